This design comes from an exercise in tuning for small area, a short achievable clock period and few clock cycles per item on the open sky130 flow, not from production work. RTL that was checked went through simulation tests only; none was proved equivalent to the original. Runs are listed by start time; runs that overlapped did not see each other's results, and the first one shown may already differ from the original design. Not every run is shown, and edits may drop behaviour that the tests do not exercise. For runs 4, 5, 7 to 15, 21, 28, 30, 43, 49, 51, 56 and 64, only the layout was checked, not whether the RTL still works. Power figures rest on the tool's default switching activity, not on a simulated workload.

### flow/config.mk
export PLATFORM = sky130hd
export DESIGN_NAME = pipelineCpu
export DESIGN_NICKNAME = pipelineCpu
export VERILOG_FILES = /design/flow/design.v
export SDC_FILE = /design/flow/constraint.sdc
export NUM_CORES = 4
export LEC_CHECK = 0
export CAP_MARGIN = 20
export CORE_MARGIN = 2
export CORE_UTILIZATION = 40
export SLEW_MARGIN = 20
### flow/constraint.sdc
create_clock -name core_clock -period 6.2 [get_ports {CLK}]
set_input_delay 1.2400 -clock core_clock [delete_from_list [all_inputs] [get_ports {CLK}]]
set_output_delay 1.2400 -clock core_clock [all_outputs]
set_load 0.01 [all_outputs]
### flow/design.v
package cpuPkg;
	localparam int dataWidth = 16;
	localparam int regCount = 8;
	localparam int regIdxWidth = $clog2(regCount);
	typedef logic [dataWidth-1:0] wordT;
	typedef logic [regIdxWidth-1:0] regIdxT;
	localparam logic [4:0] opNop   = 5'd0;
	localparam logic [4:0] opAddu  = 5'd1;
	localparam logic [4:0] opSubu  = 5'd2;
	localparam logic [4:0] opAnd   = 5'd3;
	localparam logic [4:0] opOr    = 5'd4;
	localparam logic [4:0] opSlt   = 5'd5;
	localparam logic [4:0] opAddiu = 5'd6;
	localparam logic [4:0] opLi    = 5'd7;
	localparam logic [4:0] opLw    = 5'd8;
	localparam logic [4:0] opSw    = 5'd9;
	localparam logic [4:0] opBeqz  = 5'd10;
	localparam logic [4:0] opBnez  = 5'd11;
	localparam logic [4:0] opB     = 5'd12;
	localparam logic [4:0] opJr    = 5'd13;
endpackage
package pipePkg;
	typedef enum logic [2:0] {
		aluAdd   = 3'd0,
		aluSub   = 3'd1,
		aluAnd   = 3'd2,
		aluOr    = 3'd3,
		aluSlt   = 3'd4,
		aluPassB = 3'd5
	} aluOpT;
	typedef struct packed {
		aluOpT aluOp;
		logic  srcImm;
		logic  regWrite;
		logic  memRead;
		logic  memWrite;
		logic  branchZero;
		logic  branchNonZero;
		logic  jump;
		logic  jumpReg;
		logic  destIsRz;
		logic  destIsRy;
	} ctrlT;
endpackage
module pipeReg #(
	parameter int width = 1
) (
	input  logic             CLK,
	input  logic             RST,
	input  logic [width-1:0] d,
	output logic [width-1:0] q
);
	always_ff @(posedge CLK or negedge RST)
	begin
		if (!RST)
			q <= '0;
		else
			q <= d;
	end
endmodule
module instrDecoder (
	input  cpuPkg::wordT  instr,
	output pipePkg::ctrlT ctrl,
	output cpuPkg::wordT  imm
);
	logic [4:0] op;
	assign op = instr[15:11];
	always_comb
	begin
		ctrl = '0;
		imm = {{8{instr[7]}}, instr[7:0]};
		case (op)
			cpuPkg::opAddu,
			cpuPkg::opSubu,
			cpuPkg::opAnd,
			cpuPkg::opOr,
			cpuPkg::opSlt:
			begin
				ctrl.regWrite = 1'b1;
				ctrl.destIsRz = 1'b1;
				case (op)
					cpuPkg::opSubu: ctrl.aluOp = pipePkg::aluSub;
					cpuPkg::opAnd:  ctrl.aluOp = pipePkg::aluAnd;
					cpuPkg::opOr:   ctrl.aluOp = pipePkg::aluOr;
					cpuPkg::opSlt:  ctrl.aluOp = pipePkg::aluSlt;
					default:        ctrl.aluOp = pipePkg::aluAdd;
				endcase
			end
			cpuPkg::opAddiu:
			begin
				ctrl.regWrite = 1'b1;
				ctrl.srcImm = 1'b1;
			end
			cpuPkg::opLi:
			begin
				ctrl.aluOp = pipePkg::aluPassB;
				ctrl.regWrite = 1'b1;
				ctrl.srcImm = 1'b1;
				imm = {8'h00, instr[7:0]};
			end
			cpuPkg::opLw:
			begin
				ctrl.regWrite = 1'b1;
				ctrl.memRead = 1'b1;
				ctrl.srcImm = 1'b1;
				ctrl.destIsRy = 1'b1;
				imm = {{11{instr[4]}}, instr[4:0]};
			end
			cpuPkg::opSw:
			begin
				ctrl.memWrite = 1'b1;
				ctrl.srcImm = 1'b1;
				imm = {{11{instr[4]}}, instr[4:0]};
			end
			cpuPkg::opBeqz: ctrl.branchZero = 1'b1;
			cpuPkg::opBnez: ctrl.branchNonZero = 1'b1;
			cpuPkg::opB:
			begin
				ctrl.jump = 1'b1;
				imm = {{5{instr[10]}}, instr[10:0]};
			end
			cpuPkg::opJr: ctrl.jumpReg = 1'b1;
			default: ;
		endcase
	end
endmodule
module regFile (
	input  logic           CLK,
	input  logic           RST,
	input  cpuPkg::regIdxT rdA,
	input  cpuPkg::regIdxT rdB,
	output cpuPkg::wordT   valA,
	output cpuPkg::wordT   valB,
	input  logic           we,
	input  cpuPkg::regIdxT wAddr,
	input  cpuPkg::wordT   wData
);
	cpuPkg::wordT regs [cpuPkg::regCount];
	always_ff @(posedge CLK or negedge RST)
	begin
		if (!RST)
			for (int i = 0; i < cpuPkg::regCount; i++)
				regs[i] <= '0;
		else if (we)
			regs[wAddr] <= wData;
	end
	assign valA = regs[rdA];
	assign valB = regs[rdB];
endmodule
module hazardUnit (
	input  cpuPkg::regIdxT rx,
	input  cpuPkg::regIdxT ry,
	input  logic           memWrites,
	input  cpuPkg::regIdxT memDest,
	output logic           fwdA,
	output logic           fwdB
);
	assign fwdA = memWrites && memDest == rx;
	assign fwdB = memWrites && memDest == ry;
endmodule
module executeStage (
	input  pipePkg::ctrlT ctrl,
	input  cpuPkg::wordT  pc,
	input  cpuPkg::wordT  imm,
	input  cpuPkg::wordT  opA,
	input  cpuPkg::wordT  opB,
	output cpuPkg::wordT  aluResult,
	output cpuPkg::wordT  nextPc
);
	cpuPkg::wordT aluB;
	logic         taken;
	assign aluB = ctrl.srcImm ? imm : opB;
	always_comb
	begin
		case (ctrl.aluOp)
			pipePkg::aluSub:   aluResult = opA - aluB;
			pipePkg::aluAnd:   aluResult = opA & aluB;
			pipePkg::aluOr:    aluResult = opA | aluB;
			pipePkg::aluSlt:   aluResult = ($signed(opA) < $signed(aluB)) ?
				cpuPkg::wordT'(1) : '0;
			pipePkg::aluPassB: aluResult = aluB;
			default:           aluResult = opA + aluB;
		endcase
	end
	assign taken = ctrl.jump || (ctrl.branchZero && opA == '0) ||
		(ctrl.branchNonZero && opA != '0);
	assign nextPc = ctrl.jumpReg ? opA : (taken ? pc + 16'd1 + imm : pc + 16'd1);
endmodule
module pipelineCpu (
	input  logic           CLK,
	input  logic           RST,
	output cpuPkg::wordT   imemAddr,
	input  cpuPkg::wordT   imemData,
	output cpuPkg::wordT   dmemAddr,
	output cpuPkg::wordT   dmemWData,
	output logic           dmemRead,
	output logic           dmemWrite,
	input  cpuPkg::wordT   dmemRData,
	output logic           wbValid,
	output cpuPkg::regIdxT wbReg,
	output cpuPkg::wordT   wbData
);
	cpuPkg::wordT   pc;
	cpuPkg::wordT   nextPc;
	pipePkg::ctrlT  ctrl;
	cpuPkg::wordT   imm;
	cpuPkg::regIdxT rx;
	cpuPkg::regIdxT ry;
	cpuPkg::regIdxT dest;
	cpuPkg::wordT   valA;
	cpuPkg::wordT   valB;
	cpuPkg::wordT   opA;
	cpuPkg::wordT   opB;
	logic           fwdA;
	logic           fwdB;
	cpuPkg::wordT   aluResult;
	logic [2:0]     memFlags;
	logic           memRegWrite;
	logic           memRead;
	logic           memWrite;
	cpuPkg::regIdxT memDest;
	cpuPkg::wordT   memAlu;
	cpuPkg::wordT   memStore;
	cpuPkg::wordT   memResult;
	cpuPkg::regIdxT wbDest;
	cpuPkg::wordT   wbResult;
	always_ff @(posedge CLK or negedge RST)
	begin
		if (!RST)
			pc <= '0;
		else
			pc <= nextPc;
	end
	assign imemAddr = pc;
	assign rx = imemData[10:8];
	assign ry = imemData[7:5];
	instrDecoder decoder (.instr(imemData), .ctrl(ctrl), .imm(imm));
	assign dest = ctrl.destIsRz ? imemData[4:2] : (ctrl.destIsRy ? ry : rx);
	regFile regs (.CLK(CLK), .RST(RST), .rdA(rx), .rdB(ry), .valA(valA), .valB(valB),
		.we(memRegWrite), .wAddr(memDest), .wData(memResult));
	hazardUnit hazard (.rx(rx), .ry(ry), .memWrites(memRegWrite), .memDest(memDest),
		.fwdA(fwdA), .fwdB(fwdB));
	assign opA = fwdA ? memResult : valA;
	assign opB = fwdB ? memResult : valB;
	executeStage execute (.ctrl(ctrl), .pc(pc), .imm(imm), .opA(opA), .opB(opB),
		.aluResult(aluResult), .nextPc(nextPc));
	pipeReg #(.width(3)) memFlagReg (.CLK(CLK), .RST(RST),
		.d({ctrl.regWrite, ctrl.memRead, ctrl.memWrite}), .q(memFlags));
	assign {memRegWrite, memRead, memWrite} = memFlags;
	always_ff @(posedge CLK)
	begin
		memDest <= dest;
		memAlu <= aluResult;
		memStore <= opB;
	end
	assign dmemAddr = memAlu;
	assign dmemWData = memStore;
	assign dmemRead = memRead;
	assign dmemWrite = memWrite;
	assign memResult = memRead ? dmemRData : memAlu;
	pipeReg #(.width(1)) wbFlagReg (.CLK(CLK), .RST(RST), .d(memRegWrite), .q(wbValid));
	always_ff @(posedge CLK)
	begin
		wbDest <= memDest;
		wbResult <= memResult;
	end
	assign wbReg = wbDest;
	assign wbData = wbResult;
endmodule
### flow/run.sh
#!/bin/bash
# synth_recipe.tcl (not shown) runs the flow's synth.tcl, then flattens the netlist and writes it again
# the make line also repeats each setting of config.mk as NAME=value (left out here)
make -C /OpenROAD-flow-scripts/flow DESIGN_CONFIG=/design/flow/config.mk WORK_HOME=/design/flow/orfs CLKGATE_MAP_FILE= SYNTH_SCRIPT=/design/flow/synth_recipe.tcl finish
==> parameters.txt, run 1 <==
Parameter                              Value

STA
  Final clock period utilization by the worst path    between 90% and 100%
  Setup repair after global routing missed its margin    false
  Final count of hold timing violations    0
  Worst hold margin    0.501 ns
  Time the final worst path needs with I/O delays and setup    about 5.7 ns
  Setup violations, final    0
  Slew HR    24.3%
  Total Negative Setup Slacks    0 ns
  Transition time of the tightest slew-check pin    1.14 ns
  Number of pins with negative max-slew slack in the final report    0
  Setup skew after layout    around 0.022 ns
  Max Clk Rate    176 MHz

Place
  Instance area at placement    about 14,000 µm²
  Global placer's final weighted congestion    around 0.9
  Post-detailed-placement half-perimeter wirelength    29,900 µm
  Count of port buffers added during placement    a little over 100

Logic synthesis
  Most used standard cell by instance count after synthesis    sky130_fd_sc_hd__dfrtp_1
  Top cell types by occurrence after synthesis    148 x sky130_fd_sc_hd__dfrtp_1, 137 x sky130_fd_sc_hd__nand2_1, 136 x sky130_fd_sc_hd__nor2_1
  Cell types occupying the most area after synthesis    sky130_fd_sc_hd__dfrtp_1 30%, sky130_fd_sc_hd__dfxtp_1 8.6%, sky130_fd_sc_hd__ha_1 6.4%, sky130_fd_sc_hd__a21oi_1 5.3%, sky130_fd_sc_hd__mux4_2 5.0%
  Number of warnings reported in the yosys synthesis log    7
  Post-synth top area share    between 20% and 30%
  Mapped Nets    1,499
  Post-synth top area cell    sky130_fd_sc_hd__dfrtp_1
  Count of flip-flops with a built-in enable after synthesis    0
  Mean post-synth cell area    ~9.0 µm²
  Count of state elements after synthesis    a little over 200
  Synth async-reset ratio    73.3%
  Synthesized instance count    between 1,000 and 1,500
  Share of synthesized area occupied by flip-flops and latches    between 30% and 40%
  Most used flip-flop cell after synthesis    sky130_fd_sc_hd__dfrtp_1
  Post-synthesis instance area    approximately 13,000 µm²
  Distinct cell type count after synthesis    81

Clocking
  Clock Latency Late Sink    approximately 0.54 ns
  Clock transition time at the flip-flop clock pins of the worst setup and hold paths    0.06 ns
  CTS root buf    sky130_fd_sc_hd__clkbuf_16
  Cts hold-fix bufs    0
  # Post-CTS Setup Buffers    0
  PostCTS Resize Cnt    0
  Maximum buffer depth of the clock tree    3
  Htree depth    1
  Clock buffer count from CTS    25
  Clock sink count    between 200 and 250
  CTS tree    done

Flow run
  # Max-Cap Violations    0

GRT
  Total gr overflow    0
  Number of global-route vias before repair    10,700
  Antenna violations before repair    0
  Global-route wire length before repair    roughly 65,000 µm
  Maximum number of pins on one net before global-route repair    just over 90
  Tot GR Track Use    between 20% and 30%

Routing
  DR iter-0 viols    1,101
  Routed len/inst    ~22 µm
  Vias    between 10,000 and 15,000
  Via density per instance    5.82
  Final wirelength    41,800 µm
  Post-route antenna net violation count    0
  Remaining design rule violation count    0
  First-pass detailed-route iteration total    6

Power
  Lkg Pwr    between 6 and 7 nW
  Power, Total    around 7.8 mW
  Power per unit of standard cell area    about 520 nW/µm²
  Maximum ir drop on the vdd rail    0.309 mV

Critical path
  Most numerous cell on the critical path    sky130_fd_sc_hd__nor2_1
  Nature of the critical path startpoint    input port
  Type of the worst setup path    in -> reg
  Cells along the critical path    clkdlybuf4s50_1 -> nand2b_1 -> nor3b_1 -> and2_1 -> o31ai_1 -> a21oi_1 -> nor2_1 -> a21oi_1 -> ha_1 -> nor2_1 -> nor2_1 -> nor2_1 -> nor3_1 -> o311ai_0 -> a311oi_1 -> o221ai_1 -> a221o_1
  Setup crit end kind    flip-flop
  Number of buffer and inverter stages on the critical path    1
  Worst path top cell family by delay    compound AO/OA/AOI/OAI gates
  CP arrival    ~6.1 ns
  Highest cell delay on the worst timing path    0.60 ns
  Required arrival time at the worst endpoint    6.61 ns
  Cell at the slowest stage of the critical path    sky130_fd_sc_hd__clkdlybuf4s50_1
  Crit path max fanout    12

Die
  Boundary pin count    about 100
  Die Width    181 µm
  Full die area    around 33,000 µm²
  Die Span Y    roughly 180 µm
  Std cell rows    64
  Effective utilization at floorplan    about two fifths
  Placeable core region    between 30,000 and 40,000 µm²

Layout
  Post-route design area    approximately 15,000 µm²
  Post-route core utilization    48.6%
  Share of final-layout standard cells stronger than drive strength 1    11.7%
  Area Overhead vs Synth    19.3%
  Ant. Diodes    0
  Nets    approximately 1,600

Min path
  Path class of the lowest-slack min-delay path    reg -> reg

Status
  Status  no timing/DRC/antenna violations
==> sequential cells by signal, summed over array words and instances, names as in the netlist <==
register	count
memStore	16
pc	16
memAlu	16
memFlagReg.q	3
wbResult	16
regs.regs	128
memDest	3
wbDest	3
wbFlagReg.q	1
==> metrics by stage <==
step | setup WS, ns | instances
finish | 0.524 | 1913
global placement | 0.234 | 1867
floorplan | 0.973 | 1398
detailed placement | 0.117 | 1867
CTS | 0.635 | 1913
global route | 0.140 | 1913
==> layout by cell type, fill, tap and decap left out, drive strengths merged, types with 15 or more instances in the layout <==
| cell | n |
|---|---|
| a21oi | 132 |
| a221oi | 21 |
| buf | 68 |
| clkbuf | 36 |
| clkdlybuf4s50 | 98 |
| dfrtp | 148 |
| dfxtp | 54 |
| ha | 64 |
| inv | 85 |
| mux2 | 17 |
| mux2i | 55 |
| mux4 | 28 |
| nand2 | 137 |
| nand2b | 21 |
| nor2 | 136 |
| nor2b | 15 |
| nor3 | 27 |
| o21ai | 122 |
| o22ai | 16 |
| xnor2 | 23 |
| xor2 | 15 |
==> area by class of cell <==
cell class / count / area [µm²]
tap: 396 / 495
multi-input combinational: 1022 / 7060
sequential: 202 / 4780
timing repair buffer: 166 / 1490
clock buffer: 36 / 728
fill: 2963 / 15800
inverter: 81 / 304
clock inverter: 10 / 93.8
==> tightest hold or removal path, cell delays in order, from the launching register on <==
cell                      delay, ns
sky130_fd_sc_hd__dfrtp_1       0.36
sky130_fd_sc_hd__nand2_1       0.05
sky130_fd_sc_hd__o21ai_0       0.06
==> worst paths after layout <==
kind | from | to | slack, ns | cells after the start
worst min register to register | regs.regs[3][8]$_DFFE_PN0P_ | regs.regs[3][8]$_DFFE_PN0P_ | 0.50 | 2
max in group asynchronous | RST | regs.regs[1][13]$_DFFE_PN0P_ | 4.05 | 2
worst min-delay path | regs.regs[3][8]$_DFFE_PN0P_ | regs.regs[3][8]$_DFFE_PN0P_ | 0.50 | 2
min in group asynchronous | RST | regs.regs[4][6]$_DFFE_PN0P_ | 0.80 | 1
worst max register to register | memFlagReg.q[1]$_DFF_PN0_ | memAlu[14]$_DFF_P_ | 1.39 | 19
worst max-delay path | imemData[15] | memAlu[13]$_DFF_P_ | 0.52 | 17
==> routing by layer <==
| layer | track usage, % | vias to the layer above | part of all wire (%) |
|---|---|---|---|
| met1 | 36.2 | 5383 | 45 |
| met3 | 5.70 | 78 | 8.3 |
| met2 | 38.1 | 471 | 43 |
| li1 | - | 5202 | - |
| met4 | 8.46 | 0 | 3.4 |
| met5 | 0 | - | 0 |
==> logic make-up after synthesis <==
logic type               share of synthesized area (%)
AO/OA/AOI/OAI                                     20.7
flip-flops                                        38.2
buffers and inverters                             5.71
AND/OR/NAND/NOR                                   14.7
adder cells (fa/ha/maj)                           6.87
multiplexers                                      11.0
XOR/XNOR                                          2.84
==> power breakdown <==
| group | internal (mW) | switching, mW |
|---|---|---|
| logic | 1.75 | 2.16 |
| registers | 1.95 | 0.502 |
| clock network | 0.863 | 0.596 |
Testbench counts, summed over its fixed seeds: cycles 10,215, instrs 10,210.
==> inputs of run 2 (changes only) <==
--- a/flow/config.mk
+++ b/flow/config.mk
@@ -5,7 +5,9 @@
 export SDC_FILE = /design/flow/constraint.sdc
 export NUM_CORES = 4
 export LEC_CHECK = 0
+export ABC_CLOCK_PERIOD_IN_PS = 3500
 export CAP_MARGIN = 20
 export CORE_MARGIN = 2
 export CORE_UTILIZATION = 40
+export SETUP_SLACK_MARGIN = 2.0
 export SLEW_MARGIN = 20
==> run 2 against run 1 <==
Compared with the run above: still clean; sequential share of layout area decreased by 3.1 points; highest routed layer unchanged; largest cell class unchanged; critical path depth grew 2; largest power group unchanged; final cell count up 4.1%.
==> parameters.txt, run 2 <==
Parameter                              Value

Routing
  Post-route antenna net violation count    0
  Wl on met1    20,000 µm
  Remaining design rule violation count    0
  First-pass detailed-route iteration total    5
  Met2 layer wire length in the routed design    20,000 µm
  Final wirelength    between 40,000 and 50,000 µm
  Vias    11,800
  Via density per instance    about 6

Place
  DP Cell Count    ~1,900
  Worst setup slack after placement    ~0.28 ns
  Count of port buffers added during placement    103

Critical path
  Crit path max fanout    4
  Type of the worst setup path    in -> reg
  Highest cell delay on the worst timing path    0.42 ns
  Setup crit end kind    flip-flop
  Worst path top cell family by delay    compound AO/OA/AOI/OAI gates
  Most numerous cell on the critical path    sky130_fd_sc_hd__a21oi_2
  Slack of the worst reg-to-reg path    ~2.2 ns
  Number of buffer and inverter stages on the critical path    4

Status
  Status  no timing/DRC/antenna violations

GRT
  Tot GR Track Use    a little over a quarter
  Total gr overflow    0
  Grt met1 use    37.4%
  Global-route wire length before repair    ~66,000 µm
  Gr busiest metal    met2

Layout
  Share of final-layout standard cells stronger than drive strength 1    23.7%
  Proportion of final cell area spent on non-clock buffers    around 14%
  Nets    roughly 1,700
  Count of multi-input gates    slightly above 1,000
  Commonest non-fill, non-tap cells in the layout    147 x sky130_fd_sc_hd__dfrtp_1, 132 x sky130_fd_sc_hd__nand2_1, 127 x sky130_fd_sc_hd__nor2_1
  Area Overhead vs Synth    32.3%
  Count of inverters not on the clock network in the layout    between 80 and 90
  Signal buffers    about 250
  Multi-input gate share of the layout cell area    a little under half
  Sequential cell count    between 200 and 250
  Fraction of area in clock buffers and inverters    under 10%
  Post-route design area    approximately 17,000 µm²
  Total area of sequential cells    4790 µm²
  Most common library cell in the layout ignoring fill and taps    sky130_fd_sc_hd__dfrtp_1
  Fill cell instance count of the final layout    about 2,800
  Clock buffer count    32

Logic synthesis
  Number of warnings reported in the yosys synthesis log    7
  Count of state elements after synthesis    ~200
  Distinct cell type count after synthesis    81
  Top cell types by occurrence after synthesis    148 x sky130_fd_sc_hd__dfrtp_1, 137 x sky130_fd_sc_hd__nand2_1, 136 x sky130_fd_sc_hd__nor2_1
  Count of flip-flops with a built-in enable after synthesis    0
  Post-synth top area cell    sky130_fd_sc_hd__dfrtp_1

STA
  Total Negative Setup Slacks    0 ns
  Transition time of the tightest slew-check pin    roughly 1.1 ns
  Max Clk Rate    240 MHz
  Smallest setup slack after layout    just over 2 ns
  Final count of hold timing violations    0
  Number of pins with negative max-slew slack in the final report    0
  Worst hold margin    0.497 ns
  Setup skew after layout    approximately 0.027 ns

Clocking
  Clock transition time at the flip-flop clock pins of the worst setup and hold paths    0.06 ns
  # Post-CTS Setup Buffers    27
  CTS root buf    sky130_fd_sc_hd__clkbuf_16
  Maximum buffer depth of the clock tree    3
  CTS tree    done

Die
  Effective utilization at floorplan    roughly two fifths
  Full die area    between 30,000 and 40,000 µm²
  Placeable core region    slightly above 30,000 µm²
  Die Width    181 µm
  Std cell rows    between 60 and 70

Flow run
  # Max-Cap Violations    0

Power
  Combinational Power    around 4.7 mW
  Lkg Pwr    roughly 7 nW
  Flip-flop and latch power    2.46 mW
  Fraction of power consumed by sequential logic    ~29%

Min path
  Path class of the lowest-slack min-delay path    reg -> reg
## run 2: cell types whose count changed in the layout (fill, tap and decap cells not counted), moves of 8 or more
cell and change:
sky130_fd_sc_hd__mux2i_1 -13, sky130_fd_sc_hd__a21oi_2 +16, sky130_fd_sc_hd__nor2_1 -9, sky130_fd_sc_hd__buf_6 +12, sky130_fd_sc_hd__o21ai_0 -17, sky130_fd_sc_hd__inv_1 -8, sky130_fd_sc_hd__buf_4 +58, sky130_fd_sc_hd__a21oi_1 -19
sky130_fd_sc_hd__ha_4 +12, sky130_fd_sc_hd__o21ai_1 +10, sky130_fd_sc_hd__clkdlybuf4s50_1 -9, sky130_fd_sc_hd__ha_1 -18
## run 2: kinds of logic (layout without fill, tap and decap cells)
group,count (synthesis),count (layout),share of synthesized area (%)
multiplexers,100,100,11.0
buffers and inverters,174,372,5.71
flip-flops,202,202,38.2
AO/OA/AOI/OAI,413,413,20.7
adder cells (fa/ha/maj),67,67,6.87
AND/OR/NAND/NOR,404,404,14.7
XOR/XNOR,38,38,2.84
## run 2: path summary, 6_finish.rpt
path | from | end | depth (start not counted)
max in group asynchronous | RST | memFlagReg.q[1]$_DFF_PN0_ | 2
min reg2reg | regs.regs[6][2]$_DFFE_PN0P_ | regs.regs[6][2]$_DFFE_PN0P_ | 2
max reg2reg | memDest[2]$_DFF_P_ | memAlu[14]$_DFF_P_ | 18
min in group asynchronous | RST | regs.regs[4][6]$_DFFE_PN0P_ | 1
max | dmemRData[1] | memAlu[14]$_DFF_P_ | 19
min | regs.regs[6][2]$_DFFE_PN0P_ | regs.regs[6][2]$_DFFE_PN0P_ | 2
==> inputs of run 3 (changes only) <==
--- a/flow/config.mk
+++ b/flow/config.mk
@@ -5,9 +5,9 @@
 export SDC_FILE = /design/flow/constraint.sdc
 export NUM_CORES = 4
 export LEC_CHECK = 0
-export ABC_CLOCK_PERIOD_IN_PS = 3500
+export ABC_CLOCK_PERIOD_IN_PS = 4500
 export CAP_MARGIN = 20
 export CORE_MARGIN = 2
 export CORE_UTILIZATION = 40
-export SETUP_SLACK_MARGIN = 2.0
+export SETUP_SLACK_MARGIN = 1.0
 export SLEW_MARGIN = 20
==> run 3 against run 2 <==
Compared with the run above: still clean on timing, DRC and antenna; via count fell by 5.2%; clock skew decreased by 0.0040 ns; utilization decreased by 4.7 points; die area stayed put; global-route usage fell by 0.74 points; clock power up 9%; final cell count fell by 3.9%; total power shrank 7.1%; sequential share of layout area grew 2.7 points; count of clock-buffer cells in the layout stayed put; cell area shrank 8.7%; routed wire length decreased by 6.3%; critical path type unchanged; largest power group unchanged.
==> parameters.txt, run 3 <==
Parameter                              Value

STA
  Max Clk Rate    197 MHz
  Worst hold margin    about 0.50 ns
  Final count of hold timing violations    0
  Final clock period utilization by the worst path    81.8%

Critical path
  Setup crit end kind    flip-flop
  Worst path top cell family by delay    compound AO/OA/AOI/OAI gates
  Nature of the critical path startpoint    input port

Clocking
  Htree depth    1
  CTS tree    done
  Clock sink count    202
  Clock Latency Late Sink    roughly 0.54 ns

Place
  Post-detailed-placement half-perimeter wirelength    about 30,000 µm
  Global placer's final weighted congestion    0.954
  Count of port buffers added during placement    103

Logic synthesis
  Cell types occupying the most area after synthesis    sky130_fd_sc_hd__dfrtp_1 30%, sky130_fd_sc_hd__dfxtp_1 8.6%, sky130_fd_sc_hd__ha_1 6.4%, sky130_fd_sc_hd__a21oi_1 5.3%, sky130_fd_sc_hd__mux4_2 5.0%
  Post-synthesis instance area    between 10,000 and 15,000 µm²
  Post-synth top area share    between 20% and 30%
  Synth async-reset ratio    73.3%
  Mapped Nets    1,499
  Share of synthesized area occupied by flip-flops and latches    a little under two fifths
  Most used standard cell by instance count after synthesis    sky130_fd_sc_hd__dfrtp_1
  Top cell types by occurrence after synthesis    148 x sky130_fd_sc_hd__dfrtp_1, 137 x sky130_fd_sc_hd__nand2_1, 136 x sky130_fd_sc_hd__nor2_1

GRT
  Antenna violations before repair    2
  Number of global-route vias before repair    around 11,000

Layout
  Total area of sequential cells    ~4800 µm²
  Fraction of area in registers    between 30% and 40%
  Fraction of area in clock buffers and inverters    ~5.9%
  Count of inverters not on the clock network in the layout    81
  Nets    between 1,500 and 2,000
  Max FFs per register    128
  Sequential cell count    about 200
  Clock buffer count    32

Power
  Power per unit of standard cell area    528 nW/µm²
  Combinational Power    roughly 4 mW
  Power, Total    7.99 mW
  Dominant power group    combinational cells
  Lkg Pwr    about 6.5 nW
  Flip-flop and latch power    2.45 mW
  Switching Power    ~3.3 mW
  Switching portion of total power    ~41%
  Maximum ir drop on the vdd rail    around 0.31 mV

Status
  Status  no timing/DRC/antenna violations

Routing
  Routed len/inst    about 22 µm
  Remaining design rule violation count    0
  Vias    between 10,000 and 15,000
  DR iter-0 viols    around 1,100
  First-pass detailed-route iteration total    7

Min path
  Path class of the lowest-slack min-delay path    reg -> reg

Die
  Full die area    32,800 µm²
run 3: cell counts after synthesis:
No cell type changed its count.
run 3: worst paths after layout:
| check | startpoint | endpoint | slack (ns) | cells past startpoint |
|---|---|---|---|---|
| worst max-delay path | imemData[13] | memAlu[13]$_DFF_P_ | 1.13 | 16 |
| worst min-delay path | regs.regs[6][2]$_DFFE_PN0P_ | regs.regs[6][2]$_DFFE_PN0P_ | 0.50 | 2 |
| worst max register to register | memFlagReg.q[1]$_DFF_PN0_ | memAlu[14]$_DFF_P_ | 1.76 | 19 |
| worst min register to register | regs.regs[6][2]$_DFFE_PN0P_ | regs.regs[6][2]$_DFFE_PN0P_ | 0.50 | 2 |
| max in group asynchronous | RST | pc[12]$_DFF_PN0_ | 4.20 | 2 |
| min in group asynchronous | RST | regs.regs[6][6]$_DFFE_PN0P_ | 0.83 | 1 |
run 3: logic make-up (layout without fill, tap and decap cells):
| kind of cell | after synthesis | count (layout) | share of synthesized area (%) |
|---|---|---|---|
| AO/OA/AOI/OAI | 413 | 413 | 20.7 |
| adder cells (fa/ha/maj) | 67 | 67 | 6.87 |
| AND/OR/NAND/NOR | 404 | 404 | 14.7 |
| multiplexers | 100 | 100 | 11.0 |
| XOR/XNOR | 38 | 38 | 2.84 |
| buffers and inverters | 174 | 294 | 5.71 |
| flip-flops | 202 | 202 | 38.2 |
run 3: routing by layer:
| layer | share of wire (%) | track usage, % | vias to the layer above |
|---|---|---|---|
| li1 | - | - | 5233 |
| met1 | 46 | 37.1 | 5451 |
| met2 | 43 | 37.6 | 423 |
| met3 | 7.8 | 4.94 | 88 |
| met4 | 3.3 | 8.39 | 2 |
| met5 | 0.031 | 0 | - |
==> inputs of run 4 (changes only) <==
--- a/flow/design.v
+++ b/flow/design.v
@@ -160,15 +160,13 @@
 endmodule
 module executeStage (
 	input  pipePkg::ctrlT ctrl,
-	input  cpuPkg::wordT  pc,
 	input  cpuPkg::wordT  imm,
 	input  cpuPkg::wordT  opA,
 	input  cpuPkg::wordT  opB,
 	output cpuPkg::wordT  aluResult,
-	output cpuPkg::wordT  nextPc
+	output logic          condTaken
 );
 	cpuPkg::wordT aluB;
-	logic         taken;
 	assign aluB = ctrl.srcImm ? imm : opB;
 	always_comb
 	begin
@@ -182,9 +180,7 @@
 			default:           aluResult = opA + aluB;
 		endcase
 	end
-	assign taken = ctrl.jump || (ctrl.branchZero && opA == '0) ||
-		(ctrl.branchNonZero && opA != '0);
-	assign nextPc = ctrl.jumpReg ? opA : (taken ? pc + 16'd1 + imm : pc + 16'd1);
+	assign condTaken = (opA == '0) ^ ctrl.branchNonZero;
 endmodule
 module pipelineCpu (
 	input  logic           CLK,
@@ -202,6 +198,17 @@
 );
 	cpuPkg::wordT   pc;
 	cpuPkg::wordT   nextPc;
+	cpuPkg::wordT   seqPc;
+	cpuPkg::wordT   targetPc;
+	logic [4:0]     fOp;
+	logic           fIsB;
+	logic           fIsBr;
+	logic           fPred;
+	logic           irValid;
+	cpuPkg::wordT   irInstr;
+	cpuPkg::wordT   irAlt;
+	logic           irPred;
+	logic           irCheck;
 	pipePkg::ctrlT  ctrl;
 	cpuPkg::wordT   imm;
 	cpuPkg::regIdxT rx;
@@ -214,6 +221,9 @@
 	logic           fwdA;
 	logic           fwdB;
 	cpuPkg::wordT   aluResult;
+	logic           condTaken;
+	logic           redirect;
+	cpuPkg::wordT   redirectPc;
 	logic [2:0]     memFlags;
 	logic           memRegWrite;
 	logic           memRead;
@@ -224,6 +234,15 @@
 	cpuPkg::wordT   memResult;
 	cpuPkg::regIdxT wbDest;
 	cpuPkg::wordT   wbResult;
+	assign imemAddr = pc;
+	assign fOp = imemData[15:11];
+	assign fIsB = fOp == cpuPkg::opB;
+	assign fIsBr = fOp == cpuPkg::opBeqz || fOp == cpuPkg::opBnez;
+	assign fPred = fIsB || (fIsBr && imemData[7]);
+	assign seqPc = pc + 16'd1;
+	assign targetPc = seqPc + (fIsB ? {{5{imemData[10]}}, imemData[10:0]} :
+		{{8{imemData[7]}}, imemData[7:0]});
+	assign nextPc = redirect ? redirectPc : (fPred ? targetPc : seqPc);
 	always_ff @(posedge CLK or negedge RST)
 	begin
 		if (!RST)
@@ -231,21 +250,31 @@
 		else
 			pc <= nextPc;
 	end
-	assign imemAddr = pc;
-	assign rx = imemData[10:8];
-	assign ry = imemData[7:5];
-	instrDecoder decoder (.instr(imemData), .ctrl(ctrl), .imm(imm));
-	assign dest = ctrl.destIsRz ? imemData[4:2] : (ctrl.destIsRy ? ry : rx);
+	pipeReg #(.width(1)) irValidReg (.CLK(CLK), .RST(RST), .d(!redirect), .q(irValid));
+	always_ff @(posedge CLK)
+	begin
+		irInstr <= imemData;
+		irAlt <= fPred ? seqPc : targetPc;
+		irPred <= fPred;
+		irCheck <= fIsBr && imemData[7:0] != 8'd0;
+	end
+	assign rx = irInstr[10:8];
+	assign ry = irInstr[7:5];
+	instrDecoder decoder (.instr(irInstr), .ctrl(ctrl), .imm(imm));
+	assign dest = ctrl.destIsRz ? irInstr[4:2] : (ctrl.destIsRy ? ry : rx);
 	regFile regs (.CLK(CLK), .RST(RST), .rdA(rx), .rdB(ry), .valA(valA), .valB(valB),
 		.we(memRegWrite), .wAddr(memDest), .wData(memResult));
 	hazardUnit hazard (.rx(rx), .ry(ry), .memWrites(memRegWrite), .memDest(memDest),
 		.fwdA(fwdA), .fwdB(fwdB));
 	assign opA = fwdA ? memResult : valA;
 	assign opB = fwdB ? memResult : valB;
-	executeStage execute (.ctrl(ctrl), .pc(pc), .imm(imm), .opA(opA), .opB(opB),
-		.aluResult(aluResult), .nextPc(nextPc));
+	executeStage execute (.ctrl(ctrl), .imm(imm), .opA(opA), .opB(opB),
+		.aluResult(aluResult), .condTaken(condTaken));
+	assign redirect = irValid && (ctrl.jumpReg || (irCheck && condTaken != irPred));
+	assign redirectPc = ctrl.jumpReg ? opA : irAlt;
 	pipeReg #(.width(3)) memFlagReg (.CLK(CLK), .RST(RST),
-		.d({ctrl.regWrite, ctrl.memRead, ctrl.memWrite}), .q(memFlags));
+		.d({irValid && ctrl.regWrite, irValid && ctrl.memRead, irValid && ctrl.memWrite}),
+		.q(memFlags));
 	assign {memRegWrite, memRead, memWrite} = memFlags;
 	always_ff @(posedge CLK)
 	begin
--- a/flow/config.mk
+++ b/flow/config.mk
@@ -5,9 +5,9 @@
 export SDC_FILE = /design/flow/constraint.sdc
 export NUM_CORES = 4
 export LEC_CHECK = 0
-export ABC_CLOCK_PERIOD_IN_PS = 4500
+export ABC_CLOCK_PERIOD_IN_PS = 3500
 export CAP_MARGIN = 20
 export CORE_MARGIN = 2
 export CORE_UTILIZATION = 40
-export SETUP_SLACK_MARGIN = 1.0
+export SETUP_SLACK_MARGIN = 2.0
 export SLEW_MARGIN = 20
==> run 4 against run 3 <==
Compared with the run above: synthesized area rose by 12%; combinational power rose by 9.6%; total power rose by 12%; clock power rose by 14%; largest power group unchanged; first-iteration DRC count rose by 5.9%.
==> parameters.txt, run 4 <==
Parameter                              Value

Status
  Status  no timing/DRC/antenna violations

Logic synthesis
  Most used standard cell by instance count after synthesis    sky130_fd_sc_hd__nor2_1
  Xor/xnor share of the synthesized area    2.44%
  Synthesized instance count    approximately 1,600
  Number of warnings reported in the yosys synthesis log    7
  Mean post-synth cell area    8.84 µm²
  Mapped Nets    approximately 1,700
  Cell types occupying the most area after synthesis    sky130_fd_sc_hd__dfrtp_1 27%, sky130_fd_sc_hd__dfxtp_1 13%, sky130_fd_sc_hd__ha_1 5.7%, sky130_fd_sc_hd__mux2i_1 5.6%, sky130_fd_sc_hd__a21oi_1 4.9%
  Count of flip-flops with a built-in enable after synthesis    0
  Share of synthesized area occupied by flip-flops and latches    between 30% and 40%

Routing
  Final wirelength    about 48,000 µm
  First-pass detailed-route iteration total    6
  DR iter-0 viols    around 1,100
  Via density per instance    5.70
  Post-route antenna net violation count    0
  Wl on met1    20,700 µm

Critical path
  CP arrival    about 4.6 ns
  Depth of the worst register-to-register path    16
  Cells along the critical path    clkdlybuf4s50_1 -> mux2i_2 -> o21ai_0 -> a21boi_0 -> ha_1 -> or3_1 -> o31a_1 -> buf_4 -> a221o_1 -> a221o_1
  Worst path top cell family by delay    compound AO/OA/AOI/OAI gates
  Highest cell delay on the worst timing path    a little under 0.7 ns
  Worst path depth    10
  Most numerous cell on the critical path    sky130_fd_sc_hd__a221o_1
  Number of buffer and inverter stages on the critical path    2
  Cell at the slowest stage of the critical path    sky130_fd_sc_hd__o21ai_0

STA
  Number of pins with negative max-slew slack in the final report    0
  Max Clk Rate    roughly 240 MHz
  Setup skew after layout    approximately 0.01 ns
  Final clock period utilization by the worst path    between 60% and 70%
  Slew HR    between 30% and 40%
  Total Negative Setup Slacks    0 ns

GRT
  Number of global-route vias before repair    12,000
  Global Route met3 Usage    3.71%

Power
  Maximum ir drop on the vdd rail    0.255 mV
  Lkg Pwr    between 7 and 8 nW
  Power per unit of standard cell area    around 510 nW/µm²
  Power, Total    about 9 mW

Layout
  Ant. Diodes    0
  Total area of sequential cells    5520 µm²
  Fill cell instance count of the final layout    3,188
  Multi-input gate area    approximately 8100 µm²
  Post-route core utilization    50.9%

Clocking
  Maximum buffer depth of the clock tree    3
  CTS root buf    sky130_fd_sc_hd__clkbuf_16

Place
  Post-detailed-placement half-perimeter wirelength    ~32,000 µm
  Worst setup slack after placement    just over 0.8 ns
  Global placer's final weighted congestion    ~0.89

Flow run
  # Max-Cap Violations    0

Min path
  Hold Crit Depth    0
run 4: path summary, 6_finish.rpt:
kind | startpoint | end | slack [ns]
worst max register to register | irInstr[7]$_DFF_P_ | memAlu[13]$_DFF_P_ | 2.11
worst min register to register | memDest[2]$_DFF_P_ | wbDest[2]$_DFF_P_ | 0.47
worst max-delay path | dmemRData[11] | memAlu[12]$_DFF_P_ | 2.07
max in group asynchronous | RST | regs.regs[4][14]$_DFFE_PN0P_ | 4.25
min in group asynchronous | RST | regs.regs[7][2]$_DFFE_PN0P_ | 0.83
worst min-delay path | memDest[2]$_DFF_P_ | wbDest[2]$_DFF_P_ | 0.47
run 4: cells by family (layout without fill, tap and decap cells):
logic type	after synthesis	in the layout
and+or+nand+nor	459	459
DFF	237	237
xor gates and xnor gates	39	39
AOI/OAI and AO/OA	462	462
adders and majority gates	67	67
muxes	122	122
buffers and inverters	197	345
run 4: where the power goes:
| group | internal [mW] | leakage, nW | switching, mW |
|---|---|---|---|
| registers | 2.24 | 2.42 | 0.560 |
| logic | 2.01 | 4.47 | 2.32 |
| clock network | 1.09 | 0.509 | 0.724 |
run 4: metrics by stage:
stage,instances,area (µm²),hold slack (ns)
global route,2186,17600,0.473
floorplan,1583,14000,0.332
global placement,2083,15500,0.479
detailed placement,2083,15500,0.489
CTS,2151,16900,0.462
finish,2186,17600,0.466
run 4: final cells by class:
type / count / area share, %
timing repair buffer: 206 / 11.2
clock inverter: 10 / 0.563
sequential: 237 / 31.5
clock buffer: 42 / 5.35
multi-input combinational: 1149 / 46.2
inverter: 87 / 1.92
tap: 455 / 3.24
run 4: timing repair:
item                       in CTS  in global routing
resized for setup              55                 80
setup endpoints to repair      23                 10
pin swaps                       7                 26
setup buffers                  16                 33
cloned                          0                  2
==> inputs of run 5 (changes only) <==
--- a/flow/config.mk
+++ b/flow/config.mk
@@ -5,9 +5,9 @@
 export SDC_FILE = /design/flow/constraint.sdc
 export NUM_CORES = 4
 export LEC_CHECK = 0
-export ABC_CLOCK_PERIOD_IN_PS = 3500
+export ABC_CLOCK_PERIOD_IN_PS = 2500
 export CAP_MARGIN = 20
 export CORE_MARGIN = 2
 export CORE_UTILIZATION = 40
-export SETUP_SLACK_MARGIN = 2.0
+export SETUP_SLACK_MARGIN = 3.0
 export SLEW_MARGIN = 20
==> run 5 against run 4 <==
Compared with the run above: still clean; first-iteration DRC count increased by 19%; critical path type unchanged; synthesized area unchanged; utilization increased by 3.5 points.
==> parameters.txt, run 5 <==
Parameter                              Value

STA
  Setup skew after layout    around 0.014 ns
  Slew HR    about a quarter
  Time the final worst path needs with I/O delays and setup    just under 4 ns
  Final clock period utilization by the worst path    63.2%
  Worst hold margin    0.475 ns
  Smallest setup slack after layout    between 2 and 2.5 ns
  Final count of hold timing violations    0
  Setup violations, final    0
  Max Clk Rate    between 200 and 300 MHz

Critical path
  Highest cell delay on the worst timing path    around 0.45 ns
  Number of buffer and inverter stages on the critical path    4
  Cell at the slowest stage of the critical path    sky130_fd_sc_hd__clkdlybuf4s50_1
  Slack of the worst reg-to-reg path    approximately 2.3 ns
  Nature of the critical path startpoint    input port
  Setup crit end kind    flip-flop
  Worst path top cell family by delay    compound AO/OA/AOI/OAI gates
  Type of the worst setup path    in -> reg

Routing
  Topmost layer with routed signal wires    met4
  Remaining design rule violation count    0
  Via density per instance    around 5.7
  Final wirelength    50,500 µm
  Post-route antenna net violation count    0
  Routed len/inst    about 23 µm
  DR iter-0 viols    around 1,300
  Wire length on met3    slightly below 4000 µm
  First-pass detailed-route iteration total    8
  Met2 layer wire length in the routed design    roughly 23,000 µm

GRT
  Grt met1 use    between 30% and 40%
  Antenna violations before repair    0
  Gr busiest metal    met2
  Tot GR Track Use    ~27%
  GR met2 Demand/Resource    ~45%
  Maximum number of pins on one net before global-route repair    100

Status
  Status  no timing/DRC/antenna violations

Layout
  Ant. Diodes    0
  Top reg by flops    regs.regs
  Share of final-layout standard cells stronger than drive strength 1    25.4%
  Fill cell instance count of the final layout    about 3,100
  Non-Filler Instances    2,240
  Nets    1,864
  Post-route core utilization    54.5%
  Max FFs per register    about 130

Power
  Lkg Pwr    ~7.9 nW
  Part of the total power dissipated in combinational logic    52.0%
  Part of the power in the clock network    between 15 and 20%
  Maximum ir drop on the vdd rail    ~0.23 mV
  Pint    between 5 and 6 mW

Logic synthesis
  Top cell types by occurrence after synthesis    181 x sky130_fd_sc_hd__nor2_1, 149 x sky130_fd_sc_hd__dfrtp_1, 145 x sky130_fd_sc_hd__nand2_1
  Mapped Nets    1,684
  Cell types occupying the most area after synthesis    sky130_fd_sc_hd__dfrtp_1 27%, sky130_fd_sc_hd__dfxtp_1 13%, sky130_fd_sc_hd__ha_1 5.7%, sky130_fd_sc_hd__mux2i_1 5.6%, sky130_fd_sc_hd__a21oi_1 4.9%
  Synthesized instance count    between 1,500 and 2,000
  Share of synthesized area occupied by flip-flops and latches    approximately two fifths
  Post-synth top area cell    sky130_fd_sc_hd__dfrtp_1
  Most used standard cell by instance count after synthesis    sky130_fd_sc_hd__nor2_1
  Post-synthesis instance area    approximately 14,000 µm²
  Distinct cell type count after synthesis    76
  Count of flip-flops with a built-in enable after synthesis    0

Die
  Die Width    191 µm
  Std cell rows    just under 70
  Boundary pin count    about 100
  Placeable core region    around 34,000 µm²
  Full die area    between 30,000 and 40,000 µm²
  Effective utilization at floorplan    about two fifths
  Die Span Y    between 150 and 200 µm

Place
  Instance area at placement    roughly 16,000 µm²
  Count of port buffers added during placement    103
  Post-detailed-placement half-perimeter wirelength    ~32,000 µm
  Worst setup slack after placement    around 1.2 ns
  DP Cell Count    a little over 2,000

Flow run
  # Max-Cap Violations    0

Clocking
  CTS tree    done
run 5: cell counts after synthesis:
Identical to the previous run, type by type.
run 5: what timing repair did:
item,CTS,global route
resized for setup,217,63
pin swaps,54,38
setup endpoints to repair,45,36
hold buffers,0,0
cloned,2,2
setup buffers,88,22
run 5: cells by family after synthesis:
group,share of synthesized area [%]
DFF,39.2
xor gates and xnor gates,2.44
AOI/OAI and AO/OA,21.0
adders and majority gates,6.15
buffers and inverters,6.09
muxes,10.4
and+or+nand+nor,14.7
run 5: worst register-to-register path, delay by kind of cell, from the launching register on:
kind                     cells  cell delay [ns]
AO/OA/AOI/OAI                8             1.46
AND/OR/NAND/NOR              4             0.79
buffers and inverters        3             0.61
flip-flops                   1             0.46
multiplexers                 1             0.19
adder cells (fa/ha/maj)      1             0.18
XOR/XNOR                     1             0.12
run 5: final cells by class:
class | instances | area [µm²] | share of cell area [%]
multi-input cells | 1149 | 8810 | 46.9
inverters | 87 | 343 | 1.83
clock buffers | 43 | 861 | 4.58
clock inverters | 9 | 110 | 0.586
repair buffers | 260 | 2550 | 13.6
flip-flops and latches | 237 | 5530 | 29.5
well taps | 455 | 569 | 3.03
run 5: worst paths after layout:
kind,from,end,depth (start not counted)
setup reg to reg,irInstr[6]$_DFF_P_,memAlu[12]$_DFF_P_,18
hold / removal,memDest[0]$_DFF_P_,wbDest[0]$_DFF_P_,0
min in group asynchronous,RST,regs.regs[2][2]$_DFFE_PN0P_,1
max in group asynchronous,RST,memFlagReg.q[1]$_DFF_PN0_,2
hold reg to reg,memDest[0]$_DFF_P_,wbDest[0]$_DFF_P_,0
setup / recovery,dmemRData[4],memAlu[13]$_DFF_P_,14
==> inputs of run 6 (changes only) <==
==> flow/design.v: back to that of run 1 <==
==> run 6 against run 5 <==
Compared with the run above: combinational power increased by 7.7%; non-clock buffer count increased by 60; critical endpoint is now memAlu[8]$_DFF_P_; hold slack improved by 0.033 ns; maximum frequency decreased by 3.8%; routed wire length decreased by 4.0%; count of clock-buffer cells in the layout decreased by 10; synthesized area decreased by 10%; via count decreased by 2.8%; total power decreased by 2.6%; clock power decreased by 18%; sequential cell count decreased by 35; utilization increased by 4.7 points.
==> parameters.txt, run 6 <==
Parameter                              Value

Status
  Status  no timing/DRC/antenna violations

Power
  Pint    5.34 mW
  Combinational Power    roughly 5.3 mW
  Flip-flop and latch power    approximately 2.5 mW
  Part of the power in the clock network    15.4%
  Switching Power    slightly below 4 mW
  Total clock network power    1.42 mW

STA
  Number of pins with negative max-slew slack in the final report    0
  Max Clk Rate    about 250 MHz
  Transition time of the tightest slew-check pin    approximately 1 ns
  Setup violations, final    0
  Time the final worst path needs with I/O delays and setup    about 4.1 ns

Routing
  Wl on met1    21,000 µm
  Vias    ~12,000
  Topmost layer with routed signal wires    met4
  Final wirelength    48,500 µm
  Post-route antenna net violation count    0
  DR iter-0 viols    1,296
  First-pass detailed-route iteration total    6
  Via density per instance    approximately 6.0

Place
  Global placer's final weighted congestion    between 0.9 and 1

Clocking
  Clock Latency Late Sink    approximately 0.54 ns
  Cts hold-fix bufs    0
  Clock sink count    approximately 200
  # Post-CTS Setup Buffers    around 110
  PostCTS Resize Cnt    roughly 280

Layout
  Top reg by flops    regs.regs
  Area Overhead vs Synth    45.2%
  Share of final-layout standard cells stronger than drive strength 1    approximately a third
  Post-route core utilization    roughly 59%

GRT
  GR met2 Demand/Resource    about 45%
  Gr busiest metal    met2
  Maximum number of pins on one net before global-route repair    65
  Total gr overflow    0

Die
  Boundary pin count    approximately 100
  Die Span Y    between 150 and 200 µm

Critical path
  Depth of the worst register-to-register path    17
  Cell at the slowest stage of the critical path    sky130_fd_sc_hd__mux4_2
  Reg-to-Reg Start    memDest[2]$_DFF_P_
  Crit path max fanout    7
  Setup crit end kind    flip-flop
  Critical R2R Capture    memAlu[8]$_DFF_P_

Logic synthesis
  Post-synth top area cell    sky130_fd_sc_hd__dfrtp_1
  Number of warnings reported in the yosys synthesis log    7
  Post-synth top area share    slightly below 30%
  Mapped Nets    about 1,500
  Most used flip-flop cell after synthesis    sky130_fd_sc_hd__dfrtp_1

Min path
  Worst min-delay path endpoint    regs.regs[6][6]$_DFFE_PN0P_
  Hold Crit Depth    2
[run 6: cell type report]
class / count / area share [%]
timing repair buffer: 320 / 18.0
clock buffer: 33 / 3.71
tap: 396 / 2.72
clock inverter: 11 / 0.584
sequential: 202 / 26.3
multi-input combinational: 1024 / 46.9
inverter: 81 / 1.82
[run 6: logic make-up after synthesis]
group	share of synthesized area [%]
adder cells (fa/ha/maj)	6.87
multiplexers	11.0
flip-flops	38.2
AND/OR/NAND/NOR	14.7
XOR/XNOR	2.84
buffers and inverters	5.71
AO/OA/AOI/OAI	20.7
[run 6: worst max-delay path by stage]
stage | start | end | slack, ns | cells past startpoint
floorplan | imemData[5] | memAlu[14]$_DFF_P_ | 1.86 | 18
global placement | imemData[7] | memAlu[14]$_DFF_P_ | 0.66 | 18
detailed placement | imemData[7] | memAlu[14]$_DFF_P_ | 0.60 | 18
finish | imemData[5] | memAlu[8]$_DFF_P_ | 2.12 | 17
CTS | imemData[5] | memAlu[14]$_DFF_P_ | 2.23 | 18
global route | imemData[5] | memAlu[14]$_DFF_P_ | 1.98 | 20
[run 6: per-stage QoR]
stage               hold WS [ns]  std cells  setup WS, ns
floorplan                  0.326       1398          1.86
global placement           0.475       1858         0.661
detailed placement         0.489       1858         0.597
CTS                        0.501       2022          2.23
global route               0.532       2067          1.98
finish                     0.509       2067          2.12
[run 6: worst max-delay path: cells and delay by family]
| kind | cells | cell delay, ns |
|---|---|---|
| buf+inv | 3 | 0.29 |
| simple gates | 2 | 0.22 |
| fa+ha+maj | 1 | 0.24 |
| mux | 3 | 0.88 |
| compound gates | 8 | 1.62 |
Testbench counts for the RTL of run 6, summed over its fixed seeds: cycles 10,215, instrs 10,210.
==> inputs of run 7 (changes only) <==
--- a/flow/design.v
+++ b/flow/design.v
@@ -40,6 +40,7 @@
 		logic  jumpReg;
 		logic  destIsRz;
 		logic  destIsRy;
+		logic  useRx;
 	} ctrlT;
 endpackage
 module pipeReg #(
@@ -69,6 +70,7 @@
 	begin
 		ctrl = '0;
 		imm = {{8{instr[7]}}, instr[7:0]};
+		ctrl.useRx = 1'b1;
 		case (op)
 			cpuPkg::opAddu,
 			cpuPkg::opSubu,
@@ -94,6 +96,7 @@
 			cpuPkg::opLi:
 			begin
 				ctrl.aluOp = pipePkg::aluPassB;
+				ctrl.useRx = 1'b0;
 				ctrl.regWrite = 1'b1;
 				ctrl.srcImm = 1'b1;
 				imm = {8'h00, instr[7:0]};
@@ -117,10 +120,11 @@
 			cpuPkg::opB:
 			begin
 				ctrl.jump = 1'b1;
+				ctrl.useRx = 1'b0;
 				imm = {{5{instr[10]}}, instr[10:0]};
 			end
 			cpuPkg::opJr: ctrl.jumpReg = 1'b1;
-			default: ;
+			default: ctrl.useRx = 1'b0;
 		endcase
 	end
 endmodule
@@ -160,15 +164,13 @@
 endmodule
 module executeStage (
 	input  pipePkg::ctrlT ctrl,
-	input  cpuPkg::wordT  pc,
 	input  cpuPkg::wordT  imm,
 	input  cpuPkg::wordT  opA,
 	input  cpuPkg::wordT  opB,
 	output cpuPkg::wordT  aluResult,
-	output cpuPkg::wordT  nextPc
+	output logic          condTaken
 );
 	cpuPkg::wordT aluB;
-	logic         taken;
 	assign aluB = ctrl.srcImm ? imm : opB;
 	always_comb
 	begin
@@ -182,9 +184,7 @@
 			default:           aluResult = opA + aluB;
 		endcase
 	end
-	assign taken = ctrl.jump || (ctrl.branchZero && opA == '0) ||
-		(ctrl.branchNonZero && opA != '0);
-	assign nextPc = ctrl.jumpReg ? opA : (taken ? pc + 16'd1 + imm : pc + 16'd1);
+	assign condTaken = (opA == '0) ^ ctrl.branchNonZero;
 endmodule
 module pipelineCpu (
 	input  logic           CLK,
@@ -202,6 +202,17 @@
 );
 	cpuPkg::wordT   pc;
 	cpuPkg::wordT   nextPc;
+	cpuPkg::wordT   seqPc;
+	cpuPkg::wordT   targetPc;
+	logic [4:0]     fOp;
+	logic           fIsB;
+	logic           fIsBr;
+	logic           fPred;
+	logic           irValid;
+	cpuPkg::wordT   irInstr;
+	cpuPkg::wordT   irAlt;
+	logic           irPred;
+	logic           irCheck;
 	pipePkg::ctrlT  ctrl;
 	cpuPkg::wordT   imm;
 	cpuPkg::regIdxT rx;
@@ -214,6 +225,14 @@
 	logic           fwdA;
 	logic           fwdB;
 	cpuPkg::wordT   aluResult;
+	logic           condTaken;
+	logic           redirect;
+	cpuPkg::wordT   redirectPc;
+	logic           stall;
+	logic           exValid;
+	logic           useRx;
+	logic           useRy;
+	cpuPkg::wordT   storeData;
 	logic [2:0]     memFlags;
 	logic           memRegWrite;
 	logic           memRead;
@@ -224,6 +243,15 @@
 	cpuPkg::wordT   memResult;
 	cpuPkg::regIdxT wbDest;
 	cpuPkg::wordT   wbResult;
+	assign imemAddr = pc;
+	assign fOp = imemData[15:11];
+	assign fIsB = fOp == cpuPkg::opB;
+	assign fIsBr = fOp == cpuPkg::opBeqz || fOp == cpuPkg::opBnez;
+	assign fPred = fIsB || (fIsBr && imemData[7]);
+	assign seqPc = pc + 16'd1;
+	assign targetPc = seqPc + (fIsB ? {{5{imemData[10]}}, imemData[10:0]} :
+		{{8{imemData[7]}}, imemData[7:0]});
+	assign nextPc = redirect ? redirectPc : (stall ? pc : (fPred ? targetPc : seqPc));
 	always_ff @(posedge CLK or negedge RST)
 	begin
 		if (!RST)
@@ -231,27 +259,44 @@
 		else
 			pc <= nextPc;
 	end
-	assign imemAddr = pc;
-	assign rx = imemData[10:8];
-	assign ry = imemData[7:5];
-	instrDecoder decoder (.instr(imemData), .ctrl(ctrl), .imm(imm));
-	assign dest = ctrl.destIsRz ? imemData[4:2] : (ctrl.destIsRy ? ry : rx);
+	pipeReg #(.width(1)) irValidReg (.CLK(CLK), .RST(RST), .d(!redirect && (irValid || !stall)),
+		.q(irValid));
+	always_ff @(posedge CLK)
+	if (!stall)
+	begin
+		irInstr <= imemData;
+		irAlt <= fPred ? seqPc : targetPc;
+		irPred <= fPred;
+		irCheck <= fIsBr && imemData[7:0] != 8'd0;
+	end
+	assign rx = irInstr[10:8];
+	assign ry = irInstr[7:5];
+	instrDecoder decoder (.instr(irInstr), .ctrl(ctrl), .imm(imm));
+	assign dest = ctrl.destIsRz ? irInstr[4:2] : (ctrl.destIsRy ? ry : rx);
 	regFile regs (.CLK(CLK), .RST(RST), .rdA(rx), .rdB(ry), .valA(valA), .valB(valB),
 		.we(memRegWrite), .wAddr(memDest), .wData(memResult));
 	hazardUnit hazard (.rx(rx), .ry(ry), .memWrites(memRegWrite), .memDest(memDest),
 		.fwdA(fwdA), .fwdB(fwdB));
-	assign opA = fwdA ? memResult : valA;
-	assign opB = fwdB ? memResult : valB;
-	executeStage execute (.ctrl(ctrl), .pc(pc), .imm(imm), .opA(opA), .opB(opB),
-		.aluResult(aluResult), .nextPc(nextPc));
+	assign useRx = ctrl.useRx;
+	assign useRy = ctrl.destIsRz;
+	assign stall = irValid && memRead && ((useRx && fwdA) || (useRy && fwdB));
+	assign exValid = irValid && !stall;
+	assign opA = fwdA ? memAlu : valA;
+	assign opB = fwdB ? memAlu : valB;
+	assign storeData = fwdB ? memResult : valB;
+	executeStage execute (.ctrl(ctrl), .imm(imm), .opA(opA), .opB(opB),
+		.aluResult(aluResult), .condTaken(condTaken));
+	assign redirect = exValid && (ctrl.jumpReg || (irCheck && condTaken != irPred));
+	assign redirectPc = ctrl.jumpReg ? opA : irAlt;
 	pipeReg #(.width(3)) memFlagReg (.CLK(CLK), .RST(RST),
-		.d({ctrl.regWrite, ctrl.memRead, ctrl.memWrite}), .q(memFlags));
+		.d({exValid && ctrl.regWrite, exValid && ctrl.memRead, exValid && ctrl.memWrite}),
+		.q(memFlags));
 	assign {memRegWrite, memRead, memWrite} = memFlags;
 	always_ff @(posedge CLK)
 	begin
 		memDest <= dest;
 		memAlu <= aluResult;
-		memStore <= opB;
+		memStore <= storeData;
 	end
 	assign dmemAddr = memAlu;
 	assign dmemWData = memStore;
--- a/flow/config.mk
+++ b/flow/config.mk
@@ -5,9 +5,9 @@
 export SDC_FILE = /design/flow/constraint.sdc
 export NUM_CORES = 4
 export LEC_CHECK = 0
-export ABC_CLOCK_PERIOD_IN_PS = 2500
+export ABC_CLOCK_PERIOD_IN_PS = 3500
 export CAP_MARGIN = 20
 export CORE_MARGIN = 2
 export CORE_UTILIZATION = 40
-export SETUP_SLACK_MARGIN = 3.0
+export SETUP_SLACK_MARGIN = 2.8
 export SLEW_MARGIN = 20
==> run 7 against run 6 <==
Compared with the run above: still clean; routed wire length is 11% higher; first-iteration DRC count increased by 11%; sequential cell count rose by 35; total power rose by 6.3%; sequential share of layout area increased by 3.5 points; utilization shrank 4.2 points; synthesized area is 15% higher; non-clock buffer count is 31 lower; largest power group unchanged.
==> parameters.txt, run 7 <==
Parameter                              Value

Status
  Status  no timing/DRC/antenna violations

Critical path
  Nature of the critical path startpoint    flip-flop
  Crit path max fanout    8
  Setup crit end kind    flip-flop
  Setup crit start    irInstr[8]$_DFFE_PN_
  Most numerous cell on the critical path    sky130_fd_sc_hd__buf_4
  Required arrival time at the worst endpoint    approximately 6.7 ns
  Cell at the slowest stage of the critical path    sky130_fd_sc_hd__edfxtp_1
  Critical R2R Capture    memAlu[14]$_DFF_P_
  Highest cell delay on the worst timing path    ~0.42 ns

Die
  Std cell rows    69
  Die Span Y    roughly 190 µm
  Boundary pin count    between 100 and 150
  Die Width    a little under 200 µm
  Effective utilization at floorplan    between 40% and 50%
  Placeable core region    ~36,000 µm²

Routing
  First-pass detailed-route iteration total    6
  Vias    approximately 14,000
  Topmost layer with routed signal wires    met4
  Via density per instance    roughly 6.0
  Wl on met1    around 23,000 µm
  Remaining design rule violation count    0
  Routed len/inst    ~23 µm
  Met2 layer wire length in the routed design    23,600 µm

Min path
  Hold Startpoint    memDest[1]$_DFF_P_
  Worst min-delay path endpoint    wbDest[1]$_DFF_P_
  Path class of the lowest-slack min-delay path    reg -> reg

Logic synthesis
  Mean post-synth cell area    around 8.9 µm²
  Most used flip-flop cell after synthesis    sky130_fd_sc_hd__dfrtp_1
  Mapped Nets    1,719
  Synthesized instance count    1,618
  Synth async-reset ratio    a little over three fifths
  Post-synthesis instance area    14,400 µm²
  Count of flip-flops with a built-in enable after synthesis    34
  Most used standard cell by instance count after synthesis    sky130_fd_sc_hd__nor2_1
  Share of synthesized area occupied by flip-flops and latches    slightly above 40%
  Number of warnings reported in the yosys synthesis log    7

Power
  Power, Total    just under 10 mW
  Power per unit of standard cell area    503 nW/µm²
  Lkg Pwr    ~8.3 nW
  Maximum ir drop on the vdd rail    0.299 mV

GRT
  GR met2 Demand/Resource    40.8%
  Maximum number of pins on one net before global-route repair    102
  Total gr overflow    0
  Global-route wire length before repair    slightly below 80,000 µm
  Grt met1 use    between 30% and 40%
  Global Route met3 Usage    roughly 4.5%
  Antenna violations before repair    1

Clocking
  Clock sink count    237
  Htree depth    1
  Maximum buffer depth of the clock tree    3
  CTS tree    done
  CTS root buf    sky130_fd_sc_hd__clkbuf_16
  Clock Latency Late Sink    roughly 0.57 ns

Layout
  Share of final-layout standard cells stronger than drive strength 1    between 20 and 30%
  Max FFs per register    approximately 130
  Post-route design area    between 15,000 and 20,000 µm²
  Top reg by flops    regs.regs
  Most common library cell in the layout ignoring fill and taps    sky130_fd_sc_hd__nor2_1
  Post-route core utilization    between 50 and 60%
  Nets    1,931

STA
  Number of pins with negative max-slew slack in the final report    0
  Final clock period utilization by the worst path    66.8%
  Total Negative Setup Slacks    0 ns
  Final count of hold timing violations    0
  Worst hold margin    around 0.51 ns
  Slew HR    22.9%
  Setup repair after global routing missed its margin    true

Flow run
  # Max-Cap Violations    0

Place
  Global placer's final weighted congestion    between 0.9 and 1
  Instance area at placement    ~16,000 µm²
## run 7: cell types whose count changed after synthesis, moves of 15 or more
| cell | previous run | this run |
|---|---|---|
| sky130_fd_sc_hd__nor2_1 | 136 | 176 |
| sky130_fd_sc_hd__edfxtp_1 | 0 | 34 |
| sky130_fd_sc_hd__a21oi_1 | 132 | 159 |
| sky130_fd_sc_hd__mux2i_1 | 55 | 78 |
| sky130_fd_sc_hd__o21ai_0 | 115 | 134 |
| sky130_fd_sc_hd__nand2_1 | 137 | 152 |
| sky130_fd_sc_hd__nand3_1 | 13 | 28 |
## run 7: timing repair
action,4_1_cts,5_1_grt
endpoints found under the setup margin,73,69
setup buffers,83,56
cloned,5,9
resized for setup,158,118
pin swaps,52,63
hold buffers,0,0
## run 7: critical path: cells and delay by family (launching register included)
kind	cells	cell delay, ns
and+or+nand+nor	2	0.21
buffers and inverters	4	0.51
DFF	1	0.42
muxes	1	0.15
AOI/OAI and AO/OA	10	2.13
adders and majority gates	2	0.62
## run 7: layout make-up
class / count / area (µm²)
Sequential cell: 237 / 5840
Clock buffer: 40 / 903
Antenna cell: 1 / 2.50
Tap cell: 461 / 577
Fill cell: 3149 / 16000
Clock inverter: 12 / 109
Inverter: 87 / 353
Multi-Input combinational cell: 1187 / 8880
Timing Repair Buffer: 289 / 2910
## run 7: cell families after synthesis
logic type      after synthesis  synth area share (%)
simple gates                476                  14.8
buf+inv                     195                  5.72
compound gates              489                  21.2
xor+xnor                     45                  2.73
fa+ha+maj                    67                  5.96
flops                       237                  40.4
mux                         109                  9.25
## run 7: power by group
part	internal (mW)	total, mW	switching [mW]
Combinational	2.39	5.04	2.64
Clock	1.06	1.79	0.729
Sequential	2.31	3.01	0.702
==> inputs of run 8 (changes only) <==
--- a/flow/config.mk
+++ b/flow/config.mk
@@ -9,5 +9,5 @@
 export CAP_MARGIN = 20
 export CORE_MARGIN = 2
 export CORE_UTILIZATION = 40
-export SETUP_SLACK_MARGIN = 2.8
+export SETUP_SLACK_MARGIN = 2.0
 export SLEW_MARGIN = 20
==> run 8 against run 7 <==
Compared with the run above: still clean; worst setup slack worse by 0.061 ns; via count is 5.6% lower; die area stayed put; non-clock buffer count is 86 lower; largest power group unchanged.
==> parameters.txt, run 8 <==
Parameter                              Value

GRT
  Tot GR Track Use    about a quarter
  Gr busiest metal    met2
  Global Route met3 Usage    4.85%
  Global-route wire length before repair    between 70,000 and 80,000 µm
  Maximum number of pins on one net before global-route repair    108
  Total gr overflow    0
  GR met2 Demand/Resource    approximately two fifths

STA
  Setup repair after global routing missed its margin    true
  Final count of hold timing violations    0
  Worst hold margin    slightly above 0.5 ns
  Total Negative Setup Slacks    0 ns
  Time the final worst path needs with I/O delays and setup    approximately 4.2 ns
  Setup violations, final    0

Logic synthesis
  Top cell types by occurrence after synthesis    176 x sky130_fd_sc_hd__nor2_1, 159 x sky130_fd_sc_hd__a21oi_1, 152 x sky130_fd_sc_hd__nand2_1
  Share of the synthesized area in compound gates (AO/OA/AOI/OAI)    about a fifth
  Share of synthesized area occupied by flip-flops and latches    roughly two fifths
  Post-synth top area share    approximately a quarter
  Count of state elements after synthesis    roughly 240
  Mapped Nets    between 1,500 and 2,000
  Synthesized instance count    roughly 1,600

Die
  Boundary pin count    roughly 100
  Placeable core region    between 30,000 and 40,000 µm²
  Full die area    37,600 µm²

Clocking
  CTS tree    done
  Maximum buffer depth of the clock tree    3
  Clock sink count    about 240
  CTS root buf    sky130_fd_sc_hd__clkbuf_16
  Cts hold-fix bufs    0

Power
  Dominant power group    combinational cells
  Power, Total    9.15 mW
  Switching portion of total power    a little over 40%
  Maximum ir drop on the vdd rail    0.278 mV
  Part of the power in the clock network    between 10% and 20%

Routing
  First-pass detailed-route iteration total    5
  Topmost layer with routed signal wires    met4
  Final wirelength    ~50,000 µm
  Met2 layer wire length in the routed design    between 20,000 and 25,000 µm
  Via density per instance    ~5.9
  Remaining design rule violation count    0

Critical path
  CP arrival    ~4.7 ns
  Type of the worst setup path    reg -> reg
  Nature of the critical path startpoint    flip-flop

Layout
  Non-Filler Instances    2,231
  Post-route design area    18,000 µm²
  Commonest non-fill, non-tap cells in the layout    172 x sky130_fd_sc_hd__nor2_1, 151 x sky130_fd_sc_hd__nand2_1, 149 x sky130_fd_sc_hd__a21oi_1, 149 x sky130_fd_sc_hd__dfrtp_1, 120 x sky130_fd_sc_hd__o21ai_0
  Max FFs per register    128

Place
  Worst setup slack after placement    1.03 ns
  Global placer's final weighted congestion    between 0.9 and 1

Status
  Status  no timing/DRC/antenna violations
-- run 8: cell counts after synthesis --
Identical to the previous run, type by type.
-- run 8: cell type report --
| type | instances | share of cell area [%] |
|---|---|---|
| multi-input combinational | 1187 | 46.1 |
| inverter | 87 | 1.86 |
| antenna | 2 | 0.0278 |
| clock inverter | 19 | 1.10 |
| timing repair buffer | 203 | 11.0 |
| sequential | 237 | 32.4 |
| clock buffer | 35 | 4.34 |
| tap | 461 | 3.21 |
-- run 8: worst max-delay path: cells and delay by family (launching register included) --
family          cells  cell delay, ns
flops               1            0.50
fa+ha+maj           2            0.67
simple gates        3            0.46
buf+inv             2            0.23
compound gates     10            2.27
-- run 8: what timing repair did --
| action | in CTS | in global routing |
|---|---|---|
| pin swaps | 12 | 25 |
| resized for setup | 64 | 65 |
| setup buffers | 35 | 21 |
| setup endpoints to repair | 17 | 19 |
| gates cloned | 3 | 3 |
-- run 8: path summary, 6_finish.rpt --
path / startpoint / endpoint / cells past startpoint / slack, ns
min in group asynchronous: RST / regs.regs[2][2]$_DFFE_PN0P_ / 1 / 0.53
max in group asynchronous: RST / pc[14]$_DFFE_PN0P_ / 2 / 4.67
worst max-delay path: irInstr[8]$_DFFE_PN_ / memAlu[14]$_DFF_P_ / 17 / 2.00
worst min register to register: regs.regs[5][5]$_DFFE_PN0P_ / regs.regs[5][5]$_DFFE_PN0P_ / 2 / 0.51
worst min-delay path: regs.regs[5][5]$_DFFE_PN0P_ / regs.regs[5][5]$_DFFE_PN0P_ / 2 / 0.51
worst max register to register: irInstr[8]$_DFFE_PN_ / memAlu[14]$_DFF_P_ / 17 / 2.00
==> inputs of run 9 (changes only) <==
--- a/flow/design.v
+++ b/flow/design.v
@@ -171,17 +171,43 @@
 	output logic          condTaken
 );
 	cpuPkg::wordT aluB;
+	cpuPkg::wordT addB;
+	cpuPkg::wordT sum;
+	logic         sub;
+	logic         less;
 	assign aluB = ctrl.srcImm ? imm : opB;
+	assign sub = ctrl.aluOp == pipePkg::aluSub || ctrl.aluOp == pipePkg::aluSlt;
+	assign addB = aluB ^ {16{sub}};
+	logic [15:0] gen [5];
+	logic [15:0] prop [5];
+	always_comb
+	begin
+		gen[0] = opA & addB;
+		prop[0] = opA ^ addB;
+		gen[0][0] = (opA[0] & addB[0]) | (prop[0][0] & sub);
+		for (int l = 0; l < 4; l++)
+			for (int i = 0; i < 16; i++)
+				if (i >= (1 << l))
+				begin
+					gen[l+1][i] = gen[l][i] | (prop[l][i] & gen[l][i - (1 << l)]);
+					prop[l+1][i] = prop[l][i] & prop[l][i - (1 << l)];
+				end
+				else
+				begin
+					gen[l+1][i] = gen[l][i];
+					prop[l+1][i] = prop[l][i];
+				end
+		sum = prop[0] ^ {gen[4][14:0], sub};
+	end
+	assign less = (opA[15] ^ aluB[15]) ? opA[15] : sum[15];
 	always_comb
 	begin
 		case (ctrl.aluOp)
-			pipePkg::aluSub:   aluResult = opA - aluB;
 			pipePkg::aluAnd:   aluResult = opA & aluB;
 			pipePkg::aluOr:    aluResult = opA | aluB;
-			pipePkg::aluSlt:   aluResult = ($signed(opA) < $signed(aluB)) ?
-				cpuPkg::wordT'(1) : '0;
+			pipePkg::aluSlt:   aluResult = {15'd0, less};
 			pipePkg::aluPassB: aluResult = aluB;
-			default:           aluResult = opA + aluB;
+			default:           aluResult = sum;
 		endcase
 	end
 	assign condTaken = (opA == '0) ^ ctrl.branchNonZero;
==> run 9 against run 8 <==
Compared with the run above: clock power is 3% lower; utilization is 0.18 points lower; via count is 2.5% lower; hold slack worse by 0.010 ns; first-iteration DRC count is 17% higher; die area is 2.5% lower; cell area is 3.0% lower; worst setup slack better by 0.085 ns; non-clock buffer count stayed put; sequential share of layout area is 1.0 points higher; largest cell class unchanged; largest power group unchanged.
==> parameters.txt, run 9 <==
Parameter                              Value

Status
  Status  no timing/DRC/antenna violations

Logic synthesis
  Cell types occupying the most area after synthesis    sky130_fd_sc_hd__dfrtp_1 26%, sky130_fd_sc_hd__dfxtp_1 7.7%, sky130_fd_sc_hd__edfxtp_1 7.3%, sky130_fd_sc_hd__a21oi_1 5.1%, sky130_fd_sc_hd__nor2_1 4.4%
  Post-synth top area cell    sky130_fd_sc_hd__dfrtp_1
  Most used flip-flop cell after synthesis    sky130_fd_sc_hd__dfrtp_1
  Mean post-synth cell area    9.17 µm²
  Share of synthesized area occupied by flip-flops and latches    roughly 41%
  Top cell types by occurrence after synthesis    165 x sky130_fd_sc_hd__nor2_1, 149 x sky130_fd_sc_hd__dfrtp_1, 145 x sky130_fd_sc_hd__nand2_1
  Count of flip-flops with a built-in enable after synthesis    34
  Synth async-reset ratio    a little over three fifths

Routing
  DR iter-0 viols    approximately 1,300
  Wire length on met3    roughly 4400 µm
  Wl on met1    between 20,000 and 25,000 µm
  Met2 layer wire length in the routed design    about 21,000 µm
  Vias    about 13,000
  Routed len/inst    around 23 µm

Layout
  Nets    about 1,700
  Area Overhead vs Synth    24.0%
  Post-route core utilization    roughly half
  Non-Filler Instances    2,139
  Share of final-layout standard cells stronger than drive strength 1    16.9%
  Ant. Diodes    0

Die
  Full die area    approximately 37,000 µm²
  Effective utilization at floorplan    40.6%

GRT
  Global-route wire length before repair    72,300 µm
  Grt met1 use    roughly 38%
  Number of global-route vias before repair    roughly 12,000
  Maximum number of pins on one net before global-route repair    roughly 70
  Tot GR Track Use    between 20% and 30%

Power
  Pint    5.17 mW
  Maximum ir drop on the vdd rail    approximately 0.25 mV
  Switching Power    roughly 3.6 mW
  Lkg Pwr    approximately 7.0 nW
  Power per unit of standard cell area    between 400 and 500 nW/µm²

Min path
  Hold Startpoint    memDest[2]$_DFF_P_

Clocking
  PostCTS Resize Cnt    33
  Clock transition time at the flip-flop clock pins of the worst setup and hold paths    around 0.060 ns
  CTS root buf    sky130_fd_sc_hd__clkbuf_16

STA
  Time the final worst path needs with I/O delays and setup    between 4 and 5 ns
  Total Negative Setup Slacks    0 ns
  Number of pins with negative max-slew slack in the final report    0

Critical path
  CP arrival    approximately 4.6 ns
  Number of buffer and inverter stages on the critical path    3
  Highest cell delay on the worst timing path    between 0.5 and 0.6 ns
  Setup crit end kind    flip-flop
  Setup crit start    irInstr[5]$_DFFE_PN_
  Crit path max fanout    20
  Worst path top cell family by delay    compound AO/OA/AOI/OAI gates

Place
  DP Cell Count    just over 2,000

Flow run
  # Max-Cap Violations    0
-- run 9: cell types whose count changed after synthesis, sizes merged, moves of 12 or more --
cell	delta
o21ai	-25
mux2i	-21
a21oi	-16
inv	-32
nor2	-12
xnor2	+18
ha	-32
a221oi	-18
nand3b	+14
mux2	+18
-- run 9: cell type report --
type                            instances  area, µm²
Timing Repair inverter                  1       7.51
Inverter                               56        224
Fill cell                            3208      17200
Clock inverter                         17        146
Clock buffer                           35        800
Timing Repair Buffer                  203       1970
Sequential cell                       237       5840
Multi-Input combinational cell       1135       7890
Tap cell                              455        569
-- run 9: worst paths after layout --
kind                                                to  cells past startpoint  slack [ns]
max                                  memAlu[7]$_DFF_P_                     18        2.08
min                                  wbDest[2]$_DFF_P_                      0        0.50
max reg2reg                          memAlu[7]$_DFF_P_                     18        2.08
min reg2reg                          wbDest[2]$_DFF_P_                      0        0.50
max in group asynchronous    memFlagReg.q[2]$_DFF_PN0_                      2        4.24
min in group asynchronous  regs.regs[2][4]$_DFFE_PN0P_                      1        0.61
-- run 9: power groups by stage --
| stage | Combinational, mW | Clock (mW) | Sequential (mW) |
|---|---|---|---|
| 6_report | 4.04 | 1.69 | 2.99 |
| 4_1_cts | 3.84 | 1.72 | 2.96 |
| 3_5_place_dp | 3.77 | 0 | 2.98 |
| 3_3_place_gp | 3.70 | 0 | 2.98 |
| 5_1_grt | 4.42 | 1.77 | 3.06 |
| 2_1_floorplan | 2.49 | 0 | 2.81 |
-- run 9: logic make-up (layout without fill, tap and decap cells) --
group,after synthesis,count (layout),synth area share (%)
simple gates,477,479,16.0
flops,237,237,41.4
fa+ha+maj,34,34,3.13
compound gates,448,448,20.5
mux,110,110,10.1
xor+xnor,64,64,3.98
buf+inv,165,312,4.87
==> inputs of run 10 (changes only) <==
--- a/flow/config.mk
+++ b/flow/config.mk
@@ -5,9 +5,9 @@
 export SDC_FILE = /design/flow/constraint.sdc
 export NUM_CORES = 4
 export LEC_CHECK = 0
-export ABC_CLOCK_PERIOD_IN_PS = 3500
+export ABC_CLOCK_PERIOD_IN_PS = 3000
 export CAP_MARGIN = 20
 export CORE_MARGIN = 2
 export CORE_UTILIZATION = 40
-export SETUP_SLACK_MARGIN = 2.0
+export SETUP_SLACK_MARGIN = 2.8
 export SLEW_MARGIN = 20
==> run 10 against run 9 <==
Compared with the run above: still clean on timing, DRC and antenna; combinational power grew 23%; utilization grew 5.4 points; hold slack improved by 0.010 ns; sequential cell count did not move; largest cell class unchanged.
==> parameters.txt, run 10 <==
Parameter                              Value

Critical path
  Highest cell delay on the worst timing path    roughly 0.61 ns
  Number of buffer and inverter stages on the critical path    5
  Cells along the critical path    buf_6 -> buf_12 -> mux2_1 -> mux4_2 -> a22oi_2 -> buf_4 -> o211ai_1 -> or4_4 -> or4_4 -> nand3_4 -> buf_6 -> clkinv_8 -> a311oi_1
  Slack of the worst reg-to-reg path    2.36 ns
  Nature of the critical path startpoint    flip-flop
  CP arrival    4.29 ns
  Setup crit end kind    flip-flop
  Depth of the worst register-to-register path    13
  Required arrival time at the worst endpoint    ~6.7 ns
  Worst path depth    13
  Cell at the slowest stage of the critical path    sky130_fd_sc_hd__or4_4
  Reg-to-Reg Start    irInstr[10]$_DFFE_PN_

Logic synthesis
  Synth async-reset ratio    a little over three fifths
  Number of warnings reported in the yosys synthesis log    9
  Most used standard cell by instance count after synthesis    sky130_fd_sc_hd__nor2_1
  Mapped Nets    ~1,600
  Most used flip-flop cell after synthesis    sky130_fd_sc_hd__dfrtp_1
  Mean post-synth cell area    a little over 9 µm²
  Basic-gate share of the synthesized area counting and, or, nand and nor cells    about 16%
  Synthesized instance count    approximately 1,500
  Post-synthesis instance area    ~14,000 µm²
  Share of the synthesized area in compound gates (AO/OA/AOI/OAI)    20.5%

STA
  Final clock period utilization by the worst path    61.9%
  Setup repair after global routing missed its margin    true
  Number of pins with negative max-slew slack in the final report    0
  Final count of hold timing violations    0
  Total Negative Setup Slacks    0 ns
  Transition time of the tightest slew-check pin    ~1.1 ns
  Smallest setup slack after layout    2.36 ns
  Max Clk Rate    roughly 260 MHz

Place
  DP Cell Count    just over 2,000
  Worst setup slack after placement    around 1.5 ns
  Count of port buffers added during placement    between 100 and 150
  Instance area at placement    between 15,000 and 20,000 µm²
  Post-detailed-placement half-perimeter wirelength    around 34,000 µm
  Global placer's final weighted congestion    roughly 1

Layout
  Post-route design area    slightly below 20,000 µm²
  Most common library cell in the layout ignoring fill and taps    sky130_fd_sc_hd__nor2_1
  Share of final-layout standard cells stronger than drive strength 1    28.6%
  Total area of sequential cells    approximately 5800 µm²
  Fill cell instance count of the final layout    a little under 3,000
  Commonest non-fill, non-tap cells in the layout    150 x sky130_fd_sc_hd__nor2_1, 144 x sky130_fd_sc_hd__buf_4, 143 x sky130_fd_sc_hd__dfrtp_1
  Post-route core utilization    between 50% and 60%
  Ant. Diodes    0

Power
  Lkg Pwr    7.76 nW
  Dominant power group    combinational cells
  Total clock network power    around 1.5 mW
  Pint    ~5.6 mW
  Power, Total    between 9 and 10 mW
  Part of the total power dissipated in combinational logic    a little over half

Routing
  Via density per instance    a little over 6
  Vias    13,500
  Topmost layer with routed signal wires    met4
  Wl on met1    between 20,000 and 25,000 µm
  Remaining design rule violation count    0
  First-pass detailed-route iteration total    5
  Wire length on met3    approximately 4800 µm

Status
  Status  no timing/DRC/antenna violations

Clocking
  Maximum buffer depth of the clock tree    3
  # Post-CTS Setup Buffers    100
  Cts hold-fix bufs    0
  Clock sink count    approximately 240
  Clock transition time at the flip-flop clock pins of the worst setup and hold paths    ~0.07 ns
  CTS root buf    sky130_fd_sc_hd__clkbuf_16
  Htree depth    1

Die
  Die Span Y    around 190 µm
  Boundary pin count    104
  Full die area    approximately 37,000 µm²

GRT
  Maximum number of pins on one net before global-route repair    between 70 and 80
  Grt met1 use    39.5%

Flow run
  # Max-Cap Violations    0
-- run 10: cell types whose count changed in the layout (fill, tap and decap cells not counted), moves of 8 or more --
cell                              previous run  this run
sky130_fd_sc_hd__buf_4                      78       144
sky130_fd_sc_hd__nor2_2                      2        10
sky130_fd_sc_hd__nor2_1                    163       150
sky130_fd_sc_hd__ha_1                       31        13
sky130_fd_sc_hd__buf_6                       8        25
sky130_fd_sc_hd__clkbuf_1                    2        13
sky130_fd_sc_hd__buf_12                      5        14
sky130_fd_sc_hd__a21oi_1                   135       122
sky130_fd_sc_hd__a21oi_2                     8        17
sky130_fd_sc_hd__clkdlybuf4s50_1           102        89
sky130_fd_sc_hd__ha_4                        0        11
-- run 10: worst reg2reg max path, cell delays in order, from the launching register on --
cell,delay [ns]
sky130_fd_sc_hd__edfxtp_1,0.46
sky130_fd_sc_hd__buf_6,0.16
sky130_fd_sc_hd__buf_12,0.13
sky130_fd_sc_hd__mux2_1,0.30
sky130_fd_sc_hd__mux4_2,0.49
sky130_fd_sc_hd__a22oi_2,0.17
sky130_fd_sc_hd__buf_4,0.16
sky130_fd_sc_hd__o211ai_1,0.09
sky130_fd_sc_hd__or4_4,0.52
sky130_fd_sc_hd__or4_4,0.61
sky130_fd_sc_hd__nand3_4,0.16
sky130_fd_sc_hd__buf_6,0.15
sky130_fd_sc_hd__clkinv_8,0.08
sky130_fd_sc_hd__a311oi_1,0.25
-- run 10: final cells by class --
class,count,area share (%)
sequential,237,30.3
inverter,56,1.26
multi-input combinational,1138,46.4
clock inverter,9,0.408
timing repair buffer,293,14.9
tap,455,2.95
clock buffer,41,3.82
==> inputs of run 11 (changes only) <==
--- a/flow/design.v
+++ b/flow/design.v
@@ -40,7 +40,6 @@
 		logic  jumpReg;
 		logic  destIsRz;
 		logic  destIsRy;
-		logic  useRx;
 	} ctrlT;
 endpackage
 module pipeReg #(
@@ -70,7 +69,6 @@
 	begin
 		ctrl = '0;
 		imm = {{8{instr[7]}}, instr[7:0]};
-		ctrl.useRx = 1'b1;
 		case (op)
 			cpuPkg::opAddu,
 			cpuPkg::opSubu,
@@ -96,7 +94,6 @@
 			cpuPkg::opLi:
 			begin
 				ctrl.aluOp = pipePkg::aluPassB;
-				ctrl.useRx = 1'b0;
 				ctrl.regWrite = 1'b1;
 				ctrl.srcImm = 1'b1;
 				imm = {8'h00, instr[7:0]};
@@ -120,11 +117,10 @@
 			cpuPkg::opB:
 			begin
 				ctrl.jump = 1'b1;
-				ctrl.useRx = 1'b0;
 				imm = {{5{instr[10]}}, instr[10:0]};
 			end
 			cpuPkg::opJr: ctrl.jumpReg = 1'b1;
-			default: ctrl.useRx = 1'b0;
+			default: ;
 		endcase
 	end
 endmodule
@@ -164,11 +160,12 @@
 endmodule
 module executeStage (
 	input  pipePkg::ctrlT ctrl,
+	input  cpuPkg::wordT  pc,
 	input  cpuPkg::wordT  imm,
 	input  cpuPkg::wordT  opA,
 	input  cpuPkg::wordT  opB,
 	output cpuPkg::wordT  aluResult,
-	output logic          condTaken
+	output cpuPkg::wordT  nextPc
 );
 	cpuPkg::wordT aluB;
 	cpuPkg::wordT addB;
@@ -210,7 +207,10 @@
 			default:           aluResult = sum;
 		endcase
 	end
-	assign condTaken = (opA == '0) ^ ctrl.branchNonZero;
+	logic taken;
+	assign taken = ctrl.jump || (ctrl.branchZero && opA == '0) ||
+		(ctrl.branchNonZero && opA != '0);
+	assign nextPc = ctrl.jumpReg ? opA : (taken ? pc + 16'd1 + imm : pc + 16'd1);
 endmodule
 module pipelineCpu (
 	input  logic           CLK,
@@ -228,17 +228,6 @@
 );
 	cpuPkg::wordT   pc;
 	cpuPkg::wordT   nextPc;
-	cpuPkg::wordT   seqPc;
-	cpuPkg::wordT   targetPc;
-	logic [4:0]     fOp;
-	logic           fIsB;
-	logic           fIsBr;
-	logic           fPred;
-	logic           irValid;
-	cpuPkg::wordT   irInstr;
-	cpuPkg::wordT   irAlt;
-	logic           irPred;
-	logic           irCheck;
 	pipePkg::ctrlT  ctrl;
 	cpuPkg::wordT   imm;
 	cpuPkg::regIdxT rx;
@@ -251,14 +240,6 @@
 	logic           fwdA;
 	logic           fwdB;
 	cpuPkg::wordT   aluResult;
-	logic           condTaken;
-	logic           redirect;
-	cpuPkg::wordT   redirectPc;
-	logic           stall;
-	logic           exValid;
-	logic           useRx;
-	logic           useRy;
-	cpuPkg::wordT   storeData;
 	logic [2:0]     memFlags;
 	logic           memRegWrite;
 	logic           memRead;
@@ -269,15 +250,6 @@
 	cpuPkg::wordT   memResult;
 	cpuPkg::regIdxT wbDest;
 	cpuPkg::wordT   wbResult;
-	assign imemAddr = pc;
-	assign fOp = imemData[15:11];
-	assign fIsB = fOp == cpuPkg::opB;
-	assign fIsBr = fOp == cpuPkg::opBeqz || fOp == cpuPkg::opBnez;
-	assign fPred = fIsB || (fIsBr && imemData[7]);
-	assign seqPc = pc + 16'd1;
-	assign targetPc = seqPc + (fIsB ? {{5{imemData[10]}}, imemData[10:0]} :
-		{{8{imemData[7]}}, imemData[7:0]});
-	assign nextPc = redirect ? redirectPc : (stall ? pc : (fPred ? targetPc : seqPc));
 	always_ff @(posedge CLK or negedge RST)
 	begin
 		if (!RST)
@@ -285,44 +257,27 @@
 		else
 			pc <= nextPc;
 	end
-	pipeReg #(.width(1)) irValidReg (.CLK(CLK), .RST(RST), .d(!redirect && (irValid || !stall)),
-		.q(irValid));
-	always_ff @(posedge CLK)
-	if (!stall)
-	begin
-		irInstr <= imemData;
-		irAlt <= fPred ? seqPc : targetPc;
-		irPred <= fPred;
-		irCheck <= fIsBr && imemData[7:0] != 8'd0;
-	end
-	assign rx = irInstr[10:8];
-	assign ry = irInstr[7:5];
-	instrDecoder decoder (.instr(irInstr), .ctrl(ctrl), .imm(imm));
-	assign dest = ctrl.destIsRz ? irInstr[4:2] : (ctrl.destIsRy ? ry : rx);
+	assign imemAddr = pc;
+	assign rx = imemData[10:8];
+	assign ry = imemData[7:5];
+	instrDecoder decoder (.instr(imemData), .ctrl(ctrl), .imm(imm));
+	assign dest = ctrl.destIsRz ? imemData[4:2] : (ctrl.destIsRy ? ry : rx);
 	regFile regs (.CLK(CLK), .RST(RST), .rdA(rx), .rdB(ry), .valA(valA), .valB(valB),
 		.we(memRegWrite), .wAddr(memDest), .wData(memResult));
 	hazardUnit hazard (.rx(rx), .ry(ry), .memWrites(memRegWrite), .memDest(memDest),
 		.fwdA(fwdA), .fwdB(fwdB));
-	assign useRx = ctrl.useRx;
-	assign useRy = ctrl.destIsRz;
-	assign stall = irValid && memRead && ((useRx && fwdA) || (useRy && fwdB));
-	assign exValid = irValid && !stall;
-	assign opA = fwdA ? memAlu : valA;
-	assign opB = fwdB ? memAlu : valB;
-	assign storeData = fwdB ? memResult : valB;
-	executeStage execute (.ctrl(ctrl), .imm(imm), .opA(opA), .opB(opB),
-		.aluResult(aluResult), .condTaken(condTaken));
-	assign redirect = exValid && (ctrl.jumpReg || (irCheck && condTaken != irPred));
-	assign redirectPc = ctrl.jumpReg ? opA : irAlt;
+	assign opA = fwdA ? memResult : valA;
+	assign opB = fwdB ? memResult : valB;
+	executeStage execute (.ctrl(ctrl), .pc(pc), .imm(imm), .opA(opA), .opB(opB),
+		.aluResult(aluResult), .nextPc(nextPc));
 	pipeReg #(.width(3)) memFlagReg (.CLK(CLK), .RST(RST),
-		.d({exValid && ctrl.regWrite, exValid && ctrl.memRead, exValid && ctrl.memWrite}),
-		.q(memFlags));
+		.d({ctrl.regWrite, ctrl.memRead, ctrl.memWrite}), .q(memFlags));
 	assign {memRegWrite, memRead, memWrite} = memFlags;
 	always_ff @(posedge CLK)
 	begin
 		memDest <= dest;
 		memAlu <= aluResult;
-		memStore <= storeData;
+		memStore <= opB;
 	end
 	assign dmemAddr = memAlu;
 	assign dmemWData = memStore;
--- a/flow/config.mk
+++ b/flow/config.mk
@@ -5,9 +5,9 @@
 export SDC_FILE = /design/flow/constraint.sdc
 export NUM_CORES = 4
 export LEC_CHECK = 0
-export ABC_CLOCK_PERIOD_IN_PS = 3000
+export ABC_CLOCK_PERIOD_IN_PS = 3500
 export CAP_MARGIN = 20
 export CORE_MARGIN = 2
 export CORE_UTILIZATION = 40
-export SETUP_SLACK_MARGIN = 2.8
+export SETUP_SLACK_MARGIN = 2.5
 export SLEW_MARGIN = 20
==> run 11 against run 10 <==
Compared with the run above: still clean; synthesized area decreased by 15%; via count shrank 17%; register-to-register slack got worse by 0.14 ns; hold slack worse by 0.0014 ns; utilization shrank 0.84 points; combinational power is 16% lower; maximum frequency down 11%; clock power barely moved; global-route usage down 1.6 points; critical endpoint is now memAlu[0]$_DFF_P_.
==> parameters.txt, run 11 <==
Parameter                              Value

Routing
  Via density per instance    slightly below 6
  Routed len/inst    between 20 and 25 µm

Logic synthesis
  Post-synthesis instance area    ~12,000 µm²
  Most used standard cell by instance count after synthesis    sky130_fd_sc_hd__dfrtp_1
  Count of flip-flops with a built-in enable after synthesis    0
  Synth async-reset ratio    about three quarters
  Top cell types by occurrence after synthesis    148 x sky130_fd_sc_hd__dfrtp_1, 140 x sky130_fd_sc_hd__nor2_1, 125 x sky130_fd_sc_hd__a21oi_1
  Synthesized instance count    approximately 1,300

GRT
  Number of global-route vias before repair    between 10,000 and 15,000
  Global-route wire length before repair    approximately 64,000 µm
  Total gr overflow    0

STA
  Slew HR    between 20% and 30%
  Setup violations, final    0
  Smallest setup slack after layout    roughly 1.9 ns
  Transition time of the tightest slew-check pin    1.10 ns
  Total Negative Setup Slacks    0 ns
  Final clock period utilization by the worst path    between 60 and 70%

Flow run
  # Max-Cap Violations    0

Power
  Lkg Pwr    between 6 and 7 nW
  Part of the total power dissipated in combinational logic    around 51%
  Pint    ~4.9 mW
  Maximum ir drop on the vdd rail    around 0.18 mV
  Switching Power    3.20 mW

Layout
  Most common library cell in the layout ignoring fill and taps    sky130_fd_sc_hd__dfrtp_1
  Share of final-layout standard cells stronger than drive strength 1    a little under a quarter
  Total area of sequential cells    approximately 4800 µm²
  Post-route design area    about 16,000 µm²
  Ant. Diodes    0
  Sequential cell count    between 200 and 250
  Top reg by flops    regs.regs
  Non-Filler Instances    approximately 1,900
  Fraction of area in registers    29.5%
  Count of multi-input gates    between 900 and 1,000
  Clock buffer count    35

Status
  Status  no timing/DRC/antenna violations

Die
  Placeable core region    29,600 µm²
  Boundary pin count    104
  Die Width    roughly 180 µm

Critical path
  Critical R2R Capture    memAlu[0]$_DFF_P_
  Reg-to-Reg Start    memDest[0]$_DFF_P_
  Required arrival time at the worst endpoint    6.62 ns
  Highest cell delay on the worst timing path    approximately 0.5 ns
  Slack of the worst reg-to-reg path    around 2.2 ns

Min path
  Hold Startpoint    regs.regs[6][9]$_DFFE_PN0P_
  Worst min-delay path endpoint    regs.regs[6][9]$_DFFE_PN0P_

Place
  Global placer's final weighted congestion    just over 0.9
  Count of port buffers added during placement    approximately 100

Clocking
  CTS tree    done
  Maximum buffer depth of the clock tree    3
[run 11: kinds of logic after synthesis]
kind of cell | share of synthesized area, %
AOI/OAI and AO/OA | 20.5
and+or+nand+nor | 15.3
DFF | 40.1
buffers and inverters | 5.05
muxes | 11.0
xor gates and xnor gates | 4.47
adders and majority gates | 3.69
[run 11: metal layers]
| layer | GRT usage (%) | part of all wire (%) |
|---|---|---|
| met1 | 34.7 | 42 |
| met2 | 43.6 | 47 |
| met3 | 3.52 | 6.5 |
| met4 | 11.8 | 4.9 |
| met5 | 0 | 0 |
[run 11: repair_timing]
item                       in CTS  in global routing
setup endpoints to repair      32                 29
gates cloned                    9                  1
resized for setup             191                 72
pin swaps                      56                 46
setup buffers                  68                 19
hold endpoints to repair        0                  0
[run 11: power by group through the flow]
stage | logic [mW] | clock network, mW | registers, mW
2_1_floorplan | 2.17 | 0 | 2.40
6_report | 4.15 | 1.53 | 2.47
4_1_cts | 3.94 | 1.55 | 2.45
3_5_place_dp | 3.40 | 0 | 2.46
5_1_grt | 4.53 | 1.61 | 2.54
3_3_place_gp | 3.35 | 0 | 2.44
[run 11: worst max-delay path by stage]
stage | from | end | slack, ns | depth (start not counted)
global placement | imemData[14] | memAlu[0]$_DFF_P_ | 0.65 | 17
floorplan | imemData[5] | memAlu[0]$_DFF_P_ | 1.43 | 18
CTS | imemData[5] | memAlu[0]$_DFF_P_ | 1.89 | 18
finish | imemData[5] | memAlu[0]$_DFF_P_ | 1.87 | 17
detailed placement | imemData[14] | memAlu[0]$_DFF_P_ | 0.57 | 17
global route | imemData[6] | memAlu[0]$_DFF_P_ | 1.76 | 18
==> inputs of run 12 (changes only) <==
--- a/flow/design.v
+++ b/flow/design.v
@@ -136,13 +136,11 @@
 	input  cpuPkg::wordT   wData
 );
 	cpuPkg::wordT regs [cpuPkg::regCount];
-	always_ff @(posedge CLK or negedge RST)
-	begin
-		if (!RST)
-			for (int i = 0; i < cpuPkg::regCount; i++)
-				regs[i] <= '0;
-		else if (we)
-			regs[wAddr] <= wData;
+	always_ff @(posedge CLK)
+	begin
+		for (int i = 0; i < cpuPkg::regCount; i++)
+			if (!RST || (we && wAddr == cpuPkg::regIdxT'(i)))
+				regs[i] <= RST ? wData : '0;
 	end
 	assign valA = regs[rdA];
 	assign valB = regs[rdB];
--- a/flow/config.mk
+++ b/flow/config.mk
@@ -5,7 +5,7 @@
 export SDC_FILE = /design/flow/constraint.sdc
 export NUM_CORES = 4
 export LEC_CHECK = 0
-export ABC_CLOCK_PERIOD_IN_PS = 3500
+export ABC_CLOCK_PERIOD_IN_PS = 2000
 export CAP_MARGIN = 20
 export CORE_MARGIN = 2
 export CORE_UTILIZATION = 40
==> run 12 against run 11 <==
Compared with the run above: still clean; synthesized cell count down 21%; cell area down 4.7%; sequential cell count unchanged; register-to-register slack better by 0.15 ns; clock skew up 0.0014 ns; maximum frequency up 8.5%; largest cell class unchanged; largest power group unchanged.
==> parameters.txt, run 12 <==
Parameter                              Value

Power
  Lkg Pwr    6.00 nW

Layout
  Ant. Diodes    0
  Non-Filler Instances    around 1,700
  Fill cell instance count of the final layout    2,361
  Nets    between 1,000 and 1,500
  Most common library cell in the layout ignoring fill and taps    sky130_fd_sc_hd__edfxtp_1

Routing
  Topmost layer with routed signal wires    met5
  First-pass detailed-route iteration total    6
  Wl on met1    16,900 µm
  DR iter-0 viols    between 1,000 and 1,500
  Wire length on met3    slightly above 4000 µm
  Vias    approximately 10,000
  Post-route antenna net violation count    0

Logic synthesis
  Cell types occupying the most area after synthesis    sky130_fd_sc_hd__edfxtp_1 34%, sky130_fd_sc_hd__dfxtp_1 9.5%, sky130_fd_sc_hd__dfrtp_1 4.4%, sky130_fd_sc_hd__a21oi_1 4.2%, sky130_fd_sc_hd__mux2i_1 3.7%
  Count of state elements after synthesis    ~200
  Mean post-synth cell area    about 11 µm²
  Most used flip-flop cell after synthesis    sky130_fd_sc_hd__edfxtp_1
  Distinct cell type count after synthesis    between 70 and 80
  Synthesized instance count    ~1,100
  Number of warnings reported in the yosys synthesis log    9

Die
  Std cell rows    61
  Placeable core region    roughly 28,000 µm²

STA
  Time the final worst path needs with I/O delays and setup    about 4 ns
  Setup repair after global routing missed its margin    true
  Max Clk Rate    251 MHz
  Slew HR    between 20% and 30%
  Transition time of the tightest slew-check pin    about 1.1 ns

Clocking
  Cts hold-fix bufs    0
  # Post-CTS Setup Buffers    51
  Maximum buffer depth of the clock tree    3
  Clock sink count    ~200
  Clock buffer count from CTS    23
  Clock Latency Late Sink    between 0.5 and 0.6 ns

Place
  Post-detailed-placement half-perimeter wirelength    between 20,000 and 30,000 µm
  Instance area at placement    between 10,000 and 15,000 µm²
  Global placer's final weighted congestion    0.925

GRT
  Total gr overflow    0
  Gr busiest metal    met2

Status
  Status  no timing/DRC/antenna violations

Critical path
  Worst path top cell family by delay    compound AO/OA/AOI/OAI gates
  Type of the worst setup path    in -> reg
  CP arrival    between 4 and 5 ns
  Setup crit end kind    flip-flop
  Number of buffer and inverter stages on the critical path    3
  Required arrival time at the worst endpoint    6.61 ns
  Cells along the critical path    buf_4 -> buf_12 -> or4_1 -> o221a_1 -> nand3_2 -> o21ai_1 -> buf_4 -> nand2_4 -> o21ai_2 -> fa_2 -> a21o_1 -> a21oi_4 -> o21bai_1 -> a21oi_2 -> o21bai_2 -> a21oi_2 -> a21oi_2 -> a21oi_2 -> xor2_1 -> o22ai_1
  Crit path max fanout    9
  Cell at the slowest stage of the critical path    sky130_fd_sc_hd__or4_1

Min path
  Path class of the lowest-slack min-delay path    reg -> reg
## run 12: logic make-up (layout without fill, tap and decap cells)
logic type                 Yosys count  in the layout  synth area share (%)
AOI/OAI and AO/OA                  304            306                  17.7
and+or+nand+nor                    273            273                  11.9
buffers and inverters               89            310                  3.72
adders and majority gates           34             34                  3.89
muxes                               87             87                  10.1
xor gates and xnor gates            62             62                  4.79
DFF                                202            202                  47.9
## run 12: final timing paths
check                                               start                   endpoint  slack (ns)  depth (start not counted)
worst min-delay path                   memDest[2]$_DFF_P_          wbDest[2]$_DFF_P_        0.49                          0
min in group asynchronous                             RST  memFlagReg.q[2]$_DFF_PN0_        0.78                          2
worst min register to register         memDest[2]$_DFF_P_          wbDest[2]$_DFF_P_        0.49                          0
worst max-delay path                          imemData[9]         memAlu[14]$_DFF_P_        2.21                         20
worst max register to register  memFlagReg.q[1]$_DFF_PN0_         memAlu[13]$_DFF_P_        2.37                         16
max in group asynchronous                             RST      wbFlagReg.q$_DFF_PN0_        5.04                          2
## run 12: area by class of cell
type	instances	area, µm²	area share (%)
clock inverter	16	153	0.987
inverter	33	128	0.825
sequential	202	5430	35.1
timing repair buffer	235	2320	15.0
multi-input combinational	762	6340	41.0
tap	378	473	3.06
clock buffer	26	617	3.99
## run 12: metrics by stage
stage / power (mW) / util [%] / setup WS [ns]
final: 6.23 / 55.5 / 2.21
after global routing: 6.52 / 55.5 / 2.06
after CTS: 5.94 / 52.8 / 2.25
after detailed placement: 4.35 / 46.5 / 0.611
after global placement: 4.35 / 46.5 / 0.624
after floorplan: 3.44 / - / 1.73
## run 12: where the power goes
group	leakage [nW]	internal (mW)	switching (mW)
clock	0.374	0.804	0.579
combinational	3.61	1.35	1.42
sequential	2.01	1.86	0.223
total	6.00	4.01	2.22
==> inputs of run 13 (changes only) <==
--- a/flow/config.mk
+++ b/flow/config.mk
@@ -5,9 +5,9 @@
 export SDC_FILE = /design/flow/constraint.sdc
 export NUM_CORES = 4
 export LEC_CHECK = 0
-export ABC_CLOCK_PERIOD_IN_PS = 2000
+export ABC_CLOCK_PERIOD_IN_PS = 2500
 export CAP_MARGIN = 20
 export CORE_MARGIN = 2
 export CORE_UTILIZATION = 40
-export SETUP_SLACK_MARGIN = 2.5
+export SETUP_SLACK_MARGIN = 2.0
 export SLEW_MARGIN = 20
==> run 13 against run 12 <==
Compared with the run above: still clean; clock power decreased by 4%; sequential power about the same; non-clock buffer count decreased by 52; worst setup slack got worse by 0.091 ns; count of clock-buffer cells in the layout increased by 9.
==> parameters.txt, run 13 <==
Parameter                              Value

Status
  Status  no timing/DRC/antenna violations

Min path
  Path class of the lowest-slack min-delay path    reg -> reg

Layout
  Commonest non-fill, non-tap cells in the layout    128 x sky130_fd_sc_hd__edfxtp_1, 91 x sky130_fd_sc_hd__clkdlybuf4s50_1, 81 x sky130_fd_sc_hd__a21oi_1
  Fill cell instance count of the final layout    ~2,500
  Post-route core utilization    approximately 52%
  Multi-input gate area    5760 µm²
  Max FFs per register    about 130
  Nets    ~1,300
  Area Overhead vs Synth    27.0%
  Post-route design area    around 14,000 µm²

Critical path
  CP arrival    about 4.5 ns
  Type of the worst setup path    in -> reg
  Cell at the slowest stage of the critical path    sky130_fd_sc_hd__clkdlybuf4s50_1
  Cells along the critical path    clkdlybuf4s50_1 -> mux2i_1 -> buf_4 -> a311o_1 -> o2bb2a_4 -> o21ai_4 -> o21ai_2 -> fa_2 -> a21o_1 -> a21oi_2 -> o21bai_1 -> a21oi_2 -> o21bai_2 -> a21oi_2 -> nand2b_1 -> a21oi_2 -> xor2_1 -> o21ai_1

Logic synthesis
  Number of warnings reported in the yosys synthesis log    9
  Xor/xnor share of the synthesized area    under 10%
  Count of state elements after synthesis    202
  Most used standard cell by instance count after synthesis    sky130_fd_sc_hd__edfxtp_1
  Share of the synthesized area in compound gates (AO/OA/AOI/OAI)    ~18%
  Mean post-synth cell area    about 11 µm²
  Dominant combinational cell family by area after synthesis    compound AO/OA/AOI/OAI gates
  Synthesized instance count    around 1,100
  Cell types occupying the most area after synthesis    sky130_fd_sc_hd__edfxtp_1 34%, sky130_fd_sc_hd__dfxtp_1 9.5%, sky130_fd_sc_hd__dfrtp_1 4.4%, sky130_fd_sc_hd__a21oi_1 4.2%, sky130_fd_sc_hd__mux2i_1 3.7%

Power
  Part of the power in the clock network    between 20% and 30%
  Flip-flop and latch power    2.06 mW
  Maximum ir drop on the vdd rail    0.258 mV
  Total clock network power    about 1.3 mW
  Power per unit of standard cell area    between 400 and 500 nW/µm²
  Fraction of power consumed by sequential logic    35.5%

Routing
  Routed len/inst    approximately 24 µm
  Via density per instance    roughly 6
  Wire length on met3    3320 µm

STA
  Setup skew after layout    0.0110 ns
  Max Clk Rate    about 240 MHz
  Setup repair after global routing missed its margin    true

GRT
  Global-route wire length before repair    between 50,000 and 60,000 µm
  GR met2 Demand/Resource    approximately two fifths
  Tot GR Track Use    between 20% and 30%
  Maximum number of pins on one net before global-route repair    45
  Antenna violations before repair    1

Clocking
  CTS root buf    sky130_fd_sc_hd__clkbuf_16
  Clock sink count    between 200 and 250
  Htree depth    1
  Cts hold-fix bufs    0

Die
  Effective utilization at floorplan    between 40% and 50%
  Std cell rows    61
  Die Span Y    172 µm
  Placeable core region    between 20,000 and 30,000 µm²

Flow run
  # Max-Cap Violations    0
[run 13: changes by cell type in the layout (fill, tap and decap cells not counted), sizes merged, moves of 3 or more]
cell           change
buf               -56
clkbuf            +15
clkinv             -5
clkinvlp           -5
clkdlybuf4s50      +3
[run 13: through the flow]
| stage | setup slack [ns] | total power, mW | hold WS, ns | std cells |
|---|---|---|---|---|
| 4_1_cts | 1.99 | 5.71 | 0.445 | 1566 |
| 2_1_floorplan | 1.73 | 3.41 | 0.329 | 1051 |
| 6_report | 2.12 | 5.82 | 0.449 | 1596 |
| 5_1_grt | 1.89 | 6.11 | 0.462 | 1596 |
| 3_3_place_gp | 0.676 | 4.34 | 0.425 | 1514 |
| 3_5_place_dp | 0.709 | 4.35 | 0.437 | 1514 |
[run 13: final timing paths]
kind / start / endpoint / slack [ns] / cells past startpoint
min in group asynchronous: RST / memFlagReg.q[2]$_DFF_PN0_ / 0.68 / 1
hold reg to reg: memDest[2]$_DFF_P_ / wbDest[2]$_DFF_P_ / 0.45 / 0
setup reg to reg: memDest[1]$_DFF_P_ / memAlu[12]$_DFF_P_ / 2.39 / 19
setup / recovery: dmemRData[0] / memAlu[12]$_DFF_P_ / 2.12 / 18
hold / removal: memDest[2]$_DFF_P_ / wbDest[2]$_DFF_P_ / 0.45 / 0
max in group asynchronous: RST / memFlagReg.q[1]$_DFF_PN0_ / 5.01 / 2
[run 13: final cells by class]
type | count | share of cell area [%]
Inverter | 33 | 0.860
Clock inverter | 5 | 0.261
Clock buffer | 35 | 4.81
Timing Repair Buffer | 183 | 13.1
Tap cell | 378 | 3.29
Multi-Input combinational cell | 760 | 40.0
Sequential cell | 202 | 37.7
==> inputs of run 14 (changes only) <==
==> flow/flow/run.sh (new file) <==
#!/bin/bash
# standard layout, with port buffers of a small plain buffer cell
export BUFFER_PORTS_ARGS="-buffer_cell sky130_fd_sc_hd__buf_1"
bash standard.sh > standard.log 2>&1
==> flow/standard.sh (new file) <==
#!/bin/bash
# synth_recipe.tcl (not shown) runs the flow's synth.tcl, then flattens the netlist and writes it again
# the make line also repeats each setting of config.mk as NAME=value (left out here)
make -C /OpenROAD-flow-scripts/flow DESIGN_CONFIG=/design/flow/config.mk WORK_HOME=/design/flow/orfs CLKGATE_MAP_FILE= SYNTH_SCRIPT=/design/flow/synth_recipe.tcl "${@:-finish}"
removed: flow/run.sh
==> run 14 against run 13 <==
Compared with the run above: die area unchanged; combinational power fell by 14%; utilization shrank 2.6 points; largest cell class unchanged; largest power group unchanged; highest routed layer is now met4; hold slack better by 0.0025 ns; critical path depth up 2.
==> parameters.txt, run 14 <==
Parameter                              Value

Power
  Power per unit of standard cell area    slightly above 400 nW/µm²
  Part of the total power dissipated in combinational logic    a little under two fifths
  Flip-flop and latch power    ~2.1 mW
  Power, Total    5.57 mW
  Pint    roughly 3.5 mW
  Maximum ir drop on the vdd rail    approximately 0.29 mV
  Switching Power    around 2.0 mW
  Part of the power in the clock network    25.1%
  Combinational Power    about 2.1 mW

Flow run
  # Max-Cap Violations    0

Clocking
  CTS tree    done
  Htree depth    1
  Clock sink count    about 200
  Clock transition time at the flip-flop clock pins of the worst setup and hold paths    approximately 0.060 ns
  CTS root buf    sky130_fd_sc_hd__clkbuf_16
  Maximum buffer depth of the clock tree    3

Critical path
  Most numerous cell on the critical path    sky130_fd_sc_hd__a21oi_2
  Setup crit end    memAlu[14]$_DFF_P_
  Slack of the worst reg-to-reg path    ~2.2 ns
  Depth of the worst register-to-register path    17
  Setup crit start    imemData[5]
  Type of the worst setup path    in -> reg
  Cell at the slowest stage of the critical path    sky130_fd_sc_hd__ha_1
  Setup crit end kind    flip-flop
  Critical R2R Capture    memAlu[14]$_DFF_P_
  Worst path top cell family by delay    compound AO/OA/AOI/OAI gates
  Required arrival time at the worst endpoint    approximately 6.6 ns
  Crit path max fanout    8

GRT
  Global-route wire length before repair    52,500 µm
  Tot GR Track Use    between 20% and 30%
  Antenna violations before repair    1
  Grt met1 use    between 30% and 40%
  Gr busiest metal    met2
  Total gr overflow    0
  GR met2 Demand/Resource    38.7%
  Maximum number of pins on one net before global-route repair    45
  Global Route met3 Usage    under 10%

Logic synthesis
  Count of state elements after synthesis    ~200
  Number of warnings reported in the yosys synthesis log    9
  Synth async-reset ratio    9.90%
  Post-synthesis instance area    11,300 µm²
  Mapped Nets    roughly 1,100
  Mean post-synth cell area    between 10 and 15 µm²
  Synthesized instance count    about 1,100
  Cell types occupying the most area after synthesis    sky130_fd_sc_hd__edfxtp_1 34%, sky130_fd_sc_hd__dfxtp_1 9.5%, sky130_fd_sc_hd__dfrtp_1 4.4%, sky130_fd_sc_hd__a21oi_1 4.2%, sky130_fd_sc_hd__mux2i_1 3.7%
  Count of flip-flops with a built-in enable after synthesis    roughly 130
  Share of synthesized area occupied by flip-flops and latches    47.9%

STA
  Slew HR    34.4%
  Setup violations, final    0
  Time the final worst path needs with I/O delays and setup    a little over 4 ns
  Final count of hold timing violations    0
  Setup skew after layout    0.0112 ns

Layout
  Max FFs per register    roughly 130
  Total area of sequential cells    roughly 5400 µm²
  Ant. Diodes    0
  Nets    1,258
  Non-Filler Instances    between 1,500 and 2,000
  Top reg by flops    regs.regs
  Post-route design area    around 14,000 µm²

Routing
  Vias    roughly 9,300
  Via density per instance    about 6
  Final wirelength    roughly 37,000 µm

Place
  Global placer's final weighted congestion    ~0.96
  Worst setup slack after placement    roughly 1.0 ns
  DP Cell Count    between 1,500 and 2,000

Die
  Die Width    between 150 and 200 µm
  Boundary pin count    roughly 100
  Full die area    approximately 30,000 µm²

Status
  Status  no timing/DRC/antenna violations

Min path
  Hold Startpoint    memDest[2]$_DFF_P_
  Path class of the lowest-slack min-delay path    reg -> reg
## run 14: worst min path at each step
| stage | depth (start not counted) | to |
|---|---|---|
| 3_3_place_gp | 0 | wbDest[2]$_DFF_P_ |
| 2_1_floorplan | 0 | wbDest[0]$_DFF_P_ |
| 6_report | 0 | wbDest[2]$_DFF_P_ |
| 3_5_place_dp | 0 | wbDest[2]$_DFF_P_ |
| 5_1_grt | 0 | wbDest[2]$_DFF_P_ |
| 4_1_cts | 0 | wbDest[2]$_DFF_P_ |
## run 14: per-layer routing
| layer | part of all wire [%] | vias up |
|---|---|---|
| met4 | 3.8 | 0 |
| met2 | 46 | 423 |
| met5 | 0 | - |
| met3 | 8.2 | 79 |
| met1 | 42 | 4551 |
| li1 | - | 4263 |
## run 14: logic make-up (layout without fill, tap and decap cells)
logic type	Yosys count	in the layout	synth area share, %
AND/OR/NAND/NOR	273	273	11.9
multiplexers	87	87	10.1
adder cells (fa/ha/maj)	34	34	3.89
XOR/XNOR	62	62	4.79
flip-flops	202	202	47.9
AO/OA/AOI/OAI	304	304	17.7
buffers and inverters	89	246	3.72
## run 14: repair_timing
| item | 4_1_cts | 5_1_grt |
|---|---|---|
| resized for setup | 34 | 43 |
| pin swaps | 4 | 16 |
| setup buffers | 5 | 19 |
| setup endpoints to repair | 15 | 13 |
| cloned | 1 | 4 |
## run 14: area by class of cell
class / count / share of cell area [%]
Multi-Input combinational cell: 760 / 41.7
Sequential cell: 202 / 39.7
Timing Repair Buffer: 169 / 8.28
Clock buffer: 29 / 4.82
Tap cell: 378 / 3.46
Clock inverter: 15 / 1.08
Inverter: 33 / 0.933
==> inputs of run 15 (changes only) <==
--- a/flow/design.v
+++ b/flow/design.v
@@ -142,8 +142,16 @@
 			if (!RST || (we && wAddr == cpuPkg::regIdxT'(i)))
 				regs[i] <= RST ? wData : '0;
 	end
-	assign valA = regs[rdA];
-	assign valB = regs[rdB];
+	always_comb
+	begin
+		valA = '0;
+		valB = '0;
+		for (int i = 0; i < cpuPkg::regCount; i++)
+		begin
+			valA |= regs[i] & {cpuPkg::dataWidth{rdA == cpuPkg::regIdxT'(i)}};
+			valB |= regs[i] & {cpuPkg::dataWidth{rdB == cpuPkg::regIdxT'(i)}};
+		end
+	end
 endmodule
 module hazardUnit (
 	input  cpuPkg::regIdxT rx,
==> flow/flow/run.sh (replaced) <==
#!/bin/bash
# standard layout, with port buffers of a small plain buffer cell
export BUFFER_PORTS_ARGS="-buffer_cell sky130_fd_sc_hd__buf_2"
bash standard.sh > standard.log 2>&1
==> run 15 against run 14 <==
Compared with the run above: synthesized area down 0.12%; register-to-register slack improved by 0.21 ns; critical path depth shrank 3; sequential share of layout area down 0.71 points; cell area is 1.8% higher; sequential power about the same; combinational power rose by 9.5%; sequential cell count stayed put; first-iteration DRC count down 29%; via count shrank 4.6%; clock power is 4% higher; critical endpoint is now memAlu[15]$_DFF_P_; largest cell class unchanged; largest power group unchanged.
==> parameters.txt, run 15 <==
Parameter                              Value

Layout
  Fraction of area in registers    about two fifths
  Top reg by flops    regs.regs
  Signal buffers    about 170
  Multi-input gate share of the layout cell area    42.1%
  Nets    ~1,200
  Total area of sequential cells    5430 µm²
  Fill cell instance count of the final layout    2,491
  Count of inverters not on the clock network in the layout    20
  Ant. Diodes    0
  Count of multi-input gates    ~720

Critical path
  Depth of the worst register-to-register path    16
  Setup crit end kind    flip-flop
  Slack of the worst reg-to-reg path    between 2 and 2.5 ns
  Reg-to-Reg Start    memDest[0]$_DFF_P_
  Highest cell delay on the worst timing path    between 0.3 and 0.4 ns
  Setup crit end    memAlu[15]$_DFF_P_
  Setup crit start    imemData[5]
  Critical R2R Capture    memAlu[15]$_DFF_P_
  Type of the worst setup path    in -> reg

Routing
  Remaining design rule violation count    0
  Post-route antenna net violation count    0
  Final wirelength    about 35,000 µm
  First-pass detailed-route iteration total    5
  Via density per instance    approximately 5.8

Die
  Effective utilization at floorplan    about two fifths
  Boundary pin count    approximately 100
  Die Width    ~170 µm
  Tap Cells    roughly 380

GRT
  Global-route wire length before repair    a little over 50,000 µm
  Total gr overflow    0
  Maximum number of pins on one net before global-route repair    45

STA
  Transition time of the tightest slew-check pin    between 1 and 1.5 ns
  Time the final worst path needs with I/O delays and setup    around 4.1 ns
  Worst hold margin    about 0.46 ns
  Number of pins with negative max-slew slack in the final report    0
  Setup skew after layout    roughly 0.02 ns

Logic synthesis
  Basic-gate share of the synthesized area counting and, or, nand and nor cells    between 10% and 20%
  Share of the synthesized area in compound gates (AO/OA/AOI/OAI)    14.4%
  Dominant combinational cell family by area after synthesis    compound AO/OA/AOI/OAI gates
  Mapped Nets    1,076
  Share of cell area taken by muxes after synthesis    a little over an eighth
  Cell types occupying the most area after synthesis    sky130_fd_sc_hd__edfxtp_1 34%, sky130_fd_sc_hd__dfxtp_1 9.6%, sky130_fd_sc_hd__mux4_2 6.6%, sky130_fd_sc_hd__dfrtp_1 4.4%, sky130_fd_sc_hd__mux2i_1 4.3%
  Distinct cell type count after synthesis    a little over 70

Min path
  Path class of the lowest-slack min-delay path    reg -> reg

Status
  Status  no timing/DRC/antenna violations

Power
  Lkg Pwr    5.61 nW

Clocking
  Maximum buffer depth of the clock tree    3

Place
  Count of port buffers added during placement    ~100

Flow run
  # Max-Cap Violations    0
==> run 15: worst min-delay path by stage <==
stage,from,to,cells past startpoint
3_3_place_gp,memDest[2]$_DFF_P_,wbDest[2]$_DFF_P_,0
2_1_floorplan,memDest[0]$_DFF_P_,wbDest[0]$_DFF_P_,0
6_report,memDest[2]$_DFF_P_,wbDest[2]$_DFF_P_,0
4_1_cts,memDest[2]$_DFF_P_,wbDest[2]$_DFF_P_,0
3_5_place_dp,memDest[2]$_DFF_P_,wbDest[2]$_DFF_P_,0
5_1_grt,memDest[2]$_DFF_P_,wbDest[2]$_DFF_P_,0
==> run 15: routing by layer <==
layer,global-route usage [%],wire length (µm),up-vias
met5,0,0,-
met4,11.0,1450,0
met3,3.48,1980,81
met2,39.6,17100,359
li1,-,-,4072
met1,28.8,14100,4375
==> run 15: what timing repair did <==
item | 4_1_cts | 5_1_grt
setup endpoints to repair | 28 | 23
endpoints found under the hold margin | 0 | 0
resized for setup | 59 | 52
pin swaps | 19 | 22
setup buffers | 14 | 23
gates cloned | 2 | 1
==> run 15: power breakdown <==
part           total (mW)  switching (mW)  internal [mW]
logic                2.31            1.29           1.02
registers            2.08           0.222           1.86
clock network        1.45           0.550          0.903
==> run 15: per-stage QoR <==
stage | utilization (%) | instance area, µm² | cells | worst slack (ns)
after global routing | 50.0 | 13900 | 1537 | 1.92
final | 50.0 | 13900 | 1537 | 2.06
after global placement | 44.1 | 12300 | 1454 | 0.838
after CTS | 48.5 | 13500 | 1513 | 2.00
after floorplan | - | 11500 | 1008 | 1.62
after detailed placement | 44.1 | 12300 | 1455 | 0.745
==> inputs of run 16 (changes only) <==
==> flow/design.v (replaced) <==
package cpuPkg;
	localparam int dataWidth = 16;
	localparam int regCount = 8;
	localparam int regIdxWidth = $clog2(regCount);
	typedef logic [dataWidth-1:0] wordT;
	typedef logic [regIdxWidth-1:0] regIdxT;
	localparam logic [4:0] opNop   = 5'd0;
	localparam logic [4:0] opAddu  = 5'd1;
	localparam logic [4:0] opSubu  = 5'd2;
	localparam logic [4:0] opAnd   = 5'd3;
	localparam logic [4:0] opOr    = 5'd4;
	localparam logic [4:0] opSlt   = 5'd5;
	localparam logic [4:0] opAddiu = 5'd6;
	localparam logic [4:0] opLi    = 5'd7;
	localparam logic [4:0] opLw    = 5'd8;
	localparam logic [4:0] opSw    = 5'd9;
	localparam logic [4:0] opBeqz  = 5'd10;
	localparam logic [4:0] opBnez  = 5'd11;
	localparam logic [4:0] opB     = 5'd12;
	localparam logic [4:0] opJr    = 5'd13;
endpackage
package pipePkg;
	typedef struct packed {
		logic sum;
		logic andOp;
		logic orOp;
		logic slt;
		logic passB;
	} resSelT;
	typedef struct packed {
		logic   sub;         
		resSelT resSel;
		logic   srcImm;
		logic   regWrite;
		logic   memRead;
		logic   memWrite;
		logic   branch;      
		logic   branchNonZero;
		logic   pred;        
		logic   jumpReg;     
		logic   fwdA;        
		logic   fwdB;
		logic   loadB;       
	} exCtrlT;
endpackage
module pipeReg #(
	parameter int width = 1
) (
	input  logic             CLK,
	input  logic             RST,
	input  logic [width-1:0] d,
	output logic [width-1:0] q
);
	always_ff @(posedge CLK or negedge RST)
	begin
		if (!RST)
			q <= '0;
		else
			q <= d;
	end
endmodule
module instrDecoder (
	input  cpuPkg::wordT   instr,
	output logic           useRx,
	output logic           useRy,      
	output logic           isLoad,
	output logic           isStore,
	output logic           isLi,
	output logic           regWrite,
	output logic           isB,
	output logic           isCond,
	output logic           isJr,
	output logic           sub,
	output pipePkg::resSelT resSel,
	output logic           srcImm,
	output cpuPkg::regIdxT dest,
	output logic [8:0]     imm         
);
	logic [4:0] op;
	logic       isReg;
	logic       isAddiu;
	assign op = instr[15:11];
	assign isReg = op >= cpuPkg::opAddu && op <= cpuPkg::opSlt;
	assign isAddiu = op == cpuPkg::opAddiu;
	assign isLi = op == cpuPkg::opLi;
	assign isLoad = op == cpuPkg::opLw;
	assign isStore = op == cpuPkg::opSw;
	assign isB = op == cpuPkg::opB;
	assign isCond = op == cpuPkg::opBeqz || op == cpuPkg::opBnez;
	assign isJr = op == cpuPkg::opJr;
	assign useRx = isReg || isAddiu || isLoad || isStore || isCond || isJr;
	assign useRy = isReg;
	assign regWrite = isReg || isAddiu || isLi || isLoad;
	assign srcImm = isAddiu || isLi || isLoad || isStore;
	assign sub = op == cpuPkg::opSubu || op == cpuPkg::opSlt;
	assign resSel.sum = op == cpuPkg::opAddu || op == cpuPkg::opSubu || isAddiu || isLoad ||
		isStore;
	assign resSel.andOp = op == cpuPkg::opAnd;
	assign resSel.orOp = op == cpuPkg::opOr;
	assign resSel.slt = op == cpuPkg::opSlt;
	assign resSel.passB = isLi;
	assign dest = isReg ? instr[4:2] : (isLoad ? instr[7:5] : instr[10:8]);
	always_comb
	begin
		if (isLoad || isStore)
			imm = {instr[4], {3{instr[4]}}, instr[4:0]};
		else
			imm = {instr[7] && !isLi, instr[7:0]};
	end
endmodule
module regFile (
	input  logic           CLK,
	input  logic           RST,
	input  logic [7:0]     selA,       
	input  logic [7:0]     selB,
	output cpuPkg::wordT   valA,
	output cpuPkg::wordT   valB,
	input  logic           we,
	input  cpuPkg::regIdxT wAddr,
	input  cpuPkg::wordT   wData
);
	cpuPkg::wordT regs [cpuPkg::regCount];
	always_ff @(posedge CLK)
	begin
		for (int i = 0; i < cpuPkg::regCount; i++)
			if (!RST || (we && wAddr == cpuPkg::regIdxT'(i)))
				regs[i] <= RST ? wData : '0;
	end
	always_comb
	begin
		valA = '0;
		valB = '0;
		for (int i = 0; i < cpuPkg::regCount; i++)
		begin
			valA |= regs[i] & {cpuPkg::dataWidth{selA[i]}};
			valB |= regs[i] & {cpuPkg::dataWidth{selB[i]}};
		end
	end
endmodule
module hazardUnit (
	input  cpuPkg::regIdxT rx,
	input  cpuPkg::regIdxT ry,
	input  logic           useRx,
	input  logic           useRy,
	input  logic           exValid,
	input  logic           exRegWrite,
	input  logic           exLoad,
	input  cpuPkg::regIdxT exDest,
	output logic           fwdA,
	output logic           fwdB,
	output logic           loadB,
	output logic           stall
);
	logic hitA;
	logic hitB;
	assign hitA = exValid && exRegWrite && exDest == rx;
	assign hitB = exValid && exRegWrite && exDest == ry;
	assign fwdA = hitA && !exLoad;
	assign fwdB = hitB && !exLoad;
	assign loadB = hitB && exLoad;
	assign stall = exLoad && ((useRx && hitA) || (useRy && hitB));
endmodule
module executeStage (
	input  pipePkg::exCtrlT ctrl,
	input  logic [8:0]      imm,
	input  cpuPkg::wordT    opA,
	input  cpuPkg::wordT    opB,
	output cpuPkg::wordT    aluResult,
	output logic            condTaken
);
	cpuPkg::wordT aluB;
	cpuPkg::wordT addB;
	cpuPkg::wordT sum;
	logic         less;
	assign aluB = ctrl.srcImm ? {{7{imm[8]}}, imm} : opB;
	assign addB = aluB ^ {16{ctrl.sub}};
	logic [15:0] gen [5];
	logic [15:0] prop [5];
	always_comb
	begin
		gen[0] = opA & addB;
		prop[0] = opA ^ addB;
		gen[0][0] = (opA[0] & addB[0]) | (prop[0][0] & ctrl.sub);
		for (int l = 0; l < 4; l++)
			for (int i = 0; i < 16; i++)
				if (i >= (1 << l))
				begin
					gen[l+1][i] = gen[l][i] | (prop[l][i] & gen[l][i - (1 << l)]);
					prop[l+1][i] = prop[l][i] & prop[l][i - (1 << l)];
				end
				else
				begin
					gen[l+1][i] = gen[l][i];
					prop[l+1][i] = prop[l][i];
				end
		sum = prop[0] ^ {gen[4][14:0], ctrl.sub};
	end
	assign less = (opA[15] ^ aluB[15]) ? opA[15] : sum[15];
	assign aluResult = ({16{ctrl.resSel.sum}} & sum) |
		({16{ctrl.resSel.andOp}} & (opA & aluB)) |
		({16{ctrl.resSel.orOp}} & (opA | aluB)) |
		({16{ctrl.resSel.slt}} & {15'd0, less}) |
		({16{ctrl.resSel.passB}} & aluB);
	assign condTaken = (opA == '0) ^ ctrl.branchNonZero;
endmodule
module pipelineCpu (
	input  logic           CLK,
	input  logic           RST,
	output cpuPkg::wordT   imemAddr,
	input  cpuPkg::wordT   imemData,
	output cpuPkg::wordT   dmemAddr,
	output cpuPkg::wordT   dmemWData,
	output logic           dmemRead,
	output logic           dmemWrite,
	input  cpuPkg::wordT   dmemRData,
	output logic           wbValid,
	output cpuPkg::regIdxT wbReg,
	output cpuPkg::wordT   wbData
);
	cpuPkg::wordT    pc;
	cpuPkg::wordT    nextPc;
	cpuPkg::wordT    seqPc;
	cpuPkg::wordT    brTarget;
	cpuPkg::regIdxT  fRx;
	cpuPkg::regIdxT  fRy;
	logic            fUseRx;
	logic            fUseRy;
	logic            fLoad;
	logic            fStore;
	logic            fLi;
	logic            fRegWrite;
	logic            fB;
	logic            fCond;
	logic            fJr;
	logic            fSub;
	pipePkg::resSelT fResSel;
	logic            fSrcImm;
	cpuPkg::regIdxT  fDest;
	logic [8:0]      fImm;
	logic            fFwdA;
	logic            fFwdB;
	logic            fLoadB;
	logic            fStall;
	logic            fJrFused;
	logic            fBranch;
	logic            fPred;
	pipePkg::exCtrlT fCtrl;
	logic            exValid;
	pipePkg::exCtrlT ex;
	logic [7:0]      exSelA;
	logic [7:0]      exSelB;
	cpuPkg::regIdxT  exDest;
	logic [8:0]      exImm;
	cpuPkg::wordT    exAlt;
	cpuPkg::wordT    valA;
	cpuPkg::wordT    valB;
	cpuPkg::wordT    opA;
	cpuPkg::wordT    opB;
	cpuPkg::wordT    aluResult;
	logic            condTaken;
	logic            redirect;
	cpuPkg::wordT    redirectPc;
	logic [2:0]      memFlags;
	logic            memRegWrite;
	logic            memRead;
	logic            memWrite;
	cpuPkg::regIdxT  memDest;
	cpuPkg::wordT    memAlu;
	cpuPkg::wordT    memStore;
	cpuPkg::wordT    memResult;
	cpuPkg::regIdxT  wbDest;
	cpuPkg::wordT    wbResult;
	assign imemAddr = pc;
	assign fRx = imemData[10:8];
	assign fRy = imemData[7:5];
	instrDecoder decoder (.instr(imemData), .useRx(fUseRx), .useRy(fUseRy), .isLoad(fLoad),
		.isStore(fStore), .isLi(fLi), .regWrite(fRegWrite), .isB(fB), .isCond(fCond),
		.isJr(fJr), .sub(fSub), .resSel(fResSel), .srcImm(fSrcImm), .dest(fDest),
		.imm(fImm));
	hazardUnit hazard (.rx(fRx), .ry(fRy), .useRx(fUseRx), .useRy(fUseRy),
		.exValid(exValid), .exRegWrite(ex.regWrite), .exLoad(ex.memRead), .exDest(exDest),
		.fwdA(fFwdA), .fwdB(fFwdB), .loadB(fLoadB), .stall(fStall));
	assign fJrFused = fJr && exValid && ex.resSel.passB && exDest == fRx;
	assign fBranch = fCond && imemData[7:0] != 8'd0;
	assign fPred = fB || (fCond && imemData[7]) || fJrFused;
	assign seqPc = pc + 16'd1;
	assign brTarget = seqPc + (fB ? {{5{imemData[10]}}, imemData[10:0]} :
		{{8{imemData[7]}}, imemData[7:0]});
	always_comb
	begin
		if (redirect)
			nextPc = redirectPc;
		else if (fStall)
			nextPc = pc;
		else if (fJrFused)
			nextPc = {8'd0, exImm[7:0]};
		else if (fPred)
			nextPc = brTarget;
		else
			nextPc = seqPc;
	end
	always_ff @(posedge CLK or negedge RST)
	begin
		if (!RST)
			pc <= '0;
		else
			pc <= nextPc;
	end
	always_comb
	begin
		fCtrl.sub = fSub;
		fCtrl.resSel = fResSel;
		fCtrl.srcImm = fSrcImm;
		fCtrl.regWrite = fRegWrite;
		fCtrl.memRead = fLoad;
		fCtrl.memWrite = fStore;
		fCtrl.branch = fBranch;
		fCtrl.branchNonZero = imemData[11];
		fCtrl.pred = fPred;
		fCtrl.jumpReg = fJr && !fJrFused;
		fCtrl.fwdA = fFwdA;
		fCtrl.fwdB = fFwdB;
		fCtrl.loadB = fLoadB;
	end
	pipeReg #(.width(1)) exValidReg (.CLK(CLK), .RST(RST), .d(!redirect && !fStall),
		.q(exValid));
	always_ff @(posedge CLK)
	begin
		ex <= fCtrl;
		exSelA <= fFwdA ? 8'd0 : 8'd1 << fRx;
		exSelB <= fFwdB ? 8'd0 : 8'd1 << fRy;
		exDest <= fDest;
		exImm <= fImm;
		exAlt <= fPred ? seqPc : brTarget;
	end
	regFile regs (.CLK(CLK), .RST(RST), .selA(exSelA), .selB(exSelB), .valA(valA),
		.valB(valB), .we(memRegWrite), .wAddr(memDest), .wData(memResult));
	assign opA = valA | (memAlu & {16{ex.fwdA}});
	assign opB = valB | (memAlu & {16{ex.fwdB}});
	executeStage execute (.ctrl(ex), .imm(exImm), .opA(opA), .opB(opB),
		.aluResult(aluResult), .condTaken(condTaken));
	assign redirect = exValid && (ex.jumpReg || (ex.branch && condTaken != ex.pred));
	assign redirectPc = ex.jumpReg ? opA : exAlt;
	pipeReg #(.width(3)) memFlagReg (.CLK(CLK), .RST(RST),
		.d({exValid && ex.regWrite, exValid && ex.memRead, exValid && ex.memWrite}),
		.q(memFlags));
	assign {memRegWrite, memRead, memWrite} = memFlags;
	always_ff @(posedge CLK)
	begin
		memDest <= exDest;
		memAlu <= aluResult;
		memStore <= ex.loadB ? dmemRData : opB;
	end
	assign dmemAddr = memAlu;
	assign dmemWData = memStore;
	assign dmemRead = memRead;
	assign dmemWrite = memWrite;
	assign memResult = memRead ? dmemRData : memAlu;
	pipeReg #(.width(1)) wbFlagReg (.CLK(CLK), .RST(RST), .d(memRegWrite), .q(wbValid));
	always_ff @(posedge CLK)
	begin
		wbDest <= memDest;
		wbResult <= memResult;
	end
	assign wbReg = wbDest;
	assign wbData = wbResult;
endmodule
==> flow/flow/run.sh (replaced) <==
#!/bin/bash
# standard layout, with port buffers of a small plain buffer cell
export BUFFER_PORTS_ARGS="-buffer_cell sky130_fd_sc_hd__buf_1"
bash standard.sh > standard.log 2>&1
--- a/flow/config.mk
+++ b/flow/config.mk
@@ -9,5 +9,5 @@
 export CAP_MARGIN = 20
 export CORE_MARGIN = 2
 export CORE_UTILIZATION = 40
-export SETUP_SLACK_MARGIN = 2.0
+export SETUP_SLACK_MARGIN = 3.0
 export SLEW_MARGIN = 20
==> run 16 against run 15 <==
Compared with the run above: count of clock-buffer cells in the layout is 13 higher; non-clock buffer count is 49 higher; register-to-register slack better by 0.43 ns; sequential power is 13% higher; synthesized cell count is 17% higher; die area is 12% higher; global-route usage is 1.5 points higher; synthesized area is 13% higher; still clean on timing, DRC and antenna; clock power is 17% higher; worst setup slack better by 0.76 ns; sequential cell count is 62 higher; hold slack worse by 0.079 ns.
==> parameters.txt, run 16 <==
Parameter                              Value

Status
  Status  no timing/DRC/antenna violations

Clocking
  Cts hold-fix bufs    0
  Clock transition time at the flip-flop clock pins of the worst setup and hold paths    about 0.06 ns
  PostCTS Resize Cnt    99
  Clock buffer count from CTS    29
  # Post-CTS Setup Buffers    37
  CTS tree    done

STA
  Time the final worst path needs with I/O delays and setup    roughly 3.4 ns
  Setup violations, final    0
  Setup repair after global routing missed its margin    true

Die
  Boundary pin count    ~100
  Effective utilization at floorplan    slightly above 40%
  Die Span Y    183 µm
  Die Width    around 180 µm
  Full die area    33,300 µm²

Logic synthesis
  Synthesized instance count    between 1,000 and 1,500
  Synth async-reset ratio    under 10%
  Count of state elements after synthesis    around 260
  Basic-gate share of the synthesized area counting and, or, nand and nor cells    between 10% and 20%
  Most used flip-flop cell after synthesis    sky130_fd_sc_hd__edfxtp_1
  Count of flip-flops with a built-in enable after synthesis    128
  Dominant combinational cell family by area after synthesis    compound AO/OA/AOI/OAI gates
  Distinct cell type count after synthesis    73
  Top cell types by occurrence after synthesis    128 x sky130_fd_sc_hd__edfxtp_1, 115 x sky130_fd_sc_hd__dfxtp_1, 102 x sky130_fd_sc_hd__nand2_1
  Post-synthesis instance area    around 13,000 µm²

Layout
  Nets    roughly 1,400
  Largest registers in the final layout    regs.regs: 128 flops, ex: 17 flops
  Area Overhead vs Synth    26.1%
  Non-Filler Instances    between 1,500 and 2,000
  Share of final-layout standard cells stronger than drive strength 1    25.6%
  Max FFs per register    128
  Most common library cell in the layout ignoring fill and taps    sky130_fd_sc_hd__edfxtp_1
  Fill cell instance count of the final layout    between 2,000 and 3,000
  Top reg by flops    regs.regs

Critical path
  Depth of the worst register-to-register path    17
  Highest cell delay on the worst timing path    around 0.32 ns
  Reg-to-Reg Start    exSelB[1]$_SDFF_PP0_
  Critical R2R Capture    memAlu[10]$_DFF_P_
  Required arrival time at the worst endpoint    6.62 ns

Min path
  Hold Startpoint    memDest[1]$_DFF_P_
  Worst min-delay path endpoint    wbDest[1]$_DFF_P_

Routing
  Routed len/inst    approximately 24 µm
  Final wirelength    42,800 µm
  Via density per instance    slightly above 6

Place
  DP Cell Count    1,642
  Global placer's final weighted congestion    about 0.9

Flow run
  # Max-Cap Violations    0

GRT
  Total gr overflow    0
  Antenna violations before repair    0
[run 16: worst max path at each step]
stage,to,slack [ns],depth (start not counted)
after floorplan,pc[15]$_DFFE_PN0P_,2.57,11
after global placement,pc[15]$_DFFE_PN0P_,2.02,10
after detailed placement,pc[15]$_DFFE_PN0P_,1.99,10
after CTS,memAlu[12]$_DFF_P_,2.76,15
after global routing,memAlu[10]$_DFF_P_,2.68,16
final,memAlu[10]$_DFF_P_,2.82,17
[run 16: area by class of cell]
cell class | instances | area share, %
Inverter | 35 | 0.824
Timing Repair Buffer | 220 | 8.85
Clock buffer | 40 | 4.97
Sequential cell | 264 | 41.8
Multi-Input combinational cell | 813 | 39.6
Tap cell | 402 | 3.12
Clock inverter | 14 | 0.808
[run 16: critical path, delay by kind of cell (launching register included)]
kind	cells	cell delay (ns)
compound gates	8	1.34
simple gates	3	0.53
buf+inv	3	0.35
flops	1	0.32
fa+ha+maj	1	0.30
mux	1	0.25
xor+xnor	1	0.15
[run 16: layer usage]
metal	GRT usage (%)	share of wire (%)	vias to the layer above
li1	-	-	4889
met1	34.2	41	5164
met2	38.1	45	672
met3	5.27	11	98
met4	9.03	3.8	0
met5	0	0	-
[run 16: power by group]
| group | switching (mW) | internal (mW) | total, mW | leakage, nW |
|---|---|---|---|---|
| registers | 0.234 | 2.11 | 2.34 | 2.53 |
| clock network | 0.703 | 0.986 | 1.69 | 0.463 |
| logic | 1.21 | 0.996 | 2.21 | 3.16 |
| total | 2.15 | 4.09 | 6.24 | 6.16 |
[run 16: metrics by stage]
step                      setup slack, ns  cell area, µm²
after global routing                 2.68           16100
after detailed placement             1.99           13600
after CTS                            2.76           15300
after global placement               2.02           13600
after floorplan                      2.57           12900
final                                2.82           16100
Testbench counts for the RTL of run 16, summed over its fixed seeds: cycles 10,648, instrs 10,210.
==> inputs of run 17 (changes only) <==
--- a/flow/config.mk
+++ b/flow/config.mk
@@ -9,5 +9,5 @@
 export CAP_MARGIN = 20
 export CORE_MARGIN = 2
 export CORE_UTILIZATION = 40
-export SETUP_SLACK_MARGIN = 3.0
+export SETUP_SLACK_MARGIN = 2.5
 export SLEW_MARGIN = 20
==> run 17 against run 16 <==
Compared with the run above: still clean on timing, DRC and antenna; cell area is 7.4% lower; total power is 5.6% lower; first-iteration DRC count is 7.3% lower; worst setup slack worse by 0.19 ns; sequential power hardly changed; final cell count is 4.6% lower; sequential cell count stayed put; critical path type unchanged; largest cell class unchanged.
==> parameters.txt, run 17 <==
Parameter                              Value

Status
  Status  no timing/DRC/antenna violations

Layout
  Post-route design area    approximately 15,000 µm²
  Max FFs per register    roughly 130
  Fill cell instance count of the final layout    2,842
  Commonest non-fill, non-tap cells in the layout    128 x sky130_fd_sc_hd__edfxtp_1, 102 x sky130_fd_sc_hd__nand2_1, 99 x sky130_fd_sc_hd__buf_1
  Largest registers in the final layout    regs.regs: 128 flops, ex: 17 flops
  Most common library cell in the layout ignoring fill and taps    sky130_fd_sc_hd__edfxtp_1
  Top reg by flops    regs.regs
  Non-Filler Instances    between 1,500 and 2,000

Min path
  Hold Startpoint    memDest[1]$_DFF_P_
  Path class of the lowest-slack min-delay path    reg -> reg

Logic synthesis
  Synthesized instance count    about 1,200
  Mapped Nets    between 1,000 and 1,500
  Count of state elements after synthesis    264
  Share of the synthesized area in compound gates (AO/OA/AOI/OAI)    between 10% and 20%
  Synth async-reset ratio    7.95%
  Dominant combinational cell family by area after synthesis    compound AO/OA/AOI/OAI gates
  Post-synthesis instance area    roughly 13,000 µm²
  Basic-gate share of the synthesized area counting and, or, nand and nor cells    around an eighth
  Mean post-synth cell area    roughly 11 µm²
  Xor/xnor share of the synthesized area    3.84%
  Post-synth top area cell    sky130_fd_sc_hd__edfxtp_1
  Count of flip-flops with a built-in enable after synthesis    around 130

Clocking
  Clock Latency Late Sink    between 0.5 and 0.6 ns
  CTS tree    done

Routing
  Routed len/inst    about 24 µm
  First-pass detailed-route iteration total    8
  Vias    10,400
  DR iter-0 viols    ~1,300

Critical path
  CP arrival    4.07 ns
  Cell at the slowest stage of the critical path    sky130_fd_sc_hd__dfxtp_4
  Depth of the worst register-to-register path    16
  Highest cell delay on the worst timing path    ~0.43 ns
  Setup crit start    exSelB[3]$_SDFF_PP0_
  Crit path max fanout    16

Place
  Count of port buffers added during placement    103
  Worst setup slack after placement    between 1.5 and 2 ns
  Instance area at placement    around 14,000 µm²

GRT
  Tot GR Track Use    about a quarter

Die
  Effective utilization at floorplan    40.5%
  Die Width    between 150 and 200 µm
  Full die area    roughly 33,000 µm²
  Std cell rows    65

STA
  Time the final worst path needs with I/O delays and setup    between 3 and 4 ns
  Setup violations, final    0
  Number of pins with negative max-slew slack in the final report    0
  Setup skew after layout    ~0.011 ns

Power
  Power per unit of standard cell area    between 300 and 400 nW/µm²
  Power, Total    5.89 mW
==> run 17: cell types whose count changed in the layout (fill, tap and decap cells not counted), sizes merged <==
| cell | before | now |
|---|---|---|
| bufinv | 2 | 3 |
| buf | 216 | 136 |
| inv | 37 | 38 |
| clkinv | 9 | 8 |
| clkbuf | 44 | 41 |
| nor2 | 72 | 71 |
| clkinvlp | 1 | 2 |
==> run 17: where the power goes <==
group / total [mW] / internal, mW / switching [mW]
Clock: 1.84 / 1.09 / 0.747
Combinational: 1.71 / 0.713 / 0.999
Sequential: 2.34 / 2.10 / 0.241
Total: 5.89 / 3.91 / 1.99
==> run 17: layer usage <==
metal,wire length [µm],vias up,global-route usage (%)
met5,0,-,0
met3,3810,85,3.91
met2,18400,554,37.7
met1,17800,5031,34.2
met4,1230,0,7.65
li1,-,4718,-
==> run 17: timing repair <==
item,in CTS,in global routing
setup buffers,0,16
gates resized for setup,30,40
hold endpoints to repair,0,0
endpoints found under the setup margin,21,23
pin swaps,1,14
hold buffers,0,0
==> run 17: layout make-up <==
| type | instances | area (µm²) | share of cell area (%) |
|---|---|---|---|
| sequential | 264 | 6720 | 45.0 |
| multi-input combinational | 812 | 5870 | 39.4 |
| clock buffer | 38 | 843 | 5.65 |
| timing repair buffer | 139 | 662 | 4.44 |
| tap | 402 | 503 | 3.37 |
| clock inverter | 16 | 183 | 1.22 |
| inverter | 35 | 131 | 0.881 |
==> run 17: cells by family (layout without fill, tap and decap cells) <==
kind of cell	after synthesis	in the layout
flops	264	264
buf+inv	107	228
compound gates	341	341
xor+xnor	56	56
mux	62	62
simple gates	319	319
fa+ha+maj	34	34
==> inputs of run 18 (changes only) <==
--- a/flow/config.mk
+++ b/flow/config.mk
@@ -9,5 +9,7 @@
 export CAP_MARGIN = 20
 export CORE_MARGIN = 2
 export CORE_UTILIZATION = 40
+export CTS_BUF_LIST = sky130_fd_sc_hd__clkbuf_8
+export CTS_CLUSTER_SIZE = 30
 export SETUP_SLACK_MARGIN = 2.5
 export SLEW_MARGIN = 20
==> run 18 against run 17 <==
Compared with the run above: still clean; first-iteration DRC count rose by 11%; critical path depth stayed put; utilization shrank 0.29 points; synthesized cell count is the same; count of clock-buffer cells in the layout grew 15; total power shrank 4.1%; register-to-register slack improved by 0.05 ns; non-clock buffer count grew 2; cell area is 0.61% lower; final cell count rose by 1.7%; die area unchanged; sequential power is essentially flat; critical path type unchanged; largest power group unchanged; highest routed layer unchanged.
==> parameters.txt, run 18 <==
Parameter                              Value

Status
  Status  no timing/DRC/antenna violations

Routing
  Wl on met1    17,900 µm
  Remaining design rule violation count    0
  Vias    10,600
  Post-route antenna net violation count    0
  First-pass detailed-route iteration total    8
  Final wirelength    approximately 41,000 µm
  Wire length on met3    a little under 4000 µm

Logic synthesis
  Distinct cell type count after synthesis    73
  Count of state elements after synthesis    approximately 260
  Most used flip-flop cell after synthesis    sky130_fd_sc_hd__edfxtp_1
  Post-synth top area share    approximately 30%
  Share of synthesized area occupied by flip-flops and latches    between 50% and 60%
  Xor/xnor share of the synthesized area    under 10%
  Mean post-synth cell area    10.8 µm²
  Cell types occupying the most area after synthesis    sky130_fd_sc_hd__edfxtp_1 30%, sky130_fd_sc_hd__dfxtp_1 18%, sky130_fd_sc_hd__dfrtp_1 4.1%, sky130_fd_sc_hd__a22oi_1 3.2%, sky130_fd_sc_hd__mux2_2 3.2%
  Count of flip-flops with a built-in enable after synthesis    128
  Most used standard cell by instance count after synthesis    sky130_fd_sc_hd__edfxtp_1
  Synth async-reset ratio    about 8.0%

STA
  Setup violations, final    0
  Setup repair after global routing missed its margin    false
  Number of pins with negative max-slew slack in the final report    0

Layout
  Share of final-layout standard cells stronger than drive strength 1    roughly 16%
  Fraction of area in registers    about 45%
  Largest registers in the final layout    regs.regs: 128 flops, ex: 17 flops
  Post-route core utilization    between 40% and 50%
  Post-route design area    between 10,000 and 15,000 µm²
  Non-Filler Instances    1,735
  Multi-input gate area    5890 µm²
  Clock buffer count    53
  Proportion of final cell area spent on non-clock buffers    around 4.6%
  Count of inverters not on the clock network in the layout    35
  Count of multi-input gates    812
  Ant. Diodes    0
  Area Overhead vs Synth    16.1%

Critical path
  Required arrival time at the worst endpoint    6.69 ns
  Setup crit end kind    flip-flop

Min path
  Path class of the lowest-slack min-delay path    reg -> reg
  Worst min-delay path endpoint    wbDest[1]$_DFF_P_

GRT
  Tot GR Track Use    24.3%
  GR met2 Demand/Resource    37.9%
  Gr busiest metal    met2
  Total gr overflow    0

Power
  Fraction of power consumed by sequential logic    between 40% and 50%
  Flip-flop and latch power    between 2 and 2.5 mW
  Combinational Power    around 1.7 mW
  Power per unit of standard cell area    between 300 and 400 nW/µm²

Clocking
  Clock Latency Late Sink    roughly 0.6 ns

Die
  Std cell rows    65
run 18: worst max-delay path by stage:
stage | from | end | cells past startpoint
detailed placement | imemData[13] | pc[15]$_DFFE_PN0P_ | 10
CTS | exSelB[3]$_SDFF_PP0_ | memAlu[12]$_DFF_P_ | 16
global placement | imemData[13] | pc[15]$_DFFE_PN0P_ | 10
floorplan | imemData[12] | pc[15]$_DFFE_PN0P_ | 10
finish | exSelB[3]$_SDFF_PP0_ | memAlu[12]$_DFF_P_ | 16
global route | regs.regs[3][1]$_DFFE_PP_ | memAlu[12]$_DFF_P_ | 16
run 18: worst max-delay path, cell delays in order, from the launching register on:
cell and delay (ns):
sky130_fd_sc_hd__dfxtp_4 0.43, sky130_fd_sc_hd__a22o_1 0.23, sky130_fd_sc_hd__a221oi_1 0.20, sky130_fd_sc_hd__nand3_1 0.27, sky130_fd_sc_hd__mux2i_4 0.27, sky130_fd_sc_hd__xnor2_2 0.15, sky130_fd_sc_hd__inv_1 0.09, sky130_fd_sc_hd__fa_2 0.39
sky130_fd_sc_hd__nor2b_1 0.12, sky130_fd_sc_hd__o21ai_0 0.11, sky130_fd_sc_hd__a21boi_1 0.19, sky130_fd_sc_hd__o21ai_2 0.09, sky130_fd_sc_hd__a21oi_2 0.16, sky130_fd_sc_hd__o21a_2 0.19, sky130_fd_sc_hd__o31ai_4 0.08, sky130_fd_sc_hd__a2111o_1 0.37
sky130_fd_sc_hd__o211ai_1 0.09
run 18: cell families (layout without fill, tap and decap cells):
group,count (synthesis),after routing
buffers and inverters,107,257
adder cells (fa/ha/maj),34,34
AND/OR/NAND/NOR,319,319
XOR/XNOR,56,56
flip-flops,264,264
multiplexers,62,62
AO/OA/AOI/OAI,341,341
==> inputs of run 19 (changes only) <==
--- a/flow/config.mk
+++ b/flow/config.mk
@@ -9,7 +9,7 @@
 export CAP_MARGIN = 20
 export CORE_MARGIN = 2
 export CORE_UTILIZATION = 40
-export CTS_BUF_LIST = sky130_fd_sc_hd__clkbuf_8
-export CTS_CLUSTER_SIZE = 30
+export CTS_BUF_LIST = sky130_fd_sc_hd__clkbuf_4
+export CTS_CLUSTER_SIZE = 40
 export SETUP_SLACK_MARGIN = 2.5
 export SLEW_MARGIN = 20
==> run 19 against run 18 <==
Compared with the run above: still clean; utilization rose by 0.091 points; register-to-register slack worse by 0.06 ns; non-clock buffer count decreased by 2; maximum frequency down 1.7%; synthesized cell count did not move; routed wire length grew 1.1%; sequential power barely moved; worst setup slack got worse by 0.062 ns; critical path depth decreased by 4; clock power increased by 3%; largest power group unchanged; highest routed layer unchanged.
==> parameters.txt, run 19 <==
Parameter                              Value

Status
  Status  no timing/DRC/antenna violations

Place
  DP Cell Count    1,636
  Count of port buffers added during placement    just over 100
  Instance area at placement    13,500 µm²
  Global placer's final weighted congestion    between 0.8 and 0.9
  Worst setup slack after placement    1.92 ns

Logic synthesis
  Dominant combinational cell family by area after synthesis    compound AO/OA/AOI/OAI gates
  Most used flip-flop cell after synthesis    sky130_fd_sc_hd__edfxtp_1
  Most used standard cell by instance count after synthesis    sky130_fd_sc_hd__edfxtp_1
  Mapped Nets    ~1,300
  Mean post-synth cell area    approximately 11 µm²
  Synthesized instance count    roughly 1,200
  Adder and majority cell fraction of the synthesized area    3.45%
  Share of cell area taken by muxes after synthesis    under 10%
  Synth async-reset ratio    under 10%
  Post-synthesis instance area    12,800 µm²
  Distinct cell type count after synthesis    between 70 and 80
  Count of state elements after synthesis    roughly 260
  Cell types occupying the most area after synthesis    sky130_fd_sc_hd__edfxtp_1 30%, sky130_fd_sc_hd__dfxtp_1 18%, sky130_fd_sc_hd__dfrtp_1 4.1%, sky130_fd_sc_hd__a22oi_1 3.2%, sky130_fd_sc_hd__mux2_2 3.2%
  Share of synthesized area occupied by flip-flops and latches    52.3%
  Number of warnings reported in the yosys synthesis log    9

GRT
  Tot GR Track Use    between 20% and 30%
  Number of global-route vias before repair    a little over 10,000
  Global-route wire length before repair    62,000 µm

Power
  Power, Total    5.69 mW
  Maximum ir drop on the vdd rail    ~0.16 mV
  Lkg Pwr    5.66 nW

Clocking
  Clock sink count    264
  Clock transition time at the flip-flop clock pins of the worst setup and hold paths    ~0.06 ns
  Clock buffer count from CTS    72
  CTS root buf    sky130_fd_sc_hd__clkbuf_4

Routing
  DR iter-0 viols    ~1,300
  First-pass detailed-route iteration total    9

Die
  Effective utilization at floorplan    between 40% and 50%
  Full die area    33,300 µm²

STA
  Max Clk Rate    ~280 MHz
  Number of pins with negative max-slew slack in the final report    0
  Final count of hold timing violations    0
  Setup violations, final    0
  Smallest setup slack after layout    2.61 ns
  Setup repair after global routing missed its margin    true

Critical path
  Slack of the worst reg-to-reg path    between 2 and 3 ns
  CP arrival    between 4 and 5 ns
  Required arrival time at the worst endpoint    a little under 7 ns
  Nature of the critical path startpoint    flip-flop

Layout
  Nets    1,392
  Post-route core utilization    between 40 and 50%
  Max FFs per register    between 100 and 150

Flow run
  # Max-Cap Violations    0
-- run 19: cell count changes in the layout (fill, tap and decap cells not counted), sizes merged --
| cell | previous run | this run |
|---|---|---|
| diode | 0 | 1 |
| buf | 138 | 135 |
| clkinvlp | 0 | 1 |
| bufinv | 2 | 1 |
| inv | 52 | 36 |
| clkbuf | 56 | 116 |
| clkinv | 9 | 17 |
-- run 19: layer usage --
metal	track usage [%]	routed length, µm
met1	34.1	18100
met4	10.0	1220
met2	38.4	18600
met3	4.33	3830
met5	0	0
-- run 19: critical path: stages, from the launching register on --
cell,delay [ns]
sky130_fd_sc_hd__edfxtp_1,0.45
sky130_fd_sc_hd__a22o_1,0.26
sky130_fd_sc_hd__a221oi_1,0.23
sky130_fd_sc_hd__nand3_1,0.18
sky130_fd_sc_hd__o21ai_0,0.46
sky130_fd_sc_hd__xnor2_1,0.12
sky130_fd_sc_hd__ha_1,0.41
sky130_fd_sc_hd__a21oi_1,0.26
sky130_fd_sc_hd__o21bai_1,0.10
sky130_fd_sc_hd__a21oi_1,0.35
sky130_fd_sc_hd__o311ai_0,0.19
sky130_fd_sc_hd__o31ai_2,0.34
sky130_fd_sc_hd__nand2_1,0.12
-- run 19: report_power, final --
part | switching (mW) | internal [mW]
Sequential | 0.241 | 2.10
Combinational | 0.997 | 0.714
Clock | 0.762 | 0.869
Total | 2.00 | 3.68
-- run 19: final cells by class --
cell class                 count  area [µm²]  area share (%)
antenna                        1        2.50          0.0169
clock buffer                 112         841            5.66
clock inverter                20         121           0.817
inverter                      35         131           0.885
multi-input combinational    812        5870            39.5
sequential                   264        6720            45.3
tap                          402         503            3.39
timing repair buffer         139         662            4.46
==> inputs of run 20 (changes only) <==
--- a/flow/config.mk
+++ b/flow/config.mk
@@ -8,8 +8,9 @@
 export ABC_CLOCK_PERIOD_IN_PS = 2500
 export CAP_MARGIN = 20
 export CORE_MARGIN = 2
-export CORE_UTILIZATION = 40
-export CTS_BUF_LIST = sky130_fd_sc_hd__clkbuf_4
-export CTS_CLUSTER_SIZE = 40
+export CORE_UTILIZATION = 60
+export CTS_BUF_LIST = sky130_fd_sc_hd__clkbuf_8
+export CTS_CLUSTER_SIZE = 30
+export PLACE_DENSITY = 0.75
 export SETUP_SLACK_MARGIN = 2.5
 export SLEW_MARGIN = 20
==> run 20 against run 19 <==
Compared with the run above: still clean; clock skew down 0.024 ns; maximum frequency down 0.61%; final cell count down 10%; via count about the same; critical path depth up 3; first-iteration DRC count up 12%; sequential cell count unchanged; worst setup slack worse by 0.022 ns; highest routed layer unchanged.
==> parameters.txt, run 20 <==
Parameter                              Value

Status
  Status  no timing/DRC/antenna violations

Critical path
  Setup crit end kind    flip-flop
  Setup crit end    memAlu[12]$_DFF_P_
  Cells along the critical path    a222oi_1 -> nand3_1 -> mux2i_2 -> xnor2_1 -> inv_1 -> fa_1 -> nor2b_1 -> o21ai_0 -> a21boi_1 -> o21ai_1 -> a21oi_2 -> o21a_2 -> o31ai_4 -> a2111o_1 -> o211ai_1
  Highest cell delay on the worst timing path    0.48 ns
  Slack of the worst reg-to-reg path    2.59 ns
  Type of the worst setup path    reg -> reg
  Critical R2R Capture    memAlu[12]$_DFF_P_
  Crit path max fanout    16
  Reg-to-Reg Start    exSelB[1]$_SDFF_PP0_

Logic synthesis
  Most used standard cell by instance count after synthesis    sky130_fd_sc_hd__edfxtp_1
  Number of warnings reported in the yosys synthesis log    9
  Cell types occupying the most area after synthesis    sky130_fd_sc_hd__edfxtp_1 30%, sky130_fd_sc_hd__dfxtp_1 18%, sky130_fd_sc_hd__dfrtp_1 4.1%, sky130_fd_sc_hd__a22oi_1 3.2%, sky130_fd_sc_hd__mux2_2 3.2%
  Post-synth top area share    a little under a third
  Synth async-reset ratio    7.95%
  Mapped Nets    around 1,300
  Distinct cell type count after synthesis    73
  Mean post-synth cell area    between 10 and 15 µm²

Power
  Pint    ~3.6 mW
  Switching Power    2.02 mW
  Total clock network power    approximately 1.5 mW
  Fraction of power consumed by sequential logic    about two fifths
  Power, Total    about 5.6 mW
  Switching portion of total power    a little over a third
  Power per unit of standard cell area    ~390 nW/µm²

STA
  Slew HR    25.6%
  Final clock period utilization by the worst path    about three fifths
  Final count of hold timing violations    0
  Transition time of the tightest slew-check pin    about 1.1 ns

Clocking
  CTS root buf    sky130_fd_sc_hd__clkbuf_8
  Htree depth    2
  CTS tree    done
  # Post-CTS Setup Buffers    7
  Clock buffer count from CTS    43

Layout
  Max FFs per register    approximately 130
  Ant. Diodes    0
  Area Overhead vs Synth    14.0%
  Commonest non-fill, non-tap cells in the layout    128 x sky130_fd_sc_hd__edfxtp_1, 102 x sky130_fd_sc_hd__nand2_1, 101 x sky130_fd_sc_hd__dfxtp_1
  Most common library cell in the layout ignoring fill and taps    sky130_fd_sc_hd__edfxtp_1
  Nets    around 1,400

Routing
  Routed len/inst    24.7 µm
  Via density per instance    about 6.7

Flow run
  # Max-Cap Violations    0

GRT
  Tot GR Track Use    34.3%
  Global-route wire length before repair    57,500 µm

Die
  Boundary pin count    ~100
  Placeable core region    between 20,000 and 25,000 µm²

Min path
  Path class of the lowest-slack min-delay path    reg -> reg
  Hold Startpoint    memDest[1]$_DFF_P_
-- run 20: cell counts after synthesis --
No cell type changed its count.
-- run 20: worst register-to-register path, delay by kind of cell, from the launching register on --
kind | cells | cell delay (ns)
AND/OR/NAND/NOR | 2 | 0.35
AO/OA/AOI/OAI | 9 | 1.73
adder cells (fa/ha/maj) | 1 | 0.45
flip-flops | 1 | 0.48
XOR/XNOR | 1 | 0.18
multiplexers | 1 | 0.27
buffers and inverters | 1 | 0.09
-- run 20: stage by stage --
step                      std cells  worst slack, ns
after floorplan                1183             2.50
after global placement         1507             2.03
after detailed placement       1507             1.94
after CTS                      1594             2.49
after global routing           1603             2.35
final                          1603             2.59
-- run 20: logic make-up (layout without fill, tap and decap cells) --
group | count (synthesis) | in the layout | share of synthesized area (%)
DFF | 264 | 264 | 52.3
xor gates and xnor gates | 56 | 56 | 3.84
AOI/OAI and AO/OA | 341 | 341 | 19.7
adders and majority gates | 34 | 34 | 3.45
muxes | 62 | 62 | 5.23
buffers and inverters | 107 | 252 | 3.66
and+or+nand+nor | 319 | 319 | 11.9
-- run 20: layout make-up --
| cell class | count | area, µm² |
|---|---|---|
| sequential | 264 | 6700 |
| clock buffer | 48 | 661 |
| timing repair buffer | 137 | 647 |
| clock inverter | 32 | 200 |
| multi-input combinational | 812 | 5860 |
| inverter | 35 | 131 |
| fill | 1589 | 6410 |
| tap | 275 | 344 |
-- run 20: metal layers --
layer,vias up,track usage (%),routed length (µm)
li1,4759,-,-
met1,5046,47.4,15300
met2,782,52.5,17900
met3,134,7.47,4730
met4,0,14.5,1680
met5,-,0,0
==> inputs of run 21 (changes only) <==
--- a/flow/design.v
+++ b/flow/design.v
@@ -25,12 +25,10 @@
 		logic andOp;
 		logic orOp;
 		logic slt;
-		logic passB;
 	} resSelT;
 	typedef struct packed {
 		logic   sub;         
 		resSelT resSel;
-		logic   srcImm;
 		logic   regWrite;
 		logic   memRead;
 		logic   memWrite;
@@ -40,7 +38,7 @@
 		logic   jumpReg;     
 		logic   fwdA;        
 		logic   fwdB;
-		logic   loadB;       
+		logic   isLi;
 	} exCtrlT;
 endpackage
 module pipeReg #(
@@ -60,21 +58,20 @@
 	end
 endmodule
 module instrDecoder (
-	input  cpuPkg::wordT   instr,
-	output logic           useRx,
-	output logic           useRy,      
-	output logic           isLoad,
-	output logic           isStore,
-	output logic           isLi,
-	output logic           regWrite,
-	output logic           isB,
-	output logic           isCond,
-	output logic           isJr,
-	output logic           sub,
+	input  cpuPkg::wordT    instr,
+	output logic            useRx,
+	output logic            useRy,      
+	output logic            isLoad,
+	output logic            isStore,
+	output logic            isLi,
+	output logic            regWrite,
+	output logic            isB,
+	output logic            isCond,
+	output logic            isJr,
+	output logic            sub,
 	output pipePkg::resSelT resSel,
-	output logic           srcImm,
-	output cpuPkg::regIdxT dest,
-	output logic [8:0]     imm         
+	output cpuPkg::regIdxT  dest,
+	output logic [8:0]      imm         
 );
 	logic [4:0] op;
 	logic       isReg;
@@ -91,21 +88,21 @@
 	assign useRx = isReg || isAddiu || isLoad || isStore || isCond || isJr;
 	assign useRy = isReg;
 	assign regWrite = isReg || isAddiu || isLi || isLoad;
-	assign srcImm = isAddiu || isLi || isLoad || isStore;
 	assign sub = op == cpuPkg::opSubu || op == cpuPkg::opSlt;
-	assign resSel.sum = op == cpuPkg::opAddu || op == cpuPkg::opSubu || isAddiu || isLoad ||
-		isStore;
+	assign resSel.sum = op == cpuPkg::opAddu || op == cpuPkg::opSubu || isAddiu || isLi ||
+		isLoad || isStore;
 	assign resSel.andOp = op == cpuPkg::opAnd;
 	assign resSel.orOp = op == cpuPkg::opOr;
 	assign resSel.slt = op == cpuPkg::opSlt;
-	assign resSel.passB = isLi;
 	assign dest = isReg ? instr[4:2] : (isLoad ? instr[7:5] : instr[10:8]);
 	always_comb
 	begin
 		if (isLoad || isStore)
 			imm = {instr[4], {3{instr[4]}}, instr[4:0]};
-		else
+		else if (isAddiu || isLi)
 			imm = {instr[7] && !isLi, instr[7:0]};
+		else
+			imm = '0;
 	end
 endmodule
 module regFile (
@@ -113,27 +110,38 @@
 	input  logic           RST,
 	input  logic [7:0]     selA,       
 	input  logic [7:0]     selB,
+	input  logic [7:0]     selS,
 	output cpuPkg::wordT   valA,
 	output cpuPkg::wordT   valB,
+	output cpuPkg::wordT   valS,
+	output logic           zeroA,      
 	input  logic           we,
 	input  cpuPkg::regIdxT wAddr,
 	input  cpuPkg::wordT   wData
 );
 	cpuPkg::wordT regs [cpuPkg::regCount];
+	logic [7:0]   zero;
 	always_ff @(posedge CLK)
 	begin
 		for (int i = 0; i < cpuPkg::regCount; i++)
 			if (!RST || (we && wAddr == cpuPkg::regIdxT'(i)))
+			begin
 				regs[i] <= RST ? wData : '0;
+				zero[i] <= !RST || wData == '0;
+			end
 	end
 	always_comb
 	begin
 		valA = '0;
 		valB = '0;
+		valS = '0;
+		zeroA = 1'b0;
 		for (int i = 0; i < cpuPkg::regCount; i++)
 		begin
 			valA |= regs[i] & {cpuPkg::dataWidth{selA[i]}};
 			valB |= regs[i] & {cpuPkg::dataWidth{selB[i]}};
+			valS |= regs[i] & {cpuPkg::dataWidth{selS[i]}};
+			zeroA |= zero[i] && selA[i];
 		end
 	end
 endmodule
@@ -148,32 +156,26 @@
 	input  cpuPkg::regIdxT exDest,
 	output logic           fwdA,
 	output logic           fwdB,
-	output logic           loadB,
 	output logic           stall
 );
 	logic hitA;
 	logic hitB;
-	assign hitA = exValid && exRegWrite && exDest == rx;
-	assign hitB = exValid && exRegWrite && exDest == ry;
+	assign hitA = exValid && exRegWrite && exDest == rx && useRx;
+	assign hitB = exValid && exRegWrite && exDest == ry && useRy;
 	assign fwdA = hitA && !exLoad;
 	assign fwdB = hitB && !exLoad;
-	assign loadB = hitB && exLoad;
-	assign stall = exLoad && ((useRx && hitA) || (useRy && hitB));
+	assign stall = exLoad && (hitA || hitB);
 endmodule
 module executeStage (
 	input  pipePkg::exCtrlT ctrl,
-	input  logic [8:0]      imm,
 	input  cpuPkg::wordT    opA,
-	input  cpuPkg::wordT    opB,
-	output cpuPkg::wordT    aluResult,
-	output logic            condTaken
+	input  cpuPkg::wordT    opB,       
+	output cpuPkg::wordT    aluResult
 );
-	cpuPkg::wordT aluB;
 	cpuPkg::wordT addB;
 	cpuPkg::wordT sum;
 	logic         less;
-	assign aluB = ctrl.srcImm ? {{7{imm[8]}}, imm} : opB;
-	assign addB = aluB ^ {16{ctrl.sub}};
+	assign addB = opB ^ {16{ctrl.sub}};
 	logic [15:0] gen [5];
 	logic [15:0] prop [5];
 	always_comb
@@ -195,13 +197,11 @@
 				end
 		sum = prop[0] ^ {gen[4][14:0], ctrl.sub};
 	end
-	assign less = (opA[15] ^ aluB[15]) ? opA[15] : sum[15];
+	assign less = (opA[15] ^ opB[15]) ? opA[15] : sum[15];
 	assign aluResult = ({16{ctrl.resSel.sum}} & sum) |
-		({16{ctrl.resSel.andOp}} & (opA & aluB)) |
-		({16{ctrl.resSel.orOp}} & (opA | aluB)) |
-		({16{ctrl.resSel.slt}} & {15'd0, less}) |
-		({16{ctrl.resSel.passB}} & aluB);
-	assign condTaken = (opA == '0) ^ ctrl.branchNonZero;
+		({16{ctrl.resSel.andOp}} & (opA & opB)) |
+		({16{ctrl.resSel.orOp}} & (opA | opB)) |
+		({16{ctrl.resSel.slt}} & {15'd0, less});
 endmodule
 module pipelineCpu (
 	input  logic           CLK,
@@ -234,12 +234,10 @@
 	logic            fJr;
 	logic            fSub;
 	pipePkg::resSelT fResSel;
-	logic            fSrcImm;
 	cpuPkg::regIdxT  fDest;
 	logic [8:0]      fImm;
 	logic            fFwdA;
 	logic            fFwdB;
-	logic            fLoadB;
 	logic            fStall;
 	logic            fJrFused;
 	logic            fBranch;
@@ -249,11 +247,16 @@
 	pipePkg::exCtrlT ex;
 	logic [7:0]      exSelA;
 	logic [7:0]      exSelB;
+	logic [7:0]      exSelS;
+	logic [7:0]      memSelS;
 	cpuPkg::regIdxT  exDest;
 	logic [8:0]      exImm;
 	cpuPkg::wordT    exAlt;
 	cpuPkg::wordT    valA;
 	cpuPkg::wordT    valB;
+	cpuPkg::wordT    valS;
+	logic            zeroA;
+	logic            zeroOpA;
 	cpuPkg::wordT    opA;
 	cpuPkg::wordT    opB;
 	cpuPkg::wordT    aluResult;
@@ -266,7 +269,6 @@
 	logic            memWrite;
 	cpuPkg::regIdxT  memDest;
 	cpuPkg::wordT    memAlu;
-	cpuPkg::wordT    memStore;
 	cpuPkg::wordT    memResult;
 	cpuPkg::regIdxT  wbDest;
 	cpuPkg::wordT    wbResult;
@@ -275,12 +277,12 @@
 	assign fRy = imemData[7:5];
 	instrDecoder decoder (.instr(imemData), .useRx(fUseRx), .useRy(fUseRy), .isLoad(fLoad),
 		.isStore(fStore), .isLi(fLi), .regWrite(fRegWrite), .isB(fB), .isCond(fCond),
-		.isJr(fJr), .sub(fSub), .resSel(fResSel), .srcImm(fSrcImm), .dest(fDest),
+		.isJr(fJr), .sub(fSub), .resSel(fResSel), .dest(fDest),
 		.imm(fImm));
 	hazardUnit hazard (.rx(fRx), .ry(fRy), .useRx(fUseRx), .useRy(fUseRy),
 		.exValid(exValid), .exRegWrite(ex.regWrite), .exLoad(ex.memRead), .exDest(exDest),
-		.fwdA(fFwdA), .fwdB(fFwdB), .loadB(fLoadB), .stall(fStall));
-	assign fJrFused = fJr && exValid && ex.resSel.passB && exDest == fRx;
+		.fwdA(fFwdA), .fwdB(fFwdB), .stall(fStall));
+	assign fJrFused = fJr && exValid && ex.isLi && exDest == fRx;
 	assign fBranch = fCond && imemData[7:0] != 8'd0;
 	assign fPred = fB || (fCond && imemData[7]) || fJrFused;
 	assign seqPc = pc + 16'd1;
@@ -310,7 +312,6 @@
 	begin
 		fCtrl.sub = fSub;
 		fCtrl.resSel = fResSel;
-		fCtrl.srcImm = fSrcImm;
 		fCtrl.regWrite = fRegWrite;
 		fCtrl.memRead = fLoad;
 		fCtrl.memWrite = fStore;
@@ -320,25 +321,28 @@
 		fCtrl.jumpReg = fJr && !fJrFused;
 		fCtrl.fwdA = fFwdA;
 		fCtrl.fwdB = fFwdB;
-		fCtrl.loadB = fLoadB;
+		fCtrl.isLi = fLi;
 	end
 	pipeReg #(.width(1)) exValidReg (.CLK(CLK), .RST(RST), .d(!redirect && !fStall),
 		.q(exValid));
 	always_ff @(posedge CLK)
 	begin
 		ex <= fCtrl;
-		exSelA <= fFwdA ? 8'd0 : 8'd1 << fRx;
-		exSelB <= fFwdB ? 8'd0 : 8'd1 << fRy;
+		exSelA <= fFwdA || !fUseRx ? 8'd0 : 8'd1 << fRx;
+		exSelB <= fFwdB || !fUseRy ? 8'd0 : 8'd1 << fRy;
+		exSelS <= 8'd1 << fRy;
 		exDest <= fDest;
 		exImm <= fImm;
 		exAlt <= fPred ? seqPc : brTarget;
 	end
-	regFile regs (.CLK(CLK), .RST(RST), .selA(exSelA), .selB(exSelB), .valA(valA),
-		.valB(valB), .we(memRegWrite), .wAddr(memDest), .wData(memResult));
+	regFile regs (.CLK(CLK), .RST(RST), .selA(exSelA), .selB(exSelB), .selS(memSelS),
+		.valA(valA), .valB(valB), .valS(valS), .zeroA(zeroA), .we(memRegWrite),
+		.wAddr(memDest), .wData(memResult));
 	assign opA = valA | (memAlu & {16{ex.fwdA}});
-	assign opB = valB | (memAlu & {16{ex.fwdB}});
-	executeStage execute (.ctrl(ex), .imm(exImm), .opA(opA), .opB(opB),
-		.aluResult(aluResult), .condTaken(condTaken));
+	assign opB = valB | (memAlu & {16{ex.fwdB}}) | {{7{exImm[8]}}, exImm};
+	executeStage execute (.ctrl(ex), .opA(opA), .opB(opB), .aluResult(aluResult));
+	assign zeroOpA = ex.fwdA ? memAlu == '0 : zeroA;
+	assign condTaken = zeroOpA ^ ex.branchNonZero;
 	assign redirect = exValid && (ex.jumpReg || (ex.branch && condTaken != ex.pred));
 	assign redirectPc = ex.jumpReg ? opA : exAlt;
 	pipeReg #(.width(3)) memFlagReg (.CLK(CLK), .RST(RST),
@@ -349,10 +353,10 @@
 	begin
 		memDest <= exDest;
 		memAlu <= aluResult;
-		memStore <= ex.loadB ? dmemRData : opB;
+		memSelS <= exSelS;
 	end
 	assign dmemAddr = memAlu;
-	assign dmemWData = memStore;
+	assign dmemWData = valS;
 	assign dmemRead = memRead;
 	assign dmemWrite = memWrite;
 	assign memResult = memRead ? dmemRData : memAlu;
--- a/flow/config.mk
+++ b/flow/config.mk
@@ -8,9 +8,8 @@
 export ABC_CLOCK_PERIOD_IN_PS = 2500
 export CAP_MARGIN = 20
 export CORE_MARGIN = 2
-export CORE_UTILIZATION = 60
+export CORE_UTILIZATION = 40
 export CTS_BUF_LIST = sky130_fd_sc_hd__clkbuf_8
 export CTS_CLUSTER_SIZE = 30
-export PLACE_DENSITY = 0.75
 export SETUP_SLACK_MARGIN = 2.5
 export SLEW_MARGIN = 20
==> run 21 against run 20 <==
Compared with the run above: still clean; non-clock buffer count is 11 higher; count of clock-buffer cells in the layout is 7 higher; sequential share of layout area is 2.1 points lower; sequential power hardly changed; clock skew is 0.021 ns higher; routed wire length is 24% higher; worst setup slack better by 0.051 ns; total power is 2.8% lower; critical path type unchanged; highest routed layer is now met5.
==> parameters.txt, run 21 <==
Parameter                              Value

Logic synthesis
  Synthesized instance count    1,305
  Count of flip-flops with a built-in enable after synthesis    136
  Count of state elements after synthesis    270
  Cell types occupying the most area after synthesis    sky130_fd_sc_hd__edfxtp_1 30%, sky130_fd_sc_hd__dfxtp_1 17%, sky130_fd_sc_hd__a22oi_1 7.6%, sky130_fd_sc_hd__dfrtp_1 3.9%, sky130_fd_sc_hd__ha_1 3.0%
  Distinct cell type count after synthesis    roughly 80
  Mapped Nets    roughly 1,400
  Most used flip-flop cell after synthesis    sky130_fd_sc_hd__edfxtp_1
  Post-synth top area share    ~30%

Critical path
  Required arrival time at the worst endpoint    6.71 ns
  Depth of the worst register-to-register path    13
  Cell at the slowest stage of the critical path    sky130_fd_sc_hd__or4b_1
  CP arrival    ~4.1 ns
  Worst path depth    13
  Nature of the critical path startpoint    flip-flop
  Worst path top cell family by delay    compound AO/OA/AOI/OAI gates
  Setup crit end kind    flip-flop
  Cells along the critical path    a22o_1 -> a221oi_1 -> nand3_1 -> a211oi_2 -> xnor2_1 -> ha_1 -> a21oi_2 -> nand2b_1 -> or3_1 -> o22a_2 -> a31o_2 -> or4b_1 -> o2111ai_1

Die
  Effective utilization at floorplan    about two fifths
  Full die area    35,300 µm²
  Boundary pin count    104

Routing
  Vias    about 12,000
  Routed len/inst    roughly 26 µm
  Remaining design rule violation count    0

Clocking
  CTS tree    done
  Clock sink count    270
  Clock Latency Late Sink    between 0.5 and 0.6 ns
  Clock transition time at the flip-flop clock pins of the worst setup and hold paths    roughly 0.060 ns

GRT
  Maximum number of pins on one net before global-route repair    36
  Number of global-route vias before repair    approximately 12,000

Power
  Part of the total power dissipated in combinational logic    a little over a quarter
  Flip-flop and latch power    2.33 mW
  Switching portion of total power    ~35%
  Pint    approximately 3.6 mW
  Maximum ir drop on the vdd rail    between 0.15 and 0.2 mV
  Switching Power    around 1.9 mW

Min path
  Worst min-delay path endpoint    memSelS[6]$_DFF_P_

Place
  Count of port buffers added during placement    103
  Worst setup slack after placement    1.96 ns
  Post-detailed-placement half-perimeter wirelength    31,900 µm

STA
  Final count of hold timing violations    0
  Setup skew after layout    0.0369 ns
  Time the final worst path needs with I/O delays and setup    around 3.6 ns
  Setup violations, final    0
  Smallest setup slack after layout    2.64 ns
  Max Clk Rate    approximately 280 MHz
  Slew HR    25.9%

Status
  Status  no timing/DRC/antenna violations

Layout
  Commonest non-fill, non-tap cells in the layout    136 x sky130_fd_sc_hd__a22oi_1, 136 x sky130_fd_sc_hd__edfxtp_1, 107 x sky130_fd_sc_hd__dfxtp_1
  Fill cell instance count of the final layout    around 3,200
-- run 21: cell types whose count changed after synthesis, sizes merged, moves of 14 or more --
cell / before / now
nand2: 102 / 78
nand4: 11 / 27
a211oi: 5 / 20
nor2: 71 / 98
mux2: 37 / 2
inv: 35 / 55
a222oi: 34 / 19
a22oi: 55 / 136
nor2b: 2 / 30
and2: 21 / 7
clkbuf: 56 / 70
-- run 21: cells by family (layout without fill, tap and decap cells) --
family | count (synthesis) | in the layout | synth area share [%]
compound gates | 406 | 406 | 22.2
xor+xnor | 58 | 58 | 3.76
fa+ha+maj | 34 | 34 | 3.26
buf+inv | 139 | 291 | 4.08
flops | 270 | 270 | 50.8
mux | 27 | 27 | 2.02
other cells | 0 | 1 | 0
simple gates | 371 | 371 | 13.9
-- run 21: final cells by class --
| cell class | count | area, µm² | share of cell area, % |
|---|---|---|---|
| sequential | 270 | 6890 | 44.0 |
| clock inverter | 33 | 208 | 1.33 |
| antenna | 1 | 2.50 | 0.0160 |
| tap | 448 | 561 | 3.58 |
| timing repair buffer | 148 | 739 | 4.72 |
| inverter | 55 | 206 | 1.32 |
| clock buffer | 55 | 757 | 4.83 |
| multi-input combinational | 896 | 6300 | 40.2 |
-- run 21: routing by layer --
layer,wire length (µm),track usage (%),vias up,part of all wire (%)
li1,-,-,5233,-
met1,19500,37.4,5628,40
met2,20500,39.2,948,42
met3,6510,7.58,183,13
met4,2670,13.2,2,5.4
met5,8,0,-,0.016
-- run 21: repair_timing --
| item | 4_1_cts | 5_1_grt |
|---|---|---|
| pin swaps | 0 | 9 |
| setup buffers | 0 | 10 |
| resized for setup | 17 | 23 |
| hold buffers | 0 | 0 |
| cloned | 0 | 0 |
| setup endpoints to repair | 8 | 21 |
==> inputs of run 22 (changes only) <==
--- a/flow/design.v
+++ b/flow/design.v
@@ -39,6 +39,7 @@
 		logic   fwdA;        
 		logic   fwdB;
 		logic   isLi;
+		logic   loadB;       
 	} exCtrlT;
 endpackage
 module pipeReg #(
@@ -110,10 +111,8 @@
 	input  logic           RST,
 	input  logic [7:0]     selA,       
 	input  logic [7:0]     selB,
-	input  logic [7:0]     selS,
 	output cpuPkg::wordT   valA,
 	output cpuPkg::wordT   valB,
-	output cpuPkg::wordT   valS,
 	output logic           zeroA,      
 	input  logic           we,
 	input  cpuPkg::regIdxT wAddr,
@@ -134,13 +133,11 @@
 	begin
 		valA = '0;
 		valB = '0;
-		valS = '0;
 		zeroA = 1'b0;
 		for (int i = 0; i < cpuPkg::regCount; i++)
 		begin
 			valA |= regs[i] & {cpuPkg::dataWidth{selA[i]}};
 			valB |= regs[i] & {cpuPkg::dataWidth{selB[i]}};
-			valS |= regs[i] & {cpuPkg::dataWidth{selS[i]}};
 			zeroA |= zero[i] && selA[i];
 		end
 	end
@@ -150,21 +147,24 @@
 	input  cpuPkg::regIdxT ry,
 	input  logic           useRx,
 	input  logic           useRy,
+	input  logic           storeRy,    
 	input  logic           exValid,
 	input  logic           exRegWrite,
 	input  logic           exLoad,
 	input  cpuPkg::regIdxT exDest,
 	output logic           fwdA,
 	output logic           fwdB,
+	output logic           loadB,
 	output logic           stall
 );
 	logic hitA;
 	logic hitB;
 	assign hitA = exValid && exRegWrite && exDest == rx && useRx;
-	assign hitB = exValid && exRegWrite && exDest == ry && useRy;
+	assign hitB = exValid && exRegWrite && exDest == ry && (useRy || storeRy);
 	assign fwdA = hitA && !exLoad;
 	assign fwdB = hitB && !exLoad;
-	assign stall = exLoad && (hitA || hitB);
+	assign loadB = hitB && exLoad;
+	assign stall = exLoad && (hitA || (useRy && hitB));
 endmodule
 module executeStage (
 	input  pipePkg::exCtrlT ctrl,
@@ -247,14 +247,12 @@
 	pipePkg::exCtrlT ex;
 	logic [7:0]      exSelA;
 	logic [7:0]      exSelB;
-	logic [7:0]      exSelS;
-	logic [7:0]      memSelS;
 	cpuPkg::regIdxT  exDest;
 	logic [8:0]      exImm;
 	cpuPkg::wordT    exAlt;
 	cpuPkg::wordT    valA;
 	cpuPkg::wordT    valB;
-	cpuPkg::wordT    valS;
+	cpuPkg::wordT    regB;
 	logic            zeroA;
 	logic            zeroOpA;
 	cpuPkg::wordT    opA;
@@ -268,6 +266,8 @@
 	logic            memRead;
 	logic            memWrite;
 	cpuPkg::regIdxT  memDest;
+	cpuPkg::wordT    memStore;
+	logic            fLoadB;
 	cpuPkg::wordT    memAlu;
 	cpuPkg::wordT    memResult;
 	cpuPkg::regIdxT  wbDest;
@@ -279,9 +279,9 @@
 		.isStore(fStore), .isLi(fLi), .regWrite(fRegWrite), .isB(fB), .isCond(fCond),
 		.isJr(fJr), .sub(fSub), .resSel(fResSel), .dest(fDest),
 		.imm(fImm));
-	hazardUnit hazard (.rx(fRx), .ry(fRy), .useRx(fUseRx), .useRy(fUseRy),
+	hazardUnit hazard (.rx(fRx), .ry(fRy), .useRx(fUseRx), .useRy(fUseRy), .storeRy(fStore),
 		.exValid(exValid), .exRegWrite(ex.regWrite), .exLoad(ex.memRead), .exDest(exDest),
-		.fwdA(fFwdA), .fwdB(fFwdB), .stall(fStall));
+		.fwdA(fFwdA), .fwdB(fFwdB), .loadB(fLoadB), .stall(fStall));
 	assign fJrFused = fJr && exValid && ex.isLi && exDest == fRx;
 	assign fBranch = fCond && imemData[7:0] != 8'd0;
 	assign fPred = fB || (fCond && imemData[7]) || fJrFused;
@@ -322,6 +322,7 @@
 		fCtrl.fwdA = fFwdA;
 		fCtrl.fwdB = fFwdB;
 		fCtrl.isLi = fLi;
+		fCtrl.loadB = fLoadB;
 	end
 	pipeReg #(.width(1)) exValidReg (.CLK(CLK), .RST(RST), .d(!redirect && !fStall),
 		.q(exValid));
@@ -329,17 +330,16 @@
 	begin
 		ex <= fCtrl;
 		exSelA <= fFwdA || !fUseRx ? 8'd0 : 8'd1 << fRx;
-		exSelB <= fFwdB || !fUseRy ? 8'd0 : 8'd1 << fRy;
-		exSelS <= 8'd1 << fRy;
+		exSelB <= fFwdB || !(fUseRy || fStore) ? 8'd0 : 8'd1 << fRy;
 		exDest <= fDest;
 		exImm <= fImm;
 		exAlt <= fPred ? seqPc : brTarget;
 	end
-	regFile regs (.CLK(CLK), .RST(RST), .selA(exSelA), .selB(exSelB), .selS(memSelS),
-		.valA(valA), .valB(valB), .valS(valS), .zeroA(zeroA), .we(memRegWrite),
-		.wAddr(memDest), .wData(memResult));
+	regFile regs (.CLK(CLK), .RST(RST), .selA(exSelA), .selB(exSelB), .valA(valA),
+		.valB(valB), .zeroA(zeroA), .we(memRegWrite), .wAddr(memDest), .wData(memResult));
 	assign opA = valA | (memAlu & {16{ex.fwdA}});
-	assign opB = valB | (memAlu & {16{ex.fwdB}}) | {{7{exImm[8]}}, exImm};
+	assign regB = valB | (memAlu & {16{ex.fwdB}});
+	assign opB = (regB & {16{!ex.memWrite}}) | {{7{exImm[8]}}, exImm};
 	executeStage execute (.ctrl(ex), .opA(opA), .opB(opB), .aluResult(aluResult));
 	assign zeroOpA = ex.fwdA ? memAlu == '0 : zeroA;
 	assign condTaken = zeroOpA ^ ex.branchNonZero;
@@ -353,10 +353,10 @@
 	begin
 		memDest <= exDest;
 		memAlu <= aluResult;
-		memSelS <= exSelS;
+		memStore <= ex.loadB ? dmemRData : regB;
 	end
 	assign dmemAddr = memAlu;
-	assign dmemWData = valS;
+	assign dmemWData = memStore;
 	assign dmemRead = memRead;
 	assign dmemWrite = memWrite;
 	assign memResult = memRead ? dmemRData : memAlu;
==> run 22 against run 21 <==
Compared with the run above: sequential cell count up 1; synthesized area down 2.5%; synthesized cell count down 4.4%; critical path depth unchanged; total power up 0.83%; first-iteration DRC count down 15%; routed wire length down 8.2%; global-route usage down 0.91 points; critical path type unchanged; largest power group unchanged.
==> parameters.txt, run 22 <==
Parameter                              Value

Routing
  Topmost layer with routed signal wires    met5
  First-pass detailed-route iteration total    7
  Wl on met1    approximately 19,000 µm
  Routed len/inst    approximately 25 µm
  Final wirelength    45,200 µm
  Post-route antenna net violation count    0

Power
  Part of the total power dissipated in combinational logic    26.7%
  Combinational Power    between 1 and 1.5 mW
  Switching Power    approximately 1.8 mW
  Total clock network power    around 1.7 mW
  Part of the power in the clock network    about a third
  Lkg Pwr    6.01 nW
  Fraction of power consumed by sequential logic    between 40% and 50%

Place
  Instance area at placement    around 14,000 µm²
  Worst setup slack after placement    around 2.1 ns
  Post-detailed-placement half-perimeter wirelength    between 30,000 and 40,000 µm

Layout
  Commonest non-fill, non-tap cells in the layout    136 x sky130_fd_sc_hd__edfxtp_1, 100 x sky130_fd_sc_hd__dfxtp_1, 100 x sky130_fd_sc_hd__buf_1
  Clock buffer count    55
  Multi-input gate share of the layout cell area    38.6%
  Signal buffers    around 140
  Sequential cell count    roughly 270
  Proportion of final cell area spent on non-clock buffers    roughly 4.5%
  Ant. Diodes    0
  Count of inverters not on the clock network in the layout    64
  Multi-input gate area    5920 µm²
  Nets    roughly 1,400
  Max FFs per register    about 130
  Fraction of area in clock buffers and inverters    6.62%
  Top class by area    sequential cells
  Count of multi-input gates    836
  Fraction of area in registers    between 40% and 50%
  Total area of sequential cells    a little under 7000 µm²
  Post-route design area    around 15,000 µm²

Logic synthesis
  Xor/xnor share of the synthesized area    about 4.3%
  Number of warnings reported in the yosys synthesis log    9
  Share of the synthesized area in compound gates (AO/OA/AOI/OAI)    18.1%
  Cell types occupying the most area after synthesis    sky130_fd_sc_hd__edfxtp_1 31%, sky130_fd_sc_hd__dfxtp_1 17%, sky130_fd_sc_hd__dfrtp_1 4.0%, sky130_fd_sc_hd__a22oi_1 3.3%, sky130_fd_sc_hd__ha_1 3.0%
  Share of cell area taken by muxes after synthesis    4.38%
  Post-synthesis instance area    around 13,000 µm²
  Basic-gate share of the synthesized area counting and, or, nand and nor cells    13.4%
  Count of flip-flops with a built-in enable after synthesis    136

Critical path
  Worst path depth    13
  Depth of the worst register-to-register path    13
  Crit path max fanout    16
  Cell at the slowest stage of the critical path    sky130_fd_sc_hd__dfxtp_4
  Worst path top cell family by delay    compound AO/OA/AOI/OAI gates
  Required arrival time at the worst endpoint    between 6 and 7 ns

GRT
  Total gr overflow    0
  Global-route wire length before repair    around 66,000 µm
  Number of global-route vias before repair    approximately 10,000
  Maximum number of pins on one net before global-route repair    32

Clocking
  Clock transition time at the flip-flop clock pins of the worst setup and hold paths    around 0.070 ns
  Htree depth    2
  Clock buffer count from CTS    between 40 and 50
  Clock Latency Late Sink    0.60 ns
  # Post-CTS Setup Buffers    0
  CTS tree    done

Status
  Status  no timing/DRC/antenna violations

Die
  Std cell rows    66
  Placeable core region    roughly 33,000 µm²
  Die Span Y    roughly 190 µm
  Die Width    186 µm
  Tap Cells    between 400 and 500

STA
  Final count of hold timing violations    0
  Smallest setup slack after layout    2.66 ns
  Slew HR    about two fifths
  Total Negative Setup Slacks    0 ns
  Setup skew after layout    around 0.036 ns
  Max Clk Rate    ~280 MHz

Min path
  Hold Crit Depth    0

Flow run
  # Max-Cap Violations    0
[run 22: cell count changes after synthesis, moves of 8 or more]
cell,before,now
sky130_fd_sc_hd__nor2_1,97,89
sky130_fd_sc_hd__nand2_1,77,89
sky130_fd_sc_hd__clkbuf_1,70,56
sky130_fd_sc_hd__nand3_1,44,52
sky130_fd_sc_hd__inv_1,54,63
sky130_fd_sc_hd__mux2i_1,25,36
sky130_fd_sc_hd__a222oi_1,19,32
sky130_fd_sc_hd__a22oi_1,136,58
sky130_fd_sc_hd__mux2_2,2,18
sky130_fd_sc_hd__a21oi_1,59,68
sky130_fd_sc_hd__nand4_1,27,8
sky130_fd_sc_hd__nor3_1,18,27
[run 22: final timing paths]
| path | to | from | slack, ns |
|---|---|---|---|
| setup / recovery | memAlu[14]$_DFF_P_ | exSelB[6]$_SDFF_PP0_ | 2.66 |
| hold / removal | wbDest[1]$_DFF_P_ | memDest[1]$_DFF_P_ | 0.38 |
| setup reg to reg | memAlu[14]$_DFF_P_ | exSelB[6]$_SDFF_PP0_ | 2.66 |
| hold reg to reg | wbDest[1]$_DFF_P_ | memDest[1]$_DFF_P_ | 0.38 |
| max in group asynchronous | pc[0]$_DFFE_PN0P_ | RST | 4.62 |
| min in group asynchronous | pc[10]$_DFFE_PN0P_ | RST | 0.74 |
[run 22: metrics by stage]
step | hold WS [ns] | std cells
2_1_floorplan | 0.343 | 1247
3_3_place_gp | 0.374 | 1747
3_5_place_dp | 0.373 | 1747
4_1_cts | 0.387 | 1833
5_1_grt | 0.405 | 1840
6_report | 0.382 | 1840
[run 22: layer usage]
metal	GRT usage, %	up-vias
met4	10.9	2
li1	-	4922
met2	37.9	749
met3	6.18	140
met1	37.6	5255
met5	0	-
Testbench counts for the RTL of run 22, summed over its fixed seeds: cycles 10,648, instrs 10,210.
==> inputs of run 23 (changes only) <==
==> flow/design.v: back to that of run 16 <==
--- a/flow/config.mk
+++ b/flow/config.mk
@@ -11,5 +11,5 @@
 export CORE_UTILIZATION = 40
 export CTS_BUF_LIST = sky130_fd_sc_hd__clkbuf_8
 export CTS_CLUSTER_SIZE = 30
-export SETUP_SLACK_MARGIN = 2.5
+export SETUP_SLACK_MARGIN = 2.0
 export SLEW_MARGIN = 20
==> run 23 against run 22 <==
Compared with the run above: still clean; critical path depth decreased by 3; clock skew increased by 0.012 ns; combinational power increased by 14%; non-clock buffer count decreased by 14; critical endpoint is now pc[11]$_DFFE_PN0P_; largest power group unchanged; highest routed layer is now met4.
==> parameters.txt, run 23 <==
Parameter                              Value

Status
  Status  no timing/DRC/antenna violations

Logic synthesis
  Count of state elements after synthesis    264
  Most used flip-flop cell after synthesis    sky130_fd_sc_hd__edfxtp_1
  Dominant combinational cell family by area after synthesis    compound AO/OA/AOI/OAI gates
  Number of warnings reported in the yosys synthesis log    9
  Synth async-reset ratio    between 7 and 8%
  Top cell types by occurrence after synthesis    128 x sky130_fd_sc_hd__edfxtp_1, 115 x sky130_fd_sc_hd__dfxtp_1, 102 x sky130_fd_sc_hd__nand2_1
  Cell types occupying the most area after synthesis    sky130_fd_sc_hd__edfxtp_1 30%, sky130_fd_sc_hd__dfxtp_1 18%, sky130_fd_sc_hd__dfrtp_1 4.1%, sky130_fd_sc_hd__a22oi_1 3.2%, sky130_fd_sc_hd__mux2_2 3.2%
  Basic-gate share of the synthesized area counting and, or, nand and nor cells    a little under an eighth

GRT
  Total gr overflow    0
  Maximum number of pins on one net before global-route repair    34
  Number of global-route vias before repair    10,000

Power
  Switching Power    approximately 2 mW
  Lkg Pwr    around 5.5 nW
  Maximum ir drop on the vdd rail    a little over 0.2 mV
  Power, Total    5.60 mW
  Total clock network power    roughly 1.6 mW
  Flip-flop and latch power    between 2 and 2.5 mW

Layout
  Fraction of area in clock buffers and inverters    about 6.3%
  Signal buffers    127
  Clock buffer count    55
  Post-route design area    roughly 14,000 µm²
  Largest registers in the final layout    regs.regs: 128 flops, ex: 17 flops
  Proportion of final cell area spent on non-clock buffers    about 3.9%
  Nets    1,354

Flow run
  # Max-Cap Violations    0

Critical path
  Cells along the critical path    a222oi_1 -> nand3_1 -> a221oi_2 -> nand4_1 -> nor4_2 -> xnor2_1 -> a21oi_2 -> nor2_2 -> buf_4 -> mux2_1
  Nature of the critical path startpoint    flip-flop
  Required arrival time at the worst endpoint    6.62 ns
  Crit path max fanout    16

Die
  Full die area    33,300 µm²
  Boundary pin count    104
  Die Width    183 µm
  Tap Cells    402
  Die Span Y    roughly 180 µm

STA
  Transition time of the tightest slew-check pin    roughly 1.2 ns
  Final clock period utilization by the worst path    65.3%
  Number of pins with negative max-slew slack in the final report    0
  Total Negative Setup Slacks    0 ns

Routing
  Wire length on met3    a little under 4000 µm
  Met2 layer wire length in the routed design    ~18,000 µm
  Post-route antenna net violation count    0
  Topmost layer with routed signal wires    met4
  Wl on met1    between 15,000 and 20,000 µm

Place
  Instance area at placement    between 10,000 and 15,000 µm²
  Global placer's final weighted congestion    0.880

Clocking
  Clock buffer count from CTS    between 40 and 50
  # Post-CTS Setup Buffers    0

Min path
  Path class of the lowest-slack min-delay path    reg -> reg
==> run 23: cell types whose count changed after synthesis, sizes merged, moves of 6 or more <==
cell / change
a211oi: -11
and2: +16
edfxtp: -8
inv: -28
mux2: +19
mux2i: -12
nand2: +12
nand3: -8
nor2: -19
nor2b: -27
o21ai: +7
o221ai: +6
o31ai: +7
==> run 23: final timing paths <==
check,start,to,slack [ns],depth (start not counted)
hold reg to reg,memDest[1]$_DFF_P_,wbDest[1]$_DFF_P_,0.37,0
setup reg to reg,exSelA[0]$_SDFF_PP0_,pc[11]$_DFFE_PN0P_,2.15,10
max in group asynchronous,RST,pc[0]$_DFFE_PN0P_,4.59,2
min in group asynchronous,RST,pc[7]$_DFFE_PN0P_,0.78,1
setup / recovery,exSelA[0]$_SDFF_PP0_,pc[11]$_DFFE_PN0P_,2.15,10
hold / removal,memDest[1]$_DFF_P_,wbDest[1]$_DFF_P_,0.37,0
==> run 23: logic make-up after synthesis <==
family                   count (synthesis)
XOR/XNOR                                56
multiplexers                            62
adder cells (fa/ha/maj)                 34
flip-flops                             264
AND/OR/NAND/NOR                        319
AO/OA/AOI/OAI                          341
buffers and inverters                  107
==> run 23: critical path, delay by kind of cell, from the launching register on <==
family | cells | cell delay [ns]
DFF | 1 | 0.61
AOI/OAI and AO/OA | 3 | 1.22
xor gates and xnor gates | 1 | 0.23
buffers and inverters | 1 | 0.34
and+or+nand+nor | 4 | 1.14
muxes | 1 | 0.36
==> run 23: routing by layer <==
layer / vias to the layer above / track usage [%]
met5: - / 0
met4: 0 / 8.19
met3: 93 / 4.09
met2: 600 / 37.2
met1: 5073 / 35.5
li1: 4733 / -
Testbench counts for the RTL of run 23, summed over its fixed seeds: cycles 10,648, instrs 10,210.
==> inputs of run 24 (changes only) <==
--- a/flow/config.mk
+++ b/flow/config.mk
@@ -11,5 +11,5 @@
 export CORE_UTILIZATION = 40
 export CTS_BUF_LIST = sky130_fd_sc_hd__clkbuf_8
 export CTS_CLUSTER_SIZE = 30
-export SETUP_SLACK_MARGIN = 2.0
+export SETUP_SLACK_MARGIN = 2.25
 export SLEW_MARGIN = 20
==> run 24 against run 23 <==
Compared with the run above: largest cell class unchanged; cell area up 0.72%; synthesized cell count unchanged; hold slack better by 0.00054 ns; routed wire length up 0.18%; still clean; via count up 0.71%; non-clock buffer count up 4; worst setup slack better by 0.26 ns; critical path type unchanged; global-route usage up 0.053 points; die area unchanged; clock skew down 0.0023 ns; total power up 0.49%.
==> parameters.txt, run 24 <==
Parameter                              Value

Status
  Status  no timing/DRC/antenna violations

Power
  Power per unit of standard cell area    between 300 and 400 nW/µm²
  Part of the power in the clock network    ~28%
  Maximum ir drop on the vdd rail    between 0.2 and 0.25 mV
  Part of the total power dissipated in combinational logic    between 30 and 40%

STA
  Transition time of the tightest slew-check pin    1.20 ns
  Number of pins with negative max-slew slack in the final report    0
  Setup repair after global routing missed its margin    false
  Final clock period utilization by the worst path    between 60% and 70%
  Setup skew after layout    0.0461 ns

Critical path
  Highest cell delay on the worst timing path    slightly below 0.4 ns
  Setup crit end    memAlu[12]$_DFF_P_
  Worst path depth    16
  Nature of the critical path startpoint    flip-flop
  Number of buffer and inverter stages on the critical path    1
  Reg-to-Reg Start    exSelB[5]$_SDFF_PP0_
  Cells along the critical path    buf_4 -> a22o_1 -> a221oi_1 -> nand3_1 -> mux2i_2 -> xnor2_1 -> ha_1 -> nor2b_1 -> o21ai_0 -> a21boi_1 -> o21ai_0 -> a21oi_1 -> o21a_2 -> o31ai_4 -> a2111o_1 -> o211ai_1
  Setup crit start    exSelB[5]$_SDFF_PP0_

GRT
  Global-route wire length before repair    between 60,000 and 70,000 µm
  Maximum number of pins on one net before global-route repair    34
  Gr busiest metal    met2
  GR met2 Demand/Resource    a little under two fifths
  Tot GR Track Use    between 20 and 25%
  Global Route met3 Usage    under 10%
  Number of global-route vias before repair    between 10,000 and 15,000
  Grt met1 use    a little over a third

Logic synthesis
  Most used flip-flop cell after synthesis    sky130_fd_sc_hd__edfxtp_1
  Post-synthesis instance area    roughly 13,000 µm²
  Synth async-reset ratio    7.95%
  Most used standard cell by instance count after synthesis    sky130_fd_sc_hd__edfxtp_1
  Top cell types by occurrence after synthesis    128 x sky130_fd_sc_hd__edfxtp_1, 115 x sky130_fd_sc_hd__dfxtp_1, 102 x sky130_fd_sc_hd__nand2_1
  Post-synth top area cell    sky130_fd_sc_hd__edfxtp_1

Layout
  Fill cell instance count of the final layout    just under 3,000
  Top reg by flops    regs.regs
  Max FFs per register    128
  Area Overhead vs Synth    14.3%
  Post-route design area    approximately 15,000 µm²
  Share of final-layout standard cells stronger than drive strength 1    between 10% and 20%
  Non-Filler Instances    1,730

Routing
  Post-route antenna net violation count    0
  Via density per instance    roughly 6.1
  First-pass detailed-route iteration total    9
  Remaining design rule violation count    0

Clocking
  CTS root buf    sky130_fd_sc_hd__clkbuf_8
  Clock Latency Late Sink    just under 0.6 ns
  Htree depth    2

Die
  Boundary pin count    between 100 and 150

Place
  Global placer's final weighted congestion    slightly below 0.9
  Worst setup slack after placement    about 1.8 ns
run 24: logic make-up (layout without fill, tap and decap cells):
group                    count (synthesis)  after routing  share of synthesized area [%]
flip-flops                             264            264                           52.3
multiplexers                            62             62                           5.23
adder cells (fa/ha/maj)                 34             34                           3.45
XOR/XNOR                                56             56                           3.84
buffers and inverters                  107            252                           3.66
AO/OA/AOI/OAI                          341            341                           19.7
AND/OR/NAND/NOR                        319            319                           11.9
run 24: power groups by stage:
| stage | Clock (mW) | Combinational, mW | Sequential [mW] |
|---|---|---|---|
| 6_report | 1.57 | 1.72 | 2.34 |
| 2_1_floorplan | 0 | 1.15 | 2.31 |
| 3_5_place_dp | 0 | 1.63 | 2.36 |
| 4_1_cts | 1.59 | 1.65 | 2.33 |
| 3_3_place_gp | 0 | 1.61 | 2.36 |
| 5_1_grt | 1.66 | 1.89 | 2.36 |
run 24: metal layers:
| metal | vias to the layer above | share of wire [%] |
|---|---|---|
| met5 | - | 0 |
| met4 | 0 | 2.8 |
| met3 | 99 | 9.9 |
| met2 | 635 | 44 |
| met1 | 5099 | 43 |
| li1 | 4741 | - |
run 24: layout make-up:
class	instances	area share (%)
multi-input cells	812	39.4
repair buffers	131	4.11
inverters	35	0.901
clock inverters	31	1.10
well taps	402	3.45
flip-flops and latches	264	45.9
clock buffers	55	5.19
run 24: through the flow:
stage | hold WS (ns) | power [mW]
2_1_floorplan | 0.343 | 3.46
3_3_place_gp | 0.367 | 3.97
3_5_place_dp | 0.362 | 3.99
4_1_cts | 0.374 | 5.57
5_1_grt | 0.381 | 5.91
6_report | 0.375 | 5.63
run 24: timing repair:
item,4_1_cts,5_1_grt
hold buffers,0,0
resized for setup,7,28
setup buffers,0,4
pin swaps,0,7
setup endpoints to repair,5,8
==> inputs of run 25 (changes only) <==
==> flow/flow/run.sh (replaced) <==
#!/bin/bash
# standard layout, with port buffers of a small plain buffer cell
export BUFFER_PORTS_ARGS="-buffer_cell sky130_fd_sc_hd__buf_1"
export CTS_ARGS="-sink_clustering_enable -repair_clock_nets -buf_list sky130_fd_sc_hd__clkbuf_8 -sink_clustering_size 30 -dont_use_dummy_load"
bash standard.sh > standard.log 2>&1
--- a/flow/config.mk
+++ b/flow/config.mk
@@ -11,5 +11,5 @@
 export CORE_UTILIZATION = 40
 export CTS_BUF_LIST = sky130_fd_sc_hd__clkbuf_8
 export CTS_CLUSTER_SIZE = 30
-export SETUP_SLACK_MARGIN = 2.25
+export SETUP_SLACK_MARGIN = 2.5
 export SLEW_MARGIN = 20
==> run 25 against run 24 <==
Compared with the run above: synthesized area is the same; sequential power is essentially flat; synthesized cell count is the same; sequential cell count is the same; utilization shrank 0.12 points; non-clock buffer count grew 9; highest routed layer unchanged; combinational power is essentially flat; still clean; critical endpoint is now pc[4]$_DFFE_PN0P_; final cell count shrank 1.8%.
==> parameters.txt, run 25 <==
Parameter                              Value

Status
  Status  no timing/DRC/antenna violations

STA
  Final clock period utilization by the worst path    between 50% and 60%
  Setup repair after global routing missed its margin    false
  Setup violations, final    0
  Number of pins with negative max-slew slack in the final report    0
  Total Negative Setup Slacks    0 ns
  Transition time of the tightest slew-check pin    roughly 1.1 ns
  Slew HR    ~28%

Logic synthesis
  Top cell types by occurrence after synthesis    128 x sky130_fd_sc_hd__edfxtp_1, 115 x sky130_fd_sc_hd__dfxtp_1, 102 x sky130_fd_sc_hd__nand2_1
  Xor/xnor share of the synthesized area    under 10%
  Share of synthesized area occupied by flip-flops and latches    between 50% and 60%
  Post-synth top area share    between 30% and 40%
  Cell types occupying the most area after synthesis    sky130_fd_sc_hd__edfxtp_1 30%, sky130_fd_sc_hd__dfxtp_1 18%, sky130_fd_sc_hd__dfrtp_1 4.1%, sky130_fd_sc_hd__a22oi_1 3.2%, sky130_fd_sc_hd__mux2_2 3.2%
  Number of warnings reported in the yosys synthesis log    9
  Share of the synthesized area in compound gates (AO/OA/AOI/OAI)    19.7%

Critical path
  Number of buffer and inverter stages on the critical path    1
  Nature of the critical path startpoint    flip-flop
  Worst path top cell family by delay    simple AND/OR/NAND/NOR gates
  Required arrival time at the worst endpoint    6.64 ns
  Crit path max fanout    16
  Cells along the critical path    a222oi_1 -> nand3_1 -> a221oi_4 -> nand4_1 -> nor4_2 -> xnor2_1 -> a21oi_2 -> nor2_4 -> buf_4 -> mux2i_1
  Setup crit end kind    flip-flop

Layout
  Top reg by flops    regs.regs
  Commonest non-fill, non-tap cells in the layout    128 x sky130_fd_sc_hd__edfxtp_1, 102 x sky130_fd_sc_hd__nand2_1, 99 x sky130_fd_sc_hd__buf_1
  Most common library cell in the layout ignoring fill and taps    sky130_fd_sc_hd__edfxtp_1
  Area Overhead vs Synth    14.0%
  Ant. Diodes    0
  Non-Filler Instances    roughly 1,700
  Largest registers in the final layout    regs.regs: 128 flops, ex: 17 flops

Power
  Combinational Power    1.72 mW
  Fraction of power consumed by sequential logic    a little over two fifths
  Flip-flop and latch power    2.35 mW
  Switching Power    1.87 mW
  Power per unit of standard cell area    367 nW/µm²
  Power, Total    roughly 5.3 mW
  Lkg Pwr    about 5.4 nW

Die
  Die Span Y    around 180 µm
  Placeable core region    31,500 µm²
  Boundary pin count    about 100
  Std cell rows    between 60 and 70
  Full die area    about 33,000 µm²

Clocking
  CTS root buf    sky130_fd_sc_hd__clkbuf_8
  Clock buffer count from CTS    45
  Cts hold-fix bufs    0
  Clock transition time at the flip-flop clock pins of the worst setup and hold paths    0.06 ns

GRT
  Tot GR Track Use    24.3%

Place
  DP Cell Count    roughly 1,600
  Global placer's final weighted congestion    0.875

Min path
  Path class of the lowest-slack min-delay path    reg -> reg
[run 25: cell type report]
| type | count | area [µm²] |
|---|---|---|
| clock buffer | 45 | 619 |
| fill | 2896 | 16900 |
| inverter | 35 | 131 |
| multi-input combinational | 812 | 5900 |
| sequential | 264 | 6720 |
| tap | 402 | 503 |
| timing repair buffer | 140 | 669 |
[run 25: through the flow]
stage                     hold slack [ns]  area (µm²)  utilization (%)  worst slack [ns]
after floorplan                     0.343       12800                -              2.50
after global placement              0.366       13500             42.9              2.03
after detailed placement            0.364       13500             42.9              1.92
after CTS                           0.336       14300             45.4              2.45
after global routing                0.344       14500             46.2              2.47
final                               0.348       14500             46.2              2.64
[run 25: per-layer routing]
metal	vias to the layer above	GRT usage [%]	share of wire, %
met3	90	4.13	9.1
met1	5086	34.2	43
met2	583	37.9	45
li1	4730	-	-
met4	0	8.77	3.0
met5	-	0	0
[run 25: repair_timing]
action	in CTS	in global routing
setup endpoints to repair	25	23
gates resized for setup	37	40
setup buffers	4	13
cloned	0	0
endpoints found under the hold margin	0	0
pin swaps	3	14
[run 25: worst paths after layout]
path	start	to	slack (ns)	cells after the start
max	exSelA[0]$_SDFF_PP0_	pc[4]$_DFFE_PN0P_	2.64	10
max in group asynchronous	RST	pc[0]$_DFFE_PN0P_	4.61	2
min	memDest[1]$_DFF_P_	wbDest[1]$_DFF_P_	0.35	0
max reg2reg	exSelA[0]$_SDFF_PP0_	pc[4]$_DFFE_PN0P_	2.64	10
min reg2reg	memDest[1]$_DFF_P_	wbDest[1]$_DFF_P_	0.35	0
min in group asynchronous	RST	pc[14]$_DFFE_PN0P_	0.82	1
==> inputs of run 26 (changes only) <==
==> flow/flow/run.sh (replaced) <==
#!/bin/bash
# standard layout, with port buffers of a small plain buffer cell
export BUFFER_PORTS_ARGS="-buffer_cell sky130_fd_sc_hd__buf_1"
export RECOVER_POWER=100
bash standard.sh > standard.log 2>&1
==> run 26 against run 25 <==
Compared with the run above: now fails the layout checks on capacitance limit, slew limit; synthesized area unchanged; clock skew decreased by 0.027 ns; routed wire length decreased by 0.13%; critical path type unchanged; critical endpoint unchanged; highest routed layer unchanged.
==> parameters.txt, run 26 <==
Parameter                              Value

Layout
  Most common library cell in the layout ignoring fill and taps    sky130_fd_sc_hd__edfxtp_1
  Post-route core utilization    between 40% and 50%
  Share of final-layout standard cells stronger than drive strength 1    about an eighth
  Multi-input gate area    about 5800 µm²
  Commonest non-fill, non-tap cells in the layout    128 x sky130_fd_sc_hd__edfxtp_1, 102 x sky130_fd_sc_hd__nand2_1, 97 x sky130_fd_sc_hd__dfxtp_1

Routing
  First-pass detailed-route iteration total    8
  Final wirelength    41,300 µm
  Via density per instance    about 6
  Post-route antenna net violation count    0
  DR iter-0 viols    approximately 1,300

Critical path
  Highest cell delay on the worst timing path    about 1.1 ns
  Nature of the critical path startpoint    flip-flop
  Slack of the worst reg-to-reg path    roughly 1.4 ns
  Crit path max fanout    16
  Required arrival time at the worst endpoint    between 6 and 7 ns
  Depth of the worst register-to-register path    10

Logic synthesis
  Adder and majority cell fraction of the synthesized area    roughly 3.5%
  Count of state elements after synthesis    roughly 260
  Post-synth top area share    ~30%
  Top cell types by occurrence after synthesis    128 x sky130_fd_sc_hd__edfxtp_1, 115 x sky130_fd_sc_hd__dfxtp_1, 102 x sky130_fd_sc_hd__nand2_1
  Mapped Nets    1,251
  Share of cell area taken by muxes after synthesis    under 10%
  Share of the synthesized area in compound gates (AO/OA/AOI/OAI)    roughly a fifth
  Cell types occupying the most area after synthesis    sky130_fd_sc_hd__edfxtp_1 30%, sky130_fd_sc_hd__dfxtp_1 18%, sky130_fd_sc_hd__dfrtp_1 4.1%, sky130_fd_sc_hd__a22oi_1 3.2%, sky130_fd_sc_hd__mux2_2 3.2%
  Post-synth top area cell    sky130_fd_sc_hd__edfxtp_1

Die
  Effective utilization at floorplan    about two fifths
  Placeable core region    around 31,000 µm²
  Die Width    roughly 180 µm

Clocking
  CTS root buf    sky130_fd_sc_hd__clkbuf_8
  Htree depth    2
  Maximum buffer depth of the clock tree    3
  Clock sink count    roughly 260

STA
  Setup skew after layout    approximately 0.040 ns
  Setup violations, final    0
  Time the final worst path needs with I/O delays and setup    roughly 4.8 ns
  Total Negative Setup Slacks    0 ns
  Setup repair after global routing missed its margin    false
  Number of pins with negative max-slew slack in the final report    47
  Max Clk Rate    about 210 MHz

Flow run
  # Max-Cap Violations    2

Power
  Maximum ir drop on the vdd rail    around 0.20 mV
  Lkg Pwr    5.56 nW

Status
  Status    complete, but fails checks
  Violated layout checks      capacitance limit, slew limit

GRT
  Number of global-route vias before repair    about 10,000
  Antenna violations before repair    0
  Maximum number of pins on one net before global-route repair    34

Place
  Post-detailed-placement half-perimeter wirelength    between 20,000 and 30,000 µm
  Global placer's final weighted congestion    slightly below 0.9
-- run 26: per-layer routing --
metal | vias to the layer above | share of wire, % | wire length, µm | global-route usage [%]
met4 | 0 | 3.0 | 1250 | 8.32
li1 | 4766 | - | - | -
met3 | 98 | 9.5 | 3940 | 4.19
met2 | 583 | 45 | 18400 | 37.9
met5 | - | 0 | 0 | 0
met1 | 5079 | 43 | 17700 | 34.3
-- run 26: how the worst max path moves through the flow --
stage                               endpoint  cells past startpoint            startpoint  slack (ns)
after detailed placement  pc[15]$_DFFE_PN0P_                     10          imemData[13]        1.92
final                      pc[4]$_DFFE_PN0P_                     10  exSelA[0]$_SDFF_PP0_        1.45
after floorplan           pc[15]$_DFFE_PN0P_                     10          imemData[12]        2.50
after global placement    pc[15]$_DFFE_PN0P_                     10          imemData[13]        2.03
after CTS                 memAlu[12]$_DFF_P_                     16  exSelB[3]$_SDFF_PP0_        2.37
after global routing       pc[1]$_DFFE_PN0P_                     10  exSelA[0]$_SDFF_PP0_        1.27
-- run 26: area by class of cell --
type | instances | share of cell area [%]
clock buffers | 53 | 4.97
clock inverters | 28 | 1.21
inverters | 35 | 0.895
multi-input cells | 812 | 39.5
flip-flops and latches | 264 | 45.7
well taps | 402 | 3.43
repair buffers | 141 | 4.25
-- run 26: metrics by stage --
step	area [µm²]	std cells
2_1_floorplan	12800	1183
3_3_place_gp	13500	1636
3_5_place_dp	13500	1636
4_1_cts	14500	1717
5_1_grt	14700	1735
6_report	14700	1735
-- run 26: report_power, final --
group / total [mW] / internal [mW] / switching (mW)
registers: 2.35 / 2.11 / 0.239
clock network: 1.59 / 0.863 / 0.722
logic: 1.69 / 0.698 / 0.992
total: 5.62 / 3.67 / 1.95
==> inputs of run 27 (changes only) <==
==> flow/flow/run.sh (replaced) <==
#!/bin/bash
# standard layout, with port buffers of a small plain buffer cell
export BUFFER_PORTS_ARGS="-buffer_cell sky130_fd_sc_hd__buf_1"
bash standard.sh > standard.log 2>&1
--- a/flow/config.mk
+++ b/flow/config.mk
@@ -5,7 +5,7 @@
 export SDC_FILE = /design/flow/constraint.sdc
 export NUM_CORES = 4
 export LEC_CHECK = 0
-export ABC_CLOCK_PERIOD_IN_PS = 2500
+export ABC_AREA = 1
 export CAP_MARGIN = 20
 export CORE_MARGIN = 2
 export CORE_UTILIZATION = 40
==> run 27 against run 26 <==
Compared with the run above: now clean on timing, DRC and antenna; via count grew 17%; die area is 8.0% higher; first-iteration DRC count decreased by 5.8%; synthesized cell count grew 44%; clock skew rose by 0.0044 ns; global-route usage rose by 1.1 points; largest power group unchanged; largest cell class unchanged; combinational power increased by 6%.
==> parameters.txt, run 27 <==
Parameter                              Value

Status
  Status  no timing/DRC/antenna violations

GRT
  Antenna violations before repair    0
  Number of global-route vias before repair    roughly 12,000
  Gr busiest metal    met2
  Global Route met3 Usage    between 4 and 5%
  Maximum number of pins on one net before global-route repair    35
  Total gr overflow    0
  GR met2 Demand/Resource    38.9%

STA
  Final count of hold timing violations    0
  Smallest setup slack after layout    about 2.7 ns
  Total Negative Setup Slacks    0 ns
  Setup skew after layout    0.0445 ns
  Setup repair after global routing missed its margin    true

Layout
  Area Overhead vs Synth    12.7%
  Post-route design area    15,600 µm²
  Commonest non-fill, non-tap cells in the layout    515 x sky130_fd_sc_hd__nand2_1, 169 x sky130_fd_sc_hd__inv_1, 128 x sky130_fd_sc_hd__edfxtp_1
  Ant. Diodes    0
  Largest registers in the final layout    regs.regs: 128 flops, ex: 17 flops
  Most common library cell in the layout ignoring fill and taps    sky130_fd_sc_hd__nand2_1
  Max FFs per register    between 100 and 150

Routing
  Remaining design rule violation count    0
  Met2 layer wire length in the routed design    approximately 20,000 µm
  Routed len/inst    just under 20 µm
  Vias    12,300
  DR iter-0 viols    1,237
  First-pass detailed-route iteration total    5

Power
  Power per unit of standard cell area    373 nW/µm²
  Maximum ir drop on the vdd rail    0.159 mV
  Power, Total    5.80 mW

Place
  Worst setup slack after placement    about 2.0 ns
  Global placer's final weighted congestion    between 0.9 and 1
  Count of port buffers added during placement    a little over 100
  Post-detailed-placement half-perimeter wirelength    roughly 33,000 µm
  Instance area at placement    between 10,000 and 15,000 µm²

Logic synthesis
  Number of warnings reported in the yosys synthesis log    9
  Synthesized instance count    between 1,500 and 2,000
  Distinct cell type count after synthesis    between 50 and 60
  Count of state elements after synthesis    about 260
  Post-synth top area cell    sky130_fd_sc_hd__edfxtp_1

Clocking
  CTS root buf    sky130_fd_sc_hd__clkbuf_8
  PostCTS Resize Cnt    4
  Clock Latency Late Sink    roughly 0.60 ns
  Maximum buffer depth of the clock tree    3

Critical path
  Crit path max fanout    9
  Required arrival time at the worst endpoint    around 6.7 ns
  Worst path top cell family by delay    compound AO/OA/AOI/OAI gates

Flow run
  # Max-Cap Violations    0

Min path
  Path class of the lowest-slack min-delay path    reg -> reg

Die
  Placeable core region    ~34,000 µm²
==> run 27: metrics by stage <==
| step | hold WS [ns] | std cells |
|---|---|---|
| 3_5_place_dp | 0.378 | 2204 |
| 4_1_cts | 0.386 | 2290 |
| 6_report | 0.383 | 2299 |
| 2_1_floorplan | 0.351 | 1699 |
| 5_1_grt | 0.394 | 2299 |
| 3_3_place_gp | 0.378 | 2204 |
==> run 27: logic make-up after synthesis <==
group | count (synthesis) | share of synthesized area, %
compound gates | 298 | 11.9
xor+xnor | 41 | 2.60
fa+ha+maj | 34 | 3.19
buf+inv | 236 | 7.61
flops | 264 | 48.3
simple gates | 826 | 26.3
==> run 27: path summary, 6_finish.rpt <==
check | slack, ns | depth (start not counted) | startpoint | to
max in group asynchronous | 5.19 | 2 | RST | pc[0]$_DFFE_PN0P_
worst max register to register | 2.66 | 20 | exSelB[1]$_SDFF_PP0_ | memAlu[14]$_DFF_P_
worst min register to register | 0.38 | 0 | memDest[2]$_DFF_P_ | wbDest[2]$_DFF_P_
worst min-delay path | 0.38 | 0 | memDest[2]$_DFF_P_ | wbDest[2]$_DFF_P_
worst max-delay path | 2.66 | 20 | exSelB[1]$_SDFF_PP0_ | memAlu[14]$_DFF_P_
min in group asynchronous | 0.67 | 2 | RST | pc[3]$_DFFE_PN0P_
==> run 27: final cells by class <==
class,instances,area (µm²)
well taps,455,569
inverters,173,667
multi-input cells,1199,6120
clock inverters,29,195
fillers,3431,18700
repair buffers,122,531
clock buffers,57,785
flip-flops and latches,264,6690
==> run 27: power by group <==
group	switching, mW	total, mW	internal, mW
registers	0.228	2.33	2.10
clock network	0.761	1.68	0.922
logic	1.21	1.79	0.577
total	2.20	5.80	3.60
==> inputs of run 28 (changes only) <==
==> flow/design.v: back to that of run 15 <==
--- a/flow/config.mk
+++ b/flow/config.mk
@@ -11,5 +11,5 @@
 export CORE_UTILIZATION = 40
 export CTS_BUF_LIST = sky130_fd_sc_hd__clkbuf_8
 export CTS_CLUSTER_SIZE = 30
-export SETUP_SLACK_MARGIN = 2.5
+export SETUP_SLACK_MARGIN = 2.0
 export SLEW_MARGIN = 20
==> run 28 against run 27 <==
Compared with the run above: hold slack improved by 0.055 ns; critical endpoint is now memAlu[12]$_DFF_P_; clock skew decreased by 0.018 ns; still clean; cell area is 13% lower; sequential share of layout area decreased by 3.1 points; clock power shrank 16%; worst setup slack got worse by 0.55 ns; largest power group is now combinational cells; first-iteration DRC count rose by 1.9%; total power is 4.3% lower; register-to-register slack worse by 0.26 ns.
==> parameters.txt, run 28 <==
Parameter                              Value

Clocking
  Maximum buffer depth of the clock tree    3
  Clock buffer count from CTS    38
  Clock Latency Late Sink    roughly 0.57 ns
  CTS tree    done
  # Post-CTS Setup Buffers    4

Layout
  Commonest non-fill, non-tap cells in the layout    247 x sky130_fd_sc_hd__nand2_1, 242 x sky130_fd_sc_hd__inv_1, 128 x sky130_fd_sc_hd__edfxtp_1
  Top reg by flops    regs.regs
  Share of final-layout standard cells stronger than drive strength 1    12.1%

STA
  Final clock period utilization by the worst path    66.0%
  Transition time of the tightest slew-check pin    around 1.1 ns
  Max Clk Rate    244 MHz
  Number of pins with negative max-slew slack in the final report    0
  Setup violations, final    0

Status
  Status  no timing/DRC/antenna violations

Routing
  Wire length on met3    a little under 4000 µm
  Routed len/inst    roughly 21 µm
  Met2 layer wire length in the routed design    roughly 17,000 µm
  Final wirelength    around 40,000 µm
  First-pass detailed-route iteration total    7
  Remaining design rule violation count    0

Logic synthesis
  Count of flip-flops with a built-in enable after synthesis    ~130
  Mean post-synth cell area    8.37 µm²
  Adder and majority cell fraction of the synthesized area    under 10%
  Xor/xnor share of the synthesized area    3.76%
  Basic-gate share of the synthesized area counting and, or, nand and nor cells    between 10% and 20%
  Post-synthesis instance area    11,300 µm²
  Most used standard cell by instance count after synthesis    sky130_fd_sc_hd__nand2_1
  Cell types occupying the most area after synthesis    sky130_fd_sc_hd__edfxtp_1 34%, sky130_fd_sc_hd__dfxtp_1 9.5%, sky130_fd_sc_hd__nand2_1 8.4%, sky130_fd_sc_hd__inv_1 7.7%, sky130_fd_sc_hd__o21ai_0 4.7%
  Post-synth top area cell    sky130_fd_sc_hd__edfxtp_1
  Share of cell area taken by muxes after synthesis    0%

GRT
  Gr busiest metal    met2
  Tot GR Track Use    between 20% and 30%
  Global-route wire length before repair    58,800 µm

Die
  Std cell rows    61
  Die Span Y    roughly 170 µm
  Placeable core region    around 28,000 µm²
  Die Width    between 150 and 200 µm

Critical path
  Nature of the critical path startpoint    input port
  Cell at the slowest stage of the critical path    sky130_fd_sc_hd__fa_2
  Depth of the worst register-to-register path    18
  Setup crit end kind    flip-flop
  Cells along the critical path    buf_1 -> buf_6 -> buf_4 -> nand3_4 -> o22ai_2 -> a2111oi_4 -> a41oi_2 -> nand2_1 -> nand2_1 -> xor2_2 -> fa_2 -> nand3_1 -> nand2_2 -> a31oi_4 -> o21ai_2 -> nand2_1 -> nand2_1 -> a21oi_2 -> o21ai_0 -> xor2_1 -> nand2_1 -> nand3_1
  CP arrival    4.53 ns

Place
  Count of port buffers added during placement    103
  Global placer's final weighted congestion    a little under 1

Power
  Total clock network power    1.41 mW
  Part of the total power dissipated in combinational logic    a little under two fifths
  Power per unit of standard cell area    409 nW/µm²

Min path
  Hold Crit Depth    0
run 28: cell types whose count changed in the layout (fill, tap and decap cells not counted), sizes merged, moves of 5 or more:
cell	change
clkbuf	-11
o22ai	+62
nand3b	-5
nand2	-278
clkinv	-8
buf	+29
a21oi	-45
nand3	-36
a221oi	+7
o21ai	-19
dfxtp	-61
nand4	-8
inv	+71
nor3	-10
run 28: worst paths after layout:
kind                            slack, ns                       from                   endpoint
max in group asynchronous            5.21                        RST  memFlagReg.q[1]$_DFF_PN0_
worst max-delay path                 2.11                imemData[7]         memAlu[12]$_DFF_P_
worst max register to register       2.40  memFlagReg.q[1]$_DFF_PN0_         memAlu[12]$_DFF_P_
worst min-delay path                 0.44         memDest[2]$_DFF_P_          wbDest[2]$_DFF_P_
min in group asynchronous            0.69                        RST            pc[7]$_DFF_PN0_
worst min register to register       0.44         memDest[2]$_DFF_P_          wbDest[2]$_DFF_P_
run 28: layout make-up:
class | instances | area, µm² | share of cell area, %
clock buffers | 44 | 606 | 4.46
clock inverters | 26 | 230 | 1.69
inverters | 242 | 947 | 6.97
multi-input cells | 875 | 5070 | 37.3
flip-flops and latches | 202 | 5430 | 39.9
well taps | 378 | 473 | 3.48
repair buffers | 153 | 835 | 6.14
repair inverters | 1 | 7.51 | 0.0552
run 28: stage by stage:
step                cells  total power, mW  area [µm²]  hold WS (ns)  setup slack (ns)
finish               1921             5.55       13600         0.438              2.11
global route         1921             5.90       13600         0.463              1.98
CTS                  1898             5.45       13200         0.438              2.02
detailed placement   1823             4.00       12200         0.417             0.786
global placement     1823             4.00       12200         0.414             0.953
floorplan            1355             3.33       11400         0.376              2.01
==> inputs of run 29 (changes only) <==
==> flow/design.v: back to that of run 16 <==
--- a/flow/config.mk
+++ b/flow/config.mk
@@ -11,5 +11,5 @@
 export CORE_UTILIZATION = 40
 export CTS_BUF_LIST = sky130_fd_sc_hd__clkbuf_8
 export CTS_CLUSTER_SIZE = 30
-export SETUP_SLACK_MARGIN = 2.0
+export SETUP_SLACK_MARGIN = 3.0
 export SLEW_MARGIN = 20
==> run 29 against run 28 <==
Compared with the run above: die area up 21%; via count up 19%; critical path type is now reg -> reg; hold slack worse by 0.064 ns; sequential cell count is 62 higher; worst setup slack improved by 0.92 ns; clock skew decreased by 0.0072 ns; cell area increased by 20%; count of clock-buffer cells in the layout increased by 7; largest power group is now registers; sequential share of layout area up 1.1 points.
==> parameters.txt, run 29 <==
Parameter                              Value

Die
  Die Width    between 150 and 200 µm
  Tap Cells    455
  Placeable core region    ~34,000 µm²
  Effective utilization at floorplan    about two fifths
  Die Span Y    between 150 and 200 µm

Logic synthesis
  Count of state elements after synthesis    roughly 260
  Post-synth top area cell    sky130_fd_sc_hd__edfxtp_1
  Count of flip-flops with a built-in enable after synthesis    roughly 130
  Synth async-reset ratio    between 7 and 8%
  Most used standard cell by instance count after synthesis    sky130_fd_sc_hd__nand2_1
  Share of the synthesized area in compound gates (AO/OA/AOI/OAI)    a little under an eighth

Routing
  Final wirelength    between 40,000 and 50,000 µm
  Via density per instance    between 5 and 6

Clocking
  Maximum buffer depth of the clock tree    3
  Htree depth    2
  Clock sink count    264
  CTS root buf    sky130_fd_sc_hd__clkbuf_8
  Clock buffer count from CTS    47
  CTS tree    done
  Clock Latency Late Sink    approximately 0.6 ns

Power
  Dominant power group    registers
  Fraction of power consumed by sequential logic    about two fifths
  Lkg Pwr    ~7 nW
  Flip-flop and latch power    between 2 and 2.5 mW
  Part of the power in the clock network    27.1%
  Combinational Power    2.08 mW
  Power, Total    roughly 6.1 mW
  Total clock network power    1.64 mW
  Maximum ir drop on the vdd rail    between 0.15 and 0.2 mV

Layout
  Top reg by flops    regs.regs
  Most common library cell in the layout ignoring fill and taps    sky130_fd_sc_hd__nand2_1
  Signal buffers    ~160
  Total area of sequential cells    approximately 6700 µm²
  Count of multi-input gates    around 1,200
  Count of inverters not on the clock network in the layout    174
  Post-route design area    16,300 µm²
  Commonest non-fill, non-tap cells in the layout    495 x sky130_fd_sc_hd__nand2_1, 164 x sky130_fd_sc_hd__inv_1, 128 x sky130_fd_sc_hd__edfxtp_1
  Post-route core utilization    47.7%
  Fill cell instance count of the final layout    around 3,300
  Multi-input gate share of the layout cell area    40.4%
  Top class by area    sequential cells

STA
  Final clock period utilization by the worst path    51.1%
  Slew HR    43.0%
  Time the final worst path needs with I/O delays and setup    ~3.2 ns

Place
  Post-detailed-placement half-perimeter wirelength    between 30,000 and 40,000 µm

Critical path
  Required arrival time at the worst endpoint    6.67 ns

Status
  Status  no timing/DRC/antenna violations

GRT
  Global-route wire length before repair    slightly below 70,000 µm
  Number of global-route vias before repair    ~12,000
## run 29: how the worst max path moves through the flow
stage	from	end	slack, ns	depth (start not counted)
after floorplan	imemData[12]	pc[15]$_DFFE_PN0P_	3.02	17
after global placement	imemData[9]	pc[4]$_DFFE_PN0P_	2.16	12
after detailed placement	imemData[9]	pc[14]$_DFFE_PN0P_	2.16	13
after CTS	exSelB[1]$_SDFF_PP0_	memAlu[14]$_DFF_P_	2.97	22
after global routing	exSelB[0]$_SDFF_PP0_	memAlu[0]$_DFF_P_	2.88	23
final	exSelA[6]$_SDFF_PP0_	memAlu[14]$_DFF_P_	3.03	19
## run 29: layer usage
metal	track usage (%)	routed length (µm)
met1	36.9	20700
met2	36.9	19700
met3	4.81	4520
met4	10.6	1820
met5	0	0
## run 29: worst max-delay path, cell delays in order (launching register included)
cell and delay [ns]:
sky130_fd_sc_hd__dfxtp_2 0.72, sky130_fd_sc_hd__nand2_1 0.13, sky130_fd_sc_hd__nand3_2 0.12, sky130_fd_sc_hd__nor2_4 0.05, sky130_fd_sc_hd__nand2_2 0.09, sky130_fd_sc_hd__nand3_1 0.13
sky130_fd_sc_hd__nand2_1 0.22, sky130_fd_sc_hd__inv_1 0.10, sky130_fd_sc_hd__fa_2 0.39, sky130_fd_sc_hd__inv_2 0.08, sky130_fd_sc_hd__a21oi_2 0.07, sky130_fd_sc_hd__o21bai_4 0.18
sky130_fd_sc_hd__nand4_1 0.10, sky130_fd_sc_hd__nand4_1 0.11, sky130_fd_sc_hd__nand2_1 0.08, sky130_fd_sc_hd__nand2_1 0.08, sky130_fd_sc_hd__a21oi_2 0.06, sky130_fd_sc_hd__or2_4 0.23
sky130_fd_sc_hd__nand3_2 0.05, sky130_fd_sc_hd__nand2_1 0.05
Testbench counts for the RTL of run 29, summed over its fixed seeds: cycles 10,648, instrs 10,210.
==> inputs of run 30 (changes only) <==
==> flow/design.v: back to that of run 15 <==
--- a/flow/config.mk
+++ b/flow/config.mk
@@ -11,5 +11,5 @@
 export CORE_UTILIZATION = 40
 export CTS_BUF_LIST = sky130_fd_sc_hd__clkbuf_8
 export CTS_CLUSTER_SIZE = 30
-export SETUP_SLACK_MARGIN = 3.0
+export SETUP_SLACK_MARGIN = 2.5
 export SLEW_MARGIN = 20
==> run 30 against run 29 <==
Compared with the run above: total power down 3.8%; via count down 11%; final cell count shrank 14%; sequential share of layout area down 4.3 points; count of clock-buffer cells in the layout down 10; sequential cell count decreased by 62; utilization is 5.4 points higher; routed wire length decreased by 7.6%; die area shrank 17%; worst setup slack got worse by 0.88 ns; highest routed layer is now met5.
==> parameters.txt, run 30 <==
Parameter                              Value

Status
  Status  no timing/DRC/antenna violations

Layout
  Post-route core utilization    53.0%
  Top reg by flops    regs.regs
  Max FFs per register    about 130
  Commonest non-fill, non-tap cells in the layout    236 x sky130_fd_sc_hd__inv_1, 227 x sky130_fd_sc_hd__nand2_1, 128 x sky130_fd_sc_hd__edfxtp_1
  Area Overhead vs Synth    30.2%
  Share of final-layout standard cells stronger than drive strength 1    22.5%
  Nets    around 1,700

Critical path
  Most numerous cell on the critical path    sky130_fd_sc_hd__nand2_1
  Worst path top cell family by delay    compound AO/OA/AOI/OAI gates
  Type of the worst setup path    in -> reg
  Required arrival time at the worst endpoint    approximately 6.7 ns
  Highest cell delay on the worst timing path    0.34 ns
  Number of buffer and inverter stages on the critical path    5
  Setup crit end kind    flip-flop

Logic synthesis
  Most used flip-flop cell after synthesis    sky130_fd_sc_hd__edfxtp_1
  Mean post-synth cell area    approximately 8.4 µm²
  Synthesized instance count    about 1,400
  Share of synthesized area occupied by flip-flops and latches    between 40% and 50%
  Count of flip-flops with a built-in enable after synthesis    128
  Post-synthesis instance area    11,300 µm²
  Post-synth top area share    around a third
  Synth async-reset ratio    under 10%

GRT
  Number of global-route vias before repair    10,400
  Antenna violations before repair    1
  Gr busiest metal    met2
  Maximum number of pins on one net before global-route repair    30
  Grt met1 use    roughly two fifths
  Global-route wire length before repair    roughly 62,000 µm

Clocking
  Clock Latency Late Sink    between 0.5 and 0.6 ns
  PostCTS Resize Cnt    102
  Cts hold-fix bufs    0
  Clock sink count    approximately 200
  Clock buffer count from CTS    37

STA
  Setup skew after layout    about 0.032 ns
  Final clock period utilization by the worst path    65.4%

Routing
  Remaining design rule violation count    0
  First-pass detailed-route iteration total    5
  Routed len/inst    around 21 µm
  Wire length on met3    a little under 5000 µm
  Post-route antenna net violation count    0

Place
  Global placer's final weighted congestion    approximately 0.95
  Count of port buffers added during placement    103

Power
  Maximum ir drop on the vdd rail    0.215 mV
  Combinational Power    roughly 2.5 mW
  Flip-flop and latch power    between 2 and 2.5 mW

Die
  Boundary pin count    104
  Die Span Y    about 170 µm
  Die Width    172 µm
==> run 30: path summary, 6_finish.rpt <==
kind / endpoint / cells past startpoint / startpoint / slack (ns)
worst max-delay path: memAlu[10]$_DFF_P_ / 23 / imemData[6] / 2.15
worst min-delay path: wbDest[2]$_DFF_P_ / 0 / memDest[2]$_DFF_P_ / 0.45
worst max register to register: memAlu[10]$_DFF_P_ / 18 / memFlagReg.q[1]$_DFF_PN0_ / 2.52
worst min register to register: wbDest[2]$_DFF_P_ / 0 / memDest[2]$_DFF_P_ / 0.45
max in group asynchronous: wbFlagReg.q$_DFF_PN0_ / 1 / RST / 4.97
min in group asynchronous: pc[11]$_DFF_PN0_ / 1 / RST / 0.74
==> run 30: layout make-up <==
type	count	area, µm²
inverters	242	973
clock buffers	41	564
clock inverters	26	180
fillers	2606	13100
well taps	378	473
flip-flops and latches	202	5430
multi-input cells	876	5570
repair buffers	246	1590
==> run 30: logic make-up (layout without fill, tap and decap cells) <==
family | Yosys count | after routing | synth area share, %
flip-flops | 202 | 202 | 47.8
XOR/XNOR | 47 | 47 | 3.76
adder cells (fa/ha/maj) | 34 | 34 | 3.88
buffers and inverters | 278 | 555 | 10.1
AO/OA/AOI/OAI | 311 | 311 | 16.1
AND/OR/NAND/NOR | 483 | 484 | 18.3
==> run 30: stage by stage <==
step           hold WS (ns)  instance area [µm²]  cells  power, mW  setup slack [ns]
6_report              0.446                14800   2011       5.82              2.15
3_3_place_gp          0.425                12300   1822       4.06             0.842
4_1_cts               0.436                14000   1971       5.58              2.31
5_1_grt               0.458                14800   2011       6.18              1.98
2_1_floorplan         0.376                11600   1355       3.36              2.22
3_5_place_dp          0.424                12300   1822       4.05             0.799
==> inputs of run 31 (changes only) <==
==> flow/design.v: back to that of run 16 <==
==> flow/flow/run.sh (replaced) <==
#!/bin/bash
# standard layout, with port buffers of a small plain buffer cell
export BUFFER_PORTS_ARGS="-buffer_cell sky130_fd_sc_hd__buf_1"
export CTS_ARGS="-sink_clustering_enable -repair_clock_nets -buf_list sky130_fd_sc_hd__clkbuf_8 -sink_clustering_size 30 -dont_use_dummy_load"
bash standard.sh > standard.log 2>&1
--- a/flow/config.mk
+++ b/flow/config.mk
@@ -5,11 +5,11 @@
 export SDC_FILE = /design/flow/constraint.sdc
 export NUM_CORES = 4
 export LEC_CHECK = 0
-export ABC_AREA = 1
+export ABC_CLOCK_PERIOD_IN_PS = 2500
 export CAP_MARGIN = 20
 export CORE_MARGIN = 2
 export CORE_UTILIZATION = 40
 export CTS_BUF_LIST = sky130_fd_sc_hd__clkbuf_8
 export CTS_CLUSTER_SIZE = 30
-export SETUP_SLACK_MARGIN = 2.5
+export SETUP_SLACK_MARGIN = 2.75
 export SLEW_MARGIN = 20
==> run 31 against run 30 <==
Compared with the run above: final cell count is 13% lower; first-iteration DRC count down 10%; sequential share of layout area is 6.9 points higher; maximum frequency increased by 14%; clock power about the same; synthesized cell count shrank 13%; still clean on timing, DRC and antenna; highest routed layer is now met4; die area up 12%; sequential power increased by 14%; hold slack worse by 0.13 ns; sequential cell count rose by 62; non-clock buffer count is 46 lower; utilization decreased by 4.0 points.
==> parameters.txt, run 31 <==
Parameter                              Value

STA
  Smallest setup slack after layout    between 2 and 3 ns
  Number of pins with negative max-slew slack in the final report    0
  Max Clk Rate    282 MHz
  Setup skew after layout    about 0.083 ns

Layout
  Nets    between 1,000 and 1,500
  Clock buffer count    44
  Fraction of area in registers    between 40% and 50%
  Most common library cell in the layout ignoring fill and taps    sky130_fd_sc_hd__edfxtp_1
  Count of multi-input gates    ~810
  Commonest non-fill, non-tap cells in the layout    128 x sky130_fd_sc_hd__edfxtp_1, 101 x sky130_fd_sc_hd__nand2_1, 98 x sky130_fd_sc_hd__dfxtp_1

Routing
  First-pass detailed-route iteration total    7
  Wl on met1    approximately 18,000 µm
  Routed len/inst    between 20 and 25 µm
  Final wirelength    42,800 µm
  Vias    between 10,000 and 15,000
  Remaining design rule violation count    0
  Met2 layer wire length in the routed design    between 15,000 and 20,000 µm
  Wire length on met3    between 4000 and 5000 µm
  DR iter-0 viols    between 1,000 and 1,500

Status
  Status  no timing/DRC/antenna violations

Logic synthesis
  Cell types occupying the most area after synthesis    sky130_fd_sc_hd__edfxtp_1 30%, sky130_fd_sc_hd__dfxtp_1 18%, sky130_fd_sc_hd__dfrtp_1 4.1%, sky130_fd_sc_hd__a22oi_1 3.2%, sky130_fd_sc_hd__mux2_2 3.2%
  Number of warnings reported in the yosys synthesis log    9
  Mean post-synth cell area    around 11 µm²
  Post-synth top area cell    sky130_fd_sc_hd__edfxtp_1
  Synth async-reset ratio    under 10%
  Post-synthesis instance area    about 13,000 µm²
  Synthesized instance count    roughly 1,200

Clocking
  Maximum buffer depth of the clock tree    3
  # Post-CTS Setup Buffers    24
  PostCTS Resize Cnt    67
  Clock transition time at the flip-flop clock pins of the worst setup and hold paths    about 0.060 ns
  CTS root buf    sky130_fd_sc_hd__clkbuf_8
  Clock Latency Late Sink    around 0.58 ns
  Cts hold-fix bufs    0
  Htree depth    2

Power
  Power per unit of standard cell area    approximately 370 nW/µm²
  Part of the total power dissipated in combinational logic    ~37%
  Dominant power group    registers
  Switching portion of total power    a little over a third

Critical path
  Highest cell delay on the worst timing path    approximately 0.42 ns
  Cell at the slowest stage of the critical path    sky130_fd_sc_hd__a2111o_1
  Setup crit end kind    flip-flop
  Worst path top cell family by delay    compound AO/OA/AOI/OAI gates
  CP arrival    a little under 4 ns
  Type of the worst setup path    reg -> reg

Die
  Die Span Y    roughly 180 µm

GRT
  Total gr overflow    0
  Global-route wire length before repair    62,700 µm

Place
  Global placer's final weighted congestion    between 0.9 and 1
[run 31: cell count changes after synthesis, moves of 34 or more]
cell	change
sky130_fd_sc_hd__mux2_2	+36
sky130_fd_sc_hd__a22oi_1	+52
sky130_fd_sc_hd__o22ai_1	-72
sky130_fd_sc_hd__dfxtp_1	+61
sky130_fd_sc_hd__nor2_1	-41
sky130_fd_sc_hd__clkbuf_1	+46
sky130_fd_sc_hd__inv_1	-198
sky130_fd_sc_hd__a222oi_1	+34
sky130_fd_sc_hd__nand2_1	-151
sky130_fd_sc_hd__o21ai_0	-59
[run 31: worst paths after layout]
path,slack [ns],cells after the start,end,from
setup / recovery,2.65,17,memAlu[12]$_DFF_P_,exSelB[3]$_SDFF_PP0_
hold / removal,0.31,0,memDest[0]$_DFF_P_,exDest[0]$_DFF_P_
setup reg to reg,2.65,17,memAlu[12]$_DFF_P_,exSelB[3]$_SDFF_PP0_
hold reg to reg,0.31,0,memDest[0]$_DFF_P_,exDest[0]$_DFF_P_
max in group asynchronous,4.60,2,pc[3]$_DFFE_PN0P_,RST
min in group asynchronous,0.81,1,pc[15]$_DFFE_PN0P_,RST
[run 31: stage by stage]
step / hold WS [ns] / util [%]
5_1_grt: 0.316 / 49.0
4_1_cts: 0.315 / 46.3
3_3_place_gp: 0.366 / 43.1
6_report: 0.313 / 49.1
3_5_place_dp: 0.368 / 43.1
2_1_floorplan: 0.343 / -
[run 31: kinds of logic after synthesis]
kind of cell,after synthesis,share of synthesized area (%)
DFF,264,52.3
AOI/OAI and AO/OA,341,19.7
muxes,62,5.23
adders and majority gates,34,3.45
and+or+nand+nor,319,11.9
xor gates and xnor gates,56,3.84
buffers and inverters,107,3.66
Testbench counts for the RTL of run 31, summed over its fixed seeds: cycles 10,648, instrs 10,210.
==> inputs of run 32 (changes only) <==
==> flow/config.mk (replaced) <==
export PLATFORM = sky130hd
export DESIGN_NAME = pipelineCpu
export DESIGN_NICKNAME = pipelineCpu
export VERILOG_FILES = /design/flow/design.v
export SDC_FILE = /design/flow/constraint.sdc
export NUM_CORES = 4
export LEC_CHECK = 0
export ABC_AREA = 1
export CAP_MARGIN = 20
export CORE_MARGIN = 2
export CORE_UTILIZATION = 40
export CTS_BUF_LIST = sky130_fd_sc_hd__clkbuf_8
export CTS_CLUSTER_SIZE = 30
export SETUP_SLACK_MARGIN = 3.0
export SLEW_MARGIN = 20
==> run 32 against run 31 <==
Compared with the run above: routed wire length rose by 8.4%; register-to-register slack gained 0.33 ns; synthesized area increased by 8.2%; utilization is 2.4 points lower; via count rose by 15%; critical endpoint is now memAlu[14]$_DFF_P_.
==> parameters.txt, run 32 <==
Parameter                              Value

Status
  Status  no timing/DRC/antenna violations

Routing
  First-pass detailed-route iteration total    5
  Routed len/inst    just over 20 µm
  DR iter-0 viols    1,381

Place
  Count of port buffers added during placement    between 100 and 150
  Post-detailed-placement half-perimeter wirelength    roughly 33,000 µm

Die
  Placeable core region    between 30,000 and 40,000 µm²
  Full die area    36,000 µm²
  Die Width    between 150 and 200 µm
  Effective utilization at floorplan    about two fifths

Power
  Part of the total power dissipated in combinational logic    between 30% and 40%
  Lkg Pwr    around 6.9 nW
  Pint    between 3 and 4 mW
  Part of the power in the clock network    a little under a quarter
  Fraction of power consumed by sequential logic    41.0%

Logic synthesis
  Share of the synthesized area in compound gates (AO/OA/AOI/OAI)    roughly an eighth
  Number of warnings reported in the yosys synthesis log    9
  Cell types occupying the most area after synthesis    sky130_fd_sc_hd__edfxtp_1 28%, sky130_fd_sc_hd__dfxtp_1 17%, sky130_fd_sc_hd__nand2_1 14%, sky130_fd_sc_hd__o21ai_0 4.6%, sky130_fd_sc_hd__inv_1 4.2%
  Top cell types by occurrence after synthesis    515 x sky130_fd_sc_hd__nand2_1, 156 x sky130_fd_sc_hd__inv_1, 128 x sky130_fd_sc_hd__edfxtp_1, 128 x sky130_fd_sc_hd__o21ai_0, 115 x sky130_fd_sc_hd__dfxtp_1
  Basic-gate share of the synthesized area counting and, or, nand and nor cells    26.3%
  Post-synth top area cell    sky130_fd_sc_hd__edfxtp_1
  Mapped Nets    approximately 1,800
  Share of cell area taken by muxes after synthesis    0%
  Post-synthesis instance area    13,800 µm²

Critical path
  Highest cell delay on the worst timing path    approximately 0.38 ns
  Setup crit end kind    flip-flop
  Worst path top cell family by delay    simple AND/OR/NAND/NOR gates
  Number of buffer and inverter stages on the critical path    2
  Type of the worst setup path    reg -> reg
  Required arrival time at the worst endpoint    about 6.6 ns

GRT
  GR met2 Demand/Resource    37.4%
  Global Route met3 Usage    between 4 and 5%
  Gr busiest metal    met2
  Maximum number of pins on one net before global-route repair    35
  Tot GR Track Use    between 20 and 30%
  Number of global-route vias before repair    between 10,000 and 15,000
  Grt met1 use    36.7%

STA
  Slew HR    a little over two fifths
  Time the final worst path needs with I/O delays and setup    between 3 and 4 ns
  Total Negative Setup Slacks    0 ns
  Setup skew after layout    about 0.033 ns

Clocking
  Clock sink count    between 200 and 300
  CTS root buf    sky130_fd_sc_hd__clkbuf_8
  Clock transition time at the flip-flop clock pins of the worst setup and hold paths    0.06 ns
  Maximum buffer depth of the clock tree    3

Layout
  Share of final-layout standard cells stronger than drive strength 1    between 15 and 20%
  Post-route core utilization    46.6%
  Nets    ~1,900

Flow run
  # Max-Cap Violations    0
-- run 32: cell count changes after synthesis, sizes merged, moves of 31 or more --
cell	before	now
a222oi	34	0
a22oi	55	0
o21ai	50	149
mux2	37	0
xnor2	40	9
a21oi	63	103
nand2	102	533
inv	35	169
nand3	46	118
nor2	71	111
-- run 32: stage by stage --
step	hold WS, ns	cell area, µm²
after floorplan	0.351	13800
after global placement	0.376	14500
after detailed placement	0.365	14500
after CTS	0.387	15300
after global routing	0.399	16000
final	0.386	16000
-- run 32: timing repair --
action,in CTS,in global routing
gates resized for setup,40,133
pin swaps,10,59
cloned,1,0
setup endpoints to repair,30,32
setup buffers,11,29
-- run 32: how the worst max path moves through the flow --
stage / from / end / slack, ns / cells after the start
floorplan: imemData[12] / pc[15]$_DFFE_PN0P_ / 3.02 / 17
global placement: imemData[9] / pc[4]$_DFFE_PN0P_ / 2.16 / 12
detailed placement: imemData[9] / pc[14]$_DFFE_PN0P_ / 2.16 / 13
CTS: exSelB[2]$_SDFF_PP0_ / memAlu[14]$_DFF_P_ / 2.84 / 17
global route: exSelB[0]$_SDFF_PP0_ / memAlu[14]$_DFF_P_ / 2.82 / 20
finish: exSelB[1]$_SDFF_PP0_ / memAlu[14]$_DFF_P_ / 2.98 / 20
-- run 32: layout make-up --
type / count / area, µm² / share of cell area [%]
Sequential cell: 264 / 6710 / 42.0
Inverter: 173 / 676 / 4.22
Timing Repair inverter: 1 / 7.51 / 0.0469
Multi-Input combinational cell: 1199 / 6570 / 41.1
Clock buffer: 47 / 647 / 4.04
Timing Repair Buffer: 155 / 815 / 5.09
Tap cell: 455 / 569 / 3.56
==> inputs of run 33 (changes only) <==
--- a/flow/config.mk
+++ b/flow/config.mk
@@ -11,5 +11,5 @@
 export CORE_UTILIZATION = 40
 export CTS_BUF_LIST = sky130_fd_sc_hd__clkbuf_8
 export CTS_CLUSTER_SIZE = 30
-export SETUP_SLACK_MARGIN = 3.0
+export SETUP_SLACK_MARGIN = 2.8
 export SLEW_MARGIN = 20
==> run 33 against run 32 <==
Compared with the run above: cell area is 2.0% lower; maximum frequency fell by 1.8%; sequential cell count did not move; critical endpoint is now memAlu[0]$_DFF_P_; sequential power barely moved; synthesized cell count unchanged; still clean; highest routed layer unchanged.
==> parameters.txt, run 33 <==
Parameter                              Value

Die
  Std cell rows    68
  Full die area    36,000 µm²
  Boundary pin count    approximately 100

Logic synthesis
  Post-synthesis instance area    approximately 14,000 µm²
  Xor/xnor share of the synthesized area    2.60%
  Most used flip-flop cell after synthesis    sky130_fd_sc_hd__edfxtp_1
  Count of flip-flops with a built-in enable after synthesis    128
  Post-synth top area share    between 20% and 30%
  Synth async-reset ratio    7.95%
  Share of synthesized area occupied by flip-flops and latches    between 40% and 50%
  Count of state elements after synthesis    264

Routing
  Post-route antenna net violation count    0
  Remaining design rule violation count    0
  Routed len/inst    20.2 µm
  Vias    ~12,000
  Final wirelength    between 40,000 and 50,000 µm
  DR iter-0 viols    ~1,300

GRT
  Tot GR Track Use    25.3%
  Number of global-route vias before repair    11,800
  Grt met1 use    36.9%
  Total gr overflow    0
  Antenna violations before repair    0
  Global-route wire length before repair    around 70,000 µm
  GR met2 Demand/Resource    between 30% and 40%

STA
  Setup violations, final    0
  Final count of hold timing violations    0
  Transition time of the tightest slew-check pin    roughly 0.88 ns
  Slew HR    41.5%
  Setup skew after layout    ~0.086 ns

Critical path
  Most numerous cell on the critical path    sky130_fd_sc_hd__nand2_1
  Type of the worst setup path    reg -> reg
  CP arrival    about 3.7 ns
  Nature of the critical path startpoint    flip-flop
  Crit path max fanout    4

Clocking
  Cts hold-fix bufs    0
  Clock transition time at the flip-flop clock pins of the worst setup and hold paths    roughly 0.060 ns
  Clock buffer count from CTS    46
  Clock Latency Late Sink    roughly 0.59 ns
  CTS tree    done
  CTS root buf    sky130_fd_sc_hd__clkbuf_8

Layout
  Fill cell instance count of the final layout    approximately 3,400
  Most common library cell in the layout ignoring fill and taps    sky130_fd_sc_hd__nand2_1
  Top reg by flops    regs.regs
  Post-route core utilization    a little under half
  Multi-input gate area    roughly 6400 µm²

Power
  Maximum ir drop on the vdd rail    about 0.14 mV

Flow run
  # Max-Cap Violations    0

Min path
  Path class of the lowest-slack min-delay path    reg -> reg

Status
  Status  no timing/DRC/antenna violations
## run 33: layout make-up
cell class	count	share of cell area [%]
repair buffers	140	4.34
multi-input cells	1199	40.8
clock buffers	46	4.04
diodes	1	0.0160
flip-flops and latches	264	42.9
well taps	455	3.63
inverters	173	4.26
## run 33: worst paths after layout
check                      cells past startpoint                   endpoint            startpoint  slack (ns)
setup / recovery                              24          memAlu[0]$_DFF_P_  exSelB[0]$_SDFF_PP0_        2.93
hold / removal                                 0         memDest[2]$_DFF_P_     exDest[2]$_DFF_P_        0.37
setup reg to reg                              24          memAlu[0]$_DFF_P_  exSelB[0]$_SDFF_PP0_        2.93
hold reg to reg                                0         memDest[2]$_DFF_P_     exDest[2]$_DFF_P_        0.37
max in group asynchronous                      2  memFlagReg.q[0]$_DFF_PN0_                   RST        5.14
min in group asynchronous                      2  memFlagReg.q[2]$_DFF_PN0_                   RST        0.70
## run 33: report_power, final
group / internal, mW / total, mW / switching [mW] / leakage (nW)
clock: 0.651 / 1.30 / 0.646 / 0.331
combinational: 0.652 / 1.93 / 1.27 / 3.95
sequential: 2.11 / 2.34 / 0.233 / 2.53
## run 33: layer usage
| metal | wire length [µm] | share of wire [%] | vias to the layer above |
|---|---|---|---|
| met3 | 3890 | 8.5 | 90 |
| met5 | 0 | 0 | - |
| met4 | 1260 | 2.7 | 0 |
| met2 | 20100 | 44 | 598 |
| li1 | - | - | 5857 |
| met1 | 20700 | 45 | 5881 |
## run 33: what timing repair did
| item | CTS | global route |
|---|---|---|
| pin swaps | 1 | 34 |
| resized for setup | 24 | 102 |
| endpoints found under the setup margin | 24 | 26 |
| setup buffers | 7 | 20 |
==> inputs of run 34 (changes only) <==
==> flow/flow/run.sh (replaced) <==
#!/bin/bash
# standard layout, with port buffers of a small plain buffer cell
export BUFFER_PORTS_ARGS="-buffer_cell sky130_fd_sc_hd__buf_1"
export CTS_ARGS="-sink_clustering_enable -repair_clock_nets -buf_list sky130_fd_sc_hd__clkbuf_8 -sink_clustering_size 16 -sink_clustering_max_diameter 100 -dont_use_dummy_load"
bash standard.sh > standard.log 2>&1
--- a/flow/config.mk
+++ b/flow/config.mk
@@ -5,11 +5,11 @@
 export SDC_FILE = /design/flow/constraint.sdc
 export NUM_CORES = 4
 export LEC_CHECK = 0
-export ABC_AREA = 1
+export ABC_CLOCK_PERIOD_IN_PS = 2500
 export CAP_MARGIN = 20
 export CORE_MARGIN = 2
 export CORE_UTILIZATION = 40
 export CTS_BUF_LIST = sky130_fd_sc_hd__clkbuf_8
 export CTS_CLUSTER_SIZE = 30
-export SETUP_SLACK_MARGIN = 2.8
+export SETUP_SLACK_MARGIN = 2.5
 export SLEW_MARGIN = 20
==> run 34 against run 33 <==
Compared with the run above: critical path type unchanged; die area down 7.4%; clock skew down 0.054 ns; synthesized area down 7.6%; final cell count down 27%; sequential share of layout area up 4.5 points; global-route usage down 1.4 points; hold slack better by 0.0075 ns; critical path depth down 12.
==> parameters.txt, run 34 <==
Parameter                              Value

Clocking
  # Post-CTS Setup Buffers    1
  CTS root buf    sky130_fd_sc_hd__clkbuf_8
  Clock buffer count from CTS    20
  Clock transition time at the flip-flop clock pins of the worst setup and hold paths    ~0.1 ns
  Clock sink count    264
  PostCTS Resize Cnt    36

Critical path
  Crit path max fanout    7
  Setup crit end kind    flip-flop
  CP arrival    ~4.0 ns
  Depth of the worst register-to-register path    12
  Most numerous cell on the critical path    sky130_fd_sc_hd__a21oi_1
  Highest cell delay on the worst timing path    0.46 ns
  Nature of the critical path startpoint    flip-flop
  Required arrival time at the worst endpoint    between 6 and 7 ns

Layout
  Largest registers in the final layout    regs.regs: 128 flops, ex: 17 flops
  Share of final-layout standard cells stronger than drive strength 1    between 10% and 20%
  Most common library cell in the layout ignoring fill and taps    sky130_fd_sc_hd__edfxtp_1
  Commonest non-fill, non-tap cells in the layout    128 x sky130_fd_sc_hd__edfxtp_1, 102 x sky130_fd_sc_hd__nand2_1, 99 x sky130_fd_sc_hd__buf_1

Logic synthesis
  Mapped Nets    between 1,000 and 1,500
  Mean post-synth cell area    roughly 11 µm²
  Share of synthesized area occupied by flip-flops and latches    52.3%
  Synthesized instance count    1,183
  Number of warnings reported in the yosys synthesis log    9
  Synth async-reset ratio    approximately 8.0%
  Most used flip-flop cell after synthesis    sky130_fd_sc_hd__edfxtp_1

Routing
  First-pass detailed-route iteration total    6
  Vias    between 10,000 and 15,000
  Remaining design rule violation count    0
  Final wirelength    between 40,000 and 50,000 µm

STA
  Setup repair after global routing missed its margin    true
  Number of pins with negative max-slew slack in the final report    0
  Setup violations, final    0
  Slew HR    between 20% and 30%
  Transition time of the tightest slew-check pin    approximately 1.1 ns

GRT
  Total gr overflow    0
  Maximum number of pins on one net before global-route repair    34
  Number of global-route vias before repair    between 9,000 and 10,000
  Antenna violations before repair    0

Min path
  Path class of the lowest-slack min-delay path    reg -> reg
  Hold Startpoint    memDest[1]$_DFF_P_

Die
  Die Span Y    between 150 and 200 µm
  Full die area    ~33,000 µm²
  Die Width    between 150 and 200 µm
  Std cell rows    65

Place
  Instance area at placement    roughly 14,000 µm²
  Count of port buffers added during placement    between 100 and 150
  Global placer's final weighted congestion    ~0.87

Status
  Status  no timing/DRC/antenna violations

Power
  Power per unit of standard cell area    between 300 and 400 nW/µm²
## run 34: changes by cell type after synthesis, moves of 36 or more
cell,delta
sky130_fd_sc_hd__nand2_1,-413
sky130_fd_sc_hd__inv_1,-122
sky130_fd_sc_hd__o21ai_0,-80
sky130_fd_sc_hd__a22oi_1,+55
sky130_fd_sc_hd__nand3_1,-52
sky130_fd_sc_hd__mux2_2,+36
## run 34: worst max-delay path: cells and delay by family (launching register included)
kind / cells / cell delay, ns
compound gates: 8 / 2.17
xor+xnor: 1 / 0.12
fa+ha+maj: 1 / 0.41
flops: 1 / 0.46
simple gates: 2 / 0.29
## run 34: cell type report
class | instances | area, µm²
fill | 2924 | 17300
sequential | 264 | 6710
multi-input combinational | 812 | 5870
timing repair buffer | 140 | 669
tap | 402 | 503
clock buffer | 20 | 275
inverter | 35 | 131
antenna | 1 | 2.50
## run 34: logic make-up after synthesis
kind of cell	synth area share, %
compound gates	19.7
simple gates	11.9
flops	52.3
buf+inv	3.66
mux	5.23
xor+xnor	3.84
fa+ha+maj	3.45
## run 34: power by group
group	internal [mW]	switching [mW]	leakage (nW)	total (mW)
combinational	0.715	1.00	2.55	1.72
sequential	2.10	0.238	2.54	2.34
clock	0.291	0.545	0.144	0.836
## run 34: metal layers
metal  wire, µm  track usage (%)  vias up
li1           -                -     4677
met2      18200             37.8      547
met1      17900             34.4     4957
met5          0                0        -
met4       1240             7.52        0
met3       3350             2.75       84
## run 34: through the flow
step           utilization, %  total power, mW
2_1_floorplan               -             3.47
3_3_place_gp             42.9             3.94
3_5_place_dp             42.9             3.96
4_1_cts                  44.2             4.81
5_1_grt                  45.0             5.17
6_report                 45.0             4.89
==> inputs of run 35 (changes only) <==
==> flow/flow/run.sh (replaced) <==
#!/bin/bash
# standard layout, with port buffers of a small plain buffer cell
export BUFFER_PORTS_ARGS="-buffer_cell sky130_fd_sc_hd__buf_1"
export CTS_ARGS="-sink_clustering_enable -repair_clock_nets -buf_list sky130_fd_sc_hd__clkbuf_8 -sink_clustering_size 30 -dont_use_dummy_load"
bash standard.sh > standard.log 2>&1
==> flow/config.mk (replaced) <==
export PLATFORM = sky130hd
export DESIGN_NAME = pipelineCpu
export DESIGN_NICKNAME = pipelineCpu
export VERILOG_FILES = /design/flow/design.v
export SDC_FILE = /design/flow/constraint.sdc
export NUM_CORES = 4
export LEC_CHECK = 0
export ABC_AREA = 1
export CAP_MARGIN = 5
export CORE_MARGIN = 2
export CORE_UTILIZATION = 40
export CTS_BUF_LIST = sky130_fd_sc_hd__clkbuf_8
export CTS_CLUSTER_SIZE = 30
export SETUP_SLACK_MARGIN = 3.0
export SLEW_MARGIN = 5
==> run 35 against run 34 <==
Compared with the run above: still clean on timing, DRC and antenna; cell area is 13% higher; worst setup slack better by 0.35 ns; critical path depth is 8 higher; register-to-register slack better by 0.35 ns; sequential cell count stayed put; maximum frequency is 11% higher; combinational power is 19% higher.
==> parameters.txt, run 35 <==
Parameter                              Value

Critical path
  Slack of the worst reg-to-reg path    approximately 3.0 ns
  Cells along the critical path    clkinvlp_4 -> buf_12 -> o22ai_1 -> a21oi_1 -> nand3_1 -> a21oi_2 -> nand4_1 -> o21ai_2 -> xor2_1 -> ha_1 -> nand2_2 -> o21ai_4 -> nand3_1 -> nand4_1 -> nand2_1 -> nand2_1 -> a21oi_2 -> or2_4 -> nand3_2 -> nand2_1
  Highest cell delay on the worst timing path    about 0.38 ns
  Required arrival time at the worst endpoint    between 6 and 7 ns
  CP arrival    between 3 and 4 ns

Power
  Lkg Pwr    6.92 nW
  Fraction of power consumed by sequential logic    between 40% and 50%
  Part of the power in the clock network    between 20% and 30%
  Pint    3.49 mW
  Switching portion of total power    between 30% and 40%

Min path
  Hold Startpoint    memDest[1]$_DFF_P_
  Path class of the lowest-slack min-delay path    reg -> reg
  Hold Crit Depth    0

Layout
  Largest registers in the final layout    regs.regs: 128 flops, ex: 17 flops
  Top reg by flops    regs.regs
  Commonest non-fill, non-tap cells in the layout    499 x sky130_fd_sc_hd__nand2_1, 147 x sky130_fd_sc_hd__inv_1, 128 x sky130_fd_sc_hd__edfxtp_1
  Nets    roughly 1,900
  Max FFs per register    128

Clocking
  Htree depth    2
  Maximum buffer depth of the clock tree    3
  PostCTS Resize Cnt    40
  # Post-CTS Setup Buffers    11
  CTS root buf    sky130_fd_sc_hd__clkbuf_8
  Clock Latency Late Sink    a little under 0.6 ns

Routing
  Wire length on met3    4310 µm
  Met2 layer wire length in the routed design    ~20,000 µm
  Via density per instance    5.45
  Vias    12,500

Logic synthesis
  Cell types occupying the most area after synthesis    sky130_fd_sc_hd__edfxtp_1 28%, sky130_fd_sc_hd__dfxtp_1 17%, sky130_fd_sc_hd__nand2_1 14%, sky130_fd_sc_hd__o21ai_0 4.6%, sky130_fd_sc_hd__inv_1 4.2%
  Synth async-reset ratio    7.95%
  Most used standard cell by instance count after synthesis    sky130_fd_sc_hd__nand2_1
  Post-synth top area share    between 20% and 30%
  Synthesized instance count    between 1,500 and 2,000
  Number of warnings reported in the yosys synthesis log    9

STA
  Max Clk Rate    roughly 310 MHz
  Total Negative Setup Slacks    0 ns
  Slew HR    a little over two fifths
  Final count of hold timing violations    0
  Time the final worst path needs with I/O delays and setup    ~3.2 ns

GRT
  Antenna violations before repair    0
  Total gr overflow    0
  Maximum number of pins on one net before global-route repair    35
  Grt met1 use    between 30% and 40%
  Global-route wire length before repair    slightly below 70,000 µm

Status
  Status  no timing/DRC/antenna violations

Place
  Worst setup slack after placement    around 2.2 ns
  Post-detailed-placement half-perimeter wirelength    ~33,000 µm

Die
  Effective utilization at floorplan    approximately two fifths
  Placeable core region    34,300 µm²
## run 35: changes by cell type after synthesis, moves of 25 or more
cell                       delta
sky130_fd_sc_hd__a222oi_1    -34
sky130_fd_sc_hd__mux2_2      -36
sky130_fd_sc_hd__inv_1      +122
sky130_fd_sc_hd__xnor2_1     -31
sky130_fd_sc_hd__mux2i_1     -25
sky130_fd_sc_hd__nor2_1      +32
sky130_fd_sc_hd__nand2_1    +413
sky130_fd_sc_hd__o21ai_0     +80
sky130_fd_sc_hd__a21oi_1     +31
sky130_fd_sc_hd__a22oi_1     -55
sky130_fd_sc_hd__nand3_1     +52
## run 35: cells by family after synthesis
family / Yosys count / share of synthesized area [%]
AO/OA/AOI/OAI: 298 / 11.9
XOR/XNOR: 41 / 2.60
adder cells (fa/ha/maj): 34 / 3.19
buffers and inverters: 236 / 7.61
flip-flops: 264 / 48.3
AND/OR/NAND/NOR: 826 / 26.3
## run 35: stage by stage
step / cells / cell area, µm² / hold slack [ns] / util, %
after floorplan: 1699 / 13800 / 0.351 / -
after global placement: 2206 / 14500 / 0.376 / 42.3
after detailed placement: 2206 / 14500 / 0.365 / 42.3
after CTS: 2265 / 15300 / 0.387 / 44.7
after global routing: 2294 / 16000 / 0.399 / 46.6
final: 2294 / 16000 / 0.386 / 46.6
## run 35: layout make-up
cell class | instances | area (µm²) | share of cell area (%)
inverter | 173 | 676 | 4.22
timing repair buffer | 155 | 815 | 5.09
clock buffer | 47 | 647 | 4.04
tap | 455 | 569 | 3.56
sequential | 264 | 6710 | 42.0
multi-input combinational | 1199 | 6570 | 41.1
timing repair inverter | 1 | 7.51 | 0.0469
==> inputs of run 36 (changes only) <==
==> flow/flow/run.sh (replaced) <==
#!/bin/bash
# standard layout, with port buffers of a small plain buffer cell
export BUFFER_PORTS_ARGS="-buffer_cell sky130_fd_sc_hd__buf_1"
export CTS_ARGS="-sink_clustering_enable -repair_clock_nets -buf_list sky130_fd_sc_hd__clkbuf_16 -sink_clustering_size 24 -sink_clustering_max_diameter 100 -dont_use_dummy_load"
bash standard.sh > standard.log 2>&1
==> flow/config.mk (replaced) <==
export PLATFORM = sky130hd
export DESIGN_NAME = pipelineCpu
export DESIGN_NICKNAME = pipelineCpu
export VERILOG_FILES = /design/flow/design.v
export SDC_FILE = /design/flow/constraint.sdc
export NUM_CORES = 4
export LEC_CHECK = 0
export ABC_CLOCK_PERIOD_IN_PS = 2500
export CAP_MARGIN = 20
export CORE_MARGIN = 2
export CORE_UTILIZATION = 40
export CTS_BUF_LIST = sky130_fd_sc_hd__clkbuf_8
export CTS_CLUSTER_SIZE = 30
export SETUP_SLACK_MARGIN = 2.5
export SLEW_MARGIN = 20
==> run 36 against run 35 <==
Compared with the run above: sequential share of layout area grew 5.0 points; synthesized area shrank 7.6%; clock skew grew 0.0070 ns; first-iteration DRC count shrank 5.5%; routed wire length shrank 12%; largest power group unchanged.
==> parameters.txt, run 36 <==
Parameter                              Value

Routing
  Post-route antenna net violation count    0
  Met2 layer wire length in the routed design    about 18,000 µm
  Final wirelength    a little over 40,000 µm
  Vias    between 10,000 and 15,000
  First-pass detailed-route iteration total    7
  Remaining design rule violation count    0

STA
  Time the final worst path needs with I/O delays and setup    approximately 3.5 ns
  Final count of hold timing violations    0
  Worst hold margin    about 0.37 ns
  Total Negative Setup Slacks    0 ns
  Setup skew after layout    between 0.03 and 0.04 ns

Min path
  Worst min-delay path endpoint    wbDest[1]$_DFF_P_

Layout
  Non-Filler Instances    between 1,500 and 2,000
  Fill cell instance count of the final layout    between 2,000 and 3,000
  Clock buffer count    15
  Ant. Diodes    0
  Max FFs per register    128
  Proportion of final cell area spent on non-clock buffers    approximately 4.7%
  Count of multi-input gates    just over 800

Power
  Part of the total power dissipated in combinational logic    around a third
  Fraction of power consumed by sequential logic    between 40 and 50%
  Maximum ir drop on the vdd rail    about 0.17 mV
  Lkg Pwr    between 5 and 6 nW
  Flip-flop and latch power    between 2 and 2.5 mW
  Power per unit of standard cell area    353 nW/µm²

Logic synthesis
  Distinct cell type count after synthesis    73
  Post-synthesis instance area    about 13,000 µm²
  Synth async-reset ratio    approximately 8.0%
  Post-synth top area cell    sky130_fd_sc_hd__edfxtp_1
  Mapped Nets    roughly 1,300

Die
  Die Width    183 µm
  Std cell rows    65
  Placeable core region    approximately 31,000 µm²
  Boundary pin count    around 100

Status
  Status  no timing/DRC/antenna violations

Clocking
  Clock transition time at the flip-flop clock pins of the worst setup and hold paths    0.09 ns
  # Post-CTS Setup Buffers    5
  Clock sink count    264
  Htree depth    1
  Cts hold-fix bufs    0

Critical path
  Setup crit end kind    flip-flop
  Cells along the critical path    a22o_1 -> a221oi_1 -> nand3_1 -> o21ai_0 -> xnor2_1 -> ha_1 -> a21oi_1 -> o21bai_1 -> a21oi_1 -> o311ai_0 -> o31ai_2 -> nand2_1
  CP arrival    slightly below 4 ns
  Type of the worst setup path    reg -> reg

GRT
  Tot GR Track Use    around 24%
  Global-route wire length before repair    approximately 61,000 µm
  GR met2 Demand/Resource    37.6%

Place
  Worst setup slack after placement    a little under 2 ns

Flow run
  # Max-Cap Violations    0
run 36: cell count changes in the layout (fill, tap and decap cells not counted), sizes merged, moves of 31 or more:
cell	before	now
clkbuf	54	19
nor2	111	71
nand2	533	102
nand3	118	46
o21ai	149	50
mux2	0	37
a222oi	0	34
a21oi	103	63
a22oi	0	55
inv	168	35
xnor2	9	40
run 36: metrics by stage:
stage / util (%) / total power [mW]
2_1_floorplan: - / 3.47
3_3_place_gp: 42.9 / 3.94
3_5_place_dp: 42.9 / 3.96
4_1_cts: 44.6 / 4.97
5_1_grt: 45.4 / 5.34
6_report: 45.4 / 5.04
run 36: worst max-delay path by stage:
| stage | from | to | slack, ns |
|---|---|---|---|
| floorplan | imemData[12] | pc[15]$_DFFE_PN0P_ | 2.50 |
| global placement | imemData[13] | pc[15]$_DFFE_PN0P_ | 2.03 |
| detailed placement | imemData[13] | pc[15]$_DFFE_PN0P_ | 1.92 |
| CTS | regs.regs[3][1]$_DFFE_PP_ | memAlu[12]$_DFF_P_ | 2.46 |
| global route | pc[1]$_DFFE_PN0P_ | pc[15]$_DFFE_PN0P_ | 2.48 |
| finish | regs.regs[0][12]$_DFFE_PP_ | memAlu[0]$_DFF_P_ | 2.66 |
run 36: logic make-up (layout without fill, tap and decap cells):
logic type                 count (synthesis)  after routing  share of synthesized area (%)
AOI/OAI and AO/OA                        341            341                           19.7
xor gates and xnor gates                  56             56                           3.84
adders and majority gates                 34             34                           3.45
buffers and inverters                    107            190                           3.66
DFF                                      264            264                           52.3
muxes                                     62             62                           5.23
and+or+nand+nor                          319            319                           11.9
==> inputs of run 37 (changes only) <==
==> flow/flow/run.sh (replaced) <==
#!/bin/bash
# standard layout, with port buffers of a small plain buffer cell
export BUFFER_PORTS_ARGS="-buffer_cell sky130_fd_sc_hd__buf_1"
export CTS_ARGS="-sink_clustering_enable -repair_clock_nets -buf_list sky130_fd_sc_hd__clkbuf_8 -sink_clustering_size 16 -sink_clustering_max_diameter 100 -dont_use_dummy_load"
bash standard.sh > standard.log 2>&1
==> flow/config.mk (replaced) <==
export PLATFORM = sky130hd
export DESIGN_NAME = pipelineCpu
export DESIGN_NICKNAME = pipelineCpu
export VERILOG_FILES = /design/flow/design.v
export SDC_FILE = /design/flow/constraint.sdc
export NUM_CORES = 4
export LEC_CHECK = 0
export ABC_AREA = 1
export CAP_MARGIN = 20
export CORE_MARGIN = 2
export CORE_UTILIZATION = 40
export CTS_BUF_LIST = sky130_fd_sc_hd__clkbuf_8
export CTS_CLUSTER_SIZE = 30
export SETUP_SLACK_MARGIN = 3.0
export SLEW_MARGIN = 20
==> run 37 against run 36 <==
Compared with the run above: still clean on timing, DRC and antenna; global-route usage up 0.88 points; first-iteration DRC count up 9.5%; count of clock-buffer cells in the layout increased by 6; synthesized area is 8.2% higher; combinational power grew 18%.
==> parameters.txt, run 37 <==
Parameter                              Value

Place
  DP Cell Count    roughly 2,200
  Count of port buffers added during placement    103
  Instance area at placement    about 14,000 µm²
  Post-detailed-placement half-perimeter wirelength    around 33,000 µm

GRT
  Global-route wire length before repair    between 60,000 and 70,000 µm
  Global Route met3 Usage    around 3.8%
  GR met2 Demand/Resource    37.1%
  Number of global-route vias before repair    between 10,000 and 15,000
  Tot GR Track Use    24.9%
  Maximum number of pins on one net before global-route repair    35

Power
  Maximum ir drop on the vdd rail    roughly 0.16 mV
  Lkg Pwr    between 6 and 7 nW
  Switching portion of total power    between 40% and 50%
  Fraction of power consumed by sequential logic    44.6%
  Total clock network power    around 860 µW
  Combinational Power    around 2.0 mW
  Part of the power in the clock network    16.5%
  Power per unit of standard cell area    336 nW/µm²

Routing
  Routed len/inst    about 20 µm
  Wl on met1    20,500 µm
  First-pass detailed-route iteration total    6
  Wire length on met3    ~4500 µm
  Met2 layer wire length in the routed design    just under 20,000 µm
  Post-route antenna net violation count    0
  Topmost layer with routed signal wires    met4
  DR iter-0 viols    roughly 1,400

Critical path
  Nature of the critical path startpoint    flip-flop
  Setup crit end    memAlu[14]$_DFF_P_
  Slack of the worst reg-to-reg path    ~3 ns
  Depth of the worst register-to-register path    19
  Critical R2R Capture    memAlu[14]$_DFF_P_
  Required arrival time at the worst endpoint    ~6.7 ns
  Type of the worst setup path    reg -> reg
  CP arrival    3.67 ns
  Setup crit end kind    flip-flop
  Setup crit start    exSelB[0]$_SDFF_PP0_

Layout
  Ant. Diodes    0
  Non-Filler Instances    roughly 2,300
  Fill cell instance count of the final layout    between 3,000 and 4,000
  Top reg by flops    regs.regs
  Commonest non-fill, non-tap cells in the layout    499 x sky130_fd_sc_hd__nand2_1, 149 x sky130_fd_sc_hd__inv_1, 128 x sky130_fd_sc_hd__edfxtp_1
  Multi-input gate area    6530 µm²
  Max FFs per register    128
  Post-route design area    about 16,000 µm²
  Share of final-layout standard cells stronger than drive strength 1    ~15%
  Total area of sequential cells    6700 µm²

Clocking
  CTS root buf    sky130_fd_sc_hd__clkbuf_8
  Htree depth    1
  CTS tree    done
  Clock Latency Late Sink    roughly 0.56 ns
  Cts hold-fix bufs    0
  Clock sink count    between 200 and 300

STA
  Slew HR    43.1%
  Time the final worst path needs with I/O delays and setup    roughly 3.2 ns
  Total Negative Setup Slacks    0 ns
  Final clock period utilization by the worst path    roughly half

Logic synthesis
  Distinct cell type count after synthesis    57
  Most used standard cell by instance count after synthesis    sky130_fd_sc_hd__nand2_1
  Post-synth top area cell    sky130_fd_sc_hd__edfxtp_1
  Count of flip-flops with a built-in enable after synthesis    approximately 130
  Post-synth top area share    27.8%
  Mapped Nets    roughly 1,800
  Number of warnings reported in the yosys synthesis log    9
  Count of state elements after synthesis    264
  Most used flip-flop cell after synthesis    sky130_fd_sc_hd__edfxtp_1
  Share of synthesized area occupied by flip-flops and latches    between 40% and 50%

Die
  Die Width    approximately 190 µm
  Effective utilization at floorplan    slightly above 40%
  Boundary pin count    about 100

Min path
  Hold Startpoint    memDest[1]$_DFF_P_

Status
  Status  no timing/DRC/antenna violations
==> run 37: cell families after synthesis <==
group	synth area share [%]
buffers and inverters	7.61
and+or+nand+nor	26.3
DFF	48.3
adders and majority gates	3.19
AOI/OAI and AO/OA	11.9
xor gates and xnor gates	2.60
==> run 37: layout make-up <==
cell class / instances / area share (%)
well taps: 455 / 3.66
repair inverters: 1 / 0.0483
repair buffers: 153 / 5.05
flip-flops and latches: 264 / 43.1
inverters: 173 / 4.34
multi-input cells: 1199 / 42.0
clock buffers: 21 / 1.86
==> run 37: critical path: stages (launching register included) <==
cell and delay, ns:
sky130_fd_sc_hd__dfxtp_4 0.40, sky130_fd_sc_hd__clkinvlp_4 0.15, sky130_fd_sc_hd__o22ai_1 0.10, sky130_fd_sc_hd__a21oi_1 0.12, sky130_fd_sc_hd__nand3_1 0.12, sky130_fd_sc_hd__a21oi_2 0.16, sky130_fd_sc_hd__nand4_1 0.27, sky130_fd_sc_hd__o21ai_2 0.25
sky130_fd_sc_hd__xor2_1 0.09, sky130_fd_sc_hd__ha_1 0.35, sky130_fd_sc_hd__inv_1 0.09, sky130_fd_sc_hd__o21bai_4 0.20, sky130_fd_sc_hd__nand4_1 0.10, sky130_fd_sc_hd__nand4_1 0.11, sky130_fd_sc_hd__nand2_1 0.09, sky130_fd_sc_hd__nand2_1 0.09
sky130_fd_sc_hd__a21oi_2 0.07, sky130_fd_sc_hd__or2_4 0.25, sky130_fd_sc_hd__nand3_2 0.05, sky130_fd_sc_hd__nand2_1 0.05
==> run 37: stage by stage <==
stage,hold WS (ns),setup slack (ns)
CTS,0.362,3.00
global route,0.376,2.83
detailed placement,0.365,2.16
finish,0.364,2.98
floorplan,0.351,3.02
global placement,0.376,2.16
==> inputs of run 38 (changes only) <==
==> flow/flow/run.sh (replaced) <==
#!/bin/bash
# standard layout, with port buffers of a small plain buffer cell
export BUFFER_PORTS_ARGS="-buffer_cell sky130_fd_sc_hd__buf_1"
export CTS_ARGS="-sink_clustering_enable -repair_clock_nets -buf_list sky130_fd_sc_hd__clkbuf_8 -sink_clustering_size 14 -sink_clustering_max_diameter 100 -dont_use_dummy_load"
bash standard.sh > standard.log 2>&1
==> run 38 against run 37 <==
Compared with the run above: utilization rose by 0.38 points; still clean on timing, DRC and antenna; worst setup slack better by 0.066 ns; cell area rose by 0.83%; combinational power hardly changed; total power up 0.36%; largest cell class unchanged; critical path depth up 7; non-clock buffer count increased by 8; sequential share of layout area shrank 0.29 points; clock skew shrank 0.010 ns; hold slack improved by 0.013 ns; count of clock-buffer cells in the layout up 1.
==> parameters.txt, run 38 <==
Parameter                              Value

Status
  Status  no timing/DRC/antenna violations

Routing
  Post-route antenna net violation count    0
  DR iter-0 viols    1,400
  Vias    between 10,000 and 15,000
  Via density per instance    ~5.5

STA
  Setup repair after global routing missed its margin    true
  Max Clk Rate    317 MHz
  Worst hold margin    between 0.3 and 0.4 ns
  Slew HR    a little over two fifths
  Final clock period utilization by the worst path    50.9%
  Final count of hold timing violations    0

Die
  Die Width    around 190 µm
  Effective utilization at floorplan    40.3%
  Full die area    36,000 µm²

Logic synthesis
  Mapped Nets    about 1,800
  Share of synthesized area occupied by flip-flops and latches    approximately half
  Count of state elements after synthesis    approximately 260
  Synth async-reset ratio    7.95%
  Count of flip-flops with a built-in enable after synthesis    128
  Post-synth top area cell    sky130_fd_sc_hd__edfxtp_1
  Synthesized instance count    1,699
  Cell types occupying the most area after synthesis    sky130_fd_sc_hd__edfxtp_1 28%, sky130_fd_sc_hd__dfxtp_1 17%, sky130_fd_sc_hd__nand2_1 14%, sky130_fd_sc_hd__o21ai_0 4.6%, sky130_fd_sc_hd__inv_1 4.2%

Power
  Power per unit of standard cell area    335 nW/µm²
  Lkg Pwr    between 6 and 7 nW

Critical path
  Nature of the critical path startpoint    flip-flop
  Crit path max fanout    6
  Depth of the worst register-to-register path    26
  Required arrival time at the worst endpoint    ~6.6 ns
  CP arrival    roughly 3.6 ns
  Number of buffer and inverter stages on the critical path    4
  Highest cell delay on the worst timing path    approximately 0.37 ns

Layout
  Nets    about 1,900
  Share of final-layout standard cells stronger than drive strength 1    around 16%
  Post-route design area    ~16,000 µm²
  Ant. Diodes    0
  Non-Filler Instances    approximately 2,300

GRT
  Total gr overflow    0
  Tot GR Track Use    between 20% and 30%
  Maximum number of pins on one net before global-route repair    35

Place
  Global placer's final weighted congestion    0.883
  Instance area at placement    about 14,000 µm²
  Worst setup slack after placement    about 2.2 ns
  Count of port buffers added during placement    103

Clocking
  Maximum buffer depth of the clock tree    3
  Cts hold-fix bufs    0
  Clock sink count    roughly 260
  Clock Latency Late Sink    roughly 0.56 ns
  CTS root buf    sky130_fd_sc_hd__clkbuf_8

Min path
  Hold Crit Depth    0
-- run 38: cell counts after synthesis --
No cell type changed its count.
-- run 38: cells by family after synthesis --
kind of cell,count (synthesis),synth area share [%]
AOI/OAI and AO/OA,298,11.9
DFF,264,48.3
adders and majority gates,34,3.19
buffers and inverters,236,7.61
xor gates and xnor gates,41,2.60
and+or+nand+nor,826,26.3
-- run 38: how the worst max path moves through the flow --
stage                          to  cells after the start            startpoint  slack (ns)
2_1_floorplan  pc[15]$_DFFE_PN0P_                     17          imemData[12]        3.02
3_3_place_gp    pc[4]$_DFFE_PN0P_                     12           imemData[9]        2.16
3_5_place_dp   pc[14]$_DFFE_PN0P_                     13           imemData[9]        2.16
4_1_cts        memAlu[14]$_DFF_P_                     22  exSelB[0]$_SDFF_PP0_        2.97
5_1_grt        memAlu[14]$_DFF_P_                     20  exSelB[1]$_SDFF_PP0_        2.85
6_report        memAlu[0]$_DFF_P_                     26  exSelB[1]$_SDFF_PP0_        3.04
-- run 38: cell type report --
cell class | count | area (µm²) | area share, %
multi-input cells | 1199 | 6570 | 41.9
repair buffers | 161 | 853 | 5.44
well taps | 455 | 569 | 3.63
inverters | 173 | 678 | 4.32
flip-flops and latches | 264 | 6710 | 42.8
clock buffers | 22 | 303 | 1.93
-- run 38: metal layers --
layer	wire (µm)	share of wire, %	vias up
met5	0	0	-
met1	20600	45	5897
met4	1470	3.2	0
met2	19800	43	637
li1	-	-	5845
met3	4260	9.2	90
-- run 38: report_power, final --
part / leakage, nW / internal, mW / switching, mW
Sequential: 2.53 / 2.10 / 0.233
Clock: 0.158 / 0.319 / 0.565
Combinational: 4.08 / 0.711 / 1.32
==> inputs of run 39 (changes only) <==
==> flow/design.v: back to that of run 22 <==
==> flow/flow/run.sh (replaced) <==
#!/bin/bash
# standard layout, with port buffers of a small plain buffer cell
export BUFFER_PORTS_ARGS="-buffer_cell sky130_fd_sc_hd__buf_1"
export CTS_ARGS="-sink_clustering_enable -repair_clock_nets -buf_list sky130_fd_sc_hd__clkbuf_8 -sink_clustering_size 16 -sink_clustering_max_diameter 100 -dont_use_dummy_load"
bash standard.sh > standard.log 2>&1
==> run 39 against run 38 <==
Compared with the run above: routed wire length decreased by 0.53%; hold slack better by 0.012 ns; still clean; largest cell class unchanged; cell area about the same; highest routed layer unchanged; first-iteration DRC count fell by 23%; count of clock-buffer cells in the layout fell by 2; maximum frequency rose by 0.48%.
==> parameters.txt, run 39 <==
Parameter                              Value

Critical path
  Critical R2R Capture    memAlu[10]$_DFF_P_
  CP arrival    between 3 and 4 ns
  Depth of the worst register-to-register path    16
  Required arrival time at the worst endpoint    approximately 6.6 ns
  Worst path top cell family by delay    simple AND/OR/NAND/NOR gates
  Cell at the slowest stage of the critical path    sky130_fd_sc_hd__dfxtp_2
  Setup crit end kind    flip-flop
  Highest cell delay on the worst timing path    0.43 ns

Die
  Full die area    approximately 36,000 µm²
  Boundary pin count    between 100 and 150
  Placeable core region    approximately 34,000 µm²
  Die Width    approximately 190 µm
  Die Span Y    around 190 µm

Power
  Maximum ir drop on the vdd rail    about 0.15 mV
  Power, Total    between 4 and 5 mW
  Power per unit of standard cell area    around 310 nW/µm²
  Lkg Pwr    roughly 6.6 nW

Clocking
  Maximum buffer depth of the clock tree    3
  Clock Latency Late Sink    between 0.5 and 0.6 ns
  Clock sink count    271
  Clock transition time at the flip-flop clock pins of the worst setup and hold paths    0.11 ns

GRT
  GR met2 Demand/Resource    slightly below 40%
  Grt met1 use    a little over a third
  Global Route met3 Usage    about 4%
  Tot GR Track Use    between 20% and 30%
  Total gr overflow    0
  Number of global-route vias before repair    roughly 11,000
  Global-route wire length before repair    approximately 67,000 µm
  Gr busiest metal    met2

Routing
  Final wirelength    about 46,000 µm
  Met2 layer wire length in the routed design    slightly above 20,000 µm
  First-pass detailed-route iteration total    5
  Routed len/inst    between 20 and 25 µm
  Topmost layer with routed signal wires    met4
  Wl on met1    20,000 µm
  Vias    about 12,000
  Wire length on met3    roughly 3700 µm

Logic synthesis
  Post-synth top area share    between 20% and 30%
  Synthesized instance count    ~1,600
  Count of state elements after synthesis    approximately 270
  Top cell types by occurrence after synthesis    468 x sky130_fd_sc_hd__nand2_1, 160 x sky130_fd_sc_hd__inv_1, 136 x sky130_fd_sc_hd__edfxtp_1
  Post-synthesis instance area    approximately 14,000 µm²
  Mapped Nets    roughly 1,700
  Most used flip-flop cell after synthesis    sky130_fd_sc_hd__edfxtp_1
  Distinct cell type count after synthesis    60
  Share of synthesized area occupied by flip-flops and latches    about half
  Most used standard cell by instance count after synthesis    sky130_fd_sc_hd__nand2_1

Layout
  Post-route core utilization    46.8%
  Max FFs per register    roughly 130
  Ant. Diodes    0
  Nets    approximately 1,800
  Fill cell instance count of the final layout    between 3,000 and 4,000
  Non-Filler Instances    between 2,000 and 2,500
  Area Overhead vs Synth    15.2%
  Most common library cell in the layout ignoring fill and taps    sky130_fd_sc_hd__nand2_1

Min path
  Hold Startpoint    memDest[2]$_DFF_P_
  Path class of the lowest-slack min-delay path    reg -> reg

Place
  Count of port buffers added during placement    roughly 100
  Worst setup slack after placement    approximately 2.4 ns
  Global placer's final weighted congestion    ~0.9
  Instance area at placement    14,500 µm²

STA
  Worst hold margin    about 0.39 ns
  Final count of hold timing violations    0
  Slew HR    25.1%
  Max Clk Rate    between 300 and 400 MHz
  Setup repair after global routing missed its margin    true
  Smallest setup slack after layout    3.06 ns
  Transition time of the tightest slew-check pin    roughly 1.1 ns
  Time the final worst path needs with I/O delays and setup    roughly 3.1 ns

Status
  Status  no timing/DRC/antenna violations

Flow run
  # Max-Cap Violations    0
## run 39: kinds of logic (layout without fill, tap and decap cells)
family,Yosys count,count (layout),synth area share (%)
AND/OR/NAND/NOR,745,745,23.6
adder cells (fa/ha/maj),34,34,3.23
XOR/XNOR,38,38,2.44
AO/OA/AOI/OAI,296,296,13.2
buffers and inverters,233,356,6.93
flip-flops,271,271,50.6
## run 39: where the power goes
group | switching (mW) | leakage, nW | internal, mW
clock network | 0.566 | 0.144 | 0.292
registers | 0.178 | 2.59 | 2.11
logic | 1.09 | 3.88 | 0.603
total | 1.84 | 6.61 | 3.00
## run 39: cell type report
cell class,instances,area (µm²),share of cell area [%]
well taps,448,561,3.57
multi-input cells,1113,6400,40.8
clock buffers,20,275,1.75
flip-flops and latches,271,6920,44.1
inverters,175,681,4.34
repair buffers,161,841,5.36
## run 39: timing repair
action,4_1_cts,5_1_grt
endpoints found under the setup margin,21,29
pin swaps,6,46
setup buffers,7,32
gates resized for setup,27,141
## run 39: worst max path at each step
stage | from | to | slack, ns | depth (start not counted)
after floorplan | imemData[13] | pc[9]$_DFFE_PN0P_ | 2.99 | 20
after global placement | imemData[7] | pc[14]$_DFFE_PN0P_ | 2.42 | 20
after detailed placement | imemData[7] | pc[15]$_DFFE_PN0P_ | 2.43 | 14
after CTS | exSelB[0]$_SDFF_PP0_ | memAlu[12]$_DFF_P_ | 2.92 | 23
after global routing | exSelB[0]$_SDFF_PP0_ | memAlu[12]$_DFF_P_ | 2.88 | 23
final | ex[3]$_DFF_P_ | memAlu[10]$_DFF_P_ | 3.06 | 16
Testbench counts for the RTL of run 39, summed over its fixed seeds: cycles 10,648, instrs 10,210.
==> inputs of run 40 (changes only) <==
--- a/flow/config.mk
+++ b/flow/config.mk
@@ -11,5 +11,5 @@
 export CORE_UTILIZATION = 40
 export CTS_BUF_LIST = sky130_fd_sc_hd__clkbuf_8
 export CTS_CLUSTER_SIZE = 30
-export SETUP_SLACK_MARGIN = 3.0
+export SETUP_SLACK_MARGIN = 3.25
 export SLEW_MARGIN = 20
==> run 40 against run 39 <==
Compared with the run above: still clean; utilization grew 1.6 points; synthesized area did not move; critical path depth is 9 higher; clock power is 1% lower; sequential power about the same; sequential cell count stayed put; total power increased by 5.3%; sequential share of layout area fell by 1.4 points; via count up 0.28%; hold slack got worse by 0.0092 ns; register-to-register slack better by 0.08 ns.
==> parameters.txt, run 40 <==
Parameter                              Value

Logic synthesis
  Post-synth top area share    around 30%
  Distinct cell type count after synthesis    60
  Mapped Nets    1,685
  Count of state elements after synthesis    around 270
  Number of warnings reported in the yosys synthesis log    9
  Post-synthesis instance area    13,600 µm²
  Mean post-synth cell area    around 8.4 µm²

Place
  Instance area at placement    14,600 µm²
  DP Cell Count    about 2,100
  Count of port buffers added during placement    ~100

GRT
  Total gr overflow    0
  GR met2 Demand/Resource    roughly 39%

Layout
  Commonest non-fill, non-tap cells in the layout    437 x sky130_fd_sc_hd__nand2_1, 149 x sky130_fd_sc_hd__inv_1, 136 x sky130_fd_sc_hd__edfxtp_1
  Ant. Diodes    0
  Post-route design area    16,200 µm²
  Share of final-layout standard cells stronger than drive strength 1    between 10% and 20%
  Non-Filler Instances    2,214

STA
  Smallest setup slack after layout    between 3 and 4 ns
  Max Clk Rate    ~330 MHz
  Number of pins with negative max-slew slack in the final report    0
  Transition time of the tightest slew-check pin    ~1.2 ns
  Setup skew after layout    about 0.022 ns
  Worst hold margin    about 0.38 ns
  Slew HR    between 10% and 20%
  Final count of hold timing violations    0
  Setup violations, final    0

Clocking
  Maximum buffer depth of the clock tree    3
  Clock buffer count from CTS    20
  Clock transition time at the flip-flop clock pins of the worst setup and hold paths    roughly 0.11 ns
  Htree depth    1
  Clock sink count    about 270
  CTS tree    done

Power
  Power per unit of standard cell area    about 310 nW/µm²
  Maximum ir drop on the vdd rail    about 0.16 mV
  Lkg Pwr    around 6.9 nW

Critical path
  Type of the worst setup path    reg -> reg
  Highest cell delay on the worst timing path    ~0.39 ns
  Number of buffer and inverter stages on the critical path    4

Routing
  Vias    12,200
  DR iter-0 viols    1,164
  Wl on met1    about 20,000 µm
  Met2 layer wire length in the routed design    between 20,000 and 25,000 µm
  Topmost layer with routed signal wires    met4
  Wire length on met3    3830 µm

Min path
  Path class of the lowest-slack min-delay path    reg -> reg

Flow run
  # Max-Cap Violations    0

Status
  Status  no timing/DRC/antenna violations

Die
  Full die area    between 30,000 and 40,000 µm²
  Effective utilization at floorplan    40.6%
-- run 40: changes by cell type in the layout (fill, tap and decap cells not counted), moves of 5 or more --
cell / change
sky130_fd_sc_hd__nand2_4: +5
sky130_fd_sc_hd__a21oi_2: +5
sky130_fd_sc_hd__a21oi_1: -8
sky130_fd_sc_hd__nand2_1: -10
sky130_fd_sc_hd__buf_4: +25
sky130_fd_sc_hd__nand2_2: +5
-- run 40: logic make-up after synthesis --
group	count (synthesis)	share of synthesized area, %
AO/OA/AOI/OAI	296	13.2
XOR/XNOR	38	2.44
adder cells (fa/ha/maj)	34	3.23
buffers and inverters	233	6.93
flip-flops	271	50.6
AND/OR/NAND/NOR	745	23.6
-- run 40: path summary, 6_finish.rpt --
path,start,end,slack (ns),depth (start not counted)
max,exSelB[2]$_SDFF_PP0_,memAlu[12]$_DFF_P_,3.13,25
min,memDest[2]$_DFF_P_,wbDest[2]$_DFF_P_,0.38,0
max reg2reg,exSelB[2]$_SDFF_PP0_,memAlu[12]$_DFF_P_,3.13,25
min reg2reg,memDest[2]$_DFF_P_,wbDest[2]$_DFF_P_,0.38,0
max in group asynchronous,RST,pc[0]$_DFFE_PN0P_,5.04,2
min in group asynchronous,RST,pc[12]$_DFFE_PN0P_,0.75,2
-- run 40: power by group --
part | leakage [nW] | internal (mW) | switching (mW)
registers | 2.59 | 2.11 | 0.179
logic | 4.13 | 0.761 | 1.20
clock network | 0.144 | 0.291 | 0.557
total | 6.86 | 3.16 | 1.94
-- run 40: cell type report --
| class | count | share of cell area, % |
|---|---|---|
| clock buffers | 20 | 1.70 |
| inverters | 175 | 4.28 |
| multi-input cells | 1113 | 41.1 |
| flip-flops and latches | 271 | 42.8 |
| well taps | 448 | 3.46 |
| repair buffers | 187 | 6.70 |
==> inputs of run 41 (changes only) <==
--- a/flow/config.mk
+++ b/flow/config.mk
@@ -11,5 +11,5 @@
 export CORE_UTILIZATION = 40
 export CTS_BUF_LIST = sky130_fd_sc_hd__clkbuf_8
 export CTS_CLUSTER_SIZE = 30
-export SETUP_SLACK_MARGIN = 3.25
+export SETUP_SLACK_MARGIN = 2.75
 export SLEW_MARGIN = 20
==> run 41 against run 40 <==
Compared with the run above: first-iteration DRC count is 16% higher; still clean on timing, DRC and antenna; largest power group unchanged; register-to-register slack worse by 0.26 ns; clock power increased by 2.5%; clock skew up 0.058 ns; routed wire length down 3.2%; utilization down 3.3 points; critical path type unchanged; hold slack better by 0.0086 ns; final cell count shrank 2.4%.
==> parameters.txt, run 41 <==
Parameter                              Value

Status
  Status  no timing/DRC/antenna violations

GRT
  Number of global-route vias before repair    11,300
  Global Route met3 Usage    under 10%
  GR met2 Demand/Resource    about two fifths

Logic synthesis
  Share of cell area taken by muxes after synthesis    0%
  Post-synthesis instance area    ~14,000 µm²
  Cell types occupying the most area after synthesis    sky130_fd_sc_hd__edfxtp_1 30%, sky130_fd_sc_hd__dfxtp_1 17%, sky130_fd_sc_hd__nand2_1 13%, sky130_fd_sc_hd__inv_1 4.4%, sky130_fd_sc_hd__o21ai_0 4.3%
  Most used standard cell by instance count after synthesis    sky130_fd_sc_hd__nand2_1
  Synthesized instance count    1,617
  Share of the synthesized area in compound gates (AO/OA/AOI/OAI)    approximately an eighth
  Dominant combinational cell family by area after synthesis    simple AND/OR/NAND/NOR gates
  Count of state elements after synthesis    about 270
  Share of synthesized area occupied by flip-flops and latches    around half
  Adder and majority cell fraction of the synthesized area    between 3 and 4%
  Basic-gate share of the synthesized area counting and, or, nand and nor cells    23.6%

STA
  Setup violations, final    0
  Transition time of the tightest slew-check pin    approximately 1.2 ns
  Worst hold margin    between 0.3 and 0.4 ns
  Setup skew after layout    just under 0.08 ns
  Time the final worst path needs with I/O delays and setup    3.33 ns
  Max Clk Rate    approximately 300 MHz

Clocking
  CTS root buf    sky130_fd_sc_hd__clkbuf_8
  Clock Latency Late Sink    between 0.5 and 0.6 ns
  Clock buffer count from CTS    21

Power
  Power, Total    4.72 mW
  Part of the total power dissipated in combinational logic    33.2%
  Combinational Power    approximately 1.6 mW
  Switching portion of total power    about 38%

Routing
  DR iter-0 viols    1,351
  Vias    12,100

Layout
  Post-route core utilization    between 40% and 50%
  Max FFs per register    ~130
  Nets    1,783
  Ant. Diodes    0
  Share of final-layout standard cells stronger than drive strength 1    10.0%

Critical path
  Slack of the worst reg-to-reg path    around 2.9 ns
  Required arrival time at the worst endpoint    approximately 6.6 ns
  Most numerous cell on the critical path    sky130_fd_sc_hd__nand2_1
  Setup crit end    pc[9]$_DFFE_PN0P_
  Crit path max fanout    5
  Setup crit end kind    flip-flop
  Depth of the worst register-to-register path    24

Die
  Die Span Y    189 µm
  Die Width    roughly 190 µm
  Boundary pin count    between 100 and 150
  Effective utilization at floorplan    between 40% and 50%
  Std cell rows    67

Place
  DP Cell Count    approximately 2,100
  Post-detailed-placement half-perimeter wirelength    about 33,000 µm
-- run 41: worst min-delay path by stage --
| stage | start | endpoint | depth (start not counted) |
|---|---|---|---|
| after floorplan | memDest[2]$_DFF_P_ | wbDest[2]$_DFF_P_ | 0 |
| after global placement | memDest[2]$_DFF_P_ | wbDest[2]$_DFF_P_ | 0 |
| after detailed placement | memDest[2]$_DFF_P_ | wbDest[2]$_DFF_P_ | 0 |
| after CTS | memDest[2]$_DFF_P_ | wbDest[2]$_DFF_P_ | 0 |
| after global routing | memDest[2]$_DFF_P_ | wbDest[2]$_DFF_P_ | 0 |
| final | memDest[2]$_DFF_P_ | wbDest[2]$_DFF_P_ | 0 |
-- run 41: kinds of logic after synthesis --
| family | count (synthesis) |
|---|---|
| AND/OR/NAND/NOR | 745 |
| AO/OA/AOI/OAI | 296 |
| flip-flops | 271 |
| buffers and inverters | 233 |
| XOR/XNOR | 38 |
| adder cells (fa/ha/maj) | 34 |
-- run 41: worst max-delay path, delay by kind of cell (launching register included) --
family | cells | cell delay (ns)
flops | 1 | 0.40
compound gates | 5 | 0.62
simple gates | 15 | 1.44
buf+inv | 2 | 0.21
fa+ha+maj | 2 | 0.57
-- run 41: final cells by class --
class	instances	area, µm²
Sequential cell	271	6920
Fill cell	3369	18400
Clock buffer	21	289
Tap cell	448	561
Multi-Input combinational cell	1113	6040
Timing Repair Buffer	133	629
Inverter	175	674
-- run 41: timing repair --
action | 4_1_cts | 5_1_grt
setup endpoints to repair | 10 | 23
hold buffers | 0 | 0
pin swaps | 3 | 17
gates resized for setup | 17 | 61
setup buffers | 3 | 12
==> inputs of run 42 (changes only) <==
--- a/flow/config.mk
+++ b/flow/config.mk
@@ -11,5 +11,5 @@
 export CORE_UTILIZATION = 40
 export CTS_BUF_LIST = sky130_fd_sc_hd__clkbuf_8
 export CTS_CLUSTER_SIZE = 30
-export SETUP_SLACK_MARGIN = 2.75
+export SETUP_SLACK_MARGIN = 3.5
 export SLEW_MARGIN = 20
==> run 42 against run 41 <==
Compared with the run above: critical path depth fell by 4; routed wire length rose by 7.5%; maximum frequency rose by 5.9%; cell area rose by 15%; register-to-register slack improved by 0.18 ns; worst setup slack improved by 0.18 ns; hold slack got worse by 0.014 ns; final cell count rose by 5.8%; synthesized cell count did not move; utilization rose by 6.6 points; clock power rose by 0.5%; largest cell class is now multi-input gates; highest routed layer unchanged.
==> parameters.txt, run 42 <==
Parameter                              Value

Min path
  Hold Startpoint    memDest[2]$_DFF_P_
  Path class of the lowest-slack min-delay path    reg -> reg

Routing
  Final wirelength    about 48,000 µm
  Routed len/inst    21.0 µm
  Post-route antenna net violation count    0
  Remaining design rule violation count    0

Layout
  Ant. Diodes    0
  Top reg by flops    regs.regs
  Nets    between 1,500 and 2,000
  Most common library cell in the layout ignoring fill and taps    sky130_fd_sc_hd__nand2_1
  Non-Filler Instances    between 2,000 and 2,500
  Post-route core utilization    51.7%
  Max FFs per register    128
  Multi-input gate area    roughly 7100 µm²
  Area Overhead vs Synth    27.2%

GRT
  Global-route wire length before repair    ~70,000 µm
  Tot GR Track Use    26.1%
  Maximum number of pins on one net before global-route repair    34
  Antenna violations before repair    0

Power
  Switching Power    about 2.1 mW
  Part of the power in the clock network    between 10% and 20%
  Power per unit of standard cell area    around 320 nW/µm²
  Part of the total power dissipated in combinational logic    42.4%
  Pint    around 3.4 mW
  Maximum ir drop on the vdd rail    ~0.18 mV

Critical path
  CP arrival    about 3.6 ns
  Reg-to-Reg Start    regs.regs[6][1]$_DFFE_PP_
  Slack of the worst reg-to-reg path    around 3 ns
  Critical R2R Capture    memAlu[1]$_DFF_P_
  Cell at the slowest stage of the critical path    sky130_fd_sc_hd__edfxtp_1
  Most numerous cell on the critical path    sky130_fd_sc_hd__buf_4
  Number of buffer and inverter stages on the critical path    13

Logic synthesis
  Synthesized instance count    between 1,500 and 2,000
  Count of flip-flops with a built-in enable after synthesis    about 140
  Cell types occupying the most area after synthesis    sky130_fd_sc_hd__edfxtp_1 30%, sky130_fd_sc_hd__dfxtp_1 17%, sky130_fd_sc_hd__nand2_1 13%, sky130_fd_sc_hd__inv_1 4.4%, sky130_fd_sc_hd__o21ai_0 4.3%
  Most used standard cell by instance count after synthesis    sky130_fd_sc_hd__nand2_1
  Synth async-reset ratio    7.75%

STA
  Final count of hold timing violations    0
  Time the final worst path needs with I/O delays and setup    around 3.1 ns
  Setup skew after layout    between 0.05 and 0.06 ns
  Total Negative Setup Slacks    0 ns

Clocking
  CTS root buf    sky130_fd_sc_hd__clkbuf_8
  Cts hold-fix bufs    0
  Clock Latency Late Sink    approximately 0.57 ns
  Clock sink count    about 270
  Maximum buffer depth of the clock tree    3

Flow run
  # Max-Cap Violations    0

Die
  Die Span Y    around 190 µm

Status
  Status  no timing/DRC/antenna violations
-- run 42: final cells by class --
type                       count  area share (%)
clock buffer                  21            1.67
inverter                     175            4.06
multi-input combinational   1114            41.2
sequential                   271            40.0
tap                          448            3.24
timing repair buffer         258            9.84
-- run 42: what timing repair did --
item	in CTS	in global routing
endpoints found under the setup margin	53	49
cloned	0	1
gates resized for setup	211	139
pin swaps	86	72
setup buffers	106	36
-- run 42: logic make-up after synthesis --
group           Yosys count  synth area share (%)
fa+ha+maj                34                  3.23
compound gates          296                  13.2
buf+inv                 233                  6.93
simple gates            745                  23.6
flops                   271                  50.6
xor+xnor                 38                  2.44
-- run 42: per-layer routing --
metal	GRT usage, %	up-vias	routed length, µm
met5	0	-	0
met4	9.34	0	1690
met2	41.8	563	22100
met3	4.92	97	3980
met1	35.4	6002	20300
li1	-	5884	-
-- run 42: worst max-delay path by stage --
stage | cells past startpoint | to | start | slack, ns
6_report | 20 | memAlu[1]$_DFF_P_ | regs.regs[6][1]$_DFFE_PP_ | 3.06
2_1_floorplan | 21 | pc[9]$_DFFE_PN0P_ | imemData[13] | 3.10
3_3_place_gp | 19 | pc[12]$_DFFE_PN0P_ | imemData[13] | 2.49
3_5_place_dp | 19 | pc[12]$_DFFE_PN0P_ | imemData[13] | 2.45
5_1_grt | 23 | memAlu[12]$_DFF_P_ | exSelB[0]$_SDFF_PP0_ | 2.86
4_1_cts | 23 | memAlu[12]$_DFF_P_ | exSelB[6]$_SDFF_PP0_ | 3.16
-- run 42: power by group through the flow --
stage	logic, mW	registers (mW)	clock network, mW
floorplan	1.06	2.29	0
CTS	1.96	2.28	0.877
detailed placement	1.55	2.32	0
finish	2.33	2.29	0.873
global route	2.51	2.31	0.941
global placement	1.54	2.32	0
==> inputs of run 43 (changes only) <==
--- a/flow/design.v
+++ b/flow/design.v
@@ -113,32 +113,25 @@
 	input  logic [7:0]     selB,
 	output cpuPkg::wordT   valA,
 	output cpuPkg::wordT   valB,
-	output logic           zeroA,      
 	input  logic           we,
 	input  cpuPkg::regIdxT wAddr,
 	input  cpuPkg::wordT   wData
 );
 	cpuPkg::wordT regs [cpuPkg::regCount];
-	logic [7:0]   zero;
 	always_ff @(posedge CLK)
 	begin
 		for (int i = 0; i < cpuPkg::regCount; i++)
 			if (!RST || (we && wAddr == cpuPkg::regIdxT'(i)))
-			begin
 				regs[i] <= RST ? wData : '0;
-				zero[i] <= !RST || wData == '0;
-			end
 	end
 	always_comb
 	begin
 		valA = '0;
 		valB = '0;
-		zeroA = 1'b0;
 		for (int i = 0; i < cpuPkg::regCount; i++)
 		begin
 			valA |= regs[i] & {cpuPkg::dataWidth{selA[i]}};
 			valB |= regs[i] & {cpuPkg::dataWidth{selB[i]}};
-			zeroA |= zero[i] && selA[i];
 		end
 	end
 endmodule
@@ -253,8 +246,6 @@
 	cpuPkg::wordT    valA;
 	cpuPkg::wordT    valB;
 	cpuPkg::wordT    regB;
-	logic            zeroA;
-	logic            zeroOpA;
 	cpuPkg::wordT    opA;
 	cpuPkg::wordT    opB;
 	cpuPkg::wordT    aluResult;
@@ -336,13 +327,12 @@
 		exAlt <= fPred ? seqPc : brTarget;
 	end
 	regFile regs (.CLK(CLK), .RST(RST), .selA(exSelA), .selB(exSelB), .valA(valA),
-		.valB(valB), .zeroA(zeroA), .we(memRegWrite), .wAddr(memDest), .wData(memResult));
+		.valB(valB), .we(memRegWrite), .wAddr(memDest), .wData(memResult));
 	assign opA = valA | (memAlu & {16{ex.fwdA}});
 	assign regB = valB | (memAlu & {16{ex.fwdB}});
 	assign opB = (regB & {16{!ex.memWrite}}) | {{7{exImm[8]}}, exImm};
 	executeStage execute (.ctrl(ex), .opA(opA), .opB(opB), .aluResult(aluResult));
-	assign zeroOpA = ex.fwdA ? memAlu == '0 : zeroA;
-	assign condTaken = zeroOpA ^ ex.branchNonZero;
+	assign condTaken = (opA == '0) ^ ex.branchNonZero;
 	assign redirect = exValid && (ex.jumpReg || (ex.branch && condTaken != ex.pred));
 	assign redirectPc = ex.jumpReg ? opA : exAlt;
 	pipeReg #(.width(3)) memFlagReg (.CLK(CLK), .RST(RST),
--- a/flow/config.mk
+++ b/flow/config.mk
@@ -11,5 +11,5 @@
 export CORE_UTILIZATION = 40
 export CTS_BUF_LIST = sky130_fd_sc_hd__clkbuf_8
 export CTS_CLUSTER_SIZE = 30
-export SETUP_SLACK_MARGIN = 3.5
+export SETUP_SLACK_MARGIN = 3.0
 export SLEW_MARGIN = 20
==> run 43 against run 42 <==
Compared with the run above: sequential cell count fell by 8; register-to-register slack got worse by 0.10 ns; hold slack improved by 0.024 ns; critical path type unchanged; maximum frequency fell by 3.2%; cell area fell by 11%; final cell count fell by 2.6%; clock power fell by 3.4%; critical endpoint is now memAlu[0]$_DFF_P_; total power fell by 13%; worst setup slack got worse by 0.10 ns; clock skew fell by 0.027 ns; utilization fell by 4.5 points; routed wire length fell by 3.9%.
==> parameters.txt, run 43 <==
Parameter                              Value

Status
  Status  no timing/DRC/antenna violations

Power
  Switching Power    1.82 mW
  Power per unit of standard cell area    309 nW/µm²
  Part of the power in the clock network    approximately 18%
  Fraction of power consumed by sequential logic    46.8%
  Maximum ir drop on the vdd rail    around 0.17 mV

Clocking
  Clock buffer count from CTS    20
  Maximum buffer depth of the clock tree    3
  PostCTS Resize Cnt    74

Place
  Worst setup slack after placement    between 1.5 and 2 ns
  Count of port buffers added during placement    slightly above 100
  Instance area at placement    ~14,000 µm²

Min path
  Hold Startpoint    memDest[2]$_DFF_P_
  Worst min-delay path endpoint    wbDest[2]$_DFF_P_

Logic synthesis
  Post-synthesis instance area    between 10,000 and 15,000 µm²
  Post-synth top area share    between 20 and 30%
  Synth async-reset ratio    approximately 8.0%

STA
  Number of pins with negative max-slew slack in the final report    0
  Final clock period utilization by the worst path    between 50% and 60%
  Final count of hold timing violations    0
  Time the final worst path needs with I/O delays and setup    3.25 ns
  Transition time of the tightest slew-check pin    0.886 ns
  Total Negative Setup Slacks    0 ns

Layout
  Ant. Diodes    0
  Nets    roughly 1,900
  Max FFs per register    approximately 130
  Count of inverters not on the clock network in the layout    between 100 and 150
  Area Overhead vs Synth    15.6%
  Proportion of final cell area spent on non-clock buffers    6.35%
  Count of multi-input gates    1,188
  Share of final-layout standard cells stronger than drive strength 1    12.9%
  Fraction of area in registers    43.4%
  Post-route design area    roughly 15,000 µm²
  Fill cell instance count of the final layout    between 3,000 and 4,000

GRT
  Maximum number of pins on one net before global-route repair    42
  Global-route wire length before repair    slightly below 70,000 µm
  Antenna violations before repair    2
  Number of global-route vias before repair    11,500

Critical path
  Depth of the worst register-to-register path    21
  Most numerous cell on the critical path    sky130_fd_sc_hd__nand2_1
  Critical R2R Capture    memAlu[0]$_DFF_P_
  Crit path max fanout    6
  Nature of the critical path startpoint    flip-flop
  Highest cell delay on the worst timing path    ~0.4 ns
  Required arrival time at the worst endpoint    around 6.6 ns

Die
  Full die area    between 30,000 and 40,000 µm²
  Effective utilization at floorplan    a little over 40%

Routing
  Post-route antenna net violation count    0
  Routed len/inst    between 20 and 25 µm
## run 43: cell count changes after synthesis, sizes merged, moves of 8 or more
cell    before  now
nand2      478  576
a21oi       74  109
inv        170  137
nand4       44   22
o21ai      129  110
o211ai      14    2
a221oi      24   13
nand3       84   95
nand3b       3   14
or2         14    3
edfxtp     136  128
## run 43: critical path: cells and delay by family, from the launching register on
| kind | cells | cell delay [ns] |
|---|---|---|
| compound gates | 6 | 0.88 |
| xor+xnor | 1 | 0.15 |
| fa+ha+maj | 1 | 0.33 |
| buf+inv | 3 | 0.35 |
| flops | 1 | 0.40 |
| simple gates | 10 | 1.02 |
## run 43: cell families after synthesis
kind of cell             Yosys count  synth area share [%]
XOR/XNOR                          39                  2.56
flip-flops                       263                  49.8
AND/OR/NAND/NOR                  831                  25.8
adder cells (fa/ha/maj)           34                  3.30
buffers and inverters            200                  6.38
AO/OA/AOI/OAI                    284                  12.1
## run 43: how the worst max path moves through the flow
stage                         startpoint  slack (ns)                 end
CTS                 exSelB[1]$_SDFF_PP0_        2.95  memAlu[12]$_DFF_P_
detailed placement           imemData[9]        1.94   pc[5]$_DFFE_PN0P_
finish              exSelB[1]$_SDFF_PP0_        2.95   memAlu[0]$_DFF_P_
global route        exSelB[1]$_SDFF_PP0_        2.80   memAlu[0]$_DFF_P_
global placement            imemData[12]        1.98  pc[14]$_DFFE_PN0P_
floorplan                   imemData[11]        3.00  pc[13]$_DFFE_PN0P_
## run 43: metal layers
metal  share of wire (%)  global-route usage, %  up-vias
met3                 9.9                   4.31       88
met5               0.035                      0        -
met1                  44                   37.7     5885
li1                    -                      -     5745
met2                  43                   38.7      645
met4                 3.1                   8.15        2
==> inputs of run 44 (changes only) <==
--- a/flow/design.v
+++ b/flow/design.v
@@ -113,25 +113,32 @@
 	input  logic [7:0]     selB,
 	output cpuPkg::wordT   valA,
 	output cpuPkg::wordT   valB,
+	output logic           zeroA,      
 	input  logic           we,
 	input  cpuPkg::regIdxT wAddr,
 	input  cpuPkg::wordT   wData
 );
 	cpuPkg::wordT regs [cpuPkg::regCount];
+	logic [7:0]   zero;
 	always_ff @(posedge CLK)
 	begin
 		for (int i = 0; i < cpuPkg::regCount; i++)
 			if (!RST || (we && wAddr == cpuPkg::regIdxT'(i)))
+			begin
 				regs[i] <= RST ? wData : '0;
+				zero[i] <= !RST || wData == '0;
+			end
 	end
 	always_comb
 	begin
 		valA = '0;
 		valB = '0;
+		zeroA = 1'b0;
 		for (int i = 0; i < cpuPkg::regCount; i++)
 		begin
 			valA |= regs[i] & {cpuPkg::dataWidth{selA[i]}};
 			valB |= regs[i] & {cpuPkg::dataWidth{selB[i]}};
+			zeroA |= zero[i] && selA[i];
 		end
 	end
 endmodule
@@ -246,6 +253,8 @@
 	cpuPkg::wordT    valA;
 	cpuPkg::wordT    valB;
 	cpuPkg::wordT    regB;
+	logic            zeroA;
+	logic            zeroOpA;
 	cpuPkg::wordT    opA;
 	cpuPkg::wordT    opB;
 	cpuPkg::wordT    aluResult;
@@ -327,12 +336,13 @@
 		exAlt <= fPred ? seqPc : brTarget;
 	end
 	regFile regs (.CLK(CLK), .RST(RST), .selA(exSelA), .selB(exSelB), .valA(valA),
-		.valB(valB), .we(memRegWrite), .wAddr(memDest), .wData(memResult));
+		.valB(valB), .zeroA(zeroA), .we(memRegWrite), .wAddr(memDest), .wData(memResult));
 	assign opA = valA | (memAlu & {16{ex.fwdA}});
 	assign regB = valB | (memAlu & {16{ex.fwdB}});
 	assign opB = (regB & {16{!ex.memWrite}}) | {{7{exImm[8]}}, exImm};
 	executeStage execute (.ctrl(ex), .opA(opA), .opB(opB), .aluResult(aluResult));
-	assign condTaken = (opA == '0) ^ ex.branchNonZero;
+	assign zeroOpA = ex.fwdA ? memAlu == '0 : zeroA;
+	assign condTaken = zeroOpA ^ ex.branchNonZero;
 	assign redirect = exValid && (ex.jumpReg || (ex.branch && condTaken != ex.pred));
 	assign redirectPc = ex.jumpReg ? opA : exAlt;
 	pipeReg #(.width(3)) memFlagReg (.CLK(CLK), .RST(RST),
--- a/flow/config.mk
+++ b/flow/config.mk
@@ -13,3 +13,4 @@
 export CTS_CLUSTER_SIZE = 30
 export SETUP_SLACK_MARGIN = 3.0
 export SLEW_MARGIN = 20
+export TNS_END_PERCENT = 0
==> run 44 against run 43 <==
Compared with the run above: still clean on timing, DRC and antenna; cell area decreased by 0.45%; combinational power shrank 3%; via count fell by 2.8%; utilization is 1.4 points lower; synthesized area grew 2.1%; worst setup slack improved by 0.10 ns; die area increased by 2.0%; sequential share of layout area is 1.6 points higher; clock skew rose by 0.059 ns; global-route usage decreased by 0.99 points; final cell count down 2.6%; sequential cell count up 8.
==> parameters.txt, run 44 <==
Parameter                              Value

Status
  Status  no timing/DRC/antenna violations

Clocking
  Maximum buffer depth of the clock tree    3
  CTS root buf    sky130_fd_sc_hd__clkbuf_8
  Clock buffer count from CTS    21

GRT
  Global Route met3 Usage    approximately 3.8%
  Number of global-route vias before repair    between 10,000 and 15,000
  Tot GR Track Use    24.7%
  Maximum number of pins on one net before global-route repair    34
  GR met2 Demand/Resource    between 30% and 40%
  Grt met1 use    about a third

STA
  Setup repair after global routing missed its margin    true
  Smallest setup slack after layout    around 3.1 ns
  Slew HR    between 20 and 25%
  Number of pins with negative max-slew slack in the final report    0

Logic synthesis
  Count of flip-flops with a built-in enable after synthesis    about 140
  Most used standard cell by instance count after synthesis    sky130_fd_sc_hd__nand2_1
  Mean post-synth cell area    roughly 8.4 µm²
  Post-synthesis instance area    approximately 14,000 µm²
  Post-synth top area share    30.0%

Routing
  Remaining design rule violation count    0
  Vias    12,000
  Post-route antenna net violation count    0
  Met2 layer wire length in the routed design    between 20,000 and 25,000 µm
  Routed len/inst    ~21 µm

Die
  Effective utilization at floorplan    approximately two fifths
  Full die area    35,500 µm²

Layout
  Most common library cell in the layout ignoring fill and taps    sky130_fd_sc_hd__nand2_1
  Nets    roughly 1,800
  Share of final-layout standard cells stronger than drive strength 1    about an eighth
  Non-Filler Instances    ~2,200
  Top reg by flops    regs.regs

Power
  Combinational Power    approximately 1.7 mW
  Power per unit of standard cell area    313 nW/µm²
  Total clock network power    roughly 870 µW
  Fraction of power consumed by sequential logic    ~48%
  Flip-flop and latch power    2.29 mW
  Pint    2.98 mW
  Part of the total power dissipated in combinational logic    34.3%

Critical path
  Setup crit end kind    flip-flop
  Most numerous cell on the critical path    sky130_fd_sc_hd__nand2_1
  Required arrival time at the worst endpoint    6.65 ns
  Cell at the slowest stage of the critical path    sky130_fd_sc_hd__dfxtp_2
  Worst path depth    21
  Number of buffer and inverter stages on the critical path    4
  Worst path top cell family by delay    simple AND/OR/NAND/NOR gates
  Critical R2R Capture    memAlu[0]$_DFF_P_

Place
  DP Cell Count    2,124
  Post-detailed-placement half-perimeter wirelength    roughly 33,000 µm

Min path
  Hold Crit Depth    0
run 44: cell type report:
class	instances	share of cell area [%]
Timing Repair Buffer	141	4.45
Clock buffer	21	1.88
Multi-Input combinational cell	1113	40.6
Sequential cell	271	45.1
Tap cell	448	3.65
Inverter	175	4.37
run 44: how the worst max path moves through the flow:
stage                         start            endpoint  slack [ns]
5_1_grt        exSelB[0]$_SDFF_PP0_  memAlu[12]$_DFF_P_        2.86
4_1_cts        exSelB[0]$_SDFF_PP0_  memAlu[12]$_DFF_P_        2.93
2_1_floorplan          imemData[13]  pc[14]$_DFFE_PN0P_        2.99
3_3_place_gp            imemData[7]  pc[15]$_DFFE_PN0P_        2.44
6_report       exSelB[0]$_SDFF_PP0_   memAlu[0]$_DFF_P_        3.05
3_5_place_dp           imemData[11]  pc[13]$_DFFE_PN0P_        2.42
run 44: timing repair:
action | CTS | global route
cloned | 0 | 1
pin swaps | 8 | 34
endpoints found under the setup margin | 20 | 27
gates resized for setup | 23 | 98
setup buffers | 10 | 13
run 44: through the flow:
| stage | area (µm²) | util [%] | power [mW] | hold slack (ns) |
|---|---|---|---|---|
| after floorplan | 13600 | - | 3.27 | 0.351 |
| after global placement | 14400 | 43.0 | 3.77 | 0.369 |
| after detailed placement | 14500 | 43.1 | 3.78 | 0.375 |
| after CTS | 14900 | 44.4 | 4.65 | 0.390 |
| after global routing | 15400 | 45.8 | 5.06 | 0.410 |
| final | 15400 | 45.8 | 4.81 | 0.383 |
run 44: kinds of logic after synthesis:
kind of cell | synth area share [%]
flip-flops | 50.6
AND/OR/NAND/NOR | 23.6
XOR/XNOR | 2.44
AO/OA/AOI/OAI | 13.2
adder cells (fa/ha/maj) | 3.23
buffers and inverters | 6.93
Testbench counts for the RTL of run 44, summed over its fixed seeds: cycles 10,648, instrs 10,210.
==> inputs of run 45 (changes only) <==
--- a/flow/config.mk
+++ b/flow/config.mk
@@ -13,4 +13,4 @@
 export CTS_CLUSTER_SIZE = 30
 export SETUP_SLACK_MARGIN = 3.0
 export SLEW_MARGIN = 20
-export TNS_END_PERCENT = 0
+export TNS_END_PERCENT = 25
==> run 45 against run 44 <==
Compared with the run above: sequential share of layout area fell by 0.52 points; hold slack worse by 0.0027 ns; highest routed layer unchanged; clock skew rose by 0.0069 ns; maximum frequency is 0.25% lower; final cell count increased by 0.65%; still clean; die area unchanged; register-to-register slack is essentially flat; routed wire length increased by 0.64%; synthesized area is the same.
==> parameters.txt, run 45 <==
Parameter                              Value

Status
  Status  no timing/DRC/antenna violations

STA
  Setup violations, final    0
  Final count of hold timing violations    0
  Time the final worst path needs with I/O delays and setup    3.15 ns
  Final clock period utilization by the worst path    50.9%

Routing
  Remaining design rule violation count    0
  Via density per instance    between 5 and 6
  First-pass detailed-route iteration total    6
  Routed len/inst    roughly 21 µm
  Vias    around 12,000
  DR iter-0 viols    around 1,100

GRT
  Antenna violations before repair    0
  Number of global-route vias before repair    11,100
  Global-route wire length before repair    approximately 67,000 µm
  Total gr overflow    0
  Maximum number of pins on one net before global-route repair    34

Clocking
  CTS root buf    sky130_fd_sc_hd__clkbuf_8
  Clock sink count    approximately 270
  # Post-CTS Setup Buffers    11
  Htree depth    1
  Clock Latency Late Sink    0.57 ns
  Clock buffer count from CTS    21
  Maximum buffer depth of the clock tree    3
  Cts hold-fix bufs    0

Layout
  Post-route core utilization    46.4%
  Most common library cell in the layout ignoring fill and taps    sky130_fd_sc_hd__nand2_1
  Ant. Diodes    0
  Top reg by flops    regs.regs
  Commonest non-fill, non-tap cells in the layout    452 x sky130_fd_sc_hd__nand2_1, 152 x sky130_fd_sc_hd__inv_1, 136 x sky130_fd_sc_hd__edfxtp_1
  Share of final-layout standard cells stronger than drive strength 1    ~14%

Min path
  Path class of the lowest-slack min-delay path    reg -> reg

Logic synthesis
  Distinct cell type count after synthesis    60
  Most used flip-flop cell after synthesis    sky130_fd_sc_hd__edfxtp_1
  Number of warnings reported in the yosys synthesis log    9
  Synthesized instance count    1,617

Critical path
  Slack of the worst reg-to-reg path    around 3.0 ns
  Critical R2R Capture    memAlu[0]$_DFF_P_
  Highest cell delay on the worst timing path    0.35 ns
  Reg-to-Reg Start    exSelB[0]$_SDFF_PP0_
  Most numerous cell on the critical path    sky130_fd_sc_hd__nand2_1
  CP arrival    approximately 3.6 ns
  Depth of the worst register-to-register path    21

Die
  Boundary pin count    between 100 and 150
  Full die area    ~36,000 µm²

Place
  Count of port buffers added during placement    around 100
  Instance area at placement    14,500 µm²
  Worst setup slack after placement    2.42 ns

Power
  Maximum ir drop on the vdd rail    roughly 0.26 mV
  Power per unit of standard cell area    roughly 320 nW/µm²
-- run 45: changes by cell type in the layout (fill, tap and decap cells not counted), sizes merged --
cell,delta
buf,+13
clkbuf,+1
clkinvlp,+1
inv,-1
-- run 45: area by class of cell --
type	count	area [µm²]
Multi-Input combinational cell	1113	6300
Timing Repair Buffer	155	801
Fill cell	3310	18000
Clock buffer	21	289
Inverter	175	674
Tap cell	448	561
Sequential cell	271	6920
-- run 45: per-stage QoR --
stage                     cells  hold slack [ns]
after floorplan            1617            0.351
after global placement     2123            0.369
after CTS                  2156            0.390
final                      2183            0.380
after global routing       2183            0.410
after detailed placement   2124            0.375
-- run 45: cells by family after synthesis --
| kind of cell | Yosys count | share of synthesized area (%) |
|---|---|---|
| flops | 271 | 50.6 |
| fa+ha+maj | 34 | 3.23 |
| xor+xnor | 38 | 2.44 |
| simple gates | 745 | 23.6 |
| buf+inv | 233 | 6.93 |
| compound gates | 296 | 13.2 |
-- run 45: worst max-delay path, delay by kind of cell (launching register included) --
family                     cells  cell delay (ns)
AOI/OAI and AO/OA              5             0.87
xor gates and xnor gates       1             0.16
buffers and inverters          2             0.25
DFF                            1             0.35
and+or+nand+nor               12             1.08
adders and majority gates      1             0.35
-- run 45: power by group --
part	switching, mW	total [mW]	leakage, nW	internal, mW
registers	0.182	2.29	2.59	2.11
logic	1.12	1.74	3.80	0.624
clock network	0.569	0.874	0.151	0.305
-- run 45: routing by layer --
metal | share of wire [%] | up-vias | wire length [µm] | global-route usage (%)
met3 | 8.8 | 77 | 3990 | 3.78
met5 | 0 | - | 0 | 0
met4 | 3.4 | 0 | 1540 | 7.03
li1 | - | 5668 | - | -
met2 | 45 | 615 | 20400 | 39.6
met1 | 43 | 5759 | 19600 | 34.8
==> inputs of run 46 (changes only) <==
--- a/flow/config.mk
+++ b/flow/config.mk
@@ -11,6 +11,6 @@
 export CORE_UTILIZATION = 40
 export CTS_BUF_LIST = sky130_fd_sc_hd__clkbuf_8
 export CTS_CLUSTER_SIZE = 30
-export SETUP_SLACK_MARGIN = 3.0
+export SETUP_SLACK_MARGIN = 3.25
 export SLEW_MARGIN = 20
-export TNS_END_PERCENT = 25
+export TNS_END_PERCENT = 0
==> run 46 against run 45 <==
Compared with the run above: worst setup slack worse by 0.0042 ns; cell area is 2.8% higher; routed wire length is 2.5% higher; critical path depth is 1 higher; count of clock-buffer cells in the layout stayed put; synthesized area stayed put; register-to-register slack hardly changed; utilization is 1.3 points higher; critical endpoint is now memStore[1]$_DFF_P_; largest cell class unchanged; largest power group unchanged; highest routed layer is now met5.
==> parameters.txt, run 46 <==
Parameter                              Value

Logic synthesis
  Distinct cell type count after synthesis    60
  Post-synthesis instance area    around 14,000 µm²
  Count of state elements after synthesis    approximately 270
  Share of cell area taken by muxes after synthesis    0%
  Xor/xnor share of the synthesized area    under 10%
  Dominant combinational cell family by area after synthesis    simple AND/OR/NAND/NOR gates
  Post-synth top area cell    sky130_fd_sc_hd__edfxtp_1
  Number of warnings reported in the yosys synthesis log    9
  Count of flip-flops with a built-in enable after synthesis    between 100 and 150
  Most used flip-flop cell after synthesis    sky130_fd_sc_hd__edfxtp_1
  Share of synthesized area occupied by flip-flops and latches    50.6%

Critical path
  Depth of the worst register-to-register path    22
  Required arrival time at the worst endpoint    about 6.6 ns
  Crit path max fanout    4
  CP arrival    roughly 3.6 ns
  Critical R2R Capture    memStore[1]$_DFF_P_
  Most numerous cell on the critical path    sky130_fd_sc_hd__buf_4
  Highest cell delay on the worst timing path    approximately 0.34 ns
  Type of the worst setup path    reg -> reg
  Reg-to-Reg Start    exSelB[6]$_SDFF_PP0_
  Worst path top cell family by delay    buffers and inverters
  Cell at the slowest stage of the critical path    sky130_fd_sc_hd__dfxtp_2
  Number of buffer and inverter stages on the critical path    17

Layout
  Area Overhead vs Synth    17.4%
  Clock buffer count    21
  Total area of sequential cells    between 6000 and 7000 µm²
  Sequential cell count    between 200 and 300
  Signal buffers    a little under 200
  Count of multi-input gates    roughly 1,100
  Share of final-layout standard cells stronger than drive strength 1    between 10% and 20%
  Ant. Diodes    1
  Proportion of final cell area spent on non-clock buffers    between 7 and 8%
  Multi-input gate share of the layout cell area    about 40%
  Nets    roughly 1,800
  Top reg by flops    regs.regs
  Fraction of area in clock buffers and inverters    ~1.8%

Die
  Tap Cells    around 450
  Std cell rows    67
  Boundary pin count    ~100
  Effective utilization at floorplan    40.6%
  Die Span Y    ~190 µm

Routing
  DR iter-0 viols    around 1,200
  Via density per instance    between 5 and 6
  First-pass detailed-route iteration total    6
  Vias    around 12,000

GRT
  Total gr overflow    0
  Antenna violations before repair    2
  Number of global-route vias before repair    roughly 12,000

STA
  Final count of hold timing violations    0
  Total Negative Setup Slacks    0 ns
  Smallest setup slack after layout    3.04 ns
  Slew HR    around a quarter
  Transition time of the tightest slew-check pin    around 1.1 ns
  Setup repair after global routing missed its margin    true
  Final clock period utilization by the worst path    50.9%
  Setup skew after layout    slightly below 0.07 ns
  Time the final worst path needs with I/O delays and setup    about 3.2 ns

Clocking
  CTS root buf    sky130_fd_sc_hd__clkbuf_8
  Maximum buffer depth of the clock tree    3
  Clock buffer count from CTS    21
  Clock sink count    roughly 270
  Htree depth    1
  Clock Latency Late Sink    between 0.5 and 0.6 ns

Min path
  Hold Crit Depth    0

Place
  Count of port buffers added during placement    between 100 and 150
  Post-detailed-placement half-perimeter wirelength    between 30,000 and 40,000 µm
  Global placer's final weighted congestion    about 0.96

Status
  Status  no timing/DRC/antenna violations

Flow run
  # Max-Cap Violations    0

Power
  Power per unit of standard cell area    306 nW/µm²
  Power, Total    roughly 4.9 mW
[run 46: metal layers]
metal / wire, µm / up-vias / GRT usage (%) / part of all wire [%]
li1: - / 5767 / - / -
met2: 20900 / 664 / 40.3 / 45
met3: 4450 / 98 / 4.12 / 9.6
met5: 12 / - / 0 / 0.026
met1: 19600 / 5803 / 35.4 / 42
met4: 1600 / 2 / 8.38 / 3.4
[run 46: worst max path at each step]
stage,start,cells past startpoint,endpoint,slack [ns]
floorplan,imemData[13],21,pc[9]$_DFFE_PN0P_,3.10
global placement,imemData[13],19,pc[13]$_DFFE_PN0P_,2.40
detailed placement,imemData[13],19,pc[13]$_DFFE_PN0P_,2.38
CTS,pc[0]$_DFFE_PN0P_,20,pc[12]$_DFFE_PN0P_,3.19
global route,pc[1]$_DFFE_PN0P_,24,pc[9]$_DFFE_PN0P_,2.95
finish,exSelB[6]$_SDFF_PP0_,22,memStore[1]$_DFF_P_,3.04
[run 46: power breakdown]
group / leakage [nW] / internal (mW) / switching, mW
Clock: 0.151 / 0.305 / 0.570
Combinational: 4.10 / 0.625 / 1.10
Sequential: 2.59 / 2.11 / 0.181
[run 46: stage by stage]
step | hold WS (ns) | std cells | instance area, µm²
after floorplan | 0.351 | 1617 | 13700
after CTS | 0.388 | 2194 | 15500
after global placement | 0.371 | 2126 | 14500
final | 0.385 | 2224 | 16000
after detailed placement | 0.371 | 2126 | 14500
after global routing | 0.406 | 2223 | 16000
[run 46: repair_timing]
item                                   4_1_cts  5_1_grt
setup buffers                               47       29
endpoints found under the hold margin        0        0
gates resized for setup                     88       68
hold buffers                                 0        0
setup endpoints to repair                   33       34
pin swaps                                   29       48
==> inputs of run 47 (changes only) <==
--- a/flow/config.mk
+++ b/flow/config.mk
@@ -11,6 +11,6 @@
 export CORE_UTILIZATION = 40
 export CTS_BUF_LIST = sky130_fd_sc_hd__clkbuf_8
 export CTS_CLUSTER_SIZE = 30
-export SETUP_SLACK_MARGIN = 3.25
+export PLACE_DENSITY = 0.75
+export SETUP_SLACK_MARGIN = 3.0
 export SLEW_MARGIN = 20
-export TNS_END_PERCENT = 0
==> run 47 against run 46 <==
Compared with the run above: still clean; critical path type is now reg -> out; sequential cell count unchanged; highest routed layer is now met4; cell area decreased by 1.1%; utilization decreased by 0.52 points.
==> parameters.txt, run 47 <==
Parameter                              Value

Status
  Status  no timing/DRC/antenna violations

STA
  Setup skew after layout    between 0.07 and 0.08 ns
  Max Clk Rate    ~320 MHz
  Setup repair after global routing missed its margin    true
  Total Negative Setup Slacks    0 ns
  Final count of hold timing violations    0
  Final clock period utilization by the worst path    approximately 50%
  Worst hold margin    around 0.40 ns
  Time the final worst path needs with I/O delays and setup    slightly above 3 ns
  Number of pins with negative max-slew slack in the final report    0

Routing
  Routed len/inst    around 20 µm
  DR iter-0 viols    1,611
  Wire length on met3    5970 µm
  Wl on met1    about 18,000 µm
  Via density per instance    roughly 5.7
  Topmost layer with routed signal wires    met4
  First-pass detailed-route iteration total    8
  Post-route antenna net violation count    0

Power
  Power, Total    about 5 mW
  Combinational Power    ~1.8 mW
  Part of the power in the clock network    17.7%
  Part of the total power dissipated in combinational logic    36.1%
  Lkg Pwr    6.68 nW
  Power per unit of standard cell area    slightly above 300 nW/µm²
  Maximum ir drop on the vdd rail    roughly 0.15 mV

Layout
  Post-route design area    approximately 16,000 µm²
  Non-Filler Instances    ~2,200
  Fill cell instance count of the final layout    3,143
  Nets    roughly 1,800
  Most common library cell in the layout ignoring fill and taps    sky130_fd_sc_hd__nand2_1
  Post-route core utilization    47.2%
  Commonest non-fill, non-tap cells in the layout    447 x sky130_fd_sc_hd__nand2_1, 150 x sky130_fd_sc_hd__inv_1, 136 x sky130_fd_sc_hd__edfxtp_1
  Max FFs per register    between 100 and 150
  Top reg by flops    regs.regs
  Share of final-layout standard cells stronger than drive strength 1    around 15%
  Area Overhead vs Synth    16.1%

Die
  Effective utilization at floorplan    roughly two fifths
  Boundary pin count    about 100
  Full die area    35,500 µm²
  Std cell rows    67

Logic synthesis
  Most used flip-flop cell after synthesis    sky130_fd_sc_hd__edfxtp_1
  Synthesized instance count    1,617
  Most used standard cell by instance count after synthesis    sky130_fd_sc_hd__nand2_1
  Number of warnings reported in the yosys synthesis log    9
  Top cell types by occurrence after synthesis    468 x sky130_fd_sc_hd__nand2_1, 160 x sky130_fd_sc_hd__inv_1, 136 x sky130_fd_sc_hd__edfxtp_1
  Count of flip-flops with a built-in enable after synthesis    around 140
  Post-synth top area cell    sky130_fd_sc_hd__edfxtp_1
  Synth async-reset ratio    a little under 8%

Critical path
  Crit path max fanout    33
  Highest cell delay on the worst timing path    1.06 ns
  Worst path top cell family by delay    flip-flops
  Number of buffer and inverter stages on the critical path    1
  Required arrival time at the worst endpoint    ~5.0 ns
  Type of the worst setup path    reg -> out
  Nature of the critical path startpoint    flip-flop

Clocking
  Htree depth    1
  Maximum buffer depth of the clock tree    3
  Clock Latency Late Sink    0.57 ns
  Clock buffer count from CTS    21
  CTS tree    done

Flow run
  # Max-Cap Violations    0

GRT
  Gr busiest metal    met2
  GR met2 Demand/Resource    36.4%
  Global-route wire length before repair    approximately 66,000 µm
  Total gr overflow    0
  Number of global-route vias before repair    about 12,000
  Global Route met3 Usage    under 10%
  Grt met1 use    between 30% and 40%
  Antenna violations before repair    0

Place
  Instance area at placement    14,500 µm²
  Global placer's final weighted congestion    0.963
## run 47: changes by cell type in the layout (fill, tap and decap cells not counted), sizes merged
cell	previous run	this run
clkbuf	23	25
clkinvlp	0	1
clkinv	5	4
diode	1	0
buf	193	166
## run 47: cell type report
cell class / count / area [µm²] / area share [%]
multi-input cells: 1113 / 6410 / 40.5
clock buffers: 21 / 289 / 1.83
flip-flops and latches: 271 / 6930 / 43.9
repair buffers: 170 / 942 / 5.96
inverters: 175 / 676 / 4.27
well taps: 448 / 561 / 3.54
## run 47: kinds of logic after synthesis
| logic type | after synthesis | share of synthesized area, % |
|---|---|---|
| AO/OA/AOI/OAI | 296 | 13.2 |
| XOR/XNOR | 38 | 2.44 |
| adder cells (fa/ha/maj) | 34 | 3.23 |
| buffers and inverters | 233 | 6.93 |
| flip-flops | 271 | 50.6 |
| AND/OR/NAND/NOR | 745 | 23.6 |
## run 47: path summary, 6_finish.rpt
| check | slack, ns | depth (start not counted) | to |
|---|---|---|---|
| setup / recovery | 3.10 | 1 | dmemRead |
| hold / removal | 0.40 | 0 | wbDest[0]$_DFF_P_ |
| setup reg to reg | 3.12 | 23 | pc[12]$_DFFE_PN0P_ |
| hold reg to reg | 0.40 | 0 | wbDest[0]$_DFF_P_ |
| max in group asynchronous | 5.09 | 2 | pc[2]$_DFFE_PN0P_ |
| min in group asynchronous | 0.71 | 2 | pc[7]$_DFFE_PN0P_ |
## run 47: repair_timing
action,CTS,global route
setup endpoints to repair,19,27
pin swaps,5,60
cloned,0,0
resized for setup,33,134
hold endpoints to repair,0,0
setup buffers,5,45
==> inputs of run 48 (changes only) <==
--- a/flow/config.mk
+++ b/flow/config.mk
@@ -8,9 +8,8 @@
 export ABC_AREA = 1
 export CAP_MARGIN = 20
 export CORE_MARGIN = 2
-export CORE_UTILIZATION = 40
+export CORE_UTILIZATION = 30
 export CTS_BUF_LIST = sky130_fd_sc_hd__clkbuf_8
 export CTS_CLUSTER_SIZE = 30
-export PLACE_DENSITY = 0.75
 export SETUP_SLACK_MARGIN = 3.0
 export SLEW_MARGIN = 20
==> run 48 against run 47 <==
Compared with the run above: clock power grew 1%; largest cell class unchanged; highest routed layer unchanged; sequential cell count is the same; first-iteration DRC count shrank 13%; combinational power is essentially flat; sequential share of layout area shrank 0.73 points; via count shrank 1.5%; register-to-register slack lost 0.08 ns; global-route usage shrank 4.6 points; worst setup slack lost 0.062 ns; cell area grew 1.3%; maximum frequency shrank 2.0%; still clean.
==> parameters.txt, run 48 <==
Parameter                              Value

Clocking
  Clock transition time at the flip-flop clock pins of the worst setup and hold paths    about 0.11 ns
  Clock buffer count from CTS    21
  Maximum buffer depth of the clock tree    3
  Clock Latency Late Sink    approximately 0.57 ns

Die
  Full die area    ~47,000 µm²
  Effective utilization at floorplan    between 30% and 40%
  Boundary pin count    between 100 and 150
  Die Span Y    217 µm

STA
  Time the final worst path needs with I/O delays and setup    roughly 3.2 ns
  Setup repair after global routing missed its margin    true
  Worst hold margin    around 0.4 ns
  Setup violations, final    0
  Final count of hold timing violations    0

Flow run
  # Max-Cap Violations    0

Critical path
  Critical R2R Capture    memAlu[12]$_DFF_P_
  Slack of the worst reg-to-reg path    approximately 3 ns
  Required arrival time at the worst endpoint    approximately 6.7 ns
  Reg-to-Reg Start    exSelB[0]$_SDFF_PP0_
  CP arrival    around 3.6 ns
  Worst path top cell family by delay    simple AND/OR/NAND/NOR gates
  Setup crit end kind    flip-flop
  Number of buffer and inverter stages on the critical path    3
  Nature of the critical path startpoint    flip-flop

Routing
  Remaining design rule violation count    0
  Final wirelength    47,900 µm
  DR iter-0 viols    around 1,400
  Routed len/inst    20.4 µm
  Via density per instance    5.25
  Vias    between 10,000 and 15,000

GRT
  Number of global-route vias before repair    11,500
  Maximum number of pins on one net before global-route repair    34
  Antenna violations before repair    0

Layout
  Top reg by flops    regs.regs
  Max FFs per register    128
  Share of final-layout standard cells stronger than drive strength 1    between 10% and 20%
  Non-Filler Instances    2,346

Power
  Power per unit of standard cell area    a little over 300 nW/µm²
  Lkg Pwr    6.65 nW
  Part of the total power dissipated in combinational logic    a little over a third
  Switching Power    around 1.9 mW
  Switching portion of total power    a little under two fifths

Logic synthesis
  Basic-gate share of the synthesized area counting and, or, nand and nor cells    between 20% and 30%
  Synthesized instance count    between 1,500 and 2,000
  Distinct cell type count after synthesis    60
  Cell types occupying the most area after synthesis    sky130_fd_sc_hd__edfxtp_1 30%, sky130_fd_sc_hd__dfxtp_1 17%, sky130_fd_sc_hd__nand2_1 13%, sky130_fd_sc_hd__inv_1 4.4%, sky130_fd_sc_hd__o21ai_0 4.3%

Status
  Status  no timing/DRC/antenna violations

Min path
  Hold Startpoint    memDest[2]$_DFF_P_
  Hold Crit Depth    0

Place
  Post-detailed-placement half-perimeter wirelength    between 30,000 and 40,000 µm
run 48: cell counts after synthesis:
No cell type changed its count.
run 48: worst max-delay path by stage:
stage | cells after the start | slack, ns | endpoint
floorplan | 20 | 2.99 | pc[9]$_DFFE_PN0P_
global placement | 17 | 2.39 | pc[13]$_DFFE_PN0P_
detailed placement | 17 | 2.36 | pc[13]$_DFFE_PN0P_
CTS | 24 | 2.95 | memAlu[12]$_DFF_P_
global route | 25 | 2.83 | memAlu[12]$_DFF_P_
finish | 25 | 3.04 | memAlu[12]$_DFF_P_
run 48: logic make-up after synthesis:
logic type                 count (synthesis)
adders and majority gates                 34
AOI/OAI and AO/OA                        296
buffers and inverters                    233
DFF                                      271
and+or+nand+nor                          745
xor gates and xnor gates                  38
run 48: what timing repair did:
action                                  4_1_cts  5_1_grt
endpoints found under the setup margin       28       30
setup buffers                                10       26
pin swaps                                    10       73
resized for setup                            37      150
cloned                                        0        1
run 48: cell type report:
| type | count | area [µm²] |
|---|---|---|
| Fill cell | 4683 | 29100 |
| Tap cell | 600 | 751 |
| Timing Repair Buffer | 166 | 920 |
| Inverter | 175 | 677 |
| Multi-Input combinational cell | 1113 | 6480 |
| Sequential cell | 271 | 6910 |
| Clock buffer | 21 | 289 |
run 48: layer usage:
layer	wire length, µm	share of wire (%)
met5	0	0
met4	1090	2.3
met3	4960	10
met2	20300	42
met1	21500	45
run 48: power by group through the flow:
stage	sequential [mW]	clock (mW)	combinational, mW
finish	2.28	0.881	1.77
global placement	2.31	0	1.47
CTS	2.27	0.893	1.53
floorplan	2.29	0	0.983
detailed placement	2.32	0	1.48
global route	2.31	0.953	1.95
==> inputs of run 49 (changes only) <==
--- a/flow/design.v
+++ b/flow/design.v
@@ -39,7 +39,6 @@
 		logic   fwdA;        
 		logic   fwdB;
 		logic   isLi;
-		logic   loadB;       
 	} exCtrlT;
 endpackage
 module pipeReg #(
@@ -154,7 +153,6 @@
 	input  cpuPkg::regIdxT exDest,
 	output logic           fwdA,
 	output logic           fwdB,
-	output logic           loadB,
 	output logic           stall
 );
 	logic hitA;
@@ -163,8 +161,7 @@
 	assign hitB = exValid && exRegWrite && exDest == ry && (useRy || storeRy);
 	assign fwdA = hitA && !exLoad;
 	assign fwdB = hitB && !exLoad;
-	assign loadB = hitB && exLoad;
-	assign stall = exLoad && (hitA || (useRy && hitB));
+	assign stall = exLoad && (hitA || hitB);
 endmodule
 module executeStage (
 	input  pipePkg::exCtrlT ctrl,
@@ -267,7 +264,6 @@
 	logic            memWrite;
 	cpuPkg::regIdxT  memDest;
 	cpuPkg::wordT    memStore;
-	logic            fLoadB;
 	cpuPkg::wordT    memAlu;
 	cpuPkg::wordT    memResult;
 	cpuPkg::regIdxT  wbDest;
@@ -281,7 +277,7 @@
 		.imm(fImm));
 	hazardUnit hazard (.rx(fRx), .ry(fRy), .useRx(fUseRx), .useRy(fUseRy), .storeRy(fStore),
 		.exValid(exValid), .exRegWrite(ex.regWrite), .exLoad(ex.memRead), .exDest(exDest),
-		.fwdA(fFwdA), .fwdB(fFwdB), .loadB(fLoadB), .stall(fStall));
+		.fwdA(fFwdA), .fwdB(fFwdB), .stall(fStall));
 	assign fJrFused = fJr && exValid && ex.isLi && exDest == fRx;
 	assign fBranch = fCond && imemData[7:0] != 8'd0;
 	assign fPred = fB || (fCond && imemData[7]) || fJrFused;
@@ -322,7 +318,6 @@
 		fCtrl.fwdA = fFwdA;
 		fCtrl.fwdB = fFwdB;
 		fCtrl.isLi = fLi;
-		fCtrl.loadB = fLoadB;
 	end
 	pipeReg #(.width(1)) exValidReg (.CLK(CLK), .RST(RST), .d(!redirect && !fStall),
 		.q(exValid));
@@ -353,7 +348,7 @@
 	begin
 		memDest <= exDest;
 		memAlu <= aluResult;
-		memStore <= ex.loadB ? dmemRData : regB;
+		memStore <= regB;
 	end
 	assign dmemAddr = memAlu;
 	assign dmemWData = memStore;
--- a/flow/config.mk
+++ b/flow/config.mk
@@ -8,7 +8,7 @@
 export ABC_AREA = 1
 export CAP_MARGIN = 20
 export CORE_MARGIN = 2
-export CORE_UTILIZATION = 30
+export CORE_UTILIZATION = 40
 export CTS_BUF_LIST = sky130_fd_sc_hd__clkbuf_8
 export CTS_CLUSTER_SIZE = 30
 export SETUP_SLACK_MARGIN = 3.0
==> run 49 against run 48 <==
Compared with the run above: global-route usage grew 5.4 points; register-to-register slack got worse by 0.03 ns; synthesized area down 1.1%; synthesized cell count decreased by 2.0%; die area fell by 25%; highest routed layer unchanged; first-iteration DRC count fell by 16%; maximum frequency is 0.87% lower; critical path depth is 3 lower; routed wire length fell by 5.0%; critical endpoint unchanged.
==> parameters.txt, run 49 <==
Parameter                              Value

Logic synthesis
  Cell types occupying the most area after synthesis    sky130_fd_sc_hd__edfxtp_1 30%, sky130_fd_sc_hd__dfxtp_1 17%, sky130_fd_sc_hd__nand2_1 13%, sky130_fd_sc_hd__inv_1 4.8%, sky130_fd_sc_hd__dfrtp_1 3.9%
  Xor/xnor share of the synthesized area    ~2.7%
  Post-synth top area share    between 30% and 40%
  Top cell types by occurrence after synthesis    456 x sky130_fd_sc_hd__nand2_1, 173 x sky130_fd_sc_hd__inv_1, 136 x sky130_fd_sc_hd__edfxtp_1
  Post-synthesis instance area    13,500 µm²
  Mean post-synth cell area    ~8.5 µm²
  Most used standard cell by instance count after synthesis    sky130_fd_sc_hd__nand2_1
  Synthesized instance count    between 1,500 and 2,000
  Count of flip-flops with a built-in enable after synthesis    136
  Share of the synthesized area in compound gates (AO/OA/AOI/OAI)    ~11%
  Dominant combinational cell family by area after synthesis    simple AND/OR/NAND/NOR gates
  Post-synth top area cell    sky130_fd_sc_hd__edfxtp_1

Critical path
  Type of the worst setup path    reg -> reg
  Setup crit start    regs.regs[2][1]$_DFFE_PP_
  Required arrival time at the worst endpoint    between 6 and 7 ns
  Crit path max fanout    4

Die
  Die Width    around 190 µm
  Effective utilization at floorplan    40.4%
  Placeable core region    between 30,000 and 40,000 µm²

GRT
  Number of global-route vias before repair    about 11,000
  Antenna violations before repair    2

Place
  Instance area at placement    roughly 14,000 µm²
  Post-detailed-placement half-perimeter wirelength    around 32,000 µm
  Global placer's final weighted congestion    0.927
  Count of port buffers added during placement    just over 100
  Worst setup slack after placement    between 2 and 2.5 ns

Power
  Power, Total    roughly 4.9 mW
  Maximum ir drop on the vdd rail    between 0.1 and 0.15 mV

Layout
  Post-route core utilization    46.8%
  Non-Filler Instances    ~2,200
  Multi-input gate area    slightly above 6000 µm²
  Area Overhead vs Synth    16.0%
  Post-route design area    between 15,000 and 20,000 µm²

Routing
  First-pass detailed-route iteration total    6
  Remaining design rule violation count    0
  Routed len/inst    ~21 µm
  Vias    about 12,000

STA
  Setup skew after layout    0.0275 ns
  Setup violations, final    0
  Number of pins with negative max-slew slack in the final report    0
  Slew HR    approximately an eighth
  Time the final worst path needs with I/O delays and setup    around 3.2 ns
  Final clock period utilization by the worst path    around 51%

Clocking
  Maximum buffer depth of the clock tree    3
  Cts hold-fix bufs    0
  Htree depth    1

Min path
  Path class of the lowest-slack min-delay path    reg -> reg

Status
  Status  no timing/DRC/antenna violations

Flow run
  # Max-Cap Violations    0
-- run 49: cell types whose count changed in the layout (fill, tap and decap cells not counted), moves of 8 or more --
cell	change
sky130_fd_sc_hd__nand3_1	+13
sky130_fd_sc_hd__nand3_2	-8
sky130_fd_sc_hd__inv_1	+12
sky130_fd_sc_hd__o21ai_0	-19
sky130_fd_sc_hd__nand2_2	-12
sky130_fd_sc_hd__buf_4	+20
sky130_fd_sc_hd__nor2_1	+8
sky130_fd_sc_hd__dfxtp_1	-10
-- run 49: final timing paths --
| path | cells past startpoint | slack [ns] | end |
|---|---|---|---|
| setup / recovery | 22 | 3.01 | memAlu[12]$_DFF_P_ |
| hold / removal | 0 | 0.38 | wbDest[0]$_DFF_P_ |
| setup reg to reg | 22 | 3.01 | memAlu[12]$_DFF_P_ |
| hold reg to reg | 0 | 0.38 | wbDest[0]$_DFF_P_ |
| max in group asynchronous | 2 | 5.11 | pc[0]$_DFFE_PN0P_ |
| min in group asynchronous | 2 | 0.70 | pc[9]$_DFFE_PN0P_ |
-- run 49: layout make-up --
cell class | instances | share of cell area [%]
clock buffer | 20 | 1.76
inverter | 182 | 4.56
multi-input combinational | 1075 | 39.5
sequential | 270 | 44.3
tap | 448 | 3.59
timing repair buffer | 181 | 6.35
-- run 49: report_power, final --
part           internal (mW)  switching [mW]
combinational          0.649            1.09
sequential              2.10           0.178
clock                  0.292           0.567
total                   3.04            1.84
-- run 49: metal layers --
layer / vias up / routed length, µm / track usage [%] / part of all wire (%)
li1: 5593 / - / - / -
met1: 5680 / 20000 / 36.7 / 44
met2: 654 / 19600 / 37.5 / 43
met3: 92 / 4280 / 3.56 / 9.4
met4: 0 / 1640 / 9.06 / 3.6
met5: - / 0 / 0 / 0
==> inputs of run 50 (changes only) <==
--- a/flow/design.v
+++ b/flow/design.v
@@ -39,6 +39,7 @@
 		logic   fwdA;        
 		logic   fwdB;
 		logic   isLi;
+		logic   loadB;       
 	} exCtrlT;
 endpackage
 module pipeReg #(
@@ -153,6 +154,7 @@
 	input  cpuPkg::regIdxT exDest,
 	output logic           fwdA,
 	output logic           fwdB,
+	output logic           loadB,
 	output logic           stall
 );
 	logic hitA;
@@ -161,7 +163,8 @@
 	assign hitB = exValid && exRegWrite && exDest == ry && (useRy || storeRy);
 	assign fwdA = hitA && !exLoad;
 	assign fwdB = hitB && !exLoad;
-	assign stall = exLoad && (hitA || hitB);
+	assign loadB = hitB && exLoad;
+	assign stall = exLoad && (hitA || (useRy && hitB));
 endmodule
 module executeStage (
 	input  pipePkg::exCtrlT ctrl,
@@ -264,6 +267,7 @@
 	logic            memWrite;
 	cpuPkg::regIdxT  memDest;
 	cpuPkg::wordT    memStore;
+	logic            fLoadB;
 	cpuPkg::wordT    memAlu;
 	cpuPkg::wordT    memResult;
 	cpuPkg::regIdxT  wbDest;
@@ -277,7 +281,7 @@
 		.imm(fImm));
 	hazardUnit hazard (.rx(fRx), .ry(fRy), .useRx(fUseRx), .useRy(fUseRy), .storeRy(fStore),
 		.exValid(exValid), .exRegWrite(ex.regWrite), .exLoad(ex.memRead), .exDest(exDest),
-		.fwdA(fFwdA), .fwdB(fFwdB), .stall(fStall));
+		.fwdA(fFwdA), .fwdB(fFwdB), .loadB(fLoadB), .stall(fStall));
 	assign fJrFused = fJr && exValid && ex.isLi && exDest == fRx;
 	assign fBranch = fCond && imemData[7:0] != 8'd0;
 	assign fPred = fB || (fCond && imemData[7]) || fJrFused;
@@ -318,6 +322,7 @@
 		fCtrl.fwdA = fFwdA;
 		fCtrl.fwdB = fFwdB;
 		fCtrl.isLi = fLi;
+		fCtrl.loadB = fLoadB;
 	end
 	pipeReg #(.width(1)) exValidReg (.CLK(CLK), .RST(RST), .d(!redirect && !fStall),
 		.q(exValid));
@@ -348,7 +353,7 @@
 	begin
 		memDest <= exDest;
 		memAlu <= aluResult;
-		memStore <= regB;
+		memStore <= ex.loadB ? dmemRData : regB;
 	end
 	assign dmemAddr = memAlu;
 	assign dmemWData = memStore;
==> flow/flow/run.sh (replaced) <==
#!/bin/bash
# standard layout, with port buffers of a small plain buffer cell
export BUFFER_PORTS_ARGS="-buffer_cell sky130_fd_sc_hd__buf_1"
export CTS_ARGS="-sink_clustering_enable -repair_clock_nets -buf_list sky130_fd_sc_hd__clkbuf_16 -sink_clustering_size 24 -sink_clustering_max_diameter 100 -dont_use_dummy_load"
bash standard.sh > standard.log 2>&1
==> run 50 against run 49 <==
Compared with the run above: maximum frequency increased by 1.7%; count of clock-buffer cells in the layout decreased by 4; synthesized area grew 1.2%; sequential cell count rose by 1; first-iteration DRC count fell by 7.5%; die area rose by 1.1%; total power grew 4.0%; critical path type unchanged; largest power group unchanged.
==> parameters.txt, run 50 <==
Parameter                              Value

Power
  Total clock network power    between 1 and 1.5 mW
  Lkg Pwr    approximately 6.7 nW
  Fraction of power consumed by sequential logic    45.1%
  Power per unit of standard cell area    ~320 nW/µm²
  Flip-flop and latch power    2.29 mW
  Pint    ~3.2 mW
  Maximum ir drop on the vdd rail    around 0.18 mV
  Part of the total power dissipated in combinational logic    around 34%
  Combinational Power    around 1.7 mW
  Dominant power group    registers

Logic synthesis
  Synthesized instance count    ~1,600
  Number of warnings reported in the yosys synthesis log    9
  Mean post-synth cell area    8.42 µm²
  Post-synthesis instance area    approximately 14,000 µm²
  Adder and majority cell fraction of the synthesized area    3.23%
  Count of state elements after synthesis    271
  Share of synthesized area occupied by flip-flops and latches    between 50 and 60%
  Post-synth top area cell    sky130_fd_sc_hd__edfxtp_1
  Cell types occupying the most area after synthesis    sky130_fd_sc_hd__edfxtp_1 30%, sky130_fd_sc_hd__dfxtp_1 17%, sky130_fd_sc_hd__nand2_1 13%, sky130_fd_sc_hd__inv_1 4.4%, sky130_fd_sc_hd__o21ai_0 4.3%
  Mapped Nets    around 1,700
  Top cell types by occurrence after synthesis    468 x sky130_fd_sc_hd__nand2_1, 160 x sky130_fd_sc_hd__inv_1, 136 x sky130_fd_sc_hd__edfxtp_1
  Basic-gate share of the synthesized area counting and, or, nand and nor cells    between 20% and 30%
  Post-synth top area share    30.0%

Layout
  Top reg by flops    regs.regs
  Post-route design area    between 15,000 and 20,000 µm²
  Fill cell instance count of the final layout    ~3,200
  Multi-input gate area    between 6000 and 7000 µm²
  Commonest non-fill, non-tap cells in the layout    447 x sky130_fd_sc_hd__nand2_1, 148 x sky130_fd_sc_hd__inv_1, 136 x sky130_fd_sc_hd__edfxtp_1
  Post-route core utilization    a little under half
  Nets    1,807
  Ant. Diodes    0
  Total area of sequential cells    between 6000 and 7000 µm²

Place
  Post-detailed-placement half-perimeter wirelength    about 33,000 µm

Critical path
  Setup crit end kind    flip-flop
  Highest cell delay on the worst timing path    0.35 ns
  Type of the worst setup path    reg -> reg

Routing
  Routed len/inst    about 21 µm
  DR iter-0 viols    between 1,000 and 1,500
  Final wirelength    45,700 µm

Clocking
  CTS root buf    sky130_fd_sc_hd__clkbuf_16

Flow run
  # Max-Cap Violations    0

STA
  Final count of hold timing violations    0
  Number of pins with negative max-slew slack in the final report    0
  Time the final worst path needs with I/O delays and setup    between 3 and 4 ns
  Transition time of the tightest slew-check pin    approximately 1.1 ns
  Setup violations, final    0
  Final clock period utilization by the worst path    between 50 and 60%

Status
  Status  no timing/DRC/antenna violations

GRT
  Total gr overflow    0
[run 50: cell count changes after synthesis, sizes merged, moves of 4 or more]
cell,delta
a21oi,+4
a221oi,+6
buf,+7
clkbuf,-6
inv,-10
nand2,+10
nand3,-5
nor2,-7
nor4,-5
o21ai,+26
or2,+6
xor2,-5
[run 50: routing by layer]
layer,GRT usage (%),wire length (µm)
met2,39.0,20500
met1,34.8,19700
met4,9.53,1600
met5,0,0
met3,4.30,3890
[run 50: critical path, delay by kind of cell (launching register included)]
family	cells	cell delay [ns]
flip-flops	1	0.32
XOR/XNOR	1	0.19
AO/OA/AOI/OAI	2	0.49
adder cells (fa/ha/maj)	1	0.35
buffers and inverters	3	0.31
AND/OR/NAND/NOR	15	1.33
[run 50: final timing paths]
kind	from	endpoint	slack (ns)	cells past startpoint
worst max-delay path	exSelB[4]$_SDFF_PP0_	memAlu[12]$_DFF_P_	3.06	22
worst min register to register	exDest[2]$_DFF_P_	memDest[2]$_DFF_P_	0.38	0
max in group asynchronous	RST	memFlagReg.q[0]$_DFF_PN0_	5.02	2
worst min-delay path	exDest[2]$_DFF_P_	memDest[2]$_DFF_P_	0.38	0
min in group asynchronous	RST	pc[12]$_DFFE_PN0P_	0.75	2
worst max register to register	exSelB[4]$_SDFF_PP0_	memAlu[12]$_DFF_P_	3.06	22
[run 50: timing repair]
item                       in CTS  in global routing
setup endpoints to repair      21                 27
resized for setup              37                133
pin swaps                       5                 46
setup buffers                  10                 30
[run 50: cell type report]
class / instances / area share, %
clock buffer: 16 / 2.53
timing repair buffer: 162 / 5.43
sequential: 271 / 43.7
inverter: 175 / 4.30
multi-input combinational: 1113 / 40.5
tap: 448 / 3.54
Testbench counts for the RTL of run 50, summed over its fixed seeds: cycles 10,648, instrs 10,210.
==> inputs of run 51 (changes only) <==
--- a/flow/design.v
+++ b/flow/design.v
@@ -39,7 +39,6 @@
 		logic   fwdA;        
 		logic   fwdB;
 		logic   isLi;
-		logic   loadB;       
 	} exCtrlT;
 endpackage
 module pipeReg #(
@@ -109,36 +108,29 @@
 module regFile (
 	input  logic           CLK,
 	input  logic           RST,
-	input  logic [7:0]     selA,       
-	input  logic [7:0]     selB,
+	input  cpuPkg::regIdxT rdA,
+	input  cpuPkg::regIdxT rdB,
 	output cpuPkg::wordT   valA,
 	output cpuPkg::wordT   valB,
-	output logic           zeroA,      
 	input  logic           we,
 	input  cpuPkg::regIdxT wAddr,
 	input  cpuPkg::wordT   wData
 );
 	cpuPkg::wordT regs [cpuPkg::regCount];
-	logic [7:0]   zero;
 	always_ff @(posedge CLK)
 	begin
 		for (int i = 0; i < cpuPkg::regCount; i++)
 			if (!RST || (we && wAddr == cpuPkg::regIdxT'(i)))
-			begin
 				regs[i] <= RST ? wData : '0;
-				zero[i] <= !RST || wData == '0;
-			end
 	end
 	always_comb
 	begin
 		valA = '0;
 		valB = '0;
-		zeroA = 1'b0;
 		for (int i = 0; i < cpuPkg::regCount; i++)
 		begin
-			valA |= regs[i] & {cpuPkg::dataWidth{selA[i]}};
-			valB |= regs[i] & {cpuPkg::dataWidth{selB[i]}};
-			zeroA |= zero[i] && selA[i];
+			valA |= regs[i] & {cpuPkg::dataWidth{rdA == cpuPkg::regIdxT'(i)}};
+			valB |= regs[i] & {cpuPkg::dataWidth{rdB == cpuPkg::regIdxT'(i)}};
 		end
 	end
 endmodule
@@ -154,7 +146,6 @@
 	input  cpuPkg::regIdxT exDest,
 	output logic           fwdA,
 	output logic           fwdB,
-	output logic           loadB,
 	output logic           stall
 );
 	logic hitA;
@@ -163,8 +154,7 @@
 	assign hitB = exValid && exRegWrite && exDest == ry && (useRy || storeRy);
 	assign fwdA = hitA && !exLoad;
 	assign fwdB = hitB && !exLoad;
-	assign loadB = hitB && exLoad;
-	assign stall = exLoad && (hitA || (useRy && hitB));
+	assign stall = exLoad && (hitA || hitB);
 endmodule
 module executeStage (
 	input  pipePkg::exCtrlT ctrl,
@@ -221,6 +211,8 @@
 	cpuPkg::wordT    nextPc;
 	cpuPkg::wordT    seqPc;
 	cpuPkg::wordT    brTarget;
+	cpuPkg::wordT    condTarget;
+	cpuPkg::wordT    jumpTarget;
 	cpuPkg::regIdxT  fRx;
 	cpuPkg::regIdxT  fRy;
 	logic            fUseRx;
@@ -245,16 +237,16 @@
 	pipePkg::exCtrlT fCtrl;
 	logic            exValid;
 	pipePkg::exCtrlT ex;
-	logic [7:0]      exSelA;
-	logic [7:0]      exSelB;
+	cpuPkg::wordT    exA;
+	cpuPkg::wordT    exB;
+	logic            fBypA;
+	logic            fBypB;
 	cpuPkg::regIdxT  exDest;
 	logic [8:0]      exImm;
 	cpuPkg::wordT    exAlt;
 	cpuPkg::wordT    valA;
 	cpuPkg::wordT    valB;
 	cpuPkg::wordT    regB;
-	logic            zeroA;
-	logic            zeroOpA;
 	cpuPkg::wordT    opA;
 	cpuPkg::wordT    opB;
 	cpuPkg::wordT    aluResult;
@@ -267,7 +259,6 @@
 	logic            memWrite;
 	cpuPkg::regIdxT  memDest;
 	cpuPkg::wordT    memStore;
-	logic            fLoadB;
 	cpuPkg::wordT    memAlu;
 	cpuPkg::wordT    memResult;
 	cpuPkg::regIdxT  wbDest;
@@ -281,13 +272,14 @@
 		.imm(fImm));
 	hazardUnit hazard (.rx(fRx), .ry(fRy), .useRx(fUseRx), .useRy(fUseRy), .storeRy(fStore),
 		.exValid(exValid), .exRegWrite(ex.regWrite), .exLoad(ex.memRead), .exDest(exDest),
-		.fwdA(fFwdA), .fwdB(fFwdB), .loadB(fLoadB), .stall(fStall));
+		.fwdA(fFwdA), .fwdB(fFwdB), .stall(fStall));
 	assign fJrFused = fJr && exValid && ex.isLi && exDest == fRx;
 	assign fBranch = fCond && imemData[7:0] != 8'd0;
 	assign fPred = fB || (fCond && imemData[7]) || fJrFused;
 	assign seqPc = pc + 16'd1;
-	assign brTarget = seqPc + (fB ? {{5{imemData[10]}}, imemData[10:0]} :
-		{{8{imemData[7]}}, imemData[7:0]});
+	assign condTarget = seqPc + {{8{imemData[7]}}, imemData[7:0]};
+	assign jumpTarget = seqPc + {{5{imemData[10]}}, imemData[10:0]};
+	assign brTarget = fB ? jumpTarget : condTarget;
 	always_comb
 	begin
 		if (redirect)
@@ -322,27 +314,27 @@
 		fCtrl.fwdA = fFwdA;
 		fCtrl.fwdB = fFwdB;
 		fCtrl.isLi = fLi;
-		fCtrl.loadB = fLoadB;
 	end
 	pipeReg #(.width(1)) exValidReg (.CLK(CLK), .RST(RST), .d(!redirect && !fStall),
 		.q(exValid));
+	regFile regs (.CLK(CLK), .RST(RST), .rdA(fRx), .rdB(fRy), .valA(valA), .valB(valB),
+		.we(memRegWrite), .wAddr(memDest), .wData(memResult));
+	assign fBypA = memRegWrite && memDest == fRx;
+	assign fBypB = memRegWrite && memDest == fRy;
 	always_ff @(posedge CLK)
 	begin
 		ex <= fCtrl;
-		exSelA <= fFwdA || !fUseRx ? 8'd0 : 8'd1 << fRx;
-		exSelB <= fFwdB || !(fUseRy || fStore) ? 8'd0 : 8'd1 << fRy;
+		exA <= fFwdA || !fUseRx ? '0 : (fBypA ? memResult : valA);
+		exB <= fFwdB || !(fUseRy || fStore) ? '0 : (fBypB ? memResult : valB);
 		exDest <= fDest;
 		exImm <= fImm;
-		exAlt <= fPred ? seqPc : brTarget;
+		exAlt <= fPred ? seqPc : condTarget;
 	end
-	regFile regs (.CLK(CLK), .RST(RST), .selA(exSelA), .selB(exSelB), .valA(valA),
-		.valB(valB), .zeroA(zeroA), .we(memRegWrite), .wAddr(memDest), .wData(memResult));
-	assign opA = valA | (memAlu & {16{ex.fwdA}});
-	assign regB = valB | (memAlu & {16{ex.fwdB}});
+	assign opA = exA | (memAlu & {16{ex.fwdA}});
+	assign regB = exB | (memAlu & {16{ex.fwdB}});
 	assign opB = (regB & {16{!ex.memWrite}}) | {{7{exImm[8]}}, exImm};
 	executeStage execute (.ctrl(ex), .opA(opA), .opB(opB), .aluResult(aluResult));
-	assign zeroOpA = ex.fwdA ? memAlu == '0 : zeroA;
-	assign condTaken = zeroOpA ^ ex.branchNonZero;
+	assign condTaken = (opA == '0) ^ ex.branchNonZero;
 	assign redirect = exValid && (ex.jumpReg || (ex.branch && condTaken != ex.pred));
 	assign redirectPc = ex.jumpReg ? opA : exAlt;
 	pipeReg #(.width(3)) memFlagReg (.CLK(CLK), .RST(RST),
@@ -353,7 +345,7 @@
 	begin
 		memDest <= exDest;
 		memAlu <= aluResult;
-		memStore <= ex.loadB ? dmemRData : regB;
+		memStore <= regB;
 	end
 	assign dmemAddr = memAlu;
 	assign dmemWData = memStore;
==> flow/flow/run.sh (replaced) <==
#!/bin/bash
# standard layout, with port buffers of a small plain buffer cell
export BUFFER_PORTS_ARGS="-buffer_cell sky130_fd_sc_hd__buf_1"
export CTS_ARGS="-sink_clustering_enable -repair_clock_nets -buf_list sky130_fd_sc_hd__clkbuf_8 -sink_clustering_size 16 -sink_clustering_max_diameter 100 -dont_use_dummy_load"
bash standard.sh > standard.log 2>&1
==> run 51 against run 50 <==
Compared with the run above: total power rose by 4.8%; first-iteration DRC count rose by 26%; combinational power rose by 21%; maximum frequency fell by 3.0%; clock skew fell by 0.015 ns.
==> parameters.txt, run 51 <==
Parameter                              Value

Layout
  Max FFs per register    ~130
  Area Overhead vs Synth    10.0%
  Top reg by flops    regs.regs
  Ant. Diodes    0
  Share of final-layout standard cells stronger than drive strength 1    under 10%
  Post-route design area    about 16,000 µm²

Clocking
  Clock Latency Late Sink    roughly 0.58 ns
  Clock sink count    approximately 280
  Maximum buffer depth of the clock tree    3
  Clock transition time at the flip-flop clock pins of the worst setup and hold paths    roughly 0.10 ns

GRT
  Maximum number of pins on one net before global-route repair    36
  Total gr overflow    0
  Grt met1 use    a little over a third
  GR met2 Demand/Resource    approximately two fifths
  Number of global-route vias before repair    between 10,000 and 15,000
  Global-route wire length before repair    around 75,000 µm

STA
  Time the final worst path needs with I/O delays and setup    between 3 and 4 ns
  Number of pins with negative max-slew slack in the final report    0
  Total Negative Setup Slacks    0 ns
  Setup violations, final    0
  Slew HR    33.8%
  Max Clk Rate    309 MHz
  Setup skew after layout    approximately 0.042 ns
  Worst hold margin    0.423 ns
  Smallest setup slack after layout    2.97 ns

Routing
  Final wirelength    49,800 µm
  Vias    around 13,000
  First-pass detailed-route iteration total    5
  DR iter-0 viols    1,379
  Remaining design rule violation count    0

Place
  Count of port buffers added during placement    between 100 and 150
  Global placer's final weighted congestion    0.969
  Instance area at placement    15,400 µm²
  DP Cell Count    approximately 2,300

Logic synthesis
  Basic-gate share of the synthesized area counting and, or, nand and nor cells    19.4%
  Mean post-synth cell area    8.05 µm²
  Most used flip-flop cell after synthesis    sky130_fd_sc_hd__dfxtp_1
  Share of the synthesized area in compound gates (AO/OA/AOI/OAI)    between 10% and 20%
  Mapped Nets    about 1,900
  Count of flip-flops with a built-in enable after synthesis    about 130
  Most used standard cell by instance count after synthesis    sky130_fd_sc_hd__nand2_1
  Distinct cell type count after synthesis    55
  Number of warnings reported in the yosys synthesis log    9
  Top cell types by occurrence after synthesis    342 x sky130_fd_sc_hd__nand2_1, 277 x sky130_fd_sc_hd__inv_1, 178 x sky130_fd_sc_hd__nor2_1
  Post-synth top area cell    sky130_fd_sc_hd__edfxtp_1
  Xor/xnor share of the synthesized area    between 2 and 2.5%
  Cell types occupying the most area after synthesis    sky130_fd_sc_hd__edfxtp_1 26%, sky130_fd_sc_hd__dfxtp_1 18%, sky130_fd_sc_hd__nand2_1 8.8%, sky130_fd_sc_hd__inv_1 7.1%, sky130_fd_sc_hd__nor2_1 4.6%
  Synth async-reset ratio    7.55%

Critical path
  Nature of the critical path startpoint    input port
  Depth of the worst register-to-register path    22
  Setup crit start    imemData[6]
  Highest cell delay on the worst timing path    between 0.8 and 0.9 ns
  Cell at the slowest stage of the critical path    sky130_fd_sc_hd__a2111oi_0
  Type of the worst setup path    in -> reg
  Slack of the worst reg-to-reg path    ~3.2 ns
  Reg-to-Reg Start    pc[0]$_DFFE_PN0P_
  Required arrival time at the worst endpoint    ~6.6 ns

Die
  Full die area    37,900 µm²
  Std cell rows    69
  Effective utilization at floorplan    around 40%
  Die Width    a little under 200 µm

Status
  Status  no timing/DRC/antenna violations

Power
  Switching portion of total power    40.4%
  Part of the power in the clock network    between 10% and 20%
  Part of the total power dissipated in combinational logic    approximately two fifths
  Switching Power    2.15 mW
  Fraction of power consumed by sequential logic    a little over two fifths
  Pint    roughly 3.2 mW
  Power per unit of standard cell area    ~330 nW/µm²

Min path
  Hold Crit Depth    0
  Path class of the lowest-slack min-delay path    reg -> reg
-- run 51: metrics by stage --
| stage | power [mW] | util [%] |
|---|---|---|
| after floorplan | 3.61 | - |
| after global placement | 4.27 | 43.0 |
| after detailed placement | 4.27 | 43.0 |
| after CTS | 5.21 | 44.2 |
| after global routing | 5.65 | 44.8 |
| final | 5.32 | 44.8 |
-- run 51: logic make-up (layout without fill, tap and decap cells) --
kind of cell               after synthesis  after routing
and+or+nand+nor                        679            679
AOI/OAI and AO/OA                      424            424
buffers and inverters                  345            442
DFF                                    278            278
adders and majority gates               43             43
xor gates and xnor gates                38             38
-- run 51: final cells by class --
type | instances | area [µm²]
multi-input cells | 1184 | 6470
repair buffers | 132 | 607
well taps | 461 | 577
fillers | 3583 | 19700
clock buffers | 22 | 303
flip-flops and latches | 278 | 6960
inverters | 288 | 1090
-- run 51: power groups by stage --
stage               Combinational, mW  Sequential [mW]  Clock (mW)
finish                           2.11             2.31       0.903
floorplan                        1.29             2.32           0
CTS                              1.98             2.30       0.925
detailed placement               1.93             2.34           0
global placement                 1.94             2.34           0
global route                     2.34             2.33       0.981
-- run 51: routing by layer --
| layer | vias to the layer above | routed length, µm |
|---|---|---|
| met5 | - | 0 |
| met4 | 0 | 1790 |
| met3 | 96 | 4550 |
| met2 | 663 | 21500 |
| met1 | 6188 | 22000 |
| li1 | 6237 | - |
-- run 51: what timing repair did --
action | CTS | global route
endpoints found under the setup margin | 33 | 47
endpoints found under the hold margin | 0 | 0
pin swaps | 2 | 9
setup buffers | 5 | 5
gates resized for setup | 21 | 51
==> inputs of run 52 (changes only) <==
--- a/flow/design.v
+++ b/flow/design.v
@@ -211,8 +211,6 @@
 	cpuPkg::wordT    nextPc;
 	cpuPkg::wordT    seqPc;
 	cpuPkg::wordT    brTarget;
-	cpuPkg::wordT    condTarget;
-	cpuPkg::wordT    jumpTarget;
 	cpuPkg::regIdxT  fRx;
 	cpuPkg::regIdxT  fRy;
 	logic            fUseRx;
@@ -277,9 +275,8 @@
 	assign fBranch = fCond && imemData[7:0] != 8'd0;
 	assign fPred = fB || (fCond && imemData[7]) || fJrFused;
 	assign seqPc = pc + 16'd1;
-	assign condTarget = seqPc + {{8{imemData[7]}}, imemData[7:0]};
-	assign jumpTarget = seqPc + {{5{imemData[10]}}, imemData[10:0]};
-	assign brTarget = fB ? jumpTarget : condTarget;
+	assign brTarget = seqPc + (fB ? {{5{imemData[10]}}, imemData[10:0]} :
+		{{8{imemData[7]}}, imemData[7:0]});
 	always_comb
 	begin
 		if (redirect)
@@ -328,7 +325,7 @@
 		exB <= fFwdB || !(fUseRy || fStore) ? '0 : (fBypB ? memResult : valB);
 		exDest <= fDest;
 		exImm <= fImm;
-		exAlt <= fPred ? seqPc : condTarget;
+		exAlt <= fPred ? seqPc : brTarget;
 	end
 	assign opA = exA | (memAlu & {16{ex.fwdA}});
 	assign regB = exB | (memAlu & {16{ex.fwdB}});
==> run 52 against run 51 <==
Compared with the run above: total power down 11%; largest power group unchanged; via count down 8.2%; synthesized cell count down 11%; sequential power about the same; final cell count down 9.3%; combinational power down 26%; still clean on timing, DRC and antenna; hold slack worse by 0.018 ns; largest cell class unchanged; count of clock-buffer cells in the layout down 1; synthesized area down 5.9%; clock skew down 0.011 ns; non-clock buffer count down 2; routed wire length down 8.9%; highest routed layer unchanged.
==> parameters.txt, run 52 <==
Parameter                              Value

Place
  Instance area at placement    around 15,000 µm²
  Worst setup slack after placement    a little under 2 ns
  Post-detailed-placement half-perimeter wirelength    between 30,000 and 40,000 µm

Die
  Placeable core region    approximately 34,000 µm²
  Die Width    189 µm
  Die Span Y    189 µm
  Boundary pin count    104
  Full die area    35,700 µm²
  Effective utilization at floorplan    roughly 41%

Critical path
  Worst path top cell family by delay    buffers and inverters
  Cell at the slowest stage of the critical path    sky130_fd_sc_hd__nor3_1
  Crit path max fanout    13
  CP arrival    3.58 ns
  Most numerous cell on the critical path    sky130_fd_sc_hd__inv_1
  Type of the worst setup path    in -> reg
  Nature of the critical path startpoint    input port

Logic synthesis
  Dominant combinational cell family by area after synthesis    compound AO/OA/AOI/OAI gates
  Adder and majority cell fraction of the synthesized area    3.22%
  Count of flip-flops with a built-in enable after synthesis    ~130
  Share of cell area taken by muxes after synthesis    0%
  Synthesized instance count    approximately 1,600
  Mean post-synth cell area    about 8.6 µm²
  Count of state elements after synthesis    278
  Share of the synthesized area in compound gates (AO/OA/AOI/OAI)    19.0%
  Mapped Nets    around 1,700
  Post-synthesis instance area    13,700 µm²
  Most used flip-flop cell after synthesis    sky130_fd_sc_hd__dfxtp_1
  Xor/xnor share of the synthesized area    about 2.6%
  Distinct cell type count after synthesis    53
  Synth async-reset ratio    about 7.6%
  Basic-gate share of the synthesized area counting and, or, nand and nor cells    between 10% and 20%

Status
  Status  no timing/DRC/antenna violations

Routing
  Vias    ~12,000
  DR iter-0 viols    approximately 1,400
  Remaining design rule violation count    0
  Met2 layer wire length in the routed design    21,000 µm
  First-pass detailed-route iteration total    6
  Via density per instance    5.64
  Wire length on met3    approximately 3000 µm
  Topmost layer with routed signal wires    met4

Clocking
  CTS tree    done
  Cts hold-fix bufs    0
  Clock buffer count from CTS    21
  CTS root buf    sky130_fd_sc_hd__clkbuf_8
  Maximum buffer depth of the clock tree    3
  Clock Latency Late Sink    roughly 0.56 ns
  Htree depth    1

GRT
  Gr busiest metal    met2
  Tot GR Track Use    between 20% and 30%
  Global-route wire length before repair    67,300 µm
  Antenna violations before repair    0
  Grt met1 use    between 30% and 40%
  Number of global-route vias before repair    between 10,000 and 15,000
  Maximum number of pins on one net before global-route repair    31

Layout
  Share of final-layout standard cells stronger than drive strength 1    under 10%
  Non-Filler Instances    about 2,100
  Post-route design area    ~15,000 µm²
  Nets    roughly 1,800
  Post-route core utilization    44.7%
  Area Overhead vs Synth    9.66%
  Ant. Diodes    0

STA
  Transition time of the tightest slew-check pin    ~0.96 ns
  Time the final worst path needs with I/O delays and setup    ~3 ns
  Setup skew after layout    0.0306 ns
  Number of pins with negative max-slew slack in the final report    0

Power
  Part of the total power dissipated in combinational logic    32.9%
  Switching Power    approximately 1.7 mW
  Power, Total    4.74 mW
  Lkg Pwr    6.41 nW
  Switching portion of total power    approximately 37%
  Maximum ir drop on the vdd rail    0.184 mV
run 52: cell count changes after synthesis, moves of 13 or more:
cell / change
sky130_fd_sc_hd__nand2_1: -64
sky130_fd_sc_hd__o21ai_0: +13
sky130_fd_sc_hd__inv_1: -59
sky130_fd_sc_hd__a221oi_1: +23
sky130_fd_sc_hd__nor2_1: -64
sky130_fd_sc_hd__o22ai_1: -30
sky130_fd_sc_hd__a21oi_1: +17
run 52: worst paths after layout:
kind	startpoint	to	slack (ns)	cells after the start
worst min-delay path	exDest[2]$_DFF_P_	memDest[2]$_DFF_P_	0.41	0
worst max register to register	pc[1]$_DFFE_PN0P_	pc[15]$_DFFE_PN0P_	3.21	19
min in group asynchronous	RST	pc[13]$_DFFE_PN0P_	0.68	2
worst min register to register	exDest[2]$_DFF_P_	memDest[2]$_DFF_P_	0.41	0
worst max-delay path	imemData[5]	exB[4]$_SDFF_PP0_	3.12	9
max in group asynchronous	RST	pc[0]$_DFFE_PN0P_	5.19	2
run 52: power by group through the flow:
stage | logic [mW] | registers (mW) | clock network (mW)
floorplan | 1.02 | 2.33 | 0
global placement | 1.47 | 2.33 | 0
detailed placement | 1.47 | 2.34 | 0
CTS | 1.50 | 2.29 | 0.899
global route | 1.73 | 2.32 | 0.959
finish | 1.56 | 2.29 | 0.883
run 52: timing repair:
item	CTS	global route
cloned	1	0
gates resized for setup	11	23
endpoints found under the setup margin	40	36
pin swaps	1	4
setup buffers	2	8
endpoints found under the hold margin	0	0
run 52: final cells by class:
class | count | area [µm²]
Fill cell | 3384 | 18600
Sequential cell | 278 | 6960
Multi-Input combinational cell | 1041 | 5750
Inverter | 228 | 863
Timing Repair Buffer | 130 | 594
Tap cell | 448 | 561
Clock buffer | 21 | 289
Testbench counts for the RTL of run 52, summed over its fixed seeds: cycles 10,648, instrs 10,210.
==> inputs of run 53 (changes only) <==
==> flow/flow/run.sh (replaced) <==
#!/bin/bash
# standard layout, with port buffers of a small plain buffer cell
export BUFFER_PORTS_ARGS="-buffer_cell sky130_fd_sc_hd__buf_2"
export CTS_ARGS="-sink_clustering_enable -repair_clock_nets -buf_list sky130_fd_sc_hd__clkbuf_8 -sink_clustering_size 16 -sink_clustering_max_diameter 100 -dont_use_dummy_load"
bash standard.sh > standard.log 2>&1
==> run 53 against run 52 <==
Compared with the run above: count of clock-buffer cells in the layout unchanged; sequential cell count unchanged; sequential power is essentially flat; synthesized area is the same; critical path depth up 9; utilization grew 0.27 points; still clean on timing, DRC and antenna; combinational power hardly changed; first-iteration DRC count is 8.0% higher; critical endpoint is now pc[15]$_DFFE_PN0P_; routed wire length fell by 0.64%.
==> parameters.txt, run 53 <==
Parameter                              Value

Critical path
  Setup crit start    imemData[12]
  Setup crit end    pc[15]$_DFFE_PN0P_
  CP arrival    roughly 3.5 ns
  Type of the worst setup path    in -> reg
  Required arrival time at the worst endpoint    around 6.7 ns

Routing
  Vias    between 10,000 and 15,000
  Remaining design rule violation count    0
  First-pass detailed-route iteration total    5
  Post-route antenna net violation count    0
  Wl on met1    19,000 µm
  DR iter-0 viols    approximately 1,500

Place
  Count of port buffers added during placement    103

Logic synthesis
  Top cell types by occurrence after synthesis    278 x sky130_fd_sc_hd__nand2_1, 218 x sky130_fd_sc_hd__inv_1, 129 x sky130_fd_sc_hd__dfxtp_1
  Post-synth top area share    between 20% and 30%
  Cell types occupying the most area after synthesis    sky130_fd_sc_hd__edfxtp_1 28%, sky130_fd_sc_hd__dfxtp_1 19%, sky130_fd_sc_hd__nand2_1 7.6%, sky130_fd_sc_hd__inv_1 6.0%, sky130_fd_sc_hd__o21ai_0 4.7%
  Adder and majority cell fraction of the synthesized area    between 3 and 4%
  Most used standard cell by instance count after synthesis    sky130_fd_sc_hd__nand2_1
  Number of warnings reported in the yosys synthesis log    9
  Post-synthesis instance area    13,700 µm²
  Distinct cell type count after synthesis    53

Layout
  Nets    between 1,500 and 2,000
  Top reg by flops    regs.regs
  Non-Filler Instances    between 2,000 and 2,500
  Multi-input gate area    5750 µm²

GRT
  Gr busiest metal    met2
  Tot GR Track Use    between 20% and 30%
  Global Route met3 Usage    between 2 and 3%
  Maximum number of pins on one net before global-route repair    36
  Grt met1 use    between 30% and 40%
  GR met2 Demand/Resource    about two fifths

STA
  Smallest setup slack after layout    roughly 3.2 ns
  Number of pins with negative max-slew slack in the final report    0
  Setup violations, final    0
  Setup skew after layout    0.0495 ns

Clocking
  # Post-CTS Setup Buffers    1
  CTS root buf    sky130_fd_sc_hd__clkbuf_8
  PostCTS Resize Cnt    7
  Maximum buffer depth of the clock tree    3
  Htree depth    1

Min path
  Worst min-delay path endpoint    memDest[0]$_DFF_P_
  Hold Startpoint    exDest[0]$_DFF_P_
  Path class of the lowest-slack min-delay path    reg -> reg

Power
  Part of the power in the clock network    a little under a fifth
  Maximum ir drop on the vdd rail    0.157 mV
  Switching Power    about 1.8 mW
  Lkg Pwr    6.73 nW
  Flip-flop and latch power    between 2 and 2.5 mW

Status
  Status  no timing/DRC/antenna violations

Die
  Placeable core region    33,600 µm²
## run 53: cell counts after synthesis
Identical to the previous run, type by type.
## run 53: critical path, stage by stage
cell and delay, ns:
sky130_fd_sc_hd__buf_2 0.15, sky130_fd_sc_hd__nor2_4 0.19, sky130_fd_sc_hd__nand3_2 0.17, sky130_fd_sc_hd__nand2_1 0.20, sky130_fd_sc_hd__o21ai_0 0.14, sky130_fd_sc_hd__inv_1 0.12, sky130_fd_sc_hd__ha_4 0.23, sky130_fd_sc_hd__a21oi_1 0.14
sky130_fd_sc_hd__a21boi_2 0.20, sky130_fd_sc_hd__nand3_2 0.13, sky130_fd_sc_hd__nand3_2 0.12, sky130_fd_sc_hd__nand2_1 0.08, sky130_fd_sc_hd__nand2_1 0.09, sky130_fd_sc_hd__nand2_1 0.05, sky130_fd_sc_hd__nand2_1 0.07, sky130_fd_sc_hd__nand3_1 0.07
sky130_fd_sc_hd__nand2_1 0.07, sky130_fd_sc_hd__nand2_1 0.04
## run 53: cells by family after synthesis
group	Yosys count
and+or+nand+nor	534
AOI/OAI and AO/OA	432
buffers and inverters	283
DFF	278
xor gates and xnor gates	40
adders and majority gates	34
## run 53: metrics by stage
step,util (%),cell area (µm²),power (mW)
2_1_floorplan,-,13700,3.35
3_3_place_gp,43.6,14600,3.83
3_5_place_dp,43.6,14700,3.84
4_1_cts,44.6,15000,4.72
5_1_grt,44.9,15100,5.03
6_report,44.9,15100,4.76
## run 53: cell type report
class	instances	area share (%)
Clock buffer	21	1.91
Tap cell	448	3.71
Timing Repair Buffer	123	4.46
Multi-Input combinational cell	1040	38.1
Antenna cell	1	0.0166
Sequential cell	278	46.1
Inverter	228	5.72
==> inputs of run 54 (changes only) <==
==> flow/flow/run.sh (replaced) <==
#!/bin/bash
# standard layout, with port buffers of a small plain buffer cell
export BUFFER_PORTS_ARGS="-buffer_cell sky130_fd_sc_hd__buf_4"
export CTS_ARGS="-sink_clustering_enable -repair_clock_nets -buf_list sky130_fd_sc_hd__clkbuf_8 -sink_clustering_size 16 -sink_clustering_max_diameter 100 -dont_use_dummy_load"
bash standard.sh > standard.log 2>&1
==> run 54 against run 53 <==
Compared with the run above: count of clock-buffer cells in the layout is the same; die area is the same; combinational power grew 5%; synthesized area is the same; maximum frequency shrank 0.53%; routed wire length grew 1.4%.
==> parameters.txt, run 54 <==
Parameter                              Value

Logic synthesis
  Dominant combinational cell family by area after synthesis    compound AO/OA/AOI/OAI gates
  Distinct cell type count after synthesis    53
  Basic-gate share of the synthesized area counting and, or, nand and nor cells    between 10% and 20%
  Most used flip-flop cell after synthesis    sky130_fd_sc_hd__dfxtp_1
  Adder and majority cell fraction of the synthesized area    3.22%
  Share of cell area taken by muxes after synthesis    0%
  Post-synthesis instance area    about 14,000 µm²
  Mapped Nets    about 1,700
  Xor/xnor share of the synthesized area    under 10%
  Synth async-reset ratio    between 7 and 8%
  Top cell types by occurrence after synthesis    278 x sky130_fd_sc_hd__nand2_1, 218 x sky130_fd_sc_hd__inv_1, 129 x sky130_fd_sc_hd__dfxtp_1
  Post-synth top area cell    sky130_fd_sc_hd__edfxtp_1

Critical path
  Required arrival time at the worst endpoint    between 6 and 7 ns
  Setup crit end kind    flip-flop
  CP arrival    between 3 and 4 ns
  Nature of the critical path startpoint    input port
  Depth of the worst register-to-register path    19
  Slack of the worst reg-to-reg path    around 3.2 ns

Routing
  Routed len/inst    about 21 µm
  Post-route antenna net violation count    0
  Via density per instance    5.61
  Topmost layer with routed signal wires    met4
  DR iter-0 viols    approximately 1,100
  Met2 layer wire length in the routed design    21,500 µm
  Wl on met1    approximately 20,000 µm
  First-pass detailed-route iteration total    8

Power
  Lkg Pwr    a little under 7 nW
  Power per unit of standard cell area    around 320 nW/µm²
  Pint    about 3.1 mW
  Switching Power    1.78 mW
  Total clock network power    894 µW
  Combinational Power    1.66 mW
  Dominant power group    registers
  Maximum ir drop on the vdd rail    roughly 0.15 mV

Min path
  Hold Crit Depth    0
  Worst min-delay path endpoint    memDest[2]$_DFF_P_

Status
  Status  no timing/DRC/antenna violations

STA
  Setup violations, final    0
  Final count of hold timing violations    0
  Total Negative Setup Slacks    0 ns
  Transition time of the tightest slew-check pin    between 1 and 1.5 ns
  Setup repair after global routing missed its margin    true
  Setup skew after layout    about 0.055 ns
  Smallest setup slack after layout    about 3.1 ns
  Time the final worst path needs with I/O delays and setup    3.05 ns

Layout
  Area Overhead vs Synth    12.3%
  Sequential cell count    roughly 280
  Clock buffer count    21
  Share of final-layout standard cells stronger than drive strength 1    around an eighth
  Fill cell instance count of the final layout    3,358
  Ant. Diodes    1
  Count of inverters not on the clock network in the layout    between 200 and 250
  Nets    1,766
  Top class by area    sequential cells
  Max FFs per register    around 130

Die
  Placeable core region    33,600 µm²
  Full die area    ~36,000 µm²
  Die Width    between 150 and 200 µm
  Effective utilization at floorplan    slightly above 40%
  Boundary pin count    104
  Die Span Y    between 150 and 200 µm
  Tap Cells    between 400 and 500

Clocking
  CTS root buf    sky130_fd_sc_hd__clkbuf_8
  # Post-CTS Setup Buffers    6
  CTS tree    done
  Maximum buffer depth of the clock tree    3
  Clock sink count    278

GRT
  Tot GR Track Use    24.8%
  Global-route wire length before repair    67,800 µm
  Total gr overflow    0

Place
  Global placer's final weighted congestion    slightly above 0.9
==> run 54: critical path, cell delays in order <==
cell,delay (ns)
sky130_fd_sc_hd__buf_4,0.08
sky130_fd_sc_hd__inv_1,0.07
sky130_fd_sc_hd__nor2_1,0.21
sky130_fd_sc_hd__nand3_2,0.16
sky130_fd_sc_hd__o21ai_2,0.23
sky130_fd_sc_hd__inv_2,0.11
sky130_fd_sc_hd__ha_1,0.39
sky130_fd_sc_hd__nand2_1,0.12
sky130_fd_sc_hd__nor2_1,0.17
sky130_fd_sc_hd__nand3_1,0.12
sky130_fd_sc_hd__nand4_1,0.13
sky130_fd_sc_hd__nand3_1,0.12
sky130_fd_sc_hd__a21oi_1,0.16
sky130_fd_sc_hd__nand2_1,0.07
sky130_fd_sc_hd__nand2_1,0.06
sky130_fd_sc_hd__nand2_1,0.05
sky130_fd_sc_hd__nand2_1,0.05
==> run 54: worst max-delay path by stage <==
stage / startpoint / endpoint / slack, ns
final: imemData[13] / pc[12]$_DFFE_PN0P_ / 3.15
after global routing: imemData[13] / pc[12]$_DFFE_PN0P_ / 2.91
after CTS: imemData[12] / pc[15]$_DFFE_PN0P_ / 3.00
after detailed placement: imemData[12] / pc[14]$_DFFE_PN0P_ / 2.23
after global placement: imemData[12] / pc[14]$_DFFE_PN0P_ / 2.18
after floorplan: imemData[13] / pc[14]$_DFFE_PN0P_ / 3.03
==> run 54: through the flow <==
step	total power, mW	util [%]	area [µm²]	std cells
floorplan	3.35	-	13700	1601
global placement	3.88	44.3	14900	2111
detailed placement	3.89	44.3	14900	2112
CTS	4.79	45.4	15300	2139
global route	5.13	45.8	15400	2145
finish	4.85	45.8	15400	2145
==> inputs of run 55 (changes only) <==
==> flow/flow/run.sh (replaced) <==
#!/bin/bash
# standard layout, with port buffers of a small plain buffer cell
export BUFFER_PORTS_ARGS="-buffer_cell sky130_fd_sc_hd__buf_1"
export CTS_ARGS="-sink_clustering_enable -repair_clock_nets -buf_list sky130_fd_sc_hd__clkbuf_8 -sink_clustering_size 16 -sink_clustering_max_diameter 100 -dont_use_dummy_load"
bash standard.sh > standard.log 2>&1
--- a/flow/config.mk
+++ b/flow/config.mk
@@ -11,5 +11,5 @@
 export CORE_UTILIZATION = 40
 export CTS_BUF_LIST = sky130_fd_sc_hd__clkbuf_8
 export CTS_CLUSTER_SIZE = 30
-export SETUP_SLACK_MARGIN = 3.0
+export SETUP_SLACK_MARGIN = 3.25
 export SLEW_MARGIN = 20
==> run 55 against run 54 <==
Compared with the run above: sequential share of layout area is 0.17 points lower; register-to-register slack improved by 0.12 ns; largest power group unchanged; count of clock-buffer cells in the layout unchanged; synthesized cell count stayed put; synthesized area stayed put; first-iteration DRC count increased by 28%; via count up 1.5%; global-route usage grew 0.22 points; cell area rose by 0.39%; die area is the same; combinational power rose by 2%; still clean on timing, DRC and antenna; sequential cell count did not move.
==> parameters.txt, run 55 <==
Parameter                              Value

Critical path
  Setup crit end kind    flip-flop
  Nature of the critical path startpoint    input port
  Cell at the slowest stage of the critical path    sky130_fd_sc_hd__nor3_2
  Reg-to-Reg Start    pc[1]$_DFFE_PN0P_
  CP arrival    3.34 ns
  Crit path max fanout    13
  Cells along the critical path    buf_1 -> inv_1 -> nor3_2 -> inv_2 -> o22ai_1 -> a21oi_1 -> nand3_1 -> o21ai_0 -> nor2_1

STA
  Setup skew after layout    approximately 0.036 ns
  Setup violations, final    0
  Time the final worst path needs with I/O delays and setup    around 2.9 ns
  Final clock period utilization by the worst path    around 46%
  Number of pins with negative max-slew slack in the final report    0
  Transition time of the tightest slew-check pin    between 0.9 and 1 ns
  Slew HR    34.4%
  Setup repair after global routing missed its margin    true
  Worst hold margin    between 0.4 and 0.5 ns

Layout
  Area Overhead vs Synth    12.8%
  Max FFs per register    between 100 and 150
  Ant. Diodes    0
  Top reg by flops    regs.regs
  Commonest non-fill, non-tap cells in the layout    273 x sky130_fd_sc_hd__nand2_1, 210 x sky130_fd_sc_hd__inv_1, 128 x sky130_fd_sc_hd__edfxtp_1

Clocking
  CTS tree    done
  Clock sink count    278
  Maximum buffer depth of the clock tree    3
  Clock transition time at the flip-flop clock pins of the worst setup and hold paths    around 0.11 ns

Power
  Power per unit of standard cell area    roughly 320 nW/µm²

Place
  Instance area at placement    14,600 µm²
  Global placer's final weighted congestion    ~0.9
  Post-detailed-placement half-perimeter wirelength    ~33,000 µm

Min path
  Path class of the lowest-slack min-delay path    reg -> reg
  Hold Crit Depth    0

Status
  Status  no timing/DRC/antenna violations

Logic synthesis
  Synth async-reset ratio    ~7.6%
  Most used standard cell by instance count after synthesis    sky130_fd_sc_hd__nand2_1
  Post-synth top area share    28.1%
  Number of warnings reported in the yosys synthesis log    9
  Distinct cell type count after synthesis    53
  Post-synthesis instance area    around 14,000 µm²
  Top cell types by occurrence after synthesis    278 x sky130_fd_sc_hd__nand2_1, 218 x sky130_fd_sc_hd__inv_1, 129 x sky130_fd_sc_hd__dfxtp_1
  Mean post-synth cell area    between 8 and 9 µm²
  Share of synthesized area occupied by flip-flops and latches    around half
  Count of flip-flops with a built-in enable after synthesis    ~130

Die
  Boundary pin count    roughly 100
  Effective utilization at floorplan    between 40% and 50%
  Full die area    about 36,000 µm²
  Die Span Y    approximately 190 µm
  Placeable core region    around 34,000 µm²

GRT
  Maximum number of pins on one net before global-route repair    32
  Tot GR Track Use    between 20% and 30%
## run 55: cell counts after synthesis
Identical to the previous run, type by type.
## run 55: power by group
part           internal, mW  switching [mW]
sequential             2.15           0.152
clock                 0.305           0.587
combinational         0.616            1.08
## run 55: critical path: cells and delay by family
kind | cells | cell delay (ns)
buffers and inverters | 3 | 0.86
AND/OR/NAND/NOR | 3 | 0.70
AO/OA/AOI/OAI | 3 | 0.52
## run 55: routing by layer
layer	up-vias	part of all wire (%)
met4	0	3.5
met2	571	47
li1	5697	-
met3	96	7.6
met5	-	0
met1	5857	42
## run 55: repair_timing
item                       4_1_cts  5_1_grt
setup endpoints to repair       63       60
pin swaps                        2       10
resized for setup               20       62
gates cloned                     1        0
hold buffers                     0        0
setup buffers                   10       14
## run 55: final cells by class
class | instances | area (µm²)
clock buffer | 21 | 289
multi-input combinational | 1041 | 6030
timing repair buffer | 142 | 718
tap | 448 | 561
sequential | 278 | 6960
fill | 3301 | 18200
inverter | 228 | 881
## run 55: kinds of logic (layout without fill, tap and decap cells)
family                   after synthesis  after routing  share of synthesized area (%)
AND/OR/NAND/NOR                      534            535                           16.3
AO/OA/AOI/OAI                        432            432                           19.0
buffers and inverters                283            391                           8.12
flip-flops                           278            278                           50.8
XOR/XNOR                              40             40                           2.56
adder cells (fa/ha/maj)               34             34                           3.22
## run 55: metrics by stage
| step | utilization [%] | total power, mW | setup slack [ns] | instances |
|---|---|---|---|---|
| global route | 45.9 | 5.17 | 3.13 | 2158 |
| detailed placement | 43.5 | 3.85 | 1.92 | 2112 |
| finish | 45.9 | 4.89 | 3.35 | 2158 |
| CTS | 44.8 | 4.77 | 3.25 | 2144 |
| floorplan | - | 3.39 | 3.19 | 1601 |
| global placement | 43.5 | 3.84 | 1.97 | 2112 |
==> inputs of run 56 (changes only) <==
--- a/flow/design.v
+++ b/flow/design.v
@@ -39,6 +39,7 @@
 		logic   fwdA;        
 		logic   fwdB;
 		logic   isLi;
+		logic   useRy;       
 	} exCtrlT;
 endpackage
 module pipeReg #(
@@ -311,6 +312,7 @@
 		fCtrl.fwdA = fFwdA;
 		fCtrl.fwdB = fFwdB;
 		fCtrl.isLi = fLi;
+		fCtrl.useRy = fUseRy;
 	end
 	pipeReg #(.width(1)) exValidReg (.CLK(CLK), .RST(RST), .d(!redirect && !fStall),
 		.q(exValid));
@@ -321,15 +323,15 @@
 	always_ff @(posedge CLK)
 	begin
 		ex <= fCtrl;
-		exA <= fFwdA || !fUseRx ? '0 : (fBypA ? memResult : valA);
-		exB <= fFwdB || !(fUseRy || fStore) ? '0 : (fBypB ? memResult : valB);
+		exA <= fUseRx ? (fBypA ? memResult : valA) : '0;
+		exB <= fBypB ? memResult : valB;
 		exDest <= fDest;
 		exImm <= fImm;
 		exAlt <= fPred ? seqPc : brTarget;
 	end
-	assign opA = exA | (memAlu & {16{ex.fwdA}});
-	assign regB = exB | (memAlu & {16{ex.fwdB}});
-	assign opB = (regB & {16{!ex.memWrite}}) | {{7{exImm[8]}}, exImm};
+	assign opA = ex.fwdA ? memAlu : exA;
+	assign regB = ex.fwdB ? memAlu : exB;
+	assign opB = (regB & {16{ex.useRy}}) | {{7{exImm[8]}}, exImm};
 	executeStage execute (.ctrl(ex), .opA(opA), .opB(opB), .aluResult(aluResult));
 	assign condTaken = (opA == '0) ^ ex.branchNonZero;
 	assign redirect = exValid && (ex.jumpReg || (ex.branch && condTaken != ex.pred));
==> flow/flow/run.sh (replaced) <==
#!/bin/bash
# standard layout, with port buffers of a small plain buffer cell
export BUFFER_PORTS_ARGS="-buffer_cell sky130_fd_sc_hd__buf_2"
export CTS_ARGS="-sink_clustering_enable -repair_clock_nets -buf_list sky130_fd_sc_hd__clkbuf_8 -sink_clustering_size 16 -sink_clustering_max_diameter 100 -dont_use_dummy_load"
bash standard.sh > standard.log 2>&1
--- a/flow/config.mk
+++ b/flow/config.mk
@@ -11,5 +11,5 @@
 export CORE_UTILIZATION = 40
 export CTS_BUF_LIST = sky130_fd_sc_hd__clkbuf_8
 export CTS_CLUSTER_SIZE = 30
-export SETUP_SLACK_MARGIN = 3.25
+export SETUP_SLACK_MARGIN = 3.0
 export SLEW_MARGIN = 20
==> run 56 against run 55 <==
Compared with the run above: combinational power barely moved; clock skew fell by 0.0020 ns; total power barely moved.
==> parameters.txt, run 56 <==
Parameter                              Value

GRT
  Number of global-route vias before repair    ~11,000
  GR met2 Demand/Resource    40.9%
  Grt met1 use    roughly 33%
  Global Route met3 Usage    between 3 and 4%
  Global-route wire length before repair    between 60,000 and 70,000 µm
  Maximum number of pins on one net before global-route repair    34
  Gr busiest metal    met2

Routing
  Met2 layer wire length in the routed design    ~21,000 µm
  Remaining design rule violation count    0
  Via density per instance    ~5.5
  Topmost layer with routed signal wires    met5
  Wl on met1    19,400 µm
  Routed len/inst    just over 20 µm

Logic synthesis
  Count of state elements after synthesis    approximately 280
  Cell types occupying the most area after synthesis    sky130_fd_sc_hd__edfxtp_1 28%, sky130_fd_sc_hd__dfxtp_1 19%, sky130_fd_sc_hd__nand2_1 8.9%, sky130_fd_sc_hd__inv_1 6.9%, sky130_fd_sc_hd__a21oi_1 4.4%
  Distinct cell type count after synthesis    46
  Count of flip-flops with a built-in enable after synthesis    approximately 130
  Top cell types by occurrence after synthesis    327 x sky130_fd_sc_hd__nand2_1, 255 x sky130_fd_sc_hd__inv_1, 130 x sky130_fd_sc_hd__dfxtp_1
  Mapped Nets    1,717
  Most used flip-flop cell after synthesis    sky130_fd_sc_hd__dfxtp_1
  Post-synthesis instance area    around 14,000 µm²

Power
  Combinational Power    roughly 1.7 mW
  Flip-flop and latch power    2.33 mW
  Total clock network power    882 µW
  Pint    just over 3 mW
  Maximum ir drop on the vdd rail    around 0.24 mV
  Fraction of power consumed by sequential logic    47.7%
  Part of the power in the clock network    about 18%
  Switching portion of total power    a little under two fifths
  Dominant power group    registers
  Power, Total    just under 5 mW
  Power per unit of standard cell area    approximately 320 nW/µm²

Clocking
  CTS root buf    sky130_fd_sc_hd__clkbuf_8
  Clock Latency Late Sink    0.57 ns
  Clock buffer count from CTS    21
  CTS tree    done
  Maximum buffer depth of the clock tree    3

Place
  Global placer's final weighted congestion    a little over 0.9
  Post-detailed-placement half-perimeter wirelength    about 33,000 µm
  Worst setup slack after placement    between 2 and 2.5 ns
  DP Cell Count    2,171

Layout
  Post-route design area    about 15,000 µm²
  Max FFs per register    128
  Ant. Diodes    0
  Area Overhead vs Synth    10.7%
  Post-route core utilization    about 45%
  Top reg by flops    regs.regs

STA
  Setup skew after layout    ~0.034 ns
  Final count of hold timing violations    0
  Smallest setup slack after layout    around 3.1 ns
  Slew HR    28.9%
  Final clock period utilization by the worst path    about half
  Total Negative Setup Slacks    0 ns
  Worst hold margin    roughly 0.40 ns
  Max Clk Rate    between 300 and 400 MHz
  Setup violations, final    0

Critical path
  Setup crit end kind    flip-flop
  Crit path max fanout    13
  Nature of the critical path startpoint    input port
  Depth of the worst register-to-register path    18
  Type of the worst setup path    in -> reg
  Required arrival time at the worst endpoint    ~6.7 ns
  Critical R2R Capture    pc[11]$_DFFE_PN0P_
  Slack of the worst reg-to-reg path    approximately 3.2 ns

Die
  Full die area    roughly 36,000 µm²
  Die Width    190 µm
  Effective utilization at floorplan    roughly two fifths
  Std cell rows    slightly below 70

Status
  Status  no timing/DRC/antenna violations

Min path
  Path class of the lowest-slack min-delay path    reg -> reg
  Hold Startpoint    exDest[2]$_DFF_P_
run 56: what timing repair did:
action                     CTS  global route
setup buffers                0             9
gates resized for setup      4            21
setup endpoints to repair   21            31
pin swaps                    0             0
run 56: cells by family after synthesis:
family                     after synthesis  share of synthesized area (%)
buffers and inverters                  319                           8.84
and+or+nand+nor                        558                           16.7
AOI/OAI and AO/OA                      413                           17.8
DFF                                    279                           50.5
xor gates and xnor gates                46                           2.92
adders and majority gates               34                           3.19
run 56: cell type report:
class                      instances  area (µm²)
inverter                         263         992
clock buffer                      21         289
sequential                       279        6980
fill                            3400       19000
timing repair buffer             132         744
tap                              455         569
multi-input combinational       1051        5690
run 56: worst max-delay path, stage by stage:
cell and delay [ns]:
sky130_fd_sc_hd__buf_2 0.25, sky130_fd_sc_hd__inv_1 0.19, sky130_fd_sc_hd__nor3_1 0.59, sky130_fd_sc_hd__inv_1 0.54
sky130_fd_sc_hd__o21ai_0 0.30, sky130_fd_sc_hd__a211oi_1 0.07, sky130_fd_sc_hd__o2111ai_1 0.10, sky130_fd_sc_hd__o21ai_0 0.20
sky130_fd_sc_hd__inv_1 0.10
run 56: worst max-delay path by stage:
stage                            from            endpoint  slack, ns  cells past startpoint
floorplan                imemData[12]  pc[14]$_DFFE_PN0P_       3.07                     12
global placement         imemData[14]  pc[11]$_DFFE_PN0P_       2.50                     19
detailed placement       imemData[14]  pc[12]$_DFFE_PN0P_       2.48                     19
CTS                     ex[0]$_DFF_P_  memAlu[14]$_DFF_P_       3.02                     16
global route        pc[0]$_DFFE_PN0P_  pc[11]$_DFFE_PN0P_       2.98                     18
finish                    imemData[5]     exB[13]$_DFF_P_       3.10                      9
==> inputs of run 57 (changes only) <==
--- a/flow/design.v
+++ b/flow/design.v
@@ -39,7 +39,6 @@
 		logic   fwdA;        
 		logic   fwdB;
 		logic   isLi;
-		logic   useRy;       
 	} exCtrlT;
 endpackage
 module pipeReg #(
@@ -312,7 +311,6 @@
 		fCtrl.fwdA = fFwdA;
 		fCtrl.fwdB = fFwdB;
 		fCtrl.isLi = fLi;
-		fCtrl.useRy = fUseRy;
 	end
 	pipeReg #(.width(1)) exValidReg (.CLK(CLK), .RST(RST), .d(!redirect && !fStall),
 		.q(exValid));
@@ -323,15 +321,15 @@
 	always_ff @(posedge CLK)
 	begin
 		ex <= fCtrl;
-		exA <= fUseRx ? (fBypA ? memResult : valA) : '0;
-		exB <= fBypB ? memResult : valB;
+		exA <= fFwdA || !fUseRx ? '0 : (fBypA ? memResult : valA);
+		exB <= fFwdB || !(fUseRy || fStore) ? '0 : (fBypB ? memResult : valB);
 		exDest <= fDest;
 		exImm <= fImm;
 		exAlt <= fPred ? seqPc : brTarget;
 	end
-	assign opA = ex.fwdA ? memAlu : exA;
-	assign regB = ex.fwdB ? memAlu : exB;
-	assign opB = (regB & {16{ex.useRy}}) | {{7{exImm[8]}}, exImm};
+	assign opA = exA | (memAlu & {16{ex.fwdA}});
+	assign regB = exB | (memAlu & {16{ex.fwdB}});
+	assign opB = (regB & {16{!ex.memWrite}}) | {{7{exImm[8]}}, exImm};
 	executeStage execute (.ctrl(ex), .opA(opA), .opB(opB), .aluResult(aluResult));
 	assign condTaken = (opA == '0) ^ ex.branchNonZero;
 	assign redirect = exValid && (ex.jumpReg || (ex.branch && condTaken != ex.pred));
==> flow/flow/run.sh (replaced) <==
#!/bin/bash
# standard layout, with port buffers of a small plain buffer cell
export BUFFER_PORTS_ARGS="-buffer_cell sky130_fd_sc_hd__buf_2"
export CTS_ARGS="-sink_clustering_enable -repair_clock_nets -buf_list sky130_fd_sc_hd__clkbuf_8 -sink_clustering_size 14 -sink_clustering_max_diameter 100 -dont_use_dummy_load"
bash standard.sh > standard.log 2>&1
==> run 57 against run 56 <==
Compared with the run above: utilization grew 0.45 points; critical endpoint is now exA[4]$_SDFF_PP0_; clock power grew 4.9%; synthesized area down 0.71%; largest cell class unchanged; still clean on timing, DRC and antenna; first-iteration DRC count up 25%; maximum frequency up 1.4%; count of clock-buffer cells in the layout is 2 higher.
==> parameters.txt, run 57 <==
Parameter                              Value

Place
  Post-detailed-placement half-perimeter wirelength    between 30,000 and 40,000 µm
  Global placer's final weighted congestion    0.901

Logic synthesis
  Count of flip-flops with a built-in enable after synthesis    ~130
  Share of the synthesized area in compound gates (AO/OA/AOI/OAI)    about a fifth
  Post-synth top area cell    sky130_fd_sc_hd__edfxtp_1
  Most used standard cell by instance count after synthesis    sky130_fd_sc_hd__nand2_1
  Distinct cell type count after synthesis    53
  Share of synthesized area occupied by flip-flops and latches    approximately 50%
  Xor/xnor share of the synthesized area    under 10%
  Most used flip-flop cell after synthesis    sky130_fd_sc_hd__dfxtp_1
  Count of state elements after synthesis    between 200 and 300
  Cell types occupying the most area after synthesis    sky130_fd_sc_hd__edfxtp_1 28%, sky130_fd_sc_hd__dfxtp_1 19%, sky130_fd_sc_hd__nand2_1 7.6%, sky130_fd_sc_hd__inv_1 6.0%, sky130_fd_sc_hd__o21ai_0 4.7%

Critical path
  Most numerous cell on the critical path    sky130_fd_sc_hd__inv_1
  Cells along the critical path    buf_2 -> inv_1 -> nor3_1 -> inv_1 -> o22ai_1 -> a21oi_1 -> o2111ai_1 -> o21ai_0 -> nor2_1
  Setup crit end    exA[4]$_SDFF_PP0_
  Setup crit end kind    flip-flop
  Worst path depth    9
  Cell at the slowest stage of the critical path    sky130_fd_sc_hd__nor3_1
  Critical R2R Capture    pc[15]$_DFFE_PN0P_
  Type of the worst setup path    in -> reg
  Setup crit start    imemData[9]
  Reg-to-Reg Start    pc[1]$_DFFE_PN0P_

Layout
  Area Overhead vs Synth    10.4%
  Nets    1,762
  Total area of sequential cells    6960 µm²
  Top reg by flops    regs.regs

Clocking
  Clock transition time at the flip-flop clock pins of the worst setup and hold paths    0.09 ns
  Clock Latency Late Sink    between 0.6 and 0.7 ns
  Htree depth    1
  Clock sink count    278
  Maximum buffer depth of the clock tree    3

Routing
  Wire length on met3    approximately 3300 µm
  Via density per instance    5.61

Power
  Flip-flop and latch power    approximately 2.3 mW
  Lkg Pwr    approximately 6.7 nW
  Combinational Power    between 1.5 and 2 mW
  Part of the power in the clock network    between 10% and 20%
  Part of the total power dissipated in combinational logic    between 30% and 40%

STA
  Slew HR    ~31%
  Time the final worst path needs with I/O delays and setup    a little over 3 ns
  Setup repair after global routing missed its margin    true
  Total Negative Setup Slacks    0 ns
  Number of pins with negative max-slew slack in the final report    0
  Setup skew after layout    roughly 0.077 ns
  Final clock period utilization by the worst path    49.3%
  Max Clk Rate    about 330 MHz
  Transition time of the tightest slew-check pin    ~1.0 ns

GRT
  Total gr overflow    0

Status
  Status  no timing/DRC/antenna violations
[run 57: changes by cell type after synthesis, moves of 7 or more]
cell / delta
sky130_fd_sc_hd__a21o_1: +16
sky130_fd_sc_hd__a21oi_1: +7
sky130_fd_sc_hd__a31oi_1: -10
sky130_fd_sc_hd__clkbuf_1: -9
sky130_fd_sc_hd__inv_1: -37
sky130_fd_sc_hd__nand2_1: -49
sky130_fd_sc_hd__nand3_1: +23
sky130_fd_sc_hd__nand4_1: -10
sky130_fd_sc_hd__nor2_1: +9
sky130_fd_sc_hd__o21ai_0: +8
sky130_fd_sc_hd__o21ai_1: -15
sky130_fd_sc_hd__o22ai_1: +12
sky130_fd_sc_hd__xor2_1: -12
[run 57: timing repair]
item,CTS,global route
setup buffers,1,3
pin swaps,1,2
gates resized for setup,7,24
endpoints found under the setup margin,22,46
[run 57: metal layers]
| layer | track usage [%] | vias up |
|---|---|---|
| met3 | 2.71 | 102 |
| met4 | 8.26 | 0 |
| met5 | 0 | - |
| met1 | 33.3 | 5726 |
| met2 | 40.6 | 522 |
| li1 | - | 5663 |
[run 57: layout make-up]
| type | instances | area share [%] |
|---|---|---|
| inverter | 228 | 5.72 |
| sequential | 278 | 46.0 |
| timing repair buffer | 123 | 4.45 |
| tap | 448 | 3.71 |
| antenna | 1 | 0.0166 |
| multi-input combinational | 1040 | 38.0 |
| clock buffer | 23 | 2.09 |
[run 57: per-stage QoR]
step	instance area, µm²	hold slack, ns	total power [mW]	utilization, %	cells
detailed placement	14700	0.396	3.84	43.6	2113
global route	15100	0.420	5.06	45.0	2141
global placement	14600	0.395	3.83	43.6	2112
finish	15100	0.407	4.79	45.0	2141
CTS	15000	0.410	4.75	44.7	2137
floorplan	13700	0.373	3.35	-	1601
Testbench counts for the RTL of run 57, summed over its fixed seeds: cycles 10,648, instrs 10,210.
==> inputs of run 58 (changes only) <==
==> flow/flow/run.sh (replaced) <==
#!/bin/bash
# standard layout, with port buffers of a small plain buffer cell
export BUFFER_PORTS_ARGS="-buffer_cell sky130_fd_sc_hd__buf_2"
export CTS_ARGS="-sink_clustering_enable -repair_clock_nets -buf_list sky130_fd_sc_hd__clkbuf_8 -sink_clustering_size 16 -sink_clustering_max_diameter 100 -dont_use_dummy_load"
bash standard.sh > standard.log 2>&1
--- a/flow/config.mk
+++ b/flow/config.mk
@@ -11,5 +11,5 @@
 export CORE_UTILIZATION = 40
 export CTS_BUF_LIST = sky130_fd_sc_hd__clkbuf_8
 export CTS_CLUSTER_SIZE = 30
-export SETUP_SLACK_MARGIN = 3.0
+export SETUP_SLACK_MARGIN = 3.25
 export SLEW_MARGIN = 20
==> run 58 against run 57 <==
Compared with the run above: synthesized cell count stayed put; count of clock-buffer cells in the layout shrank 2; non-clock buffer count grew 18; combinational power is 11% higher; global-route usage about the same; utilization up 1.1 points; maximum frequency rose by 3.2%; die area is the same; worst setup slack better by 0.094 ns; sequential power barely moved; clock skew rose by 0.0058 ns; sequential cell count did not move; critical path type unchanged; largest cell class unchanged.
==> parameters.txt, run 58 <==
Parameter                              Value

Status
  Status  no timing/DRC/antenna violations

Min path
  Path class of the lowest-slack min-delay path    reg -> reg
  Worst min-delay path endpoint    memDest[0]$_DFF_P_

Power
  Lkg Pwr    slightly below 7 nW
  Part of the power in the clock network    17.9%
  Part of the total power dissipated in combinational logic    between 30% and 40%
  Switching portion of total power    a little under two fifths
  Dominant power group    registers
  Combinational Power    about 1.8 mW
  Power per unit of standard cell area    ~320 nW/µm²

STA
  Slew HR    a little under two fifths
  Worst hold margin    just over 0.4 ns
  Final clock period utilization by the worst path    between 40% and 50%
  Transition time of the tightest slew-check pin    between 0.9 and 1 ns
  Setup skew after layout    ~0.082 ns
  Max Clk Rate    about 340 MHz

Die
  Boundary pin count    around 100
  Full die area    roughly 36,000 µm²
  Std cell rows    67
  Die Width    ~190 µm

Critical path
  Reg-to-Reg Start    pc[1]$_DFFE_PN0P_
  Setup crit end kind    flip-flop
  Slack of the worst reg-to-reg path    3.39 ns
  Critical R2R Capture    pc[14]$_DFFE_PN0P_

GRT
  Antenna violations before repair    0

Logic synthesis
  Most used flip-flop cell after synthesis    sky130_fd_sc_hd__dfxtp_1
  Post-synthesis instance area    between 10,000 and 15,000 µm²
  Cell types occupying the most area after synthesis    sky130_fd_sc_hd__edfxtp_1 28%, sky130_fd_sc_hd__dfxtp_1 19%, sky130_fd_sc_hd__nand2_1 7.6%, sky130_fd_sc_hd__inv_1 6.0%, sky130_fd_sc_hd__o21ai_0 4.7%
  Number of warnings reported in the yosys synthesis log    9
  Synth async-reset ratio    between 7 and 8%
  Mapped Nets    roughly 1,700
  Most used standard cell by instance count after synthesis    sky130_fd_sc_hd__nand2_1

Clocking
  Htree depth    1
  Clock Latency Late Sink    between 0.5 and 0.6 ns
  Maximum buffer depth of the clock tree    3
  Clock transition time at the flip-flop clock pins of the worst setup and hold paths    0.11 ns

Place
  Count of port buffers added during placement    about 100
  Worst setup slack after placement    ~2.2 ns
  Instance area at placement    between 10,000 and 15,000 µm²

Layout
  Ant. Diodes    0
  Top reg by flops    regs.regs
  Non-Filler Instances    ~2,200
  Area Overhead vs Synth    13.0%

Routing
  Routed len/inst    between 20 and 25 µm
  DR iter-0 viols    around 1,100
  Vias    about 12,000
  Final wirelength    44,900 µm
  Via density per instance    between 5 and 6
  Remaining design rule violation count    0
==> run 58: cell counts after synthesis <==
No cell type changed its count.
==> run 58: layer usage <==
| metal | global-route usage [%] | vias up | wire, µm |
|---|---|---|---|
| met4 | 7.90 | 0 | 1450 |
| met1 | 33.1 | 5669 | 19200 |
| met5 | 0 | - | 0 |
| li1 | - | 5695 | - |
| met3 | 2.24 | 96 | 2920 |
| met2 | 41.3 | 521 | 21300 |
==> run 58: worst max-delay path: stages <==
cell,delay [ns]
sky130_fd_sc_hd__buf_2,0.25
sky130_fd_sc_hd__inv_1,0.19
sky130_fd_sc_hd__nor3_1,0.60
sky130_fd_sc_hd__inv_1,0.53
sky130_fd_sc_hd__o22ai_1,0.24
sky130_fd_sc_hd__a221oi_1,0.08
sky130_fd_sc_hd__nand3_1,0.12
sky130_fd_sc_hd__o21ai_0,0.08
sky130_fd_sc_hd__nor2_1,0.10
==> run 58: logic make-up (layout without fill, tap and decap cells) <==
family,after synthesis,after routing,synth area share [%]
buffers and inverters,283,391,8.12
adder cells (fa/ha/maj),34,34,3.22
XOR/XNOR,40,40,2.56
AO/OA/AOI/OAI,432,432,19.0
flip-flops,278,278,50.8
AND/OR/NAND/NOR,534,534,16.3
==> run 58: area by class of cell <==
| class | instances | area, µm² | area share, % |
|---|---|---|---|
| Multi-Input combinational cell | 1040 | 5970 | 38.6 |
| Timing Repair inverter | 1 | 5.00 | 0.0323 |
| Sequential cell | 278 | 6970 | 45.0 |
| Tap cell | 448 | 561 | 3.62 |
| Inverter | 228 | 871 | 5.63 |
| Timing Repair Buffer | 141 | 816 | 5.27 |
| Clock buffer | 21 | 289 | 1.87 |
==> inputs of run 59 (changes only) <==
==> flow/flow/run.sh (replaced) <==
#!/bin/bash
# standard layout, with port buffers of a small plain buffer cell
export BUFFER_PORTS_ARGS="-buffer_cell sky130_fd_sc_hd__buf_2"
export CTS_ARGS="-sink_clustering_enable -repair_clock_nets -buf_list sky130_fd_sc_hd__clkbuf_8 -sink_clustering_size 14 -sink_clustering_max_diameter 100 -dont_use_dummy_load"
bash standard.sh > standard.log 2>&1
--- a/flow/config.mk
+++ b/flow/config.mk
@@ -11,5 +11,5 @@
 export CORE_UTILIZATION = 40
 export CTS_BUF_LIST = sky130_fd_sc_hd__clkbuf_8
 export CTS_CLUSTER_SIZE = 30
-export SETUP_SLACK_MARGIN = 3.25
+export SETUP_SLACK_MARGIN = 3.5
 export SLEW_MARGIN = 20
==> run 59 against run 58 <==
Compared with the run above: global-route usage increased by 0.28 points; critical path depth increased by 7; via count increased by 2.6%; worst setup slack improved by 0.21 ns; clock power increased by 4.2%; synthesized area unchanged; routed wire length increased by 3.2%; total power increased by 6.3%; sequential power about the same; critical endpoint is now pc[12]$_DFFE_PN0P_.
==> parameters.txt, run 59 <==
Parameter                              Value

Logic synthesis
  Top cell types by occurrence after synthesis    278 x sky130_fd_sc_hd__nand2_1, 218 x sky130_fd_sc_hd__inv_1, 129 x sky130_fd_sc_hd__dfxtp_1
  Count of flip-flops with a built-in enable after synthesis    around 130
  Mapped Nets    between 1,500 and 2,000
  Share of cell area taken by muxes after synthesis    0%
  Number of warnings reported in the yosys synthesis log    9
  Xor/xnor share of the synthesized area    between 2 and 3%
  Post-synth top area share    approximately 28%
  Distinct cell type count after synthesis    53
  Most used standard cell by instance count after synthesis    sky130_fd_sc_hd__nand2_1
  Mean post-synth cell area    8.55 µm²

Critical path
  Required arrival time at the worst endpoint    roughly 6.7 ns
  CP arrival    ~3.2 ns
  Highest cell delay on the worst timing path    0.33 ns
  Cells along the critical path    buf_2 -> nor2_4 -> nand3_4 -> o21ai_4 -> inv_4 -> ha_4 -> nand2_4 -> nor2_4 -> nand3_2 -> nand4_1 -> nand3_2 -> a21oi_2 -> nand2_1 -> nand2_1 -> nand2_1 -> nand2_1
  Nature of the critical path startpoint    input port
  Reg-to-Reg Start    pc[1]$_DFFE_PN0P_
  Cell at the slowest stage of the critical path    sky130_fd_sc_hd__ha_4
  Number of buffer and inverter stages on the critical path    2
  Setup crit start    imemData[12]
  Type of the worst setup path    in -> reg
  Worst path top cell family by delay    simple AND/OR/NAND/NOR gates

Min path
  Hold Startpoint    exDest[0]$_DFF_P_

GRT
  Total gr overflow    0
  Tot GR Track Use    24.7%
  Antenna violations before repair    0
  Maximum number of pins on one net before global-route repair    32

Clocking
  Clock sink count    278
  Cts hold-fix bufs    0
  Clock buffer count from CTS    23
  CTS tree    done

Routing
  Post-route antenna net violation count    0
  First-pass detailed-route iteration total    6
  Remaining design rule violation count    0
  Routed len/inst    21.2 µm

Die
  Effective utilization at floorplan    around two fifths

Status
  Status  no timing/DRC/antenna violations

STA
  Setup skew after layout    between 0.05 and 0.06 ns
  Smallest setup slack after layout    3.45 ns
  Final clock period utilization by the worst path    44.4%
  Setup violations, final    0
  Setup repair after global routing missed its margin    true
  Transition time of the tightest slew-check pin    between 0.7 and 0.8 ns

Layout
  Top reg by flops    regs.regs
  Commonest non-fill, non-tap cells in the layout    254 x sky130_fd_sc_hd__nand2_1, 203 x sky130_fd_sc_hd__inv_1, 128 x sky130_fd_sc_hd__edfxtp_1
  Post-route design area    16,300 µm²
  Share of final-layout standard cells stronger than drive strength 1    ~22%
  Non-Filler Instances    between 2,000 and 2,500
  Ant. Diodes    0

Place
  Instance area at placement    roughly 15,000 µm²
run 59: repair_timing:
action,4_1_cts,5_1_grt
setup endpoints to repair,73,71
gates resized for setup,61,140
setup buffers,24,21
pin swaps,18,55
cloned,1,1
run 59: final timing paths:
check	slack [ns]	depth (start not counted)	end
worst max-delay path	3.45	16	pc[12]$_DFFE_PN0P_
worst min-delay path	0.38	0	memDest[0]$_DFF_P_
worst max register to register	3.47	19	pc[12]$_DFFE_PN0P_
worst min register to register	0.38	0	memDest[0]$_DFF_P_
max in group asynchronous	5.14	2	pc[5]$_DFFE_PN0P_
min in group asynchronous	0.67	2	wbFlagReg.q$_DFF_PN0_
run 59: kinds of logic after synthesis:
family / after synthesis
simple gates: 534
compound gates: 432
fa+ha+maj: 34
xor+xnor: 40
flops: 278
buf+inv: 283
run 59: cell type report:
cell class / count / area (µm²)
clock buffer: 23 / 317
fill: 3236 / 17300
inverter: 228 / 887
multi-input combinational: 1042 / 6540
sequential: 278 / 6970
tap: 448 / 561
timing repair buffer: 165 / 1020
run 59: power by group:
part,internal (mW),switching (mW),total (mW)
Clock,0.332,0.585,0.917
Combinational,0.790,1.24,2.03
Sequential,2.15,0.149,2.30
Total,3.27,1.97,5.24
run 59: routing by layer:
metal  global-route usage, %  share of wire (%)
met2                    41.4                 47
met5                       0                  0
met3                    2.67                6.7
met1                    32.6                 41
met4                    10.3                4.7
==> inputs of run 60 (changes only) <==
==> flow/flow/run.sh (replaced) <==
#!/bin/bash
# standard layout, with port buffers of a small plain buffer cell
export BUFFER_PORTS_ARGS="-buffer_cell sky130_fd_sc_hd__buf_1"
export CTS_ARGS="-sink_clustering_enable -repair_clock_nets -buf_list sky130_fd_sc_hd__clkbuf_8 -sink_clustering_size 14 -sink_clustering_max_diameter 100 -dont_use_dummy_load"
bash standard.sh > standard.log 2>&1
==> run 60 against run 59 <==
Compared with the run above: maximum frequency hardly changed; largest power group unchanged; utilization is 0.42 points lower; first-iteration DRC count is 10% higher; hold slack worse by 0.0052 ns; still clean; non-clock buffer count is 11 higher; combinational power is 5% lower; worst setup slack worse by 0.0011 ns; count of clock-buffer cells in the layout stayed put; critical path type unchanged.
==> parameters.txt, run 60 <==
Parameter                              Value

Place
  DP Cell Count    2,115
  Count of port buffers added during placement    around 100
  Global placer's final weighted congestion    between 0.9 and 1

Logic synthesis
  Mean post-synth cell area    about 8.6 µm²
  Post-synth top area share    between 20% and 30%
  Count of flip-flops with a built-in enable after synthesis    approximately 130
  Synthesized instance count    1,601
  Count of state elements after synthesis    about 280
  Post-synth top area cell    sky130_fd_sc_hd__edfxtp_1
  Mapped Nets    1,669

Layout
  Share of final-layout standard cells stronger than drive strength 1    15.9%
  Max FFs per register    128
  Nets    between 1,500 and 2,000
  Non-Filler Instances    approximately 2,200
  Area Overhead vs Synth    17.9%
  Top reg by flops    regs.regs
  Most common library cell in the layout ignoring fill and taps    sky130_fd_sc_hd__nand2_1

GRT
  Tot GR Track Use    25.1%
  Antenna violations before repair    0
  Global-route wire length before repair    68,600 µm
  Total gr overflow    0

Clocking
  Maximum buffer depth of the clock tree    3
  Clock buffer count from CTS    23
  Clock Latency Late Sink    0.60 ns
  Clock sink count    around 280

Critical path
  CP arrival    approximately 3.3 ns
  Cell at the slowest stage of the critical path    sky130_fd_sc_hd__ha_4
  Nature of the critical path startpoint    input port
  Setup crit start    imemData[9]
  Setup crit end    pc[12]$_DFFE_PN0P_
  Cells along the critical path    buf_2 -> inv_1 -> nand4_1 -> nand2_2 -> inv_1 -> ha_4 -> a21oi_4 -> o21a_1 -> nand3_1 -> nand2_1 -> nand3_2 -> a21oi_2 -> nand2_1 -> nand2_1 -> nand2_1 -> nand2_1

Min path
  Hold Crit Depth    0
  Worst min-delay path endpoint    memDest[0]$_DFF_P_

Power
  Maximum ir drop on the vdd rail    between 0.2 and 0.25 mV
  Power, Total    about 5.1 mW

Flow run
  # Max-Cap Violations    0

Routing
  Vias    between 10,000 and 15,000
  Remaining design rule violation count    0
  Via density per instance    about 5.7
  Final wirelength    ~46,000 µm

STA
  Final count of hold timing violations    0
  Transition time of the tightest slew-check pin    just under 0.8 ns
  Setup violations, final    0
  Setup repair after global routing missed its margin    true
  Slew HR    roughly half
  Max Clk Rate    roughly 360 MHz

Die
  Die Width    around 190 µm
  Full die area    35,700 µm²

Status
  Status  no timing/DRC/antenna violations
## run 60: critical path, delay by kind of cell
kind	cells	cell delay [ns]
simple gates	9	0.79
compound gates	3	0.48
buf+inv	3	0.47
fa+ha+maj	1	0.26
## run 60: cell type report
cell class | instances | area [µm²]
antenna | 2 | 5.00
clock buffer | 23 | 317
fill | 3229 | 17500
inverter | 228 | 908
multi-input combinational | 1041 | 6350
sequential | 278 | 6970
tap | 448 | 561
timing repair buffer | 176 | 1040
## run 60: timing repair
action / in CTS / in global routing
setup buffers: 25 / 30
gates cloned: 0 / 1
pin swaps: 19 / 31
hold buffers: 0 / 0
setup endpoints to repair: 161 / 124
resized for setup: 75 / 115
## run 60: through the flow
stage	hold slack, ns	util, %
after floorplan	0.373	-
after global placement	0.391	43.6
after detailed placement	0.388	43.6
after CTS	0.381	46.0
after global routing	0.397	48.0
final	0.380	48.0
## run 60: metal layers
layer | track usage, % | vias to the layer above | share of wire [%]
li1 | - | 5778 | -
met1 | 33.5 | 5931 | 42
met2 | 41.5 | 589 | 47
met3 | 3.82 | 123 | 7.3
met4 | 8.71 | 0 | 3.8
met5 | 0 | - | 0
## run 60: cells by family (layout without fill, tap and decap cells)
family	after synthesis	count (layout)	synth area share, %
other cells	0	2	0
simple gates	534	535	16.3
fa+ha+maj	34	34	3.22
flops	278	278	50.8
buf+inv	283	427	8.12
xor+xnor	40	40	2.56
compound gates	432	432	19.0
## run 60: power by group through the flow
stage                     logic (mW)  clock network [mW]  registers [mW]
final                           1.92               0.920            2.30
after global routing            2.11                1.01            2.32
after CTS                       1.64               0.937            2.29
after detailed placement        1.53                   0            2.34
after global placement          1.53                   0            2.33
after floorplan                 1.08                   0            2.33
==> inputs of run 61 (changes only) <==
--- a/flow/config.mk
+++ b/flow/config.mk
@@ -11,5 +11,5 @@
 export CORE_UTILIZATION = 40
 export CTS_BUF_LIST = sky130_fd_sc_hd__clkbuf_8
 export CTS_CLUSTER_SIZE = 30
-export SETUP_SLACK_MARGIN = 3.5
+export SETUP_SLACK_MARGIN = 3.25
 export SLEW_MARGIN = 20
==> run 61 against run 60 <==
Compared with the run above: highest routed layer unchanged; final cell count decreased by 1.4%; combinational power is 13% lower; utilization down 2.1 points; critical path depth is 7 lower; sequential cell count unchanged; sequential share of layout area up 1.9 points; largest power group unchanged.
==> parameters.txt, run 61 <==
Parameter                              Value

Status
  Status  no timing/DRC/antenna violations

STA
  Final count of hold timing violations    0
  Total Negative Setup Slacks    0 ns
  Max Clk Rate    347 MHz
  Slew HR    46.2%
  Smallest setup slack after layout    around 3.3 ns
  Number of pins with negative max-slew slack in the final report    0

GRT
  Number of global-route vias before repair    between 10,000 and 15,000
  Total gr overflow    0
  Antenna violations before repair    0

Routing
  Final wirelength    ~47,000 µm
  Post-route antenna net violation count    0
  First-pass detailed-route iteration total    6
  DR iter-0 viols    roughly 1,500
  Routed len/inst    between 20 and 25 µm

Clocking
  Clock Latency Late Sink    approximately 0.60 ns
  CTS root buf    sky130_fd_sc_hd__clkbuf_8
  Clock sink count    278
  Clock buffer count from CTS    23
  Htree depth    1
  Clock transition time at the flip-flop clock pins of the worst setup and hold paths    approximately 0.11 ns

Logic synthesis
  Most used standard cell by instance count after synthesis    sky130_fd_sc_hd__nand2_1
  Distinct cell type count after synthesis    53
  Count of flip-flops with a built-in enable after synthesis    about 130
  Count of state elements after synthesis    around 280
  Mean post-synth cell area    8.55 µm²
  Synth async-reset ratio    approximately 7.6%
  Post-synthesis instance area    roughly 14,000 µm²

Place
  Instance area at placement    ~15,000 µm²
  DP Cell Count    around 2,100
  Worst setup slack after placement    1.92 ns

Layout
  Share of final-layout standard cells stronger than drive strength 1    between 10 and 15%
  Post-route design area    15,500 µm²
  Non-Filler Instances    roughly 2,200
  Post-route core utilization    around 46%
  Fill cell instance count of the final layout    about 3,300
  Nets    about 1,800
  Most common library cell in the layout ignoring fill and taps    sky130_fd_sc_hd__nand2_1

Die
  Die Span Y    189 µm
  Std cell rows    67
  Die Width    approximately 190 µm

Critical path
  Setup crit end    exB[15]$_SDFF_PP0_
  Setup crit end kind    flip-flop
  Slack of the worst reg-to-reg path    around 3.4 ns

Flow run
  # Max-Cap Violations    0

Power
  Maximum ir drop on the vdd rail    0.188 mV
  Power, Total    4.89 mW
  Power per unit of standard cell area    between 300 and 400 nW/µm²

Min path
  Hold Startpoint    exDest[0]$_DFF_P_
==> run 61: per-layer routing <==
layer  wire, µm  GRT usage, %  up-vias
met2      21700          41.2      575
met3       3490          3.52      118
met1      19700          33.4     5834
met5          0             0        -
li1           -             -     5701
met4       1730          9.95        0
==> run 61: cell type report <==
type	count	area, µm²	area share, %
Clock buffer	23	317	2.05
Sequential cell	278	6960	45.0
Timing Repair Buffer	146	761	4.92
Tap cell	448	561	3.63
Multi-Input combinational cell	1041	5980	38.7
Antenna cell	1	2.50	0.0162
Inverter	228	877	5.67
==> run 61: power breakdown <==
part / leakage [nW] / switching, mW / internal (mW)
logic: 3.77 / 1.07 / 0.605
registers: 2.63 / 0.147 / 2.15
clock network: 0.165 / 0.593 / 0.332
total: 6.57 / 1.81 / 3.08
==> run 61: repair_timing <==
item,4_1_cts,5_1_grt
cloned,1,0
setup buffers,12,16
pin swaps,3,9
hold buffers,0,0
gates resized for setup,20,52
endpoints found under the setup margin,62,58
==> run 61: worst max-delay path: cells and delay by family <==
| kind | cells | cell delay, ns |
|---|---|---|
| AND/OR/NAND/NOR | 3 | 0.59 |
| buffers and inverters | 3 | 1.14 |
| AO/OA/AOI/OAI | 3 | 0.39 |
==> run 61: logic make-up after synthesis <==
kind of cell	after synthesis	synth area share, %
flip-flops	278	50.8
XOR/XNOR	40	2.56
AO/OA/AOI/OAI	432	19.0
AND/OR/NAND/NOR	534	16.3
buffers and inverters	283	8.12
adder cells (fa/ha/maj)	34	3.22
==> inputs of run 62 (changes only) <==
--- a/flow/design.v
+++ b/flow/design.v
@@ -259,6 +259,7 @@
 	cpuPkg::wordT    memStore;
 	cpuPkg::wordT    memAlu;
 	cpuPkg::wordT    memResult;
+	logic            memLoadSel;
 	cpuPkg::regIdxT  wbDest;
 	cpuPkg::wordT    wbResult;
 	assign imemAddr = pc;
@@ -343,12 +344,13 @@
 		memDest <= exDest;
 		memAlu <= aluResult;
 		memStore <= regB;
+		memLoadSel <= ex.memRead;
 	end
 	assign dmemAddr = memAlu;
 	assign dmemWData = memStore;
 	assign dmemRead = memRead;
 	assign dmemWrite = memWrite;
-	assign memResult = memRead ? dmemRData : memAlu;
+	assign memResult = memLoadSel ? dmemRData : memAlu;
 	pipeReg #(.width(1)) wbFlagReg (.CLK(CLK), .RST(RST), .d(memRegWrite), .q(wbValid));
 	always_ff @(posedge CLK)
 	begin
--- a/flow/config.mk
+++ b/flow/config.mk
@@ -11,5 +11,5 @@
 export CORE_UTILIZATION = 40
 export CTS_BUF_LIST = sky130_fd_sc_hd__clkbuf_8
 export CTS_CLUSTER_SIZE = 30
-export SETUP_SLACK_MARGIN = 3.25
+export SETUP_SLACK_MARGIN = 3.5
 export SLEW_MARGIN = 20
==> run 62 against run 61 <==
Compared with the run above: still clean on timing, DRC and antenna; sequential cell count grew 1; hold slack lost 0.026 ns; final cell count grew 1.2%; routed wire length shrank 0.11%; register-to-register slack gained 0.12 ns; critical endpoint unchanged; largest cell class unchanged; largest power group unchanged; highest routed layer unchanged.
==> parameters.txt, run 62 <==
Parameter                              Value

Min path
  Worst min-delay path endpoint    memDest[1]$_DFF_P_
  Path class of the lowest-slack min-delay path    reg -> reg
  Hold Startpoint    exDest[1]$_DFF_P_

GRT
  Antenna violations before repair    0
  Number of global-route vias before repair    roughly 12,000
  Global-route wire length before repair    around 69,000 µm

STA
  Final clock period utilization by the worst path    between 40% and 50%
  Setup skew after layout    0.0471 ns
  Setup violations, final    0
  Worst hold margin    about 0.38 ns

Layout
  Area Overhead vs Synth    17.3%
  Non-Filler Instances    approximately 2,200
  Most common library cell in the layout ignoring fill and taps    sky130_fd_sc_hd__nand2_1
  Share of final-layout standard cells stronger than drive strength 1    15.3%
  Nets    1,812
  Max FFs per register    around 130
  Top reg by flops    regs.regs

Power
  Part of the power in the clock network    roughly 18%
  Power per unit of standard cell area    approximately 320 nW/µm²
  Power, Total    ~5.2 mW
  Maximum ir drop on the vdd rail    0.194 mV

Place
  Global placer's final weighted congestion    between 0.9 and 1
  Post-detailed-placement half-perimeter wirelength    roughly 32,000 µm
  Count of port buffers added during placement    just over 100

Critical path
  Worst path depth    9
  Cells along the critical path    buf_2 -> inv_1 -> nor3_1 -> inv_1 -> o211ai_1 -> a211oi_1 -> nand4_1 -> o21ai_0 -> nor2_1
  Highest cell delay on the worst timing path    ~0.46 ns
  Most numerous cell on the critical path    sky130_fd_sc_hd__inv_1
  Depth of the worst register-to-register path    19
  Setup crit start    imemData[6]
  Crit path max fanout    15

Logic synthesis
  Mapped Nets    1,676
  Synthesized instance count    roughly 1,600
  Post-synthesis instance area    13,700 µm²
  Number of warnings reported in the yosys synthesis log    9
  Share of synthesized area occupied by flip-flops and latches    approximately 51%
  Post-synth top area cell    sky130_fd_sc_hd__edfxtp_1
  Most used standard cell by instance count after synthesis    sky130_fd_sc_hd__nand2_1
  Top cell types by occurrence after synthesis    301 x sky130_fd_sc_hd__nand2_1, 217 x sky130_fd_sc_hd__inv_1, 130 x sky130_fd_sc_hd__dfxtp_1, 130 x sky130_fd_sc_hd__o21ai_0, 128 x sky130_fd_sc_hd__edfxtp_1

Clocking
  Clock Latency Late Sink    0.60 ns
  CTS root buf    sky130_fd_sc_hd__clkbuf_8
  Htree depth    1
  Clock sink count    ~280

Routing
  Routed len/inst    approximately 21 µm
  Final wirelength    approximately 47,000 µm

Die
  Full die area    ~36,000 µm²
  Effective utilization at floorplan    40.8%

Flow run
  # Max-Cap Violations    0

Status
  Status  no timing/DRC/antenna violations
==> run 62: changes by cell type after synthesis, moves of 4 or more <==
cell,change
sky130_fd_sc_hd__nand2_1,+23
sky130_fd_sc_hd__o22ai_1,-11
sky130_fd_sc_hd__o211ai_1,-10
sky130_fd_sc_hd__nand4_1,+8
sky130_fd_sc_hd__a221oi_1,+6
sky130_fd_sc_hd__nand3_1,-5
sky130_fd_sc_hd__a21o_2,-4
sky130_fd_sc_hd__or2_2,-4
==> run 62: logic make-up after synthesis <==
kind of cell | count (synthesis) | share of synthesized area (%)
compound gates | 413 | 17.9
xor+xnor | 43 | 2.75
fa+ha+maj | 34 | 3.21
buf+inv | 283 | 8.19
flops | 279 | 50.9
simple gates | 556 | 17.1
==> run 62: final cells by class <==
type | instances | area (µm²)
multi-input combinational | 1047 | 6380
timing repair buffer | 166 | 941
fill | 3211 | 17500
clock buffer | 24 | 330
sequential | 279 | 7000
inverter | 226 | 877
tap | 448 | 561
==> run 62: per-layer routing <==
metal  routed length [µm]  vias to the layer above  track usage (%)
li1                     -                     5754                -
met1                19600                     5889             33.6
met2                21400                      633             40.4
met3                 4000                      129             4.80
met4                 1550                        0             9.47
met5                    0                        -                0
==> run 62: timing repair <==
action                                  in CTS  in global routing
endpoints found under the setup margin      72                 43
pin swaps                                   15                 40
gates resized for setup                     80                109
cloned                                       0                  1
endpoints found under the hold margin        0                  0
hold buffers                                 0                  0
setup buffers                               27                 18
==> run 62: stage by stage <==
stage | util [%] | setup slack (ns)
2_1_floorplan | - | 3.18
3_3_place_gp | 43.6 | 2.28
3_5_place_dp | 43.6 | 2.13
4_1_cts | 46.1 | 3.43
5_1_grt | 47.9 | 3.32
6_report | 47.9 | 3.50
Testbench counts for the RTL of run 62, summed over its fixed seeds: cycles 10,648, instrs 10,210.
==> inputs of run 63 (changes only) <==
--- a/flow/config.mk
+++ b/flow/config.mk
@@ -11,5 +11,5 @@
 export CORE_UTILIZATION = 40
 export CTS_BUF_LIST = sky130_fd_sc_hd__clkbuf_8
 export CTS_CLUSTER_SIZE = 30
-export SETUP_SLACK_MARGIN = 3.5
+export SETUP_SLACK_MARGIN = 3.75
 export SLEW_MARGIN = 20
==> run 63 against run 62 <==
Compared with the run above: sequential power about the same; cell area is 12% higher; routed wire length grew 7.5%; combinational power increased by 25%; total power grew 9.6%; largest cell class is now multi-input gates.
==> parameters.txt, run 63 <==
Parameter                              Value

Status
  Status  no timing/DRC/antenna violations

Critical path
  Crit path max fanout    3
  Cell at the slowest stage of the critical path    sky130_fd_sc_hd__dfrtp_1
  CP arrival    approximately 3.2 ns
  Nature of the critical path startpoint    flip-flop
  Worst path top cell family by delay    simple AND/OR/NAND/NOR gates
  Number of buffer and inverter stages on the critical path    3
  Highest cell delay on the worst timing path    0.43 ns
  Slack of the worst reg-to-reg path    about 3.5 ns

STA
  Setup skew after layout    around 0.085 ns
  Final count of hold timing violations    0
  Transition time of the tightest slew-check pin    1.01 ns
  Setup violations, final    0
  Max Clk Rate    ~370 MHz

Clocking
  CTS root buf    sky130_fd_sc_hd__clkbuf_8
  CTS tree    done
  Maximum buffer depth of the clock tree    3
  PostCTS Resize Cnt    about 230
  Clock transition time at the flip-flop clock pins of the worst setup and hold paths    around 0.11 ns
  Htree depth    1

Place
  Count of port buffers added during placement    103
  Global placer's final weighted congestion    roughly 0.9
  Post-detailed-placement half-perimeter wirelength    33,000 µm

Logic synthesis
  Cell types occupying the most area after synthesis    sky130_fd_sc_hd__edfxtp_1 28%, sky130_fd_sc_hd__dfxtp_1 19%, sky130_fd_sc_hd__nand2_1 8.2%, sky130_fd_sc_hd__inv_1 5.9%, sky130_fd_sc_hd__o21ai_0 4.7%
  Distinct cell type count after synthesis    50
  Top cell types by occurrence after synthesis    301 x sky130_fd_sc_hd__nand2_1, 217 x sky130_fd_sc_hd__inv_1, 130 x sky130_fd_sc_hd__dfxtp_1, 130 x sky130_fd_sc_hd__o21ai_0, 128 x sky130_fd_sc_hd__edfxtp_1
  Post-synth top area share    28.0%
  Count of flip-flops with a built-in enable after synthesis    between 100 and 150
  Basic-gate share of the synthesized area counting and, or, nand and nor cells    17.1%
  Mean post-synth cell area    approximately 8.5 µm²
  Xor/xnor share of the synthesized area    under 10%

GRT
  Number of global-route vias before repair    between 10,000 and 15,000
  Antenna violations before repair    1
  Tot GR Track Use    26.4%
  Maximum number of pins on one net before global-route repair    35
  Gr busiest metal    met2
  Total gr overflow    0

Flow run
  # Max-Cap Violations    0

Routing
  DR iter-0 viols    1,384
  Wl on met1    20,200 µm
  First-pass detailed-route iteration total    5
  Final wirelength    between 50,000 and 60,000 µm

Layout
  Share of final-layout standard cells stronger than drive strength 1    about 27%

Power
  Maximum ir drop on the vdd rail    roughly 0.23 mV
  Lkg Pwr    about 7.6 nW

Die
  Die Width    roughly 190 µm
  Boundary pin count    roughly 100
  Full die area    35,800 µm²
  Std cell rows    67
## run 63: changes by cell type in the layout (fill, tap and decap cells not counted), moves of 21 or more
cell                      previous run  this run
sky130_fd_sc_hd__a21oi_4             5        29
sky130_fd_sc_hd__nand2_1           285       259
sky130_fd_sc_hd__buf_4              58       118
sky130_fd_sc_hd__nand2_2             9        30
## run 63: worst paths after layout
path,start,to,depth (start not counted)
setup / recovery,pc[1]$_DFFE_PN0P_,pc[15]$_DFFE_PN0P_,20
hold / removal,exDest[1]$_DFF_P_,memDest[1]$_DFF_P_,0
setup reg to reg,pc[1]$_DFFE_PN0P_,pc[15]$_DFFE_PN0P_,20
hold reg to reg,exDest[1]$_DFF_P_,memDest[1]$_DFF_P_,0
max in group asynchronous,RST,pc[0]$_DFFE_PN0P_,2
min in group asynchronous,RST,pc[2]$_DFFE_PN0P_,2
## run 63: cell type report
| type | count | share of cell area (%) |
|---|---|---|
| inverter | 226 | 5.13 |
| timing repair buffer | 253 | 10.9 |
| clock buffer | 24 | 1.84 |
| tap | 448 | 3.12 |
| multi-input combinational | 1048 | 39.8 |
| sequential | 279 | 39.3 |
## run 63: per-stage QoR
| step | hold WS (ns) | utilization, % | area, µm² | power (mW) |
|---|---|---|---|---|
| after floorplan | 0.351 | - | 14000 | 3.47 |
| after global placement | 0.367 | 43.8 | 14700 | 3.91 |
| after detailed placement | 0.360 | 43.8 | 14700 | 3.93 |
| after CTS | 0.380 | 49.4 | 16600 | 5.26 |
| after global routing | 0.391 | 53.4 | 18000 | 6.00 |
| final | 0.380 | 53.4 | 18000 | 5.70 |
## run 63: power breakdown
part | switching (mW) | internal [mW]
clock | 0.604 | 0.346
sequential | 0.173 | 2.16
combinational | 1.37 | 1.05
total | 2.15 | 3.55
==> inputs of run 64 (changes only) <==
--- a/flow/design.v
+++ b/flow/design.v
@@ -38,6 +38,8 @@
 		logic   jumpReg;     
 		logic   fwdA;        
 		logic   fwdB;
+		logic   wbA;         
+		logic   wbB;
 		logic   isLi;
 	} exCtrlT;
 endpackage
@@ -312,24 +314,26 @@
 		fCtrl.fwdA = fFwdA;
 		fCtrl.fwdB = fFwdB;
 		fCtrl.isLi = fLi;
+		fCtrl.wbA = fBypA;
+		fCtrl.wbB = fBypB;
 	end
 	pipeReg #(.width(1)) exValidReg (.CLK(CLK), .RST(RST), .d(!redirect && !fStall),
 		.q(exValid));
 	regFile regs (.CLK(CLK), .RST(RST), .rdA(fRx), .rdB(fRy), .valA(valA), .valB(valB),
 		.we(memRegWrite), .wAddr(memDest), .wData(memResult));
-	assign fBypA = memRegWrite && memDest == fRx;
-	assign fBypB = memRegWrite && memDest == fRy;
+	assign fBypA = memRegWrite && memDest == fRx && fUseRx && !fFwdA;
+	assign fBypB = memRegWrite && memDest == fRy && (fUseRy || fStore) && !fFwdB;
 	always_ff @(posedge CLK)
 	begin
 		ex <= fCtrl;
-		exA <= fFwdA || !fUseRx ? '0 : (fBypA ? memResult : valA);
-		exB <= fFwdB || !(fUseRy || fStore) ? '0 : (fBypB ? memResult : valB);
+		exA <= fFwdA || fBypA || !fUseRx ? '0 : valA;
+		exB <= fFwdB || fBypB || !(fUseRy || fStore) ? '0 : valB;
 		exDest <= fDest;
 		exImm <= fImm;
 		exAlt <= fPred ? seqPc : brTarget;
 	end
-	assign opA = exA | (memAlu & {16{ex.fwdA}});
-	assign regB = exB | (memAlu & {16{ex.fwdB}});
+	assign opA = exA | (memAlu & {16{ex.fwdA}}) | (wbResult & {16{ex.wbA}});
+	assign regB = exB | (memAlu & {16{ex.fwdB}}) | (wbResult & {16{ex.wbB}});
 	assign opB = (regB & {16{!ex.memWrite}}) | {{7{exImm[8]}}, exImm};
 	executeStage execute (.ctrl(ex), .opA(opA), .opB(opB), .aluResult(aluResult));
 	assign condTaken = (opA == '0) ^ ex.branchNonZero;
--- a/flow/config.mk
+++ b/flow/config.mk
@@ -11,5 +11,5 @@
 export CORE_UTILIZATION = 40
 export CTS_BUF_LIST = sky130_fd_sc_hd__clkbuf_8
 export CTS_CLUSTER_SIZE = 30
-export SETUP_SLACK_MARGIN = 3.75
+export SETUP_SLACK_MARGIN = 3.5
 export SLEW_MARGIN = 20
==> run 64 against run 63 <==
Compared with the run above: clock skew rose by 0.020 ns; count of clock-buffer cells in the layout did not move; sequential share of layout area is 2.9 points higher; via count shrank 4.5%; global-route usage is 0.84 points lower; synthesized area up 1.4%.
==> parameters.txt, run 64 <==
Parameter                              Value

Logic synthesis
  Basic-gate share of the synthesized area counting and, or, nand and nor cells    between 20 and 25%
  Count of flip-flops with a built-in enable after synthesis    about 130
  Dominant combinational cell family by area after synthesis    simple AND/OR/NAND/NOR gates
  Most used flip-flop cell after synthesis    sky130_fd_sc_hd__dfxtp_1
  Top cell types by occurrence after synthesis    461 x sky130_fd_sc_hd__nand2_1, 132 x sky130_fd_sc_hd__dfxtp_1, 132 x sky130_fd_sc_hd__inv_1
  Mean post-synth cell area    around 8.6 µm²
  Mapped Nets    about 1,700
  Adder and majority cell fraction of the synthesized area    3.17%

Die
  Effective utilization at floorplan    ~40%
  Std cell rows    between 60 and 70
  Full die area    between 30,000 and 40,000 µm²
  Die Span Y    190 µm
  Placeable core region    34,400 µm²

Layout
  Largest registers in the final layout    regs.regs: 128 flops, ex: 17 flops
  Signal buffers    around 190
  Total area of sequential cells    about 7000 µm²
  Sequential cell count    281
  Top class by area    sequential cells
  Multi-input gate area    just over 7000 µm²
  Nets    1,838
  Max FFs per register    128

Routing
  Post-route antenna net violation count    0
  Remaining design rule violation count    0
  Via density per instance    5.63

STA
  Setup skew after layout    between 0.1 and 0.15 ns
  Total Negative Setup Slacks    0 ns
  Final count of hold timing violations    0
  Setup repair after global routing missed its margin    true
  Max Clk Rate    361 MHz
  Number of pins with negative max-slew slack in the final report    0

Power
  Power per unit of standard cell area    ~340 nW/µm²
  Power, Total    5.60 mW

Critical path
  Number of buffer and inverter stages on the critical path    2
  Nature of the critical path startpoint    flip-flop
  Type of the worst setup path    reg -> reg
  Depth of the worst register-to-register path    16
  Reg-to-Reg Start    memAlu[2]$_DFF_P_
  Critical R2R Capture    memAlu[12]$_DFF_P_
  Crit path max fanout    4

Clocking
  CTS root buf    sky130_fd_sc_hd__clkbuf_8
  CTS tree    done
  Cts hold-fix bufs    0

Status
  Status  no timing/DRC/antenna violations

Flow run
  # Max-Cap Violations    0

Place
  Post-detailed-placement half-perimeter wirelength    around 34,000 µm
  DP Cell Count    roughly 2,100
  Worst setup slack after placement    2.56 ns

Min path
  Worst min-delay path endpoint    wbDest[2]$_DFF_P_

GRT
  Global-route wire length before repair    70,600 µm
==> run 64: cell count changes in the layout (fill, tap and decap cells not counted), moves of 12 or more <==
cell,change
sky130_fd_sc_hd__a21oi_4,-24
sky130_fd_sc_hd__a221o_1,+14
sky130_fd_sc_hd__a22oi_1,+13
sky130_fd_sc_hd__buf_1,+12
sky130_fd_sc_hd__buf_12,-16
sky130_fd_sc_hd__buf_4,-39
sky130_fd_sc_hd__dfxtp_1,+12
sky130_fd_sc_hd__dfxtp_4,-12
sky130_fd_sc_hd__inv_1,-70
sky130_fd_sc_hd__nand2_1,+161
sky130_fd_sc_hd__nand2_2,+19
sky130_fd_sc_hd__nand4_1,-14
sky130_fd_sc_hd__o21ai_0,-31
sky130_fd_sc_hd__o22ai_1,-38
==> run 64: what timing repair did <==
action / CTS / global route
setup buffers: 22 / 45
gates resized for setup: 76 / 158
setup endpoints to repair: 54 / 51
endpoints found under the hold margin: 0 / 0
pin swaps: 27 / 77
gates cloned: 1 / 0
==> run 64: stage by stage <==
stage,util (%),hold slack [ns]
after floorplan,-,0.373
after global placement,43.5,0.406
after detailed placement,43.5,0.401
after CTS,45.8,0.423
after global routing,48.6,0.436
final,48.6,0.419
==> run 64: per-layer routing <==
metal | GRT usage (%) | wire (µm) | up-vias
met1 | 34.1 | 19800 | 5970
met5 | 0 | 0 | -
met2 | 43.0 | 23000 | 591
li1 | - | - | 5823
met3 | 3.07 | 3380 | 124
met4 | 8.97 | 1860 | 0
==> run 64: where the power goes <==
group	switching, mW	total, mW	internal, mW
logic	1.36	2.31	0.953
clock network	0.590	0.935	0.345
registers	0.186	2.35	2.17
==> inputs of run 65 (changes only) <==
--- a/flow/design.v
+++ b/flow/design.v
@@ -38,8 +38,6 @@
 		logic   jumpReg;     
 		logic   fwdA;        
 		logic   fwdB;
-		logic   wbA;         
-		logic   wbB;
 		logic   isLi;
 	} exCtrlT;
 endpackage
@@ -314,26 +312,24 @@
 		fCtrl.fwdA = fFwdA;
 		fCtrl.fwdB = fFwdB;
 		fCtrl.isLi = fLi;
-		fCtrl.wbA = fBypA;
-		fCtrl.wbB = fBypB;
 	end
 	pipeReg #(.width(1)) exValidReg (.CLK(CLK), .RST(RST), .d(!redirect && !fStall),
 		.q(exValid));
 	regFile regs (.CLK(CLK), .RST(RST), .rdA(fRx), .rdB(fRy), .valA(valA), .valB(valB),
 		.we(memRegWrite), .wAddr(memDest), .wData(memResult));
-	assign fBypA = memRegWrite && memDest == fRx && fUseRx && !fFwdA;
-	assign fBypB = memRegWrite && memDest == fRy && (fUseRy || fStore) && !fFwdB;
+	assign fBypA = memRegWrite && memDest == fRx;
+	assign fBypB = memRegWrite && memDest == fRy;
 	always_ff @(posedge CLK)
 	begin
 		ex <= fCtrl;
-		exA <= fFwdA || fBypA || !fUseRx ? '0 : valA;
-		exB <= fFwdB || fBypB || !(fUseRy || fStore) ? '0 : valB;
+		exA <= fFwdA || !fUseRx ? '0 : (fBypA ? memResult : valA);
+		exB <= fFwdB || !(fUseRy || fStore) ? '0 : (fBypB ? memResult : valB);
 		exDest <= fDest;
 		exImm <= fImm;
 		exAlt <= fPred ? seqPc : brTarget;
 	end
-	assign opA = exA | (memAlu & {16{ex.fwdA}}) | (wbResult & {16{ex.wbA}});
-	assign regB = exB | (memAlu & {16{ex.fwdB}}) | (wbResult & {16{ex.wbB}});
+	assign opA = exA | (memAlu & {16{ex.fwdA}});
+	assign regB = exB | (memAlu & {16{ex.fwdB}});
 	assign opB = (regB & {16{!ex.memWrite}}) | {{7{exImm[8]}}, exImm};
 	executeStage execute (.ctrl(ex), .opA(opA), .opB(opB), .aluResult(aluResult));
 	assign condTaken = (opA == '0) ^ ex.branchNonZero;
--- a/flow/config.mk
+++ b/flow/config.mk
@@ -13,3 +13,4 @@
 export CTS_CLUSTER_SIZE = 30
 export SETUP_SLACK_MARGIN = 3.5
 export SLEW_MARGIN = 20
+export TNS_END_PERCENT = 0
==> run 65 against run 64 <==
Compared with the run above: still clean on timing, DRC and antenna; routed wire length shrank 3.1%; die area shrank 1.3%; global-route usage shrank 0.55 points; via count shrank 1.6%; critical endpoint is now exA[10]$_SDFF_PP0_; first-iteration DRC count grew 26%.
==> parameters.txt, run 65 <==
Parameter                              Value

STA
  Final clock period utilization by the worst path    approximately 45%
  Total Negative Setup Slacks    0 ns
  Setup skew after layout    0.0234 ns
  Smallest setup slack after layout    ~3.4 ns
  Transition time of the tightest slew-check pin    approximately 1.1 ns

Routing
  DR iter-0 viols    1,650
  Routed len/inst    21.3 µm
  Via density per instance    about 5.6
  Met2 layer wire length in the routed design    21,200 µm
  Wire length on met3    roughly 4200 µm

Clocking
  Htree depth    1
  Maximum buffer depth of the clock tree    3

Die
  Die Width    189 µm
  Placeable core region    33,600 µm²
  Full die area    ~36,000 µm²
  Die Span Y    ~190 µm

Power
  Switching portion of total power    36.9%
  Switching Power    roughly 1.9 mW
  Lkg Pwr    a little under 7 nW
  Power per unit of standard cell area    around 320 nW/µm²
  Combinational Power    1.80 mW
  Total clock network power    just over 900 µW
  Flip-flop and latch power    ~2.3 mW

Logic synthesis
  Adder and majority cell fraction of the synthesized area    3.21%
  Distinct cell type count after synthesis    50
  Synthesized instance count    roughly 1,600
  Share of cell area taken by muxes after synthesis    0%
  Dominant combinational cell family by area after synthesis    compound AO/OA/AOI/OAI gates
  Xor/xnor share of the synthesized area    between 2 and 3%
  Synth async-reset ratio    7.53%
  Share of synthesized area occupied by flip-flops and latches    50.9%
  Mean post-synth cell area    roughly 8.5 µm²

Place
  Post-detailed-placement half-perimeter wirelength    between 30,000 and 40,000 µm
  Instance area at placement    about 15,000 µm²
  Worst setup slack after placement    2.15 ns

Layout
  Area Overhead vs Synth    14.1%
  Most common library cell in the layout ignoring fill and taps    sky130_fd_sc_hd__nand2_1
  Top reg by flops    regs.regs
  Ant. Diodes    0
  Commonest non-fill, non-tap cells in the layout    291 x sky130_fd_sc_hd__nand2_1, 204 x sky130_fd_sc_hd__inv_1, 128 x sky130_fd_sc_hd__edfxtp_1
  Non-Filler Instances    ~2,200
  Post-route design area    around 16,000 µm²

GRT
  Tot GR Track Use    between 20% and 30%
  Number of global-route vias before repair    about 11,000

Critical path
  Required arrival time at the worst endpoint    between 6 and 7 ns
  Type of the worst setup path    in -> reg
  Number of buffer and inverter stages on the critical path    5
  CP arrival    3.20 ns

Status
  Status  no timing/DRC/antenna violations
run 65: cells by family (layout without fill, tap and decap cells):
kind of cell	after synthesis	count (layout)
AND/OR/NAND/NOR	556	557
AO/OA/AOI/OAI	413	413
buffers and inverters	283	405
flip-flops	279	279
XOR/XNOR	43	43
adder cells (fa/ha/maj)	34	34
run 65: worst reg2reg max path, stage by stage (launching register included):
cell and delay (ns):
sky130_fd_sc_hd__dfxtp_1 0.46, sky130_fd_sc_hd__a21oi_1 0.66, sky130_fd_sc_hd__nand4_1 0.16, sky130_fd_sc_hd__nor2_1 0.16, sky130_fd_sc_hd__nand2_1 0.07, sky130_fd_sc_hd__nand2_1 0.07, sky130_fd_sc_hd__nand3_2 0.10, sky130_fd_sc_hd__a21boi_4 0.56
sky130_fd_sc_hd__nor2_4 0.09, sky130_fd_sc_hd__buf_12 0.17, sky130_fd_sc_hd__nand2_1 0.06, sky130_fd_sc_hd__nand3_1 0.08
run 65: worst paths after layout:
path / from / endpoint / slack (ns) / cells past startpoint
max: imemData[10] / exA[10]$_SDFF_PP0_ / 3.41 / 12
min reg2reg: exDest[1]$_DFF_P_ / memDest[1]$_DFF_P_ / 0.37 / 0
max reg2reg: memAlu[13]$_DFF_P_ / pc[9]$_DFFE_PN0P_ / 3.44 / 11
min: exDest[1]$_DFF_P_ / memDest[1]$_DFF_P_ / 0.37 / 0
min in group asynchronous: RST / pc[8]$_DFFE_PN0P_ / 0.77 / 1
max in group asynchronous: RST / pc[3]$_DFFE_PN0P_ / 4.87 / 1
run 65: final cells by class:
class                           instances  area share [%]
Sequential cell                       279            44.7
Inverter                              226            5.62
Clock buffer                           23            2.02
Tap cell                              448            3.58
Timing Repair Buffer                  156            5.19
Multi-Input combinational cell       1047            38.8
Testbench counts for the RTL of run 65, summed over its fixed seeds: cycles 10,648, instrs 10,210.
==> inputs of run 66 (changes only) <==
--- a/flow/config.mk
+++ b/flow/config.mk
@@ -11,6 +11,6 @@
 export CORE_UTILIZATION = 40
 export CTS_BUF_LIST = sky130_fd_sc_hd__clkbuf_8
 export CTS_CLUSTER_SIZE = 30
+export PLACE_DENSITY = 0.7
 export SETUP_SLACK_MARGIN = 3.5
 export SLEW_MARGIN = 20
-export TNS_END_PERCENT = 0
==> run 66 against run 65 <==
Compared with the run above: worst setup slack improved by 0.0087 ns; synthesized cell count unchanged; critical path depth increased by 5; global-route usage decreased by 0.75 points; largest power group unchanged; critical path type unchanged; maximum frequency increased by 0.31%; clock power increased by 2%; die area unchanged; sequential share of layout area decreased by 1.8 points; largest cell class unchanged; count of clock-buffer cells in the layout increased by 1.
==> parameters.txt, run 66 <==
Parameter                              Value

Clocking
  CTS tree    done
  CTS root buf    sky130_fd_sc_hd__clkbuf_8
  Clock sink count    about 280
  Clock Latency Late Sink    0.57 ns
  Clock buffer count from CTS    24

Logic synthesis
  Mean post-synth cell area    roughly 8.5 µm²
  Count of state elements after synthesis    279
  Post-synthesis instance area    between 10,000 and 15,000 µm²
  Mapped Nets    around 1,700
  Number of warnings reported in the yosys synthesis log    9

STA
  Max Clk Rate    about 360 MHz
  Setup skew after layout    around 0.028 ns
  Number of pins with negative max-slew slack in the final report    0
  Time the final worst path needs with I/O delays and setup    roughly 2.8 ns
  Setup violations, final    0
  Setup repair after global routing missed its margin    true
  Total Negative Setup Slacks    0 ns
  Smallest setup slack after layout    3.42 ns

Layout
  Count of inverters not on the clock network in the layout    226
  Clock buffer count    24
  Commonest non-fill, non-tap cells in the layout    278 x sky130_fd_sc_hd__nand2_1, 195 x sky130_fd_sc_hd__inv_1, 128 x sky130_fd_sc_hd__edfxtp_1
  Nets    around 1,800
  Ant. Diodes    0
  Count of multi-input gates    1,047
  Fill cell instance count of the final layout    3,126
  Signal buffers    190
  Multi-input gate area    6380 µm²
  Most common library cell in the layout ignoring fill and taps    sky130_fd_sc_hd__nand2_1
  Proportion of final cell area spent on non-clock buffers    approximately 7%
  Max FFs per register    between 100 and 150
  Sequential cell count    279
  Area Overhead vs Synth    18.8%
  Top class by area    sequential cells
  Top reg by flops    regs.regs
  Multi-input gate share of the layout cell area    39.2%

Critical path
  Type of the worst setup path    in -> reg
  Nature of the critical path startpoint    input port
  Reg-to-Reg Start    pc[1]$_DFFE_PN0P_
  Slack of the worst reg-to-reg path    roughly 3.5 ns
  Crit path max fanout    4
  Setup crit end kind    flip-flop

Power
  Flip-flop and latch power    between 2 and 2.5 mW
  Switching portion of total power    between 30 and 40%
  Part of the power in the clock network    between 10% and 20%
  Switching Power    2.00 mW
  Part of the total power dissipated in combinational logic    between 30% and 40%
  Maximum ir drop on the vdd rail    approximately 0.28 mV
  Combinational Power    roughly 2.1 mW

Die
  Boundary pin count    ~100
  Std cell rows    67
  Tap Cells    between 400 and 500
  Die Width    189 µm
  Die Span Y    between 150 and 200 µm
  Full die area    between 30,000 and 40,000 µm²

GRT
  Gr busiest metal    met2
  GR met2 Demand/Resource    a little under two fifths
  Global Route met3 Usage    approximately 5.0%
  Tot GR Track Use    roughly 24%
  Total gr overflow    0

Routing
  DR iter-0 viols    roughly 1,700
  Wire length on met3    4430 µm
  Vias    about 13,000
  Topmost layer with routed signal wires    met4

Place
  DP Cell Count    roughly 2,100
  Worst setup slack after placement    between 2 and 2.5 ns
  Post-detailed-placement half-perimeter wirelength    31,600 µm
  Count of port buffers added during placement    103

Min path
  Hold Startpoint    exDest[1]$_DFF_P_
  Worst min-delay path endpoint    memDest[1]$_DFF_P_
  Path class of the lowest-slack min-delay path    reg -> reg

Status
  Status  no timing/DRC/antenna violations
==> run 66: cell counts after synthesis <==
Identical to the previous run, type by type.
==> run 66: critical path, cell delays in order <==
cell                       delay (ns)
sky130_fd_sc_hd__buf_12          0.11
sky130_fd_sc_hd__nor2_4          0.14
sky130_fd_sc_hd__buf_12          0.12
sky130_fd_sc_hd__nand3_4         0.09
sky130_fd_sc_hd__nand2_4         0.12
sky130_fd_sc_hd__o21ai_1         0.06
sky130_fd_sc_hd__inv_1           0.10
sky130_fd_sc_hd__ha_4            0.24
sky130_fd_sc_hd__a21oi_2         0.13
sky130_fd_sc_hd__a21boi_4        0.21
sky130_fd_sc_hd__nand3_2         0.12
sky130_fd_sc_hd__nand3_4         0.10
sky130_fd_sc_hd__nand2_4         0.07
sky130_fd_sc_hd__xnor2_2         0.19
sky130_fd_sc_hd__nand2_1         0.07
sky130_fd_sc_hd__nand2_1         0.06
sky130_fd_sc_hd__nand2_1         0.05
==> run 66: cells by family after synthesis <==
group,after synthesis,synth area share [%]
AO/OA/AOI/OAI,413,17.9
XOR/XNOR,43,2.75
adder cells (fa/ha/maj),34,3.21
buffers and inverters,283,8.19
flip-flops,279,50.9
AND/OR/NAND/NOR,556,17.1
==> run 66: how the worst max path moves through the flow <==
stage,slack (ns),to,cells past startpoint,startpoint
final,3.42,pc[11]$_DFFE_PN0P_,17,imemData[11]
after detailed placement,2.20,exB[3]$_SDFF_PP0_,10,imemData[7]
after global placement,2.31,exB[3]$_SDFF_PP0_,10,imemData[7]
after floorplan,3.18,pc[15]$_DFFE_PN0P_,18,imemData[12]
after global routing,3.26,pc[11]$_DFFE_PN0P_,17,imemData[11]
after CTS,3.45,pc[15]$_DFFE_PN0P_,19,imemData[13]
==> inputs of run 67 (changes only) <==
--- a/flow/config.mk
+++ b/flow/config.mk
@@ -11,6 +11,5 @@
 export CORE_UTILIZATION = 40
 export CTS_BUF_LIST = sky130_fd_sc_hd__clkbuf_8
 export CTS_CLUSTER_SIZE = 30
-export PLACE_DENSITY = 0.7
-export SETUP_SLACK_MARGIN = 3.5
+export SETUP_SLACK_MARGIN = 3.4
 export SLEW_MARGIN = 20
==> run 67 against run 66 <==
Compared with the run above: sequential power hardly changed; utilization down 0.43 points; global-route usage up 1.2 points; clock power is essentially flat; cell area fell by 0.88%; maximum frequency shrank 1.2%; largest power group unchanged.
==> parameters.txt, run 67 <==
Parameter                              Value

Clocking
  Htree depth    1
  Clock Latency Late Sink    between 0.5 and 0.6 ns
  Clock transition time at the flip-flop clock pins of the worst setup and hold paths    between 0.1 and 0.15 ns
  CTS tree    done

Critical path
  Highest cell delay on the worst timing path    ~0.44 ns
  Setup crit end kind    flip-flop
  Required arrival time at the worst endpoint    6.66 ns
  Crit path max fanout    6
  Reg-to-Reg Start    pc[1]$_DFFE_PN0P_

Status
  Status  no timing/DRC/antenna violations

GRT
  Antenna violations before repair    2
  Global Route met3 Usage    roughly 3.7%
  Global-route wire length before repair    69,800 µm
  GR met2 Demand/Resource    about two fifths
  Maximum number of pins on one net before global-route repair    35

STA
  Time the final worst path needs with I/O delays and setup    ~2.8 ns
  Total Negative Setup Slacks    0 ns
  Final count of hold timing violations    0
  Setup repair after global routing missed its margin    true
  Slew HR    45.7%
  Setup skew after layout    0.0315 ns
  Transition time of the tightest slew-check pin    about 0.81 ns

Power
  Maximum ir drop on the vdd rail    0.178 mV
  Power per unit of standard cell area    roughly 320 nW/µm²
  Power, Total    5.21 mW

Logic synthesis
  Share of synthesized area occupied by flip-flops and latches    50.9%
  Post-synth top area share    28.0%
  Most used standard cell by instance count after synthesis    sky130_fd_sc_hd__nand2_1
  Distinct cell type count after synthesis    50
  Most used flip-flop cell after synthesis    sky130_fd_sc_hd__dfxtp_1
  Number of warnings reported in the yosys synthesis log    9
  Mapped Nets    1,676
  Xor/xnor share of the synthesized area    under 10%
  Count of state elements after synthesis    between 200 and 300
  Count of flip-flops with a built-in enable after synthesis    ~130

Routing
  Routed len/inst    between 20 and 25 µm
  Final wirelength    between 40,000 and 50,000 µm
  Vias    12,500
  Via density per instance    roughly 5.7

Layout
  Top reg by flops    regs.regs
  Area Overhead vs Synth    17.8%
  Nets    approximately 1,800
  Share of final-layout standard cells stronger than drive strength 1    between 15 and 20%
  Commonest non-fill, non-tap cells in the layout    282 x sky130_fd_sc_hd__nand2_1, 200 x sky130_fd_sc_hd__inv_1, 128 x sky130_fd_sc_hd__edfxtp_1

Place
  Global placer's final weighted congestion    0.926
  DP Cell Count    around 2,100

Die
  Die Width    189 µm
  Placeable core region    ~34,000 µm²

Flow run
  # Max-Cap Violations    0
## run 67: cell counts after synthesis
No cell type changed its count.
## run 67: area by class of cell
cell class              count  area (µm²)
clock buffers              23         317
fillers                  3206       17500
flip-flops and latches    279        7000
inverters                 226         877
repair buffers            179        1060
multi-input cells        1047        6330
well taps                 448         561
repair inverters            1        7.51
## run 67: final timing paths
kind / cells after the start / endpoint / slack, ns
worst max-delay path: 18 / pc[14]$_DFFE_PN0P_ / 3.38
worst min-delay path: 0 / memDest[1]$_DFF_P_ / 0.39
worst max register to register: 18 / pc[14]$_DFFE_PN0P_ / 3.38
worst min register to register: 0 / memDest[1]$_DFF_P_ / 0.39
max in group asynchronous: 2 / pc[6]$_DFFE_PN0P_ / 5.21
min in group asynchronous: 2 / pc[8]$_DFFE_PN0P_ / 0.67
## run 67: stage by stage
stage,util (%),cell area [µm²]
CTS,45.8,15400
finish,48.0,16100
global route,48.0,16100
detailed placement,43.6,14700
floorplan,-,13800
global placement,43.6,14700
## run 67: cells by family after synthesis
group	after synthesis
compound gates	413
fa+ha+maj	34
flops	279
buf+inv	283
simple gates	556
xor+xnor	43
## run 67: what timing repair did
action / 4_1_cts / 5_1_grt
hold buffers: 0 / 0
resized for setup: 47 / 125
setup buffers: 29 / 29
setup endpoints to repair: 69 / 54
pin swaps: 7 / 42
cloned: 0 / 2
## run 67: report_power, final
part / switching, mW / total [mW] / internal, mW
Combinational: 1.18 / 1.95 / 0.767
Clock: 0.599 / 0.932 / 0.333
Sequential: 0.172 / 2.33 / 2.15
## run 67: layer usage
layer	wire length (µm)	up-vias
met2	21900	657
li1	-	5786
met5	14	-
met4	1840	2
met3	3990	139
met1	19600	5945
==> inputs of run 68 (changes only) <==
--- a/flow/config.mk
+++ b/flow/config.mk
@@ -11,5 +11,6 @@
 export CORE_UTILIZATION = 40
 export CTS_BUF_LIST = sky130_fd_sc_hd__clkbuf_8
 export CTS_CLUSTER_SIZE = 30
-export SETUP_SLACK_MARGIN = 3.4
+export GPL_ROUTABILITY_DRIVEN = 0
+export SETUP_SLACK_MARGIN = 3.5
 export SLEW_MARGIN = 20
==> run 68 against run 67 <==
Compared with the run above: largest power group unchanged; synthesized cell count unchanged; still clean on timing, DRC and antenna; first-iteration DRC count decreased by 2.4%; routed wire length decreased by 0.28%; sequential cell count unchanged; sequential power about the same; largest cell class unchanged.
==> parameters.txt, run 68 <==
Parameter                              Value

Status
  Status  no timing/DRC/antenna violations

Critical path
  Crit path max fanout    25
  Setup crit end kind    flip-flop
  Type of the worst setup path    in -> reg
  Nature of the critical path startpoint    input port
  Required arrival time at the worst endpoint    6.62 ns
  Slack of the worst reg-to-reg path    ~3.6 ns
  Critical R2R Capture    pc[12]$_DFFE_PN0P_
  Cells along the critical path    buf_2 -> clkinvlp_4 -> o22ai_1 -> a221oi_1 -> nand2_1 -> buf_8 -> clkinvlp_4 -> a21oi_1 -> nand3_1 -> o21ai_0 -> nor2_1
  Most numerous cell on the critical path    sky130_fd_sc_hd__clkinvlp_4
  Depth of the worst register-to-register path    16
  Setup crit end    exA[10]$_SDFF_PP0_
  CP arrival    3.14 ns

Clocking
  CTS root buf    sky130_fd_sc_hd__clkbuf_8
  Clock sink count    between 200 and 300
  Clock transition time at the flip-flop clock pins of the worst setup and hold paths    0.09 ns
  CTS tree    done

Die
  Effective utilization at floorplan    roughly two fifths
  Die Span Y    about 190 µm
  Std cell rows    67
  Full die area    35,800 µm²
  Boundary pin count    about 100
  Placeable core region    33,600 µm²

Logic synthesis
  Count of flip-flops with a built-in enable after synthesis    around 130
  Count of state elements after synthesis    roughly 280
  Xor/xnor share of the synthesized area    ~2.7%
  Post-synth top area cell    sky130_fd_sc_hd__edfxtp_1
  Post-synthesis instance area    about 14,000 µm²
  Most used standard cell by instance count after synthesis    sky130_fd_sc_hd__nand2_1
  Number of warnings reported in the yosys synthesis log    9
  Basic-gate share of the synthesized area counting and, or, nand and nor cells    between 10% and 20%
  Synthesized instance count    roughly 1,600
  Dominant combinational cell family by area after synthesis    compound AO/OA/AOI/OAI gates
  Share of the synthesized area in compound gates (AO/OA/AOI/OAI)    between 15 and 20%
  Most used flip-flop cell after synthesis    sky130_fd_sc_hd__dfxtp_1
  Post-synth top area share    28.0%

Place
  Instance area at placement    approximately 15,000 µm²
  DP Cell Count    2,119

Min path
  Worst min-delay path endpoint    memDest[1]$_DFF_P_
  Hold Startpoint    exDest[1]$_DFF_P_

Layout
  Share of final-layout standard cells stronger than drive strength 1    ~17%
  Max FFs per register    roughly 130
  Commonest non-fill, non-tap cells in the layout    283 x sky130_fd_sc_hd__nand2_1, 198 x sky130_fd_sc_hd__inv_1, 128 x sky130_fd_sc_hd__edfxtp_1
  Ant. Diodes    0
  Post-route design area    16,200 µm²
  Non-Filler Instances    between 2,000 and 2,500
  Top reg by flops    regs.regs
  Post-route core utilization    approximately half
  Area Overhead vs Synth    18.4%

Routing
  Post-route antenna net violation count    0
  Vias    around 13,000
  DR iter-0 viols    between 1,500 and 2,000
  Remaining design rule violation count    0

STA
  Worst hold margin    between 0.3 and 0.4 ns
  Max Clk Rate    ~370 MHz
  Final count of hold timing violations    0
  Time the final worst path needs with I/O delays and setup    approximately 2.7 ns
  Number of pins with negative max-slew slack in the final report    0
  Total Negative Setup Slacks    0 ns
  Final clock period utilization by the worst path    43.8%
  Slew HR    about 34%

GRT
  Number of global-route vias before repair    12,000
  Global-route wire length before repair    70,400 µm
  Total gr overflow    0
  Antenna violations before repair    1

Power
  Fraction of power consumed by sequential logic    roughly 45%
  Lkg Pwr    6.97 nW
  Switching portion of total power    between 30 and 40%
  Power per unit of standard cell area    between 300 and 400 nW/µm²
  Power, Total    ~5.2 mW
  Part of the total power dissipated in combinational logic    a little under two fifths
==> run 68: cell count changes in the layout (fill, tap and decap cells not counted), sizes merged <==
| cell | previous run | this run |
|---|---|---|
| clkinvlp | 6 | 8 |
| buf | 173 | 183 |
| clkbuf | 29 | 27 |
| inv | 220 | 218 |
==> run 68: timing repair <==
item | 4_1_cts | 5_1_grt
cloned | 0 | 2
setup buffers | 39 | 28
setup endpoints to repair | 72 | 65
pin swaps | 31 | 32
gates resized for setup | 97 | 98
==> run 68: final cells by class <==
class                      instances  area, µm²  area share (%)
sequential                       279       7000            43.1
multi-input combinational       1047       6360            39.2
timing repair buffer             187       1090            6.73
clock buffer                      23        317            1.95
timing repair inverter             1       5.00          0.0308
tap                              448        561            3.45
inverter                         226        887            5.47
==> run 68: power groups by stage <==
stage	clock, mW	sequential (mW)	combinational [mW]
3_5_place_dp	0	2.36	1.55
4_1_cts	0.939	2.31	1.75
5_1_grt	0.998	2.34	2.16
6_report	0.916	2.32	1.96
2_1_floorplan	0	2.34	1.11
3_3_place_gp	0	2.35	1.53
==> run 68: critical path, delay by kind of cell <==
kind                   cells  cell delay (ns)
buffers and inverters      4             0.93
AND/OR/NAND/NOR            3             0.34
AO/OA/AOI/OAI              4             0.62
==> run 68: per-layer routing <==
| layer | track usage [%] | vias to the layer above | wire length [µm] |
|---|---|---|---|
| li1 | - | 5818 | - |
| met1 | 33.5 | 5937 | 19000 |
| met2 | 41.2 | 673 | 21500 |
| met3 | 5.65 | 152 | 4540 |
| met4 | 10.5 | 0 | 2150 |
| met5 | 0 | - | 0 |

[re-timing with driven ports]
The flow's constraints put no driver on any port. The routed layouts listed below were extracted and timed again, unchanged, in two steps.
Step 1 (the two cells are an assumption about what drives the block):
set clk [get_ports {CLK}]
set_driving_cell -lib_cell sky130_fd_sc_hd__clkbuf_16 $clk
set_driving_cell -lib_cell sky130_fd_sc_hd__buf_2 [delete_from_list [all_inputs] $clk]
Step 2 times the ports against the registers' clock, not the clock port: input delays grow and output delays shrink by t, the midpoint of the rising clock arrivals with the driver on.
Slacks: ideal ports / drivers / drivers and shift; pairs: ideal ports / drivers.
| run | shift t [ns] | setup slack, ns | hold WS [ns] | slew at the worst register clock pin (ns) | worst data-port slew with drivers (ns) |
|---|---|---|---|---|---|
| run 1 | 0.573 | 0.524 / 0.549 / -0.023 | 0.501 / 0.501 / 0.501 | 0.06 / 0.06 | 0.04 |
| run 2 | 0.583 | 2.025 / 1.926 / 1.344 | 0.497 / 0.497 / 0.497 | 0.07 / 0.07 | 0.16 |
| run 3 | 0.577 | 1.131 / 1.159 / 0.581 | 0.502 / 0.502 / 0.502 | 0.06 / 0.06 | 0.05 |
| run 4 | 0.606 | 2.070 / 2.079 / 1.473 | 0.466 / 0.466 / 0.466 | 0.07 / 0.07 | 0.05 |
| run 5 | 0.600 | 2.279 / 2.289 / 1.707 | 0.475 / 0.475 / 0.475 | 0.07 / 0.07 | 0.04 |
| run 6 | 0.587 | 2.123 / 1.997 / 1.410 | 0.509 / 0.509 / 0.509 | 0.07 / 0.07 | 0.26 |
| run 7 | 0.613 | 2.059 / 2.059 / 2.059 | 0.505 / 0.505 / 0.505 | 0.07 / 0.07 | 0.05 |
| run 8 | 0.613 | 1.998 / 1.998 / 1.627 | 0.506 / 0.506 / 0.506 | 0.07 / 0.07 | 0.04 |
| run 9 | 0.613 | 2.083 / 2.083 / 1.698 | 0.496 / 0.496 / 0.496 | 0.07 / 0.07 | 0.05 |
| run 10 | 0.616 | 2.359 / 2.359 / 2.208 | 0.506 / 0.506 / 0.506 | 0.07 / 0.07 | 0.05 |
| run 11 | 0.579 | 1.869 / 1.688 / 1.109 | 0.505 / 0.505 / 0.505 | 0.07 / 0.07 | 0.24 |
| run 12 | 0.571 | 2.208 / 2.040 / 1.469 | 0.486 / 0.486 / 0.486 | 0.07 / 0.07 | 0.25 |
| run 13 | 0.571 | 2.117 / 1.971 / 1.400 | 0.449 / 0.449 / 0.449 | 0.07 / 0.07 | 0.20 |
| run 14 | 0.578 | 2.103 / 2.007 / 1.429 | 0.452 / 0.452 / 0.452 | 0.06 / 0.06 | 0.14 |
| run 15 | 0.560 | 2.063 / 1.993 / 1.433 | 0.457 / 0.457 / 0.457 | 0.06 / 0.06 | 0.17 |
| run 16 | 0.595 | 2.822 / 2.822 / 2.342 | 0.378 / 0.378 / 0.378 | 0.06 / 0.06 | 0.06 |
| run 17 | 0.625 | 2.631 / 2.631 / 2.131 | 0.375 / 0.375 / 0.375 | 0.06 / 0.06 | 0.05 |
| run 18 | 0.623 | 2.677 / 2.677 / 2.109 | 0.374 / 0.374 / 0.374 | 0.07 / 0.07 | 0.05 |
| run 19 | 0.734 | 2.614 / 2.614 / 2.102 | 0.372 / 0.372 / 0.372 | 0.08 / 0.08 | 0.05 |
| run 20 | 0.603 | 2.592 / 2.592 / 2.159 | 0.370 / 0.370 / 0.370 | 0.07 / 0.07 | 0.04 |
| run 21 | 0.619 | 2.643 / 2.616 / 2.141 | 0.325 / 0.325 / 0.325 | 0.07 / 0.07 | 0.04 |
| run 22 | 0.624 | 2.662 / 2.662 / 2.084 | 0.382 / 0.382 / 0.382 | 0.07 / 0.07 | 0.04 |
| run 23 | 0.603 | 2.150 / 2.150 / 1.858 | 0.375 / 0.375 / 0.375 | 0.06 / 0.06 | 0.04 |
| run 24 | 0.605 | 2.413 / 2.413 / 1.893 | 0.375 / 0.375 / 0.375 | 0.06 / 0.06 | 0.04 |
| run 25 | 0.593 | 2.640 / 2.640 / 2.128 | 0.348 / 0.348 / 0.348 | 0.06 / 0.06 | 0.05 |
| run 26 | 0.622 | 1.448 / 1.448 / 1.080 | 0.378 / 0.378 / 0.378 | 0.07 / 0.07 | 0.05 |
| run 27 | 0.622 | 2.657 / 2.657 / 2.281 | 0.383 / 0.383 / 0.383 | 0.07 / 0.07 | 0.04 |
| run 28 | 0.597 | 2.108 / 2.123 / 1.526 | 0.438 / 0.438 / 0.438 | 0.07 / 0.07 | 0.05 |
| run 29 | 0.623 | 3.030 / 3.030 / 2.538 | 0.374 / 0.374 / 0.374 | 0.07 / 0.07 | 0.04 |
| run 30 | 0.605 | 2.147 / 2.151 / 1.546 | 0.446 / 0.446 / 0.446 | 0.07 / 0.07 | 0.05 |
| run 31 | 0.588 | 2.654 / 2.654 / 2.248 | 0.313 / 0.313 / 0.313 | 0.06 / 0.06 | 0.04 |
| run 32 | 0.607 | 2.983 / 2.983 / 2.560 | 0.386 / 0.386 / 0.386 | 0.06 / 0.06 | 0.04 |
| run 33 | 0.598 | 2.925 / 2.925 / 2.415 | 0.372 / 0.372 / 0.372 | 0.06 / 0.06 | 0.04 |
| run 34 | 0.591 | 2.634 / 2.634 / 2.145 | 0.380 / 0.380 / 0.380 | 0.12 / 0.12 | 0.05 |
| run 35 | 0.607 | 2.983 / 2.983 / 2.560 | 0.386 / 0.386 / 0.386 | 0.06 / 0.06 | 0.04 |
| run 36 | 0.540 | 2.657 / 2.657 / 2.164 | 0.365 / 0.365 / 0.365 | 0.10 / 0.10 | 0.04 |
| run 37 | 0.584 | 2.976 / 2.976 / 2.595 | 0.364 / 0.364 / 0.364 | 0.11 / 0.11 | 0.04 |
| run 38 | 0.589 | 3.043 / 3.043 / 2.529 | 0.377 / 0.377 / 0.377 | 0.12 / 0.12 | 0.04 |
| run 39 | 0.587 | 3.058 / 3.058 / 2.562 | 0.389 / 0.389 / 0.389 | 0.11 / 0.11 | 0.03 |
| run 40 | 0.591 | 3.133 / 3.133 / 2.563 | 0.380 / 0.380 / 0.380 | 0.11 / 0.11 | 0.05 |
| run 41 | 0.559 | 2.874 / 2.874 / 2.402 | 0.388 / 0.388 / 0.388 | 0.11 / 0.11 | 0.04 |
| run 42 | 0.586 | 3.057 / 3.057 / 2.680 | 0.375 / 0.375 / 0.375 | 0.11 / 0.11 | 0.04 |
| run 43 | 0.577 | 2.954 / 2.954 / 2.500 | 0.399 / 0.399 / 0.399 | 0.12 / 0.12 | 0.04 |
| run 44 | 0.581 | 3.054 / 3.054 / 2.604 | 0.383 / 0.383 / 0.383 | 0.11 / 0.11 | 0.04 |
| run 45 | 0.581 | 3.046 / 3.046 / 2.591 | 0.380 / 0.380 / 0.380 | 0.12 / 0.12 | 0.04 |
| run 46 | 0.581 | 3.042 / 3.042 / 2.641 | 0.385 / 0.385 / 0.385 | 0.11 / 0.11 | 0.04 |
| run 47 | 0.573 | 3.100 / 3.057 / 2.627 | 0.402 / 0.402 / 0.402 | 0.11 / 0.11 | 0.04 |
| run 48 | 0.584 | 3.038 / 3.038 / 2.573 | 0.388 / 0.388 / 0.388 | 0.12 / 0.12 | 0.04 |
| run 49 | 0.597 | 3.010 / 3.010 / 2.627 | 0.379 / 0.379 / 0.379 | 0.12 / 0.12 | 0.04 |
| run 50 | 0.547 | 3.064 / 3.064 / 2.620 | 0.377 / 0.377 / 0.377 | 0.10 / 0.10 | 0.03 |
| run 51 | 0.603 | 2.967 / 2.989 / 2.387 | 0.423 / 0.423 / 0.423 | 0.12 / 0.12 | 0.07 |
| run 52 | 0.597 | 3.124 / 3.142 / 2.545 | 0.405 / 0.405 / 0.405 | 0.12 / 0.12 | 0.05 |
| run 53 | 0.599 | 3.165 / 3.193 / 2.594 | 0.407 / 0.407 / 0.407 | 0.12 / 0.12 | 0.06 |
| run 54 | 0.609 | 3.149 / 3.169 / 2.560 | 0.412 / 0.412 / 0.412 | 0.12 / 0.12 | 0.08 |
| run 55 | 0.609 | 3.346 / 3.356 / 2.747 | 0.409 / 0.409 / 0.409 | 0.12 / 0.12 | 0.05 |
| run 56 | 0.605 | 3.103 / 3.133 / 2.528 | 0.404 / 0.404 / 0.404 | 0.11 / 0.11 | 0.04 |
| run 57 | 0.613 | 3.145 / 3.168 / 2.555 | 0.407 / 0.407 / 0.407 | 0.11 / 0.11 | 0.06 |
| run 58 | 0.588 | 3.239 / 3.266 / 2.679 | 0.412 / 0.412 / 0.412 | 0.12 / 0.12 | 0.05 |
| run 59 | 0.608 | 3.447 / 3.468 / 2.868 | 0.385 / 0.385 / 0.385 | 0.11 / 0.11 | 0.04 |
| run 60 | 0.617 | 3.446 / 3.452 / 2.835 | 0.380 / 0.380 / 0.380 | 0.12 / 0.12 | 0.06 |
| run 61 | 0.607 | 3.317 / 3.335 / 2.729 | 0.409 / 0.409 / 0.409 | 0.11 / 0.11 | 0.05 |
| run 62 | 0.620 | 3.505 / 3.511 / 2.894 | 0.384 / 0.384 / 0.384 | 0.11 / 0.11 | 0.05 |
| run 63 | 0.621 | 3.495 / 3.495 / 2.881 | 0.380 / 0.380 / 0.380 | 0.11 / 0.11 | 0.12 |
| run 64 | 0.619 | 3.433 / 3.433 / 2.817 | 0.419 / 0.419 / 0.419 | 0.11 / 0.11 | 0.06 |
| run 65 | 0.595 | 3.410 / 3.433 / 2.838 | 0.368 / 0.368 / 0.368 | 0.10 / 0.10 | 0.06 |
| run 66 | 0.609 | 3.419 / 3.407 / 2.799 | 0.379 / 0.379 / 0.379 | 0.10 / 0.10 | 0.09 |
| run 67 | 0.609 | 3.385 / 3.385 / 2.815 | 0.388 / 0.388 / 0.388 | 0.12 / 0.12 | 0.04 |
| run 68 | 0.601 | 3.484 / 3.477 / 2.877 | 0.372 / 0.372 / 0.372 | 0.12 / 0.12 | 0.07 |
With both steps, setup timing fails in run 1, where it was met with ideal ports. The setup slack of run 11, which loses most, moves by -0.181 ns with the drivers and by -0.760 ns with both steps.
